What follows belongs to an exercise in optimizing a design on an open flow for small area, a short achievable clock period and few clock cycles; a production flow would make more cautious choices.
Where RTL was checked, it was by simulation tests only, not by an equivalence proof against the original.
The runs stand in the order in which they began. Some may have run side by side, so a run need not build on the results above it, and the first need not be the original design.
Some runs may be left out. An edit can pass the tests and still lose a function that they never use.
For runs 3 to 5, 19, 24 to 28, 33, 34, 41 and 42, only the layout was checked, not whether the RTL still works.
Power and IR drop assume default switching activity.

===== design.v =====
package fcrla_pkg;
	localparam int MAX_SAMPLES = 4096;
	localparam int SAMPLE_BITS = 16;
	localparam int LANES    = 4;
	localparam int RAW_W    = 16;
	localparam int AVG_W    = 16;
	localparam int COUNT_W  = 13;
	localparam int TIME_W   = 32;
	localparam int IVAL_W   = 16;
	localparam int TALLY_W  = $clog2(MAX_SAMPLES + 1);
	localparam int SUM_W    = SAMPLE_BITS + $clog2(MAX_SAMPLES);
	localparam int STEP_W   = $clog2(SUM_W);
	localparam int IN_W     = 104;
	localparam int OUT_W    = 80;
	localparam logic [IVAL_W-1:0] EMIT_INTERVAL_RESET = IVAL_W'(1000);
	typedef enum logic [1:0] {
		FUNC_SAMPLE = 2'd0,
		FUNC_START  = 2'd1,
		FUNC_STOP   = 2'd2
	} func_t;
	typedef enum logic [1:0] {
		ST_IDLE,
		ST_LOAD,
		ST_DIV,
		ST_DONE
	} state_t;
	typedef struct packed {
		logic clear;
		logic add;
		logic load;
		logic step;
	} lane_ctrl_t;
endpackage
module fcrla_lane (
	input  logic                             clk,
	input  logic                             arst_n,
	input  fcrla_pkg::lane_ctrl_t            ctrl,
	input  logic [fcrla_pkg::SAMPLE_BITS-1:0] sample,
	input  logic [fcrla_pkg::TALLY_W-1:0]     divisor,
	output logic [fcrla_pkg::AVG_W-1:0]       avg
);
	logic [fcrla_pkg::SUM_W-1:0]   sum_q;
	logic [fcrla_pkg::SUM_W-1:0]   quo_q;
	logic [fcrla_pkg::TALLY_W-1:0] rem_q;
	logic [fcrla_pkg::TALLY_W:0]   trial;
	logic [fcrla_pkg::TALLY_W:0]   diff;
	logic               ge;
	assign trial = {rem_q, quo_q[fcrla_pkg::SUM_W-1]};
	assign ge    = trial >= {1'b0, divisor};
	assign diff  = trial - {1'b0, divisor};
	always_ff @(posedge clk or negedge arst_n) begin
		if (!arst_n) begin
			sum_q <= '0;
		end else if (ctrl.clear || ctrl.load) begin
			sum_q <= '0;
		end else if (ctrl.add) begin
			sum_q <= sum_q + fcrla_pkg::SUM_W'(sample);
		end
	end
	always_ff @(posedge clk) begin
		if (ctrl.load) begin
			quo_q <= sum_q;
			rem_q <= '0;
		end else if (ctrl.step) begin
			quo_q <= {quo_q[fcrla_pkg::SUM_W-2:0], ge};
			rem_q <= ge ? diff[fcrla_pkg::TALLY_W-1:0] : trial[fcrla_pkg::TALLY_W-1:0];
		end
	end
	assign avg = fcrla_pkg::AVG_W'(quo_q[fcrla_pkg::SAMPLE_BITS-1:0]);
endmodule
module four_channel_rate_limited_averager_top (
	input  logic                          clk,
	input  logic                          arst_n,
	input  logic                          s_tvalid,
	output logic                          s_tready,
	input  logic [fcrla_pkg::IN_W-1:0]    s_tdata,
	input  logic [1:0]                    s_tuser,
	output logic                          m_tvalid,
	input  logic                          m_tready,
	output logic [fcrla_pkg::OUT_W-1:0]   m_tdata,
	input  logic                          cfg_we,
	input  logic [fcrla_pkg::IVAL_W-1:0]  cfg_data
);
	fcrla_pkg::state_t             state_q, state_d;
	logic [fcrla_pkg::IVAL_W-1:0]  ival_q;
	logic               stream_q;
	logic [fcrla_pkg::TIME_W-1:0]  last_q;
	logic [fcrla_pkg::TALLY_W-1:0] tally_q;
	logic [fcrla_pkg::TALLY_W-1:0] tally_inc;
	logic [fcrla_pkg::TALLY_W-1:0] div_q;
	logic [fcrla_pkg::STEP_W-1:0]  cnt_q;
	logic               out_valid_q;
	logic [fcrla_pkg::AVG_W-1:0]   avg_q [fcrla_pkg::LANES];
	logic [fcrla_pkg::TALLY_W-1:0] count_q;
	fcrla_pkg::func_t              func;
	logic               accept;
	logic               sample_ok;
	logic               room;
	logic               hit;
	logic [fcrla_pkg::TIME_W-1:0]  elapsed;
	logic               emit;
	logic               out_load;
	fcrla_pkg::lane_ctrl_t         lctrl;
	logic [fcrla_pkg::SAMPLE_BITS-1:0] samp [fcrla_pkg::LANES];
	logic [fcrla_pkg::AVG_W-1:0]   avg [fcrla_pkg::LANES];
	assign func      = fcrla_pkg::func_t'(s_tuser);
	assign accept    = s_tvalid && s_tready;
	assign sample_ok = (func == fcrla_pkg::FUNC_SAMPLE) && stream_q && s_tdata[0];
	assign room      = tally_q < fcrla_pkg::TALLY_W'(fcrla_pkg::MAX_SAMPLES);
	assign tally_inc = room ? tally_q + fcrla_pkg::TALLY_W'(1) : tally_q;
	assign elapsed   = s_tdata[32:1] - last_q;
	assign hit       = elapsed >= fcrla_pkg::TIME_W'(ival_q);
	assign emit      = accept && sample_ok && hit && (tally_inc != '0);
	assign samp[0] = s_tdata[33 +: fcrla_pkg::SAMPLE_BITS];
	assign samp[1] = s_tdata[49 +: fcrla_pkg::SAMPLE_BITS];
	assign samp[2] = s_tdata[65 +: fcrla_pkg::SAMPLE_BITS];
	assign samp[3] = s_tdata[81 +: fcrla_pkg::SAMPLE_BITS];
	genvar g;
	generate
		for (g = 0; g < fcrla_pkg::LANES; g++) begin : g_lane
			fcrla_lane u_lane (
				.clk     (clk),
				.arst_n  (arst_n),
				.ctrl    (lctrl),
				.sample  (samp[g]),
				.divisor (div_q),
				.avg     (avg[g])
			);
		end
	endgenerate
	always_comb begin
		state_d     = state_q;
		s_tready    = 1'b0;
		out_load    = 1'b0;
		lctrl       = '0;
		unique case (state_q)
			fcrla_pkg::ST_IDLE: begin
				s_tready   = 1'b1;
				lctrl.clear = accept && (func == fcrla_pkg::FUNC_START);
				lctrl.add   = accept && sample_ok && room;
				if (emit) begin
					state_d = fcrla_pkg::ST_LOAD;
				end
			end
			fcrla_pkg::ST_LOAD: begin
				lctrl.load = 1'b1;
				state_d    = fcrla_pkg::ST_DIV;
			end
			fcrla_pkg::ST_DIV: begin
				lctrl.step = 1'b1;
				if (cnt_q == fcrla_pkg::STEP_W'(fcrla_pkg::SUM_W - 1)) begin
					state_d = fcrla_pkg::ST_DONE;
				end
			end
			fcrla_pkg::ST_DONE: begin
				if (!out_valid_q || m_tready) begin
					out_load = 1'b1;
					state_d  = fcrla_pkg::ST_IDLE;
				end
			end
			default: state_d = fcrla_pkg::ST_IDLE;
		endcase
	end
	always_ff @(posedge clk or negedge arst_n) begin
		if (!arst_n) begin
			state_q <= fcrla_pkg::ST_IDLE;
		end else begin
			state_q <= state_d;
		end
	end
	always_ff @(posedge clk or negedge arst_n) begin
		if (!arst_n) begin
			ival_q <= fcrla_pkg::EMIT_INTERVAL_RESET;
		end else if (cfg_we) begin
			ival_q <= cfg_data;
		end
	end
	always_ff @(posedge clk or negedge arst_n) begin
		if (!arst_n) begin
			stream_q <= 1'b0;
			last_q   <= '0;
			tally_q  <= '0;
		end else if (state_q == fcrla_pkg::ST_LOAD) begin
			tally_q <= '0;
		end else if (accept) begin
			unique case (func)
				fcrla_pkg::FUNC_START: begin
					stream_q <= 1'b1;
					tally_q  <= '0;
				end
				fcrla_pkg::FUNC_STOP: stream_q <= 1'b0;
				fcrla_pkg::FUNC_SAMPLE: begin
					if (sample_ok) begin
						tally_q <= tally_inc;
						if (hit) begin
							last_q <= s_tdata[32:1];
						end
					end
				end
				default: ;
			endcase
		end
	end
	always_ff @(posedge clk) begin
		if (state_q == fcrla_pkg::ST_LOAD) begin
			div_q <= tally_q;
		end
	end
	always_ff @(posedge clk or negedge arst_n) begin
		if (!arst_n) begin
			cnt_q <= '0;
		end else if (state_q == fcrla_pkg::ST_DIV) begin
			cnt_q <= cnt_q + fcrla_pkg::STEP_W'(1);
		end else begin
			cnt_q <= '0;
		end
	end
	always_ff @(posedge clk) begin
		if (out_load) begin
			for (int i = 0; i < fcrla_pkg::LANES; i++) begin
				avg_q[i] <= avg[i];
			end
			count_q <= div_q;
		end
	end
	always_ff @(posedge clk or negedge arst_n) begin
		if (!arst_n) begin
			out_valid_q <= 1'b0;
		end else if (out_load) begin
			out_valid_q <= 1'b1;
		end else if (m_tready) begin
			out_valid_q <= 1'b0;
		end
	end
	assign m_tvalid = out_valid_q;
	assign m_tdata  = {3'b000, fcrla_pkg::COUNT_W'(count_q), avg_q[3], avg_q[2], avg_q[1], avg_q[0]};
endmodule

===== run.sh =====
#!/bin/bash
# synth_recipe.tcl (not shown) runs the flow's synth.tcl, then flattens the netlist and writes it again
# the make line also repeats each setting of config.mk as NAME=value (left out here)
make -C /OpenROAD-flow-scripts/flow DESIGN_CONFIG=/design/flow/config.mk WORK_HOME=/design/flow/orfs CLKGATE_MAP_FILE= SYNTH_SCRIPT=/design/flow/synth_recipe.tcl finish

===== config.mk =====
export PLATFORM = sky130hd
export DESIGN_NAME = four_channel_rate_limited_averager_top
export DESIGN_NICKNAME = four_channel_rate_limited_averager_top
export VERILOG_FILES = /design/flow/design.v
export SDC_FILE = /design/flow/constraint.sdc
export NUM_CORES = 4
export LEC_CHECK = 0
export CAP_MARGIN = 20
export CORE_MARGIN = 2
export CORE_UTILIZATION = 40
export SLEW_MARGIN = 20

===== constraint.sdc =====
create_clock -name core_clock -period 5.5 [get_ports {clk}]
set_input_delay 1.1000 -clock core_clock [delete_from_list [all_inputs] [get_ports {clk}]]
set_output_delay 1.1000 -clock core_clock [all_outputs]
set_load 0.01 [all_outputs]

==> results of run 1 <==
==> per-stage QoR <==
stage               cell area [sq um]  setup slack (ps)  TNS (ps)  total power [mW]
finish                          30100               168         0              15.3
global placement                28300              -488    -15310              11.7
global route                    30100              36.6         0              16.4
CTS                             30100              94.9         0              15.5
detailed placement              28300              -519    -16070              11.9
floorplan                       25200               408         0              9.99
==> cell type report <==
type / count / share of cell area (%)
Antenna cell: 3 / 0.0250
Clock buffer: 63 / 4.35
Clock inverter: 31 / 1.42
Inverter: 121 / 1.51
Multi-Input combinational cell: 1743 / 42.1
Sequential cell: 436 / 38.8
Tap cell: 837 / 3.48
Timing Repair Buffer: 258 / 8.31
==> cells in the final DEF, fill, tap and decap left out, drive strengths merged, types with 11 or more instances in the layout <==
cell and count:
or3 20, buf 60, mux2i 47, nor3 27
and3 19, nand4 31, nor2 188, nand2 210
dfrtp 176, mux2 147, xnor2 92, a21o 44
nand3 60, xor2 59, o21a 17, and2 19
o31ai 14, o21bai 19, a21oi 174, inv 124
clkinv 16, dfxtp 52, nor2b 28, a31oi 18
ha 173, a211oi 65, o21ai 102, edfxtp 202
or2 11, nand2b 24, clkdlybuf4s50 197, clkbuf 64
==> metal layers <==
| layer | wire length (um) | global-route usage, % |
|---|---|---|
| met5 | 33 | 0 |
| met4 | 1600 | 6.15 |
| met3 | 2250 | 2.69 |
| met2 | 29800 | 32.8 |
| met1 | 26900 | 23.9 |
==> power breakdown <==
part / internal [mW] / leakage (nW) / switching, mW
combinational: 2.91 / 6.81 / 3.55
clock: 2.13 / 0.840 / 1.41
sequential: 4.85 / 4.87 / 0.496
==> sequential cells by signal, summed over array words and instances, names as in the netlist <==
signal,count
div_q,13
tally_q,13
avg_q,64
state_q,2
out_valid_q,1
g_lane.u_lane.sum_q,112
g_lane.u_lane.rem_q,52
g_lane.u_lane.quo_q,112
stream_q,1
last_q,32
ival_q,16
cnt_q,5
count_q,13
==> path summary, 6_finish.rpt <==
kind                                         endpoint                 startpoint  depth (start not counted)
setup / recovery                           last_q[28]                 s_tdata[1]                         23
hold / removal                            avg_q[3][2]  g_lane[3].u_lane.quo_q[2]                          0
setup reg to reg                           last_q[28]                  last_q[2]                         21
hold reg to reg                           avg_q[3][2]  g_lane[3].u_lane.quo_q[2]                          0
max in group asynchronous  g_lane[3].u_lane.sum_q[17]                     arst_n                          2
min in group asynchronous                  last_q[17]                     arst_n                          1
==> kinds of logic (layout without fill, tap and decap cells) <==
group / count (synthesis) / after routing / synth area share (%)
mux: 194 / 194 / 8.88
other cells: 1 / 6 / 0.0149
xor+xnor: 151 / 151 / 5.26
fa+ha+maj: 182 / 182 / 9.32
buf+inv: 213 / 473 / 3.50
compound gates: 534 / 534 / 13.6
flops: 436 / 436 / 46.4
simple gates: 679 / 679 / 13.0
==> run notes, run 1 <==
final setup vio count=0; worst hold path class=reg -> reg; IO Pins=209; syn avg cell area=10.5 sq um; Crit path max-delay family=simple AND/OR/NAND/NOR gates; drt wl/cell=17.3 um; Worst-Margin Slew=1090 ps; area delta synth->final=19.6%; antenna-violating nets left=0; Synth Warn #=7; CTS clk-pin slew, worst paths=60 ps; gr usage total=18.8%; vias per cell=5.32; outcome=timing/DRC/antenna clean; Die Y=255 um; CP cell instances=clkdlybuf4s50_1 > inv_1 > ha_1 > fa_1 > nor2b_1 > o2111a_1 > o31ai_2 > nand3_1 > a211oi_1 > xnor2_1 > ha_1 > nand2_1 > nor2_1 > a2111oi_0 > o21ai_0 > nor3_1 > nand3_1 > and4b_1 > nand4_1 > nor3_2 > nand2b_4 > buf_12 > mux2_4; most used flip-flop cell after synthesis=edfxtp_1; First-pass DRT Iterations=6; worst-path fanout max=19; clk latency of the worst-skew pair=610 ps; setup bufs post-CTS=0; top cells by count, synth=nand2_1, edfxtp_1, nor2_1; Core ar.=61,900 sq um; H-tree levels=2; Final Core Density=48.6%; hold_ws=440 ps; dpl cells=3,394; Final period util=96.9%; Starting Density=40.6%; Core Rows=91; post-detail-place hpwl=41.9 mm; max frequency=0.188 GHz; R2R Setup Slk=770 ps; # hold bufs at CTS=0; RePlAce Congestion=0.917; Seq/Total Area, Yosys=46.4%; die area=64,900 sq um; Port Buffer Count=198; Critical Path Sink Type=flop; post-route insts no fill=3,492; Initial DRC Count=1,139; P per Cell Area=510 nW/um^2; Final Slew Violations=0; Fillers=5,616; top-count cell post-synth=nand2_1; Fin. Hold Viols=0; cts repair resizes=0; Bufs and invs on worst path=3; via count=18,600; Leak=12.5 nW; GRT Residual Overflow=0; crit path launch type=primary input; Num Clock Sinks=436; synthesized instance count=2,390; Yosys top cell area share=24.1%; Die W=255 um; CP arrival=5810 ps; total CTS buffers=50; minimum clock period=5330 ps; CTS tree=built; Post-synth ARST share=41.7%; Storage cell area=11,700 sq um; initial antenna violation count=5; MaxCap Viol Count=0; CP Class=in -> reg; number of enable flip-flop cells after synthesis=202; slowest stage cell on the critical path=clkdlybuf4s50_1; Final nets=2,919; Mapped Area=25,200 sq um; DRC=0; Synth area leaders=edfxtp_1, dfrtp_1, ha_1; unrepaired setup endpoints after global routing=no; largest net degree at the start of global routing=184; Max VDD drop=380 uV; Critical Path RT=5980 ps; worst stage delay on the critical path=470 ps; Root Driver=clkbuf_16; Yosys top cell by area=edfxtp_1; share of cells above drive strength 1=12.5%; total wire length=60.5 mm; Worst Skew=28.9 ps; worst-case clock buffer depth=3; global-route wire length before repair=99.0 mm; multi-input logic area=12,700 sq um; Netlist cell types=90; Yosys reg bits=436; vias in the first global route=19,200; Rel. slew slack=27.4%
Testbench counts, summed over its fixed seeds: cycles 52,030.
==> inputs of run 2 (changes only) <==
==> design.v (replaced) <==
package fcrla_pkg;
	localparam int MAX_SAMPLES = 4096;
	localparam int SAMPLE_BITS = 16;
	localparam int LANES    = 4;
	localparam int AVG_W    = 16;
	localparam int COUNT_W  = 13;
	localparam int TIME_W   = 32;
	localparam int IVAL_W   = 16;
	localparam int TALLY_W  = $clog2(MAX_SAMPLES + 1);          
	localparam int SUM_W    = SAMPLE_BITS + $clog2(MAX_SAMPLES);  
	localparam int REM_W    = SUM_W - AVG_W;                    
	localparam int STEPS    = AVG_W / 2;                        
	localparam int CNT_W    = $clog2(STEPS);
	localparam int IN_W     = 104;
	localparam int OUT_W    = 80;
	localparam logic [IVAL_W-1:0] EMIT_INTERVAL_RESET = IVAL_W'(1000);
endpackage
module fcrla_lane (
	input  logic                              clk,
	input  logic                              acc_zero,  
	input  logic                              add,
	input  logic [fcrla_pkg::SAMPLE_BITS-1:0] sample,
	input  logic                              load,
	input  logic                              step,
	input  logic [fcrla_pkg::TALLY_W-1:0]     divisor,
	output logic [fcrla_pkg::AVG_W-1:0]       avg
);
	localparam int SW = fcrla_pkg::SUM_W;
	localparam int RW = fcrla_pkg::REM_W;
	localparam int AW = fcrla_pkg::AVG_W;
	localparam int TW = fcrla_pkg::TALLY_W;
	logic [SW-1:0] acc_q;
	logic [SW-1:0] div_q;
	logic [SW-1:0] src;
	logic [TW-1:0] trial_a, trial_b;
	logic [TW:0]   diff_a, diff_b;
	logic          ge_a, ge_b;
	logic [RW-1:0] rem_a, rem_b;
	always_ff @(posedge clk) begin
		acc_q <= (acc_zero ? '0 : acc_q) + (add ? SW'(sample) : '0);
	end
	assign src = load ? acc_q : div_q;
	assign trial_a = {src[SW-1:AW], src[AW-1]};
	assign diff_a  = {1'b0, trial_a} - {1'b0, divisor};
	assign ge_a    = !diff_a[TW];
	assign rem_a   = ge_a ? diff_a[RW-1:0] : trial_a[RW-1:0];
	assign trial_b = {rem_a, src[AW-2]};
	assign diff_b  = {1'b0, trial_b} - {1'b0, divisor};
	assign ge_b    = !diff_b[TW];
	assign rem_b   = ge_b ? diff_b[RW-1:0] : trial_b[RW-1:0];
	always_ff @(posedge clk) begin
		if (load || step) begin
			div_q <= {rem_b, src[AW-3:0], ge_a, ge_b};
		end
	end
	assign avg = div_q[AW-1:0];
endmodule
module four_channel_rate_limited_averager_top (
	input  logic                          clk,
	input  logic                          arst_n,
	input  logic                          s_tvalid,
	output logic                          s_tready,
	input  logic [fcrla_pkg::IN_W-1:0]    s_tdata,
	input  logic [1:0]                    s_tuser,
	output logic                          m_tvalid,
	input  logic                          m_tready,
	output logic [fcrla_pkg::OUT_W-1:0]   m_tdata,
	input  logic                          cfg_we,
	input  logic [fcrla_pkg::IVAL_W-1:0]  cfg_data
);
	localparam int TW = fcrla_pkg::TALLY_W;
	logic [fcrla_pkg::IVAL_W-1:0] ival_q;
	logic                         stream_q;
	logic [fcrla_pkg::TIME_W-1:0] last_q;
	logic [TW-1:0]                tally_q;
	logic                         pend_q;    
	logic                         busy_q;    
	logic                         valid_q;   
	logic [fcrla_pkg::CNT_W-1:0]  cnt_q;
	logic [TW-1:0]                count_q;   
	logic                         accept;
	logic                         start;
	logic                         smp;
	logic                         hit;
	logic                         emit;
	logic                         div_free;
	logic                         load;
	logic                         zero;
	logic [TW-1:0]                tally_base;
	logic                         add;
	logic [TW-1:0]                divisor;
	logic [fcrla_pkg::TIME_W-1:0] now;
	logic [fcrla_pkg::AVG_W-1:0]  avg [fcrla_pkg::LANES];
	assign now      = s_tdata[32:1];
	assign div_free = !busy_q && !valid_q;
	assign load     = pend_q && div_free;
	assign s_tready = !pend_q || div_free;
	assign accept   = s_tvalid && s_tready;
	assign start    = accept && (s_tuser == 2'd1);
	assign smp      = accept && (s_tuser == 2'd0) && stream_q && s_tdata[0];
	assign zero     = load || start;
	assign tally_base = zero ? '0 : tally_q;
	assign add      = smp && !tally_base[TW-1];
	assign hit      = (now - last_q) >= fcrla_pkg::TIME_W'(ival_q);
	assign emit     = smp && hit;
	assign divisor  = load ? tally_q : count_q;
	genvar g;
	generate
		for (g = 0; g < fcrla_pkg::LANES; g++) begin : g_lane
			fcrla_lane u_lane (
				.clk      (clk),
				.acc_zero (zero),
				.add      (add),
				.sample   (s_tdata[33 + 16*g +: fcrla_pkg::SAMPLE_BITS]),
				.load     (load),
				.step     (busy_q),
				.divisor  (divisor),
				.avg      (avg[g])
			);
		end
	endgenerate
	always_ff @(posedge clk) begin
		tally_q <= tally_base + TW'(add);
	end
	always_ff @(posedge clk or negedge arst_n) begin
		if (!arst_n) begin
			ival_q <= fcrla_pkg::EMIT_INTERVAL_RESET;
		end else if (cfg_we) begin
			ival_q <= cfg_data;
		end
	end
	always_ff @(posedge clk or negedge arst_n) begin
		if (!arst_n) begin
			stream_q <= 1'b0;
		end else if (accept && s_tuser == 2'd1) begin
			stream_q <= 1'b1;
		end else if (accept && s_tuser == 2'd2) begin
			stream_q <= 1'b0;
		end
	end
	always_ff @(posedge clk or negedge arst_n) begin
		if (!arst_n) begin
			last_q <= '0;
		end else if (emit) begin
			last_q <= now;
		end
	end
	always_ff @(posedge clk or negedge arst_n) begin
		if (!arst_n) begin
			pend_q  <= 1'b0;
			busy_q  <= 1'b0;
			valid_q <= 1'b0;
		end else begin
			pend_q <= emit || (pend_q && !div_free);
			if (load) begin
				busy_q <= 1'b1;
			end else if (busy_q && cnt_q == fcrla_pkg::CNT_W'(fcrla_pkg::STEPS - 1)) begin
				busy_q <= 1'b0;
			end
			if (busy_q && cnt_q == fcrla_pkg::CNT_W'(fcrla_pkg::STEPS - 1)) begin
				valid_q <= 1'b1;
			end else if (m_tready) begin
				valid_q <= 1'b0;
			end
		end
	end
	always_ff @(posedge clk) begin
		if (load) begin
			cnt_q   <= fcrla_pkg::CNT_W'(1);
			count_q <= tally_q;
		end else if (busy_q) begin
			cnt_q <= cnt_q + fcrla_pkg::CNT_W'(1);
		end
	end
	assign m_tvalid = valid_q;
	assign m_tdata  = {3'b000, count_q, avg[3], avg[2], avg[1], avg[0]};
endmodule
==> run notes, run 2 <==
CP arrival=6070 ps (+260 ps); Starting Density=40.5% (-0.14 points); most used flip-flop cell after synthesis=dfxtp_1; First-pass DRT Iterations=23 (+17); Worst-Margin Slew=960 ps (-129 ps); worst-case clock buffer depth=3 (unchanged); hold path start=g_lane[2].u_lane.acc_q[27]; Yosys top cell by area=edfxtp_1; minimum clock period=5640 ps (+309 ps); area delta synth->final=37.1%; Fin. Hold Viols=0 (unchanged); hold_ws=480 ps (+40.1 ps); Post-synth ARST share=17.0% (-25 points); Yosys reg bits=305 (-30%); depth of the most critical reg-to-reg path=25 (+19%); largest net degree at the start of global routing=53 (-71%); initial antenna violation count=1 (-4); IO Pins=209 (unchanged); worst hold path class=reg -> reg; Mapped Area=23,900 sq um (-4.9%); outcome=complete, but fails checks; CTS clk-pin slew, worst paths=60 ps (about the same); GRT Residual Overflow=0 (unchanged); top-count cell post-synth=nand2_1; RR Startpoint=valid_q; largest registers=g_lane.u_lane.acc_q: 112 flops, g_lane.u_lane.div_q: 112 flops, last_q: 32 flops; Worst Skew=40.5 ps (+11.6 ps); worst-path fanout max=6 (-13); via count=22,200 (+20%); worst setup margin=-140 ps (-309 ps); Yosys top cell area share=14.1% (-10 points); final setup vio count=33 (+33); Synth area leaders=edfxtp_1, dfxtp_1, ha_1; top cells by count, synth=nand2_1, ha_1, a21oi_1; # hold bufs at CTS=0 (unchanged); end of the worst register-to-register path=g_lane[3].u_lane.div_q[17]; clk latency of the worst-skew pair=580 ps (-30 ps); post-route cell area=32,800 sq um (+9.0%); Port Buffer Count=198 (unchanged); max frequency=0.177 GHz (-5.5%); antenna-violating nets left=0 (unchanged); MaxCap Viol Count=0 (unchanged); Netlist cell types=114 (+27%); Final nets=3,685 (+26%); Critical Path Sink Type=flop; R2R Setup Slk=-50 ps (-820 ps); P per Cell Area=735 nW/um^2 (+44%); Crit path max-delay family=compound AO/OA/AOI/OAI gates; Core ar.=59,100 sq um (-4.5%); post-detail-place hpwl=56.4 mm (+35%); DRC=0 (unchanged); Leak=14.4 nW (+15%); most common library cell in the layout ignoring fill and taps=buf_4; synthesized instance count=2,782 (+16%); CP Class=in -> reg; slowest stage cell on the critical path=or4_1; Placed Area=29,400 sq um (+3.9%); global-route wire length before repair=118 mm (+19%); Synth Warn #=3 (-4); number of enable flip-flop cells after synthesis=112 (-45%); die area=61,800 sq um (-4.8%); syn avg cell area=8.60 sq um (-18%); Rel. slew slack=35.8% (+8.4 points); Die Y=249 um (-2.4%); vias per cell=5.35 (+0.49%); Final Slew Violations=0 (unchanged); Num Clock Sinks=305 (-30%); Final period util=103% (+5.6 points); Worst Hold End=g_lane[2].u_lane.acc_q[27]; Max VDD drop=372 uV (-2.1%); pre-CTS WS=-1320 ps (-802 ps); H-tree levels=2 (unchanged); most frequent cells in the layout=buf_4, nand2_1, clkdlybuf4s50_1; drt wl/cell=18.7 um (+7.8%); Die W=249 um (-2.4%); Initial DRC Count=1,108 (-2.7%); total CTS buffers=39 (-22%); gr usage total=23.8% (+5.0 points); Hold Crit Depth=2 (+2); Fail Reasons=negative setup slack; crit path launch type=primary input; Seq/Total Area, Yosys=31.3% (-15 points); CTS tree=built; total wire length=77.7 mm (+28%); Bufs and invs on worst path=4 (+1); Core Rows=89 (-2.2%); vias in the first global route=22,300 (+16%); RePlAce Congestion=0.915 (-0.24%); worst stage delay on the critical path=430 ps (-40 ps); share of cells above drive strength 1=26.1% (+14 points); Root Driver=clkbuf_16; unrepaired setup endpoints after global routing=yes; Critical Path RT=5930 ps (-50 ps)
[run 2: changes by cell type after synthesis, moves of 50 or more]
| cell | previous run | this run |
|---|---|---|
| edfxtp_1 | 202 | 112 |
| dfrtp_1 | 176 | 46 |
| nor2_1 | 188 | 138 |
| mux2_2 | 118 | 63 |
| nand2_1 | 210 | 416 |
| and2_1 | 19 | 151 |
| buf_4 | 3 | 69 |
| xnor2_1 | 92 | 162 |
| dfxtp_1 | 52 | 141 |
[run 2: repair_timing]
item,4_1_cts,5_1_grt
gates resized for setup,73,215
cloned,4,4
setup buffers,36,54
setup endpoints to repair,72,120
pin swaps,44,91
[run 2: per-stage QoR]
stage                     utilization (%)  setup TNS (ps)  total power [mW]  cells
after floorplan                         -          -46900              13.5   2784
after global placement               49.8          -49880              18.2   3990
after detailed placement             49.8          -59510              18.6   3990
after CTS                            53.0           -8.25              22.0   4101
after global routing                 55.5          -15790              25.7   4159
final                                55.5           -3410              24.1   4159
[run 2: cell families (layout without fill, tap and decap cells)]
kind of cell               after synthesis  in the layout  synth area share (%)
and+or+nand+nor                        976            976                  19.8
muxes                                  130            130                  5.88
buffers and inverters                  326            925                  6.59
xor gates and xnor gates               224            224                  8.26
other                                    1              4                0.0157
adders and majority gates              219            219                  11.5
DFF                                    305            305                  31.3
AOI/OAI and AO/OA                      601            603                  16.6
[run 2: worst max-delay path by stage]
stage	startpoint	to	slack, ps	depth (start not counted)
floorplan	busy_q	g_lane[1].u_lane.div_q[17]	-920	30
global placement	s_tdata[1]	last_q[10]	-1180	27
detailed placement	s_tdata[1]	last_q[9]	-1320	27
CTS	pend_q	g_lane[2].u_lane.div_q[26]	-7	23
global route	s_tdata[1]	last_q[25]	-440	28
finish	s_tdata[2]	last_q[23]	-140	25
[run 2: cell type report]
type                    count  area, sq um
fillers                  5204        26300
repair buffers            690         6080
flip-flops and latches    305         7500
clock buffers              59         1170
multi-input cells        2155        16300
repair inverters            1         6.26
clock inverters            13          131
diodes                      1         2.50
well taps                 773          967
inverters                 162          623
[run 2: routing by layer]
layer  wire length [um]  vias up  GRT usage (%)
met1              33300    10600           29.6
met5                  0        -              0
met4               2670        0           7.93
li1                   -    10800              -
met3               4350      167           4.20
met2              37400      596           41.5
[run 2: power breakdown]
| group | total [mW] | internal (mW) | switching [mW] |
|---|---|---|---|
| sequential | 4.05 | 3.64 | 0.412 |
| clock | 2.66 | 1.57 | 1.08 |
| combinational | 17.4 | 8.98 | 8.42 |
Testbench counts for the RTL of run 2, summed over its fixed seeds: cycles 15,879.
==> inputs of run 3 (changes only) <==
--- a/design.v
+++ b/design.v
@@ -9,2 +9,3 @@
 	localparam int TALLY_W  = $clog2(MAX_SAMPLES + 1);          
+	localparam int TRIPLE_W = TALLY_W + 1;                      
 	localparam int SUM_W    = SAMPLE_BITS + $clog2(MAX_SAMPLES);  
@@ -24,3 +25,4 @@
 	input  logic                              step,
-	input  logic [fcrla_pkg::TALLY_W-1:0]     divisor,
+	input  logic [fcrla_pkg::TALLY_W-1:0]     d1,        
+	input  logic [fcrla_pkg::TRIPLE_W-1:0]    d3,        
 	output logic [fcrla_pkg::AVG_W-1:0]       avg
@@ -31,24 +33,42 @@
 	localparam int TW = fcrla_pkg::TALLY_W;
-	logic [SW-1:0] acc_q;
-	logic [SW-1:0] div_q;
-	logic [SW-1:0] src;
-	logic [TW-1:0] trial_a, trial_b;
-	logic [TW:0]   diff_a, diff_b;
-	logic          ge_a, ge_b;
-	logic [RW-1:0] rem_a, rem_b;
-	always_ff @(posedge clk) begin
-		acc_q <= (acc_zero ? '0 : acc_q) + (add ? SW'(sample) : '0);
+	logic [SW-1:0]   acc_q;
+	logic [SW-1:0]   acc_sum;
+	logic [SW-1:0]   div_q;
+	logic [SW-1:0]   src;
+	logic [RW+1:0]   r4;
+	logic [RW+2:0]   s1, s2, s3;
+	logic [RW-1:0]   rem;
+	logic [1:0]      qd;
+	assign acc_sum = acc_q + SW'(sample);
+	always_ff @(posedge clk) begin
+		unique case ({acc_zero, add})
+			2'b00: acc_q <= acc_q;
+			2'b01: acc_q <= acc_sum;
+			2'b10: acc_q <= '0;
+			2'b11: acc_q <= SW'(sample);
+		endcase
 	end
 	assign src = load ? acc_q : div_q;
-	assign trial_a = {src[SW-1:AW], src[AW-1]};
-	assign diff_a  = {1'b0, trial_a} - {1'b0, divisor};
-	assign ge_a    = !diff_a[TW];
-	assign rem_a   = ge_a ? diff_a[RW-1:0] : trial_a[RW-1:0];
-	assign trial_b = {rem_a, src[AW-2]};
-	assign diff_b  = {1'b0, trial_b} - {1'b0, divisor};
-	assign ge_b    = !diff_b[TW];
-	assign rem_b   = ge_b ? diff_b[RW-1:0] : trial_b[RW-1:0];
+	assign r4  = src[SW-1:AW-2];
+	assign s1 = {1'b0, r4} - (RW+3)'(d1);
+	assign s2 = {1'b0, r4} - (RW+3)'({d1, 1'b0});
+	assign s3 = {1'b0, r4} - (RW+3)'(d3);
+	always_comb begin
+		if (!s3[RW+2]) begin
+			qd  = 2'd3;
+			rem = s3[RW-1:0];
+		end else if (!s2[RW+2]) begin
+			qd  = 2'd2;
+			rem = s2[RW-1:0];
+		end else if (!s1[RW+2]) begin
+			qd  = 2'd1;
+			rem = s1[RW-1:0];
+		end else begin
+			qd  = 2'd0;
+			rem = r4[RW-1:0];
+		end
+	end
 	always_ff @(posedge clk) begin
 		if (load || step) begin
-			div_q <= {rem_b, src[AW-3:0], ge_a, ge_b};
+			div_q <= {rem, src[AW-3:0], qd};
 		end
@@ -71,6 +91,11 @@
 	localparam int TW = fcrla_pkg::TALLY_W;
+	localparam int XW = fcrla_pkg::TRIPLE_W;
+	localparam int NW = fcrla_pkg::TIME_W;
 	logic [fcrla_pkg::IVAL_W-1:0] ival_q;
+	logic                         cfgd_q;    
 	logic                         stream_q;
-	logic [fcrla_pkg::TIME_W-1:0] last_q;
+	logic [NW-1:0]                last_q;
+	logic [NW:0]                  end_q;     
 	logic [TW-1:0]                tally_q;
+	logic [XW-1:0]                triple_q;  
 	logic                         pend_q;    
@@ -80,2 +105,3 @@
 	logic [TW-1:0]                count_q;   
+	logic [XW-1:0]                count3_q;
 	logic                         accept;
@@ -83,3 +109,5 @@
 	logic                         smp;
-	logic                         hit;
+	logic                         ge_last;
+	logic                         lt_end;
+	logic                         in_window;
 	logic                         emit;
@@ -89,5 +117,9 @@
 	logic [TW-1:0]                tally_base;
+	logic [XW-1:0]                triple_base;
 	logic                         add;
-	logic [TW-1:0]                divisor;
-	logic [fcrla_pkg::TIME_W-1:0] now;
+	logic [TW-1:0]                d1;
+	logic [XW-1:0]                d3;
+	logic [NW-1:0]                now;
+	logic [NW:0]                  end_sum;
+	logic                         done;
 	logic [fcrla_pkg::AVG_W-1:0]  avg [fcrla_pkg::LANES];
@@ -96,3 +128,3 @@
 	assign load     = pend_q && div_free;
-	assign s_tready = !pend_q || div_free;
+	assign s_tready = !cfgd_q && (!pend_q || div_free);
 	assign accept   = s_tvalid && s_tready;
@@ -101,7 +133,12 @@
 	assign zero     = load || start;
-	assign tally_base = zero ? '0 : tally_q;
+	assign tally_base  = zero ? '0 : tally_q;
+	assign triple_base = zero ? '0 : triple_q;
 	assign add      = smp && !tally_base[TW-1];
-	assign hit      = (now - last_q) >= fcrla_pkg::TIME_W'(ival_q);
-	assign emit     = smp && hit;
-	assign divisor  = load ? tally_q : count_q;
+	assign ge_last   = now >= last_q;
+	assign lt_end    = now < end_q[NW-1:0];
+	assign in_window = end_q[NW] ? (ge_last || lt_end) : (ge_last && lt_end);
+	assign emit      = smp && !in_window;
+	assign end_sum  = (cfgd_q ? {1'b0, last_q} : {1'b0, now}) + (NW+1)'(ival_q);
+	assign d1 = load ? tally_q : count_q;
+	assign d3 = load ? triple_q : count3_q;
 	genvar g;
@@ -116,3 +153,4 @@
 				.step     (busy_q),
-				.divisor  (divisor),
+				.d1       (d1),
+				.d3       (d3),
 				.avg      (avg[g])
@@ -122,3 +160,4 @@
 	always_ff @(posedge clk) begin
-		tally_q <= tally_base + TW'(add);
+		tally_q  <= tally_base + TW'(add);
+		triple_q <= triple_base + (add ? XW'(3) : '0);
 	end
@@ -127,4 +166,8 @@
 			ival_q <= fcrla_pkg::EMIT_INTERVAL_RESET;
-		end else if (cfg_we) begin
-			ival_q <= cfg_data;
+			cfgd_q <= 1'b0;
+		end else begin
+			cfgd_q <= cfg_we;
+			if (cfg_we) begin
+				ival_q <= cfg_data;
+			end
 		end
@@ -143,6 +186,13 @@
 			last_q <= '0;
-		end else if (emit) begin
-			last_q <= now;
-		end
-	end
+			end_q  <= (NW+1)'(fcrla_pkg::EMIT_INTERVAL_RESET);
+		end else begin
+			if (emit) begin
+				last_q <= now;
+			end
+			if (emit || cfgd_q) begin
+				end_q <= end_sum;
+			end
+		end
+	end
+	assign done = busy_q && cnt_q == fcrla_pkg::CNT_W'(fcrla_pkg::STEPS - 1);
 	always_ff @(posedge clk or negedge arst_n) begin
@@ -156,6 +206,6 @@
 				busy_q <= 1'b1;
-			end else if (busy_q && cnt_q == fcrla_pkg::CNT_W'(fcrla_pkg::STEPS - 1)) begin
+			end else if (done) begin
 				busy_q <= 1'b0;
 			end
-			if (busy_q && cnt_q == fcrla_pkg::CNT_W'(fcrla_pkg::STEPS - 1)) begin
+			if (done) begin
 				valid_q <= 1'b1;
@@ -168,4 +218,5 @@
 		if (load) begin
-			cnt_q   <= fcrla_pkg::CNT_W'(1);
-			count_q <= tally_q;
+			cnt_q    <= fcrla_pkg::CNT_W'(1);
+			count_q  <= tally_q;
+			count3_q <= triple_q;
 		end else if (busy_q) begin
==> run notes, run 3 <==
RR Startpoint=busy_q; Port Buffer Count=198 (unchanged); Worst Skew=25.5 ps (-15.0 ps); Final Slew Violations=0 (unchanged); antenna-violating nets left=0 (unchanged); Leak=14.3 nW (-0.74%); setup bufs post-CTS=0 (-100%); vias in the first global route=24,200 (+8.6%); crit path from=busy_q; total CTS buffers=46 (+18%); Post-synth ARST share=23.4% (+6.4 points); post-route insts no fill=4,542 (+9.2%); met2 GRT Util=36.2% (-5.3 points); DRC=0 (unchanged); worst stage delay on the critical path=620 ps (+190 ps); Rel. slew slack=23.0% (-13 points); Core Rows=100 (+12%); largest net degree at the start of global routing=95 (+79%); gr usage total=21.8% (-2.0 points); vias per cell=5.52 (+3.3%); Max VDD drop=254 uV (-32%); cts repair resizes=0 (-100%); minimum clock period=5000 ps (-644 ps); part of the power in combinational logic=57.2% (-15 points); Critical Path Sink Type=flop; P per Cell Area=502 nW/um^2 (-32%); worst hold path class=reg -> reg; GRT Residual Overflow=0 (unchanged); Synth area leaders=edfxtp_1, ha_1, dfrtp_1; die area=77,400 sq um (+25%); top cells by count, synth=nand2_1, ha_1, o21ai_0; post-detail-place hpwl=63.4 mm (+12%); Initial DRC Count=1,428 (+29%); Seq/Total Area, Yosys=33.4% (+2.0 points); unrepaired setup endpoints after global routing=no; Synth Warn #=3 (unchanged); Root Driver=clkbuf_16; CTS tree=built; MaxCap Viol Count=0 (unchanged); most frequent cells in the layout=nand2_1, ha_1, o21ai_0; Die W=278 um (+12%); internal power=10.0 mW (-30%); most common library cell in the layout ignoring fill and taps=nand2_1; First-pass DRT Iterations=5 (-78%); global-route wire length before repair=135 mm (+14%); drt wl/cell=18.8 um (+0.49%); Yosys reg bits=367 (+20%); largest registers=g_lane.u_lane.acc_q: 112 flops, g_lane.u_lane.div_q: 112 flops, end_q: 33 flops; Final nets=3,977 (+7.9%); setup total negative slack=0 ps (+3410 ps); Starting Density=40.4% (-0.060 points); Levels on crit path=13 (-48%); clk latency of the worst-skew pair=600 ps (+20 ps); CP cell instances=or3b_4 > buf_12 > a21oi_2 > ha_1 > a21o_1 > a211oi_1 > nor2_1 > nor4_1 > o31ai_1 > a41oi_4 > nor3_1 > mux2_4 > a311o_1; H-tree levels=2 (unchanged); # hold bufs at CTS=0 (unchanged); CTS clk-pin slew, worst paths=60 ps (about the same); Final period util=90.8% (-12 points); syn avg cell area=8.88 sq um (+3.2%); CP arrival=5320 ps (-750 ps); top-count cell post-synth=nand2_1; GRT met1 Usage=29.4% (-0.20 points); max frequency=0.200 GHz (+13%); Critical Path RT=5830 ps (-100 ps); Most Crowded Layer GR=met2; crit path to=g_lane[3].u_lane.div_q[19]; Worst-Margin Slew=1120 ps (+162 ps); Sw Ratio=42.1% (+1.0 points); end of the worst register-to-register path=g_lane[3].u_lane.div_q[19]; most used flip-flop cell after synthesis=edfxtp_1; Num Clock Sinks=367 (+20%); Die Y=278 um (+12%); share of cells above drive strength 1=7.79% (-18 points); net load switching power=7.27 mW (-27%); Mapped Area=30,100 sq um (+26%); Pwr Total=17.3 mW (-28%); Netlist cell types=107 (-6.1%); outcome=timing/DRC/antenna clean; Bufs and invs on worst path=1 (-3); dpl cells=4,455 (+12%); RePlAce Congestion=0.890 (-2.7%); area delta synth->final=14.5%; R2R Setup Slk=500 ps (+550 ps); depth of the most critical reg-to-reg path=13 (-48%); CP Class=reg -> reg; number of enable flip-flop cells after synthesis=224 (+100%); GR Util met3=3.30% (-0.90 points); worst-case clock buffer depth=3 (unchanged); IO Pins=209 (unchanged); final setup vio count=0 (-100%); synthesized instance count=3,388 (+22%); power share of the sequential group=25.6% (+8.8 points); Crit path max-delay family=compound AO/OA/AOI/OAI gates; Fillers=7,229 (+39%); Fin. Hold Viols=0 (unchanged); crit path launch type=flop; slowest stage cell on the critical path=or3b_4; via count=25,100 (+13%); Core ar.=74,400 sq um (+26%); Yosys top cell by area=edfxtp_1; total wire length=85.3 mm (+9.7%); Clk network pwr share=17.1% (+6.1 points); worst-path fanout max=47 (+41); initial antenna violation count=6 (+5); Yosys top cell area share=22.4% (+8.3 points)
run 3: changes by cell type in the layout (fill, tap and decap cells not counted), moves of 43 or more:
cell      delta
nand2_1     +50
dfxtp_1     -84
inv_1       +43
nor2_1      +47
o21ai_0    +149
edfxtp_1   +112
and2_1     -133
ha_1       +132
buf_4      -363
mux2_4      -43
mux2i_1     +45
nand3_1    +133
run 3: worst min path at each step:
stage	startpoint	endpoint	slack (ps)	cells after the start
6_report	count_q[12]	count_q[12]	480	2
5_1_grt	end_q[6]	end_q[6]	500	2
4_1_cts	count_q[12]	count_q[12]	480	2
3_5_place_dp	count_q[12]	count_q[12]	470	2
3_3_place_gp	count_q[12]	count_q[12]	460	2
2_1_floorplan	cnt_q[0]	cnt_q[0]	460	2
run 3: cell type report:
cell class	count	area (sq um)	area share, %
multi-input combinational	2650	18400	53.4
sequential	367	10000	29.1
timing repair buffer	277	2640	7.65
clock buffer	64	1260	3.66
tap	969	1210	3.52
inverter	192	721	2.09
clock inverter	20	174	0.505
antenna	3	7.51	0.0218
run 3: per-layer routing:
metal	wire length, um	up-vias
met5	48	-
met4	2080	8
met3	4920	127
met2	39300	605
met1	39000	11800
li1	-	12500
run 3: worst min-delay path, cell delays in order (launching register included):
cell and delay [ps]:
dfxtp_1 310, nand2_1 60, nand2_1 60
run 3: logic make-up after synthesis:
group	synth area share (%)
AO/OA/AOI/OAI	17.1
XOR/XNOR	6.35
adder cells (fa/ha/maj)	14.1
buffers and inverters	5.84
flip-flops	33.4
multiplexers	5.18
other	0.0125
AND/OR/NAND/NOR	18.1
run 3: metrics by stage:
step | setup WS, ps | instance area [sq um] | hold slack [ps] | utilization [%]
6_report | 504 | 34400 | 477 | 46.3
5_1_grt | 67.4 | 34400 | 504 | 46.2
4_1_cts | 499 | 34400 | 482 | 46.2
3_5_place_dp | 536 | 33000 | 472 | 44.3
3_3_place_gp | 535 | 33000 | 463 | 44.3
2_1_floorplan | 55.0 | 30100 | 463 | -
run 3: power groups by stage:
stage | sequential (mW) | clock, mW | combinational [mW]
after CTS | 4.43 | 3.02 | 9.89
after detailed placement | 4.48 | 0 | 9.83
after global placement | 4.47 | 0 | 9.73
after floorplan | 4.32 | 0 | 7.56
final | 4.43 | 2.96 | 9.89
after global routing | 4.52 | 3.12 | 11.1
==> inputs of run 4 (changes only) <==
--- a/config.mk
+++ b/config.mk
@@ -10,2 +10,3 @@
 export CORE_UTILIZATION = 40
+export SETUP_SLACK_MARGIN = 2.0
 export SLEW_MARGIN = 20
==> run notes, run 4 <==
H-tree levels=2 (unchanged); setup total negative slack=0 ps (unchanged); P per Cell Area=531 nW/um^2 (+5.8%); antenna-violating nets left=0 (unchanged); max frequency=0.238 GHz (+19%); top-count cell post-synth=nand2_1; via count=26,800 (+7.0%); total CTS buffers=46 (unchanged); crit path launch type=flop; drt wl/cell=20.1 um (+7.3%); Die W=278 um (unchanged); power share of the sequential group=21.6% (-4.0 points); die area=77,400 sq um (unchanged); Initial DRC Count=1,781 (+25%); Mapped Area=30,100 sq um (unchanged); internal power=12.0 mW (+20%); CTS tree=built; minimum clock period=4210 ps (-790 ps); Final period util=76.5% (-14 points); Post-synth ARST share=23.4% (unchanged); Final Slew Violations=0 (unchanged); worst-case clock buffer depth=3 (unchanged); initial antenna violation count=7 (+1); vias in the first global route=25,500 (+5.4%); vias per cell=5.61 (+1.7%); Core ar.=74,400 sq um (unchanged); Starting Density=40.4% (unchanged); Yosys top cell by area=edfxtp_1; worst-path fanout max=5 (-89%); Synth area leaders=edfxtp_1, ha_1, dfrtp_1; most common library cell in the layout ignoring fill and taps=nand2_1; CP Class=reg -> reg; gr usage total=23.7% (+1.9 points); GRT Residual Overflow=0 (unchanged); hold_ws=493 ps (+16.2 ps); syn avg cell area=8.88 sq um (unchanged); Port Buffer Count=198 (unchanged); cts repair resizes=278 (+278); RePlAce Congestion=0.886 (-0.47%); IO Pins=209 (unchanged); largest net degree at the start of global routing=125 (+32%); Yosys reg bits=367 (unchanged); worst hold path class=reg -> reg; net load switching power=8.70 mW (+20%); area delta synth->final=29.9%; total wire length=96.3 mm (+13%); Worst-Margin Slew=1040 ps (-87.5 ps); Die Y=278 um (unchanged); Yosys top cell area share=22.4% (unchanged); Sw Ratio=41.9% (-0.18 points); Max VDD drop=319 uV (+26%); post-detail-place hpwl=64.3 mm (+1.4%); setup bufs post-CTS=159 (+159); Fin. Hold Viols=0 (unchanged); clk latency of the worst-skew pair=600 ps (about the same); Final nets=4,216 (+6.0%); Critical Path RT=5840 ps (about the same); # hold bufs at CTS=0 (unchanged); MaxCap Viol Count=0 (unchanged); Core Rows=100 (unchanged); Seq/Total Area, Yosys=33.4% (unchanged); Worst Skew=27.2 ps (+1.74 ps); Num Clock Sinks=367 (unchanged); unrepaired setup endpoints after global routing=yes; Clk network pwr share=14.7% (-2.4 points); CP arrival=4540 ps (-780 ps); largest registers=g_lane.u_lane.acc_q: 112 flops, g_lane.u_lane.div_q: 112 flops, end_q: 33 flops; Synth Warn #=3 (unchanged); Final Core Density=52.5% (+6.2 points); Netlist cell types=107 (unchanged); most frequent cells in the layout=nand2_1, ha_1, edfxtp_1; DRC=0 (unchanged); First-pass DRT Iterations=5 (unchanged); synthesized instance count=3,388 (unchanged); Rel. slew slack=31.0% (+8.0 points); Critical Path Sink Type=flop; Root Driver=clkbuf_16; global-route wire length before repair=146 mm (+8.1%); part of the power in combinational logic=63.7% (+6.5 points); top cells by count, synth=nand2_1, ha_1, o21ai_0; outcome=timing/DRC/antenna clean; number of enable flip-flop cells after synthesis=224 (unchanged); CTS clk-pin slew, worst paths=60 ps (about the same); final setup vio count=0 (unchanged); most used flip-flop cell after synthesis=edfxtp_1; Leak=16.2 nW (+13%); share of cells above drive strength 1=20.6% (+13 points)
[run 4: cell counts after synthesis]
Identical to the previous run, type by type.
[run 4: path summary, 6_finish.rpt]
path / cells past startpoint / slack (ps) / to / startpoint
min in group asynchronous: 1 / 530 / last_q[31] / arst_n
worst min register to register: 2 / 490 / end_q[8] / end_q[8]
max in group asynchronous: 2 / 4020 / last_q[16] / arst_n
worst max register to register: 21 / 1290 / g_lane[0].u_lane.div_q[20] / busy_q
worst min-delay path: 2 / 490 / end_q[8] / end_q[8]
worst max-delay path: 21 / 1290 / g_lane[0].u_lane.div_q[20] / busy_q
[run 4: routing by layer]
layer | share of wire, % | wire (um) | track usage, % | up-vias
met2 | 47 | 44800 | 39.4 | 760
met4 | 3.5 | 3370 | 7.66 | 8
li1 | - | - | - | 13000
met5 | 0.059 | 57 | 0 | -
met1 | 44 | 42700 | 31.8 | 12900
met3 | 5.5 | 5340 | 3.28 | 177
[run 4: power by group through the flow]
stage          clock network, mW  logic, mW  registers, mW
3_3_place_gp                   0       10.1           4.50
3_5_place_dp                   0       10.2           4.51
6_report                    3.06       13.2           4.47
5_1_grt                     3.22       14.4           4.54
4_1_cts                     3.13       11.9           4.47
2_1_floorplan                  0       8.11           4.31
[run 4: logic make-up (layout without fill, tap and decap cells)]
group                    count (synthesis)  after routing  share of synthesized area [%]
AND/OR/NAND/NOR                       1155           1158                           18.1
XOR/XNOR                               218            218                           6.35
buffers and inverters                  373            785                           5.84
other                                    1              5                         0.0125
multiplexers                           148            148                           5.18
AO/OA/AOI/OAI                          795            799                           17.1
flip-flops                             367            367                           33.4
adder cells (fa/ha/maj)                331            331                           14.1
[run 4: layout make-up]
cell class              count  area, sq um
repair buffers            509         5240
well taps                 969         1210
clock inverters            20          204
clock buffers              64         1270
flip-flops and latches    367        10000
fillers                  6757        35400
multi-input cells        2657        20400
diodes                      2         5.00
inverters                 192          729
[run 4: stage by stage]
stage          cells  worst slack [ps]  power [mW]  instance area (sq um)
3_5_place_dp    4445               706        14.7                  33600
6_report        4780              1290        20.7                  39100
4_1_cts         4703              1410        19.5                  37900
3_3_place_gp    4445               730        14.6                  33600
2_1_floorplan   3390              1060        12.4                  31000
5_1_grt         4779              1190        22.1                  39100
[run 4: critical path, cell delays in order (launching register included)]
cell       delay [ps]
dfrtp_2           420
buf_4             170
or3b_4            420
buf_6             150
nand2_4            80
nand2_8            80
buf_4             150
buf_6             110
buf_6             120
ha_4              160
inv_2              50
fa_2              190
a21o_1            150
a21oi_2            80
o211a_1           260
o31ai_4           260
a41oi_4           160
buf_12            170
buf_4             130
mux2_4            260
a2111oi_4         300
a21oi_2            80
==> inputs of run 5 (changes only) <==
--- a/config.mk
+++ b/config.mk
@@ -7,2 +7,3 @@
 export LEC_CHECK = 0
+export ABC_CLOCK_PERIOD_IN_PS = 3000
 export CAP_MARGIN = 20
==> run notes, run 5 <==
drt wl/cell=20.1 um (unchanged); Yosys top cell by area=edfxtp_1; multi-input logic area=20,400 sq um (unchanged); clk latency of the worst-skew pair=600 ps (about the same); GRT Residual Overflow=0 (unchanged); largest registers=g_lane.u_lane.acc_q: 112 flops, g_lane.u_lane.div_q: 112 flops, end_q: 33 flops; minimum clock period=4210 ps (unchanged); initial antenna violation count=7 (unchanged); IO Pins=209 (unchanged); H-tree levels=2 (unchanged); global-route wire length before repair=146 mm (unchanged); RePlAce Congestion=0.886 (unchanged); CTS tree=built; antenna-violating nets left=0 (unchanged); Root Driver=clkbuf_16; via count=26,800 (unchanged); top-count cell post-synth=nand2_1; MaxCap Viol Count=0 (unchanged); worst-path fanout max=5 (unchanged); Pwr Total=20.7 mW (unchanged); post-route insts no fill=4,780 (unchanged); final setup vio count=0 (unchanged); CP arrival=4540 ps (about the same); total wire length=96.3 mm (unchanged); Num Clock Sinks=367 (unchanged); Fin. Hold Viols=0 (unchanged); CTS clk-pin slew, worst paths=60 ps (about the same); share of cells above drive strength 1=20.6% (unchanged); crit path to=g_lane[0].u_lane.div_q[20]; First-pass DRT Iterations=5 (unchanged); crit path launch type=flop; P per Cell Area=531 nW/um^2 (unchanged); largest net degree at the start of global routing=125 (unchanged); Final Core Density=52.5% (unchanged); dpl cells=4,445 (unchanged); crit path from=busy_q; Yosys top cell area share=22.4% (unchanged); Mapped Area=30,100 sq um (unchanged); pre-CTS WS=706 ps (unchanged); vias per cell=5.61 (unchanged); Yosys reg bits=367 (unchanged); Critical Path Sink Type=flop; most frequent cells in the layout=nand2_1, ha_1, edfxtp_1; Leak=16.2 nW (unchanged); Post-synth ARST share=23.4% (unchanged); worst hold path class=reg -> reg; Die Y=278 um (unchanged); CP Class=reg -> reg; most used flip-flop cell after synthesis=edfxtp_1; Core ar.=74,400 sq um (unchanged); Seq/Total Area, Yosys=33.4% (unchanged); total CTS buffers=46 (unchanged); Critical Path RT=5840 ps (about the same); post-route cell area=39,100 sq um (unchanged); # hold bufs at CTS=0 (unchanged); Synth Warn #=3 (unchanged); top cells by count, synth=nand2_1, ha_1, o21ai_0; area delta synth->final=29.9% (unchanged); Final nets=4,216 (unchanged); max frequency=0.238 GHz (unchanged); post-detail-place hpwl=64.3 mm (unchanged); Die W=278 um (unchanged); Worst-Margin Slew=1040 ps (unchanged); outcome=timing/DRC/antenna clean; Rel. slew slack=31.0% (unchanged); Synth area leaders=edfxtp_1, ha_1, dfrtp_1; hold_ws=493 ps (unchanged); synthesized instance count=3,388 (unchanged); Fillers=6,757 (unchanged); Core Rows=100 (unchanged); Placed Area=33,600 sq um (unchanged); Final Slew Violations=0 (unchanged); gr usage total=23.7% (unchanged); vias in the first global route=25,500 (unchanged); Port Buffer Count=198 (unchanged); RR Startpoint=busy_q; number of enable flip-flop cells after synthesis=224 (unchanged); Netlist cell types=107 (unchanged); Storage cell area=10,000 sq um (unchanged); Final period util=76.5% (unchanged); setup total negative slack=0 ps (unchanged); DRC=0 (unchanged); Starting Density=40.4% (unchanged); syn avg cell area=8.88 sq um (unchanged); unrepaired setup endpoints after global routing=yes; most common library cell in the layout ignoring fill and taps=nand2_1; worst setup margin=1290 ps (unchanged); worst-case clock buffer depth=3 (unchanged); Initial DRC Count=1,781 (unchanged); R2R Setup Slk=1290 ps (about the same); depth of the most critical reg-to-reg path=21 (unchanged); die area=77,400 sq um (unchanged); Max VDD drop=319 uV (unchanged); Worst Skew=27.2 ps (unchanged); end of the worst register-to-register path=g_lane[0].u_lane.div_q[20]
==> run 5: worst min-delay path by stage <==
stage | startpoint | endpoint | slack (ps) | cells after the start
final | end_q[8] | end_q[8] | 490 | 2
after global routing | end_q[6] | end_q[6] | 510 | 2
after CTS | end_q[6] | end_q[6] | 500 | 2
after detailed placement | count_q[12] | count_q[12] | 460 | 2
after global placement | count_q[12] | count_q[12] | 460 | 2
after floorplan | cnt_q[0] | cnt_q[0] | 460 | 2
==> run 5: routing by layer <==
layer | share of wire [%] | vias to the layer above | global-route usage [%]
li1 | - | 13000 | -
met1 | 44 | 12900 | 31.8
met2 | 47 | 760 | 39.4
met3 | 5.5 | 177 | 3.28
met4 | 3.5 | 8 | 7.66
met5 | 0.059 | - | 0
==> run 5: area by class of cell <==
cell class	instances	share of cell area (%)
Multi-Input combinational cell	2657	52.1
Sequential cell	367	25.7
Timing Repair Buffer	509	13.4
Clock buffer	64	3.26
Tap cell	969	3.10
Inverter	192	1.87
Clock inverter	20	0.522
Antenna cell	2	0.0128
==> run 5: power by group <==
part	total, mW	leakage [nW]	switching, mW	internal (mW)
Clock	3.06	0.726	1.29	1.77
Sequential	4.47	3.52	0.460	4.01
Combinational	13.2	12.0	6.94	6.27
==> run 5: cell families after synthesis <==
group,Yosys count,share of synthesized area [%]
simple gates,1155,18.1
fa+ha+maj,331,14.1
flops,367,33.4
xor+xnor,218,6.35
buf+inv,373,5.84
compound gates,795,17.1
other cells,1,0.0125
mux,148,5.18
==> run 5: critical path, stage by stage (launching register included) <==
cell	delay [ps]
dfrtp_2	420
buf_4	170
or3b_4	420
buf_6	150
nand2_4	80
nand2_8	80
buf_4	150
buf_6	110
buf_6	120
ha_4	160
inv_2	50
fa_2	190
a21o_1	150
a21oi_2	80
o211a_1	260
o31ai_4	260
a41oi_4	160
buf_12	170
buf_4	130
mux2_4	260
a2111oi_4	300
a21oi_2	80
==> run 5: what timing repair did <==
action / CTS / global route
pin swaps: 100 / 89
cloned: 15 / 8
gates resized for setup: 278 / 147
setup endpoints to repair: 190 / 238
setup buffers: 159 / 67
==> inputs of run 6 (changes only) <==
--- a/design.v
+++ b/design.v
@@ -23,3 +23,3 @@
 	input  logic [fcrla_pkg::SAMPLE_BITS-1:0] sample,
-	input  logic                              load,
+	input  logic                              follow,    
 	input  logic                              step,
@@ -32,7 +32,6 @@
 	localparam int AW = fcrla_pkg::AVG_W;
-	localparam int TW = fcrla_pkg::TALLY_W;
 	logic [SW-1:0]   acc_q;
 	logic [SW-1:0]   acc_sum;
+	logic [SW-1:0]   acc_d;
 	logic [SW-1:0]   div_q;
-	logic [SW-1:0]   src;
 	logic [RW+1:0]   r4;
@@ -42,12 +41,14 @@
 	assign acc_sum = acc_q + SW'(sample);
+	always_comb begin
+		unique case ({acc_zero, add})
+			2'b00: acc_d = acc_q;
+			2'b01: acc_d = acc_sum;
+			2'b10: acc_d = '0;
+			2'b11: acc_d = SW'(sample);
+		endcase
+	end
 	always_ff @(posedge clk) begin
-		unique case ({acc_zero, add})
-			2'b00: acc_q <= acc_q;
-			2'b01: acc_q <= acc_sum;
-			2'b10: acc_q <= '0;
-			2'b11: acc_q <= SW'(sample);
-		endcase
-	end
-	assign src = load ? acc_q : div_q;
-	assign r4  = src[SW-1:AW-2];
+		acc_q <= acc_d;
+	end
+	assign r4 = div_q[SW-1:AW-2];
 	assign s1 = {1'b0, r4} - (RW+3)'(d1);
@@ -71,4 +72,6 @@
 	always_ff @(posedge clk) begin
-		if (load || step) begin
-			div_q <= {rem, src[AW-3:0], qd};
+		if (follow) begin
+			div_q <= acc_d;
+		end else if (step) begin
+			div_q <= {rem, div_q[AW-3:0], qd};
 		end
@@ -92,3 +95,3 @@
 	localparam int XW = fcrla_pkg::TRIPLE_W;
-	localparam int NW = fcrla_pkg::TIME_W;
+	localparam int HW = fcrla_pkg::TIME_W / 2;
 	logic [fcrla_pkg::IVAL_W-1:0] ival_q;
@@ -96,6 +99,7 @@
 	logic                         stream_q;
-	logic [NW-1:0]                last_q;
-	logic [NW:0]                  end_q;     
+	logic [2*HW-1:0]              last_q;
+	logic [HW:0]                  end_q;     
 	logic [TW-1:0]                tally_q;
 	logic [XW-1:0]                triple_q;  
+	logic                         ready_q;
 	logic                         pend_q;    
@@ -109,5 +113,7 @@
 	logic                         smp;
-	logic                         ge_last;
+	logic [HW-1:0]                now_lo, now_hi, last_hi1;
+	logic                         borrow;
 	logic                         lt_end;
 	logic                         in_window;
+	logic                         hi_zero;
 	logic                         emit;
@@ -116,16 +122,15 @@
 	logic                         zero;
-	logic [TW-1:0]                tally_base;
-	logic [XW-1:0]                triple_base;
 	logic                         add;
-	logic [TW-1:0]                d1;
-	logic [XW-1:0]                d3;
-	logic [NW-1:0]                now;
-	logic [NW:0]                  end_sum;
 	logic                         done;
+	logic                         busy_d, valid_d, pend_d, free_d;
+	logic [TW-1:0]                tally_d;
+	logic [XW-1:0]                triple_d;
+	logic [HW:0]                  end_sum;
 	logic [fcrla_pkg::AVG_W-1:0]  avg [fcrla_pkg::LANES];
-	assign now      = s_tdata[32:1];
+	assign now_lo   = s_tdata[1 +: HW];
+	assign now_hi   = s_tdata[1 + HW +: HW];
 	assign div_free = !busy_q && !valid_q;
 	assign load     = pend_q && div_free;
-	assign s_tready = !cfgd_q && (!pend_q || div_free);
-	assign accept   = s_tvalid && s_tready;
+	assign s_tready = ready_q;
+	assign accept   = s_tvalid && ready_q;
 	assign start    = accept && (s_tuser == 2'd1);
@@ -133,12 +138,17 @@
 	assign zero     = load || start;
-	assign tally_base  = zero ? '0 : tally_q;
-	assign triple_base = zero ? '0 : triple_q;
-	assign add      = smp && !tally_base[TW-1];
-	assign ge_last   = now >= last_q;
-	assign lt_end    = now < end_q[NW-1:0];
-	assign in_window = end_q[NW] ? (ge_last || lt_end) : (ge_last && lt_end);
-	assign emit      = smp && !in_window;
-	assign end_sum  = (cfgd_q ? {1'b0, last_q} : {1'b0, now}) + (NW+1)'(ival_q);
-	assign d1 = load ? tally_q : count_q;
-	assign d3 = load ? triple_q : count3_q;
+	assign add      = smp && (zero || !tally_q[TW-1]);
+	assign tally_d  = (zero ? '0 : tally_q) + TW'(add);
+	assign triple_d = (zero ? '0 : triple_q) + (add ? XW'(3) : '0);
+	assign last_hi1  = last_q[2*HW-1:HW] + HW'(1);
+	assign borrow    = now_lo < last_q[HW-1:0];
+	assign lt_end    = now_lo < end_q[HW-1:0];
+	assign in_window = end_q[HW] ? (!borrow || lt_end) : (!borrow && lt_end);
+	assign hi_zero   = borrow ? (now_hi == last_hi1) : (now_hi == last_q[2*HW-1:HW]);
+	assign emit      = smp && hi_zero && in_window ? 1'b0 : smp;
+	assign end_sum  = (cfgd_q ? {1'b0, last_q[HW-1:0]} : {1'b0, now_lo}) + (HW+1)'(ival_q);
+	assign done    = busy_q && cnt_q == fcrla_pkg::CNT_W'(fcrla_pkg::STEPS - 1);
+	assign busy_d  = load || (busy_q && !done);
+	assign valid_d = done || (valid_q && !m_tready);
+	assign free_d  = !busy_d && !valid_d;
+	assign pend_d  = emit || (pend_q && !div_free);
 	genvar g;
@@ -151,6 +161,6 @@
 				.sample   (s_tdata[33 + 16*g +: fcrla_pkg::SAMPLE_BITS]),
-				.load     (load),
-				.step     (busy_q),
-				.d1       (d1),
-				.d3       (d3),
+				.follow   (free_d),
+				.step     (load || busy_q),
+				.d1       (count_q),
+				.d3       (count3_q),
 				.avg      (avg[g])
@@ -160,4 +170,13 @@
 	always_ff @(posedge clk) begin
-		tally_q  <= tally_base + TW'(add);
-		triple_q <= triple_base + (add ? XW'(3) : '0);
+		tally_q  <= tally_d;
+		triple_q <= triple_d;
+		if (free_d) begin
+			count_q  <= tally_d;
+			count3_q <= triple_d;
+		end
+		if (load) begin
+			cnt_q <= fcrla_pkg::CNT_W'(1);
+		end else if (busy_q) begin
+			cnt_q <= cnt_q + fcrla_pkg::CNT_W'(1);
+		end
 	end
@@ -186,6 +205,6 @@
 			last_q <= '0;
-			end_q  <= (NW+1)'(fcrla_pkg::EMIT_INTERVAL_RESET);
+			end_q  <= (HW+1)'(fcrla_pkg::EMIT_INTERVAL_RESET);
 		end else begin
 			if (emit) begin
-				last_q <= now;
+				last_q <= {now_hi, now_lo};
 			end
@@ -196,5 +215,5 @@
 	end
-	assign done = busy_q && cnt_q == fcrla_pkg::CNT_W'(fcrla_pkg::STEPS - 1);
-	always_ff @(posedge clk or negedge arst_n) begin
-		if (!arst_n) begin
+	always_ff @(posedge clk or negedge arst_n) begin
+		if (!arst_n) begin
+			ready_q <= 1'b1;
 			pend_q  <= 1'b0;
@@ -203,22 +222,6 @@
 		end else begin
-			pend_q <= emit || (pend_q && !div_free);
-			if (load) begin
-				busy_q <= 1'b1;
-			end else if (done) begin
-				busy_q <= 1'b0;
-			end
-			if (done) begin
-				valid_q <= 1'b1;
-			end else if (m_tready) begin
-				valid_q <= 1'b0;
-			end
-		end
-	end
-	always_ff @(posedge clk) begin
-		if (load) begin
-			cnt_q    <= fcrla_pkg::CNT_W'(1);
-			count_q  <= tally_q;
-			count3_q <= triple_q;
-		end else if (busy_q) begin
-			cnt_q <= cnt_q + fcrla_pkg::CNT_W'(1);
+			ready_q <= !cfg_we && !(pend_d && !free_d);
+			pend_q  <= pend_d;
+			busy_q  <= busy_d;
+			valid_q <= valid_d;
 		end
--- a/config.mk
+++ b/config.mk
@@ -7,3 +7,2 @@
 export LEC_CHECK = 0
-export ABC_CLOCK_PERIOD_IN_PS = 3000
 export CAP_MARGIN = 20
==> run notes, run 6 <==
outcome=timing/DRC/antenna clean; Synth Warn #=3 (unchanged); internal power=12.5 mW (+4.0%); drt wl/cell=19.5 um (-3.3%); Starting Density=40.3% (-0.13 points); antenna-violating nets left=0 (unchanged); unrepaired setup endpoints after global routing=yes; top cells by count, synth=nand2_1, ha_1, nor2_1; slowest stage cell on the critical path=or4_4; part of the power in combinational logic=66.9% (+3.2 points); CTS clk-pin slew, worst paths=60 ps (about the same); CP cell instances=buf_2 > ha_1 > and3_4 > buf_4 > o21ai_2 > o21ai_4 > or4_4 > xnor2_4 > a2111oi_4 > o2111a_2 > nor2_4 > buf_6 > buf_12 > mux2_4; Leak=14.2 nW (-13%); Num Clock Sinks=352 (-4.1%); Mapped Area=27,000 sq um (-10%); Max VDD drop=507 uV (+59%); Rel. slew slack=36.7% (+5.7 points); post-route insts no fill=4,153 (-13%); final setup vio count=0 (unchanged); CP arrival=3980 ps (-560 ps); Fin. Hold Viols=0 (unchanged); Root Driver=clkbuf_16; DRC=0 (unchanged); Critical Path Sink Type=flop; crit path launch type=primary input; minimum clock period=3530 ps (-671 ps); Die Y=264 um (-5.2%); GRT met1 Usage=30.3% (-1.5 points); die area=69,600 sq um (-10%); net load switching power=10.2 mW (+17%); RePlAce Congestion=0.888 (+0.19%); CP Class=in -> reg; Final period util=64.3% (-12 points); worst-path fanout max=7 (+2); most frequent cells in the layout=nand2_1, ha_1, nor2_1; Post-synth ARST share=20.2% (-3.3 points); via count=23,300 (-13%); worst-case clock buffer depth=3 (unchanged); MaxCap Viol Count=0 (unchanged); largest registers=g_lane.u_lane.acc_q: 112 flops, g_lane.u_lane.div_q: 112 flops, last_q: 32 flops; largest net degree at the start of global routing=117 (-6.4%); setup total negative slack=0 ps (unchanged); worst hold path class=reg -> reg; global-route wire length before repair=125 mm (-14%); Crit path max-delay family=simple AND/OR/NAND/NOR gates; crit path to=last_q[4]; Port Buffer Count=198 (unchanged); worst stage delay on the critical path=540 ps (+120 ps); GR Util met3=3.22% (-0.067 points); Die W=264 um (-5.2%); Most Crowded Layer GR=met2; vias per cell=5.60 (-0.23%); most used flip-flop cell after synthesis=dfxtp_1; top-count cell post-synth=nand2_1; Final nets=3,669 (-13%); Final Slew Violations=0 (unchanged); Bufs and invs on worst path=4 (-4); Initial DRC Count=1,469 (-18%); area delta synth->final=24.3%; Synth area leaders=edfxtp_1, ha_1, dfxtp_1; total wire length=80.9 mm (-16%); P per Cell Area=676 nW/um^2 (+27%); post-detail-place hpwl=56.6 mm (-12%); R2R Setup Slk=2080 ps (+790 ps); Seq/Total Area, Yosys=32.6% (-0.73 points); share of cells above drive strength 1=17.4% (-3.3 points); Sw Ratio=44.8% (+2.9 points); crit path from=s_tdata[14]; Worst Skew=36.5 ps (+9.26 ps); synthesized instance count=3,010 (-11%); Core ar.=67,000 sq um (-9.9%); syn avg cell area=8.97 sq um (+1.0%); Yosys reg bits=352 (-4.1%); Core Rows=95 (-5.0%); Yosys top cell by area=edfxtp_1; vias in the first global route=22,800 (-10%); RR Startpoint=count_q[2]; CTS tree=built; end of the worst register-to-register path=g_lane[3].u_lane.div_q[0]; pre-CTS WS=225 ps (-482 ps); Worst-Margin Slew=949 ps (-85.9 ps); IO Pins=209 (unchanged); H-tree levels=2 (unchanged); initial antenna violation count=8 (+1); Levels on crit path=14 (-33%); depth of the most critical reg-to-reg path=12 (-43%); Clk network pwr share=12.7% (-2.0 points); Netlist cell types=88 (-18%); number of enable flip-flop cells after synthesis=139 (-38%); total CTS buffers=40 (-13%); clk latency of the worst-skew pair=580 ps (-20 ps); most common library cell in the layout ignoring fill and taps=nand2_1; met2 GRT Util=36.0% (-3.3 points); power share of the sequential group=20.4% (-1.2 points); GRT Residual Overflow=0 (unchanged); Yosys top cell area share=15.5% (-6.9 points); Critical Path RT=5950 ps (+110 ps); max frequency=0.283 GHz (+19%); worst setup margin=1970 ps (+671 ps); dpl cells=3,967 (-11%); First-pass DRT Iterations=5 (unchanged); gr usage total=22.1% (-1.6 points)
run 6: cell types whose count changed in the layout (fill, tap and decap cells not counted), sizes merged, moves of 58 or more:
cell	before	now
buf	306	160
nand2	458	322
nand3	181	70
dfxtp	57	142
edfxtp	224	139
inv	193	135
run 6: layer usage:
layer / up-vias / wire length, um
met3: 133 / 3660
li1: 11300 / -
met2: 549 / 37000
met1: 11200 / 38000
met5: - / 71
met4: 10 / 2140
run 6: kinds of logic (layout without fill, tap and decap cells):
family | after synthesis | in the layout | synth area share, %
buffers and inverters | 291 | 553 | 5.08
XOR/XNOR | 231 | 231 | 7.49
AO/OA/AOI/OAI | 805 | 806 | 19.4
flip-flops | 352 | 352 | 32.6
AND/OR/NAND/NOR | 880 | 883 | 15.1
other | 1 | 5 | 0.0139
adder cells (fa/ha/maj) | 295 | 295 | 14.2
multiplexers | 155 | 155 | 6.17
run 6: power groups by stage:
| stage | Sequential (mW) | Clock, mW | Combinational (mW) |
|---|---|---|---|
| after floorplan | 4.39 | 0 | 10.4 |
| after global placement | 4.64 | 0 | 13.1 |
| after detailed placement | 4.66 | 0 | 13.5 |
| after CTS | 4.61 | 2.94 | 14.1 |
| after global routing | 4.73 | 3.03 | 16.7 |
| final | 4.62 | 2.89 | 15.2 |
run 6: tightest hold or removal path, stage by stage, from the launching register on:
cell and delay [ps]:
dfxtp_1 310, nand2_1 50, o21ai_0 60
run 6: per-stage QoR:
step	hold slack (ps)	utilization [%]	instance area (sq um)	power (mW)
global placement	448	44.8	30000	17.7
floorplan	438	-	27500	14.8
global route	493	50.1	33600	24.5
finish	471	50.1	33600	22.7
CTS	467	48.3	32400	21.7
detailed placement	457	44.8	30000	18.1
run 6: area by class of cell:
type	instances	area, sq um
sequential	352	8810
tap	873	1090
fill	6123	33500
antenna	2	5.00
multi-input combinational	2373	18500
clock inverter	16	173
clock buffer	57	1230
timing repair buffer	343	3270
inverter	137	531
run 6: repair_timing:
| item | CTS | global route |
|---|---|---|
| gates resized for setup | 183 | 184 |
| setup endpoints to repair | 158 | 159 |
| setup buffers | 54 | 48 |
| pin swaps | 76 | 71 |
| cloned | 4 | 5 |
| hold buffers | 0 | 0 |
run 6: worst min path at each step:
stage | cells after the start | slack, ps | startpoint | to
floorplan | 1 | 440 | cnt_q[0] | cnt_q[0]
global placement | 2 | 450 | cnt_q[2] | cnt_q[2]
detailed placement | 2 | 460 | cnt_q[1] | cnt_q[1]
CTS | 2 | 470 | cnt_q[1] | cnt_q[1]
global route | 1 | 490 | cnt_q[0] | cnt_q[0]
finish | 2 | 470 | cnt_q[1] | cnt_q[1]
Testbench counts for the RTL of run 6, summed over its fixed seeds: cycles 15,879.
==> inputs of run 7 (changes only) <==
--- a/config.mk
+++ b/config.mk
@@ -10,3 +10,3 @@
 export CORE_UTILIZATION = 40
-export SETUP_SLACK_MARGIN = 2.0
+export SETUP_SLACK_MARGIN = 2.6
 export SLEW_MARGIN = 20
==> run notes, run 7 <==
GRT Residual Overflow=0 (unchanged); Mapped Area=27,000 sq um (unchanged); worst stage delay on the critical path=560 ps (+20 ps); Fillers=5,788 (-5.5%); crit path from=s_tdata[3]; hold path start=cnt_q[1]; Core ar.=67,000 sq um (unchanged); MaxCap Viol Count=0 (unchanged); slowest stage cell on the critical path=or4_4; Fin. Hold Viols=0 (unchanged); worst hold path class=reg -> reg; Critical Path Sink Type=flop; Synth Warn #=3 (unchanged); die area=69,600 sq um (unchanged); Port Buffer Count=198 (unchanged); CP Class=in -> reg; most common library cell in the layout ignoring fill and taps=nand2_1; # hold bufs at CTS=0 (unchanged); Leak=15.6 nW (+9.8%); largest net degree at the start of global routing=117 (unchanged); First-pass DRT Iterations=5 (unchanged); Sw Ratio=44.2% (-0.63 points); part of the power in combinational logic=71.7% (+4.8 points); largest registers=g_lane.u_lane.acc_q: 112 flops, g_lane.u_lane.div_q: 112 flops, last_q: 32 flops; H-tree levels=2 (unchanged); total CTS buffers=43 (+7.5%); CP cell instances=buf_8 > ha_4 > a211oi_2 > o21ai_2 > a21oi_2 > o21ai_4 > or4_4 > xnor2_4 > a2111oi_4 > o2111ai_4 > a21oi_4 > buf_6 > buf_12 > mux2_4; Rel. slew slack=22.1% (-15 points); Final nets=3,849 (+4.9%); net load switching power=12.0 mW (+18%); DRC=0 (unchanged); CTS tree=built; Die W=264 um (unchanged); Num Clock Sinks=352 (unchanged); number of enable flip-flop cells after synthesis=139 (unchanged); worst-path fanout max=5 (-2); Netlist cell types=88 (unchanged); pre-CTS WS=272 ps (+47.4 ps); multi-input logic area=20,600 sq um (+11%); Levels on crit path=14 (unchanged); via count=24,400 (+4.7%); unrepaired setup endpoints after global routing=yes; Hold Crit Depth=2 (unchanged); setup total negative slack=0 ps (unchanged); Yosys top cell area share=15.5% (unchanged); max frequency=0.278 GHz (-1.7%); minimum clock period=3590 ps (+60.2 ps); dpl cells=3,954 (-0.33%); Bufs and invs on worst path=3 (-1); final setup vio count=0 (unchanged); worst-case clock buffer depth=3 (unchanged); share of cells above drive strength 1=29.6% (+12 points); Root Driver=clkbuf_16; Seq/Total Area, Yosys=32.6% (unchanged); synthesized instance count=3,010 (unchanged); Worst-Margin Slew=1160 ps (+208 ps); most frequent cells in the layout=nand2_1, buf_4, nor2_1; IO Pins=209 (unchanged); most used flip-flop cell after synthesis=dfxtp_1; Post-synth ARST share=20.2% (unchanged); Synth area leaders=edfxtp_1, ha_1, dfxtp_1; Yosys reg bits=352 (unchanged); Max VDD drop=539 uV (+6.3%); top-count cell post-synth=nand2_1; CP arrival=4060 ps (+80 ps); antenna-violating nets left=0 (unchanged); CTS clk-pin slew, worst paths=60 ps (about the same); Die Y=264 um (unchanged); drt wl/cell=20.5 um (+5.0%); P per Cell Area=720 nW/um^2 (+6.6%); Storage cell area=8810 sq um (unchanged); top cells by count, synth=nand2_1, ha_1, nor2_1; Clk network pwr share=11.0% (-1.7 points); worst setup margin=1910 ps (-60.2 ps); syn avg cell area=8.97 sq um (unchanged); initial antenna violation count=8 (unchanged); power share of the sequential group=17.3% (-3.1 points); Critical Path RT=5970 ps (+20 ps); depth of the most critical reg-to-reg path=14 (+2); total wire length=88.7 mm (+9.7%); global-route wire length before repair=136 mm (+8.7%); Final period util=65.4% (+1.1 points); RR Startpoint=last_q[2]; vias per cell=5.61 (+0.23%); post-route insts no fill=4,338 (+4.5%); Initial DRC Count=1,574 (+7.1%); clk latency of the worst-skew pair=590 ps (about the same); area delta synth->final=39.2%; outcome=timing/DRC/antenna clean; Worst Skew=19.6 ps (-16.9 ps); Starting Density=40.3% (unchanged); internal power=15.1 mW (+21%); vias in the first global route=24,400 (+6.7%); crit path launch type=primary input; hold_ws=467 ps (-3.76 ps); Final Slew Violations=0 (unchanged); Crit path max-delay family=compound AO/OA/AOI/OAI gates; post-detail-place hpwl=57.3 mm (+1.2%); gr usage total=24.3% (+2.2 points); Core Rows=95 (unchanged); Yosys top cell by area=edfxtp_1; RePlAce Congestion=0.876 (-1.3%)
## run 7: final timing paths
check | end | slack [ps]
setup / recovery | end_q[16] | 1910
hold / removal | cnt_q[1] | 470
setup reg to reg | end_q[16] | 2040
hold reg to reg | cnt_q[1] | 470
max in group asynchronous | end_q[3] | 3800
min in group asynchronous | ival_q[10] | 630
## run 7: logic make-up after synthesis
kind of cell / Yosys count / synth area share (%)
simple gates: 880 / 15.1
other cells: 1 / 0.0139
xor+xnor: 231 / 7.49
mux: 155 / 6.17
fa+ha+maj: 295 / 14.2
compound gates: 805 / 19.4
buf+inv: 291 / 5.08
flops: 352 / 32.6
## run 7: power by group through the flow
stage	Combinational (mW)	Clock [mW]	Sequential, mW
after detailed placement	13.6	0	4.68
after global placement	13.2	0	4.66
after floorplan	10.7	0	4.40
after global routing	21.0	3.13	4.78
final	19.4	2.97	4.68
after CTS	17.3	3.04	4.65
## run 7: cell type report
| type | instances | area share [%] |
|---|---|---|
| clock buffers | 61 | 3.32 |
| inverters | 137 | 1.54 |
| diodes | 4 | 0.0266 |
| repair inverters | 1 | 0.0233 |
| well taps | 873 | 2.91 |
| multi-input cells | 2379 | 54.7 |
| flip-flops and latches | 352 | 23.5 |
| clock inverters | 18 | 0.539 |
| repair buffers | 513 | 13.5 |
## run 7: routing by layer
layer | share of wire (%) | routed length [um] | track usage [%] | vias to the layer above
li1 | - | - | - | 11700
met1 | 46 | 40700 | 33.6 | 11900
met2 | 47 | 41300 | 39.3 | 635
met3 | 5.3 | 4730 | 3.43 | 121
met4 | 2.3 | 2020 | 7.45 | 6
met5 | 0.051 | 45 | 0 | -
## run 7: per-stage QoR
stage                     instance area, sq um  power [mW]  util (%)
final                                    37600        27.1      56.1
after global routing                     37600        28.9      56.1
after CTS                                35700        25.0      53.3
after detailed placement                 30500        18.3      45.5
after global placement                   30500        17.9      45.5
after floorplan                          28200        15.1         -
## run 7: what timing repair did
| item | in CTS | in global routing |
|---|---|---|
| pin swaps | 232 | 205 |
| resized for setup | 532 | 265 |
| setup buffers | 200 | 83 |
| endpoints found under the setup margin | 326 | 251 |
| gates cloned | 17 | 1 |
## run 7: worst reg2reg max path, delay by kind of cell (launching register included)
kind | cells | cell delay (ps)
xor gates and xnor gates | 1 | 150
AOI/OAI and AO/OA | 7 | 1360
and+or+nand+nor | 1 | 560
buffers and inverters | 3 | 350
muxes | 1 | 300
adders and majority gates | 1 | 210
DFF | 1 | 410
==> inputs of run 8 (changes only) <==
--- a/config.mk
+++ b/config.mk
@@ -9,4 +9,4 @@
 export CORE_MARGIN = 2
-export CORE_UTILIZATION = 40
-export SETUP_SLACK_MARGIN = 2.6
+export CORE_UTILIZATION = 60
+export SETUP_SLACK_MARGIN = 2.0
 export SLEW_MARGIN = 20
==> run notes, run 8 <==
Synth Warn #=3 (unchanged); Netlist cell types=88 (unchanged); most common library cell in the layout ignoring fill and taps=nand2_1; internal power=12.4 mW (-18%); total CTS buffers=41 (-4.7%); Worst-Margin Slew=1110 ps (-43.2 ps); multi-input logic area=18,400 sq um (-11%); Post-synth ARST share=20.2% (unchanged); largest registers=g_lane.u_lane.acc_q: 112 flops, g_lane.u_lane.div_q: 112 flops, last_q: 32 flops; Mapped Area=27,000 sq um (unchanged); Root Driver=clkbuf_16; area delta synth->final=22.1%; post-detail-place hpwl=54.1 mm (-5.5%); top cells by count, synth=nand2_1, ha_1, nor2_1; DRC=0 (unchanged); Yosys top cell area share=15.5% (unchanged); worst-path fanout max=5 (unchanged); final setup vio count=0 (unchanged); IO Pins=209 (unchanged); GRT Residual Overflow=0 (unchanged); Num Clock Sinks=352 (unchanged); crit path from=s_tdata[8]; Die Y=216 um (-18%); Final Slew Violations=0 (unchanged); initial antenna violation count=9 (+1); top-count cell post-synth=nand2_1; Pwr Total=22.4 mW (-17%); depth of the most critical reg-to-reg path=13 (-1); Final nets=3,651 (-5.1%); Clk network pwr share=12.6% (+1.6 points); power share of the sequential group=20.7% (+3.4 points); setup total negative slack=0 ps (unchanged); crit path to=end_q[16]; Max VDD drop=520 uV (-3.6%); Final period util=66.9% (+1.5 points); outcome=timing/DRC/antenna clean; Rel. slew slack=25.3% (+3.1 points); Fin. Hold Viols=0 (unchanged); syn avg cell area=8.97 sq um (unchanged); end of the worst register-to-register path=end_q[16]; via count=23,500 (-3.5%); minimum clock period=3680 ps (+82.9 ps); Sw Ratio=44.7% (+0.58 points); CTS clk-pin slew, worst paths=60 ps (about the same); worst hold path class=in -> async; Starting Density=60.9% (+21 points); Critical Path RT=5940 ps (-30 ps); Port Buffer Count=198 (unchanged); RePlAce Congestion=0.911 (+4.0%); part of the power in combinational logic=66.7% (-5.0 points); Leak=13.9 nW (-10%); die area=46,700 sq um (-33%); number of enable flip-flop cells after synthesis=139 (unchanged); First-pass DRT Iterations=5 (unchanged); vias in the first global route=22,800 (-6.3%); net load switching power=10.0 mW (-16%); Worst Skew=17.0 ps (-2.64 ps); Fillers=3,288 (-43%); total wire length=78.1 mm (-12%); Initial DRC Count=1,827 (+16%); most used flip-flop cell after synthesis=dfxtp_1; most frequent cells in the layout=nand2_1, ha_1, nor2_1; Seq/Total Area, Yosys=32.6% (unchanged); antenna-violating nets left=0 (unchanged); CP Class=in -> reg; synthesized instance count=3,010 (unchanged); Core ar.=44,300 sq um (-34%); Core Rows=77 (-19%); MaxCap Viol Count=0 (unchanged); vias per cell=6.09 (+8.6%); global-route wire length before repair=120 mm (-12%); gr usage total=32.0% (+7.7 points); largest net degree at the start of global routing=117 (unchanged); H-tree levels=2 (unchanged); crit path launch type=primary input; P per Cell Area=679 nW/um^2 (-5.8%); R2R Setup Slk=2040 ps (about the same); RR Startpoint=last_q[2]; clk latency of the worst-skew pair=570 ps (-20 ps); Yosys top cell by area=edfxtp_1; # hold bufs at CTS=0 (unchanged); CP arrival=4110 ps (+50 ps); max frequency=0.272 GHz (-2.3%); CTS tree=built; worst-case clock buffer depth=3 (unchanged); Yosys reg bits=352 (unchanged); Storage cell area=8810 sq um (about the same); Synth area leaders=edfxtp_1, ha_1, dfxtp_1; Critical Path Sink Type=flop; drt wl/cell=20.3 um (-0.96%); unrepaired setup endpoints after global routing=yes; share of cells above drive strength 1=16.7% (-13 points); Die W=216 um (-18%)
[run 8: cell counts after synthesis]
No cell type changed its count.
[run 8: cell type report]
type	instances	area share [%]
well taps	592	2.25
clock inverters	16	0.653
multi-input cells	2374	55.8
flip-flops and latches	352	26.7
diodes	4	0.0304
repair buffers	323	9.49
clock buffers	57	3.45
inverters	137	1.60
[run 8: worst min path at each step]
stage                           end  cells after the start
after floorplan            cnt_q[0]                      1
after detailed placement   cnt_q[0]                      1
after global routing      ival_q[4]                      1
after CTS                 ival_q[4]                      1
after global placement     cnt_q[2]                      2
final                     ival_q[4]                      1
[run 8: worst max-delay path: stages]
cell and delay (ps):
buf_2 150, ha_4 280, nand2_2 50, nor3_1 290, a21oi_2 120, o21ai_4 270
nand2b_2 250, mux2i_1 270, xor2_1 320, o2111ai_2 230, a21oi_4 320, buf_6 160
mux2_4 290
[run 8: power by group through the flow]
stage	Combinational (mW)	Clock (mW)	Sequential, mW
finish	14.9	2.82	4.62
global placement	12.8	0	4.61
detailed placement	13.3	0	4.63
global route	16.4	2.96	4.71
CTS	13.9	2.85	4.59
floorplan	10.4	0	4.39
[run 8: logic make-up after synthesis]
group                    count (synthesis)  synth area share, %
AO/OA/AOI/OAI                          805                 19.4
XOR/XNOR                               231                 7.49
adder cells (fa/ha/maj)                295                 14.2
buffers and inverters                  291                 5.08
flip-flops                             352                 32.6
multiplexers                           155                 6.17
other                                    1               0.0139
AND/OR/NAND/NOR                        880                 15.1
[run 8: repair_timing]
item / in CTS / in global routing
cloned: 3 / 4
endpoints found under the setup margin: 148 / 129
setup buffers: 49 / 42
pin swaps: 83 / 94
gates resized for setup: 204 / 147
[run 8: through the flow]
step / hold WS, ps / utilization, % / instances / area [sq um] / setup slack, ps
after CTS: 356 / 72.2 / 3805 / 32000 / 1930
after floorplan: 438 / - / 3012 / 27500 / 1720
after global placement: 452 / 66.9 / 3680 / 29600 / 251
after detailed placement: 463 / 66.9 / 3680 / 29600 / 188
after global routing: 369 / 74.4 / 3853 / 33000 / 1750
final: 373 / 74.4 / 3855 / 33000 / 1820
[run 8: metal layers]
metal  global-route usage [%]  routed length (um)  up-vias
met3                     5.84                4830      142
met1                     42.9               34900    11300
met2                     52.4               36000      673
met5                        0                  69        -
li1                         -                   -    11300
met4                     10.6                2270       10
==> inputs of run 9 (changes only) <==
--- a/config.mk
+++ b/config.mk
@@ -9,4 +9,4 @@
 export CORE_MARGIN = 2
-export CORE_UTILIZATION = 60
-export SETUP_SLACK_MARGIN = 2.0
+export CORE_UTILIZATION = 40
+export SETUP_SLACK_MARGIN = 1.5
 export SLEW_MARGIN = 20
==> run notes, run 9 <==
IO Pins=209 (unchanged); most used flip-flop cell after synthesis=dfxtp_1; H-tree levels=2 (unchanged); largest registers=g_lane.u_lane.acc_q: 112 flops, g_lane.u_lane.div_q: 112 flops, last_q: 32 flops; vias per cell=5.59 (-8.3%); largest net degree at the start of global routing=117 (unchanged); outcome=timing/DRC/antenna clean; depth of the most critical reg-to-reg path=13 (unchanged); syn avg cell area=8.97 sq um (unchanged); number of enable flip-flop cells after synthesis=139 (unchanged); Yosys reg bits=352 (unchanged); post-route insts no fill=4,075 (+5.7%); Yosys top cell area share=15.5% (unchanged); most frequent cells in the layout=nand2_1, ha_1, nor2_1; Placed Area=29,600 sq um (-0.10%); Hold Crit Depth=2; total CTS buffers=43 (+4.9%); Final nets=3,582 (-1.9%); Core ar.=67,000 sq um (+51%); Starting Density=40.3% (-21 points); Synth Warn #=3 (unchanged); worst-case clock buffer depth=3 (unchanged); Seq/Total Area, Yosys=32.6% (unchanged); Die Y=264 um (+22%); worst-path fanout max=3 (-2); CP Class=in -> reg; minimum clock period=3900 ps (+227 ps); Synth area leaders=edfxtp_1, ha_1, dfxtp_1; final setup vio count=0 (unchanged); global-route wire length before repair=121 mm (+1.2%); share of cells above drive strength 1=8.86% (-7.9 points); slowest stage cell on the critical path=clkdlybuf4s50_1; Pwr Total=21.1 mW (-5.7%); Yosys top cell by area=edfxtp_1; Critical Path RT=5940 ps (about the same); worst setup margin=1600 ps (-227 ps); Final Slew Violations=0 (unchanged); die area=69,600 sq um (+49%); RePlAce Congestion=0.870 (-4.5%); DRC=0 (unchanged); gr usage total=21.5% (-11 points); crit path launch type=primary input; Fin. Hold Viols=0 (unchanged); CTS clk-pin slew, worst paths=60 ps (about the same); CP arrival=4350 ps (+240 ps); dpl cells=3,964 (+7.7%); Mapped Area=27,000 sq um (unchanged); worst hold path class=reg -> reg; drt wl/cell=18.8 um (-7.2%); Worst Skew=23.3 ps (+6.34 ps); post-detail-place hpwl=56.4 mm (+4.2%); area delta synth->final=16.9%; antenna-violating nets left=0 (unchanged); Rel. slew slack=34.2% (+8.9 points); crit path from=s_tdata[33]; via count=22,800 (-3.0%); CTS tree=built; Port Buffer Count=198 (unchanged); MaxCap Viol Count=0 (unchanged); hold path start=cnt_q[2]; First-pass DRT Iterations=5 (unchanged); Post-synth ARST share=20.2% (unchanged); Crit path max-delay family=compound AO/OA/AOI/OAI gates; P per Cell Area=668 nW/um^2 (-1.5%); clk latency of the worst-skew pair=590 ps (+20 ps); # hold bufs at CTS=0 (unchanged); Levels on crit path=14 (+1); RR Startpoint=count_q[1]; Most common cell on crit path=o31a_1; hold_ws=471 ps (+97.7 ps); worst stage delay on the critical path=500 ps (+180 ps); Critical Path Sink Type=flop; Core Rows=95 (+23%); Leak=13.5 nW (-3.3%); Die W=264 um (+22%); top cells by count, synth=nand2_1, ha_1, nor2_1; unrepaired setup endpoints after global routing=yes; Initial DRC Count=1,231 (-33%); top-count cell post-synth=nand2_1; Netlist cell types=88 (unchanged); initial antenna violation count=12 (+3); Final period util=71.0% (+4.1 points); Root Driver=clkbuf_16; Worst-Margin Slew=984 ps (-130 ps); total wire length=76.6 mm (-1.9%); pre-CTS WS=244 ps (+56.4 ps); setup total negative slack=0 ps (unchanged); Num Clock Sinks=352 (unchanged); Max VDD drop=277 uV (-47%); post-route cell area=31,600 sq um (-4.2%); vias in the first global route=22,700 (-0.41%); CP cell instances=clkdlybuf4s50_1 > ha_2 > fa_2 > a21oi_2 > o21ai_2 > a2111oi_4 > buf_4 > o31a_1 > o21ai_1 > nand2_1 > a211oi_1 > xnor2_1 > o21ai_0 > o31a_1; max frequency=0.256 GHz (-5.8%); synthesized instance count=3,010 (unchanged); Bufs and invs on worst path=2 (unchanged); GRT Residual Overflow=0 (unchanged); Final Core Density=47.1% (-27 points); most common library cell in the layout ignoring fill and taps=nand2_1
[run 9: per-layer routing]
metal / routed length, um / up-vias / GRT usage, % / share of wire, %
li1: - / 11200 / - / -
met1: 35000 / 10900 / 28.4 / 46
met2: 35000 / 527 / 35.4 / 46
met3: 3900 / 133 / 3.37 / 5.1
met4: 2550 / 8 / 8.15 / 3.3
met5: 58 / - / 0 / 0.076
[run 9: area by class of cell]
type	count	area (sq um)
diodes	7	17.5
multi-input cells	2369	17200
inverters	137	518
repair buffers	257	2540
clock buffers	67	1280
clock inverters	13	100
flip-flops and latches	352	8810
well taps	873	1090
fillers	6386	35500
[run 9: power by group]
part	internal, mW	switching [mW]
clock	1.65	1.19
sequential	3.86	0.726
combinational	6.07	7.60
total	11.6	9.52
[run 9: timing repair]
action	4_1_cts	5_1_grt
pin swaps	13	33
setup buffers	9	15
endpoints found under the setup margin	83	91
gates resized for setup	27	64
[run 9: worst paths after layout]
check                                        endpoint  slack, ps
max in group asynchronous                     ready_q       3910
min in group asynchronous                   last_q[9]        570
min                                          cnt_q[2]        470
min reg2reg                                  cnt_q[2]        470
max reg2reg                g_lane[3].u_lane.div_q[21]       1760
max                        g_lane[0].u_lane.div_q[26]       1600
[run 9: tightest hold or removal path, stage by stage, from the launching register on]
cell and delay [ps]:
dfxtp_1 310, nand2_1 50, o21ai_0 60
[run 9: cells by family (layout without fill, tap and decap cells)]
family / count (synthesis) / count (layout) / synth area share [%]
adder cells (fa/ha/maj): 295 / 295 / 14.2
AO/OA/AOI/OAI: 805 / 805 / 19.4
AND/OR/NAND/NOR: 880 / 880 / 15.1
multiplexers: 155 / 155 / 6.17
other: 1 / 10 / 0.0139
flip-flops: 352 / 352 / 32.6
XOR/XNOR: 231 / 231 / 7.49
buffers and inverters: 291 / 474 / 5.08
==> inputs of run 10 (changes only) <==
--- a/config.mk
+++ b/config.mk
@@ -7,6 +7,7 @@
 export LEC_CHECK = 0
+export ABC_AREA = 1
 export CAP_MARGIN = 20
 export CORE_MARGIN = 2
-export CORE_UTILIZATION = 40
-export SETUP_SLACK_MARGIN = 1.5
+export CORE_UTILIZATION = 60
+export SETUP_SLACK_MARGIN = 2.0
 export SLEW_MARGIN = 20
==> run notes, run 10 <==
dpl cells=4,356 (+9.9%); Critical Path Sink Type=flop; Clock group=3.04 mW (+7.0%); synthesized instance count=3,692 (+23%); setup bufs post-CTS=15 (+6); Placed Area=29,700 sq um (+0.22%); Final Core Density=71.1% (+24 points); # hold bufs at CTS=0 (unchanged); Starting Density=60.7% (+20 points); P per Cell Area=570 nW/um^2 (-15%); Synth area leaders=edfxtp_1, nand2_1, ha_1; Post-synth ARST share=20.2% (unchanged); Seq/Total Area, Yosys=32.0% (-0.64 points); total wire length=80.7 mm (+5.3%); pre-CTS WS=733 ps (+488 ps); max frequency=0.294 GHz (+15%); Num Clock Sinks=352 (unchanged); final setup vio count=0 (unchanged); outcome=timing/DRC/antenna clean; RePlAce Congestion=0.958 (+10%); Final period util=61.9% (-9.1 points); worst-path fanout max=6 (+3); Worst Skew=12.7 ps (-10.7 ps); setup total negative slack=0 ps (unchanged); global-route wire length before repair=124 mm (+2.1%); post-route insts no fill=4,492 (+10%); Final nets=4,273 (+19%); CTS tree=built; CP arrival=3730 ps (-620 ps); vias per cell=5.77 (+3.2%); largest net degree at the start of global routing=161 (+38%); area delta synth->final=17.2%; Root Driver=clkbuf_16; GRT Residual Overflow=0 (unchanged); Mapped Area=27,500 sq um (+2.0%); P_comb=11.2 mW (-18%); Synth Warn #=3 (unchanged); most common library cell in the layout ignoring fill and taps=nand2_1; gr usage total=32.6% (+11 points); Detail Route met3 WL=5.47 mm (+40%); Fillers=3,668 (-43%); Power Sequential=4.16 mW (-9.4%); number of enable flip-flop cells after synthesis=139 (unchanged); Top Consumer=combinational cells; Fin. Hold Viols=0 (unchanged); Yosys reg bits=352 (unchanged); cts repair resizes=60 (+120%); Leak=15.2 nW (+12%); Clk network pwr share=16.5% (+3.0 points); unrepaired setup endpoints after global routing=no; Critical Path RT=5820 ps (-120 ps); antenna-violating nets left=0 (unchanged); drt wl/cell=18.0 um (-4.5%); internal power=9.83 mW (-15%); die area=47,600 sq um (-32%); worst setup margin=2090 ps (+499 ps); H-tree levels=2 (unchanged); Worst-Margin Slew=1000 ps (+17.3 ps); Yosys top cell by area=edfxtp_1; Rel. slew slack=33.2% (-0.91 points); CP Class=in -> reg; total CTS buffers=42 (-2.3%); DRC=0 (unchanged); Final Slew Violations=0 (unchanged); Max VDD drop=481 uV (+74%); vias in the first global route=24,600 (+8.0%); Die W=218 um (-17%); Core Rows=78 (-18%); IO Pins=209 (unchanged); First-pass DRT Iterations=6 (+1); top-count cell post-synth=nand2_1; net load switching power=8.55 mW (-10%); post-detail-place hpwl=58.3 mm (+3.3%); clk latency of the worst-skew pair=580 ps (about the same); worst hold path class=in -> async; crit path launch type=primary input; power share of the sequential group=22.6% (+0.9 points); Core ar.=45,400 sq um (-32%); Port Buffer Count=198 (unchanged); part of the power in combinational logic=60.8% (-4.0 points); highest metal used=met5; most used flip-flop cell after synthesis=dfxtp_1; largest registers=g_lane.u_lane.acc_q: 112 flops, g_lane.u_lane.div_q: 112 flops, last_q: 32 flops; minimum clock period=3410 ps (-499 ps); M1 WL=35.0 mm (-0.20%); CTS clk-pin slew, worst paths=60 ps (about the same); post-route cell area=32,300 sq um (+2.2%); Initial DRC Count=2,241 (+82%); most frequent cells in the layout=nand2_1, inv_1, a21oi_1; share of cells above drive strength 1=7.90% (-0.96 points); Sw Ratio=46.5% (+1.4 points); initial antenna violation count=10 (-2); via count=25,900 (+14%); MaxCap Viol Count=0 (unchanged); Netlist cell types=63 (-28%); top cells by count, synth=nand2_1, inv_1, a21oi_1; WL met2=37.0 mm (+5.4%); syn avg cell area=7.46 sq um (-17%); worst-case clock buffer depth=3 (unchanged); Die Y=218 um (-17%); Yosys top cell area share=15.2% (-0.30 points)
## run 10: cell types whose count changed after synthesis, moves of 32 or more
cell / before / now
nand2_1: 322 / 982
inv_1: 136 / 386
nand3_1: 70 / 188
a21oi_1: 202 / 301
xnor2_1: 154 / 67
mux2i_1: 63 / 1
a21o_1: 63 / 18
nor2b_1: 44 / 0
o211ai_1: 21 / 64
mux2_2: 56 / 15
a211oi_1: 46 / 9
mux2_1: 36 / 0
xor2_1: 77 / 110
o21ai_0: 196 / 228
## run 10: final timing paths
path / start / endpoint / slack, ps / cells after the start
setup / recovery: s_tdata[37] / g_lane[0].u_lane.div_q[21] / 2090 / 16
hold / removal: arst_n / last_q[1] / 460 / 1
setup reg to reg: count_q[2] / g_lane[2].u_lane.div_q[1] / 2140 / 11
hold reg to reg: g_lane[0].u_lane.acc_q[26] / g_lane[0].u_lane.acc_q[26] / 470 / 1
max in group asynchronous: arst_n / last_q[17] / 3980 / 2
min in group core_clock: g_lane[0].u_lane.acc_q[26] / g_lane[0].u_lane.acc_q[26] / 470 / 1
## run 10: per-layer routing
layer,vias up,GRT usage [%]
met5,-,0
met1,12100,43.5
met4,6,13.9
met2,931,53.1
li1,12700,-
met3,191,4.34
## run 10: cell type report
cell class	count	area, sq um	area share [%]
multi-input combinational	2792	16900	52.5
sequential	352	8810	27.3
timing repair buffer	270	2740	8.47
inverter	393	1510	4.68
clock buffer	66	1350	4.18
tap	600	751	2.33
clock inverter	12	165	0.512
antenna	7	17.5	0.0543
## run 10: stage by stage
step | power, mW | hold slack [ps]
5_1_grt | 20.0 | 486
2_1_floorplan | 12.2 | 432
3_5_place_dp | 14.8 | 459
3_3_place_gp | 14.4 | 448
6_report | 18.4 | 464
4_1_cts | 18.0 | 462
## run 10: logic make-up (layout without fill, tap and decap cells)
group / after synthesis / count (layout) / share of synthesized area, %
and+or+nand+nor: 1525 / 1528 / 23.1
AOI/OAI and AO/OA: 773 / 773 / 16.0
buffers and inverters: 553 / 741 / 8.72
DFF: 352 / 352 / 32.0
adders and majority gates: 295 / 295 / 13.9
xor gates and xnor gates: 177 / 177 / 5.63
muxes: 16 / 16 / 0.650
other: 1 / 10 / 0.0136
## run 10: critical path: stages
cell	delay, ps
clkdlybuf4s50_1	450
ha_1	400
nand2_1	100
nor2_1	100
nand3b_1	170
nand2_1	80
nand2_1	150
a21oi_1	160
o21ai_2	220
nand2_1	90
nor2_1	200
nand2_1	100
nand2_1	70
a21oi_1	50
nor2_1	200
a21oi_1	90
==> inputs of run 11 (changes only) <==
--- a/config.mk
+++ b/config.mk
@@ -10,3 +10,3 @@
 export CORE_MARGIN = 2
-export CORE_UTILIZATION = 60
+export CORE_UTILIZATION = 40
 export SETUP_SLACK_MARGIN = 2.0
==> run notes, run 11 <==
RePlAce Congestion=0.890 (-7.0%); Starting Density=40.3% (-20 points); Sw Ratio=47.1% (+0.58 points); Worst-Margin Slew=1010 ps (+11.9 ps); CP arrival=3720 ps (about the same); met2 GRT Util=35.4% (-18 points); global-route wire length before repair=125 mm (+1.2%); Most common cell on crit path=nand2_1; gr usage total=22.1% (-10 points); crit path launch type=flop; max frequency=0.295 GHz (+0.37%); Die W=266 um (+22%); total CTS buffers=43 (+2.4%); hold path start=g_lane[0].u_lane.acc_q[26]; Final nets=4,269 (-0.094%); internal power=9.56 mW (-2.8%); Critical Path Sink Type=flop; minimum clock period=3390 ps (-12.7 ps); via count=24,700 (-4.9%); Placed Area=30,000 sq um (+1.2%); RR Startpoint=count_q[2]; outcome=timing/DRC/antenna clean; post-detail-place hpwl=59.3 mm (+1.8%); total wire length=80.3 mm (-0.49%); crit path from=count_q[2]; clk latency of the worst-skew pair=590 ps (about the same); dpl cells=4,639 (+6.5%); most frequent cells in the layout=nand2_1, inv_1, a21oi_1; H-tree levels=2 (unchanged); MaxCap Viol Count=0 (unchanged); Clk network pwr share=15.7% (-0.8 points); Mapped Area=27,500 sq um (unchanged); slowest stage cell on the critical path=ha_1; Initial DRC Count=1,792 (-20%); Bufs and invs on worst path=2 (+1); drt wl/cell=16.8 um (-6.2%); CP Class=reg -> reg; largest net degree at the start of global routing=161 (unchanged); CTS tree=built; CP cell instances=clkinvlp_4 > ha_1 > a21oi_1 > nand2_1 > nand2_1 > nand2_1 > a21oi_1 > o21a_4 > inv_1 > nor2_1 > nand2_1 > o211ai_1 > o211ai_1 > o21a_1; GRT Residual Overflow=0 (unchanged); Yosys reg bits=352 (unchanged); hold_ws=467 ps (+3.06 ps); Final Slew Violations=0 (unchanged); worst-case clock buffer depth=3 (unchanged); vias per cell=5.17 (-10%); top-count cell post-synth=nand2_1; P per Cell Area=556 nW/um^2 (-2.3%); top cells by count, synth=nand2_1, inv_1, a21oi_1; net load switching power=8.51 mW (-0.50%); Max VDD drop=361 uV (-25%); Final period util=61.7% (-0.23 points); IO Pins=209 (unchanged); Most Crowded Layer GR=met2; unrepaired setup endpoints after global routing=yes; Die Y=266 um (+22%); DRC=0 (unchanged); Core ar.=68,300 sq um (+51%); Worst Skew=38.6 ps (+25.9 ps); synthesized instance count=3,692 (unchanged); GRT met1 Usage=31.0% (-12 points); Post-synth ARST share=20.2% (unchanged); Rel. slew slack=32.5% (-0.79 points); number of enable flip-flop cells after synthesis=139 (unchanged); final setup vio count=0 (unchanged); Synth area leaders=edfxtp_1, nand2_1, ha_1; Seq/Total Area, Yosys=32.0% (unchanged); # hold bufs at CTS=0 (unchanged); Fillers=6,730 (+83%); most common library cell in the layout ignoring fill and taps=nand2_1; area delta synth->final=17.9%; worst stage delay on the critical path=440 ps (about the same); pre-CTS WS=700 ps (-32.8 ps); Core Rows=96 (+23%); Synth Warn #=3 (unchanged); Yosys top cell by area=edfxtp_1; Netlist cell types=63 (unchanged); initial antenna violation count=15 (+5); largest registers=g_lane.u_lane.acc_q: 112 flops, g_lane.u_lane.div_q: 112 flops, last_q: 32 flops; Yosys top cell area share=15.2% (unchanged); die area=71,000 sq um (+49%); Fin. Hold Viols=0 (unchanged); Root Driver=clkbuf_16; GR Util met3=3.52% (-0.83 points); power share of the sequential group=23.1% (+0.5 points); Port Buffer Count=198 (unchanged); Crit path max-delay family=compound AO/OA/AOI/OAI gates; syn avg cell area=7.46 sq um (unchanged); CTS clk-pin slew, worst paths=60 ps (about the same); post-route insts no fill=4,766 (+6.1%); most used flip-flop cell after synthesis=dfxtp_1; antenna-violating nets left=0 (unchanged); part of the power in combinational logic=61.2% (+0.4 points); share of cells above drive strength 1=8.24% (+0.34 points); vias in the first global route=23,100 (-5.8%); Leak=15.1 nW (-0.59%); worst-path fanout max=17 (+11); worst setup margin=2110 ps (+12.7 ps); Critical Path RT=5830 ps (about the same); First-pass DRT Iterations=5 (-1); setup total negative slack=0 ps (unchanged); worst hold path class=reg -> reg; Num Clock Sinks=352 (unchanged); post-route cell area=32,500 sq um (+0.64%)
run 11: changes by cell type in the layout (fill, tap and decap cells not counted), sizes merged, moves of 2 or more:
cell | before | now
clkinv | 7 | 23
clkbuf | 69 | 58
diode | 7 | 2
bufinv | 4 | 1
clkdlybuf4s50 | 181 | 184
dlymetal6s2s | 14 | 11
buf | 69 | 67
dlygate4sd2 | 2 | 0
run 11: routing by layer:
| layer | wire length [um] | up-vias |
|---|---|---|
| met1 | 38700 | 11300 |
| met4 | 1780 | 22 |
| met3 | 4140 | 110 |
| met5 | 149 | - |
| li1 | - | 12800 |
| met2 | 35500 | 475 |
run 11: worst register-to-register path, cell delays in order, from the launching register on:
cell and delay, ps:
edfxtp_1 390, clkinvlp_4 250, ha_1 450, a21oi_1 150, nand2_1 100, nand2_1 70
nand2_1 50, a21oi_1 380, o21a_4 320, inv_1 220, nor2_1 320, nand2_1 90
o211ai_1 90, o211ai_1 130, o21a_1 140
run 11: path summary, 6_finish.rpt:
check,slack (ps),cells after the start,to
max,2110,14,g_lane[0].u_lane.div_q[16]
min,470,1,g_lane[0].u_lane.acc_q[26]
max reg2reg,2110,14,g_lane[0].u_lane.div_q[16]
min reg2reg,470,1,g_lane[0].u_lane.acc_q[26]
max in group asynchronous,4050,2,cfgd_q
min in group asynchronous,520,1,last_q[10]
run 11: kinds of logic after synthesis:
| group | Yosys count | share of synthesized area (%) |
|---|---|---|
| compound gates | 773 | 16.0 |
| xor+xnor | 177 | 5.63 |
| fa+ha+maj | 295 | 13.9 |
| buf+inv | 553 | 8.72 |
| flops | 352 | 32.0 |
| mux | 16 | 0.650 |
| other cells | 1 | 0.0136 |
| simple gates | 1525 | 23.1 |
run 11: layout make-up:
type	instances	area (sq um)	area share (%)
Sequential cell	352	8810	27.1
Clock inverter	25	175	0.539
Clock buffer	55	1200	3.71
Timing Repair Buffer	266	2640	8.12
Antenna cell	2	5.00	0.0154
Tap cell	882	1100	3.40
Inverter	393	1510	4.65
Multi-Input combinational cell	2791	17000	52.4
run 11: metrics by stage:
stage	util, %	power, mW
final	47.5	18.1
after global routing	47.5	19.8
after CTS	46.6	17.9
after detailed placement	43.9	14.9
after global placement	43.9	14.7
after floorplan	-	12.2
run 11: what timing repair did:
| item | 4_1_cts | 5_1_grt |
|---|---|---|
| gates cloned | 2 | 2 |
| endpoints found under the setup margin | 208 | 125 |
| resized for setup | 58 | 121 |
| pin swaps | 18 | 39 |
| setup buffers | 25 | 16 |
run 11: power groups by stage:
stage,logic (mW),registers (mW),clock network [mW]
after global placement,10.5,4.24,0
after global routing,12.5,4.26,2.99
final,11.1,4.17,2.84
after CTS,10.8,4.18,2.90
after detailed placement,10.6,4.23,0
after floorplan,8.15,4.00,0
==> inputs of run 12 (changes only) <==
--- a/config.mk
+++ b/config.mk
@@ -11,3 +11,3 @@
 export CORE_UTILIZATION = 40
-export SETUP_SLACK_MARGIN = 2.0
+export SETUP_SLACK_MARGIN = 2.3
 export SLEW_MARGIN = 20
==> run notes, run 12 <==
largest net degree at the start of global routing=161 (unchanged); R2R Setup Slk=2290 ps (+180 ps); Leak=15.8 nW (+4.8%); RePlAce Congestion=0.891 (+0.13%); largest registers=g_lane.u_lane.acc_q: 112 flops, g_lane.u_lane.div_q: 112 flops, last_q: 32 flops; Starting Density=40.3% (unchanged); number of enable flip-flop cells after synthesis=139 (unchanged); GRT Residual Overflow=0 (unchanged); IO Pins=209 (unchanged); synthesized instance count=3,692 (unchanged); internal power=10.7 mW (+12%); vias per cell=5.22 (+0.94%); Seq/Total Area, Yosys=32.0% (unchanged); DRC=0 (unchanged); Rel. slew slack=32.2% (-0.26 points); P per Cell Area=574 nW/um^2 (+3.2%); Die Y=266 um (unchanged); pre-CTS WS=752 ps (+52.2 ps); final setup vio count=0 (unchanged); Max VDD drop=320 uV (-11%); worst-path fanout max=3 (-14); worst-case clock buffer depth=3 (unchanged); outcome=timing/DRC/antenna clean; vias in the first global route=23,300 (+0.54%); Netlist cell types=63 (unchanged); CTS tree=built; Crit path max-delay family=simple AND/OR/NAND/NOR gates; Fillers=6,503 (-3.4%); Final nets=4,365 (+2.2%); total CTS buffers=44 (+2.3%); Clk network pwr share=16.1% (+0.4 points); Yosys top cell area share=15.2% (unchanged); Num Clock Sinks=352 (unchanged); Bufs and invs on worst path=4 (+2); crit path launch type=primary input; part of the power in combinational logic=62.8% (+1.6 points); Storage cell area=8810 sq um (about the same); CP arrival=3540 ps (-180 ps); RR Startpoint=ready_q; Root Driver=clkbuf_16; Synth Warn #=3 (unchanged); post-detail-place hpwl=59.1 mm (-0.30%); Sw Ratio=46.0% (-1.1 points); global-route wire length before repair=128 mm (+2.2%); power share of the sequential group=21.1% (-2.0 points); unrepaired setup endpoints after global routing=yes; Fin. Hold Viols=0 (unchanged); syn avg cell area=7.46 sq um (unchanged); setup total negative slack=0 ps (unchanged); Initial DRC Count=1,585 (-12%); most used flip-flop cell after synthesis=dfxtp_1; Yosys reg bits=352 (unchanged); worst hold path class=in -> async; Core ar.=68,300 sq um (unchanged); area delta synth->final=25.1%; Yosys top cell by area=edfxtp_1; minimum clock period=3220 ps (-174 ps); net load switching power=9.09 mW (+6.8%); most common library cell in the layout ignoring fill and taps=nand2_1; worst stage delay on the critical path=380 ps (-60 ps); Mapped Area=27,500 sq um (unchanged); total wire length=84.4 mm (+5.2%); # hold bufs at CTS=0 (unchanged); max frequency=0.311 GHz (+5.4%); clk latency of the worst-skew pair=590 ps (about the same); Die W=266 um (unchanged); MaxCap Viol Count=0 (unchanged); Post-synth ARST share=20.2% (unchanged); share of cells above drive strength 1=14.0% (+5.8 points); multi-input logic area=17,900 sq um (+5.2%); Synth area leaders=edfxtp_1, nand2_1, ha_1; First-pass DRT Iterations=6 (+1); Port Buffer Count=198 (unchanged); Final period util=58.5% (-3.2 points); gr usage total=22.6% (+0.51 points); worst setup margin=2280 ps (+174 ps); antenna-violating nets left=0 (unchanged); CTS clk-pin slew, worst paths=60 ps (about the same); most frequent cells in the layout=nand2_1, inv_1, a21oi_1; initial antenna violation count=12 (-3); top-count cell post-synth=nand2_1; Final Slew Violations=0 (unchanged); slowest stage cell on the critical path=fa_2; Worst-Margin Slew=1020 ps (+3.98 ps); H-tree levels=2 (unchanged); CP Class=in -> reg; depth of the most critical reg-to-reg path=16 (+2); Worst Skew=31.5 ps (-7.14 ps); Critical Path RT=5820 ps (about the same); top cells by count, synth=nand2_1, inv_1, a21oi_1; die area=71,000 sq um (unchanged); via count=25,400 (+3.1%); drt wl/cell=17.3 um (+3.0%); end of the worst register-to-register path=count3_q[12]; Core Rows=96 (unchanged); Critical Path Sink Type=flop; CP cell instances=buf_2 > nand4_1 > nand2_2 > inv_4 > nand2_4 > nand2_4 > clkinv_4 > ha_4 > inv_2 > fa_2 > nor3_4 > nand2_2 > nor2_4 > nand3_4 > nor3_4 > nand3_1 > xor2_1
-- run 12: cell counts after synthesis --
No cell type changed its count.
-- run 12: layout make-up --
class,count,area share [%]
multi-input cells,2795,52.0
flip-flops and latches,352,25.6
repair buffers,356,10.1
inverters,393,4.46
clock buffers,61,3.68
well taps,882,3.20
clock inverters,21,0.864
diodes,8,0.0581
repair inverters,1,0.0109
-- run 12: how the worst max path moves through the flow --
stage | startpoint | end | slack [ps] | cells after the start
6_report | s_tuser[0] | count3_q[12] | 2280 | 17
5_1_grt | ready_q | count3_q[12] | 2170 | 16
4_1_cts | count_q[3] | g_lane[2].u_lane.div_q[0] | 2260 | 14
3_5_place_dp | s_tvalid | count3_q[13] | 750 | 17
3_3_place_gp | s_tvalid | count3_q[13] | 800 | 17
2_1_floorplan | s_tvalid | count3_q[12] | 1460 | 16
-- run 12: timing repair --
item | CTS | global route
endpoints found under the setup margin | 284 | 130
gates resized for setup | 158 | 264
pin swaps | 41 | 83
setup buffers | 53 | 71
cloned | 7 | 9
-- run 12: power groups by stage --
stage | sequential, mW | combinational, mW | clock (mW)
after floorplan | 4.00 | 8.16 | 0
after global placement | 4.26 | 10.5 | 0
after detailed placement | 4.25 | 10.6 | 0
after CTS | 4.17 | 11.2 | 3.25
after global routing | 4.26 | 13.9 | 3.35
final | 4.18 | 12.4 | 3.19
-- run 12: metrics by stage --
step,instance area (sq um),utilization [%],total power [mW],hold WS [ps],std cells
floorplan,27700,-,12.2,432,3694
global placement,30100,44.0,14.8,454,4639
detailed placement,30100,44.0,14.9,455,4639
CTS,32700,47.8,18.6,402,4781
global route,34400,50.4,21.5,426,4866
finish,34500,50.4,19.8,430,4869
-- run 12: cells by family after synthesis --
family | synth area share [%]
AO/OA/AOI/OAI | 16.0
multiplexers | 0.650
adder cells (fa/ha/maj) | 13.9
XOR/XNOR | 5.63
AND/OR/NAND/NOR | 23.1
buffers and inverters | 8.72
other | 0.0136
flip-flops | 32.0
-- run 12: layer usage --
layer	global-route usage (%)	vias to the layer above	wire length (um)
met5	0	-	43
met4	5.21	8	1810
met3	2.99	104	4160
met2	36.9	565	38000
met1	31.7	11800	40400
li1	-	13000	-
==> inputs of run 13 (changes only) <==
--- a/design.v
+++ b/design.v
@@ -33,2 +33,4 @@
 	logic [SW-1:0]   acc_q;
+	logic [AW:0]     lo_sum;
+	logic [SW-AW-1:0] hi_inc;
 	logic [SW-1:0]   acc_sum;
@@ -40,3 +42,5 @@
 	logic [1:0]      qd;
-	assign acc_sum = acc_q + SW'(sample);
+	assign lo_sum  = {1'b0, acc_q[AW-1:0]} + {1'b0, sample};
+	assign hi_inc  = acc_q[SW-1:AW] + (SW-AW)'(1);
+	assign acc_sum = {lo_sum[AW] ? hi_inc : acc_q[SW-1:AW], lo_sum[AW-1:0]};
 	always_comb begin
@@ -101,2 +105,8 @@
 	logic [HW:0]                  end_q;     
+	logic [2*HW-1:0]              cand_last_q;  
+	logic [HW:0]                  cand_end_q;   
+	logic                         take_last_q;  
+	logic                         take_end_q;   
+	logic [2*HW-1:0]              last_v;
+	logic [HW:0]                  end_v;
 	logic [TW-1:0]                tally_q;
@@ -125,4 +135,5 @@
 	logic                         busy_d, valid_d, pend_d, free_d;
-	logic [TW-1:0]                tally_d;
-	logic [XW-1:0]                triple_d;
+	logic [TW-1:0]                tally_d, tally_inc;
+	logic [XW-1:0]                triple_d, triple_inc;
+	logic [HW-1:0]                cand_hi1, kept_hi1;
 	logic [HW:0]                  end_sum;
@@ -139,11 +150,17 @@
 	assign add      = smp && (zero || !tally_q[TW-1]);
-	assign tally_d  = (zero ? '0 : tally_q) + TW'(add);
-	assign triple_d = (zero ? '0 : triple_q) + (add ? XW'(3) : '0);
-	assign last_hi1  = last_q[2*HW-1:HW] + HW'(1);
-	assign borrow    = now_lo < last_q[HW-1:0];
-	assign lt_end    = now_lo < end_q[HW-1:0];
-	assign in_window = end_q[HW] ? (!borrow || lt_end) : (!borrow && lt_end);
-	assign hi_zero   = borrow ? (now_hi == last_hi1) : (now_hi == last_q[2*HW-1:HW]);
+	assign tally_inc  = tally_q + TW'(1);
+	assign triple_inc = triple_q + XW'(3);
+	assign tally_d    = zero ? TW'(add) : (add ? tally_inc : tally_q);
+	assign triple_d   = zero ? (add ? XW'(3) : '0) : (add ? triple_inc : triple_q);
+	assign last_v    = take_last_q ? cand_last_q : last_q;
+	assign end_v     = take_end_q ? cand_end_q : end_q;
+	assign last_hi1  = take_last_q ? cand_hi1 : kept_hi1;
+	assign cand_hi1  = cand_last_q[2*HW-1:HW] + HW'(1);
+	assign kept_hi1  = last_q[2*HW-1:HW] + HW'(1);
+	assign borrow    = now_lo < last_v[HW-1:0];
+	assign lt_end    = now_lo < end_v[HW-1:0];
+	assign in_window = end_v[HW] ? (!borrow || lt_end) : (!borrow && lt_end);
+	assign hi_zero   = borrow ? (now_hi == last_hi1) : (now_hi == last_v[2*HW-1:HW]);
 	assign emit      = smp && hi_zero && in_window ? 1'b0 : smp;
-	assign end_sum  = (cfgd_q ? {1'b0, last_q[HW-1:0]} : {1'b0, now_lo}) + (HW+1)'(ival_q);
+	assign end_sum  = (cfgd_q ? {1'b0, last_v[HW-1:0]} : {1'b0, now_lo}) + (HW+1)'(ival_q);
 	assign done    = busy_q && cnt_q == fcrla_pkg::CNT_W'(fcrla_pkg::STEPS - 1);
@@ -202,13 +219,17 @@
 	end
-	always_ff @(posedge clk or negedge arst_n) begin
-		if (!arst_n) begin
-			last_q <= '0;
-			end_q  <= (HW+1)'(fcrla_pkg::EMIT_INTERVAL_RESET);
-		end else begin
-			if (emit) begin
-				last_q <= {now_hi, now_lo};
-			end
-			if (emit || cfgd_q) begin
-				end_q <= end_sum;
-			end
+	always_ff @(posedge clk) begin
+		cand_last_q <= {now_hi, now_lo};
+		cand_end_q  <= end_sum;
+	end
+	always_ff @(posedge clk or negedge arst_n) begin
+		if (!arst_n) begin
+			last_q      <= '0;
+			end_q       <= (HW+1)'(fcrla_pkg::EMIT_INTERVAL_RESET);
+			take_last_q <= 1'b0;
+			take_end_q  <= 1'b0;
+		end else begin
+			last_q      <= last_v;
+			end_q       <= end_v;
+			take_last_q <= emit;
+			take_end_q  <= emit || cfgd_q;
 		end
--- a/config.mk
+++ b/config.mk
@@ -11,3 +11,3 @@
 export CORE_UTILIZATION = 40
-export SETUP_SLACK_MARGIN = 2.3
+export SETUP_SLACK_MARGIN = 2.0
 export SLEW_MARGIN = 20
==> run notes, run 13 <==
Leak=14.9 nW (-5.5%); Seq/Total Area, Yosys=35.4% (+3.4 points); Post-synth ARST share=18.1% (-2.1 points); minimum clock period=3370 ps (+147 ps); Worst Hold End=last_q[31]; vias in the first global route=22,500 (-3.3%); antenna-violating nets left=0 (unchanged); P_comb=11.8 mW (-5%); most used flip-flop cell after synthesis=dfxtp_1; max frequency=0.297 GHz (-4.4%); syn avg cell area=7.88 sq um (+5.6%); Fin. Hold Viols=0 (unchanged); Mapped Area=27,800 sq um (+0.84%); Fillers=6,814 (+4.8%); Root Driver=clkbuf_16; Detail Route met3 WL=4.39 mm (+5.5%); CTS tree=built; most common library cell in the layout ignoring fill and taps=nand2_1; highest metal used=met5; Die W=268 um (+0.41%); RR Startpoint=count3_q[0]; largest net degree at the start of global routing=142 (-12%); area delta synth->final=18.5%; H-tree levels=2 (unchanged); Die Y=268 um (+0.41%); Final Slew Violations=0 (unchanged); Starting Density=40.4% (+0.12 points); unrepaired setup endpoints after global routing=yes; clk latency of the worst-skew pair=620 ps (+30 ps); Final nets=4,130 (-5.4%); synthesized instance count=3,526 (-4.5%); Max VDD drop=382 uV (+19%); Storage cell area=9840 sq um (+12%); Critical Path Sink Type=flop; setup total negative slack=0 ps (unchanged); net load switching power=9.11 mW (+0.22%); drt wl/cell=17.5 um (+0.72%); Top Consumer=combinational cells; Sw Ratio=46.2% (+0.22 points); # hold bufs at CTS=0 (unchanged); worst hold path class=reg -> reg; IO Pins=209 (unchanged); Bufs and invs on worst path=6 (+2); Synth area leaders=edfxtp_1, dfxtp_1, ha_1; Netlist cell types=69 (+9.5%); CTS clk-pin slew, worst paths=60 ps (about the same); die area=71,600 sq um (+0.82%); Crit path max-delay family=buffers and inverters; Synth Warn #=3 (unchanged); CP arrival=3690 ps (+150 ps); most frequent cells in the layout=nand2_1, inv_1, a21oi_1; First-pass DRT Iterations=6 (unchanged); Initial DRC Count=1,694 (+6.9%); share of cells above drive strength 1=9.35% (-4.7 points); GRT Residual Overflow=0 (unchanged); vias per cell=5.17 (-1.0%); largest registers=g_lane.u_lane.acc_q: 112 flops, g_lane.u_lane.div_q: 112 flops; total CTS buffers=48 (+9.1%); outcome=timing/DRC/antenna clean; hold_ws=463 ps (+33.6 ps); total wire length=81.8 mm (-3.2%); WL met2=36.0 mm (-5.3%); Yosys reg bits=403 (+14%); DRC=0 (unchanged); power share of the sequential group=22.8% (+1.7 points); Num Clock Sinks=403 (+14%); worst-case clock buffer depth=3 (unchanged); final setup vio count=0 (unchanged); worst stage delay on the critical path=480 ps (+100 ps); Clock group=3.40 mW (+6.6%); hold path start=cand_last_q[31]; post-detail-place hpwl=59.5 mm (+0.58%); Yosys top cell by area=edfxtp_1; end of the worst register-to-register path=g_lane[0].u_lane.div_q[22]; top-count cell post-synth=nand2_1; worst-path fanout max=15 (+12); CP Class=reg -> reg; top cells by count, synth=nand2_1, inv_1, a21oi_1; Critical Path RT=5830 ps (about the same); Core Rows=96 (unchanged); Power Sequential=4.49 mW (+7.4%); crit path launch type=flop; R2R Setup Slk=2130 ps (-160 ps); number of enable flip-flop cells after synthesis=139 (unchanged); Worst Skew=62.3 ps (+30.8 ps); Worst-Margin Slew=968 ps (-49.1 ps); M1 WL=39.4 mm (-2.3%); Hold Crit Depth=2; Clk network pwr share=17.2% (+1.1 points); gr usage total=22.5% (-0.15 points); RePlAce Congestion=0.883 (-0.91%); Core ar.=68,700 sq um (+0.53%); MaxCap Viol Count=0 (unchanged); multi-input logic area=16,000 sq um (-11%); depth of the most critical reg-to-reg path=15 (-1); Port Buffer Count=198 (unchanged); part of the power in combinational logic=60.0% (-2.8 points); slowest stage cell on the critical path=edfxtp_1; Yosys top cell area share=15.0% (-0.13 points); global-route wire length before repair=126 mm (-1.8%); post-route cell area=32,900 sq um (-4.5%); Rel. slew slack=35.5% (+3.3 points); Final period util=61.2% (+2.7 points); initial antenna violation count=7 (-5); CP cell instances=buf_4 > buf_4 > ha_1 > fa_1 > inv_1 > nand3_1 > o2111ai_1 > nand2_1 > inv_1 > a21oi_1 > buf_4 > inv_1 > o21ai_0 > nand3_1 > nand2_1; via count=24,200 (-4.9%); P per Cell Area=599 nW/um^2 (+4.4%); internal power=10.6 mW (-0.67%); Placed Area=30,300 sq um (+0.80%)
-- run 13: cell count changes after synthesis, moves of 10 or more --
cell and change:
o211ai_1 -11, nand4_1 -13, nor2_1 -18, xor2_1 -21
dfxtp_1 +49, nand3_1 -46, o21ai_0 +59, inv_1 -25
nor3_1 +11, a31oi_1 -10, a21oi_1 +13, nand2_1 -192
-- run 13: worst reg2reg max path: stages (launching register included) --
cell	delay, ps
edfxtp_1	480
buf_4	200
buf_4	140
ha_1	200
fa_1	410
inv_1	120
nand3_1	100
o2111ai_1	240
nand2_1	140
inv_1	80
a21oi_1	60
buf_4	210
inv_1	330
o21ai_0	170
nand3_1	130
nand2_1	50
-- run 13: layout make-up --
class	instances	share of cell area, %
multi-input cells	2595	48.6
clock buffers	64	3.98
flip-flops and latches	403	29.9
repair buffers	283	8.40
clock inverters	24	1.13
well taps	931	3.54
diodes	4	0.0304
inverters	376	4.44
-- run 13: what timing repair did --
action	CTS	global route
setup endpoints to repair	88	116
pin swaps	1	15
gates cloned	0	1
endpoints found under the hold margin	0	0
gates resized for setup	31	80
setup buffers	11	44
-- run 13: logic make-up (layout without fill, tap and decap cells) --
| logic type | Yosys count | in the layout | synth area share, % |
|---|---|---|---|
| simple gates | 1286 | 1286 | 19.8 |
| compound gates | 841 | 841 | 17.3 |
| buf+inv | 530 | 747 | 8.25 |
| flops | 403 | 403 | 35.4 |
| fa+ha+maj | 296 | 296 | 13.8 |
| xor+xnor | 154 | 154 | 4.86 |
| mux | 15 | 15 | 0.608 |
| other cells | 1 | 7 | 0.0135 |
-- run 13: worst max-delay path by stage --
stage               slack [ps]         from                    endpoint  cells past startpoint
finish                    2130  count3_q[0]  g_lane[0].u_lane.div_q[22]                     15
global route              1950     s_tvalid                count3_q[10]                     18
CTS                       1950     s_tvalid   g_lane[1].u_lane.div_q[5]                     14
detailed placement        1100  s_tdata[65]  g_lane[2].u_lane.div_q[27]                     16
global placement          1130  s_tdata[33]  g_lane[0].u_lane.div_q[26]                     15
floorplan                 2200   s_tdata[2]              cand_end_q[15]                     14
-- run 13: layer usage --
layer / vias up / track usage [%]
met5: - / 0
met4: 6 / 6.37
met3: 104 / 3.37
met2: 561 / 35.2
met1: 11200 / 32.0
li1: 12300 / -
-- run 13: stage by stage --
stage                     std cells  setup WS [ps]  power, mW  utilization (%)
final                          4680           2130       19.7             47.9
after global routing           4679           1950       21.4             47.9
after CTS                      4630           1950       19.3             46.9
after detailed placement       4531           1100       15.8             44.1
after global placement         4531           1130       15.7             44.1
after floorplan                3528           2200       12.8                -
Testbench counts for the RTL of run 13, summed over its fixed seeds: cycles 15,879.
==> inputs of run 14 (changes only) <==
--- a/config.mk
+++ b/config.mk
@@ -11,3 +11,3 @@
 export CORE_UTILIZATION = 40
-export SETUP_SLACK_MARGIN = 2.0
+export SETUP_SLACK_MARGIN = 2.5
 export SLEW_MARGIN = 20
==> run notes, run 14 <==
Pwr Total=22.1 mW (+12%); most common library cell in the layout ignoring fill and taps=nand2_1; CTS clk-pin slew, worst paths=60 ps (about the same); Seq/Total Area, Yosys=35.4% (unchanged); Leak=16.1 nW (+7.6%); Final period util=56.0% (-5.2 points); max frequency=0.325 GHz (+9.4%); initial antenna violation count=14 (+7); H-tree levels=2 (unchanged); CTS tree=built; Post-synth ARST share=18.1% (unchanged); Worst Hold End=g_lane[3].u_lane.acc_q[27]; CP arrival=3440 ps (-250 ps); Final Core Density=52.2% (+4.3 points); Storage cell area=9840 sq um (about the same); First-pass DRT Iterations=5 (-1); GRT Residual Overflow=0 (unchanged); antenna-violating nets left=0 (unchanged); via count=25,100 (+3.7%); number of enable flip-flop cells after synthesis=139 (unchanged); worst stage delay on the critical path=390 ps (-90 ps); Fin. Hold Viols=0 (unchanged); Yosys reg bits=403 (unchanged); IO Pins=209 (unchanged); M1 WL=39.6 mm (+0.49%); DRC=0 (unchanged); drt wl/cell=17.8 um (+2.0%); largest registers=g_lane.u_lane.acc_q: 112 flops, g_lane.u_lane.div_q: 112 flops; Core Rows=96 (unchanged); Bufs and invs on worst path=4 (-2); highest metal used=met5; worst hold path class=reg -> reg; Synth area leaders=edfxtp_1, dfxtp_1, ha_1; global-route wire length before repair=129 mm (+2.3%); Mapped Area=27,800 sq um (unchanged); crit path from=count_q[2]; CP cell instances=clkinvlp_4 > buf_12 > buf_6 > ha_4 > nand2_2 > nor3_2 > nor2_1 > nor2_1 > nor2_1 > o21bai_2 > a21boi_4 > o21ai_4 > clkinvlp_4 > o211ai_1 > nand3_1 > o211ai_1 > nand2_1; setup total negative slack=0 ps (unchanged); end of the worst register-to-register path=g_lane[0].u_lane.div_q[24]; Worst Skew=60.9 ps (-1.44 ps); total wire length=86.0 mm (+5.2%); Port Buffer Count=198 (unchanged); Die W=268 um (unchanged); outcome=timing/DRC/antenna clean; RR Startpoint=count_q[2]; Synth Warn #=3 (unchanged); gr usage total=23.0% (+0.51 points); post-route cell area=35,900 sq um (+9.0%); Critical Path RT=5860 ps (+30 ps); RePlAce Congestion=0.891 (+0.91%); Max VDD drop=315 uV (-18%); minimum clock period=3080 ps (-288 ps); clk latency of the worst-skew pair=620 ps (about the same); P per Cell Area=616 nW/um^2 (+2.8%); Placed Area=30,500 sq um (+0.70%); largest net degree at the start of global routing=74 (-48%); Yosys top cell by area=edfxtp_1; post-route insts no fill=4,824 (+3.1%); Final nets=4,271 (+3.4%); WL met2=39.5 mm (+9.7%); most used flip-flop cell after synthesis=dfxtp_1; vias in the first global route=23,100 (+2.9%); Netlist cell types=69 (unchanged); Hold Crit Depth=2 (unchanged); slowest stage cell on the critical path=edfxtp_1; synthesized instance count=3,526 (unchanged); Root Driver=clkbuf_16; die area=71,600 sq um (unchanged); MaxCap Viol Count=0 (unchanged); Crit path max-delay family=compound AO/OA/AOI/OAI gates; Rel. slew slack=30.7% (-4.7 points); Core ar.=68,700 sq um (unchanged); multi-input logic area=17,600 sq um (+10%); hold path start=g_lane[3].u_lane.acc_q[27]; Worst-Margin Slew=1030 ps (+57.5 ps); Most common cell on crit path=nor2_1; area delta synth->final=29.2%; final setup vio count=0 (unchanged); total CTS buffers=47 (-2.1%); Starting Density=40.4% (unchanged); Yosys top cell area share=15.0% (unchanged); depth of the most critical reg-to-reg path=17 (+2); most frequent cells in the layout=nand2_1, inv_1, a21oi_1; unrepaired setup endpoints after global routing=yes; Num Clock Sinks=403 (unchanged); Die Y=268 um (unchanged); vias per cell=5.20 (+0.61%); CP Class=reg -> reg; top-count cell post-synth=nand2_1; crit path launch type=flop; Initial DRC Count=1,716 (+1.3%); post-detail-place hpwl=58.5 mm (-1.7%); worst-path fanout max=8 (-7); dpl cells=4,526 (-0.11%); share of cells above drive strength 1=19.3% (+9.9 points); Detail Route met3 WL=4.47 mm (+1.9%); Fillers=6,527 (-4.2%); top cells by count, synth=nand2_1, inv_1, a21oi_1; syn avg cell area=7.88 sq um (unchanged); Final Slew Violations=0 (unchanged); worst-case clock buffer depth=3 (unchanged); Critical Path Sink Type=flop; R2R Setup Slk=2420 ps (+290 ps)
-- run 14: cell types whose count changed in the layout (fill, tap and decap cells not counted), moves of 35 or more --
cell / delta
a21oi_1: -35
buf_4: +95
clkdlybuf4s50_1: -40
ha_1: -55
ha_4: +45
o21ai_0: -73
o21ai_2: +35
-- run 14: per-stage QoR --
stage,hold slack [ps],setup WS (ps)
global placement,443,1110
detailed placement,436,1070
CTS,450,2470
global route,474,2220
floorplan,416,2380
finish,464,2420
-- run 14: layout make-up --
cell class                 count  share of cell area (%)
timing repair buffer         417                    11.5
antenna                        6                  0.0418
clock inverter                23                   0.816
tap                          931                    3.25
sequential                   403                    27.4
timing repair inverter         3                  0.0523
inverter                     376                    4.30
clock buffer                  65                    3.58
multi-input combinational   2600                    49.0
-- run 14: timing repair --
item,4_1_cts,5_1_grt
pin swaps,48,132
setup buffers,82,110
gates cloned,10,2
endpoints found under the hold margin,0,0
resized for setup,236,290
endpoints found under the setup margin,242,117
hold buffers,0,0
-- run 14: worst reg2reg max path, cell delays in order, from the launching register on --
cell and delay [ps]:
edfxtp_1 390, clkinvlp_4 120, buf_12 150, buf_6 130, ha_4 280, nand2_2 50
nor3_2 150, nor2_1 80, nor2_1 130, nor2_1 80, o21bai_2 220, a21boi_4 110
o21ai_4 260, clkinvlp_4 250, o211ai_1 150, nand3_1 100, o211ai_1 120, nand2_1 80
-- run 14: worst max-delay path by stage --
stage                                  to  slack (ps)  cells past startpoint
2_1_floorplan  g_lane[0].u_lane.div_q[14]        2380                     16
3_3_place_gp    g_lane[0].u_lane.div_q[5]        1110                     13
3_5_place_dp    g_lane[0].u_lane.div_q[5]        1070                     13
4_1_cts        g_lane[0].u_lane.div_q[21]        2470                     19
5_1_grt        g_lane[0].u_lane.div_q[24]        2220                     16
6_report       g_lane[0].u_lane.div_q[24]        2420                     17
-- run 14: metal layers --
layer	GRT usage [%]	vias to the layer above
li1	-	12700
met1	31.0	11700
met2	37.3	559
met3	4.42	135
met4	6.45	12
met5	0	-
-- run 14: logic make-up (layout without fill, tap and decap cells) --
group | after synthesis | after routing | synth area share [%]
adder cells (fa/ha/maj) | 296 | 296 | 13.8
flip-flops | 403 | 403 | 35.4
other | 1 | 9 | 0.0135
AO/OA/AOI/OAI | 841 | 841 | 17.3
XOR/XNOR | 154 | 154 | 4.86
multiplexers | 15 | 15 | 0.608
buffers and inverters | 530 | 884 | 8.25
AND/OR/NAND/NOR | 1286 | 1291 | 19.8
-- run 14: power by group --
part	internal, mW	switching (mW)	total, mW
registers	3.99	0.522	4.51
logic	6.19	8.16	14.4
clock network	1.88	1.35	3.23
==> inputs of run 15 (changes only) <==
==> flow/run.sh (new file) <==
#!/bin/bash
# The standard layout (standard.sh: standard synthesis, floorplan, placement, CTS,
# routing), except that the port buffers placement inserts are plain buffers
# (sky130_fd_sc_hd__buf_1) instead of the delay cell ORFS picks by default. Every input and
# output port still gets its own buffer; resizing may upsize it later.
set -euo pipefail
export BUFFER_PORTS_ARGS="-buffer_cell sky130_fd_sc_hd__buf_1"
bash standard.sh finish > standard.log 2>&1
==> standard.sh (new file) <==
#!/bin/bash
# synth_recipe.tcl (not shown) runs the flow's synth.tcl, then flattens the netlist and writes it again
# the make line also repeats each setting of config.mk as NAME=value (left out here)
make -C /OpenROAD-flow-scripts/flow DESIGN_CONFIG=/design/flow/config.mk WORK_HOME=/design/flow/orfs CLKGATE_MAP_FILE= SYNTH_SCRIPT=/design/flow/synth_recipe.tcl "${@:-finish}"
removed: run.sh
==> run notes, run 15 <==
final setup vio count=0 (unchanged); IO Pins=209 (unchanged); multi-input logic area=17,100 sq um (-2.7%); RePlAce Congestion=0.858 (-3.7%); MaxCap Viol Count=0 (unchanged); RR Startpoint=count_q[3]; pre-CTS WS=1160 ps (+90.4 ps); CP Class=reg -> reg; setup total negative slack=0 ps (unchanged); gr usage total=22.6% (-0.36 points); area delta synth->final=22.1%; dpl cells=4,524 (-0.044%); CTS tree=built; Post-synth ARST share=18.1% (unchanged); R2R Setup Slk=2340 ps (-80 ps); Worst Skew=38.2 ps (-22.7 ps); Final Core Density=49.3% (-2.9 points); Final period util=57.4% (+1.4 points); Worst-Margin Slew=930 ps (-95.1 ps); Final Slew Violations=0 (unchanged); clk latency of the worst-skew pair=610 ps (about the same); total CTS buffers=47 (unchanged); unrepaired setup endpoints after global routing=yes; synthesized instance count=3,526 (unchanged); First-pass DRT Iterations=6 (+1); number of enable flip-flop cells after synthesis=139 (unchanged); top cells by count, synth=nand2_1, inv_1, a21oi_1; # hold bufs at CTS=0 (unchanged); diodes inserted=0 (-6); Netlist cell types=69 (unchanged); initial antenna violation count=5 (-9); Die W=268 um (unchanged); Leak=15.2 nW (-5.4%); DRC=0 (unchanged); max frequency=0.317 GHz (-2.5%); largest registers=g_lane.u_lane.acc_q: 112 flops, g_lane.u_lane.div_q: 112 flops; global-route wire length before repair=127 mm (-1.0%); Core Rows=96 (unchanged); drt wl/cell=17.5 um (-1.5%); post-route cell area=33,900 sq um (-5.5%); Num Clock Sinks=403 (unchanged); CP arrival=3630 ps (+190 ps); post-route insts no fill=4,800 (-0.50%); Mapped Area=27,800 sq um (unchanged); crit path launch type=flop; hold path start=g_lane[1].u_lane.acc_q[27]; Seq/Total Area, Yosys=35.4% (unchanged); Synth area leaders=edfxtp_1, dfxtp_1, ha_1; M1 WL=38.9 mm (-1.9%); Yosys reg bits=403 (unchanged); WL met2=39.1 mm (-1.1%); most common library cell in the layout ignoring fill and taps=nand2_1; worst setup margin=2340 ps (-78.8 ps); Yosys top cell by area=edfxtp_1; post-detail-place hpwl=58.2 mm (-0.46%); share of cells above drive strength 1=17.9% (-1.4 points); worst-case clock buffer depth=3 (unchanged); Max VDD drop=331 uV (+5.0%); syn avg cell area=7.88 sq um (unchanged); Fin. Hold Viols=0 (unchanged); most frequent cells in the layout=nand2_1, inv_1, a21oi_1; most used flip-flop cell after synthesis=dfxtp_1; P per Cell Area=650 nW/um^2 (+5.5%); Starting Density=40.4% (unchanged); worst hold path class=reg -> reg; end of the worst register-to-register path=g_lane[0].u_lane.div_q[18]; top-count cell post-synth=nand2_1; depth of the most critical reg-to-reg path=15 (-2); antenna-violating nets left=0 (unchanged); GRT Residual Overflow=0 (unchanged); Final nets=4,253 (-0.42%); worst-path fanout max=7 (-1); vias per cell=5.19 (about the same); minimum clock period=3160 ps (+78.8 ps); Yosys top cell area share=15.0% (unchanged); via count=24,900 (-0.57%); Detail Route met3 WL=4.61 mm (+3.0%); Synth Warn #=3 (unchanged); Fillers=6,729 (+3.1%); Core ar.=68,700 sq um (unchanged); Placed Area=29,300 sq um (-4.1%); H-tree levels=2 (unchanged); Die Y=268 um (unchanged); Critical Path RT=5970 ps (+110 ps); Rel. slew slack=37.2% (+6.4 points); Port Buffer Count=198 (unchanged); Storage cell area=9850 sq um (about the same); vias in the first global route=22,900 (-1.1%); Initial DRC Count=1,436 (-16%); Critical Path Sink Type=flop; Worst Hold End=g_lane[1].u_lane.acc_q[27]; CTS clk-pin slew, worst paths=70 ps (about the same); Hold Crit Depth=1 (-1); Root Driver=clkbuf_16; largest net degree at the start of global routing=142 (+92%); outcome=timing/DRC/antenna clean; highest metal used=met5; die area=71,600 sq um (unchanged); total wire length=84.2 mm (-2.0%)
run 15: timing repair:
action,in CTS,in global routing
gates resized for setup,139,290
endpoints found under the setup margin,211,112
setup buffers,101,74
pin swaps,22,97
cloned,10,3
run 15: power breakdown:
group          internal, mW  switching, mW  total (mW)
clock network          1.86           1.39        3.24
registers              3.98          0.498        4.48
logic                  5.96           8.34        14.3
total                  11.8           10.2        22.0
run 15: area by class of cell:
type,count,share of cell area [%]
clock buffer,58,3.77
clock inverter,30,0.934
inverter,376,4.51
multi-input combinational,2600,50.5
sequential,403,29.0
tap,931,3.44
timing repair buffer,397,7.75
timing repair inverter,5,0.107
run 15: layer usage:
| metal | global-route usage (%) | vias to the layer above |
|---|---|---|
| met5 | 0 | - |
| met4 | 4.32 | 10 |
| met3 | 4.22 | 112 |
| met2 | 37.9 | 523 |
| met1 | 30.5 | 11700 |
| li1 | - | 12600 |
run 15: worst max path at each step:
stage / from / to / slack (ps)
2_1_floorplan: s_tdata[33] / g_lane[0].u_lane.div_q[14] / 2380
3_3_place_gp: s_tvalid / g_lane[3].u_lane.div_q[10] / 1210
3_5_place_dp: s_tvalid / g_lane[3].u_lane.div_q[10] / 1160
4_1_cts: count3_q[0] / g_lane[3].u_lane.div_q[22] / 2380
5_1_grt: take_last_q / ready_q / 2180
6_report: count_q[3] / g_lane[0].u_lane.div_q[18] / 2340
run 15: worst max-delay path: stages (launching register included):
cell	delay, ps
edfxtp_1	390
clkinvlp_4	250
buf_6	210
ha_4	280
nand2_4	60
o21ai_2	170
nor2_2	70
nor2_2	140
nor2_2	50
o21bai_2	170
a21boi_2	110
o21ai_4	280
clkinvlp_4	310
o211ai_1	330
nand3_1	100
nand2_1	70
run 15: cells by family after synthesis:
family / synth area share [%]
DFF: 35.4
AOI/OAI and AO/OA: 17.3
muxes: 0.608
adders and majority gates: 13.8
xor gates and xnor gates: 4.86
and+or+nand+nor: 19.8
other: 0.0135
buffers and inverters: 8.25
run 15: stage by stage:
stage / total power, mW / hold WS [ps]
after floorplan: 12.9 / 416
after global placement: 15.3 / 434
after detailed placement: 15.4 / 439
after CTS: 20.0 / 447
after global routing: 23.8 / 482
final: 22.0 / 446
==> inputs of run 16 (changes only) <==
--- a/config.mk
+++ b/config.mk
@@ -11,2 +11,4 @@
 export CORE_UTILIZATION = 40
+export CTS_CLUSTER_DIAMETER = 100
+export CTS_CLUSTER_SIZE = 20
 export SETUP_SLACK_MARGIN = 2.5
==> run notes, run 16 <==
largest net degree at the start of global routing=142 (unchanged); final setup vio count=0 (unchanged); dpl cells=4,524 (unchanged); post-detail-place hpwl=58.2 mm (unchanged); Worst Skew=31.4 ps (-6.80 ps); RR Startpoint=count_q[3]; H-tree levels=1 (-1); outcome=timing/DRC/antenna clean; Core ar.=68,700 sq um (unchanged); Synth Warn #=3 (unchanged); MaxCap Viol Count=0 (unchanged); vias in the first global route=22,500 (-1.7%); Port Buffer Count=198 (unchanged); GRT Residual Overflow=0 (unchanged); Mapped Area=27,800 sq um (unchanged); # hold bufs at CTS=0 (unchanged); highest metal used=met5; post-route insts no fill=4,766 (-0.71%); via count=24,600 (-1.2%); setup total negative slack=0 ps (unchanged); Starting Density=40.4% (unchanged); global-route wire length before repair=126 mm (-1.4%); Final period util=56.8% (-0.63 points); worst-case clock buffer depth=3 (unchanged); crit path to=g_lane[0].u_lane.div_q[22]; GRT met1 Usage=30.2% (-0.33 points); Final Slew Violations=0 (unchanged); Crit path max-delay family=buffers and inverters; slowest stage cell on the critical path=edfxtp_1; IO Pins=209 (unchanged); Hold Crit Depth=1 (unchanged); vias per cell=5.17 (-0.45%); CP arrival=3490 ps (-140 ps); CP cell instances=clkinvlp_4 > buf_6 > buf_6 > ha_4 > nand2_4 > o21ai_2 > nor2_2 > nor2_2 > nor2_2 > o21bai_2 > a21boi_2 > o21ai_4 > clkinvlp_4 > o211ai_1 > nand3_1 > nand3_2 > nand2_1; unrepaired setup endpoints after global routing=yes; Most Crowded Layer GR=met2; depth of the most critical reg-to-reg path=17 (+2); Num Clock Sinks=403 (unchanged); Max VDD drop=473 uV (+43%); end of the worst register-to-register path=g_lane[0].u_lane.div_q[22]; top cells by count, synth=nand2_1, inv_1, a21oi_1; CTS tree=built; number of enable flip-flop cells after synthesis=139 (unchanged); GR Util met3=3.96% (-0.26 points); total CTS buffers=26 (-45%); synthesized instance count=3,526 (unchanged); Critical Path Sink Type=flop; Synth area leaders=edfxtp_1, dfxtp_1, ha_1; Yosys top cell area share=15.0% (unchanged); worst hold path class=reg -> reg; P per Cell Area=628 nW/um^2 (-3.3%); minimum clock period=3120 ps (-34.6 ps); RePlAce Congestion=0.858 (unchanged); R2R Setup Slk=2380 ps (+30 ps); most frequent cells in the layout=nand2_1, inv_1, a21oi_1; syn avg cell area=7.88 sq um (unchanged); share of cells above drive strength 1=16.8% (-1.1 points); Worst-Margin Slew=922 ps (-8.67 ps); Pwr Total=20.8 mW (-5.5%); WL met2=38.0 mm (-2.8%); M1 WL=38.5 mm (-0.97%); Bufs and invs on worst path=4 (+1); largest registers=g_lane.u_lane.acc_q: 112 flops, g_lane.u_lane.div_q: 112 flops; Final nets=4,237 (-0.38%); top-count cell post-synth=nand2_1; most used flip-flop cell after synthesis=dfxtp_1; Die W=268 um (unchanged); met2 GRT Util=36.5% (-1.4 points); Seq/Total Area, Yosys=35.4% (unchanged); hold_ws=451 ps (+5.83 ps); area delta synth->final=19.3%; Most common cell on crit path=nor2_2; Die Y=268 um (unchanged); max frequency=0.320 GHz (+1.1%); Root Driver=clkbuf_16; Netlist cell types=69 (unchanged); die area=71,600 sq um (unchanged); Rel. slew slack=37.7% (+0.59 points); CP Class=reg -> reg; Yosys top cell by area=edfxtp_1; worst stage delay on the critical path=400 ps (about the same); First-pass DRT Iterations=8 (+2); crit path from=count_q[3]; DRC=0 (unchanged); crit path launch type=flop; Core Rows=96 (unchanged); most common library cell in the layout ignoring fill and taps=nand2_1; Final Core Density=48.2% (-1.1 points); Leak=14.8 nW (-2.6%); Fin. Hold Viols=0 (unchanged); total wire length=83.2 mm (-1.2%); CTS clk-pin slew, worst paths=100 ps (+30 ps); clk latency of the worst-skew pair=610 ps (about the same); gr usage total=22.3% (-0.29 points); Critical Path RT=5870 ps (-100 ps); worst-path fanout max=7 (unchanged); Post-synth ARST share=18.1% (unchanged); Detail Route met3 WL=4.38 mm (-4.9%); initial antenna violation count=6 (+1); Yosys reg bits=403 (unchanged); Initial DRC Count=1,453 (+1.2%); drt wl/cell=17.5 um (-0.53%); Levels on crit path=17 (+2); antenna-violating nets left=0 (unchanged)
==> run 16: cell count changes in the layout (fill, tap and decap cells not counted), moves of 5 or more <==
cell       delta
clkbuf_16    -21
clkinv_2     -10
clkbuf_1      +9
buf_6         +8
nor2_2        -6
clkbuf_8      -5
clkinv_1      -5
nor2_1        +5
==> run 16: kinds of logic after synthesis <==
logic type               count (synthesis)  synth area share [%]
buffers and inverters                  530                  8.25
flip-flops                             403                  35.4
other                                    1                0.0135
AND/OR/NAND/NOR                       1286                  19.8
AO/OA/AOI/OAI                          841                  17.3
adder cells (fa/ha/maj)                296                  13.8
XOR/XNOR                               154                  4.86
multiplexers                            15                 0.608
==> run 16: worst min path at each step <==
stage                               start                          to  slack, ps
5_1_grt        g_lane[1].u_lane.acc_q[26]  g_lane[1].u_lane.acc_q[26]        490
6_report       g_lane[1].u_lane.acc_q[27]  g_lane[1].u_lane.acc_q[27]        450
3_5_place_dp   g_lane[1].u_lane.acc_q[27]  g_lane[1].u_lane.acc_q[27]        440
2_1_floorplan  g_lane[1].u_lane.acc_q[27]  g_lane[1].u_lane.acc_q[27]        420
4_1_cts        g_lane[1].u_lane.acc_q[27]  g_lane[1].u_lane.acc_q[27]        450
3_3_place_gp   g_lane[1].u_lane.acc_q[27]  g_lane[1].u_lane.acc_q[27]        430
==> run 16: what timing repair did <==
| item | 4_1_cts | 5_1_grt |
|---|---|---|
| pin swaps | 36 | 101 |
| endpoints found under the setup margin | 211 | 125 |
| cloned | 10 | 3 |
| gates resized for setup | 150 | 273 |
| setup buffers | 83 | 97 |
==> run 16: power breakdown <==
part           switching, mW  leakage (nW)  internal, mW
Clock                   1.13         0.384         0.926
Combinational           8.34          10.4          5.94
Sequential             0.492          4.06          3.98
==> run 16: through the flow <==
step                      setup slack (ps)  cell area [sq um]
after floorplan                       2380              28100
after global placement                1210              29300
after detailed placement              1160              29300
after CTS                             2390              31300
after global routing                  2200              33100
final                                 2380              33100
==> run 16: layout make-up <==
class,instances,area [sq um]
Antenna cell,1,2.50
Clock buffer,41,717
Clock inverter,7,83.8
Fill cell,6805,35600
Inverter,376,1530
Multi-Input combinational cell,2600,17100
Sequential cell,403,9840
Tap cell,931,1160
Timing Repair Buffer,403,2680
Timing Repair inverter,4,23.8
==> run 16: worst register-to-register path, cell delays in order, from the launching register on <==
cell and delay (ps):
edfxtp_1 400, clkinvlp_4 240, buf_6 190, buf_6 120
ha_4 270, nand2_4 60, o21ai_2 170, nor2_2 70
nor2_2 120, nor2_2 60, o21bai_2 150, a21boi_2 110
o21ai_4 240, clkinvlp_4 280, o211ai_1 150, nand3_1 110
nand3_2 90, nand2_1 60
==> inputs of run 17 (changes only) <==
==> design.v: back to that of run 6 <==
--- a/config.mk
+++ b/config.mk
@@ -12,3 +12,3 @@
 export CTS_CLUSTER_DIAMETER = 100
-export CTS_CLUSTER_SIZE = 20
+export CTS_CLUSTER_SIZE = 24
 export SETUP_SLACK_MARGIN = 2.5
==> run notes, run 17 <==
most frequent cells in the layout=nand2_1, inv_1, a21oi_1; CTS clk-pin slew, worst paths=100 ps (about the same); setup total negative slack=0 ps (unchanged); minimum clock period=3130 ps (+5.44 ps); share of cells above drive strength 1=16.1% (-0.75 points); MaxCap Viol Count=0 (unchanged); Yosys top cell by area=edfxtp_1; synthesized instance count=3,692 (+4.7%); CP cell instances=buf_2 > nand4_1 > nand2_2 > buf_8 > nor2_2 > ha_4 > inv_2 > fa_2 > nor3_4 > nand2_1 > nor2_2 > nand3_2 > nor3_4 > nand3_2 > xor2_1; Starting Density=40.3% (-0.12 points); worst hold path class=in -> async; global-route wire length before repair=129 mm (+2.8%); Crit path max-delay family=simple AND/OR/NAND/NOR gates; unrepaired setup endpoints after global routing=yes; antenna-violating nets left=0 (unchanged); Final nets=4,383 (+3.4%); top-count cell post-synth=nand2_1; Final Core Density=48.4% (+0.19 points); clk latency of the worst-skew pair=580 ps (-30 ps); worst stage delay on the critical path=370 ps (-30 ps); R2R Setup Slk=2400 ps (+20 ps); Worst Skew=19.9 ps (-11.5 ps); initial antenna violation count=5 (-1); post-route insts no fill=4,860 (+2.0%); syn avg cell area=7.46 sq um (-5.3%); via count=25,600 (+3.8%); Fin. Hold Viols=0 (unchanged); Critical Path Sink Type=flop; CP arrival=3450 ps (-40 ps); H-tree levels=1 (unchanged); largest net degree at the start of global routing=161 (+13%); vias in the first global route=23,500 (+4.4%); Most Crowded Layer GR=met2; post-detail-place hpwl=59.1 mm (+1.7%); Netlist cell types=63 (-8.7%); dpl cells=4,640 (+2.6%); Die W=266 um (-0.41%); pre-CTS WS=1110 ps (-42.7 ps); Max VDD drop=456 uV (-3.6%); # hold bufs at CTS=0 (unchanged); GRT Residual Overflow=0 (unchanged); number of enable flip-flop cells after synthesis=139 (unchanged); met2 GRT Util=36.3% (-0.12 points); Final Slew Violations=0 (unchanged); Core ar.=68,300 sq um (-0.52%); Fillers=6,663 (-2.1%); crit path launch type=primary input; total CTS buffers=20 (-23%); final setup vio count=0 (unchanged); Die Y=266 um (-0.41%); GR Util met3=2.32% (-1.6 points); most common library cell in the layout ignoring fill and taps=nand2_1; Synth Warn #=3 (unchanged); die area=71,000 sq um (-0.82%); Bufs and invs on worst path=3 (-1); CP Class=in -> reg; Pwr Total=19.2 mW (-7.9%); Critical Path RT=5830 ps (-40 ps); worst setup margin=2370 ps (-5.44 ps); Initial DRC Count=1,948 (+34%); Synth area leaders=edfxtp_1, nand2_1, ha_1; DRC=0 (unchanged); IO Pins=209 (unchanged); area delta synth->final=20.2%; Num Clock Sinks=352 (-13%); slowest stage cell on the critical path=fa_2; post-route cell area=33,100 sq um (-0.14%); max frequency=0.320 GHz (-0.17%); most used flip-flop cell after synthesis=dfxtp_1; worst-case clock buffer depth=3 (unchanged); Port Buffer Count=198 (unchanged); Core Rows=96 (unchanged); Seq/Total Area, Yosys=32.0% (-3.4 points); Leak=15.0 nW (+1.3%); hold_ws=401 ps (-50.1 ps); CTS tree=built; Post-synth ARST share=20.2% (+2.1 points); drt wl/cell=17.4 um (-0.20%); vias per cell=5.26 (+1.8%); Yosys top cell area share=15.2% (+0.13 points); RePlAce Congestion=0.886 (+3.3%); Yosys reg bits=352 (-13%); GRT met1 Usage=32.5% (+2.4 points); Worst-Margin Slew=1030 ps (+111 ps); top cells by count, synth=nand2_1, inv_1, a21oi_1; Placed Area=29,100 sq um (-0.47%); First-pass DRT Iterations=7 (-1); total wire length=84.7 mm (+1.8%); outcome=timing/DRC/antenna clean; gr usage total=22.6% (+0.30 points); Root Driver=clkbuf_16; Mapped Area=27,500 sq um (-0.83%); P per Cell Area=579 nW/um^2 (-7.8%); Final period util=56.9% (+0.099 points); Rel. slew slack=31.1% (-6.6 points); largest registers=g_lane.u_lane.acc_q: 112 flops, g_lane.u_lane.div_q: 112 flops, last_q: 32 flops; worst-path fanout max=20 (+13)
-- run 17: cell count changes after synthesis, moves of 10 or more --
| cell | delta |
|---|---|
| a21oi_1 | -13 |
| a31oi_1 | +10 |
| dfxtp_1 | -49 |
| inv_1 | +25 |
| nand2_1 | +192 |
| nand3_1 | +46 |
| nand4_1 | +13 |
| nor2_1 | +18 |
| nor3_1 | -11 |
| o211ai_1 | +11 |
| o21ai_0 | -59 |
| xor2_1 | +21 |
-- run 17: layout make-up --
cell class,count,area (sq um),share of cell area [%]
Multi-Input combinational cell,2800,18200,55.0
Sequential cell,352,8810,26.6
Timing Repair Buffer,393,2760,8.33
Antenna cell,3,7.51,0.0227
Inverter,393,1560,4.70
Tap cell,882,1100,3.33
Timing Repair inverter,1,7.51,0.0227
Clock buffer,30,602,1.82
Clock inverter,6,58.8,0.178
-- run 17: worst register-to-register path: stages, from the launching register on --
cell and delay (ps):
dfstp_2 640, nand4_1 240, nand2_2 190, inv_4 70, nand2_4 70, nand2_4 70, inv_4 70, ha_4 120
inv_2 30, fa_2 370, nor3_4 170, nand2_1 100, nor2_2 140, nand3_2 140, nor3_4 180, nand3_2 90
xor2_1 160
-- run 17: cells by family (layout without fill, tap and decap cells) --
logic type               Yosys count  in the layout  synth area share, %
AO/OA/AOI/OAI                    773            774                 16.0
other                              1              6               0.0136
XOR/XNOR                         177            177                 5.63
flip-flops                       352            352                 32.0
multiplexers                      16             16                0.650
buffers and inverters            553            823                 8.72
AND/OR/NAND/NOR                 1525           1535                 23.1
adder cells (fa/ha/maj)          295            295                 13.9
-- run 17: final timing paths --
path,depth (start not counted),to,startpoint
worst max-delay path,15,count3_q[12],s_tvalid
worst min register to register,2,end_q[5],end_q[5]
worst min-delay path,1,ival_q[12],arst_n
max in group asynchronous,2,cfgd_q,arst_n
worst max register to register,16,count3_q[12],ready_q
min in group core_clock,2,end_q[5],end_q[5]
-- run 17: what timing repair did --
item	4_1_cts	5_1_grt
gates cloned	8	12
gates resized for setup	125	316
pin swaps	30	93
setup endpoints to repair	259	156
endpoints found under the hold margin	0	0
setup buffers	70	91
-- run 17: power by group --
group	switching, mW	leakage [nW]	internal, mW
Combinational	7.77	11.0	5.40
Sequential	0.601	3.63	3.58
Clock	1.02	0.324	0.791
-- run 17: layer usage --
layer | vias to the layer above | part of all wire [%]
li1 | 13000 | -
met1 | 11900 | 48
met2 | 567 | 45
met3 | 110 | 4.9
met4 | 6 | 2.4
met5 | - | 0.052
Testbench counts for the RTL of run 17, summed over its fixed seeds: cycles 15,879.
==> inputs of run 18 (changes only) <==
==> design.v: back to that of run 13 <==
==> run notes, run 18 <==
outcome=timing/DRC/antenna clean; drt wl/cell=17.5 um (+0.55%); Power Sequential=4.49 mW (+7.4%); Core ar.=68,700 sq um (+0.53%); number of enable flip-flop cells after synthesis=139 (unchanged); top-count cell post-synth=nand2_1; diodes inserted=0 (-3); crit path launch type=flop; antenna-violating nets left=0 (unchanged); Rel. slew slack=34.6% (+3.4 points); Final period util=55.6% (-1.3 points); part of the power in combinational logic=68.0% (-0.7 points); end of the worst register-to-register path=ready_q; highest metal used=met5; Final Core Density=48.5% (+0.070 points); unrepaired setup endpoints after global routing=yes; Critical Path RT=6020 ps (+190 ps); Worst-Margin Slew=969 ps (-64.1 ps); Top Consumer=combinational cells; H-tree levels=1 (unchanged); syn avg cell area=7.88 sq um (+5.6%); Die W=268 um (+0.41%); Worst Skew=23.3 ps (+3.43 ps); Yosys top cell by area=edfxtp_1; Yosys reg bits=403 (+14%); post-detail-place hpwl=58.2 mm (-1.6%); most frequent cells in the layout=nand2_1, inv_1, a21oi_1; GRT Residual Overflow=0 (unchanged); First-pass DRT Iterations=5 (-2); Critical Path Sink Type=flop; depth of the most critical reg-to-reg path=19 (+3); worst-path fanout max=8 (-60%); Detail Route met3 WL=4.29 mm (+3.8%); minimum clock period=3060 ps (-69.0 ps); Fin. Hold Viols=0 (unchanged); global-route wire length before repair=126 mm (-2.7%); Core Rows=96 (unchanged); Leak=14.8 nW (-1.1%); R2R Setup Slk=2440 ps (+40 ps); Root Driver=clkbuf_16; Sw Ratio=47.8% (-1.2 points); P per Cell Area=615 nW/um^2 (+6.1%); Most common cell on crit path=nand2_2; post-route insts no fill=4,766 (-1.9%); Initial DRC Count=1,350 (-31%); Worst Hold End=g_lane[1].u_lane.acc_q[27]; P_comb=13.9 mW (+5%); setup total negative slack=0 ps (unchanged); worst hold path class=reg -> reg; CP Class=reg -> reg; Clk network pwr share=10.1% (+0.6 points); dpl cells=4,524 (-2.5%); max frequency=0.327 GHz (+2.3%); area delta synth->final=20.0%; CP arrival=3580 ps (+130 ps); worst stage delay on the critical path=530 ps (+160 ps); power share of the sequential group=21.9% (about the same); Final Slew Violations=0 (unchanged); initial antenna violation count=5 (unchanged); Hold Crit Depth=1; Final nets=4,240 (-3.3%); gr usage total=22.2% (-0.41 points); RR Startpoint=take_last_q; internal power=10.7 mW (+9.4%); worst-case clock buffer depth=3 (unchanged); CP cell instances=clkinv_4 > or2_4 > o21ai_4 > ha_2 > a21oi_2 > nand3b_1 > a21oi_4 > nor2_4 > buf_12 > buf_6 > nand3_2 > nor2_1 > a21oi_1 > nand2_2 > nor2_2 > nand3_2 > nand2_2 > nand2_2 > a21oi_2; Port Buffer Count=198 (unchanged); final setup vio count=0 (unchanged); Starting Density=40.4% (+0.12 points); Max VDD drop=359 uV (-21%); most used flip-flop cell after synthesis=dfxtp_1; IO Pins=209 (unchanged); Seq/Total Area, Yosys=35.4% (+3.4 points); slowest stage cell on the critical path=dfrtp_2; Yosys top cell area share=15.0% (-0.13 points); total CTS buffers=24 (+20%); via count=24,700 (-3.5%); Clock group=2.06 mW (+14%); Synth Warn #=3 (unchanged); total wire length=83.5 mm (-1.4%); synthesized instance count=3,526 (-4.5%); MaxCap Viol Count=0 (unchanged); Post-synth ARST share=18.1% (-2.1 points); clk latency of the worst-skew pair=590 ps (about the same); hold path start=g_lane[1].u_lane.acc_q[27]; vias in the first global route=22,500 (-4.2%); CTS clk-pin slew, worst paths=100 ps (about the same); die area=71,600 sq um (+0.82%); WL met2=38.7 mm (+1.8%); Synth area leaders=edfxtp_1, dfxtp_1, ha_1; # hold bufs at CTS=0 (unchanged); net load switching power=9.79 mW (+4.2%); RePlAce Congestion=0.858 (-3.1%); Netlist cell types=69 (+9.5%); largest registers=g_lane.u_lane.acc_q: 112 flops, g_lane.u_lane.div_q: 112 flops; top cells by count, synth=nand2_1, inv_1, a21oi_1; vias per cell=5.18 (-1.5%); Num Clock Sinks=403 (+14%); largest net degree at the start of global routing=142 (-12%); most common library cell in the layout ignoring fill and taps=nand2_1; Die Y=268 um (+0.41%); share of cells above drive strength 1=17.1% (+1.1 points); CTS tree=built; M1 WL=38.7 mm (-4.2%); DRC=0 (unchanged); Mapped Area=27,800 sq um (+0.84%)
==> run 18: cell count changes in the layout (fill, tap and decap cells not counted), sizes merged, moves of 16 or more <==
cell	previous run	this run
a21oi	301	317
buf	381	402
dfxtp	142	191
inv	380	360
nand2	998	813
nand3	189	145
o21ai	243	305
xor2	110	89
==> run 18: cells by family (layout without fill, tap and decap cells) <==
kind of cell	after synthesis	in the layout	share of synthesized area, %
buffers and inverters	530	831	8.25
AOI/OAI and AO/OA	841	841	17.3
xor gates and xnor gates	154	154	4.86
other	1	3	0.0135
adders and majority gates	296	296	13.8
DFF	403	403	35.4
muxes	15	15	0.608
and+or+nand+nor	1286	1292	19.8
==> run 18: critical path, delay by kind of cell, from the launching register on <==
family / cells / cell delay (ps)
AO/OA/AOI/OAI: 5 / 710
flip-flops: 1 / 530
AND/OR/NAND/NOR: 10 / 1100
adder cells (fa/ha/maj): 1 / 200
buffers and inverters: 3 / 450
==> run 18: routing by layer <==
| layer | GRT usage [%] | vias to the layer above |
|---|---|---|
| met5 | 0 | - |
| met4 | 3.32 | 10 |
| met3 | 2.89 | 92 |
| met2 | 37.7 | 515 |
| met1 | 30.7 | 11500 |
| li1 | - | 12600 |
==> run 18: metrics by stage <==
| stage | setup WS, ps | cell area (sq um) | total power [mW] | hold WS, ps |
|---|---|---|---|---|
| finish | 2440 | 33300 | 20.5 | 456 |
| global route | 2240 | 33300 | 22.2 | 482 |
| CTS | 2400 | 31300 | 18.5 | 453 |
| detailed placement | 1160 | 29300 | 15.4 | 439 |
| global placement | 1210 | 29300 | 15.3 | 434 |
| floorplan | 2380 | 28100 | 12.9 | 416 |
==> run 18: final cells by class <==
type	instances	area [sq um]
Clock buffer	34	669
Clock inverter	10	131
Fill cell	6803	35400
Inverter	376	1530
Multi-Input combinational cell	2601	17200
Sequential cell	403	9840
Tap cell	931	1160
Timing Repair Buffer	406	2710
Timing Repair inverter	5	33.8
==> run 18: timing repair <==
action | in CTS | in global routing
gates resized for setup | 131 | 305
setup endpoints to repair | 214 | 134
gates cloned | 9 | 4
pin swaps | 20 | 123
endpoints found under the hold margin | 0 | 0
setup buffers | 81 | 103
==> run 18: how the worst max path moves through the flow <==
stage	end	slack, ps	cells after the start	from
3_3_place_gp	g_lane[3].u_lane.div_q[10]	1210	16	s_tvalid
5_1_grt	ready_q	2240	21	take_last_q
3_5_place_dp	g_lane[3].u_lane.div_q[10]	1160	16	s_tvalid
6_report	ready_q	2440	19	take_last_q
2_1_floorplan	g_lane[0].u_lane.div_q[14]	2380	16	s_tdata[33]
4_1_cts	g_lane[3].u_lane.div_q[22]	2400	15	count3_q[0]
Testbench counts for the RTL of run 18, summed over its fixed seeds: cycles 15,879.
==> inputs of run 19 (changes only) <==
--- a/design.v
+++ b/design.v
@@ -123,3 +123,3 @@
 	logic                         smp;
-	logic [HW-1:0]                now_lo, now_hi, last_hi1;
+	logic [HW-1:0]                now_lo, now_hi;
 	logic                         borrow;
@@ -137,3 +137,5 @@
 	logic [XW-1:0]                triple_d, triple_inc;
-	logic [HW-1:0]                cand_hi1, kept_hi1;
+	logic                         cmd_smp, smp_ok;
+	logic                         borrow_k, borrow_c, lt_end_k, lt_end_c;
+	logic                         eq_k, eq_c, next_k, next_c;
 	logic [HW:0]                  end_sum;
@@ -146,6 +148,8 @@
 	assign accept   = s_tvalid && ready_q;
-	assign start    = accept && (s_tuser == 2'd1);
-	assign smp      = accept && (s_tuser == 2'd0) && stream_q && s_tdata[0];
+	assign cmd_smp  = s_tvalid && (s_tuser == 2'd0) && s_tdata[0];
+	assign smp_ok   = ready_q && stream_q;
+	assign start    = s_tvalid && (s_tuser == 2'd1) && ready_q;
+	assign smp      = cmd_smp && smp_ok;
 	assign zero     = load || start;
-	assign add      = smp && (zero || !tally_q[TW-1]);
+	assign add      = cmd_smp && smp_ok && (load || !tally_q[TW-1]);
 	assign tally_inc  = tally_q + TW'(1);
@@ -156,10 +160,15 @@
 	assign end_v     = take_end_q ? cand_end_q : end_q;
-	assign last_hi1  = take_last_q ? cand_hi1 : kept_hi1;
-	assign cand_hi1  = cand_last_q[2*HW-1:HW] + HW'(1);
-	assign kept_hi1  = last_q[2*HW-1:HW] + HW'(1);
-	assign borrow    = now_lo < last_v[HW-1:0];
-	assign lt_end    = now_lo < end_v[HW-1:0];
+	assign borrow_k  = now_lo < last_q[HW-1:0];
+	assign borrow_c  = now_lo < cand_last_q[HW-1:0];
+	assign lt_end_k  = now_lo < end_q[HW-1:0];
+	assign lt_end_c  = now_lo < cand_end_q[HW-1:0];
+	assign eq_k      = now_hi == last_q[2*HW-1:HW];
+	assign eq_c      = now_hi == cand_last_q[2*HW-1:HW];
+	fcrla_is_next u_next_k (.x(now_hi), .y(last_q[2*HW-1:HW]),      .is_next(next_k));
+	fcrla_is_next u_next_c (.x(now_hi), .y(cand_last_q[2*HW-1:HW]), .is_next(next_c));
+	assign borrow    = take_last_q ? borrow_c : borrow_k;
+	assign lt_end    = take_end_q ? lt_end_c : lt_end_k;
 	assign in_window = end_v[HW] ? (!borrow || lt_end) : (!borrow && lt_end);
-	assign hi_zero   = borrow ? (now_hi == last_hi1) : (now_hi == last_v[2*HW-1:HW]);
-	assign emit      = smp && hi_zero && in_window ? 1'b0 : smp;
+	assign hi_zero   = borrow ? (take_last_q ? next_c : next_k) : (take_last_q ? eq_c : eq_k);
+	assign emit      = smp && !(hi_zero && in_window);
 	assign end_sum  = (cfgd_q ? {1'b0, last_v[HW-1:0]} : {1'b0, now_lo}) + (HW+1)'(ival_q);
@@ -252 +261,20 @@
 endmodule
+module fcrla_is_next #(
+	parameter int W = 16
+) (
+	input  logic [W-1:0] x,
+	input  logic [W-1:0] y,
+	output logic         is_next
+);
+	logic [W-1:0] z;
+	logic [W-1:0] ok;
+	assign z     = x ^ y;
+	assign ok[0] = z[0];
+	genvar i;
+	generate
+		for (i = 1; i < W; i++) begin : g_bit
+			assign ok[i] = z[i] == (z[i-1] && y[i-1]);
+		end
+	endgenerate
+	assign is_next = &ok;
+endmodule
--- a/config.mk
+++ b/config.mk
@@ -7,3 +7,2 @@
 export LEC_CHECK = 0
-export ABC_AREA = 1
 export CAP_MARGIN = 20
==> run notes, run 19 <==
outcome=timing/DRC/antenna clean; P per Cell Area=646 nW/um^2 (+5.2%); Critical Path RT=5830 ps (-190 ps); MaxCap Viol Count=0 (unchanged); setup total negative slack=0 ps (unchanged); Starting Density=40.5% (+0.10 points); initial antenna violation count=6 (+1); RR Startpoint=count_q[2]; Port Buffer Count=198 (unchanged); First-pass DRT Iterations=5 (unchanged); global-route wire length before repair=132 mm (+5.1%); synthesized instance count=3,236 (-8.2%); total CTS buffers=23 (-4.2%); Yosys top cell by area=ha_1; final setup vio count=0 (unchanged); Final Slew Violations=0 (unchanged); unrepaired setup endpoints after global routing=yes; Core Rows=98 (+2.1%); Final Core Density=49.6% (+1.1 points); Leak=15.0 nW (+1.1%); Netlist cell types=86 (+25%); Rel. slew slack=31.9% (-2.7 points); worst-path fanout max=5 (-3); largest net degree at the start of global routing=113 (-20%); Yosys reg bits=403 (unchanged); CTS tree=built; Root Driver=clkbuf_16; vias per cell=5.50 (+6.1%); Fin. Hold Viols=0 (unchanged); max frequency=0.315 GHz (-3.8%); drt wl/cell=19.1 um (+9.0%); crit path to=g_lane[0].u_lane.div_q[26]; top cells by count, synth=nand2_1, ha_1, nor2_1; vias in the first global route=23,400 (+3.7%); H-tree levels=1 (unchanged); Post-synth ARST share=18.1% (unchanged); Die W=274 um (+2.3%); Worst Skew=26.5 ps (+3.21 ps); largest registers=g_lane.u_lane.acc_q: 112 flops, g_lane.u_lane.div_q: 112 flops; Synth area leaders=ha_1, edfxtp_1, dfxtp_1; most common library cell in the layout ignoring fill and taps=nand2_1; gr usage total=22.1% (-0.060 points); Seq/Total Area, Yosys=33.9% (-1.6 points); Max VDD drop=314 uV (-13%); end of the worst register-to-register path=g_lane[0].u_lane.div_q[26]; via count=25,000 (+1.1%); RePlAce Congestion=0.872 (+1.6%); Num Clock Sinks=403 (unchanged); Worst-Margin Slew=1020 ps (+52.6 ps); clk latency of the worst-skew pair=590 ps (about the same); antenna-violating nets left=0 (unchanged); most used flip-flop cell after synthesis=dfxtp_1; minimum clock period=3180 ps (+120 ps); area delta synth->final=22.5%; Initial DRC Count=1,853 (+37%); share of cells above drive strength 1=20.9% (+3.8 points); number of enable flip-flop cells after synthesis=139 (unchanged); syn avg cell area=8.98 sq um (+14%); top-count cell post-synth=nand2_1; CP Class=reg -> reg; most frequent cells in the layout=nand2_1, ha_1, nor2_1; CP cell instances=clkinvlp_4 > buf_8 > ha_4 > nor2b_4 > o2111ai_4 > nand3_4 > buf_4 > buf_6 > a31o_2 > a21o_1 > xor2_1 > mux2_4 > o21ai_2 > a2bb2oi_1; CP arrival=3510 ps (-70 ps); DRC=0 (unchanged); post-detail-place hpwl=60.4 mm (+3.8%); Critical Path Sink Type=flop; R2R Setup Slk=2320 ps (-120 ps); depth of the most critical reg-to-reg path=14 (-5); GRT Residual Overflow=0 (unchanged); Final period util=57.8% (+2.2 points); crit path launch type=flop; Core ar.=71,700 sq um (+4.4%); slowest stage cell on the critical path=edfxtp_1; die area=74,800 sq um (+4.6%); Die Y=274 um (+2.3%); Final nets=4,053 (-4.4%); CTS clk-pin slew, worst paths=100 ps (about the same); crit path from=count_q[2]; IO Pins=209 (unchanged); worst hold path class=reg -> reg; Mapped Area=29,100 sq um (+4.7%); Synth Warn #=3 (unchanged); worst stage delay on the critical path=410 ps (-120 ps); total wire length=86.7 mm (+3.8%); worst-case clock buffer depth=3 (unchanged); Yosys top cell area share=14.5% (-0.48 points)
run 19: report_power, final:
part	leakage, nW	switching [mW]	internal (mW)
combinational	10.6	8.74	7.49
sequential	4.04	0.666	4.09
clock	0.368	1.13	0.892
run 19: what timing repair did:
| action | in CTS | in global routing |
|---|---|---|
| hold buffers | 0 | 0 |
| gates resized for setup | 218 | 226 |
| setup buffers | 130 | 93 |
| setup endpoints to repair | 155 | 93 |
| gates cloned | 9 | 1 |
| pin swaps | 91 | 153 |
run 19: per-stage QoR:
stage	cells	total power [mW]	cell area (sq um)	hold slack (ps)	setup WS, ps
floorplan	3238	13.9	29800	405	1910
global placement	4263	16.5	31200	423	1270
detailed placement	4263	16.6	31200	424	1230
CTS	4444	20.9	33900	439	2280
global route	4538	24.6	35600	463	2220
finish	4539	23.0	35600	437	2320
run 19: cell families (layout without fill, tap and decap cells):
family	count (synthesis)	count (layout)	synth area share, %
muxes	113	113	4.21
adders and majority gates	355	355	15.7
buffers and inverters	328	673	5.10
other	1	4	0.0129
DFF	403	403	33.9
and+or+nand+nor	958	961	15.4
AOI/OAI and AO/OA	852	854	18.9
xor gates and xnor gates	226	226	6.81
run 19: layout make-up:
type | instances | area [sq um]
Timing Repair Buffer | 461 | 3120
Clock buffer | 34 | 637
Antenna cell | 1 | 2.50
Multi-Input combinational cell | 2512 | 20000
Clock inverter | 8 | 131
Sequential cell | 403 | 9850
Inverter | 170 | 719
Tap cell | 950 | 1190
Fill cell | 6779 | 36100
run 19: worst max-delay path: cells and delay by family, from the launching register on:
| family | cells | cell delay [ps] |
|---|---|---|
| XOR/XNOR | 1 | 130 |
| AO/OA/AOI/OAI | 5 | 850 |
| AND/OR/NAND/NOR | 2 | 270 |
| adder cells (fa/ha/maj) | 1 | 230 |
| flip-flops | 1 | 410 |
| buffers and inverters | 4 | 770 |
| multiplexers | 1 | 260 |
run 19: worst min path at each step:
stage                  start  endpoint  slack (ps)  depth (start not counted)
2_1_floorplan  cand_end_q[3]  end_q[3]         410                          2
3_3_place_gp   cand_end_q[7]  end_q[7]         420                          2
3_5_place_dp   cand_end_q[7]  end_q[7]         420                          2
4_1_cts        cand_end_q[7]  end_q[7]         440                          2
5_1_grt        cand_end_q[8]  end_q[8]         460                          2
6_report       cand_end_q[7]  end_q[7]         440                          2
run 19: per-layer routing:
metal | track usage, % | vias to the layer above | part of all wire [%]
li1 | - | 12300 | -
met1 | 31.2 | 12000 | 48
met2 | 36.5 | 560 | 46
met4 | 5.10 | 10 | 2.6
met3 | 2.27 | 118 | 4.2
met5 | 0 | - | 0.077
==> inputs of run 20 (changes only) <==
--- a/design.v
+++ b/design.v
@@ -123,3 +123,3 @@
 	logic                         smp;
-	logic [HW-1:0]                now_lo, now_hi;
+	logic [HW-1:0]                now_lo, now_hi, last_hi1;
 	logic                         borrow;
@@ -137,5 +137,4 @@
 	logic [XW-1:0]                triple_d, triple_inc;
+	logic [HW-1:0]                cand_hi1, kept_hi1;
 	logic                         cmd_smp, smp_ok;
-	logic                         borrow_k, borrow_c, lt_end_k, lt_end_c;
-	logic                         eq_k, eq_c, next_k, next_c;
 	logic [HW:0]                  end_sum;
@@ -160,15 +159,10 @@
 	assign end_v     = take_end_q ? cand_end_q : end_q;
-	assign borrow_k  = now_lo < last_q[HW-1:0];
-	assign borrow_c  = now_lo < cand_last_q[HW-1:0];
-	assign lt_end_k  = now_lo < end_q[HW-1:0];
-	assign lt_end_c  = now_lo < cand_end_q[HW-1:0];
-	assign eq_k      = now_hi == last_q[2*HW-1:HW];
-	assign eq_c      = now_hi == cand_last_q[2*HW-1:HW];
-	fcrla_is_next u_next_k (.x(now_hi), .y(last_q[2*HW-1:HW]),      .is_next(next_k));
-	fcrla_is_next u_next_c (.x(now_hi), .y(cand_last_q[2*HW-1:HW]), .is_next(next_c));
-	assign borrow    = take_last_q ? borrow_c : borrow_k;
-	assign lt_end    = take_end_q ? lt_end_c : lt_end_k;
+	assign last_hi1  = take_last_q ? cand_hi1 : kept_hi1;
+	assign cand_hi1  = cand_last_q[2*HW-1:HW] + HW'(1);
+	assign kept_hi1  = last_q[2*HW-1:HW] + HW'(1);
+	assign borrow    = now_lo < last_v[HW-1:0];
+	assign lt_end    = now_lo < end_v[HW-1:0];
 	assign in_window = end_v[HW] ? (!borrow || lt_end) : (!borrow && lt_end);
-	assign hi_zero   = borrow ? (take_last_q ? next_c : next_k) : (take_last_q ? eq_c : eq_k);
-	assign emit      = smp && !(hi_zero && in_window);
+	assign hi_zero   = borrow ? (now_hi == last_hi1) : (now_hi == last_v[2*HW-1:HW]);
+	assign emit      = smp && hi_zero && in_window ? 1'b0 : smp;
 	assign end_sum  = (cfgd_q ? {1'b0, last_v[HW-1:0]} : {1'b0, now_lo}) + (HW+1)'(ival_q);
@@ -261,20 +255 @@
 endmodule
-module fcrla_is_next #(
-	parameter int W = 16
-) (
-	input  logic [W-1:0] x,
-	input  logic [W-1:0] y,
-	output logic         is_next
-);
-	logic [W-1:0] z;
-	logic [W-1:0] ok;
-	assign z     = x ^ y;
-	assign ok[0] = z[0];
-	genvar i;
-	generate
-		for (i = 1; i < W; i++) begin : g_bit
-			assign ok[i] = z[i] == (z[i-1] && y[i-1]);
-		end
-	endgenerate
-	assign is_next = &ok;
-endmodule
==> run notes, run 20 <==
outcome=timing/DRC/antenna clean; unrepaired setup endpoints after global routing=yes; Worst Hold End=cnt_q[1]; Yosys top cell area share=14.9% (+0.35 points); MaxCap Viol Count=0 (unchanged); most frequent cells in the layout=nand2_1, nor2_1, ha_1; IO Pins=209 (unchanged); vias in the first global route=22,200 (-4.9%); CP cell instances=buf_12 > buf_12 > mux2i_4 > inv_1 > ha_4 > and4b_1 > o22a_1 > xnor2_2 > a31oi_2 > a2111oi_4 > o2111ai_2 > a2111oi_4 > o2111ai_4 > o211ai_1 > a32o_1; max frequency=0.273 GHz (-13%); P per Cell Area=616 nW/um^2 (-4.7%); DRC=0 (unchanged); Synth Warn #=3 (unchanged); post-detail-place hpwl=54.0 mm (-11%); Die Y=269 um (-1.8%); Critical Path RT=6020 ps (+190 ps); Max VDD drop=324 uV (+3.2%); hold path start=cnt_q[1]; Mapped Area=28,000 sq um (-3.6%); Rel. slew slack=32.8% (+0.88 points); R2R Setup Slk=1840 ps (-480 ps); RR Startpoint=take_last_q; largest registers=g_lane.u_lane.acc_q: 112 flops, g_lane.u_lane.div_q: 112 flops; minimum clock period=3660 ps (+484 ps); Fillers=6,526 (-3.7%); top cells by count, synth=nand2_1, ha_1, nor2_1; Seq/Total Area, Yosys=35.1% (+1.3 points); Critical Path Sink Type=flop; Hold Crit Depth=2 (unchanged); syn avg cell area=9.15 sq um (+1.8%); setup total negative slack=0 ps (unchanged); worst stage delay on the critical path=510 ps (+100 ps); part of the power in combinational logic=71.5% (+0.9 points); CTS tree=built; CP arrival=4180 ps (+670 ps); top-count cell post-synth=nand2_1; most common library cell in the layout ignoring fill and taps=nand2_1; Yosys top cell by area=edfxtp_1; total wire length=80.4 mm (-7.2%); largest net degree at the start of global routing=113 (unchanged); Worst Skew=20.2 ps (-6.33 ps); Core Rows=97 (-1.0%); Num Clock Sinks=403 (unchanged); RePlAce Congestion=0.811 (-7.0%); initial antenna violation count=8 (+2); area delta synth->final=24.4%; clk latency of the worst-skew pair=580 ps (about the same); gr usage total=21.4% (-0.77 points); First-pass DRT Iterations=6 (+1); power share of the sequential group=19.3% (-1.4 points); vias per cell=5.36 (-2.5%); global-route wire length before repair=123 mm (-6.6%); Core ar.=69,700 sq um (-2.9%); total CTS buffers=22 (-4.3%); synthesized instance count=3,064 (-5.3%); crit path launch type=flop; end of the worst register-to-register path=ready_q; Root Driver=clkbuf_16; share of cells above drive strength 1=22.3% (+1.4 points); worst-case clock buffer depth=3 (unchanged); slowest stage cell on the critical path=dfrtp_4; die area=72,200 sq um (-3.5%); Worst-Margin Slew=1010 ps (-13.3 ps); number of enable flip-flop cells after synthesis=139 (unchanged); H-tree levels=1 (unchanged); Port Buffer Count=198 (unchanged); internal power=12.1 mW (-3.1%); worst-path fanout max=6 (+1); Yosys reg bits=403 (unchanged); antenna-violating nets left=0 (unchanged); Post-synth ARST share=18.1% (unchanged); Sw Ratio=43.7% (-2.1 points); Die W=269 um (-1.8%); Storage cell area=9850 sq um (about the same); worst hold path class=reg -> reg; most used flip-flop cell after synthesis=dfxtp_1; drt wl/cell=18.4 um (-3.7%); Netlist cell types=101 (+17%); Final nets=3,839 (-5.3%); Final period util=66.6% (+8.8 points); depth of the most critical reg-to-reg path=15 (+1); CP Class=reg -> reg; CTS clk-pin slew, worst paths=100 ps (about the same); Starting Density=40.2% (-0.30 points); Synth area leaders=edfxtp_1, dfxtp_1, ha_1; via count=23,500 (-6.0%); Leak=14.8 nW (-1.1%); Final Slew Violations=0 (unchanged); final setup vio count=0 (unchanged); Clk network pwr share=9.2% (+0.4 points); Fin. Hold Viols=0 (unchanged); net load switching power=9.39 mW (-11%); Pwr Total=21.5 mW (-6.7%); Initial DRC Count=1,583 (-15%); multi-input logic area=19,000 sq um (-4.6%); GRT Residual Overflow=0 (unchanged)
-- run 20: stage by stage --
stage	std cells	utilization [%]	hold slack (ps)	worst slack, ps	area [sq um]
final	4373	50.0	477	1840	34800
after detailed placement	4067	43.0	458	1040	29900
after CTS	4307	48.2	475	1980	33600
after floorplan	3066	-	438	1790	28800
after global routing	4372	50.0	496	1690	34800
after global placement	4067	43.0	452	1060	29900
-- run 20: cells by family after synthesis --
| logic type | count (synthesis) | share of synthesized area (%) |
|---|---|---|
| AOI/OAI and AO/OA | 726 | 17.1 |
| xor gates and xnor gates | 220 | 6.88 |
| adders and majority gates | 296 | 13.7 |
| buffers and inverters | 296 | 5.30 |
| DFF | 403 | 35.1 |
| muxes | 157 | 5.93 |
| other | 1 | 0.0134 |
| and+or+nand+nor | 965 | 16.0 |
-- run 20: worst max-delay path, delay by kind of cell (launching register included) --
kind / cells / cell delay [ps]
xor+xnor: 1 / 190
flops: 1 / 510
simple gates: 1 / 230
buf+inv: 3 / 420
fa+ha+maj: 1 / 180
compound gates: 8 / 1880
mux: 1 / 180
-- run 20: area by class of cell --
type	count	area share, %
well taps	940	3.37
flip-flops and latches	403	28.3
inverters	134	1.56
multi-input cells	2372	54.6
repair buffers	483	10.1
clock inverters	4	0.151
clock buffers	36	1.94
diodes	1	0.00718
-- run 20: worst max-delay path by stage --
| stage | startpoint | depth (start not counted) | slack [ps] | end |
|---|---|---|---|---|
| finish | take_last_q | 15 | 1840 | ready_q |
| CTS | take_last_q | 12 | 1980 | ready_q |
| detailed placement | s_tdata[33] | 13 | 1040 | g_lane[0].u_lane.div_q[17] |
| global placement | s_tdata[33] | 13 | 1060 | g_lane[0].u_lane.div_q[17] |
| floorplan | s_tdata[33] | 13 | 1790 | g_lane[0].u_lane.div_q[17] |
| global route | take_last_q | 15 | 1690 | ready_q |
-- run 20: power groups by stage --
stage          Clock [mW]  Combinational [mW]  Sequential (mW)
6_report             1.97                15.4             4.14
4_1_cts              2.03                13.7             4.13
3_3_place_gp            0                10.4             4.21
2_1_floorplan           0                8.42             4.08
5_1_grt              2.11                16.6             4.20
3_5_place_dp            0                10.4             4.21
-- run 20: layer usage --
| layer | track usage [%] | part of all wire, % | vias to the layer above |
|---|---|---|---|
| li1 | - | - | 11700 |
| met1 | 30.0 | 47 | 11200 |
| met2 | 35.3 | 46 | 495 |
| met3 | 3.16 | 5.0 | 90 |
| met4 | 3.50 | 1.7 | 12 |
| met5 | 0 | 0.10 | - |
-- run 20: timing repair --
action	CTS	global route
pin swaps	171	181
hold buffers	0	0
cloned	8	2
resized for setup	269	176
setup buffers	192	63
endpoints found under the setup margin	205	129
Testbench counts for the RTL of run 20, summed over its fixed seeds: cycles 15,879.
==> inputs of run 21 (changes only) <==
--- a/config.mk
+++ b/config.mk
@@ -7,2 +7,3 @@
 export LEC_CHECK = 0
+export ABC_AREA = 1
 export CAP_MARGIN = 20
@@ -12,3 +13,3 @@
 export CTS_CLUSTER_SIZE = 24
-export SETUP_SLACK_MARGIN = 2.5
+export SETUP_SLACK_MARGIN = 2.2
 export SLEW_MARGIN = 20
==> run notes, run 21 <==
multi-input logic area=15,900 sq um (-16%); post-route cell area=30,600 sq um (-12%); Leak=13.8 nW (-6.9%); top-count cell post-synth=nand2_1; Mapped Area=27,800 sq um (-0.92%); Seq/Total Area, Yosys=35.4% (+0.32 points); hold_ws=341 ps (-135 ps); CTS tree=built; Final nets=4,186 (+9.0%); antenna-violating nets left=0 (unchanged); most common library cell in the layout ignoring fill and taps=nand2_1; largest family of logic cells by synthesized area=simple AND/OR/NAND/NOR gates; Starting Density=40.4% (+0.19 points); final setup vio count=0 (unchanged); First-pass DRT Iterations=5 (-1); initial antenna violation count=2 (-6); Max VDD drop=552 uV (+70%); number of enable flip-flop cells after synthesis=139 (unchanged); GRT Residual Overflow=0 (unchanged); MaxCap Viol Count=0 (unchanged); total wire length=76.6 mm (-4.7%); Root Driver=clkbuf_16; DRC=0 (unchanged); clk latency of the worst-skew pair=600 ps (+20 ps); CP Class=reg -> reg; Rel. slew slack=41.6% (+8.8 points); drt wl/cell=16.3 um (-12%); Die W=267 um (-0.45%); Num Clock Sinks=403 (unchanged); post-synthesis xor/xnor area fraction=4.32% (-2.6 points); worst stage delay on the critical path=430 ps (-80 ps); Synth area leaders=edfxtp_1, dfxtp_1, ha_1; most used flip-flop cell after synthesis=dfxtp_1; slowest stage cell on the critical path=edfxtp_1; Post-synth ARST share=18.1% (unchanged); vias in the first global route=22,300 (+0.60%); gr usage total=20.9% (-0.48 points); worst-path fanout max=10 (+4); Core Rows=96 (-1.0%); CP arrival=3530 ps (-650 ps); global-route wire length before repair=119 mm (-3.2%); Critical Path Sink Type=flop; largest net degree at the start of global routing=147 (+30%); Pwr Total=19.4 mW (-9.6%); Netlist cell types=58 (-43%); H-tree levels=1 (unchanged); die area=71,500 sq um (-0.90%); Yosys top cell area share=15.0% (+0.14 points); Initial DRC Count=1,577 (-0.38%); worst-case clock buffer depth=3 (unchanged); complex-gate fraction of the synthesized area=15.9% (-1.2 points); Port Buffer Count=198 (unchanged); Adder-Cell Fraction of Synth Area=13.8% (+0.13 points); Worst-Margin Slew=876 ps (-133 ps); Fin. Hold Viols=0 (unchanged); via count=24,000 (+2.5%); setup total negative slack=0 ps (unchanged); Critical Path RT=5860 ps (-160 ps); crit path launch type=flop; top cells by count, synth=nand2_1, inv_1, a21oi_1; syn avg cell area=7.66 sq um (-16%); vias per cell=5.10 (-4.9%); end of the worst register-to-register path=g_lane[1].u_lane.div_q[16]; Synth Warn #=3 (unchanged); Fillers=7,030 (+7.7%); Worst Skew=26.0 ps (+5.83 ps); RR Startpoint=count_q[0]; Core ar.=68,700 sq um (-1.4%); post-detail-place hpwl=55.2 mm (+2.2%); worst hold path class=in -> async; Placed Area=29,100 sq um (-2.9%); synthesized instance count=3,626 (+18%); CTS clk-pin slew, worst paths=100 ps (about the same); most frequent cells in the layout=nand2_1, inv_1, a21oi_1; P per Cell Area=633 nW/um^2 (+2.8%); total CTS buffers=25 (+14%); Yosys reg bits=403 (unchanged); RePlAce Congestion=0.849 (+4.7%); share of cells above drive strength 1=7.33% (-15 points); outcome=timing/DRC/antenna clean; CP cell instances=buf_12 > ha_1 > fa_1 > o21ai_2 > a21oi_1 > o21bai_2 > nand3_1 > nand2_4 > inv_1 > nor2_2 > nand2_1 > o21ai_0 > nor2_1 > o22ai_1 > inv_1; Final Core Density=44.6% (-5.4 points); minimum clock period=3170 ps (-491 ps); IO Pins=209 (unchanged); Storage cell area=9840 sq um (about the same); Yosys top cell by area=edfxtp_1; # hold bufs at CTS=0 (unchanged); area delta synth->final=10.4%; Final period util=57.6% (-8.9 points); Die Y=267 um (-0.45%); R2R Setup Slk=2330 ps (+490 ps); Most common cell on crit path=inv_1; depth of the most critical reg-to-reg path=15 (unchanged); max frequency=0.315 GHz (+15%); largest registers=g_lane.u_lane.acc_q: 112 flops, g_lane.u_lane.div_q: 112 flops; simple logic cell fraction of the synthesized area=21.5% (+5.5 points); unrepaired setup endpoints after global routing=yes; mux cell area share after synthesis=0.608% (-5.3 points); Final Slew Violations=0 (unchanged)
## run 21: cell types whose count changed in the layout (fill, tap and decap cells not counted), sizes merged, moves of 81 or more
cell | before | now
nand3 | 67 | 183
mux2i | 100 | 0
nand2 | 340 | 906
a21oi | 192 | 318
buf | 478 | 261
o21ai | 192 | 319
nor2 | 257 | 176
inv | 130 | 393
## run 21: critical path: cells and delay by family, from the launching register on
kind	cells	cell delay, ps
DFF	1	430
adders and majority gates	2	630
buffers and inverters	3	330
AOI/OAI and AO/OA	5	740
and+or+nand+nor	5	790
## run 21: final cells by class
type | count | area share (%)
antenna | 2 | 0.0163
clock buffer | 30 | 2.14
clock inverter | 15 | 0.612
inverter | 394 | 4.97
multi-input combinational | 2676 | 52.0
sequential | 403 | 32.1
tap | 931 | 3.80
timing repair buffer | 262 | 4.34
timing repair inverter | 1 | 0.0245
## run 21: where the power goes
group	internal (mW)	switching, mW
clock network	0.953	1.17
logic	4.64	7.92
registers	4.18	0.534
## run 21: cell families after synthesis
| group | after synthesis |
|---|---|
| DFF | 403 |
| and+or+nand+nor | 1426 |
| xor gates and xnor gates | 137 |
| other | 1 |
| AOI/OAI and AO/OA | 795 |
| adders and majority gates | 296 |
| muxes | 15 |
| buffers and inverters | 553 |
## run 21: how the worst max path moves through the flow
stage	depth (start not counted)	end	slack (ps)	start
floorplan	15	g_lane[2].u_lane.div_q[24]	2210	s_tdata[65]
CTS	15	g_lane[1].u_lane.div_q[16]	2070	count_q[0]
detailed placement	15	g_lane[2].u_lane.div_q[24]	1220	s_tdata[65]
global placement	15	g_lane[2].u_lane.div_q[24]	1240	s_tdata[65]
global route	15	g_lane[1].u_lane.div_q[16]	2160	count_q[0]
finish	15	g_lane[1].u_lane.div_q[16]	2330	count_q[0]
## run 21: routing by layer
layer	up-vias	routed length, um	global-route usage [%]	part of all wire [%]
met4	0	1980	5.65	2.6
li1	12500	-	-	-
met5	-	0	0	0
met3	94	3430	2.42	4.5
met1	11000	37100	29.0	48
met2	463	34200	34.3	45
## run 21: what timing repair did
item                                    CTS  global route
endpoints found under the setup margin   66            76
gates cloned                              1             4
pin swaps                                 0            12
setup buffers                            17            25
resized for setup                        35            89
hold endpoints to repair                  0             0
## run 21: stage by stage
step | std cells | worst slack (ps)
floorplan | 3628 | 2210
global placement | 4620 | 1240
detailed placement | 4620 | 1220
CTS | 4683 | 2070
global route | 4713 | 2160
finish | 4714 | 2330
==> inputs of run 22 (changes only) <==
--- a/config.mk
+++ b/config.mk
@@ -13,3 +13,3 @@
 export CTS_CLUSTER_SIZE = 24
-export SETUP_SLACK_MARGIN = 2.2
+export SETUP_SLACK_MARGIN = 2.8
 export SLEW_MARGIN = 20
==> run notes, run 22 <==
Post-synth ARST share=18.1% (unchanged); P per Cell Area=704 nW/um^2 (+11%); worst stage delay on the critical path=520 ps (+90 ps); GRT Residual Overflow=0 (unchanged); share of cells above drive strength 1=20.5% (+13 points); Port Buffer Count=198 (unchanged); Yosys reg bits=403 (unchanged); top-count cell post-synth=nand2_1; Worst-Margin Slew=642 ps (-234 ps); Max VDD drop=378 uV (-32%); Detail Route met3 WL=4.47 mm (+30%); clk latency of the worst-skew pair=620 ps (+20 ps); via count=25,700 (+6.8%); top cells by count, synth=nand2_1, inv_1, a21oi_1; Num Clock Sinks=403 (unchanged); vias per cell=5.21 (+2.2%); unrepaired setup endpoints after global routing=yes; Netlist cell types=58 (unchanged); Final period util=56.2% (-1.5 points); Final nets=4,396 (+5.0%); Final Core Density=50.8% (+6.2 points); number of enable flip-flop cells after synthesis=139 (unchanged); worst-case clock buffer depth=3 (unchanged); Mapped Area=27,800 sq um (unchanged); largest net degree at the start of global routing=81 (-45%); Synth area leaders=edfxtp_1, dfxtp_1, ha_1; Yosys top cell by area=edfxtp_1; Worst Skew=38.5 ps (+12.5 ps); post-detail-place hpwl=56.5 mm (+2.4%); Core Rows=96 (unchanged); setup total negative slack=0 ps (unchanged); Crit path max-delay family=simple AND/OR/NAND/NOR gates; WL met2=39.1 mm (+14%); Critical Path RT=6040 ps (+180 ps); Root Driver=clkbuf_16; Starting Density=40.4% (unchanged); largest registers=g_lane.u_lane.acc_q: 112 flops, g_lane.u_lane.div_q: 112 flops; gr usage total=22.7% (+1.8 points); Core ar.=68,700 sq um (unchanged); IO Pins=209 (unchanged); RePlAce Congestion=0.892 (+5.1%); syn avg cell area=7.66 sq um (unchanged); worst-path fanout max=16 (+6); M1 WL=39.7 mm (+7.0%); crit path launch type=flop; Leak=15.4 nW (+12%); R2R Setup Slk=2410 ps (+80 ps); Die Y=267 um (unchanged); RR Startpoint=take_last_q; total CTS buffers=24 (-4.0%); DRC=0 (unchanged); highest metal used=met5; worst hold path class=in -> async; synthesized instance count=3,626 (unchanged); CP cell instances=buf_12 > nand2_1 > and2_1 > nand2_1 > o21ai_2 > ha_2 > inv_2 > fa_2 > nor2_2 > a211oi_2 > o21ai_2 > nand3_1 > nand2_1 > nand3_1 > nand2_1 > nand3_1 > nand2_1 > nand3_1 > nand2_1 > xor2_1; global-route wire length before repair=129 mm (+8.3%); minimum clock period=3090 ps (-81.0 ps); Seq/Total Area, Yosys=35.4% (unchanged); Bufs and invs on worst path=2 (-1); CTS tree=built; Rel. slew slack=57.2% (+16 points); Yosys top cell area share=15.0% (unchanged); Levels on crit path=20 (+5); Die W=267 um (unchanged); H-tree levels=1 (unchanged); slowest stage cell on the critical path=dfrtp_2; max frequency=0.324 GHz (+2.6%); final setup vio count=0 (unchanged); outcome=timing/DRC/antenna clean; antenna-violating nets left=0 (unchanged); Most common cell on crit path=nand2_1; initial antenna violation count=6 (+4); most used flip-flop cell after synthesis=dfxtp_1; Critical Path Sink Type=flop; most frequent cells in the layout=nand2_1, inv_1, a21oi_1; # hold bufs at CTS=0 (unchanged); Fin. Hold Viols=0 (unchanged); most common library cell in the layout ignoring fill and taps=nand2_1; depth of the most critical reg-to-reg path=20 (+5); Final Slew Violations=0 (unchanged); area delta synth->final=25.7%; drt wl/cell=17.4 um (+7.1%); Initial DRC Count=1,731 (+9.8%); CP arrival=3630 ps (+100 ps); Synth Warn #=3 (unchanged); total wire length=85.7 mm (+12%); MaxCap Viol Count=0 (unchanged); First-pass DRT Iterations=5 (unchanged); CTS clk-pin slew, worst paths=100 ps (about the same); end of the worst register-to-register path=cand_end_q[14]; CP Class=reg -> reg; die area=71,500 sq um (unchanged); vias in the first global route=23,900 (+7.1%)
run 22: cell counts after synthesis:
Identical to the previous run, type by type.
run 22: cell families after synthesis:
kind of cell | synth area share, %
buffers and inverters | 8.52
XOR/XNOR | 4.32
AO/OA/AOI/OAI | 15.9
AND/OR/NAND/NOR | 21.5
multiplexers | 0.608
flip-flops | 35.4
other | 0.0135
adder cells (fa/ha/maj) | 13.8
run 22: worst max-delay path by stage:
| stage | from | to | slack, ps |
|---|---|---|---|
| after floorplan | s_tdata[49] | g_lane[1].u_lane.div_q[18] | 2390 |
| after global placement | s_tuser[1] | g_lane[0].u_lane.div_q[24] | 1500 |
| after detailed placement | s_tuser[1] | g_lane[0].u_lane.div_q[23] | 1450 |
| after CTS | take_last_q | ready_q | 2410 |
| after global routing | take_last_q | cand_end_q[14] | 2240 |
| final | take_last_q | cand_end_q[14] | 2410 |
run 22: stage by stage:
step	power (mW)	hold slack (ps)	worst slack, ps	instance area [sq um]	std cells
floorplan	14.0	439	2390	28400	3628
global placement	16.7	450	1500	29500	4615
detailed placement	16.8	459	1450	29500	4615
CTS	21.8	391	2410	32900	4823
global route	26.5	414	2240	34900	4922
finish	24.6	406	2410	34900	4922
run 22: per-layer routing:
metal	up-vias	track usage, %
li1	12900	-
met1	12100	31.3
met2	580	36.3
met3	130	3.43
met4	10	7.76
met5	-	0
run 22: timing repair:
| item | 4_1_cts | 5_1_grt |
|---|---|---|
| setup buffers | 151 | 92 |
| pin swaps | 124 | 177 |
| gates resized for setup | 358 | 291 |
| setup endpoints to repair | 357 | 187 |
| cloned | 14 | 6 |
run 22: where the power goes:
| part | internal [mW] | total [mW] | switching (mW) |
|---|---|---|---|
| Combinational | 7.40 | 17.7 | 10.3 |
| Clock | 0.897 | 2.07 | 1.17 |
| Sequential | 4.17 | 4.81 | 0.631 |
| Total | 12.5 | 24.6 | 12.1 |
run 22: final cells by class:
class / count / area (sq um)
fill: 6647 / 33800
multi-input combinational: 2685 / 18000
sequential: 403 / 9840
timing repair buffer: 463 / 3420
inverter: 394 / 1620
tap: 931 / 1160
clock buffer: 34 / 659
clock inverter: 9 / 148
timing repair inverter: 2 / 13.8
antenna: 1 / 2.50
==> inputs of run 23 (changes only) <==
--- a/config.mk
+++ b/config.mk
@@ -13,3 +13,3 @@
 export CTS_CLUSTER_SIZE = 24
-export SETUP_SLACK_MARGIN = 2.8
+export SETUP_SLACK_MARGIN = 2.5
 export SLEW_MARGIN = 20
==> run notes, run 23 <==
Yosys top cell by area=edfxtp_1; Fin. Hold Viols=0 (unchanged); worst-case clock buffer depth=3 (unchanged); max frequency=0.336 GHz (+3.7%); Synth Warn #=3 (unchanged); vias in the first global route=22,500 (-6.1%); Mapped Area=27,800 sq um (unchanged); Synth area leaders=edfxtp_1, dfxtp_1, ha_1; top-count cell post-synth=nand2_1; via count=24,700 (-3.9%); final setup vio count=0 (unchanged); Final Core Density=47.3% (-3.5 points); post-route cell area=32,500 sq um (-6.9%); Rel. slew slack=44.6% (-13 points); largest net degree at the start of global routing=147 (+81%); RePlAce Congestion=0.862 (-3.4%); number of enable flip-flop cells after synthesis=139 (unchanged); Die Y=267 um (unchanged); Placed Area=29,300 sq um (-0.81%); Critical Path RT=5810 ps (-230 ps); Starting Density=40.4% (unchanged); Core ar.=68,700 sq um (unchanged); Yosys top cell area share=15.0% (unchanged); synthesized instance count=3,626 (unchanged); CTS clk-pin slew, worst paths=90 ps (about the same); First-pass DRT Iterations=8 (+3); share of cells above drive strength 1=14.4% (-6.1 points); Die W=267 um (unchanged); Max VDD drop=315 uV (-17%); Critical Path Sink Type=flop; global-route wire length before repair=120 mm (-6.8%); P per Cell Area=648 nW/um^2 (-7.9%); IO Pins=209 (unchanged); Root Driver=clkbuf_16; most common library cell in the layout ignoring fill and taps=nand2_1; total wire length=78.4 mm (-8.5%); Post-synth ARST share=18.1% (unchanged); DRC=0 (unchanged); Final period util=54.2% (-2.0 points); Num Clock Sinks=403 (unchanged); GRT Residual Overflow=0 (unchanged); post-detail-place hpwl=55.5 mm (-1.8%); initial antenna violation count=9 (+3); top cells by count, synth=nand2_1, inv_1, a21oi_1; Seq/Total Area, Yosys=35.4% (unchanged); crit path launch type=flop; most frequent cells in the layout=nand2_1, inv_1, a21oi_1; worst hold path class=in -> async; Netlist cell types=58 (unchanged); Leak=14.4 nW (-6.3%); CP arrival=3290 ps (-340 ps); Final Slew Violations=0 (unchanged); Worst-Margin Slew=831 ps (+189 ps); largest registers=g_lane.u_lane.acc_q: 112 flops, g_lane.u_lane.div_q: 112 flops; depth of the most critical reg-to-reg path=22 (+10%); # hold bufs at CTS=0 (unchanged); gr usage total=20.9% (-1.8 points); outcome=timing/DRC/antenna clean; minimum clock period=2980 ps (-110 ps); worst-path fanout max=5 (-11); die area=71,500 sq um (unchanged); MaxCap Viol Count=0 (unchanged); CTS tree=built; unrepaired setup endpoints after global routing=yes; Port Buffer Count=198 (unchanged); Final nets=4,286 (-2.5%); Initial DRC Count=1,392 (-20%); H-tree levels=1 (unchanged); clk latency of the worst-skew pair=580 ps (-40 ps); total CTS buffers=21 (-13%); most used flip-flop cell after synthesis=dfxtp_1; area delta synth->final=17.0%; syn avg cell area=7.66 sq um (unchanged); Worst Skew=29.3 ps (-9.22 ps); CP Class=reg -> reg; antenna-violating nets left=0 (unchanged); drt wl/cell=16.3 um (-6.4%); vias per cell=5.12 (-1.7%); setup total negative slack=0 ps (unchanged); Yosys reg bits=403 (unchanged); Core Rows=96 (unchanged)
[run 23: timing repair]
action / in CTS / in global routing
gates resized for setup: 115 / 269
setup endpoints to repair: 190 / 184
gates cloned: 7 / 10
pin swaps: 21 / 88
setup buffers: 55 / 79
[run 23: final timing paths]
check                                           startpoint                          to  slack [ps]
worst max register to register                  count_q[0]  g_lane[0].u_lane.div_q[27]        2520
min in group core_clock         g_lane[3].u_lane.acc_q[27]  g_lane[3].u_lane.acc_q[27]         480
max in group asynchronous                           arst_n                  take_end_q        4050
worst max-delay path                            count_q[0]  g_lane[0].u_lane.div_q[27]        2520
worst min-delay path                                arst_n                  ival_q[10]         410
worst min register to register  g_lane[3].u_lane.acc_q[27]  g_lane[3].u_lane.acc_q[27]         480
[run 23: through the flow]
step	hold slack (ps)	power (mW)	instances	worst slack, ps
after floorplan	439	13.9	3628	2390
after global placement	459	16.5	4620	1530
after detailed placement	463	16.6	4620	1510
after CTS	388	19.3	4720	2430
after global routing	407	23.1	4812	2330
final	408	21.1	4813	2520
[run 23: kinds of logic after synthesis]
| group | synth area share (%) |
|---|---|
| and+or+nand+nor | 21.5 |
| AOI/OAI and AO/OA | 15.9 |
| buffers and inverters | 8.52 |
| DFF | 35.4 |
| adders and majority gates | 13.8 |
| xor gates and xnor gates | 4.32 |
| muxes | 0.608 |
| other | 0.0135 |
[run 23: routing by layer]
layer,share of wire [%],vias up,global-route usage (%)
li1,-,12700,-
met1,47,11400,29.3
met2,46,478,34.5
met3,4.5,84,2.59
met4,2.0,12,4.39
met5,0.10,-,0
[run 23: cell type report]
type	instances	area, sq um
multi-input combinational	2682	17000
timing repair inverter	3	16.3
sequential	403	9840
fill	6895	36200
timing repair buffer	358	2240
antenna	4	10.0
tap	931	1160
inverter	394	1580
clock buffer	35	588
clock inverter	3	36.3
[run 23: worst max-delay path, stage by stage, from the launching register on]
cell      delay [ps]
edfxtp_1         390
buf_6            160
buf_6            120
buf_6            120
ha_4             150
fa_2             360
nor2_4           130
o21ai_1           80
nand2_1           90
nand3_1           70
nand2_1           90
nand3_1           70
nand2_1           90
nand2_1           70
nand2_1          100
a21oi_2           70
or2_4            220
nand3_2           60
nand2_2           50
nand2_1           60
nand2_1           50
nand2_1           50
nand2_1           60
[run 23: where the power goes]
part           switching (mW)  total [mW]  internal [mW]
logic                    8.70        14.5           5.82
clock network            1.05        1.81          0.755
registers               0.566        4.74           4.17
==> inputs of run 24 (changes only) <==
--- a/design.v
+++ b/design.v
@@ -33,4 +33,2 @@
 	logic [SW-1:0]   acc_q;
-	logic [AW:0]     lo_sum;
-	logic [SW-AW-1:0] hi_inc;
 	logic [SW-1:0]   acc_sum;
@@ -42,5 +40,3 @@
 	logic [1:0]      qd;
-	assign lo_sum  = {1'b0, acc_q[AW-1:0]} + {1'b0, sample};
-	assign hi_inc  = acc_q[SW-1:AW] + (SW-AW)'(1);
-	assign acc_sum = {lo_sum[AW] ? hi_inc : acc_q[SW-1:AW], lo_sum[AW-1:0]};
+	assign acc_sum = acc_q + SW'(sample);
 	always_comb begin
@@ -105,8 +101,2 @@
 	logic [HW:0]                  end_q;     
-	logic [2*HW-1:0]              cand_last_q;  
-	logic [HW:0]                  cand_end_q;   
-	logic                         take_last_q;  
-	logic                         take_end_q;   
-	logic [2*HW-1:0]              last_v;
-	logic [HW:0]                  end_v;
 	logic [TW-1:0]                tally_q;
@@ -137,3 +127,2 @@
 	logic [XW-1:0]                triple_d, triple_inc;
-	logic [HW-1:0]                cand_hi1, kept_hi1;
 	logic                         cmd_smp, smp_ok;
@@ -157,13 +146,9 @@
 	assign triple_d   = zero ? (add ? XW'(3) : '0) : (add ? triple_inc : triple_q);
-	assign last_v    = take_last_q ? cand_last_q : last_q;
-	assign end_v     = take_end_q ? cand_end_q : end_q;
-	assign last_hi1  = take_last_q ? cand_hi1 : kept_hi1;
-	assign cand_hi1  = cand_last_q[2*HW-1:HW] + HW'(1);
-	assign kept_hi1  = last_q[2*HW-1:HW] + HW'(1);
-	assign borrow    = now_lo < last_v[HW-1:0];
-	assign lt_end    = now_lo < end_v[HW-1:0];
-	assign in_window = end_v[HW] ? (!borrow || lt_end) : (!borrow && lt_end);
-	assign hi_zero   = borrow ? (now_hi == last_hi1) : (now_hi == last_v[2*HW-1:HW]);
+	assign last_hi1  = last_q[2*HW-1:HW] + HW'(1);
+	assign borrow    = now_lo < last_q[HW-1:0];
+	assign lt_end    = now_lo < end_q[HW-1:0];
+	assign in_window = end_q[HW] ? (!borrow || lt_end) : (!borrow && lt_end);
+	assign hi_zero   = borrow ? (now_hi == last_hi1) : (now_hi == last_q[2*HW-1:HW]);
 	assign emit      = smp && hi_zero && in_window ? 1'b0 : smp;
-	assign end_sum  = (cfgd_q ? {1'b0, last_v[HW-1:0]} : {1'b0, now_lo}) + (HW+1)'(ival_q);
+	assign end_sum  = (cfgd_q ? {1'b0, last_q[HW-1:0]} : {1'b0, now_lo}) + (HW+1)'(ival_q);
 	assign done    = busy_q && cnt_q == fcrla_pkg::CNT_W'(fcrla_pkg::STEPS - 1);
@@ -222,17 +207,13 @@
 	end
-	always_ff @(posedge clk) begin
-		cand_last_q <= {now_hi, now_lo};
-		cand_end_q  <= end_sum;
-	end
-	always_ff @(posedge clk or negedge arst_n) begin
-		if (!arst_n) begin
-			last_q      <= '0;
-			end_q       <= (HW+1)'(fcrla_pkg::EMIT_INTERVAL_RESET);
-			take_last_q <= 1'b0;
-			take_end_q  <= 1'b0;
-		end else begin
-			last_q      <= last_v;
-			end_q       <= end_v;
-			take_last_q <= emit;
-			take_end_q  <= emit || cfgd_q;
+	always_ff @(posedge clk or negedge arst_n) begin
+		if (!arst_n) begin
+			last_q <= '0;
+			end_q  <= (HW+1)'(fcrla_pkg::EMIT_INTERVAL_RESET);
+		end else begin
+			if (emit) begin
+				last_q <= {now_hi, now_lo};
+			end
+			if (emit || cfgd_q) begin
+				end_q <= end_sum;
+			end
 		end
==> run notes, run 24 <==
outcome=timing/DRC/antenna clean; drt wl/cell=16.8 um (+3.3%); pre-CTS WS=955 ps (-556 ps); vias per cell=5.20 (+1.5%); worst stage delay on the critical path=410 ps (+20 ps); Num Clock Sinks=352 (-13%); initial antenna violation count=1 (-8); crit path launch type=flop; Max VDD drop=325 uV (+3.1%); global-route wire length before repair=126 mm (+4.9%); Seq/Total Area, Yosys=32.0% (-3.5 points); largest registers=g_lane.u_lane.acc_q: 112 flops, g_lane.u_lane.div_q: 112 flops, last_q: 32 flops; synthesized instance count=3,736 (+3.0%); Final nets=4,402 (+2.7%); diodes inserted=0 (-4); H-tree levels=1 (unchanged); Netlist cell types=70 (+21%); antenna-violating nets left=0 (unchanged); Yosys top cell area share=15.1% (+0.12 points); Final Slew Violations=0 (unchanged); Final Core Density=47.7% (+0.46 points); Die W=266 um (-0.38%); share of cells above drive strength 1=14.0% (-0.34 points); Root Driver=clkbuf_16; depth of the most critical reg-to-reg path=17 (-23%); Core Rows=96 (unchanged); minimum clock period=2970 ps (-9.26 ps); CP cell instances=clkinvlp_4 > buf_12 > buf_4 > ha_4 > nand3_1 > nand2_2 > nand2_2 > nand2_2 > a21oi_4 > nand3b_1 > nand2_4 > clkinvlp_4 > buf_4 > o211ai_1 > o211ai_1 > nand3_1 > nand2_1; worst-path fanout max=8 (+3); Initial DRC Count=1,711 (+23%); GRT Residual Overflow=0 (unchanged); MaxCap Viol Count=0 (unchanged); clk latency of the worst-skew pair=600 ps (+20 ps); CTS tree=built; Starting Density=40.3% (-0.098 points); Core ar.=68,300 sq um (-0.52%); Synth area leaders=edfxtp_1, nand2_1, ha_1; IO Pins=209 (unchanged); syn avg cell area=7.38 sq um (-3.7%); worst hold path class=reg -> reg; slowest stage cell on the critical path=edfxtp_1; CTS clk-pin slew, worst paths=100 ps (about the same); RePlAce Congestion=0.873 (+1.3%); Final period util=54.0% (-0.17 points); hold_ws=473 ps (+65.2 ps); unrepaired setup endpoints after global routing=yes; most common library cell in the layout ignoring fill and taps=nand2_1; most used flip-flop cell after synthesis=dfxtp_1; Mapped Area=27,600 sq um (-0.77%); number of enable flip-flop cells after synthesis=139 (unchanged); hold path start=end_q[8]; Worst Skew=21.7 ps (-7.54 ps); R2R Setup Slk=2530 ps (about the same); RR Startpoint=count_q[2]; Yosys top cell by area=edfxtp_1; Leak=14.8 nW (+2.7%); Most common cell on crit path=nand2_2; most frequent cells in the layout=nand2_1, inv_1, a21oi_1; setup total negative slack=0 ps (unchanged); Rel. slew slack=31.3% (-13 points); final setup vio count=0 (unchanged); Die Y=266 um (-0.38%); via count=25,400 (+3.0%); top-count cell post-synth=nand2_1; # hold bufs at CTS=0 (unchanged); vias in the first global route=23,500 (+4.6%); gr usage total=21.9% (+1.0 points); largest net degree at the start of global routing=72 (-51%); Fin. Hold Viols=0 (unchanged); DRC=0 (unchanged); P per Cell Area=637 nW/um^2 (-1.7%); Fillers=6,780 (-1.7%); area delta synth->final=18.4%; total wire length=82.1 mm (+4.8%); First-pass DRT Iterations=5 (-3); Worst-Margin Slew=1030 ps (+200 ps); Synth Warn #=3 (unchanged); worst setup margin=2530 ps (+9.26 ps); Critical Path Sink Type=flop; CP Class=reg -> reg; post-detail-place hpwl=57.2 mm (+3.1%); worst-case clock buffer depth=3 (unchanged); CP arrival=3310 ps (+20 ps); Yosys reg bits=352 (-13%); Worst Hold End=end_q[8]; top cells by count, synth=nand2_1, inv_1, a21oi_1; max frequency=0.337 GHz (+0.31%); Bufs and invs on worst path=5 (+2); end of the worst register-to-register path=g_lane[3].u_lane.div_q[25]; Critical Path RT=5840 ps (+30 ps); Pwr Total=20.8 mW (-1.3%); total CTS buffers=24 (+14%); die area=71,000 sq um (-0.75%); Hold Crit Depth=2; Port Buffer Count=198 (unchanged); Post-synth ARST share=20.2% (+2.1 points); Crit path max-delay family=simple AND/OR/NAND/NOR gates
## run 24: cell count changes after synthesis, moves of 9 or more
cell,before,now
o31ai_1,11,2
nand4_1,15,27
nand3_1,183,238
nand2_1,895,1007
xnor2_1,57,46
or2_2,41,30
a21oi_1,317,337
nor3_1,81,47
nand3b_1,7,17
xor2_1,80,93
o21ai_0,310,257
dfxtp_1,191,142
## run 24: final cells by class
type / instances / area, sq um / share of cell area (%)
Clock inverter: 16 / 218 / 0.667
Clock buffer: 27 / 643 / 1.97
Tap cell: 882 / 1100 / 3.38
Timing Repair Buffer: 362 / 2360 / 7.22
Timing Repair inverter: 1 / 7.51 / 0.0230
Inverter: 395 / 1570 / 4.81
Sequential cell: 352 / 8810 / 27.0
Multi-Input combinational cell: 2847 / 17900 / 54.9
## run 24: routing by layer
| metal | vias up | GRT usage (%) | share of wire (%) |
|---|---|---|---|
| li1 | 13100 | - | - |
| met1 | 11800 | 31.1 | 48 |
| met2 | 477 | 35.8 | 45 |
| met3 | 75 | 2.55 | 4.6 |
| met4 | 0 | 4.89 | 2.0 |
| met5 | - | 0 | 0 |
## run 24: how the worst max path moves through the flow
stage / start / to / slack [ps] / depth (start not counted)
6_report: count_q[2] / g_lane[3].u_lane.div_q[25] / 2530 / 17
5_1_grt: s_tdata[51] / g_lane[1].u_lane.div_q[21] / 2340 / 15
4_1_cts: count3_q[0] / g_lane[3].u_lane.div_q[22] / 2450 / 11
3_5_place_dp: s_tdata[2] / end_q[2] / 950 / 22
3_3_place_gp: s_tdata[2] / end_q[10] / 950 / 22
2_1_floorplan: s_tdata[49] / g_lane[1].u_lane.div_q[16] / 2230 / 15
## run 24: tightest hold or removal path, stage by stage, from the launching register on
cell	delay [ps]
dfstp_2	380
nand3_2	60
nand2_1	40
## run 24: logic make-up after synthesis
logic type               after synthesis  share of synthesized area (%)
other                                  1                         0.0136
AO/OA/AOI/OAI                        798                           16.3
adder cells (fa/ha/maj)              292                           13.7
multiplexers                          16                          0.649
XOR/XNOR                             139                           4.42
buffers and inverters                554                           8.72
flip-flops                           352                           32.0
AND/OR/NAND/NOR                     1584                           24.2
## run 24: repair_timing
action / 4_1_cts / 5_1_grt
pin swaps: 21 / 100
resized for setup: 107 / 268
cloned: 12 / 10
endpoints found under the setup margin: 356 / 221
setup buffers: 50 / 84
## run 24: metrics by stage
step	instances	area, sq um
4_1_cts	4788	30900
6_report	4882	32600
2_1_floorplan	3738	28000
5_1_grt	4882	32600
3_5_place_dp	4683	29100
3_3_place_gp	4683	29100
## run 24: power by group
group          switching (mW)  internal, mW  total (mW)  leakage (nW)
Clock                    1.12         0.952        2.08         0.417
Sequential              0.585          3.72        4.30          3.57
Combinational            8.69          5.73        14.4          10.8
==> inputs of run 25 (changes only) <==
--- a/design.v
+++ b/design.v
@@ -33,2 +33,4 @@
 	logic [SW-1:0]   acc_q;
+	logic [AW:0]     lo_sum;
+	logic [SW-AW-1:0] hi_inc;
 	logic [SW-1:0]   acc_sum;
@@ -40,3 +42,5 @@
 	logic [1:0]      qd;
-	assign acc_sum = acc_q + SW'(sample);
+	assign lo_sum  = {1'b0, acc_q[AW-1:0]} + {1'b0, sample};
+	assign hi_inc  = acc_q[SW-1:AW] + (SW-AW)'(1);
+	assign acc_sum = {lo_sum[AW] ? hi_inc : acc_q[SW-1:AW], lo_sum[AW-1:0]};
 	always_comb begin
@@ -101,2 +105,8 @@
 	logic [HW:0]                  end_q;     
+	logic [2*HW-1:0]              cand_last_q;  
+	logic [HW:0]                  cand_end_q;   
+	logic                         take_last_q;  
+	logic                         take_end_q;   
+	logic [2*HW-1:0]              last_v;
+	logic [HW:0]                  end_v;
 	logic [TW-1:0]                tally_q;
@@ -110,2 +120,4 @@
 	logic [XW-1:0]                count3_q;
+	logic [TW-1:0]                count_n_q;
+	logic [XW-1:0]                count3_n_q;
 	logic                         accept;
@@ -127,2 +139,3 @@
 	logic [XW-1:0]                triple_d, triple_inc;
+	logic [HW-1:0]                cand_hi1, kept_hi1;
 	logic                         cmd_smp, smp_ok;
@@ -146,9 +159,13 @@
 	assign triple_d   = zero ? (add ? XW'(3) : '0) : (add ? triple_inc : triple_q);
-	assign last_hi1  = last_q[2*HW-1:HW] + HW'(1);
-	assign borrow    = now_lo < last_q[HW-1:0];
-	assign lt_end    = now_lo < end_q[HW-1:0];
-	assign in_window = end_q[HW] ? (!borrow || lt_end) : (!borrow && lt_end);
-	assign hi_zero   = borrow ? (now_hi == last_hi1) : (now_hi == last_q[2*HW-1:HW]);
+	assign last_v    = take_last_q ? cand_last_q : last_q;
+	assign end_v     = take_end_q ? cand_end_q : end_q;
+	assign last_hi1  = take_last_q ? cand_hi1 : kept_hi1;
+	assign cand_hi1  = cand_last_q[2*HW-1:HW] + HW'(1);
+	assign kept_hi1  = last_q[2*HW-1:HW] + HW'(1);
+	assign borrow    = now_lo < last_v[HW-1:0];
+	assign lt_end    = now_lo < end_v[HW-1:0];
+	assign in_window = end_v[HW] ? (!borrow || lt_end) : (!borrow && lt_end);
+	assign hi_zero   = borrow ? (now_hi == last_hi1) : (now_hi == last_v[2*HW-1:HW]);
 	assign emit      = smp && hi_zero && in_window ? 1'b0 : smp;
-	assign end_sum  = (cfgd_q ? {1'b0, last_q[HW-1:0]} : {1'b0, now_lo}) + (HW+1)'(ival_q);
+	assign end_sum  = (cfgd_q ? {1'b0, last_v[HW-1:0]} : {1'b0, now_lo}) + (HW+1)'(ival_q);
 	assign done    = busy_q && cnt_q == fcrla_pkg::CNT_W'(fcrla_pkg::STEPS - 1);
@@ -168,4 +185,4 @@
 				.step     (load || busy_q),
-				.d1       (count_q),
-				.d3       (count3_q),
+				.d1       (g < 2 ? count_q : ~count_n_q),
+				.d3       (g < 2 ? count3_q : ~count3_n_q),
 				.avg      (avg[g])
@@ -178,4 +195,6 @@
 		if (free_d) begin
-			count_q  <= tally_d;
-			count3_q <= triple_d;
+			count_q    <= tally_d;
+			count3_q   <= triple_d;
+			count_n_q  <= ~tally_d;
+			count3_n_q <= ~triple_d;
 		end
@@ -207,13 +226,17 @@
 	end
-	always_ff @(posedge clk or negedge arst_n) begin
-		if (!arst_n) begin
-			last_q <= '0;
-			end_q  <= (HW+1)'(fcrla_pkg::EMIT_INTERVAL_RESET);
-		end else begin
-			if (emit) begin
-				last_q <= {now_hi, now_lo};
-			end
-			if (emit || cfgd_q) begin
-				end_q <= end_sum;
-			end
+	always_ff @(posedge clk) begin
+		cand_last_q <= {now_hi, now_lo};
+		cand_end_q  <= end_sum;
+	end
+	always_ff @(posedge clk or negedge arst_n) begin
+		if (!arst_n) begin
+			last_q      <= '0;
+			end_q       <= (HW+1)'(fcrla_pkg::EMIT_INTERVAL_RESET);
+			take_last_q <= 1'b0;
+			take_end_q  <= 1'b0;
+		end else begin
+			last_q      <= last_v;
+			end_q       <= end_v;
+			take_last_q <= emit;
+			take_end_q  <= emit || cfgd_q;
 		end
--- a/config.mk
+++ b/config.mk
@@ -13,3 +13,3 @@
 export CTS_CLUSTER_SIZE = 24
-export SETUP_SLACK_MARGIN = 2.5
+export SETUP_SLACK_MARGIN = 2.2
 export SLEW_MARGIN = 20
==> run notes, run 25 <==
outcome=timing/DRC/antenna clean; GRT Residual Overflow=0 (unchanged); most common library cell in the layout ignoring fill and taps=nand2_1; Yosys reg bits=430 (+22%); drt wl/cell=16.5 um (-2.1%); Port Buffer Count=198 (unchanged); H-tree levels=1 (unchanged); area delta synth->final=10.6%; Rel. slew slack=33.7% (+2.4 points); global-route wire length before repair=124 mm (-1.6%); Post-synth ARST share=17.0% (-3.2 points); RePlAce Congestion=0.877 (+0.44%); unrepaired setup endpoints after global routing=yes; minimum clock period=3210 ps (+241 ps); Crit path max-delay family=simple AND/OR/NAND/NOR gates; Critical Path Sink Type=flop; Mapped Area=28,900 sq um (+4.7%); Max VDD drop=442 uV (+36%); Starting Density=40.4% (+0.060 points); max frequency=0.311 GHz (-7.5%); Num Clock Sinks=430 (+22%); CP Class=reg -> reg; First-pass DRT Iterations=5 (unchanged); Die W=273 um (+2.3%); Netlist cell types=64 (-8.6%); post-detail-place hpwl=57.7 mm (+0.87%); Worst-Margin Slew=994 ps (-36.4 ps); net load switching power=9.15 mW (-12%); crit path from=take_last_q; via count=24,600 (-3.2%); Pwr Total=19.1 mW (-8.0%); internal power=9.98 mW (-4.0%); Bufs and invs on worst path=2 (-3); Core Rows=98 (+2.1%); CTS tree=built; Leak=14.1 nW (-4.7%); worst-path fanout max=32 (+24); RR Startpoint=take_last_q; Final Core Density=44.6% (-3.1 points); Most common cell on crit path=nand2_2; Final Slew Violations=0 (unchanged); Yosys top cell by area=edfxtp_1; part of the power in combinational logic=61.1% (-8.2 points); MaxCap Viol Count=0 (unchanged); final setup vio count=0 (unchanged); Critical Path RT=6030 ps (+190 ps); most frequent cells in the layout=nand2_1, inv_1, a21oi_1; antenna-violating nets left=0 (unchanged); largest registers=g_lane.u_lane.acc_q: 112 flops, g_lane.u_lane.div_q: 112 flops; number of enable flip-flop cells after synthesis=166 (+19%); Final period util=58.4% (+4.4 points); slowest stage cell on the critical path=dfrtp_2; worst setup margin=2290 ps (-241 ps); Synth area leaders=edfxtp_1, dfxtp_1, ha_1; total CTS buffers=25 (+4.2%); worst stage delay on the critical path=470 ps (+60 ps); DRC=0 (unchanged); Initial DRC Count=1,565 (-8.5%); synthesized instance count=3,655 (-2.2%); most used flip-flop cell after synthesis=dfxtp_1; CP arrival=3740 ps (+430 ps); hold_ws=361 ps (-112 ps); vias in the first global route=22,900 (-2.4%); R2R Setup Slk=2290 ps (-240 ps); share of cells above drive strength 1=8.62% (-5.4 points); CTS clk-pin slew, worst paths=100 ps (about the same); crit path launch type=flop; Synth Warn #=3 (unchanged); Die Y=273 um (+2.3%); total wire length=78.7 mm (-4.1%); pre-CTS WS=1160 ps (+209 ps); gr usage total=20.6% (-1.3 points); Sw Ratio=47.8% (-2.2 points); CP cell instances=inv_8 > or2_2 > o21ai_1 > ha_1 > a21oi_1 > o21ai_1 > a21oi_2 > buf_8 > nand2_2 > nand2_1 > nand3_1 > nor2_1 > nand2_1 > nor2_1 > nand3_2 > nand2_2 > nand2_2 > a21oi_2; syn avg cell area=7.90 sq um (+7.1%); largest net degree at the start of global routing=182 (+150%); Yosys top cell area share=17.3% (+2.1 points); Final nets=4,234 (-3.8%); IO Pins=209 (unchanged); Worst Skew=27.9 ps (+6.24 ps); Root Driver=clkbuf_16; clk latency of the worst-skew pair=610 ps (about the same); setup total negative slack=0 ps (unchanged); initial antenna violation count=9 (+8); Fin. Hold Viols=0 (unchanged); power share of the sequential group=27.6% (+6.9 points); worst-case clock buffer depth=3 (unchanged); top cells by count, synth=nand2_1, inv_1, a21oi_1; Core ar.=71,500 sq um (+4.6%); top-count cell post-synth=nand2_1; P per Cell Area=600 nW/um^2 (-5.9%); worst hold path class=in -> async; Seq/Total Area, Yosys=36.9% (+4.9 points); die area=74,300 sq um (+4.7%); vias per cell=5.14 (-1.3%); Clk network pwr share=11.3% (+1.3 points)
## run 25: routing by layer
| metal | global-route usage (%) | vias up | wire length (um) |
|---|---|---|---|
| met4 | 4.66 | 10 | 1560 |
| met1 | 30.1 | 11400 | 38800 |
| met5 | 0 | - | 66 |
| met3 | 3.12 | 80 | 4300 |
| li1 | - | 12600 | - |
| met2 | 32.1 | 486 | 34000 |
## run 25: cell families (layout without fill, tap and decap cells)
group                    after synthesis  after routing  synth area share, %
buffers and inverters                586            754                 8.64
XOR/XNOR                             144            144                 4.37
multiplexers                          16             16                0.624
other                                  1              8               0.0130
flip-flops                           430            430                 36.9
AND/OR/NAND/NOR                     1392           1396                 20.6
adder cells (fa/ha/maj)              296            296                 13.3
AO/OA/AOI/OAI                        790            790                 15.6
## run 25: worst register-to-register path, delay by kind of cell (launching register included)
kind,cells,cell delay [ps]
and+or+nand+nor,10,1190
buffers and inverters,2,310
DFF,1,470
AOI/OAI and AO/OA,5,880
adders and majority gates,1,310
## run 25: cell type report
class	instances	area, sq um
diodes	5	12.5
clock buffers	35	673
clock inverters	10	145
fillers	7269	39600
inverters	432	1670
multi-input cells	2645	16100
flip-flops and latches	430	10700
well taps	950	1190
repair buffers	273	1410
repair inverters	4	22.5
## run 25: worst paths after layout
kind                                                    to  depth (start not counted)
worst max-delay path                               ready_q                         18
worst min-delay path                             last_q[0]                          1
worst max register to register                     ready_q                         18
worst min register to register  g_lane[3].u_lane.acc_q[27]                          1
max in group asynchronous                      take_last_q                          2
min in group core_clock         g_lane[3].u_lane.acc_q[27]                          1
## run 25: power by group through the flow
stage	Combinational [mW]	Sequential, mW	Clock (mW)
floorplan	8.54	5.09	0
global placement	10.7	5.36	0
detailed placement	10.8	5.37	0
CTS	11.1	5.29	2.23
global route	13.3	5.39	2.34
finish	11.7	5.28	2.17
## run 25: timing repair
item                       CTS  global route
pin swaps                    3            17
gates cloned                 3             6
hold buffers                 0             0
setup endpoints to repair  234           110
setup buffers               10            44
resized for setup           48            91
## run 25: through the flow
stage               cell area, sq um  std cells
floorplan                      28900       3657
global placement               30100       4671
CTS                            31200       4729
global route                   31900       4783
finish                         31900       4784
detailed placement             30100       4671
==> inputs of run 26 (changes only) <==
--- a/config.mk
+++ b/config.mk
@@ -13,3 +13,3 @@
 export CTS_CLUSTER_SIZE = 24
-export SETUP_SLACK_MARGIN = 2.2
+export SETUP_SLACK_MARGIN = 2.5
 export SLEW_MARGIN = 20
==> run notes, run 26 <==
gr usage total=21.3% (+0.66 points); worst-case clock buffer depth=3 (unchanged); area delta synth->final=18.0%; Core ar.=71,500 sq um (unchanged); vias per cell=5.18 (+0.77%); total CTS buffers=24 (-4.0%); RR Startpoint=take_last_q; Worst Skew=26.1 ps (-1.85 ps); Fin. Hold Viols=0 (unchanged); Mapped Area=28,900 sq um (unchanged); Final nets=4,330 (+2.3%); final setup vio count=0 (unchanged); initial antenna violation count=15 (+6); Initial DRC Count=1,701 (+8.7%); worst hold path class=in -> async; syn avg cell area=7.90 sq um (unchanged); Max VDD drop=361 uV (-18%); depth of the most critical reg-to-reg path=19 (+1); Synth area leaders=edfxtp_1, dfxtp_1, ha_1; max frequency=0.326 GHz (+4.7%); Seq/Total Area, Yosys=36.9% (unchanged); total wire length=83.9 mm (+6.6%); CTS tree=built; Synth Warn #=3 (unchanged); MaxCap Viol Count=0 (unchanged); Critical Path Sink Type=flop; most common library cell in the layout ignoring fill and taps=nand2_1; complex-gate fraction of the synthesized area=15.6% (unchanged); Netlist cell types=64 (unchanged); H-tree levels=1 (unchanged); DRC=0 (unchanged); CTS clk-pin slew, worst paths=110 ps (about the same); post-route insts no fill=4,879 (+2.0%); Rel. slew slack=42.9% (+9.2 points); antenna-violating nets left=0 (unchanged); Num Clock Sinks=430 (unchanged); Critical Path RT=6010 ps (-20 ps); GRT Residual Overflow=0 (unchanged); First-pass DRT Iterations=5 (unchanged); Post-synth ARST share=17.0% (unchanged); Worst-Margin Slew=856 ps (-138 ps); most frequent cells in the layout=nand2_1, inv_1, ha_1; post-detail-place hpwl=58.8 mm (+1.9%); Starting Density=40.4% (unchanged); Yosys top cell by area=edfxtp_1; post-synthesis xor/xnor area fraction=4.37% (unchanged); Yosys top cell area share=17.3% (unchanged); largest family of logic cells by synthesized area=simple AND/OR/NAND/NOR gates; simple logic cell fraction of the synthesized area=20.6% (unchanged); drt wl/cell=17.2 um (+4.5%); minimum clock period=3070 ps (-143 ps); global-route wire length before repair=127 mm (+1.9%); worst-path fanout max=8 (-75%); RePlAce Congestion=0.865 (-1.3%); R2R Setup Slk=2430 ps (+140 ps); largest net degree at the start of global routing=182 (unchanged); P per Cell Area=598 nW/um^2 (-0.22%); Port Buffer Count=198 (unchanged); Fillers=6,972 (-4.1%); most used flip-flop cell after synthesis=dfxtp_1; share of cells above drive strength 1=15.7% (+7.1 points); top-count cell post-synth=nand2_1; worst setup margin=2430 ps (+143 ps); top cells by count, synth=nand2_1, inv_1, a21oi_1; CP arrival=3580 ps (-160 ps); IO Pins=209 (unchanged); mux cell area share after synthesis=0.624% (unchanged); Final period util=55.8% (-2.6 points); Final Slew Violations=0 (unchanged); via count=25,300 (+2.8%); end of the worst register-to-register path=ready_q; Yosys reg bits=430 (unchanged); vias in the first global route=23,100 (+0.75%); clk latency of the worst-skew pair=590 ps (-20 ps); Adder-Cell Fraction of Synth Area=13.3% (unchanged); Die Y=273 um (unchanged); outcome=timing/DRC/antenna clean; Leak=14.8 nW (+4.8%); Root Driver=clkbuf_16; unrepaired setup endpoints after global routing=yes; dpl cells=4,671 (unchanged); number of enable flip-flop cells after synthesis=166 (unchanged); CP Class=reg -> reg; synthesized instance count=3,655 (unchanged); die area=74,300 sq um (unchanged); Die W=273 um (unchanged); setup total negative slack=0 ps (unchanged); crit path launch type=flop; Core Rows=98 (unchanged); pre-CTS WS=1300 ps (+131 ps); largest registers=g_lane.u_lane.acc_q: 112 flops, g_lane.u_lane.div_q: 112 flops
==> run 26: final cells by class <==
type	count	area, sq um	share of cell area, %
Antenna cell	5	12.5	0.0367
Clock buffer	35	704	2.07
Clock inverter	8	80.1	0.235
Inverter	432	1710	5.02
Multi-Input combinational cell	2654	17400	51.2
Sequential cell	430	10700	31.3
Tap cell	950	1190	3.49
Timing Repair Buffer	358	2210	6.50
Timing Repair inverter	7	55.1	0.162
==> run 26: how the worst max path moves through the flow <==
stage	to	slack (ps)	cells after the start	startpoint
final	ready_q	2430	19	take_last_q
after global routing	ready_q	2240	19	take_last_q
after CTS	cand_end_q[15]	2450	17	take_last_q
after detailed placement	g_lane[2].u_lane.div_q[13]	1300	12	s_tuser[1]
after global placement	g_lane[2].u_lane.div_q[13]	1270	12	s_tuser[1]
after floorplan	g_lane[2].u_lane.div_q[12]	2320	13	s_tdata[65]
==> run 26: worst max-delay path, cell delays in order (launching register included) <==
cell      delay (ps)
dfrtp_2          500
buf_12           180
buf_6            120
o21ai_4          170
ha_4             240
a21oi_2          140
nor2_1            70
a211oi_2         290
nand2_4          180
nand2_8          160
nand3_1          100
nand2_1           90
nand2_1           50
nor2_1            80
nand2_1           90
nor2_4           120
nand3_4          120
nand2_4          110
nand2_4           50
a21oi_2          130
==> run 26: metrics by stage <==
| stage | utilization [%] | area (sq um) | power (mW) | hold slack (ps) |
|---|---|---|---|---|
| finish | 47.7 | 34100 | 20.4 | 359 |
| global placement | 42.5 | 30400 | 16.2 | 444 |
| global route | 47.6 | 34100 | 22.2 | 334 |
| floorplan | - | 29200 | 13.7 | 416 |
| CTS | 44.8 | 32000 | 19.1 | 332 |
| detailed placement | 42.5 | 30400 | 16.3 | 434 |
==> run 26: power by group <==
part	leakage, nW	switching (mW)	total [mW]	internal (mW)
registers	4.13	0.660	5.26	4.60
clock network	0.385	1.18	2.10	0.926
logic	10.3	7.99	13.0	5.03
total	14.8	9.83	20.4	10.6
==> run 26: timing repair <==
action / in CTS / in global routing
gates cloned: 9 / 14
endpoints found under the setup margin: 302 / 184
hold buffers: 0 / 0
setup buffers: 45 / 91
pin swaps: 17 / 107
gates resized for setup: 121 / 297
==> run 26: routing by layer <==
layer,up-vias,part of all wire [%],GRT usage (%)
li1,12900,-,-
met1,11700,47,29.6
met2,559,45,34.1
met3,103,5.6,3.85
met4,16,2.3,5.38
met5,-,0.13,0
==> inputs of run 27 (changes only) <==
--- a/design.v
+++ b/design.v
@@ -42,2 +42,3 @@
 	logic [1:0]      qd;
+	logic            ge1, ge2, ge3;
 	assign lo_sum  = {1'b0, acc_q[AW-1:0]} + {1'b0, sample};
@@ -57,5 +58,8 @@
 	assign r4 = div_q[SW-1:AW-2];
-	assign s1 = {1'b0, r4} - (RW+3)'(d1);
-	assign s2 = {1'b0, r4} - (RW+3)'({d1, 1'b0});
-	assign s3 = {1'b0, r4} - (RW+3)'(d3);
+	fcrla_sub #(.W(RW+2)) u_s1 (.a(r4), .b((RW+2)'(d1)),         .diff(s1[RW+1:0]), .ge(ge1));
+	fcrla_sub #(.W(RW+2)) u_s2 (.a(r4), .b((RW+2)'({d1, 1'b0})), .diff(s2[RW+1:0]), .ge(ge2));
+	fcrla_sub #(.W(RW+2)) u_s3 (.a(r4), .b((RW+2)'(d3)),         .diff(s3[RW+1:0]), .ge(ge3));
+	assign s1[RW+2] = !ge1;
+	assign s2[RW+2] = !ge2;
+	assign s3[RW+2] = !ge3;
 	always_comb begin
@@ -83,2 +87,37 @@
 	assign avg = div_q[AW-1:0];
+endmodule
+module fcrla_sub #(
+	parameter int W = 14
+) (
+	input  logic [W-1:0] a,
+	input  logic [W-1:0] b,
+	output logic [W-1:0] diff,
+	output logic         ge       
+);
+	localparam int L = $clog2(W);
+	logic [W-1:0] p;
+	logic [W-1:0] g [L+1];
+	logic [W-1:0] t [L+1];
+	logic [W:0]   c;
+	assign p = ~(a ^ b);
+	assign g[0] = {a[W-1:1] & ~b[W-1:1], a[0] | ~b[0]};
+	assign t[0] = {p[W-1:1], 1'b0};
+	genvar l, i;
+	generate
+		for (l = 0; l < L; l++) begin : g_lvl
+			for (i = 0; i < W; i++) begin : g_bit
+				if ((i >> l) % 2 == 1) begin : g_merge
+					localparam int J = ((i >> l) << l) - 1;
+					assign g[l+1][i] = g[l][i] | (t[l][i] & g[l][J]);
+					assign t[l+1][i] = t[l][i] & t[l][J];
+				end else begin : g_pass
+					assign g[l+1][i] = g[l][i];
+					assign t[l+1][i] = t[l][i];
+				end
+			end
+		end
+	endgenerate
+	assign c    = {g[L], 1'b1};
+	assign diff = p ^ c[W-1:0];
+	assign ge   = c[W];
 endmodule
@@ -120,4 +159,2 @@
 	logic [XW-1:0]                count3_q;
-	logic [TW-1:0]                count_n_q;
-	logic [XW-1:0]                count3_n_q;
 	logic                         accept;
@@ -185,4 +222,4 @@
 				.step     (load || busy_q),
-				.d1       (g < 2 ? count_q : ~count_n_q),
-				.d3       (g < 2 ? count3_q : ~count3_n_q),
+				.d1       (count_q),
+				.d3       (count3_q),
 				.avg      (avg[g])
@@ -195,6 +232,4 @@
 		if (free_d) begin
-			count_q    <= tally_d;
-			count3_q   <= triple_d;
-			count_n_q  <= ~tally_d;
-			count3_n_q <= ~triple_d;
+			count_q  <= tally_d;
+			count3_q <= triple_d;
 		end
--- a/config.mk
+++ b/config.mk
@@ -13,3 +13,3 @@
 export CTS_CLUSTER_SIZE = 24
-export SETUP_SLACK_MARGIN = 2.5
+export SETUP_SLACK_MARGIN = 2.2
 export SLEW_MARGIN = 20
==> run notes, run 27 <==
Seq/Total Area, Yosys=35.8% (-1.1 points); First-pass DRT Iterations=6 (+1); unrepaired setup endpoints after global routing=yes; most frequent cells in the layout=nand2_1, inv_1, ha_1; via count=23,400 (-7.4%); CP arrival=3640 ps (+60 ps); Leak=14.2 nW (-3.8%); post-detail-place hpwl=53.0 mm (-9.8%); P per Cell Area=658 nW/um^2 (+10%); Final Slew Violations=0 (unchanged); Synth Warn #=6 (+3); CTS tree=built; Initial DRC Count=1,615 (-5.1%); DRC=0 (unchanged); antenna-violating nets left=0 (unchanged); end of the worst register-to-register path=g_lane[0].u_lane.div_q[21]; Post-synth ARST share=18.1% (+1.1 points); Core ar.=68,300 sq um (-4.4%); CTS clk-pin slew, worst paths=110 ps (about the same); Final period util=59.9% (+4.2 points); initial antenna violation count=2 (-13); area delta synth->final=14.5%; vias per cell=5.08 (-1.9%); multi-input logic area=16,000 sq um (-8.1%); Levels on crit path=24 (+5); vias in the first global route=21,300 (-7.8%); Die W=266 um (-2.3%); H-tree levels=1 (unchanged); Final Core Density=46.1% (-1.6 points); Final nets=4,154 (-4.1%); Num Clock Sinks=403 (-6.3%); clk latency of the worst-skew pair=590 ps (about the same); RePlAce Congestion=0.846 (-2.2%); most used flip-flop cell after synthesis=dfxtp_1; Core Rows=96 (-2.0%); total CTS buffers=22 (-8.3%); share of cells above drive strength 1=13.2% (-2.5 points); largest net degree at the start of global routing=147 (-19%); Rel. slew slack=31.1% (-12 points); setup total negative slack=0 ps (unchanged); max frequency=0.303 GHz (-7.0%); Yosys reg bits=403 (-6.3%); Synth area leaders=edfxtp_1, dfxtp_1, nand2_1; Worst-Margin Slew=1030 ps (+177 ps); global-route wire length before repair=117 mm (-7.9%); minimum clock period=3300 ps (+229 ps); number of enable flip-flop cells after synthesis=139 (-16%); slowest stage cell on the critical path=edfxtp_1; CP Class=reg -> reg; Bufs and invs on worst path=6 (+4); R2R Setup Slk=2200 ps (-230 ps); MaxCap Viol Count=0 (unchanged); Critical Path Sink Type=flop; Die Y=266 um (-2.3%); worst-case clock buffer depth=3 (unchanged); RR Startpoint=count_q[0]; worst-path fanout max=5 (-3); Yosys top cell by area=edfxtp_1; Yosys top cell area share=15.2% (-2.1 points); Critical Path RT=5850 ps (-160 ps); crit path launch type=flop; Mapped Area=27,500 sq um (-4.7%); Most common cell on crit path=nand2_1; Crit path max-delay family=simple AND/OR/NAND/NOR gates; syn avg cell area=7.92 sq um (+0.24%); Storage cell area=9840 sq um (-7.6%); synthesized instance count=3,476 (-4.9%); outcome=timing/DRC/antenna clean; die area=70,900 sq um (-4.6%); IO Pins=209 (unchanged); crit path from=count_q[0]; Worst Skew=23.8 ps (-2.33 ps); worst hold path class=in -> async; depth of the most critical reg-to-reg path=24 (+5); Max VDD drop=480 uV (+33%); Root Driver=clkbuf_16; Port Buffer Count=198 (unchanged); GRT Residual Overflow=0 (unchanged); most common library cell in the layout ignoring fill and taps=nand2_1; Netlist cell types=66 (+3.1%); drt wl/cell=16.6 um (-3.5%); worst stage delay on the critical path=390 ps (-110 ps); CP cell instances=buf_6 > buf_6 > buf_8 > ha_4 > fa_2 > inv_2 > nand3_2 > nand2_2 > nand2_2 > nand2_2 > nand2_1 > inv_1 > or2_4 > a21o_1 > nand4_1 > nand2_4 > buf_6 > nand2_2 > nand3_2 > nand2_1 > nand2_1 > nand2_1 > nand2_1 > nand2_1; Starting Density=40.3% (-0.12 points); top cells by count, synth=nand2_1, inv_1, ha_1; Fin. Hold Viols=0 (unchanged); final setup vio count=0 (unchanged); crit path to=g_lane[0].u_lane.div_q[21]; top-count cell post-synth=nand2_1; total wire length=76.5 mm (-8.9%); largest registers=g_lane.u_lane.acc_q: 112 flops, g_lane.u_lane.div_q: 112 flops; gr usage total=20.4% (-0.85 points); Fillers=6,753 (-3.1%)
[run 27: cell count changes after synthesis, sizes merged, moves of 16 or more]
cell    before  now
a21oi      292  241
edfxtp     166  139
fa          17   49
inv        427  378
nand2      836  940
nand3      195  248
nor2       192  155
o211ai      51   18
o21ai      297  224
o21bai      23    7
xor2        89   51
[run 27: routing by layer]
metal,global-route usage [%],vias up,part of all wire [%]
li1,-,12000,-
met1,29.3,10900,49
met2,33.8,456,46
met3,1.92,60,4.2
met4,3.58,4,1.5
met5,0,-,0.035
[run 27: layout make-up]
type                       count  share of cell area [%]
inverter                     379                    4.82
sequential                   403                    31.3
multi-input combinational   2545                    50.9
clock buffer                  33                    1.88
timing repair inverter         3                  0.0755
antenna                        1                 0.00795
timing repair buffer         353                    7.28
tap                          882                    3.50
clock inverter                 7                   0.278
[run 27: power by group]
group | internal, mW | switching (mW)
clock network | 0.781 | 1.10
registers | 4.32 | 0.630
logic | 5.72 | 8.17
total | 10.8 | 9.90
[run 27: per-stage QoR]
stage | std cells | instance area, sq um | hold WS (ps) | worst slack [ps] | power (mW)
6_report | 4606 | 31500 | 431 | 2200 | 20.7
4_1_cts | 4514 | 29900 | 415 | 2180 | 19.0
3_3_place_gp | 4428 | 28700 | 434 | 1460 | 16.3
2_1_floorplan | 3478 | 27500 | 416 | 2220 | 13.9
3_5_place_dp | 4428 | 28700 | 437 | 1440 | 16.5
5_1_grt | 4605 | 31500 | 444 | 2060 | 22.8
[run 27: worst reg2reg max path: stages, from the launching register on]
cell,delay [ps]
edfxtp_1,390
buf_6,150
buf_6,130
buf_8,130
ha_4,150
fa_2,350
inv_2,80
nand3_2,80
nand2_2,90
nand2_2,60
nand2_2,50
nand2_1,40
inv_1,60
or2_4,130
a21o_1,160
nand4_1,280
nand2_4,250
buf_6,130
nand2_2,40
nand3_2,60
nand2_1,50
nand2_1,50
nand2_1,50
nand2_1,60
nand2_1,60
[run 27: cell families (layout without fill, tap and decap cells)]
family | count (synthesis) | count (layout) | synth area share, %
muxes | 16 | 16 | 0.655
AOI/OAI and AO/OA | 587 | 587 | 12.3
and+or+nand+nor | 1517 | 1521 | 23.7
buffers and inverters | 534 | 775 | 8.51
other | 1 | 4 | 0.0136
adders and majority gates | 320 | 320 | 15.9
xor gates and xnor gates | 98 | 98 | 3.12
DFF | 403 | 403 | 35.8
[run 27: repair_timing]
action	4_1_cts	5_1_grt
setup buffers	44	80
cloned	2	11
setup endpoints to repair	102	81
resized for setup	40	200
hold buffers	0	0
pin swaps	7	83
==> inputs of run 28 (changes only) <==
--- a/config.mk
+++ b/config.mk
@@ -13,3 +13,3 @@
 export CTS_CLUSTER_SIZE = 24
-export SETUP_SLACK_MARGIN = 2.2
+export SETUP_SLACK_MARGIN = 2.5
 export SLEW_MARGIN = 20
==> run notes, run 28 <==
outcome=timing/DRC/antenna clean; slowest stage cell on the critical path=edfxtp_1; most used flip-flop cell after synthesis=dfxtp_1; drt wl/cell=17.2 um (+3.4%); depth of the most critical reg-to-reg path=24 (unchanged); pre-CTS WS=1450 ps (+3.89 ps); count of flip-flops and latches=403 (unchanged); IO Pins=209 (unchanged); setup total negative slack=0 ps (unchanged); end of the worst register-to-register path=g_lane[0].u_lane.div_q[18]; Most Crowded Layer GR=met2; total wire length=81.3 mm (+6.3%); gr usage total=22.0% (+1.6 points); Final nets=4,277 (+3.0%); Core ar.=68,300 sq um (unchanged); Yosys top cell area share=15.2% (unchanged); die area=70,900 sq um (unchanged); diodes inserted=3 (+2); Netlist cell types=66 (unchanged); CP arrival=3730 ps (+90 ps); CP Class=reg -> reg; worst hold path class=reg -> reg; P per Cell Area=714 nW/um^2 (+8.5%); most frequent cells in the layout=nand2_1, inv_1, ha_1; Clock buf/inv share=2.18% (+0.019 points); H-tree levels=1 (unchanged); Fillers=6,427 (-4.8%); Synth Warn #=6 (unchanged); Final period util=61.2% (+1.3 points); GR Util met3=2.72% (+0.79 points); Die Y=266 um (unchanged); worst-case clock buffer depth=3 (unchanged); Non-clock buffer share=9.86% (+2.6 points); Final Slew Violations=0 (unchanged); Worst Hold End=g_lane[0].u_lane.acc_q[27]; most common library cell in the layout ignoring fill and taps=nand2_1; Detail Route met3 WL=3.96 mm (+22%); Num Clock Sinks=403 (unchanged); Yosys top cell by area=edfxtp_1; GRT Residual Overflow=0 (unchanged); #MultiIn Comb=2,546 (+0.039%); Die W=266 um (unchanged); Synth area leaders=edfxtp_1, dfxtp_1, nand2_1; multi-input combinational area share=50.8% (-0.14 points); Fin. Hold Viols=0 (unchanged); Port Buffer Count=198 (unchanged); clk_buf instances=31 (-6.1%); Crit path max-delay family=simple AND/OR/NAND/NOR gates; vias in the first global route=22,600 (+6.2%); # hold bufs at CTS=0 (unchanged); tap cells=882 (unchanged); antenna-violating nets left=0 (unchanged); area delta synth->final=22.9%; Hold Crit Depth=1; largest registers=g_lane.u_lane.acc_q: 112 flops, g_lane.u_lane.div_q: 112 flops; share of cells above drive strength 1=21.4% (+8.2 points); vias per cell=5.15 (+1.5%); CP cell instances=buf_6 > buf_4 > buf_6 > ha_4 > fa_2 > inv_2 > nand3_2 > nand2_2 > nand2_2 > nand2_2 > nand2_2 > inv_2 > or2_4 > a21o_1 > nand4_1 > nand2_4 > buf_6 > inv_6 > nand2_1 > nand2_1 > nand2_1 > nand3_2 > nand3_1 > nand2_1; fraction of area in registers=29.1% (-2.1 points); initial antenna violation count=8 (+6); multi-input logic area=17,200 sq um (+7.0%); Mapped Area=27,500 sq um (unchanged); Bufs and invs on worst path=7 (+1); met2 GRT Util=35.0% (+1.3 points); Yosys reg bits=403 (unchanged); M1 WL=38.1 mm (+2.4%); crit path launch type=flop; Max-area cell class=multi-input combinational cells; MaxCap Viol Count=0 (unchanged); Worst-Margin Slew=845 ps (-188 ps); R2R Setup Slk=2130 ps (-70 ps); Critical Path RT=5860 ps (about the same); CTS tree=built; WL met2=36.6 mm (+4.9%); top-count cell post-synth=nand2_1; number of enable flip-flop cells after synthesis=139 (unchanged); Max VDD drop=429 uV (-11%); Starting Density=40.3% (unchanged); DRC=0 (unchanged); synthesized instance count=3,476 (unchanged); Root Driver=clkbuf_16; Initial DRC Count=1,583 (-2.0%); Storage cell area=9840 sq um (unchanged); clk latency of the worst-skew pair=610 ps (+20 ps); global-route wire length before repair=125 mm (+6.8%); Rel. slew slack=43.6% (+13 points); Critical Path Sink Type=flop; CTS clk-pin slew, worst paths=100 ps (about the same); Pwr Total=24.1 mW (+17%); GRT met1 Usage=31.0% (+1.7 points); Post-synth ARST share=18.1% (unchanged); Signal buffers=469 (+33%); Worst Skew=30.9 ps (+7.16 ps); hold path start=g_lane[0].u_lane.acc_q[27]; worst-path fanout max=6 (+1); post-detail-place hpwl=53.6 mm (+1.2%); worst setup margin=2130 ps (-71.1 ps); Leak=15.2 nW (+6.8%); Seq/Total Area, Yosys=35.8% (unchanged); First-pass DRT Iterations=7 (+1); via count=24,400 (+4.3%); Non-Clock Inverter Count=387 (+1.3%); RR Startpoint=count_q[0]; largest net degree at the start of global routing=147 (unchanged); syn avg cell area=7.92 sq um (unchanged); worst stage delay on the critical path=390 ps (about the same); total CTS buffers=23 (+4.5%); RePlAce Congestion=0.862 (+1.9%); max frequency=0.297 GHz (-2.1%); minimum clock period=3370 ps (+71.1 ps); highest metal used=met5; top cells by count, synth=nand2_1, inv_1, ha_1; final setup vio count=0 (unchanged); unrepaired setup endpoints after global routing=yes; Core Rows=96 (unchanged)
-- run 28: cell count changes in the layout (fill, tap and decap cells not counted), sizes merged --
cell / delta
buf: +119
inv: +10
clkbuf: -6
diode: +2
nand3: +2
a31oi: +1
bufbuf: +1
clkinvlp: -1
nand2: -1
nor2: -1
-- run 28: repair_timing --
item,4_1_cts,5_1_grt
setup endpoints to repair,256,100
pin swaps,104,154
gates resized for setup,263,253
cloned,16,2
setup buffers,183,58
-- run 28: power by group --
| part | leakage, nW | internal (mW) | total [mW] | switching (mW) |
|---|---|---|---|---|
| combinational | 10.9 | 7.54 | 17.2 | 9.64 |
| clock | 0.360 | 0.834 | 1.99 | 1.15 |
| sequential | 3.93 | 4.32 | 4.99 | 0.668 |
-- run 28: kinds of logic (layout without fill, tap and decap cells) --
| family | Yosys count | count (layout) | synth area share (%) |
|---|---|---|---|
| and+or+nand+nor | 1517 | 1521 | 23.7 |
| AOI/OAI and AO/OA | 587 | 588 | 12.3 |
| buffers and inverters | 534 | 898 | 8.51 |
| DFF | 403 | 403 | 35.8 |
| adders and majority gates | 320 | 320 | 15.9 |
| xor gates and xnor gates | 98 | 98 | 3.12 |
| muxes | 16 | 16 | 0.655 |
| other | 1 | 6 | 0.0136 |
-- run 28: worst max-delay path by stage --
stage / end / slack [ps] / cells after the start / start
floorplan: g_lane[2].u_lane.div_q[27] / 2350 / 17 / s_tdata[65]
global placement: g_lane[1].u_lane.div_q[25] / 1480 / 17 / count_q[1]
detailed placement: g_lane[1].u_lane.div_q[25] / 1450 / 17 / count_q[1]
CTS: g_lane[1].u_lane.div_q[27] / 2270 / 23 / count_q[2]
global route: g_lane[0].u_lane.div_q[23] / 1990 / 24 / count_q[0]
finish: g_lane[0].u_lane.div_q[18] / 2130 / 24 / count_q[0]
-- run 28: per-stage QoR --
| stage | instance area (sq um) | instances | util [%] | hold slack (ps) |
|---|---|---|---|---|
| 6_report | 33800 | 4732 | 49.5 | 462 |
| 5_1_grt | 33800 | 4731 | 49.5 | 495 |
| 4_1_cts | 32400 | 4669 | 47.4 | 463 |
| 3_5_place_dp | 29000 | 4428 | 42.4 | 445 |
| 3_3_place_gp | 29000 | 4428 | 42.4 | 437 |
| 2_1_floorplan | 27900 | 3478 | - | 423 |
-- run 28: worst reg2reg max path: cells and delay by family (launching register included) --
kind                     cells  cell delay [ps]
buffers and inverters        7              730
AO/OA/AOI/OAI                1              150
AND/OR/NAND/NOR             14             1400
adder cells (fa/ha/maj)      2              480
flip-flops                   1              390
==> inputs of run 29 (changes only) <==
--- a/design.v
+++ b/design.v
@@ -42,3 +42,2 @@
 	logic [1:0]      qd;
-	logic            ge1, ge2, ge3;
 	assign lo_sum  = {1'b0, acc_q[AW-1:0]} + {1'b0, sample};
@@ -58,8 +57,5 @@
 	assign r4 = div_q[SW-1:AW-2];
-	fcrla_sub #(.W(RW+2)) u_s1 (.a(r4), .b((RW+2)'(d1)),         .diff(s1[RW+1:0]), .ge(ge1));
-	fcrla_sub #(.W(RW+2)) u_s2 (.a(r4), .b((RW+2)'({d1, 1'b0})), .diff(s2[RW+1:0]), .ge(ge2));
-	fcrla_sub #(.W(RW+2)) u_s3 (.a(r4), .b((RW+2)'(d3)),         .diff(s3[RW+1:0]), .ge(ge3));
-	assign s1[RW+2] = !ge1;
-	assign s2[RW+2] = !ge2;
-	assign s3[RW+2] = !ge3;
+	assign s1 = {1'b0, r4} - (RW+3)'(d1);
+	assign s2 = {1'b0, r4} - (RW+3)'({d1, 1'b0});
+	assign s3 = {1'b0, r4} - (RW+3)'(d3);
 	always_comb begin
@@ -87,37 +83,2 @@
 	assign avg = div_q[AW-1:0];
-endmodule
-module fcrla_sub #(
-	parameter int W = 14
-) (
-	input  logic [W-1:0] a,
-	input  logic [W-1:0] b,
-	output logic [W-1:0] diff,
-	output logic         ge       
-);
-	localparam int L = $clog2(W);
-	logic [W-1:0] p;
-	logic [W-1:0] g [L+1];
-	logic [W-1:0] t [L+1];
-	logic [W:0]   c;
-	assign p = ~(a ^ b);
-	assign g[0] = {a[W-1:1] & ~b[W-1:1], a[0] | ~b[0]};
-	assign t[0] = {p[W-1:1], 1'b0};
-	genvar l, i;
-	generate
-		for (l = 0; l < L; l++) begin : g_lvl
-			for (i = 0; i < W; i++) begin : g_bit
-				if ((i >> l) % 2 == 1) begin : g_merge
-					localparam int J = ((i >> l) << l) - 1;
-					assign g[l+1][i] = g[l][i] | (t[l][i] & g[l][J]);
-					assign t[l+1][i] = t[l][i] & t[l][J];
-				end else begin : g_pass
-					assign g[l+1][i] = g[l][i];
-					assign t[l+1][i] = t[l][i];
-				end
-			end
-		end
-	endgenerate
-	assign c    = {g[L], 1'b1};
-	assign diff = p ^ c[W-1:0];
-	assign ge   = c[W];
 endmodule
--- a/config.mk
+++ b/config.mk
@@ -8,3 +8,3 @@
 export ABC_AREA = 1
-export CAP_MARGIN = 20
+export CAP_MARGIN = 5
 export CORE_MARGIN = 2
@@ -14,2 +14,2 @@
 export SETUP_SLACK_MARGIN = 2.5
-export SLEW_MARGIN = 20
+export SLEW_MARGIN = 5
==> run notes, run 29 <==
outcome=timing/DRC/antenna clean; crit path launch type=flop; vias per cell=5.12 (-0.60%); initial antenna violation count=9 (+1); Synth Warn #=3 (-3); Netlist cell types=58 (-12%); H-tree levels=1 (unchanged); Port Buffer Count=198 (unchanged); Worst Skew=29.3 ps (-1.68 ps); global-route wire length before repair=120 mm (-3.3%); Final Core Density=47.3% (-2.2 points); CP arrival=3290 ps (-440 ps); Initial DRC Count=1,392 (-12%); antenna-violating nets left=0 (unchanged); First-pass DRT Iterations=8 (+1); total wire length=78.4 mm (-3.6%); Seq/Total Area, Yosys=35.4% (-0.33 points); Critical Path RT=5810 ps (-50 ps); Final nets=4,286 (+0.21%); Adder-Cell Fraction of Synth Area=13.8% (-2.1 points); Rel. slew slack=44.6% (+0.98 points); top cells by count, synth=nand2_1, inv_1, a21oi_1; synthesized instance count=3,626 (+4.3%); CTS clk-pin slew, worst paths=90 ps (about the same); mux cell area share after synthesis=0.608% (-0.047 points); Die W=267 um (+0.45%); Die Y=267 um (+0.45%); Yosys reg bits=403 (unchanged); gr usage total=20.9% (-1.1 points); DRC=0 (unchanged); Critical Path Sink Type=flop; CTS tree=built; worst hold path class=in -> async; syn avg cell area=7.66 sq um (-3.3%); largest net degree at the start of global routing=147 (unchanged); largest registers=g_lane.u_lane.acc_q: 112 flops, g_lane.u_lane.div_q: 112 flops; area delta synth->final=17.0%; CP Class=reg -> reg; Pwr Total=21.1 mW (-13%); Core ar.=68,700 sq um (+0.53%); share of cells above drive strength 1=14.4% (-7.1 points); Starting Density=40.4% (+0.16 points); Yosys top cell area share=15.0% (-0.14 points); unrepaired setup endpoints after global routing=yes; top-count cell post-synth=nand2_1; P per Cell Area=648 nW/um^2 (-9.2%); vias in the first global route=22,500 (-0.69%); Root Driver=clkbuf_16; GRT Residual Overflow=0 (unchanged); Max VDD drop=315 uV (-27%); Yosys top cell by area=edfxtp_1; Post-synth ARST share=18.1% (unchanged); Worst-Margin Slew=831 ps (-14.6 ps); most frequent cells in the layout=nand2_1, inv_1, a21oi_1; worst-path fanout max=5 (-1); final setup vio count=0 (unchanged); Final Slew Violations=0 (unchanged); die area=71,500 sq um (+0.90%); drt wl/cell=16.3 um (-5.2%); simple logic cell fraction of the synthesized area=21.5% (-2.3 points); setup total negative slack=0 ps (unchanged); MaxCap Viol Count=0 (unchanged); Synth area leaders=edfxtp_1, dfxtp_1, ha_1; clk latency of the worst-skew pair=580 ps (-30 ps); most common library cell in the layout ignoring fill and taps=nand2_1; Leak=14.4 nW (-5.1%); total CTS buffers=21 (-8.7%); most used flip-flop cell after synthesis=dfxtp_1; Num Clock Sinks=403 (unchanged); RePlAce Congestion=0.862 (about the same); largest family of logic cells by synthesized area=simple AND/OR/NAND/NOR gates; number of enable flip-flop cells after synthesis=139 (unchanged); Core Rows=96 (unchanged); via count=24,700 (+1.1%); complex-gate fraction of the synthesized area=15.9% (+3.5 points); Fin. Hold Viols=0 (unchanged); minimum clock period=2980 ps (-389 ps); worst-case clock buffer depth=3 (unchanged); Mapped Area=27,800 sq um (+0.92%); post-detail-place hpwl=55.5 mm (+3.5%); Final period util=54.2% (-7.1 points); IO Pins=209 (unchanged); max frequency=0.336 GHz (+13%); post-synthesis xor/xnor area fraction=4.32% (+1.2 points)
run 29: kinds of logic after synthesis:
| logic type | Yosys count |
|---|---|
| xor+xnor | 137 |
| buf+inv | 553 |
| mux | 15 |
| simple gates | 1426 |
| fa+ha+maj | 296 |
| compound gates | 795 |
| flops | 403 |
| other cells | 1 |
run 29: worst paths after layout:
kind / slack, ps / endpoint / startpoint / depth (start not counted)
worst max-delay path: 2520 / g_lane[0].u_lane.div_q[27] / count_q[0] / 22
worst min-delay path: 410 / ival_q[10] / arst_n / 1
worst max register to register: 2520 / g_lane[0].u_lane.div_q[27] / count_q[0] / 22
worst min register to register: 480 / g_lane[3].u_lane.acc_q[27] / g_lane[3].u_lane.acc_q[27] / 2
max in group asynchronous: 4050 / take_end_q / arst_n / 2
min in group core_clock: 480 / g_lane[3].u_lane.acc_q[27] / g_lane[3].u_lane.acc_q[27] / 2
run 29: critical path, cell delays in order, from the launching register on:
cell	delay, ps
edfxtp_1	390
buf_6	160
buf_6	120
buf_6	120
ha_4	150
fa_2	360
nor2_4	130
o21ai_1	80
nand2_1	90
nand3_1	70
nand2_1	90
nand3_1	70
nand2_1	90
nand2_1	70
nand2_1	100
a21oi_2	70
or2_4	220
nand3_2	60
nand2_2	50
nand2_1	60
nand2_1	50
nand2_1	50
nand2_1	60
run 29: cell type report:
cell class,count,area [sq um]
clock inverters,3,36.3
repair buffers,358,2240
diodes,4,10.0
inverters,394,1580
multi-input cells,2682,17000
clock buffers,35,588
flip-flops and latches,403,9840
fillers,6895,36200
repair inverters,3,16.3
well taps,931,1160
run 29: report_power, final:
part | switching (mW) | total, mW | internal, mW
Clock | 1.05 | 1.81 | 0.755
Combinational | 8.70 | 14.5 | 5.82
Sequential | 0.566 | 4.74 | 4.17
run 29: routing by layer:
layer  routed length, um  vias to the layer above  track usage [%]  part of all wire, %
met1               37200                    11400             29.3                   47
li1                    -                    12700                -                    -
met2               36000                      478             34.5                   46
met4                1560                       12             4.39                  2.0
met5                  79                        -                0                 0.10
met3                3560                       84             2.59                  4.5
run 29: per-stage QoR:
step	setup WS [ps]	cell area, sq um	instances	hold WS [ps]
after CTS	2430	30700	4720	388
final	2520	32500	4813	408
after floorplan	2390	28100	3628	439
after global placement	1530	29300	4620	459
after detailed placement	1510	29300	4620	463
after global routing	2330	32500	4812	407
run 29: what timing repair did:
item                                    in CTS  in global routing
hold buffers                                 0                  0
gates cloned                                 7                 10
endpoints found under the setup margin     190                184
setup buffers                               55                 79
hold endpoints to repair                     0                  0
pin swaps                                   21                 88
gates resized for setup                    115                269
Testbench counts for the RTL of run 29, summed over its fixed seeds: cycles 15,879.
==> inputs of run 30 (changes only) <==
--- a/config.mk
+++ b/config.mk
@@ -8,8 +8,9 @@
 export ABC_AREA = 1
-export CAP_MARGIN = 5
+export CAP_MARGIN = 20
 export CORE_MARGIN = 2
-export CORE_UTILIZATION = 40
+export CORE_UTILIZATION = 55
 export CTS_CLUSTER_DIAMETER = 100
 export CTS_CLUSTER_SIZE = 24
+export PLACE_DENSITY = 0.75
 export SETUP_SLACK_MARGIN = 2.5
-export SLEW_MARGIN = 5
+export SLEW_MARGIN = 20
==> run notes, run 30 <==
H-tree levels=1 (unchanged); top-count cell post-synth=nand2_1; depth of the most critical reg-to-reg path=17 (-23%); Final Slew Violations=0 (unchanged); Most common cell on crit path=buf_6; IO Pins=209 (unchanged); worst stage delay on the critical path=480 ps (+90 ps); met2 GRT Util=43.8% (+9.3 points); synthesized instance count=3,626 (unchanged); Fillers=4,166 (-40%); Critical Path Sink Type=flop; unrepaired setup endpoints after global routing=yes; RR Startpoint=count3_q[0]; DRC=0 (unchanged); Post-synth ARST share=18.1% (unchanged); RePlAce Congestion=0.898 (+4.2%); Die Y=229 um (-14%); Initial DRC Count=2,050 (+47%); crit path launch type=flop; Synth Warn #=3 (unchanged); vias in the first global route=22,900 (+2.0%); total wire length=77.3 mm (-1.4%); GRT Residual Overflow=0 (unchanged); area delta synth->final=15.7%; Starting Density=55.6% (+15 points); Netlist cell types=58 (unchanged); largest registers=g_lane.u_lane.acc_q: 112 flops, g_lane.u_lane.div_q: 112 flops; largest net degree at the start of global routing=147 (unchanged); Mapped Area=27,800 sq um (unchanged); initial antenna violation count=10 (+1); GRT met1 Usage=37.9% (+8.6 points); worst-path fanout max=6 (+1); Final period util=55.5% (+1.4 points); Synth area leaders=edfxtp_1, dfxtp_1, ha_1; vias per cell=5.63 (+10%); post-detail-place hpwl=52.0 mm (-6.3%); Yosys top cell by area=edfxtp_1; share of cells above drive strength 1=14.4% (+0.047 points); final setup vio count=0 (unchanged); Yosys top cell area share=15.0% (unchanged); top cells by count, synth=nand2_1, inv_1, a21oi_1; worst-case clock buffer depth=3 (unchanged); R2R Setup Slk=2450 ps (-70 ps); GR Util met3=3.54% (+0.95 points); Hold Crit Depth=2; Final nets=4,301 (+0.35%); CP cell instances=buf_6 > buf_6 > ha_4 > fa_2 > inv_2 > nand3_2 > nand2_2 > a21oi_2 > o21ai_2 > nand3_2 > nand2_4 > clkinvlp_4 > buf_8 > buf_6 > o211ai_1 > nand3_1 > nand2_1; pre-CTS WS=1520 ps (+13.8 ps); most common library cell in the layout ignoring fill and taps=nand2_1; Core ar.=50,000 sq um (-27%); Pwr Total=21.7 mW (+3.0%); Seq/Total Area, Yosys=35.4% (unchanged); Rel. slew slack=36.9% (-7.7 points); CTS clk-pin slew, worst paths=110 ps (+20 ps); Root Driver=clkbuf_16; CP Class=reg -> reg; minimum clock period=3050 ps (+74.4 ps); Num Clock Sinks=403 (unchanged); Fin. Hold Viols=0 (unchanged); most used flip-flop cell after synthesis=dfxtp_1; hold path start=g_lane[3].u_lane.acc_q[27]; total CTS buffers=21 (unchanged); number of enable flip-flop cells after synthesis=139 (unchanged); worst hold path class=reg -> reg; syn avg cell area=7.66 sq um (unchanged); via count=25,700 (+4.4%); worst setup margin=2450 ps (-74.4 ps); die area=52,300 sq um (-27%); global-route wire length before repair=117 mm (-2.9%); First-pass DRT Iterations=5 (-3); Worst-Margin Slew=946 ps (+116 ps); most frequent cells in the layout=nand2_1, inv_1, a21oi_1; MaxCap Viol Count=0 (unchanged); antenna-violating nets left=0 (unchanged); Port Buffer Count=198 (unchanged); end of the worst register-to-register path=g_lane[1].u_lane.div_q[17]; Critical Path RT=5950 ps (+140 ps); Core Rows=82 (-15%); drt wl/cell=16.9 um (+3.9%); outcome=timing/DRC/antenna clean; Max VDD drop=448 uV (+42%); Yosys reg bits=403 (unchanged); CTS tree=built; slowest stage cell on the critical path=edfxtp_1; clk latency of the worst-skew pair=570 ps (about the same); P per Cell Area=675 nW/um^2 (+4.2%); Worst Hold End=g_lane[3].u_lane.acc_q[27]; Worst Skew=17.4 ps (-11.9 ps); gr usage total=27.2% (+6.3 points); Most Crowded Layer GR=met2; setup total negative slack=0 ps (unchanged); max frequency=0.327 GHz (-2.4%); Leak=14.4 nW (-0.39%); CP arrival=3500 ps (+210 ps); Die W=229 um (-14%)
[run 30: cell counts after synthesis]
No cell type changed its count.
[run 30: worst max-delay path, delay by kind of cell, from the launching register on]
family	cells	cell delay [ps]
AO/OA/AOI/OAI	3	410
buffers and inverters	6	820
flip-flops	1	480
adder cells (fa/ha/maj)	2	530
AND/OR/NAND/NOR	6	680
[run 30: timing repair]
action / 4_1_cts / 5_1_grt
endpoints found under the setup margin: 255 / 220
pin swaps: 19 / 90
gates resized for setup: 103 / 271
hold buffers: 0 / 0
setup buffers: 44 / 112
cloned: 7 / 8
[run 30: worst max-delay path by stage]
stage / startpoint / to / slack (ps) / depth (start not counted)
2_1_floorplan: s_tdata[49] / g_lane[1].u_lane.div_q[18] / 2390 / 18
3_3_place_gp: s_tdata[33] / g_lane[0].u_lane.div_q[18] / 1590 / 17
3_5_place_dp: s_tuser[1] / g_lane[0].u_lane.div_q[26] / 1520 / 11
4_1_cts: s_tdata[49] / g_lane[1].u_lane.div_q[26] / 2430 / 18
5_1_grt: take_last_q / ready_q / 2290 / 20
6_report: count3_q[0] / g_lane[1].u_lane.div_q[17] / 2450 / 17
[run 30: cells by family after synthesis]
| group | after synthesis | share of synthesized area (%) |
|---|---|---|
| other cells | 1 | 0.0135 |
| fa+ha+maj | 296 | 13.8 |
| mux | 15 | 0.608 |
| compound gates | 795 | 15.9 |
| xor+xnor | 137 | 4.32 |
| simple gates | 1426 | 21.5 |
| buf+inv | 553 | 8.52 |
| flops | 403 | 35.4 |
[run 30: area by class of cell]
type / instances / area (sq um) / share of cell area, %
multi-input cells: 2684 / 16900 / 52.6
clock buffers: 35 / 598 / 1.86
repair inverters: 1 / 5.00 / 0.0156
well taps: 672 / 841 / 2.62
flip-flops and latches: 403 / 9840 / 30.6
diodes: 4 / 10.0 / 0.0311
inverters: 394 / 1570 / 4.89
repair buffers: 373 / 2320 / 7.21
clock inverters: 3 / 41.3 / 0.128
[run 30: report_power, final]
group,internal [mW],switching (mW)
registers,4.17,0.538
clock network,0.768,1.05
logic,6.05,9.12
total,11.0,10.7
[run 30: metal layers]
metal	part of all wire (%)	routed length, um
met5	0.094	73
met4	3.5	2700
met3	7.3	5660
met2	45	34600
met1	44	34300
[run 30: through the flow]
| step | hold WS, ps | cells | area (sq um) | utilization (%) |
|---|---|---|---|---|
| 2_1_floorplan | 439 | 3628 | 28100 | - |
| 3_3_place_gp | 456 | 4356 | 28900 | 57.8 |
| 3_5_place_dp | 459 | 4356 | 28900 | 57.8 |
| 4_1_cts | 475 | 4445 | 30300 | 60.6 |
| 5_1_grt | 516 | 4568 | 32100 | 64.3 |
| 6_report | 472 | 4569 | 32100 | 64.3 |
==> inputs of run 31 (changes only) <==
--- a/config.mk
+++ b/config.mk
@@ -10,7 +10,6 @@
 export CORE_MARGIN = 2
-export CORE_UTILIZATION = 55
+export CORE_UTILIZATION = 40
 export CTS_CLUSTER_DIAMETER = 100
 export CTS_CLUSTER_SIZE = 24
-export PLACE_DENSITY = 0.75
-export SETUP_SLACK_MARGIN = 2.5
+export SETUP_SLACK_MARGIN = 2.35
 export SLEW_MARGIN = 20
==> run notes, run 31 <==
outcome=timing/DRC/antenna clean; final setup vio count=0 (unchanged); IO Pins=209 (unchanged); worst hold path class=in -> async; Core ar.=68,700 sq um (+38%); initial antenna violation count=4 (-6); drt wl/cell=16.8 um (-0.95%); Netlist cell types=58 (unchanged); die area=71,500 sq um (+37%); MaxCap Viol Count=0 (unchanged); Rel. slew slack=39.4% (+2.5 points); Synth area leaders=edfxtp_1, dfxtp_1, ha_1; antenna-violating nets left=0 (unchanged); largest net degree at the start of global routing=147 (unchanged); Levels on crit path=16 (-1); total CTS buffers=25 (+19%); most frequent cells in the layout=nand2_1, inv_1, a21oi_1; Num Clock Sinks=403 (unchanged); area delta synth->final=14.0%; Final nets=4,261 (-0.93%); setup total negative slack=0 ps (unchanged); Post-synth ARST share=18.1% (unchanged); post-detail-place hpwl=55.6 mm (+6.8%); Initial DRC Count=1,420 (-31%); total wire length=80.3 mm (+3.9%); Die Y=267 um (+17%); internal power=10.2 mW (-7.4%); Storage cell area=9840 sq um (unchanged); unrepaired setup endpoints after global routing=yes; via count=24,500 (-4.7%); Seq/Total Area, Yosys=35.4% (unchanged); largest registers=g_lane.u_lane.acc_q: 112 flops, g_lane.u_lane.div_q: 112 flops; H-tree levels=1 (unchanged); RePlAce Congestion=0.838 (-6.7%); Crit path max-delay family=compound AO/OA/AOI/OAI gates; Synth Warn #=3 (unchanged); top-count cell post-synth=nand2_1; Pwr Total=20.3 mW (-6.5%); power share of the sequential group=23.2% (+1.5 points); GRT Residual Overflow=0 (unchanged); Critical Path RT=6020 ps (+70 ps); crit path from=take_last_q; RR Startpoint=take_last_q; most used flip-flop cell after synthesis=dfxtp_1; vias in the first global route=22,800 (-0.67%); Die W=267 um (+17%); Yosys reg bits=403 (unchanged); Fillers=7,034 (+69%); most common library cell in the layout ignoring fill and taps=nand2_1; # hold bufs at CTS=0 (unchanged); worst stage delay on the critical path=520 ps (+40 ps); Starting Density=40.4% (-15 points); P per Cell Area=641 nW/um^2 (-5.1%); synthesized instance count=3,626 (unchanged); DRC=0 (unchanged); Leak=14.2 nW (-1.2%); Yosys top cell by area=edfxtp_1; net load switching power=10.1 mW (-5.6%); part of the power in combinational logic=66.4% (-3.5 points); gr usage total=21.5% (-5.7 points); Final Slew Violations=0 (unchanged); share of cells above drive strength 1=10.9% (-3.5 points); CTS clk-pin slew, worst paths=100 ps (about the same); CP Class=reg -> reg; Yosys top cell area share=15.0% (unchanged); vias per cell=5.12 (-9.1%); Worst-Margin Slew=909 ps (-37.6 ps); Clk network pwr share=10.3% (+1.9 points); depth of the most critical reg-to-reg path=16 (-1); slowest stage cell on the critical path=dfrtp_2; Core Rows=96 (+17%); global-route wire length before repair=123 mm (+5.0%); worst-case clock buffer depth=3 (unchanged); multi-input logic area=16,300 sq um (-3.5%); Final period util=56.5% (+0.94 points); Max VDD drop=330 uV (-26%); Port Buffer Count=198 (unchanged); Fin. Hold Viols=0 (unchanged); First-pass DRT Iterations=6 (+1); syn avg cell area=7.66 sq um (unchanged); Critical Path Sink Type=flop; Worst Skew=29.8 ps (+12.4 ps); number of enable flip-flop cells after synthesis=139 (unchanged); Root Driver=clkbuf_16; Mapped Area=27,800 sq um (unchanged); max frequency=0.322 GHz (-1.7%); crit path launch type=flop; CP arrival=3630 ps (+130 ps); top cells by count, synth=nand2_1, inv_1, a21oi_1; Sw Ratio=49.8% (+0.49 points); CP cell instances=buf_6 > clkbuf_16 > buf_4 > o21ai_4 > o21ai_1 > ha_1 > a21oi_2 > nand2_2 > a21oi_2 > o21ai_2 > a21boi_2 > o21ai_2 > a21boi_2 > o21bai_1 > a21oi_1 > xnor2_1; CTS tree=built; minimum clock period=3110 ps (+51.9 ps); Bufs and invs on worst path=3 (-3); worst-path fanout max=6 (unchanged); clk latency of the worst-skew pair=610 ps (+40 ps)
[run 31: cell count changes in the layout (fill, tap and decap cells not counted), moves of 9 or more]
cell,previous run,this run
o21ai_0,213,264
o21ai_1,65,30
nor2_1,152,161
a21oi_2,26,13
nand3_2,19,10
nand3_1,161,171
buf_4,140,108
ha_4,11,2
nand2_2,36,26
buf_6,20,4
nand2_1,849,865
o21ai_2,37,19
a21oi_1,287,304
[run 31: per-layer routing]
layer	share of wire (%)	vias to the layer above	track usage [%]
li1	-	12600	-
met1	48	11300	29.9
met2	45	519	35.5
met3	5.3	81	2.70
met4	2.1	4	4.73
met5	0.030	-	0
[run 31: area by class of cell]
cell class                      count  share of cell area (%)
Clock buffer                       31                    2.05
Timing Repair Buffer              327                    6.09
Clock inverter                     14                   0.467
Sequential cell                   403                    31.1
Inverter                          394                    4.89
Tap cell                          931                    3.68
Antenna cell                        4                  0.0316
Multi-Input combinational cell   2681                    51.5
Timing Repair inverter              6                   0.134
[run 31: kinds of logic after synthesis]
family / synth area share, %
AOI/OAI and AO/OA: 15.9
adders and majority gates: 13.8
and+or+nand+nor: 21.5
other: 0.0135
xor gates and xnor gates: 4.32
muxes: 0.608
DFF: 35.4
buffers and inverters: 8.52
[run 31: through the flow]
step	cells	area (sq um)	hold WS, ps	setup WS (ps)	util [%]
floorplan	3628	27900	439	2350	-
global placement	4620	29100	461	1350	42.4
detailed placement	4620	29100	463	1370	42.4
CTS	4708	30400	347	2280	44.3
global route	4789	31600	360	2190	46.1
finish	4791	31600	367	2390	46.1
[run 31: repair_timing]
action,in CTS,in global routing
endpoints found under the setup margin,141,174
endpoints found under the hold margin,0,0
gates cloned,6,12
setup buffers,37,67
pin swaps,6,49
resized for setup,59,156
[run 31: final timing paths]
check	to	slack, ps
min	ival_q[12]	370
max	cand_end_q[15]	2390
max reg2reg	cand_end_q[15]	2390
min reg2reg	last_q[31]	470
max in group asynchronous	take_end_q	4040
min in group core_clock	last_q[31]	470
[run 31: power by group through the flow]
stage          clock network (mW)  registers, mW  logic [mW]
6_report                     2.10           4.71        13.5
2_1_floorplan                   0           4.61        9.27
3_3_place_gp                    0           4.83        11.7
3_5_place_dp                    0           4.83        11.8
5_1_grt                      2.24           4.80        15.1
4_1_cts                      2.15           4.71        12.5
==> inputs of run 32 (changes only) <==
--- a/config.mk
+++ b/config.mk
@@ -13,3 +13,3 @@
 export CTS_CLUSTER_SIZE = 24
-export SETUP_SLACK_MARGIN = 2.35
+export SETUP_SLACK_MARGIN = 2.65
 export SLEW_MARGIN = 20
==> run notes, run 32 <==
antenna-violating nets left=0 (unchanged); clk latency of the worst-skew pair=620 ps (about the same); via count=25,700 (+4.9%); Synth Warn #=3 (unchanged); largest net degree at the start of global routing=146 (-0.68%); CP cell instances=buf_8 > ha_4 > fa_2 > nand2_2 > nand3_2 > o21a_1 > inv_2 > nor2_4 > nor2_2 > o21ai_2 > nand3_2 > nand2_4 > buf_12 > nand2_8 > buf_2 > buf_4 > nor3_2 > nor2_2 > nand2_1 > nand2_1; top-count cell post-synth=nand2_1; CTS tree=built; pre-CTS WS=1330 ps (-37.3 ps); multi-input logic area=18,200 sq um (+11%); top cells by count, synth=nand2_1, inv_1, a21oi_1; Max VDD drop=373 uV (+13%); Fillers=6,636 (-5.7%); Leak=15.3 nW (+7.6%); GR Util met3=2.09% (-0.62 points); RR Startpoint=take_last_q; Final period util=55.4% (-1.1 points); max frequency=0.328 GHz (+2.0%); area delta synth->final=26.0%; share of cells above drive strength 1=21.0% (+10 points); Root Driver=clkbuf_16; post-route insts no fill=4,928 (+2.9%); die area=71,500 sq um (unchanged); global-route wire length before repair=130 mm (+6.0%); Starting Density=40.4% (unchanged); # hold bufs at CTS=0 (unchanged); Netlist cell types=58 (unchanged); total CTS buffers=24 (-4.0%); IO Pins=209 (unchanged); post-detail-place hpwl=57.0 mm (+2.7%); Core Rows=96 (unchanged); number of enable flip-flop cells after synthesis=139 (unchanged); hold_ws=431 ps (+63.9 ps); final setup vio count=0 (unchanged); Most Crowded Layer GR=met2; Worst Skew=38.0 ps (+8.15 ps); Synth area leaders=edfxtp_1, dfxtp_1, ha_1; DRC=0 (unchanged); Critical Path Sink Type=flop; total wire length=86.3 mm (+7.5%); Bufs and invs on worst path=5 (+2); drt wl/cell=17.5 um (+4.5%); most frequent cells in the layout=nand2_1, inv_1, a21oi_1; Die Y=267 um (unchanged); First-pass DRT Iterations=5 (-1); most used flip-flop cell after synthesis=dfxtp_1; vias per cell=5.22 (+2.0%); GRT met1 Usage=31.6% (+1.8 points); CP Class=in -> reg; Rel. slew slack=44.1% (+4.7 points); RePlAce Congestion=0.866 (+3.4%); Pwr Total=23.2 mW (+14%); setup total negative slack=0 ps (unchanged); P per Cell Area=662 nW/um^2 (+3.3%); most common library cell in the layout ignoring fill and taps=nand2_1; gr usage total=23.0% (+1.5 points); worst stage delay on the critical path=220 ps (-300 ps); Die W=267 um (unchanged); worst-case clock buffer depth=3 (unchanged); Worst-Margin Slew=838 ps (-70.6 ps); minimum clock period=3050 ps (-59.6 ps); Port Buffer Count=198 (unchanged); Final Slew Violations=0 (unchanged); Seq/Total Area, Yosys=35.4% (unchanged); initial antenna violation count=4 (unchanged); Yosys top cell by area=edfxtp_1; dpl cells=4,617 (-0.065%); slowest stage cell on the critical path=fa_2; Storage cell area=9840 sq um (about the same); met2 GRT Util=38.5% (+2.9 points); CP arrival=3400 ps (-230 ps); Num Clock Sinks=403 (unchanged); GRT Residual Overflow=0 (unchanged); end of the worst register-to-register path=take_end_q; H-tree levels=1 (unchanged); synthesized instance count=3,626 (unchanged); worst-path fanout max=7 (+1); Mapped Area=27,800 sq um (unchanged); Fin. Hold Viols=0 (unchanged); Yosys reg bits=403 (unchanged); Initial DRC Count=1,654 (+16%); CTS clk-pin slew, worst paths=100 ps (about the same); outcome=timing/DRC/antenna clean; Critical Path RT=5860 ps (-160 ps); Core ar.=68,700 sq um (unchanged); syn avg cell area=7.66 sq um (unchanged); Yosys top cell area share=15.0% (unchanged); Post-synth ARST share=18.1% (unchanged); vias in the first global route=23,700 (+4.0%); largest registers=g_lane.u_lane.acc_q: 112 flops, g_lane.u_lane.div_q: 112 flops; MaxCap Viol Count=0 (unchanged); Final nets=4,400 (+3.3%); depth of the most critical reg-to-reg path=20 (+4); crit path launch type=primary input; Crit path max-delay family=simple AND/OR/NAND/NOR gates; worst setup margin=2450 ps (+59.6 ps); R2R Setup Slk=2470 ps (+80 ps); worst hold path class=in -> async; unrepaired setup endpoints after global routing=yes
## run 32: worst max-delay path by stage
| stage | from | cells past startpoint | slack [ps] | endpoint |
|---|---|---|---|---|
| 3_5_place_dp | m_tready | 6 | 1330 | g_lane[1].u_lane.div_q[9] |
| 2_1_floorplan | s_tdata[49] | 18 | 2390 | g_lane[1].u_lane.div_q[18] |
| 3_3_place_gp | m_tready | 6 | 1400 | g_lane[1].u_lane.div_q[7] |
| 4_1_cts | take_last_q | 20 | 2530 | ready_q |
| 6_report | s_tdata[49] | 20 | 2450 | g_lane[1].u_lane.div_q[22] |
| 5_1_grt | take_last_q | 21 | 2330 | ready_q |
## run 32: cells by family after synthesis
group           count (synthesis)  synth area share, %
compound gates                795                 15.9
xor+xnor                      137                 4.32
fa+ha+maj                     296                 13.8
buf+inv                       553                 8.52
flops                         403                 35.4
mux                            15                0.608
other cells                     1               0.0135
simple gates                 1426                 21.5
## run 32: what timing repair did
action                                  4_1_cts  5_1_grt
pin swaps                                   111      178
gates cloned                                 21        7
resized for setup                           284      364
endpoints found under the setup margin      272      120
setup buffers                               140       97
hold endpoints to repair                      0        0
## run 32: final cells by class
| type | instances | area share, % |
|---|---|---|
| well taps | 931 | 3.33 |
| diodes | 2 | 0.0143 |
| clock inverters | 11 | 0.415 |
| multi-input cells | 2690 | 51.9 |
| clock buffers | 33 | 1.87 |
| repair inverters | 5 | 0.150 |
| repair buffers | 459 | 9.53 |
| flip-flops and latches | 403 | 28.1 |
| inverters | 394 | 4.67 |
## run 32: stage by stage
stage          cell area [sq um]  utilization (%)
5_1_grt                    35000             50.9
3_3_place_gp               29400             42.8
6_report                   35000             50.9
4_1_cts                    32700             47.7
2_1_floorplan              28300                -
3_5_place_dp               29400             42.8
## run 32: report_power, final
part	internal, mW	leakage, nW	total (mW)	switching [mW]
clock network	0.894	0.387	2.08	1.19
logic	6.80	10.9	16.3	9.52
registers	4.18	3.99	4.78	0.602
## run 32: layer usage
metal  share of wire [%]  vias up
li1                    -    12900
met1                  46    12100
met2                  47      573
met3                 4.2      130
met4                 3.0        6
met5               0.045        -
==> inputs of run 33 (changes only) <==
--- a/design.v
+++ b/design.v
@@ -42,2 +42,3 @@
 	logic [1:0]      qd;
+	logic            ge1, ge2, ge3;
 	assign lo_sum  = {1'b0, acc_q[AW-1:0]} + {1'b0, sample};
@@ -60,17 +61,10 @@
 	assign s3 = {1'b0, r4} - (RW+3)'(d3);
-	always_comb begin
-		if (!s3[RW+2]) begin
-			qd  = 2'd3;
-			rem = s3[RW-1:0];
-		end else if (!s2[RW+2]) begin
-			qd  = 2'd2;
-			rem = s2[RW-1:0];
-		end else if (!s1[RW+2]) begin
-			qd  = 2'd1;
-			rem = s1[RW-1:0];
-		end else begin
-			qd  = 2'd0;
-			rem = r4[RW-1:0];
-		end
-	end
+	assign ge1 = !s1[RW+2];
+	assign ge2 = !s2[RW+2];
+	assign ge3 = !s3[RW+2];
+	assign qd  = {ge2, ge3 || (ge1 && !ge2)};
+	assign rem = ({RW{ge3}} & s3[RW-1:0])
+	           | ({RW{ge2 && !ge3}} & s2[RW-1:0])
+	           | ({RW{ge1 && !ge2}} & s1[RW-1:0])
+	           | ({RW{!ge1}} & r4[RW-1:0]);
 	always_ff @(posedge clk) begin
--- a/config.mk
+++ b/config.mk
@@ -13,3 +13,3 @@
 export CTS_CLUSTER_SIZE = 24
-export SETUP_SLACK_MARGIN = 2.65
+export SETUP_SLACK_MARGIN = 2.2
 export SLEW_MARGIN = 20
==> run notes, run 33 <==
total wire length=79.1 mm (-8.4%); MaxCap Viol Count=0 (unchanged); die area=72,100 sq um (+0.75%); largest registers=g_lane.u_lane.acc_q: 112 flops, g_lane.u_lane.div_q: 112 flops; Yosys top cell area share=14.9% (-0.11 points); Critical Path Sink Type=flop; worst hold path class=in -> async; post-route insts no fill=4,782 (-3.0%); syn avg cell area=7.64 sq um (-0.23%); top cells by count, synth=nand2_1, inv_1, a21oi_1; top-count cell post-synth=nand2_1; P per Cell Area=641 nW/um^2 (-3.3%); most frequent cells in the layout=nand2_1, inv_1, a21oi_1; vias per cell=5.13 (-1.9%); CTS clk-pin slew, worst paths=100 ps (about the same); slowest stage cell on the critical path=fa_1; DRC=0 (unchanged); Synth Warn #=3 (unchanged); Initial DRC Count=1,387 (-16%); CP cell instances=clkbuf_2 > ha_2 > fa_1 > nand2_1 > nand2_1 > nand2_1 > nand2_1 > nand2_1 > nand2_1 > a21oi_2 > o21ai_2 > nand3_2 > nand2_4 > nand2_4 > nor3_1 > o21ai_0 > nor2_1 > o21ai_0 > inv_1; Max VDD drop=581 uV (+56%); Final period util=56.9% (+1.5 points); Synth area leaders=edfxtp_1, dfxtp_1, ha_1; post-detail-place hpwl=57.1 mm (+0.16%); Starting Density=40.6% (+0.17 points); Critical Path RT=5850 ps (about the same); GRT Residual Overflow=0 (unchanged); end of the worst register-to-register path=cand_end_q[15]; Mapped Area=28,000 sq um (+0.76%); Yosys reg bits=403 (unchanged); Worst-Margin Slew=797 ps (-41.0 ps); Post-synth ARST share=18.1% (unchanged); via count=24,500 (-4.8%); antenna-violating nets left=0 (unchanged); max frequency=0.319 GHz (-2.7%); Die Y=268 um (+0.37%); RR Startpoint=take_last_q; total CTS buffers=23 (-4.2%); Final nets=4,255 (-3.3%); dpl cells=4,661 (+0.95%); # hold bufs at CTS=0 (unchanged); final setup vio count=0 (unchanged); depth of the most critical reg-to-reg path=17 (-15%); Die W=268 um (+0.37%); vias in the first global route=23,100 (-2.3%); Num Clock Sinks=403 (unchanged); IO Pins=209 (unchanged); most common library cell in the layout ignoring fill and taps=nand2_1; share of cells above drive strength 1=9.80% (-11 points); worst setup margin=2370 ps (-84.7 ps); number of enable flip-flop cells after synthesis=139 (unchanged); worst-case clock buffer depth=3 (unchanged); Worst Skew=33.1 ps (-4.91 ps); minimum clock period=3130 ps (+84.7 ps); drt wl/cell=16.5 um (-5.6%); synthesized instance count=3,662 (+0.99%); most used flip-flop cell after synthesis=dfxtp_1; Port Buffer Count=198 (unchanged); CP Class=in -> reg; largest net degree at the start of global routing=141 (-3.4%); First-pass DRT Iterations=6 (+1); R2R Setup Slk=2390 ps (-80 ps); CP arrival=3480 ps (+80 ps); Final Slew Violations=0 (unchanged); pre-CTS WS=1280 ps (-54.7 ps); Fin. Hold Viols=0 (unchanged); clk latency of the worst-skew pair=590 ps (-30 ps); RePlAce Congestion=0.879 (+1.4%); Yosys top cell by area=edfxtp_1; outcome=timing/DRC/antenna clean; initial antenna violation count=11 (+7); Rel. slew slack=46.7% (+2.6 points); area delta synth->final=11.5%; Seq/Total Area, Yosys=35.2% (-0.27 points); H-tree levels=1 (unchanged); CTS tree=built; Core Rows=96 (unchanged); global-route wire length before repair=124 mm (-5.0%); Root Driver=clkbuf_16; gr usage total=21.5% (-1.4 points); worst stage delay on the critical path=400 ps (+180 ps); crit path launch type=primary input; Most common cell on crit path=nand2_1; Leak=13.8 nW (-9.6%); setup total negative slack=0 ps (unchanged); unrepaired setup endpoints after global routing=yes; Core ar.=68,900 sq um (+0.35%); worst-path fanout max=8 (+1); Netlist cell types=61 (+5.2%)
## run 33: cell types whose count changed after synthesis, moves of 25 or more
cell | before | now
o211ai_1 | 53 | 25
nor2_1 | 172 | 197
o21ai_0 | 310 | 251
or2_2 | 41 | 81
nand2_1 | 895 | 862
xnor2_1 | 57 | 30
nand3_1 | 183 | 221
a31oi_1 | 16 | 48
## run 33: cell type report
type | instances | area, sq um
well taps | 931 | 1160
inverters | 417 | 1640
multi-input cells | 2700 | 16200
repair buffers | 286 | 1610
diodes | 3 | 7.51
clock inverters | 8 | 104
repair inverters | 1 | 5.00
flip-flops and latches | 403 | 9840
clock buffers | 33 | 613
fillers | 7049 | 37800
## run 33: power breakdown
group / total, mW / internal (mW) / switching (mW)
sequential: 4.95 / 4.32 / 0.630
combinational: 13.1 / 4.81 / 8.28
clock: 1.94 / 0.822 / 1.12
total: 20.0 / 9.95 / 10.0
## run 33: kinds of logic after synthesis
logic type,synth area share [%]
and+or+nand+nor,23.7
adders and majority gates,13.7
xor gates and xnor gates,2.79
muxes,0.604
DFF,35.2
buffers and inverters,8.69
other,0.0134
AOI/OAI and AO/OA,15.4
## run 33: worst max path at each step
| stage | slack (ps) | end | startpoint |
|---|---|---|---|
| floorplan | 2210 | g_lane[0].u_lane.div_q[0] | m_tready |
| global placement | 1230 | g_lane[2].u_lane.div_q[23] | s_tuser[1] |
| detailed placement | 1280 | g_lane[0].u_lane.div_q[25] | s_tuser[1] |
| CTS | 2200 | g_lane[2].u_lane.div_q[0] | busy_q |
| global route | 2090 | cand_end_q[15] | take_last_q |
| finish | 2370 | g_lane[1].u_lane.div_q[26] | s_tdata[49] |
## run 33: repair_timing
item | 4_1_cts | 5_1_grt
gates cloned | 1 | 7
setup buffers | 31 | 38
pin swaps | 3 | 25
setup endpoints to repair | 210 | 172
resized for setup | 52 | 93
## run 33: metrics by stage
stage                     cell area (sq um)  util, %  hold WS [ps]  power (mW)
final                                 31200     45.2           387        20.0
after CTS                             30500     44.2           360        19.5
after detailed placement              29200     42.4           440        17.0
after floorplan                       28000        -           416        14.1
after global routing                  31200     45.2           377        22.0
after global placement                29200     42.4           437        16.9
## run 33: metal layers
metal  vias to the layer above  GRT usage [%]  routed length (um)
met1                     11200           29.5               37100
met5                         -              0                  94
met2                       502           35.5               35800
li1                      12700              -                   -
met4                        14           5.75                1910
met3                       104           3.23                4170
## run 33: worst max-delay path, delay by kind of cell
kind,cells,cell delay [ps]
AO/OA/AOI/OAI,4,620
adder cells (fa/ha/maj),2,620
buffers and inverters,2,190
AND/OR/NAND/NOR,11,920
==> inputs of run 34 (changes only) <==
--- a/config.mk
+++ b/config.mk
@@ -13,3 +13,3 @@
 export CTS_CLUSTER_SIZE = 24
-export SETUP_SLACK_MARGIN = 2.2
+export SETUP_SLACK_MARGIN = 2.5
 export SLEW_MARGIN = 20
==> run notes, run 34 <==
DRC=0 (unchanged); First-pass DRT Iterations=5 (-1); Placed Area=29,500 sq um (+0.75%); worst-path fanout max=47 (+39); slowest stage cell on the critical path=a31oi_2; worst stage delay on the critical path=330 ps (-70 ps); Most common cell on crit path=nand3_1; Max VDD drop=535 uV (-8.0%); Initial DRC Count=1,813 (+31%); Starting Density=40.6% (unchanged); via count=25,200 (+2.7%); internal power=11.0 mW (+10%); part of the power in combinational logic=67.3% (+1.8 points); Num Clock Sinks=403 (unchanged); CP cell instances=buf_1 > inv_1 > nand3_1 > nor3_4 > o21ai_4 > buf_4 > nor2_4 > buf_12 > nand2_1 > nand3_1 > nor2_1 > a31oi_2; global-route wire length before repair=125 mm (+1.1%); Final nets=4,351 (+2.3%); Root Driver=clkbuf_16; Seq/Total Area, Yosys=35.2% (unchanged); max frequency=0.322 GHz (+0.70%); worst hold path class=in -> async; Critical Path Sink Type=flop; number of enable flip-flop cells after synthesis=139 (unchanged); most used flip-flop cell after synthesis=dfxtp_1; Post-synth ARST share=18.1% (unchanged); minimum clock period=3110 ps (-21.7 ps); Final Core Density=47.8% (+2.6 points); total wire length=81.9 mm (+3.5%); most frequent cells in the layout=nand2_1, inv_1, a21oi_1; power share of the sequential group=22.9% (-1.8 points); H-tree levels=1 (unchanged); post-detail-place hpwl=56.4 mm (-1.3%); post-route insts no fill=4,879 (+2.0%); Die W=268 um (unchanged); IO Pins=209 (unchanged); Synth Warn #=3 (unchanged); clk latency of the worst-skew pair=580 ps (about the same); Core ar.=68,900 sq um (unchanged); MaxCap Viol Count=0 (unchanged); vias per cell=5.16 (+0.67%); area delta synth->final=17.9%; drt wl/cell=16.8 um (+1.4%); antenna-violating nets left=0 (unchanged); Fin. Hold Viols=0 (unchanged); Yosys top cell by area=edfxtp_1; post-route cell area=33,000 sq um (+5.8%); largest net degree at the start of global routing=141 (unchanged); die area=72,100 sq um (unchanged); Yosys top cell area share=14.9% (unchanged); worst-case clock buffer depth=3 (unchanged); hold_ws=370 ps (-16.9 ps); CP Class=in -> reg; syn avg cell area=7.64 sq um (unchanged); gr usage total=21.8% (+0.27 points); CP arrival=3480 ps (about the same); # hold bufs at CTS=0 (unchanged); Sw Ratio=49.4% (-0.86 points); final setup vio count=0 (unchanged); most common library cell in the layout ignoring fill and taps=nand2_1; dpl cells=4,658 (-0.064%); CTS tree=built; synthesized instance count=3,662 (unchanged); initial antenna violation count=4 (-7); Port Buffer Count=198 (unchanged); CTS clk-pin slew, worst paths=100 ps (about the same); Critical Path RT=5870 ps (+20 ps); Worst Skew=26.0 ps (-7.10 ps); vias in the first global route=23,500 (+1.6%); Rel. slew slack=39.0% (-7.8 points); Synth area leaders=edfxtp_1, dfxtp_1, ha_1; P per Cell Area=656 nW/um^2 (+2.4%); top-count cell post-synth=nand2_1; setup total negative slack=0 ps (unchanged); unrepaired setup endpoints after global routing=yes; Clk network pwr share=9.8% (about the same); total CTS buffers=24 (+4.3%); RePlAce Congestion=0.865 (-1.5%); outcome=timing/DRC/antenna clean; largest registers=g_lane.u_lane.acc_q: 112 flops, g_lane.u_lane.div_q: 112 flops; GRT Residual Overflow=0 (unchanged); Leak=14.5 nW (+4.9%); Mapped Area=28,000 sq um (unchanged); crit path launch type=primary input; net load switching power=10.7 mW (+6.4%); Die Y=268 um (unchanged); Core Rows=96 (unchanged); Final period util=56.5% (-0.39 points); share of cells above drive strength 1=16.0% (+6.2 points); top cells by count, synth=nand2_1, inv_1, a21oi_1; Final Slew Violations=0 (unchanged); Netlist cell types=61 (unchanged); Worst-Margin Slew=916 ps (+118 ps); Yosys reg bits=403 (unchanged)
-- run 34: path summary, 6_finish.rpt --
check                                           startpoint                    endpoint  slack, ps  cells past startpoint
worst min-delay path                                arst_n                  last_q[23]        370                      1
worst min register to register  g_lane[2].u_lane.acc_q[27]  g_lane[2].u_lane.acc_q[27]        470                      1
min in group core_clock         g_lane[2].u_lane.acc_q[27]  g_lane[2].u_lane.acc_q[27]        470                      1
worst max-delay path                            s_tuser[1]   g_lane[3].u_lane.div_q[0]       2390                     12
max in group asynchronous                           arst_n                  take_end_q       3980                      2
worst max register to register                 take_last_q                     ready_q       2510                     19
-- run 34: critical path, delay by kind of cell --
family | cells | cell delay, ps
buffers and inverters | 4 | 630
AOI/OAI and AO/OA | 2 | 530
and+or+nand+nor | 6 | 1140
-- run 34: routing by layer --
| layer | share of wire [%] | GRT usage (%) |
|---|---|---|
| met5 | 0.016 | 0 |
| met4 | 2.2 | 5.51 |
| met3 | 5.3 | 2.54 |
| met1 | 47 | 30.7 |
| met2 | 46 | 35.7 |
-- run 34: logic make-up (layout without fill, tap and decap cells) --
logic type | Yosys count | after routing | synth area share [%]
and+or+nand+nor | 1531 | 1538 | 23.7
buffers and inverters | 567 | 840 | 8.69
muxes | 15 | 15 | 0.604
AOI/OAI and AO/OA | 760 | 760 | 15.4
xor gates and xnor gates | 89 | 89 | 2.79
DFF | 403 | 403 | 35.2
adders and majority gates | 296 | 296 | 13.7
other | 1 | 7 | 0.0134
-- run 34: final cells by class --
cell class,count,area (sq um)
diodes,4,10.0
clock buffers,33,697
clock inverters,9,135
fillers,6886,36000
inverters,417,1670
multi-input cells,2701,17000
flip-flops and latches,403,9850
well taps,931,1160
repair buffers,378,2420
repair inverters,3,21.3
-- run 34: through the flow --
stage,worst slack (ps),total power [mW]
3_5_place_dp,1330,17.1
5_1_grt,2290,23.6
4_1_cts,2440,20.3
3_3_place_gp,1410,17.0
2_1_floorplan,2320,14.1
6_report,2390,21.6
-- run 34: power by group through the flow --
stage          Clock, mW  Sequential [mW]  Combinational (mW)
5_1_grt             2.28             5.07                16.3
2_1_floorplan          0             4.79                9.36
3_5_place_dp           0             5.04                12.0
3_3_place_gp           0             5.04                11.9
6_report            2.12             4.97                14.6
4_1_cts             2.19             4.98                13.1
-- run 34: timing repair --
action | 4_1_cts | 5_1_grt
cloned | 7 | 5
pin swaps | 27 | 67
gates resized for setup | 132 | 179
endpoints found under the setup margin | 243 | 113
setup buffers | 73 | 90
==> inputs of run 35 (changes only) <==
--- a/design.v
+++ b/design.v
@@ -42,3 +42,2 @@
 	logic [1:0]      qd;
-	logic            ge1, ge2, ge3;
 	assign lo_sum  = {1'b0, acc_q[AW-1:0]} + {1'b0, sample};
@@ -61,10 +60,17 @@
 	assign s3 = {1'b0, r4} - (RW+3)'(d3);
-	assign ge1 = !s1[RW+2];
-	assign ge2 = !s2[RW+2];
-	assign ge3 = !s3[RW+2];
-	assign qd  = {ge2, ge3 || (ge1 && !ge2)};
-	assign rem = ({RW{ge3}} & s3[RW-1:0])
-	           | ({RW{ge2 && !ge3}} & s2[RW-1:0])
-	           | ({RW{ge1 && !ge2}} & s1[RW-1:0])
-	           | ({RW{!ge1}} & r4[RW-1:0]);
+	always_comb begin
+		if (!s3[RW+2]) begin
+			qd  = 2'd3;
+			rem = s3[RW-1:0];
+		end else if (!s2[RW+2]) begin
+			qd  = 2'd2;
+			rem = s2[RW-1:0];
+		end else if (!s1[RW+2]) begin
+			qd  = 2'd1;
+			rem = s1[RW-1:0];
+		end else begin
+			qd  = 2'd0;
+			rem = r4[RW-1:0];
+		end
+	end
 	always_ff @(posedge clk) begin
==> run.sh (new file) <==
#!/bin/bash
# synth_recipe.tcl (not shown) runs the flow's synth.tcl, then flattens the netlist and writes it again
# the make line also repeats each setting of config.mk as NAME=value (left out here)
make -C /OpenROAD-flow-scripts/flow DESIGN_CONFIG=/design/flow/config.mk WORK_HOME=/design/flow/orfs CLKGATE_MAP_FILE= SYNTH_SCRIPT=/design/flow/synth_recipe.tcl finish
removed: flow/run.sh
removed: standard.sh
==> run notes, run 35 <==
slowest stage cell on the critical path=nand3_4; post-detail-place hpwl=56.8 mm (+0.72%); Adder-Cell Fraction of Synth Area=13.8% (+0.10 points); P per Cell Area=629 nW/um^2 (-4.1%); setup total negative slack=0 ps (unchanged); largest registers=g_lane.u_lane.acc_q: 112 flops, g_lane.u_lane.div_q: 112 flops; CP arrival=3400 ps (-80 ps); worst hold path class=reg -> reg; Rel. slew slack=30.8% (-8.2 points); Die Y=267 um (-0.37%); Critical Path RT=5770 ps (-100 ps); worst-case clock buffer depth=3 (unchanged); Root Driver=clkbuf_16; MaxCap Viol Count=0 (unchanged); Seq/Total Area, Yosys=35.4% (+0.27 points); via count=25,100 (-0.31%); CTS tree=built; Final Slew Violations=0 (unchanged); total CTS buffers=22 (-8.3%); multi-input logic area=17,600 sq um (+3.6%); syn avg cell area=7.66 sq um (+0.23%); net load switching power=10.6 mW (-0.68%); Detail Route met3 WL=3.74 mm (-13%); largest net degree at the start of global routing=80 (-43%); Leak=15.4 nW (+6.6%); Yosys top cell by area=edfxtp_1; vias in the first global route=23,000 (-1.8%); Fin. Hold Viols=0 (unchanged); met2 GRT Util=37.0% (+1.3 points); die area=71,500 sq um (-0.74%); global-route wire length before repair=126 mm (+0.99%); share of cells above drive strength 1=17.5% (+1.5 points); complex-gate fraction of the synthesized area=15.9% (+0.48 points); Max VDD drop=422 uV (-21%); M1 WL=38.5 mm (+0.54%); WL met2=38.7 mm (+3.1%); largest family of logic cells by synthesized area=simple AND/OR/NAND/NOR gates; post-route insts no fill=4,858 (-0.43%); crit path to=g_lane[1].u_lane.div_q[24]; power share of the sequential group=21.8% (-1.1 points); Core ar.=68,700 sq um (-0.35%); Core Rows=96 (unchanged); IO Pins=209 (unchanged); Clk network pwr share=8.8% (-1.0 points); end of the worst register-to-register path=g_lane[1].u_lane.div_q[24]; highest metal used=met5; Worst Skew=20.8 ps (-5.21 ps); RePlAce Congestion=0.875 (+1.1%); # hold bufs at CTS=0 (unchanged); Post-synth ARST share=18.1% (unchanged); initial antenna violation count=10 (+6); most used flip-flop cell after synthesis=dfxtp_1; crit path from=m_tready; top-count cell post-synth=nand2_1; minimum clock period=3130 ps (+19.0 ps); post-synthesis xor/xnor area fraction=4.32% (+1.5 points); max frequency=0.320 GHz (-0.61%); Mapped Area=27,800 sq um (-0.76%); area delta synth->final=25.4%; Synth Warn #=3 (unchanged); Starting Density=40.4% (-0.17 points); Pwr Total=21.9 mW (+1.2%); GRT Residual Overflow=0 (unchanged); Synth area leaders=edfxtp_1, dfxtp_1, ha_1; worst-path fanout max=75 (+60%); hold_ws=474 ps (+103 ps); CP cell instances=clkdlybuf4s50_1 > o21ai_4 > nor2_4 > inv_4 > nand3_4 > buf_12; worst stage delay on the critical path=600 ps (+270 ps); Most Crowded Layer GR=met2; antenna-violating nets left=0 (unchanged); Storage cell area=9840 sq um (about the same); drt wl/cell=17.1 um (+1.8%); unrepaired setup endpoints after global routing=yes; number of enable flip-flop cells after synthesis=139 (unchanged); Placed Area=30,500 sq um (+3.5%); depth of the most critical reg-to-reg path=7 (-12); top cells by count, synth=nand2_1, inv_1, a21oi_1; Num Clock Sinks=403 (unchanged); CTS clk-pin slew, worst paths=100 ps (about the same); Sw Ratio=48.5% (-0.90 points); dpl cells=4,622 (-0.77%); part of the power in combinational logic=69.4% (+2.1 points); final setup vio count=0 (unchanged); mux cell area share after synthesis=0.608% (+0.0046 points); most frequent cells in the layout=nand2_1, inv_1, a21oi_1; clk latency of the worst-skew pair=590 ps (about the same); RR Startpoint=cnt_q[0]; First-pass DRT Iterations=6 (+1); Die W=267 um (-0.37%); Port Buffer Count=198 (unchanged); Netlist cell types=58 (-4.9%); most common library cell in the layout ignoring fill and taps=nand2_1; Initial DRC Count=1,636 (-9.8%); vias per cell=5.17 (+0.12%); Critical Path Sink Type=flop; Worst-Margin Slew=1040 ps (+120 ps); Final nets=4,328 (-0.53%); DRC=0 (unchanged); CP Class=in -> reg; total wire length=83.0 mm (+1.3%); gr usage total=22.1% (+0.32 points); simple logic cell fraction of the synthesized area=21.5% (-2.2 points); GR Util met3=2.43% (-0.11 points); post-route cell area=34,800 sq um (+5.5%); GRT met1 Usage=30.6% (-0.084 points); Yosys reg bits=403 (unchanged); crit path launch type=primary input; R2R Setup Slk=2430 ps (-80 ps); Yosys top cell area share=15.0% (+0.11 points); synthesized instance count=3,626 (-0.98%); H-tree levels=1 (unchanged); Fillers=6,683 (-2.9%); internal power=11.3 mW (+3.0%); outcome=timing/DRC/antenna clean; Final period util=56.9% (+0.35 points)
run 35: changes by cell type in the layout (fill, tap and decap cells not counted), sizes merged, moves of 23 or more:
cell           change
buf              -172
inv               -25
nor2              -31
dlymetal6s2s      +30
clkdlybuf4s50    +151
nand3             -40
or2               -42
a31oi             -32
o21ai             +55
nand2             +23
o211ai            +28
xnor2             +27
run 35: cell families (layout without fill, tap and decap cells):
family / count (synthesis) / count (layout)
simple gates: 1426 / 1436
compound gates: 795 / 795
buf+inv: 553 / 836
flops: 403 / 403
fa+ha+maj: 296 / 296
xor+xnor: 137 / 137
mux: 15 / 15
other cells: 1 / 9
run 35: worst max-delay path, delay by kind of cell:
family / cells / cell delay (ps)
buffers and inverters: 3 / 1360
and+or+nand+nor: 2 / 660
AOI/OAI and AO/OA: 1 / 190
run 35: timing repair:
| item | CTS | global route |
|---|---|---|
| pin swaps | 47 | 122 |
| cloned | 12 | 6 |
| setup buffers | 68 | 104 |
| resized for setup | 193 | 347 |
| setup endpoints to repair | 271 | 192 |
run 35: area by class of cell:
type / instances / area share (%)
multi-input cells: 2682 / 50.6
flip-flops and latches: 403 / 28.3
repair buffers: 399 / 11.1
inverters: 394 / 4.52
well taps: 931 / 3.35
clock buffers: 34 / 1.80
clock inverters: 6 / 0.212
repair inverters: 3 / 0.0611
diodes: 6 / 0.0431
run 35: through the flow:
step           setup WS [ps]  util, %
3_3_place_gp            1130     44.4
5_1_grt                 2200     50.7
3_5_place_dp            1110     44.4
4_1_cts                 2310     47.3
2_1_floorplan           2390        -
6_report                2370     50.7
run 35: how the worst min path moves through the flow:
| stage | start | to | slack (ps) | cells after the start |
|---|---|---|---|---|
| 2_1_floorplan | tally_q[11] | tally_q[11] | 440 | 1 |
| 3_3_place_gp | g_lane[3].u_lane.acc_q[27] | g_lane[3].u_lane.acc_q[27] | 460 | 2 |
| 3_5_place_dp | g_lane[3].u_lane.acc_q[27] | g_lane[3].u_lane.acc_q[27] | 460 | 2 |
| 4_1_cts | g_lane[3].u_lane.acc_q[27] | g_lane[3].u_lane.acc_q[27] | 480 | 2 |
| 5_1_grt | g_lane[3].u_lane.acc_q[27] | g_lane[3].u_lane.acc_q[27] | 500 | 2 |
| 6_report | g_lane[3].u_lane.acc_q[27] | g_lane[3].u_lane.acc_q[27] | 470 | 2 |
run 35: power groups by stage:
stage / Clock, mW / Combinational [mW] / Sequential, mW
after floorplan: 0 / 9.32 / 4.61
after detailed placement: 0 / 12.3 / 4.82
after global routing: 2.08 / 16.9 / 4.85
after CTS: 1.98 / 13.3 / 4.73
after global placement: 0 / 12.2 / 4.83
final: 1.92 / 15.2 / 4.77
Testbench counts for the RTL of run 35, summed over its fixed seeds: cycles 15,879.
==> inputs of run 36 (changes only) <==
==> flow/run.sh (new file) <==
#!/bin/bash
# The standard layout (standard.sh: standard synthesis, floorplan, placement, CTS,
# routing), except that the port buffers placement inserts are plain buffers
# (sky130_fd_sc_hd__buf_1) instead of the delay cell ORFS picks by default. Every input and
# output port still gets its own buffer; resizing may upsize it later.
set -euo pipefail
export BUFFER_PORTS_ARGS="-buffer_cell sky130_fd_sc_hd__buf_1"
bash standard.sh finish > standard.log 2>&1
==> standard.sh (new file) <==
#!/bin/bash
# synth_recipe.tcl (not shown) runs the flow's synth.tcl, then flattens the netlist and writes it again
# the make line also repeats each setting of config.mk as NAME=value (left out here)
make -C /OpenROAD-flow-scripts/flow DESIGN_CONFIG=/design/flow/config.mk WORK_HOME=/design/flow/orfs CLKGATE_MAP_FILE= SYNTH_SCRIPT=/design/flow/synth_recipe.tcl "${@:-finish}"
--- a/config.mk
+++ b/config.mk
@@ -13,2 +13,3 @@
 export CTS_CLUSTER_SIZE = 24
+export GPL_ROUTABILITY_DRIVEN = 0
 export SETUP_SLACK_MARGIN = 2.5
removed: run.sh
==> run notes, run 36 <==
worst setup margin=2520 ps (+149 ps); antenna-violating nets left=0 (unchanged); largest net degree at the start of global routing=147 (+84%); most common library cell in the layout ignoring fill and taps=nand2_1; gr usage total=20.9% (-1.2 points); Worst-Margin Slew=831 ps (-205 ps); Netlist cell types=58 (unchanged); IO Pins=209 (unchanged); unrepaired setup endpoints after global routing=yes; most used flip-flop cell after synthesis=dfxtp_1; total wire length=78.4 mm (-5.5%); Worst Skew=29.3 ps (+8.49 ps); final setup vio count=0 (unchanged); number of enable flip-flop cells after synthesis=139 (unchanged); syn avg cell area=7.66 sq um (unchanged); crit path launch type=flop; clk latency of the worst-skew pair=580 ps (about the same); # hold bufs at CTS=0 (unchanged); CP cell instances=buf_6 > buf_6 > buf_6 > ha_4 > fa_2 > nor2_4 > o21ai_1 > nand2_1 > nand3_1 > nand2_1 > nand3_1 > nand2_1 > nand2_1 > nand2_1 > a21oi_2 > or2_4 > nand3_2 > nand2_2 > nand2_1 > nand2_1 > nand2_1 > nand2_1; via count=24,700 (-1.8%); pre-CTS WS=1510 ps (+396 ps); Yosys reg bits=403 (unchanged); R2R Setup Slk=2520 ps (+90 ps); drt wl/cell=16.3 um (-4.6%); global-route wire length before repair=120 mm (-4.6%); Fillers=6,895 (+3.2%); vias per cell=5.12 (-0.83%); internal power=10.7 mW (-4.8%); Root Driver=clkbuf_16; Yosys top cell by area=edfxtp_1; depth of the most critical reg-to-reg path=22 (+15); H-tree levels=1 (unchanged); P per Cell Area=648 nW/um^2 (+3.1%); initial antenna violation count=9 (-1); RR Startpoint=count_q[0]; hold_ws=408 ps (-65.8 ps); die area=71,500 sq um (unchanged); worst-path fanout max=5 (-93%); end of the worst register-to-register path=g_lane[0].u_lane.div_q[27]; top-count cell post-synth=nand2_1; First-pass DRT Iterations=8 (+2); CTS tree=built; outcome=timing/DRC/antenna clean; area delta synth->final=17.0%; worst stage delay on the critical path=390 ps (-210 ps); MaxCap Viol Count=0 (unchanged); most frequent cells in the layout=nand2_1, inv_1, a21oi_1; CTS clk-pin slew, worst paths=90 ps (about the same); Core Rows=96 (unchanged); share of cells above drive strength 1=14.4% (-3.1 points); Yosys top cell area share=15.0% (unchanged); post-detail-place hpwl=55.5 mm (-2.3%); largest registers=g_lane.u_lane.acc_q: 112 flops, g_lane.u_lane.div_q: 112 flops; Crit path max-delay family=simple AND/OR/NAND/NOR gates; Clk network pwr share=8.6% (-0.2 points); Final Core Density=47.3% (-3.4 points); Num Clock Sinks=403 (unchanged); Final Slew Violations=0 (unchanged); Die W=267 um (unchanged); setup total negative slack=0 ps (unchanged); worst-case clock buffer depth=3 (unchanged); slowest stage cell on the critical path=edfxtp_1; power share of the sequential group=22.5% (+0.7 points); CP arrival=3290 ps (-110 ps); Seq/Total Area, Yosys=35.4% (unchanged); GRT Residual Overflow=0 (unchanged); synthesized instance count=3,626 (unchanged); Sw Ratio=49.0% (+0.53 points); vias in the first global route=22,500 (-2.6%); worst hold path class=in -> async; Rel. slew slack=44.6% (+14 points); Initial DRC Count=1,392 (-15%); minimum clock period=2980 ps (-149 ps); max frequency=0.336 GHz (+5.0%); Synth area leaders=edfxtp_1, dfxtp_1, ha_1; net load switching power=10.3 mW (-2.7%); Most common cell on crit path=nand2_1; Final nets=4,286 (-0.97%); Fin. Hold Viols=0 (unchanged); Post-synth ARST share=18.1% (unchanged); Port Buffer Count=198 (unchanged); Final period util=54.2% (-2.7 points); Critical Path Sink Type=flop; Core ar.=68,700 sq um (unchanged); Max VDD drop=315 uV (-25%); Synth Warn #=3 (unchanged); Starting Density=40.4% (unchanged); Leak=14.4 nW (-6.6%); Placed Area=29,300 sq um (-4.1%); DRC=0 (unchanged); Die Y=267 um (unchanged); top cells by count, synth=nand2_1, inv_1, a21oi_1; part of the power in combinational logic=68.9% (-0.5 points); Mapped Area=27,800 sq um (unchanged); post-route cell area=32,500 sq um (-6.7%); CP Class=reg -> reg; total CTS buffers=21 (-4.5%); Critical Path RT=5810 ps (+40 ps); Bufs and invs on worst path=3 (unchanged)
==> run 36: cell types whose count changed in the layout (fill, tap and decap cells not counted), sizes merged, moves of 2 or more <==
cell and change:
clkbuf -8, dlygate4sd2 -9, clkinv -3, diode -2
dlymetal6s2s -30, clkdlybuf4s50 -151, buf +157, inv +4
clkinvlp -5
==> run 36: cell type report <==
class,count,area (sq um),share of cell area (%)
Timing Repair inverter,3,16.3,0.0501
Inverter,394,1580,4.86
Timing Repair Buffer,358,2240,6.89
Tap cell,931,1160,3.59
Multi-Input combinational cell,2682,17000,52.4
Antenna cell,4,10.0,0.0308
Sequential cell,403,9840,30.3
Clock buffer,35,588,1.81
Clock inverter,3,36.3,0.112
==> run 36: metal layers <==
metal	up-vias	routed length [um]	global-route usage, %
met3	84	3560	2.59
li1	12700	-	-
met2	478	36000	34.5
met5	-	79	0
met1	11400	37200	29.3
met4	12	1560	4.39
==> run 36: worst max path at each step <==
stage,start,endpoint,slack (ps),cells after the start
final,count_q[0],g_lane[0].u_lane.div_q[27],2520,22
after global routing,take_last_q,ready_q,2330,20
after CTS,g_lane[1].u_lane.div_q[14],g_lane[1].u_lane.div_q[16],2430,15
after detailed placement,s_tdata[33],g_lane[0].u_lane.div_q[18],1510,17
after global placement,s_tdata[33],g_lane[0].u_lane.div_q[18],1530,17
after floorplan,s_tdata[49],g_lane[1].u_lane.div_q[18],2390,18
==> run 36: stage by stage <==
step,power [mW],std cells
floorplan,13.9,3628
global placement,16.5,4620
detailed placement,16.6,4620
CTS,19.3,4720
global route,23.1,4812
finish,21.1,4813
==> run 36: cells by family after synthesis <==
kind of cell	synth area share, %
simple gates	21.5
compound gates	15.9
fa+ha+maj	13.8
flops	35.4
other cells	0.0135
mux	0.608
xor+xnor	4.32
buf+inv	8.52
==> run 36: worst register-to-register path, cell delays in order (launching register included) <==
cell and delay [ps]:
edfxtp_1 390, buf_6 160, buf_6 130, buf_6 120, ha_4 150, fa_2 370, nor2_4 130, o21ai_1 80
nand2_1 90, nand3_1 70, nand2_1 90, nand3_1 70, nand2_1 90, nand2_1 70, nand2_1 100, a21oi_2 70
or2_4 220, nand3_2 60, nand2_2 50, nand2_1 60, nand2_1 50, nand2_1 50, nand2_1 60
==> run 36: what timing repair did <==
item,CTS,global route
gates resized for setup,115,269
cloned,7,10
setup buffers,55,79
pin swaps,21,88
hold endpoints to repair,0,0
endpoints found under the setup margin,190,184
==> run 36: power groups by stage <==
stage          sequential (mW)  clock, mW  combinational (mW)
2_1_floorplan             4.61          0                9.32
3_3_place_gp              4.79          0                11.7
3_5_place_dp              4.79          0                11.8
4_1_cts                   4.70       1.87                12.7
5_1_grt                   4.84       1.96                16.3
6_report                  4.74       1.81                14.5
==> inputs of run 37 (changes only) <==
--- a/config.mk
+++ b/config.mk
@@ -13,4 +13,4 @@
 export CTS_CLUSTER_SIZE = 24
-export GPL_ROUTABILITY_DRIVEN = 0
 export SETUP_SLACK_MARGIN = 2.5
 export SLEW_MARGIN = 20
+export TNS_END_PERCENT = 30
==> run notes, run 37 <==
outcome=timing/DRC/antenna clean; Leak=14.4 nW (+0.14%); hold_ws=473 ps (+64.8 ps); MaxCap Viol Count=0 (unchanged); Final period util=54.0% (-0.16 points); synthesized instance count=3,626 (unchanged); Final nets=4,268 (-0.42%); largest net degree at the start of global routing=79 (-46%); CP Class=reg -> reg; Placed Area=29,100 sq um (-0.51%); H-tree levels=1 (unchanged); dpl cells=4,617 (-0.065%); depth of the most critical reg-to-reg path=15 (-32%); Max VDD drop=333 uV (+5.8%); worst stage delay on the critical path=470 ps (+80 ps); antenna-violating nets left=0 (unchanged); Yosys reg bits=403 (unchanged); most common library cell in the layout ignoring fill and taps=nand2_1; final setup vio count=0 (unchanged); Synth Warn #=3 (unchanged); Synth area leaders=edfxtp_1, dfxtp_1, ha_1; pre-CTS WS=1400 ps (-110 ps); RR Startpoint=count_q[0]; end of the worst register-to-register path=g_lane[2].u_lane.div_q[17]; largest registers=g_lane.u_lane.acc_q: 112 flops, g_lane.u_lane.div_q: 112 flops; Yosys top cell by area=edfxtp_1; Mapped Area=27,800 sq um (unchanged); CP arrival=3320 ps (+30 ps); minimum clock period=2970 ps (-8.84 ps); worst hold path class=reg -> reg; syn avg cell area=7.66 sq um (unchanged); Worst Hold End=g_lane[3].u_lane.acc_q[27]; Die Y=267 um (unchanged); Worst Skew=37.7 ps (+8.47 ps); clk latency of the worst-skew pair=620 ps (+40 ps); # hold bufs at CTS=0 (unchanged); Final Slew Violations=0 (unchanged); IO Pins=209 (unchanged); drt wl/cell=16.9 um (+4.0%); share of cells above drive strength 1=14.2% (-0.12 points); vias per cell=5.13 (+0.17%); Pwr Total=21.2 mW (+0.75%); CTS clk-pin slew, worst paths=100 ps (about the same); GRT Residual Overflow=0 (unchanged); slowest stage cell on the critical path=edfxtp_1; First-pass DRT Iterations=6 (-2); Core ar.=68,700 sq um (unchanged); Critical Path Sink Type=flop; via count=24,600 (-0.19%); initial antenna violation count=4 (-5); Yosys top cell area share=15.0% (unchanged); setup total negative slack=0 ps (unchanged); area delta synth->final=17.6%; RePlAce Congestion=0.849; total wire length=81.2 mm (+3.6%); Critical Path RT=5850 ps (+40 ps); most used flip-flop cell after synthesis=dfxtp_1; max frequency=0.337 GHz (+0.30%); P per Cell Area=650 nW/um^2 (+0.21%); unrepaired setup endpoints after global routing=yes; Post-synth ARST share=18.1% (unchanged); Rel. slew slack=50.6% (+6.0 points); number of enable flip-flop cells after synthesis=139 (unchanged); Worst-Margin Slew=741 ps (-89.7 ps); post-route insts no fill=4,796 (-0.35%); die area=71,500 sq um (unchanged); gr usage total=21.8% (+0.95 points); most frequent cells in the layout=nand2_1, inv_1, a21oi_1; total CTS buffers=24 (+14%); CTS tree=built; CP cell instances=buf_12 > ha_2 > fa_2 > o21ai_2 > a21oi_2 > o21bai_2 > nand3_2 > nand2_4 > clkinvlp_4 > nand2_1 > o211ai_1 > nand3_1 > o211ai_1 > o21ai_0 > inv_1; Final Core Density=47.5% (+0.26 points); Netlist cell types=58 (unchanged); Hold Crit Depth=2; R2R Setup Slk=2530 ps (about the same); Port Buffer Count=198 (unchanged); Die W=267 um (unchanged); Root Driver=clkbuf_16; Fin. Hold Viols=0 (unchanged); top cells by count, synth=nand2_1, inv_1, a21oi_1; post-detail-place hpwl=55.8 mm (+0.58%); worst setup margin=2530 ps (+8.84 ps); global-route wire length before repair=124 mm (+3.1%); Starting Density=40.4% (unchanged); post-route cell area=32,700 sq um (+0.54%); worst-path fanout max=6 (+1); Seq/Total Area, Yosys=35.4% (unchanged); DRC=0 (unchanged); Num Clock Sinks=403 (unchanged); vias in the first global route=22,700 (+0.87%); crit path launch type=flop; top-count cell post-synth=nand2_1; Core Rows=96 (unchanged); Most common cell on crit path=o211ai_1; Initial DRC Count=1,639 (+18%); hold path start=g_lane[3].u_lane.acc_q[27]; worst-case clock buffer depth=3 (unchanged)
## run 37: worst max-delay path, delay by kind of cell (launching register included)
| family | cells | cell delay, ps |
|---|---|---|
| compound gates | 6 | 780 |
| fa+ha+maj | 2 | 570 |
| flops | 1 | 470 |
| simple gates | 4 | 450 |
| buf+inv | 3 | 410 |
## run 37: cell type report
cell class	count	area, sq um
Multi-Input combinational cell	2680	17100
Tap cell	931	1160
Clock inverter	10	150
Timing Repair inverter	3	20.0
Clock buffer	33	666
Inverter	394	1580
Timing Repair Buffer	339	2170
Fill cell	6907	36000
Sequential cell	403	9840
Antenna cell	3	7.51
## run 37: power by group
group          internal [mW]  switching, mW  total [mW]  leakage, nW
clock network          0.903           1.19        2.09        0.392
logic                   5.67           8.70        14.4         10.1
registers               4.18          0.578        4.75         3.99
total                   10.8           10.5        21.2         14.4
## run 37: kinds of logic after synthesis
group	after synthesis	share of synthesized area (%)
AND/OR/NAND/NOR	1426	21.5
multiplexers	15	0.608
other	1	0.0135
AO/OA/AOI/OAI	795	15.9
adder cells (fa/ha/maj)	296	13.8
XOR/XNOR	137	4.32
flip-flops	403	35.4
buffers and inverters	553	8.52
## run 37: how the worst max path moves through the flow
stage                      startpoint                    endpoint  cells past startpoint
after floorplan           s_tdata[81]  g_lane[3].u_lane.div_q[24]                     17
after global placement    s_tdata[33]  g_lane[0].u_lane.div_q[26]                     17
after detailed placement  s_tdata[33]  g_lane[0].u_lane.div_q[26]                     17
after CTS                      busy_q                count3_q[13]                     13
after global routing      take_last_q              cand_end_q[14]                     21
final                      count_q[0]  g_lane[2].u_lane.div_q[17]                     15
## run 37: what timing repair did
| item | CTS | global route |
|---|---|---|
| cloned | 9 | 5 |
| setup endpoints to repair | 253 | 166 |
| setup buffers | 57 | 62 |
| gates resized for setup | 136 | 285 |
| pin swaps | 23 | 105 |
## run 37: metal layers
metal	share of wire, %	vias to the layer above	wire (um)	track usage [%]
met5	0.046	-	37	0
met4	1.7	6	1390	4.45
met3	4.8	75	3900	3.04
met2	46	490	37600	36.3
met1	47	11400	38300	30.3
li1	-	12600	-	-
==> inputs of run 38 (changes only) <==
--- a/config.mk
+++ b/config.mk
@@ -15,2 +15,2 @@
 export SLEW_MARGIN = 20
-export TNS_END_PERCENT = 30
+export TNS_END_PERCENT = 0
==> run notes, run 38 <==
outcome=timing/DRC/antenna clean; most frequent cells in the layout=nand2_1, inv_1, a21oi_1; largest registers=g_lane.u_lane.acc_q: 112 flops, g_lane.u_lane.div_q: 112 flops; Pwr Total=19.7 mW (-7.3%); Starting Density=40.4% (unchanged); GRT Residual Overflow=0 (unchanged); worst-case clock buffer depth=3 (unchanged); largest net degree at the start of global routing=61 (-23%); CP arrival=3440 ps (+120 ps); Max VDD drop=366 uV (+10%); minimum clock period=3070 ps (+96.3 ps); RePlAce Congestion=0.875 (+3.0%); total wire length=77.5 mm (-4.6%); Post-synth ARST share=18.1% (unchanged); global-route wire length before repair=121 mm (-2.4%); Die W=267 um (unchanged); post-detail-place hpwl=56.3 mm (+0.93%); CP cell instances=buf_12 > ha_1 > fa_1 > o21ai_1 > a21oi_1 > o21bai_2 > nand3_2 > nand2_4 > a21oi_1 > o21ai_0 > o21ai_0 > nand2_1 > o211ai_1 > o21ai_0 > inv_1; max frequency=0.326 GHz (-3.1%); Die Y=267 um (unchanged); via count=24,100 (-2.0%); hold_ws=425 ps (-47.6 ps); Most common cell on crit path=o21ai_0; R2R Setup Slk=2430 ps (-100 ps); crit path launch type=flop; Leak=13.9 nW (-3.9%); final setup vio count=0 (unchanged); top cells by count, synth=nand2_1, inv_1, a21oi_1; Synth area leaders=edfxtp_1, dfxtp_1, ha_1; worst-path fanout max=18 (+12); Num Clock Sinks=403 (unchanged); Port Buffer Count=198 (unchanged); Initial DRC Count=1,740 (+6.2%); Final nets=4,204 (-1.5%); Netlist cell types=58 (unchanged); First-pass DRT Iterations=5 (-1); setup total negative slack=0 ps (unchanged); most used flip-flop cell after synthesis=dfxtp_1; Fin. Hold Viols=0 (unchanged); synthesized instance count=3,626 (unchanged); Worst-Margin Slew=737 ps (-4.22 ps); Seq/Total Area, Yosys=35.4% (unchanged); CP Class=reg -> reg; Critical Path Sink Type=flop; Worst Skew=28.4 ps (-9.29 ps); MaxCap Viol Count=0 (unchanged); top-count cell post-synth=nand2_1; CTS clk-pin slew, worst paths=100 ps (about the same); drt wl/cell=16.4 um (-3.4%); H-tree levels=1 (unchanged); Core ar.=68,700 sq um (unchanged); IO Pins=209 (unchanged); total CTS buffers=23 (-4.2%); vias in the first global route=22,100 (-2.3%); slowest stage cell on the critical path=fa_1; vias per cell=5.09 (-0.72%); clk latency of the worst-skew pair=610 ps (about the same); Fillers=7,047 (+2.0%); initial antenna violation count=12 (+8); area delta synth->final=11.5%; Rel. slew slack=50.9% (+0.28 points); syn avg cell area=7.66 sq um (unchanged); unrepaired setup endpoints after global routing=yes; DRC=0 (unchanged); Core Rows=96 (unchanged); CTS tree=built; Mapped Area=27,800 sq um (unchanged); P per Cell Area=635 nW/um^2 (-2.3%); share of cells above drive strength 1=8.69% (-5.6 points); most common library cell in the layout ignoring fill and taps=nand2_1; die area=71,500 sq um (unchanged); Final Slew Violations=0 (unchanged); number of enable flip-flop cells after synthesis=139 (unchanged); gr usage total=21.1% (-0.74 points); Yosys top cell by area=edfxtp_1; Final period util=55.8% (+1.8 points); antenna-violating nets left=0 (unchanged); Critical Path RT=5880 ps (+30 ps); Root Driver=clkbuf_16; Yosys reg bits=403 (unchanged); # hold bufs at CTS=0 (unchanged); worst hold path class=in -> async; Yosys top cell area share=15.0% (unchanged); worst stage delay on the critical path=430 ps (-40 ps); Synth Warn #=3 (unchanged)
-- run 38: cell counts after synthesis --
No cell type changed its count.
-- run 38: per-layer routing --
| metal | part of all wire (%) | wire [um] | GRT usage, % |
|---|---|---|---|
| met5 | 0.11 | 86 | 0 |
| met1 | 48 | 37500 | 30.1 |
| met3 | 5.0 | 3860 | 3.11 |
| met4 | 1.9 | 1480 | 4.77 |
| met2 | 45 | 34500 | 33.7 |
-- run 38: repair_timing --
item / in CTS / in global routing
cloned: 3 / 6
endpoints found under the setup margin: 224 / 237
setup buffers: 20 / 35
gates resized for setup: 54 / 110
pin swaps: 3 / 24
-- run 38: metrics by stage --
stage | util (%) | worst slack, ps | instances | cell area (sq um)
floorplan | - | 2360 | 3628 | 27900
CTS | 44.0 | 2320 | 4687 | 30300
detailed placement | 42.4 | 1400 | 4623 | 29100
finish | 45.1 | 2430 | 4735 | 31000
global route | 45.1 | 2190 | 4733 | 31000
global placement | 42.4 | 1420 | 4623 | 29100
-- run 38: final timing paths --
path / startpoint / to / cells past startpoint
hold / removal: arst_n / last_q[15] / 1
min in group core_clock: g_lane[3].u_lane.acc_q[27] / g_lane[3].u_lane.acc_q[27] / 2
hold reg to reg: g_lane[3].u_lane.acc_q[27] / g_lane[3].u_lane.acc_q[27] / 2
setup reg to reg: count_q[0] / g_lane[3].u_lane.div_q[17] / 15
setup / recovery: count_q[0] / g_lane[3].u_lane.div_q[17] / 15
max in group asynchronous: arst_n / take_end_q / 2
-- run 38: cells by family after synthesis --
group,after synthesis,synth area share [%]
and+or+nand+nor,1426,21.5
xor gates and xnor gates,137,4.32
other,1,0.0135
muxes,15,0.608
DFF,403,35.4
buffers and inverters,553,8.52
AOI/OAI and AO/OA,795,15.9
adders and majority gates,296,13.8
-- run 38: critical path, delay by kind of cell, from the launching register on --
family | cells | cell delay [ps]
AO/OA/AOI/OAI | 8 | 1030
adder cells (fa/ha/maj) | 2 | 640
AND/OR/NAND/NOR | 3 | 530
flip-flops | 1 | 420
buffers and inverters | 2 | 220
-- run 38: power breakdown --
| part | switching (mW) | leakage, nW | internal (mW) |
|---|---|---|---|
| clock network | 1.14 | 0.361 | 0.847 |
| registers | 0.550 | 3.99 | 4.17 |
| logic | 8.09 | 9.52 | 4.87 |
| total | 9.77 | 13.9 | 9.89 |
-- run 38: area by class of cell --
cell class / count / area (sq um) / share of cell area [%]
inverter: 394 / 1550 / 5.02
timing repair inverter: 4 / 30.0 / 0.0970
multi-input combinational: 2676 / 16100 / 51.9
tap: 931 / 1160 / 3.76
clock inverter: 9 / 115 / 0.372
antenna: 7 / 17.5 / 0.0566
clock buffer: 32 / 631 / 2.04
sequential: 403 / 9840 / 31.8
timing repair buffer: 279 / 1550 / 5.01
==> inputs of run 39 (changes only) <==
--- a/config.mk
+++ b/config.mk
@@ -13,4 +13,4 @@
 export CTS_CLUSTER_SIZE = 24
-export SETUP_SLACK_MARGIN = 2.5
+export SETUP_SLACK_MARGIN = 2.8
 export SLEW_MARGIN = 20
-export TNS_END_PERCENT = 0
+export TNS_END_PERCENT = 5
==> run notes, run 39 <==
outcome=timing/DRC/antenna clean; Post-synth ARST share=18.1% (unchanged); clk latency of the worst-skew pair=620 ps (about the same); total CTS buffers=24 (+4.3%); Final Slew Violations=0 (unchanged); max frequency=0.340 GHz (+4.4%); Worst-Margin Slew=741 ps (+4.60 ps); worst hold path class=reg -> reg; most used flip-flop cell after synthesis=dfxtp_1; GRT Residual Overflow=0 (unchanged); vias in the first global route=23,300 (+5.4%); share of cells above drive strength 1=16.7% (+8.1 points); Crit path max-delay family=buffers and inverters; Netlist cell types=58 (unchanged); Hold Crit Depth=2; Num Clock Sinks=403 (unchanged); top cells by count, synth=nand2_1, inv_1, a21oi_1; Final nets=4,329 (+3.0%); initial antenna violation count=5 (-7); syn avg cell area=7.66 sq um (unchanged); Clk network pwr share=9.5% (-0.6 points); Bufs and invs on worst path=7 (+5); CP cell instances=buf_12 > buf_8 > ha_4 > fa_2 > nor2_4 > o21ai_2 > nand2_2 > nand3_2 > nand2_2 > buf_4 > buf_4 > buf_4 > buf_4 > buf_4 > xnor2_2 > o21ai_1 > a21oi_1 > a21oi_1; CTS clk-pin slew, worst paths=100 ps (about the same); via count=25,100 (+3.9%); vias per cell=5.16 (+1.2%); Core Rows=96 (unchanged); MaxCap Viol Count=0 (unchanged); Final period util=53.4% (-2.3 points); die area=71,500 sq um (unchanged); Most common cell on crit path=buf_4; power share of the sequential group=21.6% (-2.4 points); Leak=14.8 nW (+6.9%); Worst Skew=34.8 ps (+6.38 ps); drt wl/cell=17.1 um (+4.4%); worst-path fanout max=6 (-12); internal power=11.3 mW (+14%); H-tree levels=1 (unchanged); IO Pins=209 (unchanged); Sw Ratio=48.8% (-0.94 points); Yosys top cell by area=edfxtp_1; CP Class=reg -> reg; RePlAce Congestion=0.849 (-2.9%); gr usage total=22.4% (+1.3 points); depth of the most critical reg-to-reg path=18 (+3); Initial DRC Count=1,576 (-9.4%); Mapped Area=27,800 sq um (unchanged); DRC=0 (unchanged); Final Core Density=48.9% (+3.8 points); number of enable flip-flop cells after synthesis=139 (unchanged); setup total negative slack=0 ps (unchanged); worst-case clock buffer depth=3 (unchanged); largest registers=g_lane.u_lane.acc_q: 112 flops, g_lane.u_lane.div_q: 112 flops; R2R Setup Slk=2560 ps (+130 ps); Max VDD drop=332 uV (-9.4%); Fin. Hold Viols=0 (unchanged); area delta synth->final=21.0%; crit path launch type=flop; most common library cell in the layout ignoring fill and taps=nand2_1; CTS tree=built; Root Driver=clkbuf_16; P per Cell Area=655 nW/um^2 (+3.2%); Levels on crit path=18 (+3); synthesized instance count=3,626 (unchanged); post-detail-place hpwl=55.8 mm (-0.92%); Synth area leaders=edfxtp_1, dfxtp_1, ha_1; Synth Warn #=3 (unchanged); antenna-violating nets left=0 (unchanged); slowest stage cell on the critical path=edfxtp_1; total wire length=82.9 mm (+7.1%); unrepaired setup endpoints after global routing=yes; Yosys top cell area share=15.0% (unchanged); Port Buffer Count=198 (unchanged); Rel. slew slack=50.6% (-0.31 points); Core ar.=68,700 sq um (unchanged); part of the power in combinational logic=68.9% (+3.0 points); top-count cell post-synth=nand2_1; Critical Path Sink Type=flop; First-pass DRT Iterations=6 (+1); minimum clock period=2940 ps (-128 ps); CP arrival=3300 ps (-140 ps); Die Y=267 um (unchanged); Die W=267 um (unchanged); # hold bufs at CTS=0 (unchanged); Yosys reg bits=403 (unchanged); worst stage delay on the critical path=480 ps (+50 ps); global-route wire length before repair=128 mm (+5.3%); largest net degree at the start of global routing=79 (+30%); net load switching power=10.7 mW (+9.9%); Critical Path RT=5860 ps (-20 ps); Starting Density=40.4% (unchanged); most frequent cells in the layout=nand2_1, inv_1, a21oi_1; Seq/Total Area, Yosys=35.4% (unchanged); final setup vio count=0 (unchanged)
run 39: worst min-delay path, stage by stage (launching register included):
cell and delay [ps]:
dfxtp_1 310, inv_1 50, a21oi_1 70
run 39: kinds of logic after synthesis:
group                      after synthesis  share of synthesized area, %
and+or+nand+nor                       1426                          21.5
AOI/OAI and AO/OA                      795                          15.9
buffers and inverters                  553                          8.52
DFF                                    403                          35.4
adders and majority gates              296                          13.8
xor gates and xnor gates               137                          4.32
muxes                                   15                         0.608
other                                    1                        0.0135
run 39: timing repair:
item | 4_1_cts | 5_1_grt
setup endpoints to repair | 378 | 299
hold endpoints to repair | 0 | 0
gates cloned | 16 | 2
pin swaps | 87 | 125
resized for setup | 266 | 261
setup buffers | 119 | 57
run 39: through the flow:
stage	power, mW	cell area (sq um)	cells	hold WS (ps)	setup slack, ps
2_1_floorplan	13.9	27900	3628	439	2360
3_3_place_gp	16.6	29100	4617	460	1440
3_5_place_dp	16.7	29100	4617	461	1400
4_1_cts	20.9	32100	4795	478	2540
5_1_grt	24.0	33600	4856	506	2430
6_report	22.0	33600	4858	474	2560
run 39: path summary, 6_finish.rpt:
kind                                                   end                       start
max in group asynchronous                      take_last_q                      arst_n
worst min register to register  g_lane[3].u_lane.acc_q[27]  g_lane[3].u_lane.acc_q[27]
min in group asynchronous                        last_q[5]                      arst_n
worst max register to register  g_lane[0].u_lane.div_q[23]                  count_q[0]
worst max-delay path            g_lane[0].u_lane.div_q[23]                  count_q[0]
worst min-delay path            g_lane[3].u_lane.acc_q[27]  g_lane[3].u_lane.acc_q[27]
run 39: per-layer routing:
layer,up-vias,part of all wire [%],global-route usage [%]
li1,12800,-,-
met2,540,47,37.5
met1,11700,46,30.8
met5,-,0.045,0
met3,78,5.5,3.10
met4,6,1.7,4.89
run 39: power groups by stage:
stage	Combinational, mW	Sequential (mW)	Clock [mW]
after detailed placement	11.8	4.85	0
after global placement	11.7	4.85	0
after floorplan	9.28	4.61	0
final	15.2	4.76	2.09
after CTS	14.0	4.74	2.15
after global routing	16.9	4.84	2.25
run 39: area by class of cell:
type | count | area, sq um
fill | 6808 | 35100
multi-input combinational | 2681 | 17500
sequential | 403 | 9840
timing repair buffer | 397 | 2650
inverter | 394 | 1590
tap | 931 | 1160
clock buffer | 33 | 666
clock inverter | 10 | 150
timing repair inverter | 5 | 50.0
antenna | 4 | 10.0
==> inputs of run 40 (changes only) <==
--- a/config.mk
+++ b/config.mk
@@ -13,3 +13,3 @@
 export CTS_CLUSTER_SIZE = 24
-export SETUP_SLACK_MARGIN = 2.8
+export SETUP_SLACK_MARGIN = 2.5
 export SLEW_MARGIN = 20
==> run notes, run 40 <==
outcome=timing/DRC/antenna clean; Max VDD drop=325 uV (-2.1%); worst stage delay on the critical path=470 ps (about the same); top-count cell post-synth=nand2_1; worst-path fanout max=10 (+4); antenna-violating nets left=0 (unchanged); Netlist cell types=58 (unchanged); post-route insts no fill=4,773 (-1.7%); multi-input logic area=16,700 sq um (-4.3%); H-tree levels=1 (unchanged); Port Buffer Count=198 (unchanged); CP arrival=3330 ps (+30 ps); Mapped Area=27,800 sq um (unchanged); post-route cell area=32,100 sq um (-4.4%); Most common cell on crit path=buf_12; Worst Skew=35.3 ps (+0.490 ps); RePlAce Congestion=0.849 (unchanged); Crit path max-delay family=compound AO/OA/AOI/OAI gates; post-detail-place hpwl=55.8 mm (unchanged); final setup vio count=0 (unchanged); Critical Path RT=5870 ps (about the same); MaxCap Viol Count=0 (unchanged); Yosys top cell area share=15.0% (unchanged); worst hold path class=reg -> reg; Synth Warn #=3 (unchanged); drt wl/cell=16.9 um (-1.3%); pre-CTS WS=1400 ps (unchanged); Final Slew Violations=0 (unchanged); gr usage total=21.8% (-0.69 points); dpl cells=4,617 (unchanged); # hold bufs at CTS=0 (unchanged); CTS clk-pin slew, worst paths=100 ps (about the same); largest net degree at the start of global routing=79 (unchanged); syn avg cell area=7.66 sq um (unchanged); initial antenna violation count=4 (-1); Critical Path Sink Type=flop; vias in the first global route=22,500 (-3.5%); Placed Area=29,100 sq um (unchanged); most used flip-flop cell after synthesis=dfxtp_1; Worst-Margin Slew=735 ps (-6.04 ps); Yosys reg bits=403 (unchanged); CTS tree=built; DRC=0 (unchanged); P per Cell Area=645 nW/um^2 (-1.5%); via count=24,500 (-2.2%); share of cells above drive strength 1=12.4% (-4.4 points); Num Clock Sinks=403 (unchanged); IO Pins=209 (unchanged); max frequency=0.338 GHz (-0.53%); setup total negative slack=0 ps (unchanged); synthesized instance count=3,626 (unchanged); Final period util=53.7% (+0.29 points); Initial DRC Count=1,730 (+9.8%); Root Driver=clkbuf_16; Core Rows=96 (unchanged); Post-synth ARST share=18.1% (unchanged); Final Core Density=46.7% (-2.2 points); Storage cell area=9840 sq um (unchanged); Core ar.=68,700 sq um (unchanged); Pwr Total=20.7 mW (-5.9%); global-route wire length before repair=124 mm (-3.2%); hold_ws=475 ps (+0.888 ps); Die Y=267 um (unchanged); Yosys top cell by area=edfxtp_1; Bufs and invs on worst path=4 (-3); crit path launch type=flop; number of enable flip-flop cells after synthesis=139 (unchanged); Fin. Hold Viols=0 (unchanged); worst setup margin=2550 ps (-15.8 ps); area delta synth->final=15.6%; Leak=14.3 nW (-3.8%); die area=71,500 sq um (unchanged); Starting Density=40.4% (unchanged); CP cell instances=buf_12 > ha_1 > fa_2 > o21ai_2 > a21oi_2 > o21bai_2 > nand3_1 > nand2_2 > buf_12 > clkinvlp_4 > nor2_4 > nand2_1 > o21ai_0 > nor2_1 > o22ai_1 > inv_1; Final nets=4,244 (-2.0%); Die W=267 um (unchanged); worst-case clock buffer depth=3 (unchanged); top cells by count, synth=nand2_1, inv_1, a21oi_1; CP Class=reg -> reg; total wire length=80.4 mm (-3.0%); slowest stage cell on the critical path=edfxtp_1; clk latency of the worst-skew pair=620 ps (about the same); First-pass DRT Iterations=6 (unchanged); Fillers=6,981 (+2.5%); vias per cell=5.14 (-0.42%); Rel. slew slack=51.0% (+0.40 points); minimum clock period=2950 ps (+15.8 ps); unrepaired setup endpoints after global routing=yes; most common library cell in the layout ignoring fill and taps=nand2_1; Seq/Total Area, Yosys=35.4% (unchanged); Synth area leaders=edfxtp_1, dfxtp_1, ha_1; total CTS buffers=24 (unchanged); most frequent cells in the layout=nand2_1, inv_1, a21oi_1; largest registers=g_lane.u_lane.acc_q: 112 flops, g_lane.u_lane.div_q: 112 flops; GRT Residual Overflow=0 (unchanged)
## run 40: cell counts after synthesis
Identical to the previous run, type by type.
## run 40: what timing repair did
| action | 4_1_cts | 5_1_grt |
|---|---|---|
| gates resized for setup | 112 | 224 |
| pin swaps | 18 | 80 |
| gates cloned | 8 | 4 |
| hold endpoints to repair | 0 | 0 |
| endpoints found under the setup margin | 253 | 238 |
| setup buffers | 38 | 59 |
## run 40: logic make-up (layout without fill, tap and decap cells)
family                     count (synthesis)  count (layout)  share of synthesized area [%]
DFF                                      403             403                           35.4
muxes                                     15              15                          0.608
adders and majority gates                296             296                           13.8
and+or+nand+nor                         1426            1433                           21.5
buffers and inverters                    553             756                           8.52
xor gates and xnor gates                 137             137                           4.32
AOI/OAI and AO/OA                        795             795                           15.9
other                                      1               7                         0.0135
## run 40: final timing paths
kind	cells after the start	to	start	slack, ps
min in group asynchronous	2	last_q[7]	arst_n	610
worst min-delay path	2	g_lane[3].u_lane.acc_q[27]	g_lane[3].u_lane.acc_q[27]	470
worst max-delay path	16	g_lane[1].u_lane.div_q[16]	count_q[0]	2550
worst max register to register	16	g_lane[1].u_lane.div_q[16]	count_q[0]	2550
worst min register to register	2	g_lane[3].u_lane.acc_q[27]	g_lane[3].u_lane.acc_q[27]	470
max in group asynchronous	2	take_last_q	arst_n	4310
## run 40: area by class of cell
| cell class | count | share of cell area (%) |
|---|---|---|
| sequential | 403 | 30.7 |
| tap | 931 | 3.63 |
| clock inverter | 10 | 0.468 |
| antenna | 4 | 0.0312 |
| multi-input combinational | 2679 | 52.1 |
| timing repair buffer | 316 | 6.10 |
| clock buffer | 33 | 2.07 |
| timing repair inverter | 3 | 0.0623 |
| inverter | 394 | 4.91 |
## run 40: power by group
group	leakage (nW)	total, mW	internal [mW]	switching, mW
Sequential	3.99	4.74	4.17	0.562
Combinational	9.89	13.9	5.39	8.51
Clock	0.392	2.09	0.903	1.19
## run 40: worst register-to-register path, delay by kind of cell (launching register included)
| kind | cells | cell delay (ps) |
|---|---|---|
| AOI/OAI and AO/OA | 5 | 670 |
| adders and majority gates | 2 | 590 |
| buffers and inverters | 4 | 520 |
| DFF | 1 | 470 |
| and+or+nand+nor | 5 | 470 |
## run 40: metal layers
layer	track usage [%]	share of wire, %	vias to the layer above
li1	-	-	12600
met1	30.1	47	11400
met2	36.3	46	488
met3	3.05	4.9	69
met4	4.32	1.7	6
met5	0	0.046	-
==> inputs of run 41 (changes only) <==
==> design.v: back to that of run 24 <==
==> run notes, run 41 <==
outcome=timing/DRC/antenna clean; pre-CTS WS=1020 ps (-384 ps); IO Pins=209 (unchanged); area delta synth->final=15.3%; CP arrival=3470 ps (+140 ps); Core Rows=96 (unchanged); Die W=266 um (-0.38%); MaxCap Viol Count=0 (unchanged); CTS clk-pin slew, worst paths=90 ps (about the same); top cells by count, synth=nand2_1, inv_1, a21oi_1; number of enable flip-flop cells after synthesis=139 (unchanged); Bufs and invs on worst path=1 (-3); via count=25,300 (+3.3%); Synth area leaders=edfxtp_1, nand2_1, ha_1; worst hold path class=reg -> reg; Post-synth ARST share=20.2% (+2.1 points); Synth Warn #=3 (unchanged); global-route wire length before repair=124 mm (+0.19%); Critical Path Sink Type=flop; Die Y=266 um (-0.38%); Most common cell on crit path=nand2_1; H-tree levels=1 (unchanged); Crit path max-delay family=simple AND/OR/NAND/NOR gates; most common library cell in the layout ignoring fill and taps=nand2_1; DRC=0 (unchanged); most frequent cells in the layout=nand2_1, inv_1, a21oi_1; vias per cell=5.23 (+1.9%); GRT Residual Overflow=0 (unchanged); Fin. Hold Viols=0 (unchanged); Leak=14.5 nW (+1.5%); largest registers=g_lane.u_lane.acc_q: 112 flops, g_lane.u_lane.div_q: 112 flops, last_q: 32 flops; Final Slew Violations=0 (unchanged); initial antenna violation count=3 (-1); Final nets=4,359 (+2.7%); CP Class=in -> reg; largest net degree at the start of global routing=104 (+32%); Final period util=54.9% (+1.2 points); First-pass DRT Iterations=5 (-1); synthesized instance count=3,736 (+3.0%); total wire length=78.4 mm (-2.5%); Critical Path RT=5950 ps (+80 ps); Yosys top cell by area=edfxtp_1; Num Clock Sinks=352 (-13%); Seq/Total Area, Yosys=32.0% (-3.5 points); die area=71,000 sq um (-0.75%); Yosys reg bits=352 (-13%); Yosys top cell area share=15.1% (+0.12 points); share of cells above drive strength 1=11.4% (-0.96 points); worst-path fanout max=5 (-5); max frequency=0.331 GHz (-2.1%); P per Cell Area=639 nW/um^2 (-0.94%); Rel. slew slack=31.4% (-20 points); slowest stage cell on the critical path=fa_1; worst stage delay on the critical path=410 ps (-60 ps); vias in the first global route=23,300 (+3.6%); Initial DRC Count=1,543 (-11%); post-detail-place hpwl=55.7 mm (-0.11%); CTS tree=built; final setup vio count=0 (unchanged); Port Buffer Count=198 (unchanged); Netlist cell types=70 (+21%); clk latency of the worst-skew pair=590 ps (-30 ps); Pwr Total=20.3 mW (-1.9%); Root Driver=clkbuf_16; gr usage total=21.3% (-0.45 points); worst setup margin=2480 ps (-63.6 ps); minimum clock period=3020 ps (+63.6 ps); Starting Density=40.3% (-0.098 points); top-count cell post-synth=nand2_1; RePlAce Congestion=0.879 (+3.6%); total CTS buffers=25 (+4.2%); drt wl/cell=16.2 um (-3.9%); setup total negative slack=0 ps (unchanged); unrepaired setup endpoints after global routing=yes; most used flip-flop cell after synthesis=dfxtp_1; antenna-violating nets left=0 (unchanged); Max VDD drop=359 uV (+10%); hold_ws=482 ps (+7.67 ps); Worst Skew=29.5 ps (-5.75 ps); syn avg cell area=7.38 sq um (-3.7%); worst-case clock buffer depth=3 (unchanged); CP cell instances=buf_1 > ha_1 > fa_1 > nand3_1 > nand2_1 > nand3_1 > nand2_1 > a21boi_2 > o21ai_2 > nand2_1 > nor2_4 > nand3_1 > o21ai_0 > a21oi_1 > nand2_1 > nand2_1; Mapped Area=27,600 sq um (-0.77%); Worst-Margin Slew=1030 ps (+293 ps); crit path launch type=primary input; # hold bufs at CTS=0 (unchanged); Core ar.=68,300 sq um (-0.52%)
[run 41: changes by cell type after synthesis, sizes merged, moves of 19 or more]
cell,previous run,this run
o21ai,319,272
nand2,902,1010
nor3,81,49
a21oi,318,337
dfxtp,191,142
nand3,183,240
[run 41: through the flow]
stage | std cells | instance area (sq um) | util, %
2_1_floorplan | 3738 | 27700 | -
3_3_place_gp | 4681 | 28800 | 42.1
3_5_place_dp | 4681 | 28800 | 42.1
4_1_cts | 4781 | 30600 | 44.8
5_1_grt | 4841 | 31800 | 46.5
6_report | 4841 | 31800 | 46.5
[run 41: logic make-up after synthesis]
kind of cell,count (synthesis),share of synthesized area [%]
AND/OR/NAND/NOR,1584,24.2
multiplexers,16,0.649
adder cells (fa/ha/maj),292,13.7
AO/OA/AOI/OAI,798,16.3
flip-flops,352,32.0
buffers and inverters,554,8.72
XOR/XNOR,139,4.42
other,1,0.0136
[run 41: layout make-up]
type | instances | area [sq um]
Inverter | 395 | 1550
Antenna cell | 1 | 2.50
Timing Repair Buffer | 327 | 2050
Clock inverter | 20 | 292
Timing Repair inverter | 1 | 7.51
Sequential cell | 352 | 8810
Multi-Input combinational cell | 2838 | 17300
Tap cell | 882 | 1100
Fill cell | 6868 | 36600
Clock buffer | 25 | 626
[run 41: tightest hold or removal path: stages, from the launching register on]
cell and delay (ps):
dfxtp_1 310, inv_1 60, a21oi_1 70
[run 41: report_power, final]
group	internal, mW	switching, mW
combinational	5.50	8.35
sequential	3.71	0.566
clock	1.04	1.15
[run 41: worst paths after layout]
path / slack [ps] / depth (start not counted) / to / startpoint
worst max register to register: 2550 / 15 / g_lane[0].u_lane.div_q[27] / count3_q[0]
max in group asynchronous: 3860 / 2 / cfgd_q / arst_n
worst min register to register: 480 / 2 / g_lane[3].u_lane.acc_q[27] / g_lane[3].u_lane.acc_q[27]
min in group asynchronous: 570 / 1 / ival_q[10] / arst_n
worst max-delay path: 2480 / 16 / g_lane[2].u_lane.div_q[26] / s_tdata[65]
worst min-delay path: 480 / 2 / g_lane[3].u_lane.acc_q[27] / g_lane[3].u_lane.acc_q[27]
[run 41: routing by layer]
metal	part of all wire (%)	up-vias	GRT usage [%]	wire [um]
met3	4.8	88	2.09	3730
met1	48	11700	30.7	38000
met5	0.034	-	0	27
li1	-	13000	-	-
met4	1.9	4	4.51	1510
met2	45	544	34.4	35100
[run 41: repair_timing]
item | in CTS | in global routing
setup buffers | 44 | 57
gates resized for setup | 109 | 196
pin swaps | 22 | 66
cloned | 11 | 2
endpoints found under the setup margin | 380 | 341
==> inputs of run 42 (changes only) <==
==> design.v: back to that of run 25 <==
--- a/config.mk
+++ b/config.mk
@@ -13,3 +13,3 @@
 export CTS_CLUSTER_SIZE = 24
-export SETUP_SLACK_MARGIN = 2.5
+export SETUP_SLACK_MARGIN = 2.7
 export SLEW_MARGIN = 20
==> run notes, run 42 <==
CP arrival=3620 ps (+150 ps); Final Slew Violations=0 (unchanged); clk latency of the worst-skew pair=620 ps (+30 ps); top-count cell post-synth=nand2_1; worst-case clock buffer depth=3 (unchanged); Final period util=56.1% (+1.3 points); total wire length=82.7 mm (+5.5%); Die W=273 um (+2.3%); post-route insts no fill=4,895 (+1.1%); complex-gate fraction of the synthesized area=15.6% (-0.69 points); Num Clock Sinks=430 (+22%); Netlist cell types=64 (-8.6%); gr usage total=21.2% (-0.083 points); initial antenna violation count=10 (+7); worst setup margin=2410 ps (-68.8 ps); CP Class=reg -> reg; DRC=0 (unchanged); dpl cells=4,670 (-0.23%); IO Pins=209 (unchanged); Core Rows=98 (+2.1%); RePlAce Congestion=0.859 (-2.3%); Pwr Total=20.6 mW (+1.5%); end of the worst register-to-register path=ready_q; Initial DRC Count=1,539 (-0.26%); syn avg cell area=7.90 sq um (+7.1%); hold path start=cand_last_q[31]; vias in the first global route=23,100 (-0.77%); Synth area leaders=edfxtp_1, dfxtp_1, ha_1; First-pass DRT Iterations=6 (+1); Die Y=273 um (+2.3%); mux cell area share after synthesis=0.624% (-0.025 points); Mapped Area=28,900 sq um (+4.7%); Yosys top cell by area=edfxtp_1; number of enable flip-flop cells after synthesis=166 (+19%); Rel. slew slack=33.3% (+1.9 points); RR Startpoint=take_last_q; vias per cell=5.12 (-2.1%); top cells by count, synth=nand2_1, inv_1, a21oi_1; MaxCap Viol Count=0 (unchanged); P per Cell Area=609 nW/um^2 (-4.8%); Fillers=6,972 (+1.5%); Leak=14.8 nW (+2.3%); Yosys reg bits=430 (+22%); area delta synth->final=17.4%; max frequency=0.324 GHz (-2.2%); share of cells above drive strength 1=14.6% (+3.2 points); CTS clk-pin slew, worst paths=110 ps (+20 ps); Worst Hold End=last_q[31]; die area=74,300 sq um (+4.7%); simple logic cell fraction of the synthesized area=20.6% (-3.6 points); Starting Density=40.4% (+0.060 points); Critical Path Sink Type=flop; Seq/Total Area, Yosys=36.9% (+4.9 points); largest net degree at the start of global routing=182 (+75%); Root Driver=clkbuf_16; minimum clock period=3090 ps (+68.8 ps); Core ar.=71,500 sq um (+4.6%); depth of the most critical reg-to-reg path=18 (+3); worst hold path class=reg -> reg; antenna-violating nets left=0 (unchanged); hold_ws=438 ps (-44.5 ps); Final nets=4,343 (-0.37%); setup total negative slack=0 ps (unchanged); most used flip-flop cell after synthesis=dfxtp_1; unrepaired setup endpoints after global routing=yes; Final Core Density=47.4% (+0.91 points); Adder-Cell Fraction of Synth Area=13.3% (-0.45 points); Critical Path RT=6030 ps (+80 ps); pre-CTS WS=1550 ps (+535 ps); Port Buffer Count=198 (unchanged); R2R Setup Slk=2410 ps (-140 ps); Worst-Margin Slew=1000 ps (-27.8 ps); outcome=timing/DRC/antenna clean; Fin. Hold Viols=0 (unchanged); post-detail-place hpwl=57.3 mm (+2.8%); Placed Area=30,200 sq um (+4.9%); Synth Warn #=3 (unchanged); GRT Residual Overflow=0 (unchanged); global-route wire length before repair=127 mm (+2.9%); Worst Skew=36.0 ps (+6.46 ps); crit path launch type=flop; largest family of logic cells by synthesized area=simple AND/OR/NAND/NOR gates; CTS tree=built; # hold bufs at CTS=0 (unchanged); post-route cell area=33,900 sq um (+6.6%); most common library cell in the layout ignoring fill and taps=nand2_1; most frequent cells in the layout=nand2_1, inv_1, a21oi_1; worst-path fanout max=16 (+11); post-synthesis xor/xnor area fraction=4.37% (-0.049 points); final setup vio count=0 (unchanged); H-tree levels=1 (unchanged); Post-synth ARST share=17.0% (-3.2 points); drt wl/cell=16.9 um (+4.3%); synthesized instance count=3,655 (-2.2%); largest registers=g_lane.u_lane.acc_q: 112 flops, g_lane.u_lane.div_q: 112 flops; Max VDD drop=420 uV (+17%); Yosys top cell area share=17.3% (+2.1 points); via count=25,100 (-1.0%); Hold Crit Depth=2 (unchanged); total CTS buffers=26 (+4.0%)
==> run 42: how the worst max path moves through the flow <==
| stage | start | endpoint | slack (ps) | depth (start not counted) |
|---|---|---|---|---|
| 2_1_floorplan | s_tdata[65] | g_lane[2].u_lane.div_q[12] | 2320 | 13 |
| 3_3_place_gp | s_tdata[33] | g_lane[0].u_lane.div_q[27] | 1580 | 20 |
| 3_5_place_dp | s_tdata[33] | g_lane[0].u_lane.div_q[27] | 1550 | 20 |
| 4_1_cts | g_lane[3].u_lane.div_q[15] | g_lane[3].u_lane.div_q[27] | 2440 | 16 |
| 5_1_grt | take_last_q | ready_q | 2240 | 18 |
| 6_report | take_last_q | ready_q | 2410 | 18 |
==> run 42: final cells by class <==
| class | instances | area, sq um | share of cell area [%] |
|---|---|---|---|
| Tap cell | 950 | 1190 | 3.51 |
| Timing Repair Buffer | 376 | 2310 | 6.82 |
| Multi-Input combinational cell | 2650 | 17100 | 50.5 |
| Clock inverter | 11 | 156 | 0.461 |
| Antenna cell | 6 | 15.0 | 0.0443 |
| Timing Repair inverter | 4 | 22.5 | 0.0665 |
| Inverter | 432 | 1700 | 5.02 |
| Clock buffer | 36 | 719 | 2.12 |
| Sequential cell | 430 | 10700 | 31.4 |
==> run 42: what timing repair did <==
| action | 4_1_cts | 5_1_grt |
|---|---|---|
| endpoints found under the hold margin | 0 | 0 |
| setup endpoints to repair | 266 | 266 |
| gates resized for setup | 174 | 217 |
| pin swaps | 56 | 68 |
| setup buffers | 78 | 76 |
| cloned | 11 | 7 |
==> run 42: metal layers <==
layer | track usage (%) | wire length (um) | up-vias
met2 | 32.5 | 35600 | 518
li1 | - | - | 12900
met3 | 3.52 | 4570 | 81
met1 | 31.2 | 40900 | 11600
met5 | 0 | 64 | -
met4 | 4.67 | 1560 | 10
==> run 42: power by group <==
group          leakage (nW)  switching (mW)  internal, mW  total [mW]
Sequential             4.13           0.665          4.61        5.27
Clock                 0.422            1.24         0.977        2.22
Combinational          10.3            7.97          5.18        13.1
==> run 42: worst max-delay path: stages (launching register included) <==
cell and delay (ps):
dfrtp_2 470, inv_8 90, or2_2 310, o21ai_4 90
ha_4 230, a21oi_1 130, nor2_1 60, a211oi_2 230
nand2_4 160, buf_12 170, nand2_8 110, nand4_1 80
nand2_1 100, nand3_1 90, nor2_2 150, nand3_2 170
nand2_2 140, nand2_2 60, a21oi_2 150
==> inputs of run 43 (changes only) <==
--- a/design.v
+++ b/design.v
@@ -76,6 +76,7 @@
 	always_ff @(posedge clk) begin
+		div_q[SW-1:AW] <= step ? rem : acc_d[SW-1:AW];
 		if (follow) begin
-			div_q <= acc_d;
+			div_q[AW-1:0] <= acc_d[AW-1:0];
 		end else if (step) begin
-			div_q <= {rem, div_q[AW-3:0], qd};
+			div_q[AW-1:0] <= {div_q[AW-3:0], qd};
 		end
@@ -120,4 +121,2 @@
 	logic [XW-1:0]                count3_q;
-	logic [TW-1:0]                count_n_q;
-	logic [XW-1:0]                count3_n_q;
 	logic                         accept;
@@ -185,4 +184,4 @@
 				.step     (load || busy_q),
-				.d1       (g < 2 ? count_q : ~count_n_q),
-				.d3       (g < 2 ? count3_q : ~count3_n_q),
+				.d1       (count_q),
+				.d3       (count3_q),
 				.avg      (avg[g])
@@ -195,6 +194,4 @@
 		if (free_d) begin
-			count_q    <= tally_d;
-			count3_q   <= triple_d;
-			count_n_q  <= ~tally_d;
-			count3_n_q <= ~triple_d;
+			count_q  <= tally_d;
+			count3_q <= triple_d;
 		end
==> run notes, run 43 <==
outcome=timing/DRC/antenna clean; Fin. Hold Viols=0 (unchanged); multi-input logic area=17,000 sq um (-0.99%); clk latency of the worst-skew pair=580 ps (-40 ps); total wire length=80.8 mm (-2.3%); worst-path fanout max=8 (-8); hold_ws=397 ps (-41.0 ps); RePlAce Congestion=0.868 (+1.1%); most frequent cells in the layout=nand2_1, inv_1, a21oi_1; total CTS buffers=23 (-12%); synthesized instance count=3,625 (-0.82%); Final Slew Violations=0 (unchanged); CP Class=reg -> reg; complex-gate fraction of the synthesized area=16.1% (+0.52 points); Max VDD drop=310 uV (-26%); Seq/Total Area, Yosys=34.4% (-2.5 points); CP arrival=3490 ps (-130 ps); Synth area leaders=dfxtp_1, ha_1, nand2_1; Port Buffer Count=198 (unchanged); Synth Warn #=3 (unchanged); Yosys reg bits=403 (-6.3%); crit path launch type=flop; worst-case clock buffer depth=3 (unchanged); Die W=265 um (-2.8%); most used flip-flop cell after synthesis=dfxtp_1; Fillers=6,676 (-4.2%); largest family of logic cells by synthesized area=simple AND/OR/NAND/NOR gates; worst hold path class=in -> async; setup total negative slack=0 ps (unchanged); Leak=14.5 nW (-2.2%); unrepaired setup endpoints after global routing=yes; die area=70,200 sq um (-5.5%); simple logic cell fraction of the synthesized area=21.9% (+1.3 points); CTS clk-pin slew, worst paths=100 ps (about the same); Initial DRC Count=1,519 (-1.3%); Die Y=265 um (-2.8%); Yosys top cell area share=17.6% (+0.29 points); Rel. slew slack=41.5% (+8.2 points); via count=24,900 (-0.72%); GRT Residual Overflow=0 (unchanged); Critical Path Sink Type=flop; syn avg cell area=7.51 sq um (-4.8%); Storage cell area=9360 sq um (-12%); gr usage total=22.0% (+0.75 points); Core ar.=67,300 sq um (-5.9%); Worst Skew=24.2 ps (-11.8 ps); DRC=0 (unchanged); vias per cell=5.21 (+1.8%); Yosys top cell by area=dfxtp_1; H-tree levels=1 (unchanged); vias in the first global route=22,800 (-1.2%); P per Cell Area=604 nW/um^2 (-0.70%); largest registers=g_lane.u_lane.acc_q: 112 flops, g_lane.u_lane.div_q: 112 flops; minimum clock period=2970 ps (-117 ps); top cells by count, synth=nand2_1, inv_1, o21ai_0; final setup vio count=0 (unchanged); area delta synth->final=18.0%; IO Pins=209 (unchanged); Final nets=4,308 (-0.81%); top-count cell post-synth=nand2_1; MaxCap Viol Count=0 (unchanged); post-detail-place hpwl=54.6 mm (-4.6%); antenna-violating nets left=0 (unchanged); crit path from=take_last_q; Netlist cell types=58 (-9.4%); Adder-Cell Fraction of Synth Area=14.1% (+0.79 points); Mapped Area=27,200 sq um (-5.6%); R2R Setup Slk=2530 ps (+120 ps); Critical Path RT=6020 ps (about the same); largest net degree at the start of global routing=68 (-63%); global-route wire length before repair=124 mm (-2.6%); post-synthesis xor/xnor area fraction=4.44% (+0.068 points); CTS tree=built; Core Rows=95 (-3.1%); Root Driver=clkbuf_16; initial antenna violation count=6 (-4); First-pass DRT Iterations=6 (unchanged); Worst-Margin Slew=872 ps (-129 ps); most common library cell in the layout ignoring fill and taps=nand2_1; RR Startpoint=take_last_q; max frequency=0.337 GHz (+3.9%); number of enable flip-flop cells after synthesis=91 (-45%); Starting Density=40.5% (+0.11 points); depth of the most critical reg-to-reg path=21 (+3); drt wl/cell=16.9 um (+0.18%); mux cell area share after synthesis=0.620% (-0.0041 points); Num Clock Sinks=403 (-6.3%); Final period util=54.0% (-2.1 points); share of cells above drive strength 1=14.4% (-0.22 points); Post-synth ARST share=18.1% (+1.1 points)
## run 43: layer usage
metal	routed length [um]	vias up	part of all wire [%]	global-route usage, %
li1	-	12700	-	-
met1	37800	11500	47	30.7
met2	36800	514	46	35.8
met3	3750	130	4.6	2.45
met4	2420	10	3.0	6.37
met5	67	-	0.083	0
## run 43: worst max-delay path, stage by stage, from the launching register on
cell      delay, ps
dfrtp_2         530
buf_12          200
nand2_4          50
and2_4          130
nand2_2          40
o21ai_2          80
ha_2            220
inv_2            40
fa_2            400
nor2_2          110
a211oi_2         60
o21ai_1         200
nand3_1         120
nand2_2          90
nand3_2          60
nand2_2          90
nand3_2          70
nand2_2          90
nand3_2          70
nand2_2          90
nand3_2          70
nand2_2          90
## run 43: final timing paths
kind                                               to
max                                    cand_end_q[16]
min                                         ival_q[2]
max reg2reg                            cand_end_q[16]
min reg2reg                g_lane[0].u_lane.acc_q[27]
max in group asynchronous                 take_last_q
min in group core_clock    g_lane[0].u_lane.acc_q[27]
## run 43: stage by stage
step                instances  utilization, %  power (mW)  instance area (sq um)  setup slack, ps
detailed placement       4551            42.2        15.3                  28400             1500
global route             4776            47.8        21.3                  32100             2360
floorplan                3627               -        12.8                  27300             2270
CTS                      4691            45.3        18.4                  30500             2570
global placement         4551            42.2        15.2                  28400             1500
finish                   4776            47.8        19.4                  32100             2530
## run 43: layout make-up
cell class              instances  area share (%)
repair inverters               10           0.222
well taps                     873            3.40
flip-flops and latches        403            29.1
clock buffers                  33            1.94
repair buffers                380            7.62
diodes                          1         0.00779
inverters                     370            4.62
multi-input cells            2697            52.8
clock inverters                 9           0.304
## run 43: report_power, final
group	leakage, nW	internal (mW)	switching, mW
clock	0.352	0.831	1.11
sequential	3.87	3.94	0.541
combinational	10.3	5.19	7.81
total	14.5	9.97	9.46
## run 43: logic make-up after synthesis
kind of cell | after synthesis
xor gates and xnor gates | 138
AOI/OAI and AO/OA | 802
adders and majority gates | 296
DFF | 403
and+or+nand+nor | 1433
muxes | 15
buffers and inverters | 537
other | 1
## run 43: timing repair
action	4_1_cts	5_1_grt
resized for setup	187	243
hold buffers	0	0
setup buffers	80	77
endpoints found under the setup margin	326	250
pin swaps	56	102
gates cloned	18	7
Testbench counts for the RTL of run 43, summed over its fixed seeds: cycles 15,879.
==> inputs of run 44 (changes only) <==
--- a/config.mk
+++ b/config.mk
@@ -13,3 +13,3 @@
 export CTS_CLUSTER_SIZE = 24
-export SETUP_SLACK_MARGIN = 2.7
+export SETUP_SLACK_MARGIN = 2.5
 export SLEW_MARGIN = 20
==> run notes, run 44 <==
outcome=timing/DRC/antenna clean; CP cell instances=buf_12 > buf_8 > o21ai_4 > ha_1 > a21oi_1 > nor2_1 > a211oi_2 > nand2_4 > nand2_4 > nand3_1 > nand2_1 > nand2_1 > inv_1 > nand3_1 > nor2_2 > nand3_2 > nand2_2 > nand2_2 > a21oi_2; Mapped Area=27,200 sq um (unchanged); largest registers=g_lane.u_lane.acc_q: 112 flops, g_lane.u_lane.div_q: 112 flops; via count=24,300 (-2.2%); Initial DRC Count=1,441 (-5.1%); top cells by count, synth=nand2_1, inv_1, o21ai_0; Crit path max-delay family=simple AND/OR/NAND/NOR gates; Rel. slew slack=39.1% (-2.4 points); global-route wire length before repair=121 mm (-2.6%); most used flip-flop cell after synthesis=dfxtp_1; Num Clock Sinks=403 (unchanged); Final period util=55.0% (+0.97 points); Synth Warn #=3 (unchanged); Fin. Hold Viols=0 (unchanged); post-synthesis xor/xnor area fraction=4.44% (unchanged); mux cell area share after synthesis=0.620% (unchanged); largest net degree at the start of global routing=68 (unchanged); vias in the first global route=22,400 (-1.8%); Post-synth ARST share=18.1% (unchanged); H-tree levels=1 (unchanged); worst-path fanout max=14 (+6); total wire length=78.8 mm (-2.5%); part of the power in combinational logic=66.0% (-0.9 points); die area=70,200 sq um (unchanged); CTS tree=built; hold_ws=402 ps (+4.70 ps); final setup vio count=0 (unchanged); initial antenna violation count=7 (+1); Die W=265 um (unchanged); vias per cell=5.16 (-1.0%); Synth area leaders=dfxtp_1, ha_1, nand2_1; number of enable flip-flop cells after synthesis=91 (unchanged); Critical Path Sink Type=flop; Final Slew Violations=0 (unchanged); largest family of logic cells by synthesized area=simple AND/OR/NAND/NOR gates; area delta synth->final=14.3%; cts repair resizes=72 (-61%); Die Y=265 um (unchanged); clk latency of the worst-skew pair=580 ps (about the same); Worst-Margin Slew=908 ps (+36.1 ps); Final nets=4,250 (-1.3%); CP Class=reg -> reg; Max VDD drop=299 uV (-3.7%); First-pass DRT Iterations=6 (unchanged); slowest stage cell on the critical path=dfrtp_2; Clk network pwr share=10.3% (+0.3 points); post-detail-place hpwl=54.6 mm (unchanged); MaxCap Viol Count=0 (unchanged); Root Driver=clkbuf_16; share of cells above drive strength 1=11.8% (-2.6 points); IO Pins=209 (unchanged); RePlAce Congestion=0.868 (unchanged); Bufs and invs on worst path=3 (+1); # hold bufs at CTS=0 (unchanged); CP arrival=3530 ps (+40 ps); top-count cell post-synth=nand2_1; unrepaired setup endpoints after global routing=yes; Adder-Cell Fraction of Synth Area=14.1% (unchanged); Core Rows=95 (unchanged); worst stage delay on the critical path=520 ps (about the same); net load switching power=9.26 mW (-2.1%); synthesized instance count=3,625 (unchanged); syn avg cell area=7.51 sq um (unchanged); CTS clk-pin slew, worst paths=100 ps (about the same); crit path launch type=flop; internal power=9.61 mW (-3.6%); P per Cell Area=606 nW/um^2 (+0.22%); most common library cell in the layout ignoring fill and taps=nand2_1; max frequency=0.331 GHz (-1.8%); Port Buffer Count=198 (unchanged); Critical Path RT=6000 ps (-20 ps); Netlist cell types=58 (unchanged); setup bufs post-CTS=32 (-60%); Final Core Density=46.3% (-1.5 points); most frequent cells in the layout=nand2_1, inv_1, a21oi_1; drt wl/cell=16.7 um (-1.3%); Yosys top cell by area=dfxtp_1; Yosys reg bits=403 (unchanged); gr usage total=21.3% (-0.65 points); total CTS buffers=23 (unchanged); worst-case clock buffer depth=3 (unchanged); setup total negative slack=0 ps (unchanged); worst hold path class=in -> async; simple logic cell fraction of the synthesized area=21.9% (unchanged); minimum clock period=3020 ps (+53.3 ps); power share of the sequential group=23.7% (+0.6 points); Yosys top cell area share=17.6% (unchanged); GRT Residual Overflow=0 (unchanged); Worst Skew=25.4 ps (+1.13 ps); complex-gate fraction of the synthesized area=16.1% (unchanged); antenna-violating nets left=0 (unchanged); Leak=14.1 nW (-2.9%); Sw Ratio=49.1% (+0.37 points); DRC=0 (unchanged); Seq/Total Area, Yosys=34.4% (unchanged); Starting Density=40.5% (unchanged); Core ar.=67,300 sq um (unchanged)
-- run 44: cell counts after synthesis --
Identical to the previous run, type by type.
-- run 44: logic make-up after synthesis --
kind of cell    after synthesis
mux                          15
fa+ha+maj                   296
buf+inv                     537
compound gates              802
flops                       403
xor+xnor                    138
other cells                   1
simple gates               1433
-- run 44: power groups by stage --
stage,logic [mW],clock network (mW),registers (mW)
2_1_floorplan,8.50,0,4.35
6_report,12.4,1.94,4.48
3_5_place_dp,10.7,0,4.55
5_1_grt,14.0,2.11,4.57
3_3_place_gp,10.6,0,4.54
4_1_cts,11.4,2.00,4.46
-- run 44: layout make-up --
| type | count | area (sq um) |
|---|---|---|
| diodes | 2 | 5.00 |
| clock buffers | 33 | 623 |
| clock inverters | 9 | 97.6 |
| fillers | 6785 | 36100 |
| inverters | 370 | 1470 |
| multi-input cells | 2694 | 16500 |
| flip-flops and latches | 403 | 9360 |
| well taps | 873 | 1090 |
| repair buffers | 325 | 1930 |
| repair inverters | 10 | 71.3 |
-- run 44: worst paths after layout --
kind / start / endpoint / slack [ps] / cells past startpoint
setup / recovery: take_last_q / ready_q / 2480 / 19
hold / removal: arst_n / ival_q[2] / 400 / 1
setup reg to reg: take_last_q / ready_q / 2480 / 19
hold reg to reg: g_lane[0].u_lane.acc_q[27] / g_lane[0].u_lane.acc_q[27] / 450 / 1
max in group asynchronous: arst_n / take_last_q / 3990 / 2
min in group core_clock: g_lane[0].u_lane.acc_q[27] / g_lane[0].u_lane.acc_q[27] / 450 / 1
-- run 44: worst register-to-register path, stage by stage, from the launching register on --
cell and delay (ps):
dfrtp_2 520, buf_12 190, buf_8 140, o21ai_4 130, ha_1 260, a21oi_1 160, nor2_1 60, a211oi_2 270
nand2_4 150, nand2_4 200, nand3_1 90, nand2_1 60, nand2_1 70, inv_1 60, nand3_1 80, nor2_2 130
nand3_2 90, nand2_2 100, nand2_2 70, a21oi_2 140
-- run 44: per-layer routing --
layer	vias to the layer above	global-route usage (%)	wire length, um
li1	12600	-	-
met5	-	0	64
met1	11200	29.6	37100
met2	494	35.5	35900
met4	10	5.51	2160
met3	116	2.04	3570
-- run 44: metrics by stage --
stage / instance area, sq um / instances / power (mW) / setup WS [ps]
2_1_floorplan: 27300 / 3627 / 12.8 / 2270
3_3_place_gp: 28400 / 4551 / 15.2 / 1500
3_5_place_dp: 28400 / 4551 / 15.3 / 1500
4_1_cts: 29600 / 4631 / 17.9 / 2360
5_1_grt: 31100 / 4719 / 20.7 / 2310
6_report: 31100 / 4719 / 18.9 / 2480
==> inputs of run 45 (changes only) <==
==> run.sh (new file) <==
#!/bin/bash
# synth_recipe.tcl (not shown) runs the flow's synth.tcl, then flattens the netlist and writes it again
# the make line also repeats each setting of config.mk as NAME=value (left out here)
make -C /OpenROAD-flow-scripts/flow DESIGN_CONFIG=/design/flow/config.mk WORK_HOME=/design/flow/orfs CLKGATE_MAP_FILE= SYNTH_SCRIPT=/design/flow/synth_recipe.tcl finish
removed: flow/run.sh
removed: standard.sh
==> run notes, run 45 <==
GRT Residual Overflow=0 (unchanged); via count=24,200 (-0.51%); minimum clock period=3150 ps (+124 ps); mux cell area share after synthesis=0.620% (unchanged); Worst Skew=32.1 ps (+6.75 ps); met2 GRT Util=35.9% (+0.45 points); worst-path fanout max=14 (unchanged); unrepaired setup endpoints after global routing=yes; vias per cell=5.13 (-0.57%); Levels on crit path=18 (-1); Fin. Hold Viols=0 (unchanged); setup total negative slack=0 ps (unchanged); P per Cell Area=581 nW/um^2 (-4.1%); Root Driver=clkbuf_16; number of enable flip-flop cells after synthesis=91 (unchanged); Yosys reg bits=403 (unchanged); multi-input logic area=16,600 sq um (+0.43%); total CTS buffers=23 (unchanged); Final Slew Violations=0 (unchanged); outcome=timing/DRC/antenna clean; global-route wire length before repair=121 mm (-0.18%); most frequent cells in the layout=nand2_1, inv_1, a21oi_1; Starting Density=40.5% (unchanged); largest net degree at the start of global routing=74 (+8.8%); Worst-Margin Slew=1030 ps (+119 ps); Final Core Density=48.3% (+2.0 points); Clk network pwr share=10.4% (about the same); Core ar.=67,300 sq um (unchanged); Bufs and invs on worst path=11 (+8); Yosys top cell area share=17.6% (unchanged); worst-case clock buffer depth=3 (unchanged); Core Rows=95 (unchanged); CP cell instances=buf_12 > clkbuf_16 > o21ai_2 > inv_1 > o21ai_2 > buf_4 > fa_2 > nor2_2 > a211oi_2 > o21ai_1 > buf_4 > buf_4 > buf_4 > buf_4 > buf_4 > buf_4 > buf_4 > xor2_2; net load switching power=9.11 mW (-1.7%); post-synthesis xor/xnor area fraction=4.44% (unchanged); DRC=0 (unchanged); top-count cell post-synth=nand2_1; worst stage delay on the critical path=490 ps (-30 ps); Initial DRC Count=1,437 (-0.28%); total wire length=78.6 mm (-0.34%); Synth area leaders=dfxtp_1, ha_1, nand2_1; CTS clk-pin slew, worst paths=100 ps (about the same); Most common cell on crit path=buf_4; top cells by count, synth=nand2_1, inv_1, o21ai_0; complex-gate fraction of the synthesized area=16.1% (unchanged); syn avg cell area=7.51 sq um (unchanged); First-pass DRT Iterations=5 (-1); Crit path max-delay family=buffers and inverters; Mapped Area=27,200 sq um (unchanged); synthesized instance count=3,625 (unchanged); Fillers=6,638 (-2.2%); crit path from=take_last_q; Seq/Total Area, Yosys=34.4% (unchanged); GR Util met3=2.48% (+0.44 points); RR Startpoint=take_last_q; CP arrival=3630 ps (+100 ps); most used flip-flop cell after synthesis=dfxtp_1; internal power=9.77 mW (+1.7%); end of the worst register-to-register path=cand_end_q[6]; Yosys top cell by area=dfxtp_1; Storage cell area=9360 sq um (unchanged); H-tree levels=1 (unchanged); final setup vio count=0 (unchanged); worst hold path class=reg -> reg; Leak=14.8 nW (+5.1%); R2R Setup Slk=2350 ps (-120 ps); CP Class=reg -> reg; Netlist cell types=58 (unchanged); Die W=265 um (unchanged); RePlAce Congestion=0.855 (-1.6%); Sw Ratio=48.2% (-0.84 points); Critical Path Sink Type=flop; post-detail-place hpwl=54.7 mm (+0.17%); initial antenna violation count=8 (+1); CTS tree=built; MaxCap Viol Count=0 (unchanged); Num Clock Sinks=403 (unchanged); gr usage total=21.4% (+0.10 points); crit path launch type=flop; drt wl/cell=16.6 um (-0.40%); simple logic cell fraction of the synthesized area=21.9% (unchanged); Post-synth ARST share=18.1% (unchanged); crit path to=cand_end_q[6]; area delta synth->final=19.3%; Critical Path RT=5990 ps (about the same); antenna-violating nets left=0 (unchanged); Die Y=265 um (unchanged); Final nets=4,254 (+0.094%); clk latency of the worst-skew pair=590 ps (about the same); Max VDD drop=353 uV (+18%); Rel. slew slack=31.5% (-7.5 points); Port Buffer Count=198 (unchanged); IO Pins=209 (unchanged); vias in the first global route=22,400 (+0.036%); # hold bufs at CTS=0 (unchanged); part of the power in combinational logic=65.9% (about the same); power share of the sequential group=23.7% (about the same); slowest stage cell on the critical path=dfrtp_2; Final period util=57.2% (+2.3 points); share of cells above drive strength 1=11.6% (-0.12 points); most common library cell in the layout ignoring fill and taps=nand2_1; GRT met1 Usage=29.5% (-0.16 points); max frequency=0.318 GHz (-4.0%); Adder-Cell Fraction of Synth Area=14.1% (unchanged); Synth Warn #=3 (unchanged); largest family of logic cells by synthesized area=simple AND/OR/NAND/NOR gates; Most Crowded Layer GR=met2; die area=70,200 sq um (unchanged); depth of the most critical reg-to-reg path=18 (-1); largest registers=g_lane.u_lane.acc_q: 112 flops, g_lane.u_lane.div_q: 112 flops
-- run 45: cell counts after synthesis --
No cell type changed its count.
-- run 45: power groups by stage --
stage / combinational, mW / clock, mW / sequential [mW]
2_1_floorplan: 8.50 / 0 / 4.35
3_3_place_gp: 11.0 / 0 / 4.55
3_5_place_dp: 11.1 / 0 / 4.55
4_1_cts: 11.8 / 2.02 / 4.45
5_1_grt: 14.0 / 2.10 / 4.55
6_report: 12.4 / 1.96 / 4.47
-- run 45: cell type report --
type,instances,area share (%)
tap,873,3.36
inverter,370,4.53
sequential,403,28.8
timing repair buffer,336,9.94
clock inverter,7,0.308
antenna,1,0.00770
clock buffer,35,1.94
timing repair inverter,5,0.0963
multi-input combinational,2692,51.0
-- run 45: worst min path at each step --
stage | startpoint | endpoint | slack (ps) | cells after the start
6_report | g_lane[0].u_lane.acc_q[27] | g_lane[0].u_lane.acc_q[27] | 460 | 1
5_1_grt | g_lane[0].u_lane.acc_q[27] | g_lane[0].u_lane.acc_q[27] | 470 | 1
4_1_cts | g_lane[0].u_lane.acc_q[27] | g_lane[0].u_lane.acc_q[27] | 460 | 1
3_5_place_dp | g_lane[0].u_lane.acc_q[27] | g_lane[0].u_lane.acc_q[27] | 440 | 1
3_3_place_gp | g_lane[1].u_lane.acc_q[27] | g_lane[1].u_lane.acc_q[27] | 440 | 1
2_1_floorplan | g_lane[0].u_lane.acc_q[27] | g_lane[0].u_lane.acc_q[27] | 420 | 1
-- run 45: stage by stage --
stage | power, mW | setup WS, ps | hold WS (ps) | std cells | area (sq um)
finish | 18.9 | 2350 | 456 | 4722 | 32500
global route | 20.6 | 2270 | 473 | 4722 | 32500
CTS | 18.2 | 2400 | 455 | 4656 | 31400
detailed placement | 15.7 | 1100 | 437 | 4549 | 29600
global placement | 15.6 | 1150 | 438 | 4549 | 29600
floorplan | 12.8 | 2270 | 416 | 3627 | 27300
-- run 45: routing by layer --
metal	up-vias	wire length (um)
li1	12600	-
met2	393	36000
met3	87	3180
met5	-	89
met1	11200	37600
met4	14	1660
-- run 45: repair_timing --
| item | in CTS | in global routing |
|---|---|---|
| pin swaps | 42 | 55 |
| setup buffers | 59 | 58 |
| resized for setup | 169 | 142 |
| gates cloned | 6 | 7 |
| endpoints found under the setup margin | 258 | 168 |
-- run 45: kinds of logic after synthesis --
kind of cell / after synthesis
AO/OA/AOI/OAI: 802
flip-flops: 403
buffers and inverters: 537
multiplexers: 15
adder cells (fa/ha/maj): 296
XOR/XNOR: 138
other: 1
AND/OR/NAND/NOR: 1433
==> inputs of run 46 (changes only) <==
--- a/design.v
+++ b/design.v
@@ -106,8 +106,2 @@
 	logic [HW:0]                  end_q;     
-	logic [2*HW-1:0]              cand_last_q;  
-	logic [HW:0]                  cand_end_q;   
-	logic                         take_last_q;  
-	logic                         take_end_q;   
-	logic [2*HW-1:0]              last_v;
-	logic [HW:0]                  end_v;
 	logic [TW-1:0]                tally_q;
@@ -138,3 +132,2 @@
 	logic [XW-1:0]                triple_d, triple_inc;
-	logic [HW-1:0]                cand_hi1, kept_hi1;
 	logic                         cmd_smp, smp_ok;
@@ -158,13 +151,9 @@
 	assign triple_d   = zero ? (add ? XW'(3) : '0) : (add ? triple_inc : triple_q);
-	assign last_v    = take_last_q ? cand_last_q : last_q;
-	assign end_v     = take_end_q ? cand_end_q : end_q;
-	assign last_hi1  = take_last_q ? cand_hi1 : kept_hi1;
-	assign cand_hi1  = cand_last_q[2*HW-1:HW] + HW'(1);
-	assign kept_hi1  = last_q[2*HW-1:HW] + HW'(1);
-	assign borrow    = now_lo < last_v[HW-1:0];
-	assign lt_end    = now_lo < end_v[HW-1:0];
-	assign in_window = end_v[HW] ? (!borrow || lt_end) : (!borrow && lt_end);
-	assign hi_zero   = borrow ? (now_hi == last_hi1) : (now_hi == last_v[2*HW-1:HW]);
+	assign last_hi1  = last_q[2*HW-1:HW] + HW'(1);
+	assign borrow    = now_lo < last_q[HW-1:0];
+	assign lt_end    = now_lo < end_q[HW-1:0];
+	assign in_window = end_q[HW] ? (!borrow || lt_end) : (!borrow && lt_end);
+	assign hi_zero   = borrow ? (now_hi == last_hi1) : (now_hi == last_q[2*HW-1:HW]);
 	assign emit      = smp && hi_zero && in_window ? 1'b0 : smp;
-	assign end_sum  = (cfgd_q ? {1'b0, last_v[HW-1:0]} : {1'b0, now_lo}) + (HW+1)'(ival_q);
+	assign end_sum  = (cfgd_q ? {1'b0, last_q[HW-1:0]} : {1'b0, now_lo}) + (HW+1)'(ival_q);
 	assign done    = busy_q && cnt_q == fcrla_pkg::CNT_W'(fcrla_pkg::STEPS - 1);
@@ -223,17 +212,13 @@
 	end
-	always_ff @(posedge clk) begin
-		cand_last_q <= {now_hi, now_lo};
-		cand_end_q  <= end_sum;
-	end
-	always_ff @(posedge clk or negedge arst_n) begin
-		if (!arst_n) begin
-			last_q      <= '0;
-			end_q       <= (HW+1)'(fcrla_pkg::EMIT_INTERVAL_RESET);
-			take_last_q <= 1'b0;
-			take_end_q  <= 1'b0;
-		end else begin
-			last_q      <= last_v;
-			end_q       <= end_v;
-			take_last_q <= emit;
-			take_end_q  <= emit || cfgd_q;
+	always_ff @(posedge clk or negedge arst_n) begin
+		if (!arst_n) begin
+			last_q <= '0;
+			end_q  <= (HW+1)'(fcrla_pkg::EMIT_INTERVAL_RESET);
+		end else begin
+			if (emit) begin
+				last_q <= {now_hi, now_lo};
+			end
+			if (emit || cfgd_q) begin
+				end_q <= end_sum;
+			end
 		end
==> flow/run.sh (new file) <==
#!/bin/bash
# The standard layout (standard.sh: standard synthesis, floorplan, placement, CTS,
# routing), except that the port buffers placement inserts are plain buffers
# (sky130_fd_sc_hd__buf_1) instead of the delay cell ORFS picks by default. Every input and
# output port still gets its own buffer; resizing may upsize it later.
set -euo pipefail
export BUFFER_PORTS_ARGS="-buffer_cell sky130_fd_sc_hd__buf_1"
bash standard.sh finish > standard.log 2>&1
==> standard.sh (new file) <==
#!/bin/bash
# synth_recipe.tcl (not shown) runs the flow's synth.tcl, then flattens the netlist and writes it again
# the make line also repeats each setting of config.mk as NAME=value (left out here)
make -C /OpenROAD-flow-scripts/flow DESIGN_CONFIG=/design/flow/config.mk WORK_HOME=/design/flow/orfs CLKGATE_MAP_FILE= SYNTH_SCRIPT=/design/flow/synth_recipe.tcl "${@:-finish}"
--- a/config.mk
+++ b/config.mk
@@ -13,3 +13,3 @@
 export CTS_CLUSTER_SIZE = 24
-export SETUP_SLACK_MARGIN = 2.5
+export SETUP_SLACK_MARGIN = 2.3
 export SLEW_MARGIN = 20
removed: run.sh
==> run notes, run 46 <==
Starting Density=40.4% (-0.064 points); via count=24,100 (-0.41%); Max VDD drop=299 uV (-15%); IO Pins=209 (unchanged); hold_ws=472 ps (+16.7 ps); Num Clock Sinks=352 (-13%); Worst Skew=30.7 ps (-1.38 ps); crit path from=s_tdata[65]; initial antenna violation count=9 (+1); Netlist cell types=60 (+3.4%); vias in the first global route=21,900 (-2.3%); Critical Path RT=5930 ps (-60 ps); global-route wire length before repair=119 mm (-1.3%); Storage cell area=8330 sq um (-11%); Final period util=57.4% (+0.22 points); Root Driver=clkbuf_16; top cells by count, synth=nand2_1, inv_1, o21ai_0; Final Core Density=44.5% (-3.8 points); Yosys top cell area share=14.3% (-3.3 points); First-pass DRT Iterations=5 (unchanged); final setup vio count=0 (unchanged); Leak=13.5 nW (-8.6%); Fin. Hold Viols=0 (unchanged); number of enable flip-flop cells after synthesis=91 (unchanged); total wire length=76.2 mm (-3.1%); max frequency=0.317 GHz (-0.39%); minimum clock period=3160 ps (+12.3 ps); worst setup margin=2340 ps (-12.3 ps); CP Class=in -> reg; Yosys reg bits=352 (-13%); Die Y=262 um (-1.1%); setup total negative slack=0 ps (unchanged); CP arrival=3590 ps (-40 ps); largest net degree at the start of global routing=77 (+4.1%); Post-synth ARST share=20.2% (+2.1 points); die area=68,600 sq um (-2.2%); CTS tree=built; most used flip-flop cell after synthesis=dfxtp_1; Core Rows=94 (-1.1%); area delta synth->final=10.1%; drt wl/cell=16.3 um (-1.8%); GRT Residual Overflow=0 (unchanged); crit path launch type=primary input; Synth Warn #=3 (unchanged); synthesized instance count=3,647 (+0.61%); Rel. slew slack=31.5% (about the same); MaxCap Viol Count=0 (unchanged); total CTS buffers=23 (unchanged); Seq/Total Area, Yosys=31.3% (-3.1 points); Port Buffer Count=198 (unchanged); multi-input logic area=16,300 sq um (-1.6%); Mapped Area=26,600 sq um (-2.3%); worst hold path class=reg -> reg; gr usage total=21.6% (+0.21 points); H-tree levels=1 (unchanged); Initial DRC Count=1,611 (+12%); Pwr Total=16.8 mW (-11%); outcome=timing/DRC/antenna clean; RePlAce Congestion=0.869 (+1.7%); Fillers=6,795 (+2.4%); syn avg cell area=7.30 sq um (-2.8%); most common library cell in the layout ignoring fill and taps=nand2_1; worst-case clock buffer depth=3 (unchanged); vias per cell=5.17 (+0.85%); antenna-violating nets left=0 (unchanged); Yosys top cell by area=dfxtp_1; Die W=262 um (-1.1%); P per Cell Area=573 nW/um^2 (-1.4%); RR Startpoint=count_q[2]; pre-CTS WS=1080 ps (-15.8 ps); hold path start=g_lane[1].u_lane.acc_q[18]; post-detail-place hpwl=57.0 mm (+4.1%); largest registers=g_lane.u_lane.acc_q: 112 flops, g_lane.u_lane.div_q: 112 flops, last_q: 32 flops; Worst-Margin Slew=1030 ps (+0.00554 ps); Core ar.=65,900 sq um (-2.1%); unrepaired setup endpoints after global routing=yes; Synth area leaders=dfxtp_1, nand2_1, ha_1; share of cells above drive strength 1=6.66% (-5.0 points); CTS clk-pin slew, worst paths=90 ps (about the same); DRC=0 (unchanged); Critical Path Sink Type=flop; clk latency of the worst-skew pair=590 ps (about the same); Final Slew Violations=0 (unchanged); most frequent cells in the layout=nand2_1, inv_1, o21ai_0; top-count cell post-synth=nand2_1; Final nets=4,205 (-1.2%); worst-path fanout max=7 (-7)
[run 46: metrics by stage]
stage,std cells,instance area [sq um]
floorplan,3649,26600
global placement,4575,27800
detailed placement,4575,27800
CTS,4624,28800
global route,4662,29300
finish,4663,29300
[run 46: cell families after synthesis]
group	synth area share (%)
AOI/OAI and AO/OA	16.6
muxes	0.634
other	0.0141
buffers and inverters	8.83
and+or+nand+nor	23.7
DFF	31.3
xor gates and xnor gates	4.61
adders and majority gates	14.4
[run 46: per-layer routing]
metal	global-route usage, %	up-vias	routed length, um
met3	3.41	79	3860
li1	-	12500	-
met5	0	-	114
met4	4.88	16	1480
met1	31.0	11000	37400
met2	34.2	467	33300
[run 46: area by class of cell]
type	instances	area share, %
repair inverters	1	0.0256
diodes	1	0.00854
clock buffers	28	2.17
flip-flops and latches	352	28.4
inverters	385	5.03
clock inverters	13	0.602
well taps	864	3.69
repair buffers	263	4.43
multi-input cells	2756	55.6
[run 46: final timing paths]
path	slack [ps]	depth (start not counted)	to
setup / recovery	2340	18	g_lane[2].u_lane.div_q[25]
hold / removal	470	1	g_lane[1].u_lane.acc_q[18]
setup reg to reg	2400	17	g_lane[3].u_lane.div_q[19]
hold reg to reg	470	1	g_lane[1].u_lane.acc_q[18]
max in group asynchronous	4190	1	cfgd_q
min in group asynchronous	670	1	last_q[0]
[run 46: power breakdown]
part	leakage [nW]	switching, mW	internal (mW)
Combinational	9.64	6.81	4.03
Sequential	3.47	0.515	3.42
Clock	0.395	1.10	0.930
[run 46: what timing repair did]
| action | in CTS | in global routing |
|---|---|---|
| hold buffers | 0 | 0 |
| gates cloned | 2 | 5 |
| endpoints found under the setup margin | 134 | 193 |
| setup buffers | 6 | 33 |
| resized for setup | 20 | 80 |
| pin swaps | 5 | 8 |
[run 46: critical path, stage by stage]
cell      delay, ps
buf_1           100
ha_1            240
fa_1            380
nand2_1         100
nand2_1          50
nand2_1          80
nand2_1          60
nand2_1         110
a31oi_2         140
a21boi_2        290
o21ai_4         120
buf_4           200
nand2_1          50
o21ai_0          70
nand2_1          60
o21ai_0         120
nand2_1         190
o21ai_0         110
Testbench counts for the RTL of run 46, summed over its fixed seeds: cycles 15,879.
==> inputs of run 47 (changes only) <==
--- a/config.mk
+++ b/config.mk
@@ -13,3 +13,3 @@
 export CTS_CLUSTER_SIZE = 24
-export SETUP_SLACK_MARGIN = 2.3
+export SETUP_SLACK_MARGIN = 2.5
 export SLEW_MARGIN = 20
==> run notes, run 47 <==
Num Clock Sinks=352 (unchanged); # hold bufs at CTS=0 (unchanged); Seq/Total Area, Yosys=31.3% (unchanged); Synth area leaders=dfxtp_1, nand2_1, ha_1; Yosys top cell area share=14.3% (unchanged); worst hold path class=reg -> reg; unrepaired setup endpoints after global routing=yes; most frequent cells in the layout=nand2_1, inv_1, o21ai_0; top cells by count, synth=nand2_1, inv_1, o21ai_0; setup total negative slack=0 ps (unchanged); largest net degree at the start of global routing=82 (+6.5%); most used flip-flop cell after synthesis=dfxtp_1; Die W=262 um (unchanged); GRT Residual Overflow=0 (unchanged); Core ar.=65,900 sq um (unchanged); antenna-violating nets left=0 (unchanged); vias per cell=5.20 (+0.61%); CTS tree=built; share of cells above drive strength 1=10.0% (+3.3 points); minimum clock period=3020 ps (-143 ps); drt wl/cell=16.8 um (+2.9%); worst-path fanout max=8 (+1); pre-CTS WS=1290 ps (+210 ps); Die Y=262 um (unchanged); Crit path max-delay family=simple AND/OR/NAND/NOR gates; Mapped Area=26,600 sq um (unchanged); MaxCap Viol Count=0 (unchanged); total wire length=79.1 mm (+3.9%); Leak=13.8 nW (+2.1%); post-route insts no fill=4,705 (+0.90%); vias in the first global route=21,900 (-0.26%); First-pass DRT Iterations=5 (unchanged); RePlAce Congestion=0.877 (+0.89%); die area=68,600 sq um (unchanged); DRC=0 (unchanged); largest registers=g_lane.u_lane.acc_q: 112 flops, g_lane.u_lane.div_q: 112 flops, last_q: 32 flops; Worst-Margin Slew=985 ps (-41.9 ps); global-route wire length before repair=119 mm (about the same); Critical Path RT=6000 ps (+70 ps); post-route cell area=30,300 sq um (+3.2%); crit path launch type=primary input; CP cell instances=buf_4 > ha_4 > nand2_2 > inv_2 > nand3_2 > nor3_4 > buf_12 > buf_6 > nand2_8 > nand4_1 > nand2_1 > nor2_2 > nand3_2 > nor2_4 > nand3_4 > nand2_8 > buf_4 > nand2_1 > a21oi_1; clk latency of the worst-skew pair=580 ps (about the same); Bufs and invs on worst path=5 (+3); most common library cell in the layout ignoring fill and taps=nand2_1; number of enable flip-flop cells after synthesis=91 (unchanged); Final period util=54.8% (-2.6 points); slowest stage cell on the critical path=ha_4; Root Driver=clkbuf_16; Post-synth ARST share=20.2% (unchanged); via count=24,500 (+1.5%); worst-case clock buffer depth=3 (unchanged); Synth Warn #=3 (unchanged); top-count cell post-synth=nand2_1; final setup vio count=0 (unchanged); P per Cell Area=573 nW/um^2 (about the same); IO Pins=209 (unchanged); Yosys top cell by area=dfxtp_1; Fillers=6,700 (-1.4%); dpl cells=4,570 (-0.11%); Yosys reg bits=352 (unchanged); CP arrival=3520 ps (-70 ps); Port Buffer Count=198 (unchanged); CTS clk-pin slew, worst paths=100 ps (about the same); initial antenna violation count=9 (unchanged); post-detail-place hpwl=56.3 mm (-1.3%); outcome=timing/DRC/antenna clean; Pwr Total=17.3 mW (+3.2%); Final nets=4,245 (+0.95%); total CTS buffers=21 (-8.7%); syn avg cell area=7.30 sq um (unchanged); Max VDD drop=373 uV (+24%); worst setup margin=2480 ps (+143 ps); Initial DRC Count=1,719 (+6.7%); hold_ws=465 ps (-7.55 ps); worst stage delay on the critical path=270 ps (-110 ps); Worst Skew=21.1 ps (-9.61 ps); Netlist cell types=60 (unchanged); Starting Density=40.4% (unchanged); Core Rows=94 (unchanged); Rel. slew slack=34.3% (+2.8 points); Final Core Density=45.9% (+1.4 points); Placed Area=28,000 sq um (+0.59%); H-tree levels=1 (unchanged); max frequency=0.332 GHz (+4.7%); Final Slew Violations=0 (unchanged); Fin. Hold Viols=0 (unchanged); area delta synth->final=13.6%; Critical Path Sink Type=flop; CP Class=in -> reg; synthesized instance count=3,647 (unchanged); gr usage total=21.7% (about the same)
[run 47: cell type report]
| class | instances | area (sq um) | area share [%] |
|---|---|---|---|
| timing repair buffer | 301 | 1810 | 5.99 |
| multi-input combinational | 2760 | 16800 | 55.6 |
| clock buffer | 29 | 556 | 1.84 |
| tap | 864 | 1080 | 3.57 |
| antenna | 4 | 10.0 | 0.0331 |
| clock inverter | 9 | 115 | 0.381 |
| sequential | 352 | 8330 | 27.5 |
| timing repair inverter | 1 | 5.00 | 0.0165 |
| inverter | 385 | 1510 | 4.98 |
[run 47: logic make-up (layout without fill, tap and decap cells)]
logic type / Yosys count / in the layout / share of synthesized area [%]
multiplexers: 15 / 15 / 0.634
flip-flops: 352 / 352 / 31.3
XOR/XNOR: 140 / 140 / 4.61
AND/OR/NAND/NOR: 1494 / 1503 / 23.7
adder cells (fa/ha/maj): 296 / 296 / 14.4
other: 1 / 7 / 0.0141
buffers and inverters: 546 / 725 / 8.83
AO/OA/AOI/OAI: 803 / 803 / 16.6
[run 47: worst register-to-register path: stages, from the launching register on]
cell        delay, ps
edfxtp_1          490
inv_1             100
ha_1              230
fa_1              400
nand3b_1          170
nand2_1           110
a21oi_1            90
o21ai_2           190
nand2_1            70
o2111ai_1          70
buf_4             260
clkinvlp_2        260
o22ai_1           260
nand2_1            90
o21ai_0            80
[run 47: where the power goes]
| group | switching, mW | internal [mW] | total, mW |
|---|---|---|---|
| registers | 0.520 | 3.42 | 3.94 |
| clock network | 1.03 | 0.753 | 1.79 |
| logic | 7.20 | 4.40 | 11.6 |
[run 47: path summary, 6_finish.rpt]
check | start | to | slack (ps) | cells past startpoint
max | s_tdata[12] | ready_q | 2480 | 19
min | g_lane[1].u_lane.acc_q[18] | g_lane[1].u_lane.acc_q[18] | 460 | 1
max reg2reg | g_lane[0].u_lane.div_q[14] | g_lane[0].u_lane.div_q[23] | 2540 | 14
min reg2reg | g_lane[1].u_lane.acc_q[18] | g_lane[1].u_lane.acc_q[18] | 460 | 1
max in group asynchronous | arst_n | cfgd_q | 4130 | 1
min in group asynchronous | arst_n | last_q[9] | 670 | 1
[run 47: repair_timing]
action | CTS | global route
pin swaps | 8 | 64
cloned | 4 | 13
endpoints found under the hold margin | 0 | 0
endpoints found under the setup margin | 171 | 220
gates resized for setup | 52 | 153
setup buffers | 27 | 49
[run 47: layer usage]
| metal | vias up | share of wire [%] | GRT usage, % |
|---|---|---|---|
| met5 | - | 0.072 | 0 |
| met4 | 8 | 1.5 | 3.69 |
| met3 | 69 | 5.3 | 2.78 |
| met2 | 527 | 43 | 33.7 |
| met1 | 11300 | 50 | 32.3 |
| li1 | 12600 | - | - |
==> inputs of run 48 (changes only) <==
--- a/config.mk
+++ b/config.mk
@@ -13,3 +13,3 @@
 export CTS_CLUSTER_SIZE = 24
-export SETUP_SLACK_MARGIN = 2.5
+export SETUP_SLACK_MARGIN = 2.7
 export SLEW_MARGIN = 20
==> run notes, run 48 <==
M1 WL=38.7 mm (-1.8%); power share of the sequential group=22.9% (about the same); Clk network pwr share=10.4% (about the same); top-count cell post-synth=nand2_1; Yosys reg bits=352 (unchanged); Final nets=4,278 (+0.78%); Root Driver=clkbuf_16; Worst Hold End=g_lane[1].u_lane.acc_q[18]; Seq/Total Area, Yosys=31.3% (unchanged); Leak=14.0 nW (+1.5%); post-route insts no fill=4,735 (+0.64%); DRC=0 (unchanged); top cells by count, synth=nand2_1, inv_1, o21ai_0; Critical Path Sink Type=flop; synthesized instance count=3,647 (unchanged); via count=24,800 (+1.2%); # hold bufs at CTS=0 (unchanged); crit path launch type=primary input; P per Cell Area=568 nW/um^2 (-0.92%); gr usage total=22.5% (+0.88 points); WL met2=35.8 mm (+4.4%); highest metal used=met5; MaxCap Viol Count=0 (unchanged); initial antenna violation count=6 (-3); Num Clock Sinks=352 (unchanged); Mapped Area=26,600 sq um (unchanged); post-detail-place hpwl=56.7 mm (+0.79%); unrepaired setup endpoints after global routing=yes; total CTS buffers=21 (unchanged); Critical Path RT=5990 ps (about the same); R2R Setup Slk=2530 ps (about the same); Post-synth ARST share=20.2% (unchanged); Synth area leaders=dfxtp_1, nand2_1, ha_1; Netlist cell types=60 (unchanged); share of cells above drive strength 1=11.3% (+1.3 points); Hold Crit Depth=1 (unchanged); clk latency of the worst-skew pair=580 ps (about the same); First-pass DRT Iterations=5 (unchanged); Worst Skew=37.1 ps (+16.0 ps); Port Buffer Count=198 (unchanged); die area=68,600 sq um (unchanged); largest net degree at the start of global routing=72 (-12%); outcome=timing/DRC/antenna clean; GRT Residual Overflow=0 (unchanged); worst setup margin=2400 ps (-87.7 ps); Sw Ratio=50.4% (-0.10 points); Core Rows=94 (unchanged); CP Class=in -> reg; number of enable flip-flop cells after synthesis=91 (unchanged); largest registers=g_lane.u_lane.acc_q: 112 flops, g_lane.u_lane.div_q: 112 flops, last_q: 32 flops; RR Startpoint=count_q[0]; Die Y=262 um (unchanged); RePlAce Congestion=0.901 (+2.8%); Initial DRC Count=1,611 (-6.3%); most used flip-flop cell after synthesis=dfxtp_1; setup total negative slack=0 ps (unchanged); Die W=262 um (unchanged); part of the power in combinational logic=66.8% (about the same); depth of the most critical reg-to-reg path=15 (+1); Final Slew Violations=0 (unchanged); CP arrival=3600 ps (+80 ps); pre-CTS WS=1250 ps (-47.1 ps); hold path start=g_lane[1].u_lane.acc_q[18]; H-tree levels=1 (unchanged); area delta synth->final=15.3%; max frequency=0.322 GHz (-2.8%); final setup vio count=0 (unchanged); worst hold path class=reg -> reg; most frequent cells in the layout=nand2_1, inv_1, o21ai_0; Final period util=56.4% (+1.6 points); IO Pins=209 (unchanged); CTS clk-pin slew, worst paths=90 ps (about the same); Yosys top cell by area=dfxtp_1; syn avg cell area=7.30 sq um (unchanged); Fin. Hold Viols=0 (unchanged); most common library cell in the layout ignoring fill and taps=nand2_1; Rel. slew slack=29.8% (-4.6 points); vias in the first global route=22,900 (+4.8%); CTS tree=built; worst-case clock buffer depth=3 (unchanged); global-route wire length before repair=124 mm (+3.8%); Core ar.=65,900 sq um (unchanged); Yosys top cell area share=14.3% (unchanged); Detail Route met3 WL=3.80 mm (-9.1%); net load switching power=8.78 mW (+0.32%); Starting Density=40.4% (unchanged); vias per cell=5.23 (+0.53%); total wire length=79.9 mm (+0.95%); drt wl/cell=16.9 um (+0.31%); internal power=8.64 mW (+0.72%); Synth Warn #=3 (unchanged); Max VDD drop=262 uV (-30%); Worst-Margin Slew=1050 ps (+68.6 ps); antenna-violating nets left=0 (unchanged); worst-path fanout max=7 (-1); minimum clock period=3100 ps (+87.7 ps); dpl cells=4,570 (unchanged); end of the worst register-to-register path=g_lane[3].u_lane.div_q[19]
==> run 48: how the worst max path moves through the flow <==
stage / start / slack, ps / endpoint / cells past startpoint
after detailed placement: s_tdata[12] / 1250 / last_q[10] / 18
after floorplan: s_tdata[49] / 2280 / g_lane[1].u_lane.div_q[14] / 13
after CTS: s_tdata[12] / 2500 / end_q[16] / 21
after global placement: s_tdata[12] / 1250 / end_q[16] / 19
after global routing: s_tdata[2] / 2290 / end_q[4] / 23
final: s_tdata[9] / 2400 / end_q[3] / 20
==> run 48: cells by family after synthesis <==
group,share of synthesized area [%]
adders and majority gates,14.4
xor gates and xnor gates,4.61
buffers and inverters,8.83
and+or+nand+nor,23.7
muxes,0.634
AOI/OAI and AO/OA,16.6
other,0.0141
DFF,31.3
==> run 48: stage by stage <==
stage / util [%] / cell area, sq um / hold slack, ps / power, mW
2_1_floorplan: - / 26900 / 432 / 12.0
3_3_place_gp: 42.5 / 28000 / 447 / 14.4
3_5_place_dp: 42.5 / 28000 / 460 / 14.5
4_1_cts: 45.4 / 29900 / 474 / 17.0
5_1_grt: 46.6 / 30700 / 496 / 19.1
6_report: 46.6 / 30700 / 465 / 17.4
==> run 48: cell type report <==
type                            instances  area, sq um
Tap cell                              864         1080
Inverter                              385         1500
Antenna cell                            2         5.00
Clock inverter                          9          125
Sequential cell                       352         8330
Fill cell                            6675        35200
Timing Repair Buffer                  330         2030
Multi-Input combinational cell       2765        17100
Clock buffer                           28          552
==> run 48: repair_timing <==
item,in CTS,in global routing
resized for setup,140,99
pin swaps,43,59
setup buffers,70,38
endpoints found under the setup margin,261,233
gates cloned,12,6
==> run 48: power by group through the flow <==
stage / logic, mW / registers [mW] / clock network, mW
after floorplan: 8.15 / 3.82 / 0
after global placement: 10.3 / 4.08 / 0
after detailed placement: 10.4 / 4.08 / 0
after CTS: 11.1 / 3.97 / 1.86
after global routing: 13.1 / 4.06 / 1.93
final: 11.6 / 3.98 / 1.80
==> run 48: critical path, cell delays in order <==
cell	delay [ps]
buf_1	120
ha_1	340
nand3_2	120
nor3_4	150
buf_4	170
nand2_8	90
buf_4	150
nand2_1	60
nand2_2	50
nand3_1	60
nand2_1	60
nor2_1	90
nand2_1	70
nor2_2	170
nand3_4	190
nand2_8	160
buf_12	150
buf_8	130
nand3_1	60
nand2_1	90
==> run 48: routing by layer <==
metal,up-vias,track usage (%)
li1,12700,-
met1,11500,32.3
met2,528,36.8
met3,95,2.26
met4,10,4.58
met5,-,0
==> inputs of run 49 (changes only) <==
==> run.sh (new file) <==
#!/bin/bash
# synth_recipe.tcl (not shown) runs the flow's synth.tcl, then flattens the netlist and writes it again
# the make line also repeats each setting of config.mk as NAME=value (left out here)
make -C /OpenROAD-flow-scripts/flow DESIGN_CONFIG=/design/flow/config.mk WORK_HOME=/design/flow/orfs CLKGATE_MAP_FILE= SYNTH_SCRIPT=/design/flow/synth_recipe.tcl finish
--- a/config.mk
+++ b/config.mk
@@ -13,3 +13,3 @@
 export CTS_CLUSTER_SIZE = 24
-export SETUP_SLACK_MARGIN = 2.7
+export SETUP_SLACK_MARGIN = 2.5
 export SLEW_MARGIN = 20
removed: flow/run.sh
removed: standard.sh
==> run notes, run 49 <==
DRC=0 (unchanged); GRT Residual Overflow=0 (unchanged); Seq/Total Area, Yosys=31.3% (unchanged); setup total negative slack=0 ps (unchanged); P per Cell Area=555 nW/um^2 (-2.2%); Netlist cell types=60 (unchanged); antenna-violating nets left=0 (unchanged); Worst Skew=26.4 ps (-10.8 ps); CP cell instances=clkdlybuf4s15_2 > inv_1 > o21ai_2 > ha_1 > a21oi_1 > o21ai_2 > buf_4 > buf_4 > buf_4 > buf_4 > buf_4 > buf_4 > buf_4 > buf_4 > buf_4 > xor2_1 > nand2_1 > nand2_1; global-route wire length before repair=126 mm (+2.0%); highest metal used=met5; gr usage total=23.1% (+0.53 points); most common library cell in the layout ignoring fill and taps=nand2_1; Critical Path Sink Type=flop; CP Class=in -> reg; worst hold path class=reg -> reg; clk latency of the worst-skew pair=580 ps (about the same); CTS clk-pin slew, worst paths=100 ps (about the same); Root Driver=clkbuf_16; largest net degree at the start of global routing=72 (unchanged); most used flip-flop cell after synthesis=dfxtp_1; total CTS buffers=20 (-4.8%); H-tree levels=1 (unchanged); Yosys reg bits=352 (unchanged); Bufs and invs on worst path=11 (+6); Critical Path RT=5960 ps (-30 ps); Most common cell on crit path=buf_4; vias in the first global route=22,800 (-0.40%); Final period util=55.7% (-0.77 points); post-detail-place hpwl=57.0 mm (+0.49%); die area=68,600 sq um (unchanged); Synth Warn #=3 (unchanged); crit path launch type=primary input; WL met2=35.7 mm (-0.14%); Max VDD drop=271 uV (+3.2%); most frequent cells in the layout=nand2_1, inv_1, o21ai_0; worst-case clock buffer depth=3 (unchanged); largest registers=g_lane.u_lane.acc_q: 112 flops, g_lane.u_lane.div_q: 112 flops, last_q: 32 flops; First-pass DRT Iterations=5 (unchanged); Num Clock Sinks=352 (unchanged); initial antenna violation count=10 (+4); number of enable flip-flop cells after synthesis=91 (unchanged); CTS tree=built; CP arrival=3520 ps (-80 ps); slowest stage cell on the critical path=ha_1; MaxCap Viol Count=0 (unchanged); RePlAce Congestion=0.893 (-0.93%); Synth area leaders=dfxtp_1, nand2_1, ha_1; Yosys top cell by area=dfxtp_1; Yosys top cell area share=14.3% (unchanged); Final Slew Violations=0 (unchanged); Rel. slew slack=32.4% (+2.6 points); R2R Setup Slk=2560 ps (+30 ps); top cells by count, synth=nand2_1, inv_1, o21ai_0; Die Y=262 um (unchanged); Port Buffer Count=198 (unchanged); unrepaired setup endpoints after global routing=yes; Mapped Area=26,600 sq um (unchanged); Detail Route met3 WL=4.40 mm (+16%); vias per cell=5.22 (-0.29%); share of cells above drive strength 1=13.2% (+1.9 points); Placed Area=29,200 sq um (+4.4%); worst-path fanout max=4 (-3); M1 WL=39.6 mm (+2.4%); synthesized instance count=3,647 (unchanged); minimum clock period=3060 ps (-42.3 ps); # hold bufs at CTS=0 (unchanged); Initial DRC Count=1,658 (+2.9%); post-route cell area=32,500 sq um (+5.8%); Core ar.=65,900 sq um (unchanged); top-count cell post-synth=nand2_1; area delta synth->final=22.0%; total wire length=81.3 mm (+1.8%); Crit path max-delay family=buffers and inverters; IO Pins=209 (unchanged); Die W=262 um (unchanged); worst stage delay on the critical path=320 ps (-20 ps); Fin. Hold Viols=0 (unchanged); syn avg cell area=7.30 sq um (unchanged); Core Rows=94 (unchanged); max frequency=0.327 GHz (+1.4%); Final nets=4,303 (+0.58%); Leak=14.9 nW (+6.2%); final setup vio count=0 (unchanged); Starting Density=40.4% (unchanged); via count=24,800 (+0.28%); drt wl/cell=17.1 um (+1.2%); outcome=timing/DRC/antenna clean; Post-synth ARST share=20.2% (unchanged); Worst-Margin Slew=1010 ps (-39.7 ps)
-- run 49: cell counts after synthesis --
Identical to the previous run, type by type.
-- run 49: per-stage QoR --
| stage | utilization (%) | worst slack [ps] | hold slack, ps | cells | power (mW) |
|---|---|---|---|---|---|
| 4_1_cts | 47.6 | 2420 | 472 | 4704 | 17.2 |
| 6_report | 49.3 | 2440 | 469 | 4762 | 18.0 |
| 2_1_floorplan | - | 2280 | 432 | 3649 | 12.0 |
| 3_3_place_gp | 44.4 | 849 | 447 | 4576 | 14.8 |
| 5_1_grt | 49.3 | 2320 | 497 | 4760 | 19.8 |
| 3_5_place_dp | 44.4 | 776 | 456 | 4576 | 14.9 |
-- run 49: cell type report --
class | count | area (sq um)
Clock buffer | 27 | 548
Clock inverter | 9 | 110
Fill cell | 6614 | 33400
Inverter | 385 | 1510
Antenna cell | 4 | 10.0
Timing Repair Buffer | 356 | 3480
Sequential cell | 352 | 8330
Tap cell | 864 | 1080
Multi-Input combinational cell | 2763 | 17400
Timing Repair inverter | 2 | 12.5
-- run 49: power by group --
| part | internal [mW] | switching [mW] | leakage (nW) |
|---|---|---|---|
| Combinational | 5.00 | 7.28 | 11.1 |
| Clock | 0.781 | 1.01 | 0.321 |
| Sequential | 3.43 | 0.543 | 3.47 |
| Total | 9.21 | 8.83 | 14.9 |
-- run 49: what timing repair did --
action / in CTS / in global routing
resized for setup: 223 / 161
pin swaps: 68 / 73
setup buffers: 81 / 50
endpoints found under the setup margin: 308 / 290
gates cloned: 11 / 4
-- run 49: layer usage --
metal / global-route usage (%) / vias up
li1: - / 12700
met1: 34.1 / 11500
met4: 4.25 / 10
met2: 36.2 / 565
met3: 2.89 / 85
met5: 0 / -
-- run 49: logic make-up after synthesis --
kind of cell	Yosys count	synth area share [%]
and+or+nand+nor	1494	23.7
AOI/OAI and AO/OA	803	16.6
buffers and inverters	546	8.83
DFF	352	31.3
adders and majority gates	296	14.4
xor gates and xnor gates	140	4.61
muxes	15	0.634
other	1	0.0141
-- run 49: path summary, 6_finish.rpt --
check                                                 from                          to  cells after the start
worst max-delay path                            s_tdata[4]                    end_q[4]                     18
worst min-delay path            g_lane[1].u_lane.acc_q[18]  g_lane[1].u_lane.acc_q[18]                      1
max in group asynchronous                           arst_n                      cfgd_q                      1
worst max register to register                      cfgd_q                    end_q[4]                     16
min in group asynchronous                           arst_n                  last_q[11]                      1
worst min register to register  g_lane[1].u_lane.acc_q[18]  g_lane[1].u_lane.acc_q[18]                      1

## separate check: timing with driven ports
The results above use ideal ports. As a check the final layouts listed here were re-extracted and re-timed, cells and wires unchanged. Step 1: set_driving_cell puts a clkbuf_16 on clk and a buf_2 on each other input, an assumption about the parent block. Step 2 also shifts input and output timing later by t, the mid clock arrival at the registers, as if the neighbouring blocks saw the same clock. Slacks: no drivers / after step 1 / after step 2; pairs: no drivers / after step 1.
run	shift t [ns]	setup slack, ns	worst setup path after step 2	worst data-port slew with drivers (ns)
run 1	0.653	0.168 / 0.198 / -0.456	input to register	0.09
run 2	0.631	-0.140 / -0.111 / -0.741	input to register	0.11
run 3	0.650	0.504 / 0.504 / 0.504	register to register	0.10
run 4	0.653	1.294 / 1.294 / 1.294	register to register	0.10
run 5	0.653	1.294 / 1.294 / 1.294	register to register	0.10
run 6	0.627	1.966 / 1.985 / 1.358	input to register	0.10
run 7	0.639	1.905 / 1.925 / 1.285	input to register	0.11
run 8	0.615	1.823 / 1.849 / 1.234	input to register	0.10
run 9	0.638	1.595 / 1.613 / 0.975	input to register	0.12
run 10	0.635	2.095 / 2.131 / 1.495	input to register	0.11
run 11	0.628	2.107 / 2.107 / 1.518	input to register	0.10
run 12	0.641	2.282 / 2.291 / 1.675	input to register	0.11
run 13	0.657	2.135 / 2.135 / 1.515	input to register	0.10
run 14	0.656	2.423 / 2.423 / 1.831	input to register	0.10
run 15	0.655	2.344 / 2.344 / 1.951	input to register	0.11
run 16	0.662	2.378 / 2.378 / 1.964	input to register	0.10
run 17	0.630	2.373 / 2.405 / 1.782	input to register	0.12
run 18	0.647	2.442 / 2.442 / 1.940	input to register	0.10
run 19	0.633	2.322 / 2.322 / 1.714	input to register	0.10
run 20	0.633	1.838 / 1.838 / 1.442	input to register	0.09
run 21	0.648	2.329 / 2.329 / 1.756	input to register	0.11
run 22	0.664	2.410 / 2.410 / 1.928	input to register	0.08
run 23	0.631	2.521 / 2.521 / 1.977	input to register	0.10
run 24	0.652	2.530 / 2.530 / 1.913	input to register	0.07
run 25	0.661	2.289 / 2.289 / 1.705	input to register	0.12
run 26	0.641	2.432 / 2.432 / 1.982	input to register	0.13
run 27	0.647	2.203 / 2.203 / 1.786	input to register	0.10
run 28	0.661	2.132 / 2.132 / 1.720	input to register	0.12
run 29	0.631	2.521 / 2.521 / 1.977	input to register	0.10
run 30	0.623	2.446 / 2.446 / 1.963	input to register	0.09
run 31	0.646	2.394 / 2.394 / 1.891	input to register	0.11
run 32	0.675	2.454 / 2.407 / 1.731	input to register	0.11
run 33	0.641	2.369 / 2.388 / 1.769	input to register	0.15
run 34	0.630	2.391 / 2.430 / 1.800	input to register	0.11
run 35	0.648	2.372 / 2.416 / 1.768	input to register	0.09
run 36	0.631	2.521 / 2.521 / 1.977	input to register	0.10
run 37	0.671	2.530 / 2.530 / 1.954	input to register	0.12
run 38	0.657	2.433 / 2.433 / 1.831	input to register	0.12
run 39	0.670	2.561 / 2.561 / 1.965	input to register	0.11
run 40	0.666	2.546 / 2.546 / 1.919	input to register	0.12
run 41	0.643	2.482 / 2.523 / 1.880	input to register	0.08
run 42	0.667	2.413 / 2.413 / 1.780	input to register	0.18
run 43	0.631	2.530 / 2.530 / 1.920	input to register	0.10
run 44	0.623	2.477 / 2.477 / 1.961	input to register	0.11
run 45	0.636	2.353 / 2.353 / 1.814	input to register	0.09
run 46	0.641	2.340 / 2.342 / 1.701	input to register	0.11
run 47	0.631	2.484 / 2.518 / 1.887	input to register	0.11
run 48	0.627	2.396 / 2.430 / 1.802	input to register	0.11
run 49	0.631	2.438 / 2.410 / 1.779	input to register	0.10
With both steps, setup timing fails in run 1, where it was met with ideal ports. The setup slack of run 32, which loses most, moves by -0.047 ns with the drivers and by -0.723 ns with both steps.
